Source: an optimization exercise on an open RTL-to-GDS flow (aim: small area, a short achievable clock period and few clock cycles per item). Production flows keep margins and buffers that such runs may drop. The RTL was checked by simulation tests, not by an equivalence proof against the original design. Order is by start time. A run may have started before the one above it ended, and the first run may already hold edits. Some runs may be left out. An edit can pass the tests and still lose a function that they never use. The flow treats the clock pin as an ideal source, which a real chip does not have.

**design/flow/run.sh**
```bash
#!/bin/bash
# synth_recipe.tcl (not shown) runs the flow's synth.tcl, then flattens the netlist and writes it again
# the make line also repeats each setting of config.mk as NAME=value (left out here)
make -C /OpenROAD-flow-scripts/flow DESIGN_CONFIG=/design/flow/config.mk WORK_HOME=/design/flow/orfs CLKGATE_MAP_FILE= SYNTH_SCRIPT=/design/flow/synth_recipe.tcl finish
```
**design/flow/config.mk**
```make
export PLATFORM = sky130hd
export DESIGN_NAME = neurona_mac
export DESIGN_NICKNAME = neurona_mac
export VERILOG_FILES = /design/flow/design.v
export SDC_FILE = /design/flow/constraint.sdc
export NUM_CORES = 4
export LEC_CHECK = 0
export CAP_MARGIN = 20
export CORE_MARGIN = 2
export CORE_UTILIZATION = 40
export SLEW_MARGIN = 20
```
**design/flow/design.v**
```verilog
module neurona_mac #(
    parameter int Signo     = 1,
    parameter int Magnitud  = 7,
    parameter int Precision = 24,
    parameter int Width     = Signo + Magnitud + Precision,
    parameter int NEntradas = 4
) (
    input  logic             CLK,
    input  logic             RST,
    input  logic             Inicio,
    input  logic [Width-1:0] Sesgo,
    input  logic             EntradaValida,
    input  logic [Width-1:0] Entrada,
    input  logic [Width-1:0] Peso,
    output logic             Ocupado,
    output logic             Listo,
    output logic [Width-1:0] Salida,
    output logic             Error
);
    localparam int AccW = Width + 8;
    localparam int HiW  = Width - Precision + 1;
    localparam logic [Width-1:0] MaxVal = {1'b0, {(Width-1){1'b1}}};
    localparam logic [Width-1:0] MinVal = {1'b1, {(Width-1){1'b0}}};
    localparam logic [7:0]       Ultima = 8'(NEntradas - 1);
    typedef enum logic [1:0] {
        REPOSO  = 2'd0,
        ACUMULA = 2'd1,
        FINAL   = 2'd2
    } estado_t;
    estado_t              state_q, state_d;
    logic [AccW-1:0]      acc_q, acc_d;
    logic [7:0]           cuenta_q, cuenta_d;
    logic                 err_int_q, err_int_d;
    logic [Width-1:0]     salida_q, salida_d;
    logic                 error_q, error_d;
    logic                 listo_q, listo_d;
    logic                 ocupado_q;
    logic signed [2*Width-1:0] prod;
    logic [HiW-1:0]            prod_hi;
    logic                      prod_ovf;
    logic [Width-1:0]          prod_sat;
    logic [8:0]                acc_hi;
    logic                      acc_ovf;
    logic [Width-1:0]          acc_sat;
    logic                      unused_prod_lo;
    assign prod           = $signed(Entrada) * $signed(Peso);
    assign unused_prod_lo = ^prod[Precision-1:0];
    always_comb begin
        prod_hi  = prod[2*Width-1:Precision+Width-1];
        prod_ovf = !((&prod_hi) || !(|prod_hi));
        if (prod_ovf) begin
            prod_sat = prod[2*Width-1] ? MinVal : MaxVal;
        end else begin
            prod_sat = prod[Precision+Width-1:Precision];
        end
    end
    always_comb begin
        acc_hi  = acc_q[AccW-1:Width-1];
        acc_ovf = !((&acc_hi) || !(|acc_hi));
        if (acc_ovf) begin
            acc_sat = acc_q[AccW-1] ? MinVal : MaxVal;
        end else begin
            acc_sat = acc_q[Width-1:0];
        end
    end
    always_comb begin
        state_d   = state_q;
        acc_d     = acc_q;
        cuenta_d  = cuenta_q;
        err_int_d = err_int_q;
        salida_d  = salida_q;
        error_d   = error_q;
        listo_d   = 1'b0;
        case (state_q)
            REPOSO: begin
                if (Inicio) begin
                    state_d   = ACUMULA;
                    acc_d     = {{8{Sesgo[Width-1]}}, Sesgo};
                    cuenta_d  = 8'd0;
                    err_int_d = 1'b0;
                end
            end
            ACUMULA: begin
                if (EntradaValida) begin
                    acc_d     = acc_q + {{8{prod_sat[Width-1]}}, prod_sat};
                    cuenta_d  = cuenta_q + 8'd1;
                    err_int_d = err_int_q | prod_ovf;
                    if (cuenta_q == Ultima) begin
                        state_d = FINAL;
                    end
                end
            end
            FINAL: begin
                state_d  = REPOSO;
                salida_d = acc_sat;
                error_d  = err_int_q | acc_ovf;
                listo_d  = 1'b1;
            end
            default: begin
                state_d = REPOSO;
            end
        endcase
    end
    always_ff @(posedge CLK or posedge RST) begin
        if (RST) begin
            state_q   <= REPOSO;
            acc_q     <= '0;
            cuenta_q  <= 8'd0;
            err_int_q <= 1'b0;
            salida_q  <= '0;
            error_q   <= 1'b0;
            listo_q   <= 1'b0;
            ocupado_q <= 1'b0;
        end else begin
            state_q   <= state_d;
            acc_q     <= acc_d;
            cuenta_q  <= cuenta_d;
            err_int_q <= err_int_d;
            salida_q  <= salida_d;
            error_q   <= error_d;
            listo_q   <= listo_d;
            ocupado_q <= (state_d != REPOSO);
        end
    end
    assign Ocupado = ocupado_q;
    assign Listo   = listo_q;
    assign Salida  = salida_q;
    assign Error   = error_q;
endmodule
```
**design/flow/constraint.sdc**
```tcl
create_clock -name core_clock -period 13.5 [get_ports {CLK}]
set_input_delay 2.7000 -clock core_clock [delete_from_list [all_inputs] [get_ports {CLK}]]
set_output_delay 2.7000 -clock core_clock [all_outputs]
set_load 0.01 [all_outputs]
```
==> flow_summary.json, run 1 <==
{
  "cts-buffers-inserted": 9,
  "cts-root-buf": "clkbuf_16",
  "start_util": 0.402,
  "tritoncts": "done",
  "clock_skew_ns": 0.00883,
  "ys_types": 78,
  "required_ns": 13.69,
  "place.gp.congestion": 0.882,
  "synth_edf_count": 0,
  "remaining_drc_errors": 0,
  "cts_hold_buf": 0,
  "drt_iter0_drc": 1415,
  "synth_top_area_frac": 0.522,
  "area_growth_pct": 14.9,
  "ys_warn_count": 1,
  "overflow": 0,
  "endpoint_kind": "register",
  "avgSynthCellArea_um2": 9.22,
  "final_max_slew_viol_count": 0,
  "postLayoutCoreUtil": 0.462,
  "htreeDepth": 3,
  "path_max_fanout": 21,
  "setup_viol": 0,
  "clock_path_buffers": 2,
  "vias": 30900,
  "async_flop_share": 1.00,
  "dieHeight_um": 326,
  "grt_max_degree": 67,
  "viasPerCell": 5.03,
  "num_rows": 118,
  "synth-seq-cells": 86,
  "core_um2": 103000,
  "synth_top_area_cell": "fa_1",
  "nFillCells": 9833,
  "tightest_slew_ns": 0.882,
  "cpMostUsedCell": "fa_1",
  "grt_util_all_layers": 0.208,
  "post-place-cells": 6118,
  "outcome": "timing/DRC/antenna clean",
  "fp.dieArea_um2": 106000,
  "antenna_found_initial": 0,
  "final_layout_size_suffix_gt1_frac": 0.0939,
  "ant_nets": 0,
  "diodes": 0,
  "max_slew_margin": 0.403,
  "clk_latency_ns": 0.34,
  "routedWlPerCell_um": 17.3,
  "wirelength_um": 106000,
  "fin_cells": 6139,
  "critPathSlowestCell": "fa_2",
  "path_clk_slew_ns": 0.07,
  "nets": 6156,
  "ys_seq_area_frac": 0.0518,
  "clkSinkCount": 86,
  "cpPeakStageDelay_ns": 0.65,
  "syn_inst": 4504,
  "dr.pass1.iters": 6,
  "drv_cap": 0,
  "grt_pass1_vias": 34100,
  "post-dp-hpwl_um": 92900,
  "crit_arrival_ns": 13.27,
  "period_needed_ns": 13.08,
  "synthFlopType": "dfrtp_1",
  "yosys-top-cells-area": "fa_1 52%, inv_1 8.7%, and2_1 7.6%",
  "syn_area_um2": 41500,
  "crit_path_start_kind": "input port",
  "hold_class": "reg -> reg",
  "path_class": "in -> reg",
  "grt_pass1_wl_um": 179000,
  "ios": 135,
  "hold_violations": 0,
  "finalCritPeriodShare": 0.969,
  "die_w_um": 326,
  "portBuffers": 134,
  "max_freq_ghz": 0.0765
}
## cell usage in the layout, fill, tap and decap left out, types with 51 or more instances in the layout
master              n
nand2_1           618
ha_1              214
o21ai_0           135
a21oi_1           115
nor2_1             98
and2_1            501
buf_12             65
clkdlybuf4s50_1   133
fa_1             1075
buf_4             281
xnor2_1            51
inv_1             957
dfrtp_1            86
## synth_stat cells, types with 4 or more instances
cell       number
a21o_1         38
nor4_1          7
xor2_1         34
a31o_2          5
xnor2_1        51
nor3_1         19
nor2b_1         9
fa_1         1082
and2_1        502
o22ai_1        18
o21bai_1       16
a21oi_1       122
a22oi_1         8
buf_2          10
dfrtp_1        86
ha_1          220
or2_2           4
inv_1         961
a211oi_1       14
a21oi_2        10
o21ai_0       144
nand3_1        22
nand2b_1       18
a31oi_1        16
nand2_1       618
o21a_1         14
nor2_1         98
o211ai_1       14
nand4_1        24
nor4b_1         4
clkbuf_1      229
o2111ai_1       4
and3_1         14
mux2i_1         4
## state kept, by name, summed over array words and instances (netlist names)
name,flops
error_q,1
cuenta_q,8
salida_q,32
ocupado_q,1
state_q,2
err_int_q,1
listo_q,1
acc_q,40
## kinds of logic after synthesis
| logic type | share of synthesized area |
|---|---|
| AND/OR/NAND/NOR | 0.161 |
| adder cells (fa/ha/maj) | 0.588 |
| buffers and inverters | 0.110 |
| AO/OA/AOI/OAI | 0.0700 |
| XOR/XNOR | 0.0183 |
| flip-flops | 0.0518 |
| multiplexers | 0.00124 |
## layer usage
| metal | share of wire | routed length [µm] | vias to the layer above | global-route usage |
|---|---|---|---|---|
| met1 | 0.41 | 43400 | 16300 | 0.265 |
| met5 | 0 | 0 | - | 0 |
| li1 | - | - | 13900 | - |
| met2 | 0.54 | 57400 | 571 | 0.387 |
| met4 | 0.024 | 2530 | 0 | 0.0445 |
| met3 | 0.027 | 2910 | 144 | 0.0133 |
## cell type report
| type | instances | area, µm² | share of cell area |
|---|---|---|---|
| Multi-Input combinational cell | 3214 | 35100 | 0.737 |
| Tap cell | 1380 | 1730 | 0.0362 |
| Clock inverter | 7 | 73.8 | 0.00155 |
| Inverter | 961 | 3610 | 0.0757 |
| Clock buffer | 9 | 225 | 0.00472 |
| Timing Repair Buffer | 482 | 4780 | 0.100 |
| Sequential cell | 86 | 2150 | 0.0451 |
## stage by stage
step                      worst slack [ns]  instance area [µm²]  hold slack (ns)  setup TNS, ns
after detailed placement            -0.432                47100            0.469          -3.89
after global placement              -0.403                47100            0.463          -3.40
after CTS                           0.0892                47400            0.482              0
after global routing               -0.0334                47700            0.492        -0.0744
final                                0.424                47700            0.478              0
after floorplan                     0.0781                41500            0.468              0
## critical path: cells and delay by family
family	cells	cell delay [ns]
fa+ha+maj	10	4.82
compound gates	12	2.39
simple gates	9	2.10
buf+inv	6	1.02
xor+xnor	1	0.22
## final timing paths
check	from	slack [ns]	cells after the start	end
min	error_q$_DFFE_PP0P_	0.48	2	error_q$_DFFE_PP0P_
min in group asynchronous	RST	2.74	2	cuenta_q[7]$_DFFE_PP0P_
min reg2reg	error_q$_DFFE_PP0P_	0.48	2	error_q$_DFFE_PP0P_
max reg2reg	acc_q[1]$_DFFE_PP0P_	10.23	12	acc_q[39]$_DFFE_PP0P_
max	Peso[8]	0.42	38	acc_q[39]$_DFFE_PP0P_
max in group asynchronous	RST	9.64	3	acc_q[10]$_DFFE_PP0P_
## timing repair
item                                    in CTS  in global routing
pin swaps                                    0                 30
setup buffers                                2                  3
gates cloned                                 0                  0
resized for setup                            4                 64
endpoints found under the setup margin       7                 24
Testbench counts, summed over its fixed seeds: cycles 3,072, items 512.
Power of run 1 is not shown: default switching activity piles up to over one toggle a cycle in this logic, so the estimate is an artifact.
==> run 2, diff against run 1 <==
==> design/flow/design.v (replaced) <==
module neurona_mac #(
    parameter int Signo     = 1,
    parameter int Magnitud  = 7,
    parameter int Precision = 24,
    parameter int Width     = Signo + Magnitud + Precision,
    parameter int NEntradas = 4
) (
    input  logic             CLK,
    input  logic             RST,
    input  logic             Inicio,
    input  logic [Width-1:0] Sesgo,
    input  logic             EntradaValida,
    input  logic [Width-1:0] Entrada,
    input  logic [Width-1:0] Peso,
    output logic             Ocupado,
    output logic             Listo,
    output logic [Width-1:0] Salida,
    output logic             Error
);
    logic       ocupado_q, listo_q;
    logic [2:0] cuenta_q;
    logic       v1_q, l1_q, v2_q, l2_q;
    logic       acepta, toma, fin;
    assign acepta = Inicio && !ocupado_q;
    assign toma   = ocupado_q && EntradaValida && !cuenta_q[2];
    assign fin    = v2_q && l2_q;
    always_ff @(posedge CLK or posedge RST) begin
        if (RST) begin
            ocupado_q <= 1'b0;
            listo_q   <= 1'b0;
            cuenta_q  <= 3'd0;
            v1_q      <= 1'b0;
            l1_q      <= 1'b0;
            v2_q      <= 1'b0;
            l2_q      <= 1'b0;
        end else begin
            ocupado_q <= acepta || (ocupado_q && !fin);
            listo_q   <= fin;
            if (acepta) cuenta_q <= 3'd0;
            else if (toma) cuenta_q <= cuenta_q + 3'd1;
            v1_q <= toma;
            l1_q <= toma && (cuenta_q == 3'(NEntradas - 1));
            v2_q <= v1_q;
            l2_q <= l1_q;
        end
    end
    logic [31:0] e1_q;
    logic        sg1_q;
    logic [15:0] one1_q, two1_q, neg1_q;
    logic [32:0] wx;
    logic [15:0] one_d, two_d;
    assign wx = {Peso, 1'b0};
    always_comb begin
        for (int i = 0; i < 16; i++) begin
            one_d[i] = wx[2*i+1] ^ wx[2*i];
            two_d[i] = (wx[2*i+2] & ~wx[2*i+1] & ~wx[2*i]) | (~wx[2*i+2] & wx[2*i+1] & wx[2*i]);
        end
    end
    always_ff @(posedge CLK) begin
        e1_q   <= Entrada;
        sg1_q  <= Entrada[31] ^ Peso[31];
        one1_q <= one_d;
        two1_q <= two_d;
        for (int i = 0; i < 16; i++) neg1_q[i] <= Peso[2*i+1];
    end
    logic [33:0] ex;
    assign ex = {e1_q[31], e1_q, 1'b0};
    logic [32:0] pp [16];
    always_comb begin
        for (int i = 0; i < 16; i++)
            for (int j = 0; j < 33; j++)
                pp[i][j] = ((one1_q[i] & ex[j+1]) | (two1_q[i] & ex[j])) ^ neg1_q[i];
    end
    wire pps0 = ~pp[0][32];
    wire pps1 = ~pp[1][32];
    wire pps2 = ~pp[2][32];
    wire pps3 = ~pp[3][32];
    wire pps4 = ~pp[4][32];
    wire pps5 = ~pp[5][32];
    wire pps6 = ~pp[6][32];
    wire pps7 = ~pp[7][32];
    wire pps8 = ~pp[8][32];
    wire pps9 = ~pp[9][32];
    wire pps10 = ~pp[10][32];
    wire pps11 = ~pp[11][32];
    wire pps12 = ~pp[12][32];
    wire pps13 = ~pp[13][32];
    wire pps14 = ~pp[14][32];
    wire pps15 = ~pp[15][32];
    wire b_hs0 = neg1_q[1] ^ pp[0][2];
    wire b_hc0 = neg1_q[1] & pp[0][2];
    wire b_hs1 = pp[0][3] ^ pp[1][1];
    wire b_hc1 = pp[0][3] & pp[1][1];
    wire b_fs0 = neg1_q[2] ^ pp[0][4] ^ pp[1][2];
    wire b_fc0 = (neg1_q[2] & pp[0][4]) | (neg1_q[2] & pp[1][2]) | (pp[0][4] & pp[1][2]);
    wire b_hs2 = pp[2][0] ^ b_hc1;
    wire b_hc2 = pp[2][0] & b_hc1;
    wire b_fs1 = pp[0][5] ^ pp[1][3] ^ pp[2][1];
    wire b_fc1 = (pp[0][5] & pp[1][3]) | (pp[0][5] & pp[2][1]) | (pp[1][3] & pp[2][1]);
    wire b_hs3 = b_fc0 ^ b_hc2;
    wire b_hc3 = b_fc0 & b_hc2;
    wire b_fs2 = neg1_q[3] ^ pp[0][6] ^ pp[1][4];
    wire b_fc2 = (neg1_q[3] & pp[0][6]) | (neg1_q[3] & pp[1][4]) | (pp[0][6] & pp[1][4]);
    wire b_fs3 = pp[2][2] ^ pp[3][0] ^ b_fc1;
    wire b_fc3 = (pp[2][2] & pp[3][0]) | (pp[2][2] & b_fc1) | (pp[3][0] & b_fc1);
    wire b_hs4 = b_fs2 ^ b_hc3;
    wire b_hc4 = b_fs2 & b_hc3;
    wire b_fs4 = pp[0][7] ^ pp[1][5] ^ pp[2][3];
    wire b_fc4 = (pp[0][7] & pp[1][5]) | (pp[0][7] & pp[2][3]) | (pp[1][5] & pp[2][3]);
    wire b_fs5 = pp[3][1] ^ b_fc2 ^ b_fs4;
    wire b_fc5 = (pp[3][1] & b_fc2) | (pp[3][1] & b_fs4) | (b_fc2 & b_fs4);
    wire b_hs5 = b_fc3 ^ b_hc4;
    wire b_hc5 = b_fc3 & b_hc4;
    wire b_fs6 = neg1_q[4] ^ pp[0][8] ^ pp[1][6];
    wire b_fc6 = (neg1_q[4] & pp[0][8]) | (neg1_q[4] & pp[1][6]) | (pp[0][8] & pp[1][6]);
    wire b_fs7 = pp[2][4] ^ pp[3][2] ^ pp[4][0];
    wire b_fc7 = (pp[2][4] & pp[3][2]) | (pp[2][4] & pp[4][0]) | (pp[3][2] & pp[4][0]);
    wire b_fs8 = b_fc4 ^ b_fs6 ^ b_fs7;
    wire b_fc8 = (b_fc4 & b_fs6) | (b_fc4 & b_fs7) | (b_fs6 & b_fs7);
    wire b_hs6 = b_fc5 ^ b_fs8;
    wire b_hc6 = b_fc5 & b_fs8;
    wire b_fs9 = pp[0][9] ^ pp[1][7] ^ pp[2][5];
    wire b_fc9 = (pp[0][9] & pp[1][7]) | (pp[0][9] & pp[2][5]) | (pp[1][7] & pp[2][5]);
    wire b_fs10 = pp[3][3] ^ pp[4][1] ^ b_fc6;
    wire b_fc10 = (pp[3][3] & pp[4][1]) | (pp[3][3] & b_fc6) | (pp[4][1] & b_fc6);
    wire b_fs11 = b_fc7 ^ b_fs9 ^ b_fc8;
    wire b_fc11 = (b_fc7 & b_fs9) | (b_fc7 & b_fc8) | (b_fs9 & b_fc8);
    wire b_hs7 = b_fs10 ^ b_hc6;
    wire b_hc7 = b_fs10 & b_hc6;
    wire b_fs12 = neg1_q[5] ^ pp[0][10] ^ pp[1][8];
    wire b_fc12 = (neg1_q[5] & pp[0][10]) | (neg1_q[5] & pp[1][8]) | (pp[0][10] & pp[1][8]);
    wire b_fs13 = pp[2][6] ^ pp[3][4] ^ pp[4][2];
    wire b_fc13 = (pp[2][6] & pp[3][4]) | (pp[2][6] & pp[4][2]) | (pp[3][4] & pp[4][2]);
    wire b_fs14 = pp[5][0] ^ b_fc9 ^ b_fs12;
    wire b_fc14 = (pp[5][0] & b_fc9) | (pp[5][0] & b_fs12) | (b_fc9 & b_fs12);
    wire b_fs15 = b_fs13 ^ b_fc10 ^ b_fs14;
    wire b_fc15 = (b_fs13 & b_fc10) | (b_fs13 & b_fs14) | (b_fc10 & b_fs14);
    wire b_hs8 = b_fc11 ^ b_hc7;
    wire b_hc8 = b_fc11 & b_hc7;
    wire b_fs16 = pp[0][11] ^ pp[1][9] ^ pp[2][7];
    wire b_fc16 = (pp[0][11] & pp[1][9]) | (pp[0][11] & pp[2][7]) | (pp[1][9] & pp[2][7]);
    wire b_fs17 = pp[3][5] ^ pp[4][3] ^ pp[5][1];
    wire b_fc17 = (pp[3][5] & pp[4][3]) | (pp[3][5] & pp[5][1]) | (pp[4][3] & pp[5][1]);
    wire b_fs18 = b_fc12 ^ b_fc13 ^ b_fs16;
    wire b_fc18 = (b_fc12 & b_fc13) | (b_fc12 & b_fs16) | (b_fc13 & b_fs16);
    wire b_fs19 = b_fs17 ^ b_fc14 ^ b_fs18;
    wire b_fc19 = (b_fs17 & b_fc14) | (b_fs17 & b_fs18) | (b_fc14 & b_fs18);
    wire b_hs9 = b_fc15 ^ b_fs19;
    wire b_hc9 = b_fc15 & b_fs19;
    wire b_fs20 = neg1_q[6] ^ pp[0][12] ^ pp[1][10];
    wire b_fc20 = (neg1_q[6] & pp[0][12]) | (neg1_q[6] & pp[1][10]) | (pp[0][12] & pp[1][10]);
    wire b_fs21 = pp[2][8] ^ pp[3][6] ^ pp[4][4];
    wire b_fc21 = (pp[2][8] & pp[3][6]) | (pp[2][8] & pp[4][4]) | (pp[3][6] & pp[4][4]);
    wire b_fs22 = pp[5][2] ^ pp[6][0] ^ b_fc16;
    wire b_fc22 = (pp[5][2] & pp[6][0]) | (pp[5][2] & b_fc16) | (pp[6][0] & b_fc16);
    wire b_fs23 = b_fc17 ^ b_fs20 ^ b_fs21;
    wire b_fc23 = (b_fc17 & b_fs20) | (b_fc17 & b_fs21) | (b_fs20 & b_fs21);
    wire b_fs24 = b_fc18 ^ b_fs22 ^ b_fs23;
    wire b_fc24 = (b_fc18 & b_fs22) | (b_fc18 & b_fs23) | (b_fs22 & b_fs23);
    wire b_hs10 = b_fc19 ^ b_fs24;
    wire b_hc10 = b_fc19 & b_fs24;
    wire b_fs25 = pp[0][13] ^ pp[1][11] ^ pp[2][9];
    wire b_fc25 = (pp[0][13] & pp[1][11]) | (pp[0][13] & pp[2][9]) | (pp[1][11] & pp[2][9]);
    wire b_fs26 = pp[3][7] ^ pp[4][5] ^ pp[5][3];
    wire b_fc26 = (pp[3][7] & pp[4][5]) | (pp[3][7] & pp[5][3]) | (pp[4][5] & pp[5][3]);
    wire b_fs27 = pp[6][1] ^ b_fc20 ^ b_fc21;
    wire b_fc27 = (pp[6][1] & b_fc20) | (pp[6][1] & b_fc21) | (b_fc20 & b_fc21);
    wire b_fs28 = b_fs25 ^ b_fs26 ^ b_fc22;
    wire b_fc28 = (b_fs25 & b_fs26) | (b_fs25 & b_fc22) | (b_fs26 & b_fc22);
    wire b_fs29 = b_fc23 ^ b_fs27 ^ b_fs28;
    wire b_fc29 = (b_fc23 & b_fs27) | (b_fc23 & b_fs28) | (b_fs27 & b_fs28);
    wire b_hs11 = b_fc24 ^ b_hc10;
    wire b_hc11 = b_fc24 & b_hc10;
    wire b_fs30 = neg1_q[7] ^ pp[0][14] ^ pp[1][12];
    wire b_fc30 = (neg1_q[7] & pp[0][14]) | (neg1_q[7] & pp[1][12]) | (pp[0][14] & pp[1][12]);
    wire b_fs31 = pp[2][10] ^ pp[3][8] ^ pp[4][6];
    wire b_fc31 = (pp[2][10] & pp[3][8]) | (pp[2][10] & pp[4][6]) | (pp[3][8] & pp[4][6]);
    wire b_fs32 = pp[5][4] ^ pp[6][2] ^ pp[7][0];
    wire b_fc32 = (pp[5][4] & pp[6][2]) | (pp[5][4] & pp[7][0]) | (pp[6][2] & pp[7][0]);
    wire b_fs33 = b_fc25 ^ b_fc26 ^ b_fs30;
    wire b_fc33 = (b_fc25 & b_fc26) | (b_fc25 & b_fs30) | (b_fc26 & b_fs30);
    wire b_fs34 = b_fs31 ^ b_fs32 ^ b_fc27;
    wire b_fc34 = (b_fs31 & b_fs32) | (b_fs31 & b_fc27) | (b_fs32 & b_fc27);
    wire b_fs35 = b_fs33 ^ b_fc28 ^ b_fs34;
    wire b_fc35 = (b_fs33 & b_fc28) | (b_fs33 & b_fs34) | (b_fc28 & b_fs34);
    wire b_hs12 = b_fc29 ^ b_fs35;
    wire b_hc12 = b_fc29 & b_fs35;
    wire b_fs36 = pp[0][15] ^ pp[1][13] ^ pp[2][11];
    wire b_fc36 = (pp[0][15] & pp[1][13]) | (pp[0][15] & pp[2][11]) | (pp[1][13] & pp[2][11]);
    wire b_fs37 = pp[3][9] ^ pp[4][7] ^ pp[5][5];
    wire b_fc37 = (pp[3][9] & pp[4][7]) | (pp[3][9] & pp[5][5]) | (pp[4][7] & pp[5][5]);
    wire b_fs38 = pp[6][3] ^ pp[7][1] ^ b_fc30;
    wire b_fc38 = (pp[6][3] & pp[7][1]) | (pp[6][3] & b_fc30) | (pp[7][1] & b_fc30);
    wire b_fs39 = b_fc31 ^ b_fc32 ^ b_fs36;
    wire b_fc39 = (b_fc31 & b_fc32) | (b_fc31 & b_fs36) | (b_fc32 & b_fs36);
    wire b_fs40 = b_fs37 ^ b_fc33 ^ b_fs38;
    wire b_fc40 = (b_fs37 & b_fc33) | (b_fs37 & b_fs38) | (b_fc33 & b_fs38);
    wire b_fs41 = b_fs39 ^ b_fc34 ^ b_fs40;
    wire b_fc41 = (b_fs39 & b_fc34) | (b_fs39 & b_fs40) | (b_fc34 & b_fs40);
    wire b_hs13 = b_fc35 ^ b_fs41;
    wire b_hc13 = b_fc35 & b_fs41;
    wire b_fs42 = neg1_q[8] ^ pp[0][16] ^ pp[1][14];
    wire b_fc42 = (neg1_q[8] & pp[0][16]) | (neg1_q[8] & pp[1][14]) | (pp[0][16] & pp[1][14]);
    wire b_fs43 = pp[2][12] ^ pp[3][10] ^ pp[4][8];
    wire b_fc43 = (pp[2][12] & pp[3][10]) | (pp[2][12] & pp[4][8]) | (pp[3][10] & pp[4][8]);
    wire b_fs44 = pp[5][6] ^ pp[6][4] ^ pp[7][2];
    wire b_fc44 = (pp[5][6] & pp[6][4]) | (pp[5][6] & pp[7][2]) | (pp[6][4] & pp[7][2]);
    wire b_fs45 = pp[8][0] ^ b_fc36 ^ b_fc37;
    wire b_fc45 = (pp[8][0] & b_fc36) | (pp[8][0] & b_fc37) | (b_fc36 & b_fc37);
    wire b_fs46 = b_fs42 ^ b_fs43 ^ b_fs44;
    wire b_fc46 = (b_fs42 & b_fs43) | (b_fs42 & b_fs44) | (b_fs43 & b_fs44);
    wire b_fs47 = b_fc38 ^ b_fc39 ^ b_fs45;
    wire b_fc47 = (b_fc38 & b_fc39) | (b_fc38 & b_fs45) | (b_fc39 & b_fs45);
    wire b_fs48 = b_fs46 ^ b_fc40 ^ b_fs47;
    wire b_fc48 = (b_fs46 & b_fc40) | (b_fs46 & b_fs47) | (b_fc40 & b_fs47);
    wire b_hs14 = b_fc41 ^ b_fs48;
    wire b_hc14 = b_fc41 & b_fs48;
    wire b_fs49 = pp[0][17] ^ pp[1][15] ^ pp[2][13];
    wire b_fc49 = (pp[0][17] & pp[1][15]) | (pp[0][17] & pp[2][13]) | (pp[1][15] & pp[2][13]);
    wire b_fs50 = pp[3][11] ^ pp[4][9] ^ pp[5][7];
    wire b_fc50 = (pp[3][11] & pp[4][9]) | (pp[3][11] & pp[5][7]) | (pp[4][9] & pp[5][7]);
    wire b_fs51 = pp[6][5] ^ pp[7][3] ^ pp[8][1];
    wire b_fc51 = (pp[6][5] & pp[7][3]) | (pp[6][5] & pp[8][1]) | (pp[7][3] & pp[8][1]);
    wire b_fs52 = b_fc42 ^ b_fc43 ^ b_fc44;
    wire b_fc52 = (b_fc42 & b_fc43) | (b_fc42 & b_fc44) | (b_fc43 & b_fc44);
    wire b_fs53 = b_fs49 ^ b_fs50 ^ b_fs51;
    wire b_fc53 = (b_fs49 & b_fs50) | (b_fs49 & b_fs51) | (b_fs50 & b_fs51);
    wire b_fs54 = b_fc45 ^ b_fc46 ^ b_fs52;
    wire b_fc54 = (b_fc45 & b_fc46) | (b_fc45 & b_fs52) | (b_fc46 & b_fs52);
    wire b_fs55 = b_fs53 ^ b_fc47 ^ b_fs54;
    wire b_fc55 = (b_fs53 & b_fc47) | (b_fs53 & b_fs54) | (b_fc47 & b_fs54);
    wire b_hs15 = b_fc48 ^ b_fs55;
    wire b_hc15 = b_fc48 & b_fs55;
    wire b_fs56 = neg1_q[9] ^ pp[0][18] ^ pp[1][16];
    wire b_fc56 = (neg1_q[9] & pp[0][18]) | (neg1_q[9] & pp[1][16]) | (pp[0][18] & pp[1][16]);
    wire b_fs57 = pp[2][14] ^ pp[3][12] ^ pp[4][10];
    wire b_fc57 = (pp[2][14] & pp[3][12]) | (pp[2][14] & pp[4][10]) | (pp[3][12] & pp[4][10]);
    wire b_fs58 = pp[5][8] ^ pp[6][6] ^ pp[7][4];
    wire b_fc58 = (pp[5][8] & pp[6][6]) | (pp[5][8] & pp[7][4]) | (pp[6][6] & pp[7][4]);
    wire b_fs59 = pp[8][2] ^ pp[9][0] ^ b_fc49;
    wire b_fc59 = (pp[8][2] & pp[9][0]) | (pp[8][2] & b_fc49) | (pp[9][0] & b_fc49);
    wire b_fs60 = b_fc50 ^ b_fc51 ^ b_fs56;
    wire b_fc60 = (b_fc50 & b_fc51) | (b_fc50 & b_fs56) | (b_fc51 & b_fs56);
    wire b_fs61 = b_fs57 ^ b_fs58 ^ b_fc52;
    wire b_fc61 = (b_fs57 & b_fs58) | (b_fs57 & b_fc52) | (b_fs58 & b_fc52);
    wire b_fs62 = b_fc53 ^ b_fs59 ^ b_fs60;
    wire b_fc62 = (b_fc53 & b_fs59) | (b_fc53 & b_fs60) | (b_fs59 & b_fs60);
    wire b_fs63 = b_fc54 ^ b_fs61 ^ b_fs62;
    wire b_fc63 = (b_fc54 & b_fs61) | (b_fc54 & b_fs62) | (b_fs61 & b_fs62);
    wire b_hs16 = b_fc55 ^ b_fs63;
    wire b_hc16 = b_fc55 & b_fs63;
    wire b_fs64 = pp[0][19] ^ pp[1][17] ^ pp[2][15];
    wire b_fc64 = (pp[0][19] & pp[1][17]) | (pp[0][19] & pp[2][15]) | (pp[1][17] & pp[2][15]);
    wire b_fs65 = pp[3][13] ^ pp[4][11] ^ pp[5][9];
    wire b_fc65 = (pp[3][13] & pp[4][11]) | (pp[3][13] & pp[5][9]) | (pp[4][11] & pp[5][9]);
    wire b_fs66 = pp[6][7] ^ pp[7][5] ^ pp[8][3];
    wire b_fc66 = (pp[6][7] & pp[7][5]) | (pp[6][7] & pp[8][3]) | (pp[7][5] & pp[8][3]);
    wire b_fs67 = pp[9][1] ^ b_fc56 ^ b_fc57;
    wire b_fc67 = (pp[9][1] & b_fc56) | (pp[9][1] & b_fc57) | (b_fc56 & b_fc57);
    wire b_fs68 = b_fc58 ^ b_fs64 ^ b_fs65;
    wire b_fc68 = (b_fc58 & b_fs64) | (b_fc58 & b_fs65) | (b_fs64 & b_fs65);
    wire b_fs69 = b_fs66 ^ b_fc59 ^ b_fc60;
    wire b_fc69 = (b_fs66 & b_fc59) | (b_fs66 & b_fc60) | (b_fc59 & b_fc60);
    wire b_fs70 = b_fs67 ^ b_fs68 ^ b_fc61;
    wire b_fc70 = (b_fs67 & b_fs68) | (b_fs67 & b_fc61) | (b_fs68 & b_fc61);
    wire b_fs71 = b_fc62 ^ b_fs69 ^ b_fs70;
    wire b_fc71 = (b_fc62 & b_fs69) | (b_fc62 & b_fs70) | (b_fs69 & b_fs70);
    wire b_hs17 = b_fc63 ^ b_fs71;
    wire b_hc17 = b_fc63 & b_fs71;
    wire b_fs72 = neg1_q[10] ^ pp[0][20] ^ pp[1][18];
    wire b_fc72 = (neg1_q[10] & pp[0][20]) | (neg1_q[10] & pp[1][18]) | (pp[0][20] & pp[1][18]);
    wire b_fs73 = pp[2][16] ^ pp[3][14] ^ pp[4][12];
    wire b_fc73 = (pp[2][16] & pp[3][14]) | (pp[2][16] & pp[4][12]) | (pp[3][14] & pp[4][12]);
    wire b_fs74 = pp[5][10] ^ pp[6][8] ^ pp[7][6];
    wire b_fc74 = (pp[5][10] & pp[6][8]) | (pp[5][10] & pp[7][6]) | (pp[6][8] & pp[7][6]);
    wire b_fs75 = pp[8][4] ^ pp[9][2] ^ pp[10][0];
    wire b_fc75 = (pp[8][4] & pp[9][2]) | (pp[8][4] & pp[10][0]) | (pp[9][2] & pp[10][0]);
    wire b_fs76 = b_fc64 ^ b_fc65 ^ b_fc66;
    wire b_fc76 = (b_fc64 & b_fc65) | (b_fc64 & b_fc66) | (b_fc65 & b_fc66);
    wire b_fs77 = b_fs72 ^ b_fs73 ^ b_fs74;
    wire b_fc77 = (b_fs72 & b_fs73) | (b_fs72 & b_fs74) | (b_fs73 & b_fs74);
    wire b_fs78 = b_fs75 ^ b_fc67 ^ b_fc68;
    wire b_fc78 = (b_fs75 & b_fc67) | (b_fs75 & b_fc68) | (b_fc67 & b_fc68);
    wire b_fs79 = b_fs76 ^ b_fs77 ^ b_fc69;
    wire b_fc79 = (b_fs76 & b_fs77) | (b_fs76 & b_fc69) | (b_fs77 & b_fc69);
    wire b_fs80 = b_fs78 ^ b_fc70 ^ b_fs79;
    wire b_fc80 = (b_fs78 & b_fc70) | (b_fs78 & b_fs79) | (b_fc70 & b_fs79);
    wire b_hs18 = b_fc71 ^ b_fs80;
    wire b_hc18 = b_fc71 & b_fs80;
    wire b_fs81 = pp[0][21] ^ pp[1][19] ^ pp[2][17];
    wire b_fc81 = (pp[0][21] & pp[1][19]) | (pp[0][21] & pp[2][17]) | (pp[1][19] & pp[2][17]);
    wire b_fs82 = pp[3][15] ^ pp[4][13] ^ pp[5][11];
    wire b_fc82 = (pp[3][15] & pp[4][13]) | (pp[3][15] & pp[5][11]) | (pp[4][13] & pp[5][11]);
    wire b_fs83 = pp[6][9] ^ pp[7][7] ^ pp[8][5];
    wire b_fc83 = (pp[6][9] & pp[7][7]) | (pp[6][9] & pp[8][5]) | (pp[7][7] & pp[8][5]);
    wire b_fs84 = pp[9][3] ^ pp[10][1] ^ b_fc72;
    wire b_fc84 = (pp[9][3] & pp[10][1]) | (pp[9][3] & b_fc72) | (pp[10][1] & b_fc72);
    wire b_fs85 = b_fc73 ^ b_fc74 ^ b_fc75;
    wire b_fc85 = (b_fc73 & b_fc74) | (b_fc73 & b_fc75) | (b_fc74 & b_fc75);
    wire b_fs86 = b_fs81 ^ b_fs82 ^ b_fs83;
    wire b_fc86 = (b_fs81 & b_fs82) | (b_fs81 & b_fs83) | (b_fs82 & b_fs83);
    wire b_fs87 = b_fc76 ^ b_fc77 ^ b_fs84;
    wire b_fc87 = (b_fc76 & b_fc77) | (b_fc76 & b_fs84) | (b_fc77 & b_fs84);
    wire b_fs88 = b_fs85 ^ b_fs86 ^ b_fc78;
    wire b_fc88 = (b_fs85 & b_fs86) | (b_fs85 & b_fc78) | (b_fs86 & b_fc78);
    wire b_fs89 = b_fs87 ^ b_fc79 ^ b_fs88;
    wire b_fc89 = (b_fs87 & b_fc79) | (b_fs87 & b_fs88) | (b_fc79 & b_fs88);
    wire b_hs19 = b_fc80 ^ b_fs89;
    wire b_hc19 = b_fc80 & b_fs89;
    wire b_fs90 = neg1_q[11] ^ pp[0][22] ^ pp[1][20];
    wire b_fc90 = (neg1_q[11] & pp[0][22]) | (neg1_q[11] & pp[1][20]) | (pp[0][22] & pp[1][20]);
    wire b_fs91 = pp[2][18] ^ pp[3][16] ^ pp[4][14];
    wire b_fc91 = (pp[2][18] & pp[3][16]) | (pp[2][18] & pp[4][14]) | (pp[3][16] & pp[4][14]);
    wire b_fs92 = pp[5][12] ^ pp[6][10] ^ pp[7][8];
    wire b_fc92 = (pp[5][12] & pp[6][10]) | (pp[5][12] & pp[7][8]) | (pp[6][10] & pp[7][8]);
    wire b_fs93 = pp[8][6] ^ pp[9][4] ^ pp[10][2];
    wire b_fc93 = (pp[8][6] & pp[9][4]) | (pp[8][6] & pp[10][2]) | (pp[9][4] & pp[10][2]);
    wire b_fs94 = pp[11][0] ^ b_fc81 ^ b_fc82;
    wire b_fc94 = (pp[11][0] & b_fc81) | (pp[11][0] & b_fc82) | (b_fc81 & b_fc82);
    wire b_fs95 = b_fc83 ^ b_fs90 ^ b_fs91;
    wire b_fc95 = (b_fc83 & b_fs90) | (b_fc83 & b_fs91) | (b_fs90 & b_fs91);
    wire b_fs96 = b_fs92 ^ b_fs93 ^ b_fc84;
    wire b_fc96 = (b_fs92 & b_fs93) | (b_fs92 & b_fc84) | (b_fs93 & b_fc84);
    wire b_fs97 = b_fc85 ^ b_fc86 ^ b_fs94;
    wire b_fc97 = (b_fc85 & b_fc86) | (b_fc85 & b_fs94) | (b_fc86 & b_fs94);
    wire b_fs98 = b_fs95 ^ b_fc87 ^ b_fs96;
    wire b_fc98 = (b_fs95 & b_fc87) | (b_fs95 & b_fs96) | (b_fc87 & b_fs96);
    wire b_fs99 = b_fs97 ^ b_fc88 ^ b_fs98;
    wire b_fc99 = (b_fs97 & b_fc88) | (b_fs97 & b_fs98) | (b_fc88 & b_fs98);
    wire b_hs20 = b_fc89 ^ b_fs99;
    wire b_hc20 = b_fc89 & b_fs99;
    wire b_fs100 = pp[0][23] ^ pp[1][21] ^ pp[2][19];
    wire b_fc100 = (pp[0][23] & pp[1][21]) | (pp[0][23] & pp[2][19]) | (pp[1][21] & pp[2][19]);
    wire b_fs101 = pp[3][17] ^ pp[4][15] ^ pp[5][13];
    wire b_fc101 = (pp[3][17] & pp[4][15]) | (pp[3][17] & pp[5][13]) | (pp[4][15] & pp[5][13]);
    wire b_fs102 = pp[6][11] ^ pp[7][9] ^ pp[8][7];
    wire b_fc102 = (pp[6][11] & pp[7][9]) | (pp[6][11] & pp[8][7]) | (pp[7][9] & pp[8][7]);
    wire b_fs103 = pp[9][5] ^ pp[10][3] ^ pp[11][1];
    wire b_fc103 = (pp[9][5] & pp[10][3]) | (pp[9][5] & pp[11][1]) | (pp[10][3] & pp[11][1]);
    wire b_fs104 = b_fc90 ^ b_fc91 ^ b_fc92;
    wire b_fc104 = (b_fc90 & b_fc91) | (b_fc90 & b_fc92) | (b_fc91 & b_fc92);
    wire b_fs105 = b_fc93 ^ b_fs100 ^ b_fs101;
    wire b_fc105 = (b_fc93 & b_fs100) | (b_fc93 & b_fs101) | (b_fs100 & b_fs101);
    wire b_fs106 = b_fs102 ^ b_fs103 ^ b_fc94;
    wire b_fc106 = (b_fs102 & b_fs103) | (b_fs102 & b_fc94) | (b_fs103 & b_fc94);
    wire b_fs107 = b_fc95 ^ b_fs104 ^ b_fs105;
    wire b_fc107 = (b_fc95 & b_fs104) | (b_fc95 & b_fs105) | (b_fs104 & b_fs105);
    wire b_fs108 = b_fc96 ^ b_fc97 ^ b_fs106;
    wire b_fc108 = (b_fc96 & b_fc97) | (b_fc96 & b_fs106) | (b_fc97 & b_fs106);
    wire b_fs109 = b_fs107 ^ b_fc98 ^ b_fs108;
    wire b_fc109 = (b_fs107 & b_fc98) | (b_fs107 & b_fs108) | (b_fc98 & b_fs108);
    wire b_hs21 = b_fc99 ^ b_fs109;
    wire b_hc21 = b_fc99 & b_fs109;
    wire b_fs110 = neg1_q[12] ^ pp[0][24] ^ pp[1][22];
    wire b_fc110 = (neg1_q[12] & pp[0][24]) | (neg1_q[12] & pp[1][22]) | (pp[0][24] & pp[1][22]);
    wire b_fs111 = pp[2][20] ^ pp[3][18] ^ pp[4][16];
    wire b_fc111 = (pp[2][20] & pp[3][18]) | (pp[2][20] & pp[4][16]) | (pp[3][18] & pp[4][16]);
    wire b_fs112 = pp[5][14] ^ pp[6][12] ^ pp[7][10];
    wire b_fc112 = (pp[5][14] & pp[6][12]) | (pp[5][14] & pp[7][10]) | (pp[6][12] & pp[7][10]);
    wire b_fs113 = pp[8][8] ^ pp[9][6] ^ pp[10][4];
    wire b_fc113 = (pp[8][8] & pp[9][6]) | (pp[8][8] & pp[10][4]) | (pp[9][6] & pp[10][4]);
    wire b_fs114 = pp[11][2] ^ pp[12][0] ^ b_fc100;
    wire b_fc114 = (pp[11][2] & pp[12][0]) | (pp[11][2] & b_fc100) | (pp[12][0] & b_fc100);
    wire b_fs115 = b_fc101 ^ b_fc102 ^ b_fc103;
    wire b_fc115 = (b_fc101 & b_fc102) | (b_fc101 & b_fc103) | (b_fc102 & b_fc103);
    wire b_fs116 = b_fs110 ^ b_fs111 ^ b_fs112;
    wire b_fc116 = (b_fs110 & b_fs111) | (b_fs110 & b_fs112) | (b_fs111 & b_fs112);
    wire b_fs117 = b_fs113 ^ b_fc104 ^ b_fc105;
    wire b_fc117 = (b_fs113 & b_fc104) | (b_fs113 & b_fc105) | (b_fc104 & b_fc105);
    wire b_fs118 = b_fs114 ^ b_fs115 ^ b_fs116;
    wire b_fc118 = (b_fs114 & b_fs115) | (b_fs114 & b_fs116) | (b_fs115 & b_fs116);
    wire b_fs119 = b_fc106 ^ b_fc107 ^ b_fs117;
    wire b_fc119 = (b_fc106 & b_fc107) | (b_fc106 & b_fs117) | (b_fc107 & b_fs117);
    wire b_fs120 = b_fs118 ^ b_fc108 ^ b_fs119;
    wire b_fc120 = (b_fs118 & b_fc108) | (b_fs118 & b_fs119) | (b_fc108 & b_fs119);
    wire b_hs22 = b_fc109 ^ b_fs120;
    wire b_hc22 = b_fc109 & b_fs120;
    wire b_fs121 = pp[0][25] ^ pp[1][23] ^ pp[2][21];
    wire b_fc121 = (pp[0][25] & pp[1][23]) | (pp[0][25] & pp[2][21]) | (pp[1][23] & pp[2][21]);
    wire b_fs122 = pp[3][19] ^ pp[4][17] ^ pp[5][15];
    wire b_fc122 = (pp[3][19] & pp[4][17]) | (pp[3][19] & pp[5][15]) | (pp[4][17] & pp[5][15]);
    wire b_fs123 = pp[6][13] ^ pp[7][11] ^ pp[8][9];
    wire b_fc123 = (pp[6][13] & pp[7][11]) | (pp[6][13] & pp[8][9]) | (pp[7][11] & pp[8][9]);
    wire b_fs124 = pp[9][7] ^ pp[10][5] ^ pp[11][3];
    wire b_fc124 = (pp[9][7] & pp[10][5]) | (pp[9][7] & pp[11][3]) | (pp[10][5] & pp[11][3]);
    wire b_fs125 = pp[12][1] ^ b_fc110 ^ b_fc111;
    wire b_fc125 = (pp[12][1] & b_fc110) | (pp[12][1] & b_fc111) | (b_fc110 & b_fc111);
    wire b_fs126 = b_fc112 ^ b_fc113 ^ b_fs121;
    wire b_fc126 = (b_fc112 & b_fc113) | (b_fc112 & b_fs121) | (b_fc113 & b_fs121);
    wire b_fs127 = b_fs122 ^ b_fs123 ^ b_fs124;
    wire b_fc127 = (b_fs122 & b_fs123) | (b_fs122 & b_fs124) | (b_fs123 & b_fs124);
    wire b_fs128 = b_fc114 ^ b_fc115 ^ b_fc116;
    wire b_fc128 = (b_fc114 & b_fc115) | (b_fc114 & b_fc116) | (b_fc115 & b_fc116);
    wire b_fs129 = b_fs125 ^ b_fs126 ^ b_fs127;
    wire b_fc129 = (b_fs125 & b_fs126) | (b_fs125 & b_fs127) | (b_fs126 & b_fs127);
    wire b_fs130 = b_fc117 ^ b_fc118 ^ b_fs128;
    wire b_fc130 = (b_fc117 & b_fc118) | (b_fc117 & b_fs128) | (b_fc118 & b_fs128);
    wire b_fs131 = b_fs129 ^ b_fc119 ^ b_fs130;
    wire b_fc131 = (b_fs129 & b_fc119) | (b_fs129 & b_fs130) | (b_fc119 & b_fs130);
    wire b_hs23 = b_fc120 ^ b_fs131;
    wire b_hc23 = b_fc120 & b_fs131;
    wire b_fs132 = neg1_q[13] ^ pp[0][26] ^ pp[1][24];
    wire b_fc132 = (neg1_q[13] & pp[0][26]) | (neg1_q[13] & pp[1][24]) | (pp[0][26] & pp[1][24]);
    wire b_fs133 = pp[2][22] ^ pp[3][20] ^ pp[4][18];
    wire b_fc133 = (pp[2][22] & pp[3][20]) | (pp[2][22] & pp[4][18]) | (pp[3][20] & pp[4][18]);
    wire b_fs134 = pp[5][16] ^ pp[6][14] ^ pp[7][12];
    wire b_fc134 = (pp[5][16] & pp[6][14]) | (pp[5][16] & pp[7][12]) | (pp[6][14] & pp[7][12]);
    wire b_fs135 = pp[8][10] ^ pp[9][8] ^ pp[10][6];
    wire b_fc135 = (pp[8][10] & pp[9][8]) | (pp[8][10] & pp[10][6]) | (pp[9][8] & pp[10][6]);
    wire b_fs136 = pp[11][4] ^ pp[12][2] ^ pp[13][0];
    wire b_fc136 = (pp[11][4] & pp[12][2]) | (pp[11][4] & pp[13][0]) | (pp[12][2] & pp[13][0]);
    wire b_fs137 = b_fc121 ^ b_fc122 ^ b_fc123;
    wire b_fc137 = (b_fc121 & b_fc122) | (b_fc121 & b_fc123) | (b_fc122 & b_fc123);
    wire b_fs138 = b_fc124 ^ b_fs132 ^ b_fs133;
    wire b_fc138 = (b_fc124 & b_fs132) | (b_fc124 & b_fs133) | (b_fs132 & b_fs133);
    wire b_fs139 = b_fs134 ^ b_fs135 ^ b_fs136;
    wire b_fc139 = (b_fs134 & b_fs135) | (b_fs134 & b_fs136) | (b_fs135 & b_fs136);
    wire b_fs140 = b_fc125 ^ b_fc126 ^ b_fc127;
    wire b_fc140 = (b_fc125 & b_fc126) | (b_fc125 & b_fc127) | (b_fc126 & b_fc127);
    wire b_fs141 = b_fs137 ^ b_fs138 ^ b_fs139;
    wire b_fc141 = (b_fs137 & b_fs138) | (b_fs137 & b_fs139) | (b_fs138 & b_fs139);
    wire b_fs142 = b_fc128 ^ b_fc129 ^ b_fs140;
    wire b_fc142 = (b_fc128 & b_fc129) | (b_fc128 & b_fs140) | (b_fc129 & b_fs140);
    wire b_fs143 = b_fs141 ^ b_fc130 ^ b_fs142;
    wire b_fc143 = (b_fs141 & b_fc130) | (b_fs141 & b_fs142) | (b_fc130 & b_fs142);
    wire b_hs24 = b_fc131 ^ b_fs143;
    wire b_hc24 = b_fc131 & b_fs143;
    wire b_fs144 = pp[0][27] ^ pp[1][25] ^ pp[2][23];
    wire b_fc144 = (pp[0][27] & pp[1][25]) | (pp[0][27] & pp[2][23]) | (pp[1][25] & pp[2][23]);
    wire b_fs145 = pp[3][21] ^ pp[4][19] ^ pp[5][17];
    wire b_fc145 = (pp[3][21] & pp[4][19]) | (pp[3][21] & pp[5][17]) | (pp[4][19] & pp[5][17]);
    wire b_fs146 = pp[6][15] ^ pp[7][13] ^ pp[8][11];
    wire b_fc146 = (pp[6][15] & pp[7][13]) | (pp[6][15] & pp[8][11]) | (pp[7][13] & pp[8][11]);
    wire b_fs147 = pp[9][9] ^ pp[10][7] ^ pp[11][5];
    wire b_fc147 = (pp[9][9] & pp[10][7]) | (pp[9][9] & pp[11][5]) | (pp[10][7] & pp[11][5]);
    wire b_fs148 = pp[12][3] ^ pp[13][1] ^ b_fc132;
    wire b_fc148 = (pp[12][3] & pp[13][1]) | (pp[12][3] & b_fc132) | (pp[13][1] & b_fc132);
    wire b_fs149 = b_fc133 ^ b_fc134 ^ b_fc135;
    wire b_fc149 = (b_fc133 & b_fc134) | (b_fc133 & b_fc135) | (b_fc134 & b_fc135);
    wire b_fs150 = b_fc136 ^ b_fs144 ^ b_fs145;
    wire b_fc150 = (b_fc136 & b_fs144) | (b_fc136 & b_fs145) | (b_fs144 & b_fs145);
    wire b_fs151 = b_fs146 ^ b_fs147 ^ b_fc137;
    wire b_fc151 = (b_fs146 & b_fs147) | (b_fs146 & b_fc137) | (b_fs147 & b_fc137);
    wire b_fs152 = b_fc138 ^ b_fc139 ^ b_fs148;
    wire b_fc152 = (b_fc138 & b_fc139) | (b_fc138 & b_fs148) | (b_fc139 & b_fs148);
    wire b_fs153 = b_fs149 ^ b_fs150 ^ b_fc140;
    wire b_fc153 = (b_fs149 & b_fs150) | (b_fs149 & b_fc140) | (b_fs150 & b_fc140);
    wire b_fs154 = b_fs151 ^ b_fc141 ^ b_fs152;
    wire b_fc154 = (b_fs151 & b_fc141) | (b_fs151 & b_fs152) | (b_fc141 & b_fs152);
    wire b_fs155 = b_fc142 ^ b_fs153 ^ b_fs154;
    wire b_fc155 = (b_fc142 & b_fs153) | (b_fc142 & b_fs154) | (b_fs153 & b_fs154);
    wire b_hs25 = b_fc143 ^ b_fs155;
    wire b_hc25 = b_fc143 & b_fs155;
    wire b_fs156 = neg1_q[14] ^ pp[0][28] ^ pp[1][26];
    wire b_fc156 = (neg1_q[14] & pp[0][28]) | (neg1_q[14] & pp[1][26]) | (pp[0][28] & pp[1][26]);
    wire b_fs157 = pp[2][24] ^ pp[3][22] ^ pp[4][20];
    wire b_fc157 = (pp[2][24] & pp[3][22]) | (pp[2][24] & pp[4][20]) | (pp[3][22] & pp[4][20]);
    wire b_fs158 = pp[5][18] ^ pp[6][16] ^ pp[7][14];
    wire b_fc158 = (pp[5][18] & pp[6][16]) | (pp[5][18] & pp[7][14]) | (pp[6][16] & pp[7][14]);
    wire b_fs159 = pp[8][12] ^ pp[9][10] ^ pp[10][8];
    wire b_fc159 = (pp[8][12] & pp[9][10]) | (pp[8][12] & pp[10][8]) | (pp[9][10] & pp[10][8]);
    wire b_fs160 = pp[11][6] ^ pp[12][4] ^ pp[13][2];
    wire b_fc160 = (pp[11][6] & pp[12][4]) | (pp[11][6] & pp[13][2]) | (pp[12][4] & pp[13][2]);
    wire b_fs161 = pp[14][0] ^ b_fc144 ^ b_fc145;
    wire b_fc161 = (pp[14][0] & b_fc144) | (pp[14][0] & b_fc145) | (b_fc144 & b_fc145);
    wire b_fs162 = b_fc146 ^ b_fc147 ^ b_fs156;
    wire b_fc162 = (b_fc146 & b_fc147) | (b_fc146 & b_fs156) | (b_fc147 & b_fs156);
    wire b_fs163 = b_fs157 ^ b_fs158 ^ b_fs159;
    wire b_fc163 = (b_fs157 & b_fs158) | (b_fs157 & b_fs159) | (b_fs158 & b_fs159);
    wire b_fs164 = b_fs160 ^ b_fc148 ^ b_fc149;
    wire b_fc164 = (b_fs160 & b_fc148) | (b_fs160 & b_fc149) | (b_fc148 & b_fc149);
    wire b_fs165 = b_fc150 ^ b_fs161 ^ b_fs162;
    wire b_fc165 = (b_fc150 & b_fs161) | (b_fc150 & b_fs162) | (b_fs161 & b_fs162);
    wire b_fs166 = b_fs163 ^ b_fc151 ^ b_fc152;
    wire b_fc166 = (b_fs163 & b_fc151) | (b_fs163 & b_fc152) | (b_fc151 & b_fc152);
    wire b_fs167 = b_fs164 ^ b_fs165 ^ b_fc153;
    wire b_fc167 = (b_fs164 & b_fs165) | (b_fs164 & b_fc153) | (b_fs165 & b_fc153);
    wire b_fs168 = b_fc154 ^ b_fs166 ^ b_fs167;
    wire b_fc168 = (b_fc154 & b_fs166) | (b_fc154 & b_fs167) | (b_fs166 & b_fs167);
    wire b_hs26 = b_fc155 ^ b_hc25;
    wire b_hc26 = b_fc155 & b_hc25;
    wire b_fs169 = pp[0][29] ^ pp[1][27] ^ pp[2][25];
    wire b_fc169 = (pp[0][29] & pp[1][27]) | (pp[0][29] & pp[2][25]) | (pp[1][27] & pp[2][25]);
    wire b_fs170 = pp[3][23] ^ pp[4][21] ^ pp[5][19];
    wire b_fc170 = (pp[3][23] & pp[4][21]) | (pp[3][23] & pp[5][19]) | (pp[4][21] & pp[5][19]);
    wire b_fs171 = pp[6][17] ^ pp[7][15] ^ pp[8][13];
    wire b_fc171 = (pp[6][17] & pp[7][15]) | (pp[6][17] & pp[8][13]) | (pp[7][15] & pp[8][13]);
    wire b_fs172 = pp[9][11] ^ pp[10][9] ^ pp[11][7];
    wire b_fc172 = (pp[9][11] & pp[10][9]) | (pp[9][11] & pp[11][7]) | (pp[10][9] & pp[11][7]);
    wire b_fs173 = pp[12][5] ^ pp[13][3] ^ pp[14][1];
    wire b_fc173 = (pp[12][5] & pp[13][3]) | (pp[12][5] & pp[14][1]) | (pp[13][3] & pp[14][1]);
    wire b_fs174 = b_fc156 ^ b_fc157 ^ b_fc158;
    wire b_fc174 = (b_fc156 & b_fc157) | (b_fc156 & b_fc158) | (b_fc157 & b_fc158);
    wire b_fs175 = b_fc159 ^ b_fc160 ^ b_fs169;
    wire b_fc175 = (b_fc159 & b_fc160) | (b_fc159 & b_fs169) | (b_fc160 & b_fs169);
    wire b_fs176 = b_fs170 ^ b_fs171 ^ b_fs172;
    wire b_fc176 = (b_fs170 & b_fs171) | (b_fs170 & b_fs172) | (b_fs171 & b_fs172);
    wire b_fs177 = b_fs173 ^ b_fc161 ^ b_fc162;
    wire b_fc177 = (b_fs173 & b_fc161) | (b_fs173 & b_fc162) | (b_fc161 & b_fc162);
    wire b_fs178 = b_fc163 ^ b_fs174 ^ b_fs175;
    wire b_fc178 = (b_fc163 & b_fs174) | (b_fc163 & b_fs175) | (b_fs174 & b_fs175);
    wire b_fs179 = b_fs176 ^ b_fc164 ^ b_fc165;
    wire b_fc179 = (b_fs176 & b_fc164) | (b_fs176 & b_fc165) | (b_fc164 & b_fc165);
    wire b_fs180 = b_fs177 ^ b_fs178 ^ b_fc166;
    wire b_fc180 = (b_fs177 & b_fs178) | (b_fs177 & b_fc166) | (b_fs178 & b_fc166);
    wire b_fs181 = b_fs179 ^ b_fc167 ^ b_fs180;
    wire b_fc181 = (b_fs179 & b_fc167) | (b_fs179 & b_fs180) | (b_fc167 & b_fs180);
    wire b_hs27 = b_fc168 ^ b_fs181;
    wire b_hc27 = b_fc168 & b_fs181;
    wire b_fs182 = neg1_q[15] ^ pp[0][30] ^ pp[1][28];
    wire b_fc182 = (neg1_q[15] & pp[0][30]) | (neg1_q[15] & pp[1][28]) | (pp[0][30] & pp[1][28]);
    wire b_fs183 = pp[2][26] ^ pp[3][24] ^ pp[4][22];
    wire b_fc183 = (pp[2][26] & pp[3][24]) | (pp[2][26] & pp[4][22]) | (pp[3][24] & pp[4][22]);
    wire b_fs184 = pp[5][20] ^ pp[6][18] ^ pp[7][16];
    wire b_fc184 = (pp[5][20] & pp[6][18]) | (pp[5][20] & pp[7][16]) | (pp[6][18] & pp[7][16]);
    wire b_fs185 = pp[8][14] ^ pp[9][12] ^ pp[10][10];
    wire b_fc185 = (pp[8][14] & pp[9][12]) | (pp[8][14] & pp[10][10]) | (pp[9][12] & pp[10][10]);
    wire b_fs186 = pp[11][8] ^ pp[12][6] ^ pp[13][4];
    wire b_fc186 = (pp[11][8] & pp[12][6]) | (pp[11][8] & pp[13][4]) | (pp[12][6] & pp[13][4]);
    wire b_fs187 = pp[14][2] ^ pp[15][0] ^ b_fc169;
    wire b_fc187 = (pp[14][2] & pp[15][0]) | (pp[14][2] & b_fc169) | (pp[15][0] & b_fc169);
    wire b_fs188 = b_fc170 ^ b_fc171 ^ b_fc172;
    wire b_fc188 = (b_fc170 & b_fc171) | (b_fc170 & b_fc172) | (b_fc171 & b_fc172);
    wire b_fs189 = b_fc173 ^ b_fs182 ^ b_fs183;
    wire b_fc189 = (b_fc173 & b_fs182) | (b_fc173 & b_fs183) | (b_fs182 & b_fs183);
    wire b_fs190 = b_fs184 ^ b_fs185 ^ b_fs186;
    wire b_fc190 = (b_fs184 & b_fs185) | (b_fs184 & b_fs186) | (b_fs185 & b_fs186);
    wire b_fs191 = b_fc174 ^ b_fc175 ^ b_fc176;
    wire b_fc191 = (b_fc174 & b_fc175) | (b_fc174 & b_fc176) | (b_fc175 & b_fc176);
    wire b_fs192 = b_fs187 ^ b_fs188 ^ b_fs189;
    wire b_fc192 = (b_fs187 & b_fs188) | (b_fs187 & b_fs189) | (b_fs188 & b_fs189);
    wire b_fs193 = b_fs190 ^ b_fc177 ^ b_fc178;
    wire b_fc193 = (b_fs190 & b_fc177) | (b_fs190 & b_fc178) | (b_fc177 & b_fc178);
    wire b_fs194 = b_fs191 ^ b_fs192 ^ b_fc179;
    wire b_fc194 = (b_fs191 & b_fs192) | (b_fs191 & b_fc179) | (b_fs192 & b_fc179);
    wire b_fs195 = b_fs193 ^ b_fc180 ^ b_fs194;
    wire b_fc195 = (b_fs193 & b_fc180) | (b_fs193 & b_fs194) | (b_fc180 & b_fs194);
    wire b_hs28 = b_fc181 ^ b_fs195;
    wire b_hc28 = b_fc181 & b_fs195;
    wire b_fs196 = pp[0][31] ^ pp[1][29] ^ pp[2][27];
    wire b_fc196 = (pp[0][31] & pp[1][29]) | (pp[0][31] & pp[2][27]) | (pp[1][29] & pp[2][27]);
    wire b_fs197 = pp[3][25] ^ pp[4][23] ^ pp[5][21];
    wire b_fc197 = (pp[3][25] & pp[4][23]) | (pp[3][25] & pp[5][21]) | (pp[4][23] & pp[5][21]);
    wire b_fs198 = pp[6][19] ^ pp[7][17] ^ pp[8][15];
    wire b_fc198 = (pp[6][19] & pp[7][17]) | (pp[6][19] & pp[8][15]) | (pp[7][17] & pp[8][15]);
    wire b_fs199 = pp[9][13] ^ pp[10][11] ^ pp[11][9];
    wire b_fc199 = (pp[9][13] & pp[10][11]) | (pp[9][13] & pp[11][9]) | (pp[10][11] & pp[11][9]);
    wire b_fs200 = pp[12][7] ^ pp[13][5] ^ pp[14][3];
    wire b_fc200 = (pp[12][7] & pp[13][5]) | (pp[12][7] & pp[14][3]) | (pp[13][5] & pp[14][3]);
    wire b_fs201 = pp[15][1] ^ b_fc182 ^ b_fc183;
    wire b_fc201 = (pp[15][1] & b_fc182) | (pp[15][1] & b_fc183) | (b_fc182 & b_fc183);
    wire b_fs202 = b_fc184 ^ b_fc185 ^ b_fc186;
    wire b_fc202 = (b_fc184 & b_fc185) | (b_fc184 & b_fc186) | (b_fc185 & b_fc186);
    wire b_fs203 = b_fs196 ^ b_fs197 ^ b_fs198;
    wire b_fc203 = (b_fs196 & b_fs197) | (b_fs196 & b_fs198) | (b_fs197 & b_fs198);
    wire b_fs204 = b_fs199 ^ b_fs200 ^ b_fc187;
    wire b_fc204 = (b_fs199 & b_fs200) | (b_fs199 & b_fc187) | (b_fs200 & b_fc187);
    wire b_fs205 = b_fc188 ^ b_fc189 ^ b_fc190;
    wire b_fc205 = (b_fc188 & b_fc189) | (b_fc188 & b_fc190) | (b_fc189 & b_fc190);
    wire b_fs206 = b_fs201 ^ b_fs202 ^ b_fs203;
    wire b_fc206 = (b_fs201 & b_fs202) | (b_fs201 & b_fs203) | (b_fs202 & b_fs203);
    wire b_fs207 = b_fc191 ^ b_fs204 ^ b_fc192;
    wire b_fc207 = (b_fc191 & b_fs204) | (b_fc191 & b_fc192) | (b_fs204 & b_fc192);
    wire b_fs208 = b_fs205 ^ b_fs206 ^ b_fc193;
    wire b_fc208 = (b_fs205 & b_fs206) | (b_fs205 & b_fc193) | (b_fs206 & b_fc193);
    wire b_fs209 = b_fs207 ^ b_fc194 ^ b_fs208;
    wire b_fc209 = (b_fs207 & b_fc194) | (b_fs207 & b_fs208) | (b_fc194 & b_fs208);
    wire b_hs29 = b_fc195 ^ b_fs209;
    wire b_hc29 = b_fc195 & b_fs209;
    wire b_fs210 = 1'b1 ^ pps0 ^ pp[1][30];
    wire b_fc210 = (1'b1 & pps0) | (1'b1 & pp[1][30]) | (pps0 & pp[1][30]);
    wire b_fs211 = pp[2][28] ^ pp[3][26] ^ pp[4][24];
    wire b_fc211 = (pp[2][28] & pp[3][26]) | (pp[2][28] & pp[4][24]) | (pp[3][26] & pp[4][24]);
    wire b_fs212 = pp[5][22] ^ pp[6][20] ^ pp[7][18];
    wire b_fc212 = (pp[5][22] & pp[6][20]) | (pp[5][22] & pp[7][18]) | (pp[6][20] & pp[7][18]);
    wire b_fs213 = pp[8][16] ^ pp[9][14] ^ pp[10][12];
    wire b_fc213 = (pp[8][16] & pp[9][14]) | (pp[8][16] & pp[10][12]) | (pp[9][14] & pp[10][12]);
    wire b_fs214 = pp[11][10] ^ pp[12][8] ^ pp[13][6];
    wire b_fc214 = (pp[11][10] & pp[12][8]) | (pp[11][10] & pp[13][6]) | (pp[12][8] & pp[13][6]);
    wire b_fs215 = pp[14][4] ^ pp[15][2] ^ b_fc196;
    wire b_fc215 = (pp[14][4] & pp[15][2]) | (pp[14][4] & b_fc196) | (pp[15][2] & b_fc196);
    wire b_fs216 = b_fc197 ^ b_fc198 ^ b_fc199;
    wire b_fc216 = (b_fc197 & b_fc198) | (b_fc197 & b_fc199) | (b_fc198 & b_fc199);
    wire b_fs217 = b_fc200 ^ b_fs210 ^ b_fs211;
    wire b_fc217 = (b_fc200 & b_fs210) | (b_fc200 & b_fs211) | (b_fs210 & b_fs211);
    wire b_fs218 = b_fs212 ^ b_fs213 ^ b_fs214;
    wire b_fc218 = (b_fs212 & b_fs213) | (b_fs212 & b_fs214) | (b_fs213 & b_fs214);
    wire b_fs219 = b_fc201 ^ b_fc202 ^ b_fc203;
    wire b_fc219 = (b_fc201 & b_fc202) | (b_fc201 & b_fc203) | (b_fc202 & b_fc203);
    wire b_fs220 = b_fs215 ^ b_fs216 ^ b_fs217;
    wire b_fc220 = (b_fs215 & b_fs216) | (b_fs215 & b_fs217) | (b_fs216 & b_fs217);
    wire b_fs221 = b_fs218 ^ b_fc204 ^ b_fc205;
    wire b_fc221 = (b_fs218 & b_fc204) | (b_fs218 & b_fc205) | (b_fc204 & b_fc205);
    wire b_fs222 = b_fc206 ^ b_fs219 ^ b_fs220;
    wire b_fc222 = (b_fc206 & b_fs219) | (b_fc206 & b_fs220) | (b_fs219 & b_fs220);
    wire b_fs223 = b_fc207 ^ b_fs221 ^ b_fs222;
    wire b_fc223 = (b_fc207 & b_fs221) | (b_fc207 & b_fs222) | (b_fs221 & b_fs222);
    wire b_fs224 = b_fc208 ^ b_fs223 ^ b_fc209;
    wire b_fc224 = (b_fc208 & b_fs223) | (b_fc208 & b_fc209) | (b_fs223 & b_fc209);
    wire b_fs225 = 1'b1 ^ pp[1][31] ^ pp[2][29];
    wire b_fc225 = (1'b1 & pp[1][31]) | (1'b1 & pp[2][29]) | (pp[1][31] & pp[2][29]);
    wire b_fs226 = pp[3][27] ^ pp[4][25] ^ pp[5][23];
    wire b_fc226 = (pp[3][27] & pp[4][25]) | (pp[3][27] & pp[5][23]) | (pp[4][25] & pp[5][23]);
    wire b_fs227 = pp[6][21] ^ pp[7][19] ^ pp[8][17];
    wire b_fc227 = (pp[6][21] & pp[7][19]) | (pp[6][21] & pp[8][17]) | (pp[7][19] & pp[8][17]);
    wire b_fs228 = pp[9][15] ^ pp[10][13] ^ pp[11][11];
    wire b_fc228 = (pp[9][15] & pp[10][13]) | (pp[9][15] & pp[11][11]) | (pp[10][13] & pp[11][11]);
    wire b_fs229 = pp[12][9] ^ pp[13][7] ^ pp[14][5];
    wire b_fc229 = (pp[12][9] & pp[13][7]) | (pp[12][9] & pp[14][5]) | (pp[13][7] & pp[14][5]);
    wire b_fs230 = pp[15][3] ^ b_fc210 ^ b_fc211;
    wire b_fc230 = (pp[15][3] & b_fc210) | (pp[15][3] & b_fc211) | (b_fc210 & b_fc211);
    wire b_fs231 = b_fc212 ^ b_fc213 ^ b_fc214;
    wire b_fc231 = (b_fc212 & b_fc213) | (b_fc212 & b_fc214) | (b_fc213 & b_fc214);
    wire b_fs232 = b_fs225 ^ b_fs226 ^ b_fs227;
    wire b_fc232 = (b_fs225 & b_fs226) | (b_fs225 & b_fs227) | (b_fs226 & b_fs227);
    wire b_fs233 = b_fs228 ^ b_fs229 ^ b_fc215;
    wire b_fc233 = (b_fs228 & b_fs229) | (b_fs228 & b_fc215) | (b_fs229 & b_fc215);
    wire b_fs234 = b_fc216 ^ b_fc217 ^ b_fc218;
    wire b_fc234 = (b_fc216 & b_fc217) | (b_fc216 & b_fc218) | (b_fc217 & b_fc218);
    wire b_fs235 = b_fs230 ^ b_fs231 ^ b_fs232;
    wire b_fc235 = (b_fs230 & b_fs231) | (b_fs230 & b_fs232) | (b_fs231 & b_fs232);
    wire b_fs236 = b_fc219 ^ b_fs233 ^ b_fc220;
    wire b_fc236 = (b_fc219 & b_fs233) | (b_fc219 & b_fc220) | (b_fs233 & b_fc220);
    wire b_fs237 = b_fs234 ^ b_fs235 ^ b_fc221;
    wire b_fc237 = (b_fs234 & b_fs235) | (b_fs234 & b_fc221) | (b_fs235 & b_fc221);
    wire b_fs238 = b_fc222 ^ b_fs236 ^ b_fs237;
    wire b_fc238 = (b_fc222 & b_fs236) | (b_fc222 & b_fs237) | (b_fs236 & b_fs237);
    wire b_hs30 = b_fc223 ^ b_fs238;
    wire b_hc30 = b_fc223 & b_fs238;
    wire b_fs239 = pps1 ^ pp[2][30] ^ pp[3][28];
    wire b_fc239 = (pps1 & pp[2][30]) | (pps1 & pp[3][28]) | (pp[2][30] & pp[3][28]);
    wire b_fs240 = pp[4][26] ^ pp[5][24] ^ pp[6][22];
    wire b_fc240 = (pp[4][26] & pp[5][24]) | (pp[4][26] & pp[6][22]) | (pp[5][24] & pp[6][22]);
    wire b_fs241 = pp[7][20] ^ pp[8][18] ^ pp[9][16];
    wire b_fc241 = (pp[7][20] & pp[8][18]) | (pp[7][20] & pp[9][16]) | (pp[8][18] & pp[9][16]);
    wire b_fs242 = pp[10][14] ^ pp[11][12] ^ pp[12][10];
    wire b_fc242 = (pp[10][14] & pp[11][12]) | (pp[10][14] & pp[12][10]) | (pp[11][12] & pp[12][10]);
    wire b_fs243 = pp[13][8] ^ pp[14][6] ^ pp[15][4];
    wire b_fc243 = (pp[13][8] & pp[14][6]) | (pp[13][8] & pp[15][4]) | (pp[14][6] & pp[15][4]);
    wire b_fs244 = b_fc225 ^ b_fc226 ^ b_fc227;
    wire b_fc244 = (b_fc225 & b_fc226) | (b_fc225 & b_fc227) | (b_fc226 & b_fc227);
    wire b_fs245 = b_fc228 ^ b_fc229 ^ b_fs239;
    wire b_fc245 = (b_fc228 & b_fc229) | (b_fc228 & b_fs239) | (b_fc229 & b_fs239);
    wire b_fs246 = b_fs240 ^ b_fs241 ^ b_fs242;
    wire b_fc246 = (b_fs240 & b_fs241) | (b_fs240 & b_fs242) | (b_fs241 & b_fs242);
    wire b_fs247 = b_fs243 ^ b_fc230 ^ b_fc231;
    wire b_fc247 = (b_fs243 & b_fc230) | (b_fs243 & b_fc231) | (b_fc230 & b_fc231);
    wire b_fs248 = b_fc232 ^ b_fs244 ^ b_fs245;
    wire b_fc248 = (b_fc232 & b_fs244) | (b_fc232 & b_fs245) | (b_fs244 & b_fs245);
    wire b_fs249 = b_fs246 ^ b_fc233 ^ b_fc234;
    wire b_fc249 = (b_fs246 & b_fc233) | (b_fs246 & b_fc234) | (b_fc233 & b_fc234);
    wire b_fs250 = b_fs247 ^ b_fc235 ^ b_fs248;
    wire b_fc250 = (b_fs247 & b_fc235) | (b_fs247 & b_fs248) | (b_fc235 & b_fs248);
    wire b_fs251 = b_fc236 ^ b_fs249 ^ b_fs250;
    wire b_fc251 = (b_fc236 & b_fs249) | (b_fc236 & b_fs250) | (b_fs249 & b_fs250);
    wire b_fs252 = b_fc237 ^ b_fs251 ^ b_fc238;
    wire b_fc252 = (b_fc237 & b_fs251) | (b_fc237 & b_fc238) | (b_fs251 & b_fc238);
    wire b_fs253 = 1'b1 ^ pp[2][31] ^ pp[3][29];
    wire b_fc253 = (1'b1 & pp[2][31]) | (1'b1 & pp[3][29]) | (pp[2][31] & pp[3][29]);
    wire b_fs254 = pp[4][27] ^ pp[5][25] ^ pp[6][23];
    wire b_fc254 = (pp[4][27] & pp[5][25]) | (pp[4][27] & pp[6][23]) | (pp[5][25] & pp[6][23]);
    wire b_fs255 = pp[7][21] ^ pp[8][19] ^ pp[9][17];
    wire b_fc255 = (pp[7][21] & pp[8][19]) | (pp[7][21] & pp[9][17]) | (pp[8][19] & pp[9][17]);
    wire b_fs256 = pp[10][15] ^ pp[11][13] ^ pp[12][11];
    wire b_fc256 = (pp[10][15] & pp[11][13]) | (pp[10][15] & pp[12][11]) | (pp[11][13] & pp[12][11]);
    wire b_fs257 = pp[13][9] ^ pp[14][7] ^ pp[15][5];
    wire b_fc257 = (pp[13][9] & pp[14][7]) | (pp[13][9] & pp[15][5]) | (pp[14][7] & pp[15][5]);
    wire b_fs258 = b_fc239 ^ b_fc240 ^ b_fc241;
    wire b_fc258 = (b_fc239 & b_fc240) | (b_fc239 & b_fc241) | (b_fc240 & b_fc241);
    wire b_fs259 = b_fc242 ^ b_fc243 ^ b_fs253;
    wire b_fc259 = (b_fc242 & b_fc243) | (b_fc242 & b_fs253) | (b_fc243 & b_fs253);
    wire b_fs260 = b_fs254 ^ b_fs255 ^ b_fs256;
    wire b_fc260 = (b_fs254 & b_fs255) | (b_fs254 & b_fs256) | (b_fs255 & b_fs256);
    wire b_fs261 = b_fs257 ^ b_fc244 ^ b_fc245;
    wire b_fc261 = (b_fs257 & b_fc244) | (b_fs257 & b_fc245) | (b_fc244 & b_fc245);
    wire b_fs262 = b_fc246 ^ b_fs258 ^ b_fs259;
    wire b_fc262 = (b_fc246 & b_fs258) | (b_fc246 & b_fs259) | (b_fs258 & b_fs259);
    wire b_fs263 = b_fs260 ^ b_fc247 ^ b_fc248;
    wire b_fc263 = (b_fs260 & b_fc247) | (b_fs260 & b_fc248) | (b_fc247 & b_fc248);
    wire b_fs264 = b_fs261 ^ b_fs262 ^ b_fc249;
    wire b_fc264 = (b_fs261 & b_fs262) | (b_fs261 & b_fc249) | (b_fs262 & b_fc249);
    wire b_fs265 = b_fc250 ^ b_fs263 ^ b_fs264;
    wire b_fc265 = (b_fc250 & b_fs263) | (b_fc250 & b_fs264) | (b_fs263 & b_fs264);
    wire b_hs31 = b_fc251 ^ b_fs265;
    wire b_hc31 = b_fc251 & b_fs265;
    wire b_fs266 = pps2 ^ pp[3][30] ^ pp[4][28];
    wire b_fc266 = (pps2 & pp[3][30]) | (pps2 & pp[4][28]) | (pp[3][30] & pp[4][28]);
    wire b_fs267 = pp[5][26] ^ pp[6][24] ^ pp[7][22];
    wire b_fc267 = (pp[5][26] & pp[6][24]) | (pp[5][26] & pp[7][22]) | (pp[6][24] & pp[7][22]);
    wire b_fs268 = pp[8][20] ^ pp[9][18] ^ pp[10][16];
    wire b_fc268 = (pp[8][20] & pp[9][18]) | (pp[8][20] & pp[10][16]) | (pp[9][18] & pp[10][16]);
    wire b_fs269 = pp[11][14] ^ pp[12][12] ^ pp[13][10];
    wire b_fc269 = (pp[11][14] & pp[12][12]) | (pp[11][14] & pp[13][10]) | (pp[12][12] & pp[13][10]);
    wire b_fs270 = pp[14][8] ^ pp[15][6] ^ b_fc253;
    wire b_fc270 = (pp[14][8] & pp[15][6]) | (pp[14][8] & b_fc253) | (pp[15][6] & b_fc253);
    wire b_fs271 = b_fc254 ^ b_fc255 ^ b_fc256;
    wire b_fc271 = (b_fc254 & b_fc255) | (b_fc254 & b_fc256) | (b_fc255 & b_fc256);
    wire b_fs272 = b_fc257 ^ b_fs266 ^ b_fs267;
    wire b_fc272 = (b_fc257 & b_fs266) | (b_fc257 & b_fs267) | (b_fs266 & b_fs267);
    wire b_fs273 = b_fs268 ^ b_fs269 ^ b_fc258;
    wire b_fc273 = (b_fs268 & b_fs269) | (b_fs268 & b_fc258) | (b_fs269 & b_fc258);
    wire b_fs274 = b_fc259 ^ b_fc260 ^ b_fs270;
    wire b_fc274 = (b_fc259 & b_fc260) | (b_fc259 & b_fs270) | (b_fc260 & b_fs270);
    wire b_fs275 = b_fs271 ^ b_fs272 ^ b_fc261;
    wire b_fc275 = (b_fs271 & b_fs272) | (b_fs271 & b_fc261) | (b_fs272 & b_fc261);
    wire b_fs276 = b_fs273 ^ b_fc262 ^ b_fs274;
    wire b_fc276 = (b_fs273 & b_fc262) | (b_fs273 & b_fs274) | (b_fc262 & b_fs274);
    wire b_fs277 = b_fc263 ^ b_fs275 ^ b_fs276;
    wire b_fc277 = (b_fc263 & b_fs275) | (b_fc263 & b_fs276) | (b_fs275 & b_fs276);
    wire b_fs278 = b_fc264 ^ b_fs277 ^ b_fc265;
    wire b_fc278 = (b_fc264 & b_fs277) | (b_fc264 & b_fc265) | (b_fs277 & b_fc265);
    wire b_fs279 = 1'b1 ^ pp[3][31] ^ pp[4][29];
    wire b_fc279 = (1'b1 & pp[3][31]) | (1'b1 & pp[4][29]) | (pp[3][31] & pp[4][29]);
    wire b_fs280 = pp[5][27] ^ pp[6][25] ^ pp[7][23];
    wire b_fc280 = (pp[5][27] & pp[6][25]) | (pp[5][27] & pp[7][23]) | (pp[6][25] & pp[7][23]);
    wire b_fs281 = pp[8][21] ^ pp[9][19] ^ pp[10][17];
    wire b_fc281 = (pp[8][21] & pp[9][19]) | (pp[8][21] & pp[10][17]) | (pp[9][19] & pp[10][17]);
    wire b_fs282 = pp[11][15] ^ pp[12][13] ^ pp[13][11];
    wire b_fc282 = (pp[11][15] & pp[12][13]) | (pp[11][15] & pp[13][11]) | (pp[12][13] & pp[13][11]);
    wire b_fs283 = pp[14][9] ^ pp[15][7] ^ b_fc266;
    wire b_fc283 = (pp[14][9] & pp[15][7]) | (pp[14][9] & b_fc266) | (pp[15][7] & b_fc266);
    wire b_fs284 = b_fc267 ^ b_fc268 ^ b_fc269;
    wire b_fc284 = (b_fc267 & b_fc268) | (b_fc267 & b_fc269) | (b_fc268 & b_fc269);
    wire b_fs285 = b_fs279 ^ b_fs280 ^ b_fs281;
    wire b_fc285 = (b_fs279 & b_fs280) | (b_fs279 & b_fs281) | (b_fs280 & b_fs281);
    wire b_fs286 = b_fs282 ^ b_fc270 ^ b_fc271;
    wire b_fc286 = (b_fs282 & b_fc270) | (b_fs282 & b_fc271) | (b_fc270 & b_fc271);
    wire b_fs287 = b_fc272 ^ b_fs283 ^ b_fs284;
    wire b_fc287 = (b_fc272 & b_fs283) | (b_fc272 & b_fs284) | (b_fs283 & b_fs284);
    wire b_fs288 = b_fs285 ^ b_fc273 ^ b_fc274;
    wire b_fc288 = (b_fs285 & b_fc273) | (b_fs285 & b_fc274) | (b_fc273 & b_fc274);
    wire b_fs289 = b_fs286 ^ b_fs287 ^ b_fc275;
    wire b_fc289 = (b_fs286 & b_fs287) | (b_fs286 & b_fc275) | (b_fs287 & b_fc275);
    wire b_fs290 = b_fc276 ^ b_fs288 ^ b_fs289;
    wire b_fc290 = (b_fc276 & b_fs288) | (b_fc276 & b_fs289) | (b_fs288 & b_fs289);
    wire b_hs32 = b_fc277 ^ b_fs290;
    wire b_hc32 = b_fc277 & b_fs290;
    wire b_fs291 = pps3 ^ pp[4][30] ^ pp[5][28];
    wire b_fc291 = (pps3 & pp[4][30]) | (pps3 & pp[5][28]) | (pp[4][30] & pp[5][28]);
    wire b_fs292 = pp[6][26] ^ pp[7][24] ^ pp[8][22];
    wire b_fc292 = (pp[6][26] & pp[7][24]) | (pp[6][26] & pp[8][22]) | (pp[7][24] & pp[8][22]);
    wire b_fs293 = pp[9][20] ^ pp[10][18] ^ pp[11][16];
    wire b_fc293 = (pp[9][20] & pp[10][18]) | (pp[9][20] & pp[11][16]) | (pp[10][18] & pp[11][16]);
    wire b_fs294 = pp[12][14] ^ pp[13][12] ^ pp[14][10];
    wire b_fc294 = (pp[12][14] & pp[13][12]) | (pp[12][14] & pp[14][10]) | (pp[13][12] & pp[14][10]);
    wire b_fs295 = pp[15][8] ^ b_fc279 ^ b_fc280;
    wire b_fc295 = (pp[15][8] & b_fc279) | (pp[15][8] & b_fc280) | (b_fc279 & b_fc280);
    wire b_fs296 = b_fc281 ^ b_fc282 ^ b_fs291;
    wire b_fc296 = (b_fc281 & b_fc282) | (b_fc281 & b_fs291) | (b_fc282 & b_fs291);
    wire b_fs297 = b_fs292 ^ b_fs293 ^ b_fs294;
    wire b_fc297 = (b_fs292 & b_fs293) | (b_fs292 & b_fs294) | (b_fs293 & b_fs294);
    wire b_fs298 = b_fc283 ^ b_fc284 ^ b_fc285;
    wire b_fc298 = (b_fc283 & b_fc284) | (b_fc283 & b_fc285) | (b_fc284 & b_fc285);
    wire b_fs299 = b_fs295 ^ b_fs296 ^ b_fs297;
    wire b_fc299 = (b_fs295 & b_fs296) | (b_fs295 & b_fs297) | (b_fs296 & b_fs297);
    wire b_fs300 = b_fc286 ^ b_fc287 ^ b_fs298;
    wire b_fc300 = (b_fc286 & b_fc287) | (b_fc286 & b_fs298) | (b_fc287 & b_fs298);
    wire b_fs301 = b_fs299 ^ b_fc288 ^ b_fs300;
    wire b_fc301 = (b_fs299 & b_fc288) | (b_fs299 & b_fs300) | (b_fc288 & b_fs300);
    wire b_fs302 = b_fc289 ^ b_fs301 ^ b_fc290;
    wire b_fc302 = (b_fc289 & b_fs301) | (b_fc289 & b_fc290) | (b_fs301 & b_fc290);
    wire b_fs303 = 1'b1 ^ pp[4][31] ^ pp[5][29];
    wire b_fc303 = (1'b1 & pp[4][31]) | (1'b1 & pp[5][29]) | (pp[4][31] & pp[5][29]);
    wire b_fs304 = pp[6][27] ^ pp[7][25] ^ pp[8][23];
    wire b_fc304 = (pp[6][27] & pp[7][25]) | (pp[6][27] & pp[8][23]) | (pp[7][25] & pp[8][23]);
    wire b_fs305 = pp[9][21] ^ pp[10][19] ^ pp[11][17];
    wire b_fc305 = (pp[9][21] & pp[10][19]) | (pp[9][21] & pp[11][17]) | (pp[10][19] & pp[11][17]);
    wire b_fs306 = pp[12][15] ^ pp[13][13] ^ pp[14][11];
    wire b_fc306 = (pp[12][15] & pp[13][13]) | (pp[12][15] & pp[14][11]) | (pp[13][13] & pp[14][11]);
    wire b_fs307 = pp[15][9] ^ b_fc291 ^ b_fc292;
    wire b_fc307 = (pp[15][9] & b_fc291) | (pp[15][9] & b_fc292) | (b_fc291 & b_fc292);
    wire b_fs308 = b_fc293 ^ b_fc294 ^ b_fs303;
    wire b_fc308 = (b_fc293 & b_fc294) | (b_fc293 & b_fs303) | (b_fc294 & b_fs303);
    wire b_fs309 = b_fs304 ^ b_fs305 ^ b_fs306;
    wire b_fc309 = (b_fs304 & b_fs305) | (b_fs304 & b_fs306) | (b_fs305 & b_fs306);
    wire b_fs310 = b_fc295 ^ b_fc296 ^ b_fc297;
    wire b_fc310 = (b_fc295 & b_fc296) | (b_fc295 & b_fc297) | (b_fc296 & b_fc297);
    wire b_fs311 = b_fs307 ^ b_fs308 ^ b_fs309;
    wire b_fc311 = (b_fs307 & b_fs308) | (b_fs307 & b_fs309) | (b_fs308 & b_fs309);
    wire b_fs312 = b_fc298 ^ b_fc299 ^ b_fs310;
    wire b_fc312 = (b_fc298 & b_fc299) | (b_fc298 & b_fs310) | (b_fc299 & b_fs310);
    wire b_fs313 = b_fs311 ^ b_fc300 ^ b_fs312;
    wire b_fc313 = (b_fs311 & b_fc300) | (b_fs311 & b_fs312) | (b_fc300 & b_fs312);
    wire b_hs33 = b_fc301 ^ b_fs313;
    wire b_hc33 = b_fc301 & b_fs313;
    wire b_fs314 = pps4 ^ pp[5][30] ^ pp[6][28];
    wire b_fc314 = (pps4 & pp[5][30]) | (pps4 & pp[6][28]) | (pp[5][30] & pp[6][28]);
    wire b_fs315 = pp[7][26] ^ pp[8][24] ^ pp[9][22];
    wire b_fc315 = (pp[7][26] & pp[8][24]) | (pp[7][26] & pp[9][22]) | (pp[8][24] & pp[9][22]);
    wire b_fs316 = pp[10][20] ^ pp[11][18] ^ pp[12][16];
    wire b_fc316 = (pp[10][20] & pp[11][18]) | (pp[10][20] & pp[12][16]) | (pp[11][18] & pp[12][16]);
    wire b_fs317 = pp[13][14] ^ pp[14][12] ^ pp[15][10];
    wire b_fc317 = (pp[13][14] & pp[14][12]) | (pp[13][14] & pp[15][10]) | (pp[14][12] & pp[15][10]);
    wire b_fs318 = b_fc303 ^ b_fc304 ^ b_fc305;
    wire b_fc318 = (b_fc303 & b_fc304) | (b_fc303 & b_fc305) | (b_fc304 & b_fc305);
    wire b_fs319 = b_fc306 ^ b_fs314 ^ b_fs315;
    wire b_fc319 = (b_fc306 & b_fs314) | (b_fc306 & b_fs315) | (b_fs314 & b_fs315);
    wire b_fs320 = b_fs316 ^ b_fs317 ^ b_fc307;
    wire b_fc320 = (b_fs316 & b_fs317) | (b_fs316 & b_fc307) | (b_fs317 & b_fc307);
    wire b_fs321 = b_fc308 ^ b_fc309 ^ b_fs318;
    wire b_fc321 = (b_fc308 & b_fc309) | (b_fc308 & b_fs318) | (b_fc309 & b_fs318);
    wire b_fs322 = b_fs319 ^ b_fc310 ^ b_fs320;
    wire b_fc322 = (b_fs319 & b_fc310) | (b_fs319 & b_fs320) | (b_fc310 & b_fs320);
    wire b_fs323 = b_fc311 ^ b_fs321 ^ b_fc312;
    wire b_fc323 = (b_fc311 & b_fs321) | (b_fc311 & b_fc312) | (b_fs321 & b_fc312);
    wire b_fs324 = b_fs322 ^ b_fc313 ^ b_fs323;
    wire b_fc324 = (b_fs322 & b_fc313) | (b_fs322 & b_fs323) | (b_fc313 & b_fs323);
    wire b_fs325 = 1'b1 ^ pp[5][31] ^ pp[6][29];
    wire b_fc325 = (1'b1 & pp[5][31]) | (1'b1 & pp[6][29]) | (pp[5][31] & pp[6][29]);
    wire b_fs326 = pp[7][27] ^ pp[8][25] ^ pp[9][23];
    wire b_fc326 = (pp[7][27] & pp[8][25]) | (pp[7][27] & pp[9][23]) | (pp[8][25] & pp[9][23]);
    wire b_fs327 = pp[10][21] ^ pp[11][19] ^ pp[12][17];
    wire b_fc327 = (pp[10][21] & pp[11][19]) | (pp[10][21] & pp[12][17]) | (pp[11][19] & pp[12][17]);
    wire b_fs328 = pp[13][15] ^ pp[14][13] ^ pp[15][11];
    wire b_fc328 = (pp[13][15] & pp[14][13]) | (pp[13][15] & pp[15][11]) | (pp[14][13] & pp[15][11]);
    wire b_fs329 = b_fc314 ^ b_fc315 ^ b_fc316;
    wire b_fc329 = (b_fc314 & b_fc315) | (b_fc314 & b_fc316) | (b_fc315 & b_fc316);
    wire b_fs330 = b_fc317 ^ b_fs325 ^ b_fs326;
    wire b_fc330 = (b_fc317 & b_fs325) | (b_fc317 & b_fs326) | (b_fs325 & b_fs326);
    wire b_fs331 = b_fs327 ^ b_fs328 ^ b_fc318;
    wire b_fc331 = (b_fs327 & b_fs328) | (b_fs327 & b_fc318) | (b_fs328 & b_fc318);
    wire b_fs332 = b_fc319 ^ b_fs329 ^ b_fs330;
    wire b_fc332 = (b_fc319 & b_fs329) | (b_fc319 & b_fs330) | (b_fs329 & b_fs330);
    wire b_fs333 = b_fc320 ^ b_fc321 ^ b_fs331;
    wire b_fc333 = (b_fc320 & b_fc321) | (b_fc320 & b_fs331) | (b_fc321 & b_fs331);
    wire b_fs334 = b_fs332 ^ b_fc322 ^ b_fs333;
    wire b_fc334 = (b_fs332 & b_fc322) | (b_fs332 & b_fs333) | (b_fc322 & b_fs333);
    wire b_hs34 = b_fc323 ^ b_fs334;
    wire b_hc34 = b_fc323 & b_fs334;
    wire b_fs335 = pps5 ^ pp[6][30] ^ pp[7][28];
    wire b_fc335 = (pps5 & pp[6][30]) | (pps5 & pp[7][28]) | (pp[6][30] & pp[7][28]);
    wire b_fs336 = pp[8][26] ^ pp[9][24] ^ pp[10][22];
    wire b_fc336 = (pp[8][26] & pp[9][24]) | (pp[8][26] & pp[10][22]) | (pp[9][24] & pp[10][22]);
    wire b_fs337 = pp[11][20] ^ pp[12][18] ^ pp[13][16];
    wire b_fc337 = (pp[11][20] & pp[12][18]) | (pp[11][20] & pp[13][16]) | (pp[12][18] & pp[13][16]);
    wire b_fs338 = pp[14][14] ^ pp[15][12] ^ b_fc325;
    wire b_fc338 = (pp[14][14] & pp[15][12]) | (pp[14][14] & b_fc325) | (pp[15][12] & b_fc325);
    wire b_fs339 = b_fc326 ^ b_fc327 ^ b_fc328;
    wire b_fc339 = (b_fc326 & b_fc327) | (b_fc326 & b_fc328) | (b_fc327 & b_fc328);
    wire b_fs340 = b_fs335 ^ b_fs336 ^ b_fs337;
    wire b_fc340 = (b_fs335 & b_fs336) | (b_fs335 & b_fs337) | (b_fs336 & b_fs337);
    wire b_fs341 = b_fc329 ^ b_fc330 ^ b_fs338;
    wire b_fc341 = (b_fc329 & b_fc330) | (b_fc329 & b_fs338) | (b_fc330 & b_fs338);
    wire b_fs342 = b_fs339 ^ b_fs340 ^ b_fc331;
    wire b_fc342 = (b_fs339 & b_fs340) | (b_fs339 & b_fc331) | (b_fs340 & b_fc331);
    wire b_fs343 = b_fc332 ^ b_fs341 ^ b_fc333;
    wire b_fc343 = (b_fc332 & b_fs341) | (b_fc332 & b_fc333) | (b_fs341 & b_fc333);
    wire b_fs344 = b_fs342 ^ b_fc334 ^ b_fs343;
    wire b_fc344 = (b_fs342 & b_fc334) | (b_fs342 & b_fs343) | (b_fc334 & b_fs343);
    wire b_fs345 = 1'b1 ^ pp[6][31] ^ pp[7][29];
    wire b_fc345 = (1'b1 & pp[6][31]) | (1'b1 & pp[7][29]) | (pp[6][31] & pp[7][29]);
    wire b_fs346 = pp[8][27] ^ pp[9][25] ^ pp[10][23];
    wire b_fc346 = (pp[8][27] & pp[9][25]) | (pp[8][27] & pp[10][23]) | (pp[9][25] & pp[10][23]);
    wire b_fs347 = pp[11][21] ^ pp[12][19] ^ pp[13][17];
    wire b_fc347 = (pp[11][21] & pp[12][19]) | (pp[11][21] & pp[13][17]) | (pp[12][19] & pp[13][17]);
    wire b_fs348 = pp[14][15] ^ pp[15][13] ^ b_fc335;
    wire b_fc348 = (pp[14][15] & pp[15][13]) | (pp[14][15] & b_fc335) | (pp[15][13] & b_fc335);
    wire b_fs349 = b_fc336 ^ b_fc337 ^ b_fs345;
    wire b_fc349 = (b_fc336 & b_fc337) | (b_fc336 & b_fs345) | (b_fc337 & b_fs345);
    wire b_fs350 = b_fs346 ^ b_fs347 ^ b_fc338;
    wire b_fc350 = (b_fs346 & b_fs347) | (b_fs346 & b_fc338) | (b_fs347 & b_fc338);
    wire b_fs351 = b_fc339 ^ b_fc340 ^ b_fs348;
    wire b_fc351 = (b_fc339 & b_fc340) | (b_fc339 & b_fs348) | (b_fc340 & b_fs348);
    wire b_fs352 = b_fs349 ^ b_fc341 ^ b_fs350;
    wire b_fc352 = (b_fs349 & b_fc341) | (b_fs349 & b_fs350) | (b_fc341 & b_fs350);
    wire b_fs353 = b_fs351 ^ b_fc342 ^ b_fs352;
    wire b_fc353 = (b_fs351 & b_fc342) | (b_fs351 & b_fs352) | (b_fc342 & b_fs352);
    wire b_hs35 = b_fc343 ^ b_fs353;
    wire b_hc35 = b_fc343 & b_fs353;
    wire b_fs354 = pps6 ^ pp[7][30] ^ pp[8][28];
    wire b_fc354 = (pps6 & pp[7][30]) | (pps6 & pp[8][28]) | (pp[7][30] & pp[8][28]);
    wire b_fs355 = pp[9][26] ^ pp[10][24] ^ pp[11][22];
    wire b_fc355 = (pp[9][26] & pp[10][24]) | (pp[9][26] & pp[11][22]) | (pp[10][24] & pp[11][22]);
    wire b_fs356 = pp[12][20] ^ pp[13][18] ^ pp[14][16];
    wire b_fc356 = (pp[12][20] & pp[13][18]) | (pp[12][20] & pp[14][16]) | (pp[13][18] & pp[14][16]);
    wire b_fs357 = pp[15][14] ^ b_fc345 ^ b_fc346;
    wire b_fc357 = (pp[15][14] & b_fc345) | (pp[15][14] & b_fc346) | (b_fc345 & b_fc346);
    wire b_fs358 = b_fc347 ^ b_fs354 ^ b_fs355;
    wire b_fc358 = (b_fc347 & b_fs354) | (b_fc347 & b_fs355) | (b_fs354 & b_fs355);
    wire b_fs359 = b_fs356 ^ b_fc348 ^ b_fc349;
    wire b_fc359 = (b_fs356 & b_fc348) | (b_fs356 & b_fc349) | (b_fc348 & b_fc349);
    wire b_fs360 = b_fs357 ^ b_fs358 ^ b_fc350;
    wire b_fc360 = (b_fs357 & b_fs358) | (b_fs357 & b_fc350) | (b_fs358 & b_fc350);
    wire b_fs361 = b_fc351 ^ b_fs359 ^ b_fc352;
    wire b_fc361 = (b_fc351 & b_fs359) | (b_fc351 & b_fc352) | (b_fs359 & b_fc352);
    wire b_fs362 = b_fs360 ^ b_fc353 ^ b_fs361;
    wire b_fc362 = (b_fs360 & b_fc353) | (b_fs360 & b_fs361) | (b_fc353 & b_fs361);
    wire b_fs363 = 1'b1 ^ pp[7][31] ^ pp[8][29];
    wire b_fc363 = (1'b1 & pp[7][31]) | (1'b1 & pp[8][29]) | (pp[7][31] & pp[8][29]);
    wire b_fs364 = pp[9][27] ^ pp[10][25] ^ pp[11][23];
    wire b_fc364 = (pp[9][27] & pp[10][25]) | (pp[9][27] & pp[11][23]) | (pp[10][25] & pp[11][23]);
    wire b_fs365 = pp[12][21] ^ pp[13][19] ^ pp[14][17];
    wire b_fc365 = (pp[12][21] & pp[13][19]) | (pp[12][21] & pp[14][17]) | (pp[13][19] & pp[14][17]);
    wire b_fs366 = pp[15][15] ^ b_fc354 ^ b_fc355;
    wire b_fc366 = (pp[15][15] & b_fc354) | (pp[15][15] & b_fc355) | (b_fc354 & b_fc355);
    wire b_fs367 = b_fc356 ^ b_fs363 ^ b_fs364;
    wire b_fc367 = (b_fc356 & b_fs363) | (b_fc356 & b_fs364) | (b_fs363 & b_fs364);
    wire b_fs368 = b_fs365 ^ b_fc357 ^ b_fc358;
    wire b_fc368 = (b_fs365 & b_fc357) | (b_fs365 & b_fc358) | (b_fc357 & b_fc358);
    wire b_fs369 = b_fs366 ^ b_fs367 ^ b_fc359;
    wire b_fc369 = (b_fs366 & b_fs367) | (b_fs366 & b_fc359) | (b_fs367 & b_fc359);
    wire b_fs370 = b_fs368 ^ b_fc360 ^ b_fs369;
    wire b_fc370 = (b_fs368 & b_fc360) | (b_fs368 & b_fs369) | (b_fc360 & b_fs369);
    wire b_hs36 = b_fc361 ^ b_fs370;
    wire b_hc36 = b_fc361 & b_fs370;
    wire b_fs371 = pps7 ^ pp[8][30] ^ pp[9][28];
    wire b_fc371 = (pps7 & pp[8][30]) | (pps7 & pp[9][28]) | (pp[8][30] & pp[9][28]);
    wire b_fs372 = pp[10][26] ^ pp[11][24] ^ pp[12][22];
    wire b_fc372 = (pp[10][26] & pp[11][24]) | (pp[10][26] & pp[12][22]) | (pp[11][24] & pp[12][22]);
    wire b_fs373 = pp[13][20] ^ pp[14][18] ^ pp[15][16];
    wire b_fc373 = (pp[13][20] & pp[14][18]) | (pp[13][20] & pp[15][16]) | (pp[14][18] & pp[15][16]);
    wire b_fs374 = b_fc363 ^ b_fc364 ^ b_fc365;
    wire b_fc374 = (b_fc363 & b_fc364) | (b_fc363 & b_fc365) | (b_fc364 & b_fc365);
    wire b_fs375 = b_fs371 ^ b_fs372 ^ b_fs373;
    wire b_fc375 = (b_fs371 & b_fs372) | (b_fs371 & b_fs373) | (b_fs372 & b_fs373);
    wire b_fs376 = b_fc366 ^ b_fc367 ^ b_fs374;
    wire b_fc376 = (b_fc366 & b_fc367) | (b_fc366 & b_fs374) | (b_fc367 & b_fs374);
    wire b_fs377 = b_fs375 ^ b_fc368 ^ b_fs376;
    wire b_fc377 = (b_fs375 & b_fc368) | (b_fs375 & b_fs376) | (b_fc368 & b_fs376);
    wire b_fs378 = b_fc369 ^ b_fs377 ^ b_fc370;
    wire b_fc378 = (b_fc369 & b_fs377) | (b_fc369 & b_fc370) | (b_fs377 & b_fc370);
    wire b_fs379 = 1'b1 ^ pp[8][31] ^ pp[9][29];
    wire b_fc379 = (1'b1 & pp[8][31]) | (1'b1 & pp[9][29]) | (pp[8][31] & pp[9][29]);
    wire b_fs380 = pp[10][27] ^ pp[11][25] ^ pp[12][23];
    wire b_fc380 = (pp[10][27] & pp[11][25]) | (pp[10][27] & pp[12][23]) | (pp[11][25] & pp[12][23]);
    wire b_fs381 = pp[13][21] ^ pp[14][19] ^ pp[15][17];
    wire b_fc381 = (pp[13][21] & pp[14][19]) | (pp[13][21] & pp[15][17]) | (pp[14][19] & pp[15][17]);
    wire b_fs382 = b_fc371 ^ b_fc372 ^ b_fc373;
    wire b_fc382 = (b_fc371 & b_fc372) | (b_fc371 & b_fc373) | (b_fc372 & b_fc373);
    wire b_fs383 = b_fs379 ^ b_fs380 ^ b_fs381;
    wire b_fc383 = (b_fs379 & b_fs380) | (b_fs379 & b_fs381) | (b_fs380 & b_fs381);
    wire b_fs384 = b_fc374 ^ b_fc375 ^ b_fs382;
    wire b_fc384 = (b_fc374 & b_fc375) | (b_fc374 & b_fs382) | (b_fc375 & b_fs382);
    wire b_fs385 = b_fs383 ^ b_fc376 ^ b_fs384;
    wire b_fc385 = (b_fs383 & b_fc376) | (b_fs383 & b_fs384) | (b_fc376 & b_fs384);
    wire b_hs37 = b_fc377 ^ b_fs385;
    wire b_hc37 = b_fc377 & b_fs385;
    wire b_fs386 = pps8 ^ pp[9][30] ^ pp[10][28];
    wire b_fc386 = (pps8 & pp[9][30]) | (pps8 & pp[10][28]) | (pp[9][30] & pp[10][28]);
    wire b_fs387 = pp[11][26] ^ pp[12][24] ^ pp[13][22];
    wire b_fc387 = (pp[11][26] & pp[12][24]) | (pp[11][26] & pp[13][22]) | (pp[12][24] & pp[13][22]);
    wire b_fs388 = pp[14][20] ^ pp[15][18] ^ b_fc379;
    wire b_fc388 = (pp[14][20] & pp[15][18]) | (pp[14][20] & b_fc379) | (pp[15][18] & b_fc379);
    wire b_fs389 = b_fc380 ^ b_fc381 ^ b_fs386;
    wire b_fc389 = (b_fc380 & b_fc381) | (b_fc380 & b_fs386) | (b_fc381 & b_fs386);
    wire b_fs390 = b_fs387 ^ b_fc382 ^ b_fc383;
    wire b_fc390 = (b_fs387 & b_fc382) | (b_fs387 & b_fc383) | (b_fc382 & b_fc383);
    wire b_fs391 = b_fs388 ^ b_fs389 ^ b_fc384;
    wire b_fc391 = (b_fs388 & b_fs389) | (b_fs388 & b_fc384) | (b_fs389 & b_fc384);
    wire b_fs392 = b_fs390 ^ b_fc385 ^ b_fs391;
    wire b_fc392 = (b_fs390 & b_fc385) | (b_fs390 & b_fs391) | (b_fc385 & b_fs391);
    wire b_fs393 = 1'b1 ^ pp[9][31] ^ pp[10][29];
    wire b_fc393 = (1'b1 & pp[9][31]) | (1'b1 & pp[10][29]) | (pp[9][31] & pp[10][29]);
    wire b_fs394 = pp[11][27] ^ pp[12][25] ^ pp[13][23];
    wire b_fc394 = (pp[11][27] & pp[12][25]) | (pp[11][27] & pp[13][23]) | (pp[12][25] & pp[13][23]);
    wire b_fs395 = pp[14][21] ^ pp[15][19] ^ b_fc386;
    wire b_fc395 = (pp[14][21] & pp[15][19]) | (pp[14][21] & b_fc386) | (pp[15][19] & b_fc386);
    wire b_fs396 = b_fc387 ^ b_fs393 ^ b_fs394;
    wire b_fc396 = (b_fc387 & b_fs393) | (b_fc387 & b_fs394) | (b_fs393 & b_fs394);
    wire b_fs397 = b_fc388 ^ b_fc389 ^ b_fs395;
    wire b_fc397 = (b_fc388 & b_fc389) | (b_fc388 & b_fs395) | (b_fc389 & b_fs395);
    wire b_fs398 = b_fs396 ^ b_fc390 ^ b_fs397;
    wire b_fc398 = (b_fs396 & b_fc390) | (b_fs396 & b_fs397) | (b_fc390 & b_fs397);
    wire b_hs38 = b_fc391 ^ b_fs398;
    wire b_hc38 = b_fc391 & b_fs398;
    wire b_fs399 = pps9 ^ pp[10][30] ^ pp[11][28];
    wire b_fc399 = (pps9 & pp[10][30]) | (pps9 & pp[11][28]) | (pp[10][30] & pp[11][28]);
    wire b_fs400 = pp[12][26] ^ pp[13][24] ^ pp[14][22];
    wire b_fc400 = (pp[12][26] & pp[13][24]) | (pp[12][26] & pp[14][22]) | (pp[13][24] & pp[14][22]);
    wire b_fs401 = pp[15][20] ^ b_fc393 ^ b_fc394;
    wire b_fc401 = (pp[15][20] & b_fc393) | (pp[15][20] & b_fc394) | (b_fc393 & b_fc394);
    wire b_fs402 = b_fs399 ^ b_fs400 ^ b_fc395;
    wire b_fc402 = (b_fs399 & b_fs400) | (b_fs399 & b_fc395) | (b_fs400 & b_fc395);
    wire b_fs403 = b_fc396 ^ b_fs401 ^ b_fc397;
    wire b_fc403 = (b_fc396 & b_fs401) | (b_fc396 & b_fc397) | (b_fs401 & b_fc397);
    wire b_fs404 = b_fs402 ^ b_fc398 ^ b_fs403;
    wire b_fc404 = (b_fs402 & b_fc398) | (b_fs402 & b_fs403) | (b_fc398 & b_fs403);
    wire b_fs405 = 1'b1 ^ pp[10][31] ^ pp[11][29];
    wire b_fc405 = (1'b1 & pp[10][31]) | (1'b1 & pp[11][29]) | (pp[10][31] & pp[11][29]);
    wire b_fs406 = pp[12][27] ^ pp[13][25] ^ pp[14][23];
    wire b_fc406 = (pp[12][27] & pp[13][25]) | (pp[12][27] & pp[14][23]) | (pp[13][25] & pp[14][23]);
    wire b_fs407 = pp[15][21] ^ b_fc399 ^ b_fc400;
    wire b_fc407 = (pp[15][21] & b_fc399) | (pp[15][21] & b_fc400) | (b_fc399 & b_fc400);
    wire b_fs408 = b_fs405 ^ b_fs406 ^ b_fc401;
    wire b_fc408 = (b_fs405 & b_fs406) | (b_fs405 & b_fc401) | (b_fs406 & b_fc401);
    wire b_fs409 = b_fs407 ^ b_fc402 ^ b_fs408;
    wire b_fc409 = (b_fs407 & b_fc402) | (b_fs407 & b_fs408) | (b_fc402 & b_fs408);
    wire b_hs39 = b_fc403 ^ b_fs409;
    wire b_hc39 = b_fc403 & b_fs409;
    wire b_fs410 = pps10 ^ pp[11][30] ^ pp[12][28];
    wire b_fc410 = (pps10 & pp[11][30]) | (pps10 & pp[12][28]) | (pp[11][30] & pp[12][28]);
    wire b_fs411 = pp[13][26] ^ pp[14][24] ^ pp[15][22];
    wire b_fc411 = (pp[13][26] & pp[14][24]) | (pp[13][26] & pp[15][22]) | (pp[14][24] & pp[15][22]);
    wire b_fs412 = b_fc405 ^ b_fc406 ^ b_fs410;
    wire b_fc412 = (b_fc405 & b_fc406) | (b_fc405 & b_fs410) | (b_fc406 & b_fs410);
    wire b_fs413 = b_fs411 ^ b_fc407 ^ b_fs412;
    wire b_fc413 = (b_fs411 & b_fc407) | (b_fs411 & b_fs412) | (b_fc407 & b_fs412);
    wire b_fs414 = b_fc408 ^ b_fs413 ^ b_fc409;
    wire b_fc414 = (b_fc408 & b_fs413) | (b_fc408 & b_fc409) | (b_fs413 & b_fc409);
    wire b_fs415 = 1'b1 ^ pp[11][31] ^ pp[12][29];
    wire b_fc415 = (1'b1 & pp[11][31]) | (1'b1 & pp[12][29]) | (pp[11][31] & pp[12][29]);
    wire b_fs416 = pp[13][27] ^ pp[14][25] ^ pp[15][23];
    wire b_fc416 = (pp[13][27] & pp[14][25]) | (pp[13][27] & pp[15][23]) | (pp[14][25] & pp[15][23]);
    wire b_fs417 = b_fc410 ^ b_fc411 ^ b_fs415;
    wire b_fc417 = (b_fc410 & b_fc411) | (b_fc410 & b_fs415) | (b_fc411 & b_fs415);
    wire b_fs418 = b_fs416 ^ b_fc412 ^ b_fs417;
    wire b_fc418 = (b_fs416 & b_fc412) | (b_fs416 & b_fs417) | (b_fc412 & b_fs417);
    wire b_hs40 = b_fc413 ^ b_fs418;
    wire b_hc40 = b_fc413 & b_fs418;
    wire b_fs419 = pps11 ^ pp[12][30] ^ pp[13][28];
    wire b_fc419 = (pps11 & pp[12][30]) | (pps11 & pp[13][28]) | (pp[12][30] & pp[13][28]);
    wire b_fs420 = pp[14][26] ^ pp[15][24] ^ b_fc415;
    wire b_fc420 = (pp[14][26] & pp[15][24]) | (pp[14][26] & b_fc415) | (pp[15][24] & b_fc415);
    wire b_fs421 = b_fc416 ^ b_fs419 ^ b_fc417;
    wire b_fc421 = (b_fc416 & b_fs419) | (b_fc416 & b_fc417) | (b_fs419 & b_fc417);
    wire b_fs422 = b_fs420 ^ b_fc418 ^ b_fs421;
    wire b_fc422 = (b_fs420 & b_fc418) | (b_fs420 & b_fs421) | (b_fc418 & b_fs421);
    wire b_fs423 = 1'b1 ^ pp[12][31] ^ pp[13][29];
    wire b_fc423 = (1'b1 & pp[12][31]) | (1'b1 & pp[13][29]) | (pp[12][31] & pp[13][29]);
    wire b_fs424 = pp[14][27] ^ pp[15][25] ^ b_fc419;
    wire b_fc424 = (pp[14][27] & pp[15][25]) | (pp[14][27] & b_fc419) | (pp[15][25] & b_fc419);
    wire b_fs425 = b_fs423 ^ b_fc420 ^ b_fs424;
    wire b_fc425 = (b_fs423 & b_fc420) | (b_fs423 & b_fs424) | (b_fc420 & b_fs424);
    wire b_hs41 = b_fc421 ^ b_fs425;
    wire b_hc41 = b_fc421 & b_fs425;
    wire b_fs426 = pps12 ^ pp[13][30] ^ pp[14][28];
    wire b_fc426 = (pps12 & pp[13][30]) | (pps12 & pp[14][28]) | (pp[13][30] & pp[14][28]);
    wire b_fs427 = pp[15][26] ^ b_fc423 ^ b_fs426;
    wire b_fc427 = (pp[15][26] & b_fc423) | (pp[15][26] & b_fs426) | (b_fc423 & b_fs426);
    wire b_fs428 = b_fc424 ^ b_fs427 ^ b_fc425;
    wire b_fc428 = (b_fc424 & b_fs427) | (b_fc424 & b_fc425) | (b_fs427 & b_fc425);
    wire b_fs429 = 1'b1 ^ pp[13][31] ^ pp[14][29];
    wire b_fc429 = (1'b1 & pp[13][31]) | (1'b1 & pp[14][29]) | (pp[13][31] & pp[14][29]);
    wire b_fs430 = pp[15][27] ^ b_fc426 ^ b_fs429;
    wire b_fc430 = (pp[15][27] & b_fc426) | (pp[15][27] & b_fs429) | (b_fc426 & b_fs429);
    wire b_hs42 = b_fc427 ^ b_fs430;
    wire b_hc42 = b_fc427 & b_fs430;
    wire b_fs431 = pps13 ^ pp[14][30] ^ pp[15][28];
    wire b_fc431 = (pps13 & pp[14][30]) | (pps13 & pp[15][28]) | (pp[14][30] & pp[15][28]);
    wire b_fs432 = b_fc429 ^ b_fs431 ^ b_fc430;
    wire b_fc432 = (b_fc429 & b_fs431) | (b_fc429 & b_fc430) | (b_fs431 & b_fc430);
    wire b_fs433 = 1'b1 ^ pp[14][31] ^ pp[15][29];
    wire b_fc433 = (1'b1 & pp[14][31]) | (1'b1 & pp[15][29]) | (pp[14][31] & pp[15][29]);
    wire b_hs43 = b_fc431 ^ b_fs433;
    wire b_hc43 = b_fc431 & b_fs433;
    wire b_fs434 = pps14 ^ pp[15][30] ^ b_fc433;
    wire b_fc434 = (pps14 & pp[15][30]) | (pps14 & b_fc433) | (pp[15][30] & b_fc433);
    wire b_hs44 = 1'b1 ^ pp[15][31];
    wire b_hc44 = 1'b1 & pp[15][31];
    wire [15:0] lo_a = {b_hc12 , b_hc11 , b_fs29 , b_hc9 , b_hc8 , b_fs15 , b_fs11 , b_hc5 , b_fs5 , b_fs3 , b_fs1 , b_fs0 , b_hc0 , pp[1][0] , pp[0][1] , pp[0][0]};
    wire [15:0] lo_b = {b_hs13 , b_hs12 , b_hs11 , b_hs10 , b_hs9 , b_hs8 , b_hs7 , b_hs6 , b_hs5 , b_hs4 , b_hs3 , b_hs2 , b_hs1 , b_hs0 , 1'b0 , neg1_q[0]};
    wire [16:0] lo_s = {1'b0, lo_a} + {1'b0, lo_b};
    wire cl_d = lo_s[16];
    wire [63:16] r0_d = {1'b1, pps15, b_fc434, b_hc43, b_fc432, b_hc42, b_fc428, b_hc41, b_fc422, b_hc40, b_fc414, b_hc39, b_fc404, b_hc38, b_fc392, b_hc37, b_fc378, b_hc36, b_fc362, b_hc35, b_fc344, b_hc34, b_fc324, b_hc33, b_fc302, b_hc32, b_fc278, b_hc31, b_fc252, b_hc30, b_fc224, b_hc29, b_hc28, b_hc27, b_hc26, b_fs168, b_hc24, b_hc23, b_hc22, b_hc21, b_hc20, b_hc19, b_hc18, b_hc17, b_hc16, b_hc15, b_hc14, b_hc13};
    wire [63:16] r1_d = {1'b0, b_hc44, b_hs44, b_fs434, b_hs43, b_fs432, b_hs42, b_fs428, b_hs41, b_fs422, b_hs40, b_fs414, b_hs39, b_fs404, b_hs38, b_fs392, b_hs37, b_fs378, b_hs36, b_fs362, b_hs35, b_fs344, b_hs34, b_fs324, b_hs33, b_fs302, b_hs32, b_fs278, b_hs31, b_fs252, b_hs30, b_fs224, b_hs29, b_hs28, b_hs27, b_hs26, b_hs25, b_hs24, b_hs23, b_hs22, b_hs21, b_hs20, b_hs19, b_hs18, b_hs17, b_hs16, b_hs15, b_hs14};
    logic sg2_q, cl2_q;
    logic [63:16] r0_q;
    logic [63:16] r1_q;
    always_ff @(posedge CLK) begin
        sg2_q <= sg1_q;
        cl2_q <= cl_d;
        r0_q <= r0_d;
        r1_q <= r1_d;
    end
    logic [34:0] acc_q;
    logic        err_q;
    logic [31:0] salida_q;
    logic        error_q;
    wire [63:16] pa = r0_q;
    wire [63:16] pb = r1_q;
    wire        c24;
    wire [8:0] mid_s = {1'b0, pa[23:16]} + {1'b0, pb[23:16]} + {8'd0, cl2_q};
    assign c24 = mid_s[8];
    wire [39:0] ph = pa[63:24] + pb[63:24] + {39'd0, c24};
    wire        povf = !((&ph[39:31]) || !(|ph[39:31]));
    wire [34:0] xa = acc_q ^ pa[58:24] ^ pb[58:24];
    wire [34:0] xm = (acc_q & pa[58:24]) | (acc_q & pb[58:24]) | (pa[58:24] & pb[58:24]);
    wire [34:0] sraw = xa + {xm[33:0], c24};
    wire [34:0] smax = acc_q + 35'h07FFFFFFF;
    wire [34:0] smin = acc_q + 35'h780000000;
    wire [34:0] ssat = sg2_q ? smin : smax;
    wire [34:0] acc_d = povf ? ssat : sraw;
    wire        oraw = !((&sraw[34:31]) || !(|sraw[34:31]));
    wire        osat = !((&ssat[34:31]) || !(|ssat[34:31]));
    wire [32:0] craw = oraw ? {1'b1, sraw[34] ? 32'h80000000 : 32'h7FFFFFFF} : {1'b0, sraw[31:0]};
    wire [32:0] csat = osat ? {1'b1, ssat[34] ? 32'h80000000 : 32'h7FFFFFFF} : {1'b0, ssat[31:0]};
    wire [32:0] cfin = povf ? csat : craw;
    always_ff @(posedge CLK) begin
        if (acepta) acc_q <= {{3{Sesgo[31]}}, Sesgo};
        else if (v2_q) acc_q <= acc_d;
    end
    always_ff @(posedge CLK or posedge RST) begin
        if (RST) begin
            err_q    <= 1'b0;
            salida_q <= 32'd0;
            error_q  <= 1'b0;
        end else begin
            if (acepta) err_q <= 1'b0;
            else if (v2_q) err_q <= err_q | povf;
            if (fin) begin
                salida_q <= cfin[31:0];
                error_q  <= err_q | povf | cfin[32];
            end
        end
    end
    assign Ocupado = ocupado_q;
    assign Listo   = listo_q;
    assign Salida  = salida_q;
    assign Error   = error_q;
endmodule
==> run 2 against run 1 <==
Synthesized cell count down 22%; final cell count fell by 26%; worst setup slack better by 8.1 ns; utilization fell by 2.2 points; design area decreased by 23%; worst hold slack got worse by 0.12 ns; clock skew grew 0.018 ns; critical path depth down 28; highest routed layer is now met5; critical endpoint is now pb[13]$_DFF_P_; via count fell by 12%.
==> flow_summary.json, run 2 <==
{
  "crit_path_start_kind": "register",
  "hold_class": "reg -> reg",
  "vias": 27100,
  "crit_arrival_ns": 5.47,
  "path_clk_slew_ns": 0.07,
  "start_util": 0.402,
  "required_ns": 14.00,
  "rr_startpoint": "neg1_q[5]$_DFF_P_",
  "cts-buffers-inserted": 31,
  "ys_types": 77,
  "crit_path_end": "pb[13]$_DFF_P_",
  "dr.pass1.iters": 6,
  "grt_pass1_vias": 27800,
  "antenna_found_initial": 1,
  "clock_path_buffers": 3,
  "post-dp-hpwl_um": 72700,
  "cpMostUsedCell": "fa_1",
  "mostFrequentLayoutCell": "a22oi_1",
  "clkSinkCount": 255,
  "wirelength_um": 111000,
  "grt_max_degree": 84,
  "highest-signal-layer": "met5",
  "clk_latency_ns": 0.64,
  "max_freq_ghz": 0.201,
  "fp.dieArea_um2": 86100,
  "final_layout_size_suffix_gt1_frac": 0.0495,
  "place.gp.congestion": 0.860,
  "hold_violations": 0,
  "synth.top_cells.by_count": "496 x a22oi_1, 455 x fa_1, 390 x inv_1",
  "dr_wl_met2_um": 48400,
  "htreeDepth": 1,
  "diodes": 0,
  "core_um2": 83300,
  "hold_path.startpoint": "l1_q$_DFF_PP0_",
  "nFillCells": 8081,
  "multi_input_area_um2": 25200,
  "wl_met3_um": 11700,
  "portBuffers": 134,
  "drv_cap": 0,
  "ant_nets": 0,
  "nets": 4163,
  "viasPerCell": 5.95,
  "cts_resized": 0,
  "tightest_slew_ns": 1.07,
  "clock_skew_ns": 0.0271,
  "syn_area_um2": 33500,
  "post-place-cells": 4496,
  "reg2reg_slack_ns": 8.54,
  "remaining_drc_errors": 0,
  "synth_edf_count": 35,
  "max_slew_margin": 0.288,
  "ys_seq_area_frac": 0.169,
  "synthFlopType": "dfxtp_1",
  "finalCritPeriodShare": 0.368,
  "post_cts_buffers": 0,
  "synth-seq-cells": 255,
  "rsz0062_at_grt": "false",
  "die_w_um": 293,
  "path_max_fanout": 25,
  "yosys-top-cells-area": "fa_1 27%, a22oi_1 11%, dfxtp_1 11%",
  "syn_inst": 3522,
  "num_rows": 106,
  "dieHeight_um": 293,
  "cts-root-buf": "clkbuf_16",
  "tritoncts": "done",
  "final_max_slew_viol_count": 0,
  "routedWlPerCell_um": 24.3,
  "wl_met1_um": 46600,
  "rr_endpoint": "pb[13]$_DFF_P_",
  "seq_area_um2": 5700,
  "cp_cell_sequence": "inv_2 > xnor2_1 > fa_1 > fa_1 > fa_1 > fa_1 > fa_1 > fa_1 > inv_1 > ha_1",
  "overflow": 0,
  "startpoint": "neg1_q[5]$_DFF_P_",
  "avgSynthCellArea_um2": 9.51,
  "period_needed_ns": 4.96,
  "cpPeakStageDelay_ns": 0.76,
  "setup_viol": 0,
  "endpoint_kind": "register",
  "ios": 135,
  "synth_top_area_frac": 0.272,
  "area_growth_pct": 9.54,
  "final.setup.tns_ns": 0,
  "outcome": "timing/DRC/antenna clean",
  "fin_cells": 4553,
  "synth_top_area_cell": "fa_1",
  "cts_hold_buf": 0,
  "grt_util_all_layers": 0.255,
  "reg2reg_depth": 10,
  "drt_iter0_drc": 3168,
  "critPathSlowestCell": "dfxtp_1",
  "ys_warn_count": 2,
  "grt_pass1_wl_um": 170000,
  "final_cell_mix": "496 x a22oi_1, 455 x fa_1, 389 x inv_1",
  "yosysMostFrequentCell": "a22oi_1",
  "path_class": "reg -> reg",
  "async_flop_share": 0.169
}
-- run 2: changes by cell type after synthesis, sizes merged, moves of 50 or more --
cell   previous run  this run
xnor2            52       268
fa             1082       455
inv             961       393
xor2             34       344
dfxtp             0       177
buf              13        63
nand2           618       102
ha              220       159
and2            503         8
a22oi             8       496
o21ai           148        96
-- run 2: worst min-delay path by stage --
stage	cells past startpoint	end	slack, ns
after floorplan	0	sg2_q$_DFF_P_	0.31
after global placement	0	l2_q$_DFF_PP0_	0.34
after detailed placement	0	l2_q$_DFF_PP0_	0.34
after CTS	0	l2_q$_DFF_PP0_	0.35
after global routing	0	v2_q$_DFF_PP0_	0.37
final	0	l2_q$_DFF_PP0_	0.35
-- run 2: area by class of cell --
type,count,share of cell area
multi-input combinational,2557,0.686
sequential,255,0.155
timing repair buffer,210,0.0521
inverter,394,0.0403
tap,1080,0.0368
clock buffer,41,0.0239
clock inverter,16,0.00518
-- run 2: cells by family (layout without fill, tap and decap cells) --
logic type,after synthesis,count (layout),synth area share
xor+xnor,612,612,0.160
fa+ha+maj,614,614,0.331
buf+inv,710,661,0.0802
compound gates,910,910,0.192
simple gates,402,402,0.0613
flops,255,255,0.169
mux,19,19,0.00605
-- run 2: through the flow --
step	hold WS, ns	utilization	instance area (µm²)	worst slack [ns]
floorplan	0.310	-	33500	8.94
global placement	0.336	0.428	35600	8.54
detailed placement	0.337	0.428	35600	8.52
CTS	0.351	0.441	36700	8.57
global route	0.367	0.441	36700	8.29
finish	0.353	0.441	36700	8.54
-- run 2: metal layers --
metal	up-vias	track usage
li1	11800	-
met1	13400	0.356
met2	1610	0.393
met3	307	0.0545
met4	2	0.0859
met5	-	0
-- run 2: worst max-delay path, delay by kind of cell (launching register included) --
family                   cells  cell delay (ns)
XOR/XNOR                     1             0.31
adder cells (fa/ha/maj)      7             3.13
buffers and inverters        2             0.61
flip-flops                   1             0.76
Testbench counts for the RTL of run 2, summed over its fixed seeds: cycles 3,584, items 512.
Power of run 2 is not shown: the default activity estimate is doubtful for this run.
==> run 3, diff against run 2 <==
==> design/flow/flow/run.sh (new file) <==
#!/bin/bash
set -euo pipefail
MARGIN=$(cat flow/margin.txt)
bash standard.sh SETUP_SLACK_MARGIN=$MARGIN finish > orfs_make.log 2>&1
==> design/flow/flow/margin.txt (new file) <==
9.0
==> design/flow/standard.sh (new file) <==
#!/bin/bash
# synth_recipe.tcl (not shown) runs the flow's synth.tcl, then flattens the netlist and writes it again
# the make line also repeats each setting of config.mk as NAME=value (left out here)
make -C /OpenROAD-flow-scripts/flow DESIGN_CONFIG=/design/flow/config.mk WORK_HOME=/design/flow/orfs CLKGATE_MAP_FILE= SYNTH_SCRIPT=/design/flow/synth_recipe.tcl "${@:-finish}"
removed: design/flow/run.sh
==> run 3 against run 2 <==
Utilization rose by 1.1 points; first-iteration DRC count rose by 5.3%; worst setup slack improved by 0.57 ns; synthesized cell count did not move; final cell count rose by 0.33%; die area did not move; critical path type unchanged; largest cell class unchanged; highest routed layer is now met4.
==> flow_summary.json, run 3 <==
{
  "outcome": "timing/DRC/antenna clean",
  "max_slew_margin": 0.327,
  "drt_iter0_drc": 3335,
  "ys_seq_area_frac": 0.169,
  "clk_latency_ns": 0.57,
  "synth_top_area_cell": "fa_1",
  "overflow": 0,
  "num_rows": 106,
  "rsz0062_at_grt": "true",
  "hold_violations": 0,
  "ys_warn_count": 2,
  "viasPerCell": 5.97,
  "nFillCells": 7929,
  "post-place-cells": 4494,
  "max_freq_ghz": 0.227,
  "ios": 135,
  "period_needed_ns": 4.40,
  "antenna_found_initial": 0,
  "routedWlPerCell_um": 24.9,
  "remaining_drc_errors": 0,
  "final_max_slew_viol_count": 0,
  "crit_path_start_kind": "register",
  "path_clk_slew_ns": 0.06,
  "mostFrequentLayoutCell": "a22oi_1",
  "start_util": 0.402,
  "async_flop_share": 0.169,
  "holdWs_ns": 0.348,
  "place.gp.congestion": 0.879,
  "crit_arrival_ns": 4.82,
  "final.setup.tns_ns": 0,
  "final_cell_mix": "495 x a22oi_1, 454 x fa_1, 388 x inv_1",
  "htreeDepth": 2,
  "clock_skew_ns": 0.0356,
  "area_growth_pct": 12.2,
  "ys_types": 77,
  "syn_inst": 3522,
  "avgSynthCellArea_um2": 9.51,
  "cts-buffers-inserted": 34,
  "synthFlopType": "dfxtp_1",
  "finalCritPeriodShare": 0.326,
  "fin_cells": 4568,
  "portBuffers": 134,
  "tritoncts": "done",
  "synth-seq-cells": 255,
  "final_layout_size_suffix_gt1_frac": 0.0608,
  "setup_viol": 0,
  "endpoint_kind": "register",
  "yosysMostFrequentCell": "a22oi_1",
  "path_class": "reg -> reg",
  "nets": 4180,
  "wirelength_um": 114000,
  "ant_nets": 0,
  "grt_pass1_vias": 27900,
  "core_um2": 83300,
  "diodes": 0,
  "clkSinkCount": 255,
  "synth_edf_count": 35,
  "cts_hold_buf": 0,
  "synth.top_cells.by_count": "496 x a22oi_1, 455 x fa_1, 390 x inv_1",
  "yosys-top-cells-area": "fa_1 27%, a22oi_1 11%, dfxtp_1 11%",
  "grt_pass1_wl_um": 172000,
  "drv_cap": 0,
  "required_ns": 13.93,
  "tightest_slew_ns": 1.00,
  "cts-root-buf": "clkbuf_16",
  "vias": 27300,
  "hold_class": "reg -> reg",
  "syn_area_um2": 33500,
  "grt_max_degree": 84,
  "post-dp-hpwl_um": 72500,
  "path_max_fanout": 34,
  "fp.dieArea_um2": 86100,
  "synth_top_area_frac": 0.272,
  "clock_path_buffers": 3,
  "grt_util_all_layers": 0.258,
  "dieHeight_um": 293,
  "dr.pass1.iters": 6,
  "die_w_um": 293
}
-- run 3: final cells by class --
type	instances	area, µm²	share of cell area
multi-input combinational	2557	25300	0.674
sequential	255	5740	0.153
timing repair buffer	224	2570	0.0683
inverter	394	1490	0.0396
tap	1080	1350	0.0360
clock buffer	47	982	0.0261
clock inverter	11	136	0.00363
-- run 3: worst paths after layout --
path                                             to  cells past startpoint         startpoint  slack (ns)
min in group asynchronous   cuenta_q[2]$_DFFE_PP0P_                      2                RST        2.66
hold reg to reg                      l2_q$_DFF_PP0_                      0     l1_q$_DFF_PP0_        0.35
setup / recovery                     pb[12]$_DFF_P_                     11  neg1_q[3]$_DFF_P_        9.10
hold / removal                       l2_q$_DFF_PP0_                      0     l1_q$_DFF_PP0_        0.35
setup reg to reg                     pb[12]$_DFF_P_                     11  neg1_q[3]$_DFF_P_        9.10
max in group asynchronous  salida_q[29]$_DFFE_PP0P_                      2                RST       10.24
-- run 3: through the flow --
stage	setup WS, ns	cell area (µm²)	utilization
2_1_floorplan	9.06	33500	-
3_3_place_gp	8.56	35600	0.428
3_5_place_dp	8.54	35600	0.428
4_1_cts	9.00	36900	0.443
5_1_grt	8.96	37600	0.451
6_report	9.10	37600	0.451
-- run 3: what timing repair did --
| item | 4_1_cts | 5_1_grt |
|---|---|---|
| setup buffers | 1 | 12 |
| endpoints found under the setup margin | 97 | 79 |
| resized for setup | 46 | 102 |
| cloned | 0 | 2 |
| pin swaps | 1 | 5 |
-- run 3: cell families (layout without fill, tap and decap cells) --
group | after synthesis | in the layout | synth area share
mux | 19 | 19 | 0.00605
buf+inv | 710 | 676 | 0.0802
flops | 255 | 255 | 0.169
xor+xnor | 612 | 612 | 0.160
simple gates | 402 | 402 | 0.0613
fa+ha+maj | 614 | 614 | 0.331
compound gates | 910 | 910 | 0.192
-- run 3: layer usage --
| layer | share of wire | global-route usage | vias up | wire, µm |
|---|---|---|---|---|
| met3 | 0.11 | 0.0681 | 294 | 12200 |
| met4 | 0.040 | 0.0953 | 0 | 4570 |
| li1 | - | - | 11900 | - |
| met1 | 0.42 | 0.350 | 13500 | 47200 |
| met2 | 0.44 | 0.394 | 1600 | 49700 |
| met5 | 0 | 0 | - | 0 |
-- run 3: worst max-delay path, cell delays in order (launching register included) --
cell	delay, ns
dfxtp_2	0.30
buf_4	0.56
xnor2_1	0.20
fa_1	0.56
fa_1	0.58
inv_1	0.06
fa_1	0.42
fa_1	0.50
fa_1	0.54
inv_1	0.05
ha_1	0.19
ha_1	0.28
Power of run 3 is not shown: the default activity estimate is doubtful for this run.
--- run 4: outline of the changes from run 3 ---
design/flow/design.v: 1110 -> 1589 lines; modules unchanged: 0
  neurona_mac: edited, 1110 -> 1570 lines, shown in part
  neurona_mac_fa: new, 10 lines
  neurona_mac_ha: new, 9 lines
==> module neurona_mac, changes in run 4, first 45 of 2446 lines <==
@@ -36,7 +36,7 @@
         end else begin
             ocupado_q <= acepta || (ocupado_q && !fin);
             listo_q   <= fin;
-            if (acepta) cuenta_q <= 3'd0;
+            if (!ocupado_q) cuenta_q <= 3'd0;
             else if (toma) cuenta_q <= cuenta_q + 3'd1;
             v1_q <= toma;
             l1_q <= toma && (cuenta_q == 3'(NEntradas - 1));
@@ -63,13 +63,23 @@
         two1_q <= two_d;
         for (int i = 0; i < 16; i++) neg1_q[i] <= Peso[2*i+1];
     end
+    logic [15:0] onen1_q, twon1_q, negn1_q;
+    always_ff @(posedge CLK) begin
+        onen1_q <= ~one_d;
+        twon1_q <= ~two_d;
+        for (int i = 0; i < 16; i++) negn1_q[i] <= ~Peso[2*i+1];
+    end
     logic [33:0] ex;
     assign ex = {e1_q[31], e1_q, 1'b0};
+    localparam int SPLIT = 99;
     logic [32:0] pp [16];
     always_comb begin
         for (int i = 0; i < 16; i++)
             for (int j = 0; j < 33; j++)
-                pp[i][j] = ((one1_q[i] & ex[j+1]) | (two1_q[i] & ex[j])) ^ neg1_q[i];
+                if (j < SPLIT)
+                    pp[i][j] = ((one1_q[i] & ex[j+1]) | (two1_q[i] & ex[j])) ^ neg1_q[i];
+                else
+                    pp[i][j] = ((~onen1_q[i] & ex[j+1]) | (~twon1_q[i] & ex[j])) ^ ~negn1_q[i];
     end
     wire pps0 = ~pp[0][32];
     wire pps1 = ~pp[1][32];
@@ -87,967 +97,967 @@
     wire pps13 = ~pp[13][32];
     wire pps14 = ~pp[14][32];
     wire pps15 = ~pp[15][32];
-    wire b_hs0 = neg1_q[1] ^ pp[0][2];
-    wire b_hc0 = neg1_q[1] & pp[0][2];
-    wire b_hs1 = pp[0][3] ^ pp[1][1];
-    wire b_hc1 = pp[0][3] & pp[1][1];
-    wire b_fs0 = neg1_q[2] ^ pp[0][4] ^ pp[1][2];
-    wire b_fc0 = (neg1_q[2] & pp[0][4]) | (neg1_q[2] & pp[1][2]) | (pp[0][4] & pp[1][2]);
-    wire b_hs2 = pp[2][0] ^ b_hc1;
==> module neurona_mac_fa as of run 4 <==
module neurona_mac_fa (
    input  logic a,
    input  logic b,
    input  logic c,
    output logic s,
    output logic co
);
    assign s  = a ^ b ^ c;
    assign co = (a & b) | (a & c) | (b & c);
endmodule
==> module neurona_mac_ha as of run 4 <==
module neurona_mac_ha (
    input  logic a,
    input  logic b,
    output logic s,
    output logic co
);
    assign s  = a ^ b;
    assign co = a & b;
endmodule
removed: design/flow/flow/run.sh
removed: design/flow/flow/margin.txt
removed: design/flow/standard.sh
==> design/flow/run.sh (new file) <==
#!/bin/bash
# synth_recipe.tcl (not shown) runs the flow's synth.tcl, then flattens the netlist and writes it again
# the make line also repeats each setting of config.mk as NAME=value (left out here)
make -C /OpenROAD-flow-scripts/flow DESIGN_CONFIG=/design/flow/config.mk WORK_HOME=/design/flow/orfs CLKGATE_MAP_FILE= SYNTH_SCRIPT=/design/flow/synth_recipe.tcl finish
--- a/design/flow/config.mk
+++ b/design/flow/config.mk
@@ -9,3 +9,4 @@
 export CORE_MARGIN = 2
 export CORE_UTILIZATION = 40
 export SLEW_MARGIN = 20
+export SYNTH_HIERARCHICAL = 1
==> run 4 against run 3 <==
Still clean on timing, DRC and antenna; die area decreased by 5.2%; utilization decreased by 0.50 points; maximum frequency decreased by 8.0%; routed wire length down 11%; sequential cell count unchanged; count of clock-buffer cells in the layout decreased by 1; worst setup slack got worse by 0.38 ns; register-to-register slack got worse by 0.38 ns; sequential share of layout area grew 0.96 points; area after synthesis shrank 5.3%; worst hold slack worse by 0.00061 ns; critical endpoint is now pb[20]$_DFF_P_; largest cell class unchanged.
==> flow_summary.json, run 4 <==
{
  "vias": 24300,
  "cpPeakStageDelay_ns": 0.77,
  "synthFlopType": "dfxtp_1",
  "hold_violations": 0,
  "clkSinkCount": 255,
  "async_flop_share": 0.169,
  "critPathSlowestCell": "dfxtp_1",
  "post-dp-hpwl_um": 67300,
  "path_class": "reg -> reg",
  "cts_resized": 0,
  "avgSynthCellArea_um2": 10.4,
  "wirelength_um": 101000,
  "grt.met3_usage": 0.0608,
  "clk_latency_ns": 0.57,
  "clock_path_buffers": 3,
  "max_freq_ghz": 0.209,
  "dieHeight_um": 286,
  "path_clk_slew_ns": 0.06,
  "whs_path_depth": 0,
  "mostFrequentLayoutCell": "xnor2_1",
  "grt_pass1_vias": 24800,
  "finalCritPeriodShare": 0.354,
  "routedWlPerCell_um": 24.8,
  "grt_util_all_layers": 0.246,
  "cts-root-buf": "clkbuf_16",
  "nets": 3733,
  "max_slew_margin": 0.286,
  "htreeDepth": 2,
  "rr_startpoint": "e1_q[25]$_DFF_P_",
  "reg2reg_depth": 10,
  "hold_path.startpoint": "v1_q$_DFF_PP0_",
  "required_ns": 13.93,
  "top_usage_layer": "met2",
  "synth-seq-cells": 255,
  "ys_types": 79,
  "area_growth_pct": 10.8,
  "yosys-top-cells-area": "fa_1 30%, xnor2_1 15%, a22oi_1 12%",
  "cts-buffers-inserted": 35,
  "rsz0062_at_grt": "false",
  "post_cts_buffers": 0,
  "placed_area_um2": 33900,
  "grt_max_degree": 73,
  "crit_arrival_ns": 5.21,
  "core_um2": 78700,
  "diodes": 0,
  "portBuffers": 134,
  "met1_usage": 0.346,
  "final_cell_mix": "559 x xnor2_1, 496 x a22oi_1, 469 x fa_1",
  "grt_pass1_wl_um": 155000,
  "cts_hold_buf": 0,
  "antenna_found_initial": 0,
  "dr.pass1.iters": 8,
  "globalRouteMet2Util": 0.371,
  "tightest_slew_ns": 1.07,
  "cpMostUsedCell": "fa_1",
  "ant_nets": 0,
  "tritoncts": "done",
  "start_util": 0.403,
  "syn_area_um2": 31700,
  "yosysMostFrequentCell": "xnor2_1",
  "synth_edf_count": 35,
  "ys_warn_count": 9,
  "ios": 135,
  "setup_viol": 0,
  "viasPerCell": 5.93,
  "overflow": 0,
  "final_layout_size_suffix_gt1_frac": 0.0680,
  "synth_top_area_cell": "fa_1",
  "ys_seq_area_frac": 0.179,
  "reg2reg_slack_ns": 8.72,
  "clock_skew_ns": 0.0224,
  "die_w_um": 286,
  "endpoint_kind": "register",
  "stdcell_area_um2": 35100,
  "crit_path_start_kind": "register",
  "outcome": "timing/DRC/antenna clean",
  "rr_endpoint": "pb[20]$_DFF_P_",
  "synth.top_cells.by_count": "559 x xnor2_1, 497 x a22oi_1, 469 x fa_1",
  "syn_inst": 3056,
  "remaining_drc_errors": 0,
  "final.setup.tns_ns": 0,
  "fp.dieArea_um2": 81600,
  "hold_class": "reg -> reg",
  "final_max_slew_viol_count": 0,
  "path_max_fanout": 18,
  "worstHoldEndpoint": "v2_q$_DFF_PP0_",
  "period_needed_ns": 4.78,
  "synth_top_area_frac": 0.296,
  "drv_cap": 0,
  "place.gp.congestion": 0.862,
  "drt_iter0_drc": 2708,
  "cp_cell_sequence": "buf_4 > a22oi_1 > xnor2_1 > fa_1 > fa_1 > fa_1 > fa_1 > fa_1 > fa_1 > fa_1",
  "num_rows": 103
}
run 4: cell types whose count changed after synthesis, moves of 26 or more:
cell and change:
o22ai_1 -34, mux2i_1 +28, xnor2_1 +291, o21ai_1 -26, inv_1 -330, xor2_1 -287, o211ai_1 -26
run 4: cell type report:
type	count	area (µm²)
fill	7452	43600
multi-input combinational	2450	24700
sequential	255	5700
timing repair buffer	217	1960
tap	1050	1310
clock buffer	46	1020
inverter	60	225
clock inverter	16	208
run 4: logic make-up (layout without fill, tap and decap cells):
family / count (synthesis) / in the layout / share of synthesized area
muxes: 47 / 47 / 0.0151
DFF: 255 / 255 / 0.179
other: 1 / 16 / 0.000118
xor gates and xnor gates: 616 / 616 / 0.170
buffers and inverters: 366 / 339 / 0.0450
and+or+nand+nor: 375 / 375 / 0.0622
AOI/OAI and AO/OA: 782 / 782 / 0.175
adders and majority gates: 614 / 614 / 0.353
run 4: worst max-delay path: cells and delay by family, from the launching register on:
kind	cells	cell delay, ns
buffers and inverters	1	0.40
DFF	1	0.77
xor gates and xnor gates	1	0.18
AOI/OAI and AO/OA	1	0.13
adders and majority gates	7	3.16
run 4: Yosys stat by module (local to each module, per instance):
module          flip-flops and latches  times used
neurona_mac_ha                       0          45
neurona_mac                        255           1
neurona_mac_fa                       0         435
run 4: metrics by stage:
stage,worst slack (ns),utilization,hold WS (ns),instances
final,8.72,0.446,0.347,4094
after global placement,8.86,0.431,0.336,4032
after detailed placement,8.82,0.431,0.336,4032
after CTS,8.82,0.446,0.347,4094
after floorplan,9.12,-,0.310,3071
after global routing,8.60,0.446,0.356,4094
run 4: layer usage:
metal  routed length [µm]  vias to the layer above
met2                44400                     1401
met4                 3300                        0
met3                10700                      226
met1                43000                    12100
met5                    0                        -
li1                     -                    10600
run 4: worst max path at each step:
| stage | from | endpoint | slack, ns |
|---|---|---|---|
| detailed placement | e1_q[25]$_DFF_P_ | pb[16]$_DFF_P_ | 8.82 |
| finish | e1_q[25]$_DFF_P_ | pb[20]$_DFF_P_ | 8.72 |
| global route | e1_q[25]$_DFF_P_ | pb[20]$_DFF_P_ | 8.60 |
| global placement | e1_q[25]$_DFF_P_ | pb[20]$_DFF_P_ | 8.86 |
| CTS | e1_q[25]$_DFF_P_ | pb[20]$_DFF_P_ | 8.82 |
| floorplan | neg1_q[3]$_DFF_P_ | pb[16]$_DFF_P_ | 9.12 |
Testbench counts for the RTL of run 4, summed over its fixed seeds: cycles 3,584, items 512.
Power of run 4 is not shown: the default activity estimate is doubtful for this run.
==> run 5: too many edits to list; what changed since run 4 <==
design/flow/design.v: 1589 -> 1738 lines; modules unchanged: 2
  neurona_mac: edited, 1570 -> 1719 lines, shown in part
==> module neurona_mac, changes in run 5, first 29 of 2008 lines <==
@@ -257,8 +257,6 @@
     neurona_mac_fa u_b_fa62 (.a(b_fc53), .b(b_fs59), .c(b_fs60), .s(b_fs62), .co(b_fc62));
     wire b_fs63, b_fc63;
     neurona_mac_fa u_b_fa63 (.a(b_fc54), .b(b_fs61), .c(b_fs62), .s(b_fs63), .co(b_fc63));
-    wire b_hs16, b_hc16;
-    neurona_mac_ha u_b_ha16 (.a(b_fc55), .b(b_fs63), .s(b_hs16), .co(b_hc16));
     wire b_fs64, b_fc64;
     neurona_mac_fa u_b_fa64 (.a(pp[0][19]), .b(pp[1][17]), .c(pp[2][15]), .s(b_fs64), .co(b_fc64));
     wire b_fs65, b_fc65;
@@ -273,1060 +271,955 @@
     neurona_mac_fa u_b_fa69 (.a(b_fs66), .b(b_fc59), .c(b_fc60), .s(b_fs69), .co(b_fc69));
     wire b_fs70, b_fc70;
     neurona_mac_fa u_b_fa70 (.a(b_fs67), .b(b_fs68), .c(b_fc61), .s(b_fs70), .co(b_fc70));
-    wire b_fs71, b_fc71;
-    neurona_mac_fa u_b_fa71 (.a(b_fc62), .b(b_fs69), .c(b_fs70), .s(b_fs71), .co(b_fc71));
+    wire b_hs16, b_hc16;
+    neurona_mac_ha u_b_ha16 (.a(b_fc62), .b(b_fs69), .s(b_hs16), .co(b_hc16));
     wire b_hs17, b_hc17;
-    neurona_mac_ha u_b_ha17 (.a(b_fc63), .b(b_fs71), .s(b_hs17), .co(b_hc17));
+    neurona_mac_ha u_b_ha17 (.a(b_hs16), .b(b_fs70), .s(b_hs17), .co(b_hc17));
+    wire b_fs71, b_fc71;
+    neurona_mac_fa u_b_fa71 (.a(pp[0][20]), .b(pp[1][18]), .c(pp[2][16]), .s(b_fs71), .co(b_fc71));
     wire b_fs72, b_fc72;
-    neurona_mac_fa u_b_fa72 (.a(pp[0][20]), .b(pp[1][18]), .c(pp[2][16]), .s(b_fs72), .co(b_fc72));
+    neurona_mac_fa u_b_fa72 (.a(pp[3][14]), .b(pp[4][12]), .c(pp[5][10]), .s(b_fs72), .co(b_fc72));
     wire b_fs73, b_fc73;
-    neurona_mac_fa u_b_fa73 (.a(pp[3][14]), .b(pp[4][12]), .c(pp[5][10]), .s(b_fs73), .co(b_fc73));
+    neurona_mac_fa u_b_fa73 (.a(pp[6][8]), .b(pp[7][6]), .c(pp[8][4]), .s(b_fs73), .co(b_fc73));
     wire b_fs74, b_fc74;
removed: design/flow/run.sh
==> design/flow/flow/run.sh (new file) <==
#!/bin/bash
set -euo pipefail
MARGIN=$(cat flow/margin.txt)
bash standard.sh SETUP_SLACK_MARGIN=$MARGIN finish > orfs_make.log 2>&1
==> design/flow/flow/margin.txt (new file) <==
9.7
==> design/flow/standard.sh (new file) <==
#!/bin/bash
# synth_recipe.tcl (not shown) runs the flow's synth.tcl, then flattens the netlist and writes it again
# the make line also repeats each setting of config.mk as NAME=value (left out here)
make -C /OpenROAD-flow-scripts/flow DESIGN_CONFIG=/design/flow/config.mk WORK_HOME=/design/flow/orfs CLKGATE_MAP_FILE= SYNTH_SCRIPT=/design/flow/synth_recipe.tcl "${@:-finish}"
==> run 5 against run 4 <==
Worst hold slack worse by 0.021 ns; highest routed layer is now met5; largest cell class unchanged; synthesized cell count is 2.7% lower; design area rose by 11%; maximum frequency increased by 17%; sequential share of layout area is 0.33 points higher; routed wire length up 24%; die area grew 0.68%; non-clock buffer count rose by 107; via count up 9.0%.
==> flow_summary.json, run 5 <==
{
  "start_util": 0.404,
  "path_class": "reg -> reg",
  "max_freq_ghz": 0.245,
  "largest-register": "r1_q",
  "cts_hold_buf": 0,
  "core_um2": 79000,
  "synth_compound_area_frac": 0.170,
  "hold_class": "reg -> reg",
  "wirelength_um": 126000,
  "grt_pass1_vias": 27200,
  "finalCritPeriodShare": 0.302,
  "largest_reg_flops": 48,
  "dr.pass1.iters": 9,
  "remaining_drc_errors": 0,
  "syn_area_um2": 31900,
  "rsz0062_at_grt": "true",
  "ys_warn_count": 9,
  "avgSynthCellArea_um2": 10.7,
  "synth-simple-area-share": 0.0479,
  "htreeDepth": 2,
  "async_flop_share": 0.151,
  "nFillCells": 6933,
  "hold_violations": 0,
  "crit_arrival_ns": 4.58,
  "grt_pass1_wl_um": 170000,
  "ios": 135,
  "post-dp-hpwl_um": 69600,
  "mostFrequentLayoutCell": "xnor2_1",
  "crit_path_start_kind": "register",
  "dieHeight_um": 287,
  "final_cell_mix": "529 x xnor2_1, 483 x a22oi_1, 460 x fa_1",
  "ys_seq_area_frac": 0.196,
  "outcome": "timing/DRC/antenna clean",
  "drv_cap": 0,
  "synth_top_area_cell": "fa_1",
  "tightest_slew_ns": 1.10,
  "path_max_fanout": 6,
  "ys_types": 74,
  "yosysMostFrequentCell": "xnor2_1",
  "period_needed_ns": 4.08,
  "clkSinkCount": 284,
  "drt_iter0_drc": 3659,
  "max_slew_margin": 0.263,
  "vias": 26400,
  "synth_edf_count": 35,
  "muxShareOfSynthArea": 0.0123,
  "nets": 3807,
  "postLayoutCoreUtil": 0.494,
  "yosys-top-cells-area": "fa_1 29%, xnor2_1 15%, dfxtp_1 13%",
  "synth_fa_ha_area_frac": 0.365,
  "synth_comb_area_leader": "adder cells",
  "synth.top_cells.by_count": "546 x xnor2_1, 506 x a22oi_1, 470 x fa_1",
  "routedWlPerCell_um": 30.4,
  "path_clk_slew_ns": 0.06,
  "final_layout_size_suffix_gt1_frac": 0.182,
  "clk_latency_ns": 0.61,
  "holdWs_ns": 0.326,
  "endpoint_kind": "register",
  "required_ns": 14.00,
  "clock_skew_ns": 0.0409,
  "area_growth_pct": 22.2,
  "setup_viol": 0,
  "place.gp.congestion": 0.900,
  "tritoncts": "done",
  "synthFlopType": "dfxtp_1",
  "die_w_um": 287,
  "antenna_found_initial": 4,
  "final.setup.tns_ns": 0,
  "synth_top_area_frac": 0.295,
  "overflow": 0,
  "syn_inst": 2974,
  "cts-buffers-inserted": 36,
  "grt_max_degree": 44,
  "viasPerCell": 6.40,
  "portBuffers": 134,
  "grt_util_all_layers": 0.273,
  "synth-seq-cells": 284,
  "cts-root-buf": "clkbuf_16",
  "clock_path_buffers": 3,
  "fp.dieArea_um2": 82100,
  "ant_nets": 0,
  "final_max_slew_viol_count": 0,
  "num_rows": 103,
  "synth_xor_area_frac": 0.169
}
-- run 5: cell count changes after synthesis, moves of 13 or more --
| cell | previous run | this run |
|---|---|---|
| ha_1 | 145 | 180 |
| nand2b_1 | 53 | 23 |
| nor2_1 | 94 | 79 |
| a221oi_1 | 20 | 1 |
| a21oi_1 | 117 | 77 |
| xnor2_1 | 559 | 546 |
| dfxtp_1 | 177 | 206 |
| inv_1 | 60 | 25 |
| nand2_1 | 95 | 69 |
-- run 5: metrics by stage --
stage	cells	setup slack (ns)	area (µm²)
after CTS	4042	9.31	36500
final	4132	9.42	39000
after global placement	3925	8.32	34100
after floorplan	2990	9.71	32200
after detailed placement	3925	8.43	34100
after global routing	4131	9.32	39000
-- run 5: layout make-up --
| type | count | area, µm² | area share |
|---|---|---|---|
| Timing Repair Buffer | 324 | 4220 | 0.108 |
| Clock inverter | 20 | 205 | 0.00526 |
| Multi-Input combinational cell | 2386 | 25800 | 0.660 |
| Inverter | 25 | 93.8 | 0.00240 |
| Clock buffer | 42 | 963 | 0.0247 |
| Sequential cell | 284 | 6460 | 0.166 |
| Tap cell | 1050 | 1310 | 0.0337 |
| Antenna cell | 1 | 2.50 | 0.0000641 |
-- run 5: cells by family after synthesis --
| group | Yosys count |
|---|---|
| other cells | 1 |
| buf+inv | 325 |
| compound gates | 758 |
| xor+xnor | 616 |
| flops | 284 |
| mux | 38 |
| simple gates | 302 |
| fa+ha+maj | 650 |
-- run 5: path summary, 6_finish.rpt --
check,start,end,slack [ns],cells after the start
worst max register to register,r0_q[20]$_DFF_P_,salida_q[5]$_DFFE_PP0P_,9.42,13
worst min register to register,sg1_q$_DFF_P_,sg2_q$_DFF_P_,0.33,0
max in group asynchronous,RST,l2_q$_DFF_PP0_,10.27,2
worst min-delay path,sg1_q$_DFF_P_,sg2_q$_DFF_P_,0.33,0
min in group asynchronous,RST,salida_q[6]$_DFFE_PP0P_,2.64,2
worst max-delay path,r0_q[20]$_DFF_P_,salida_q[5]$_DFFE_PP0P_,9.42,13
-- run 5: worst max-delay path, cell delays in order (launching register included) --
cell	delay (ns)
dfxtp_1	0.31
fa_1	0.62
fa_1	0.45
ha_1	0.22
nor3_1	0.34
o31ai_4	0.17
a31oi_4	0.23
nor4_4	0.08
or3_4	0.42
a41oi_4	0.19
o21ai_1	0.08
or3b_4	0.49
and2_4	0.24
a31oi_4	0.14
-- run 5: modules after synthesis, one instance, submodules excluded --
module	cell area, µm²	copies in the design	flops+latches	cells
neurona_mac_ha	12.5	80	0	1
neurona_mac	21600	1	284	2427
neurona_mac_fa	20.0	467	0	1
-- run 5: what timing repair did --
action	4_1_cts	5_1_grt
endpoints found under the hold margin	0	0
setup buffers	47	70
endpoints found under the setup margin	156	117
resized for setup	325	228
pin swaps	51	80
cloned	8	19
-- run 5: per-layer routing --
metal / wire length [µm] / global-route usage / vias up
li1: - / - / 10600
met1: 45700 / 0.351 / 13100
met2: 53400 / 0.427 / 2134
met3: 17700 / 0.0848 / 579
met4: 8570 / 0.111 / 12
met5: 191 / 0 / -
Testbench counts for the RTL of run 5, summed over its fixed seeds: cycles 3,584, items 512.
Power of run 5 is not shown: the default activity estimate is doubtful for this run.
==> run 6, diff against run 5 <==
--- a/design/flow/config.mk
+++ b/design/flow/config.mk
@@ -10,3 +10,4 @@
 export CORE_UTILIZATION = 40
 export SLEW_MARGIN = 20
 export SYNTH_HIERARCHICAL = 1
+export TNS_END_PERCENT = 0
==> run 6 against run 5 <==
Utilization decreased by 3.5 points; design area fell by 7.2%; sequential cell count unchanged; non-clock buffer count down 102; largest cell class unchanged; critical endpoint is now acc_q[21]$_DFFE_PP_; worst hold slack improved by 0.0030 ns; routed wire length is 8.8% lower; still clean.
==> flow_summary.json, run 6 <==
{
  "ys_seq_area_frac": 0.196,
  "startpoint": "r2_q[9]$_DFF_P_",
  "drt_iter0_drc": 3327,
  "fp.dieArea_um2": 82100,
  "clk_latency_ns": 0.58,
  "fin_cells": 4031,
  "reg2reg_slack_ns": 9.40,
  "final_max_slew_viol_count": 0,
  "post-place-cells": 3924,
  "antenna_found_initial": 1,
  "cts-root-buf": "clkbuf_16",
  "hold_class": "reg -> reg",
  "critPathBufInv": 0,
  "clock_skew_ns": 0.0262,
  "largest_reg_flops": 48,
  "cp_cell_sequence": "fa_1 > fa_1 > ha_4 > nand4_1 > nor2_4 > nand2_1 > a31oi_2 > o21bai_2 > a31o_2 > xnor2_1 > mux2i_1 > o21ai_0",
  "whs_path_depth": 0,
  "seq_area_um2": 6410,
  "post-dp-hpwl_um": 71100,
  "wirelength_um": 114000,
  "synth.top_cells.by_count": "546 x xnor2_1, 506 x a22oi_1, 470 x fa_1",
  "cpPeakStageDelay_ns": 0.58,
  "start_util": 0.404,
  "final_layout_size_suffix_gt1_frac": 0.105,
  "critPathSlowestCell": "fa_1",
  "ant_nets": 0,
  "required_ns": 13.87,
  "drv_cap": 0,
  "place.gp.congestion": 0.905,
  "path_clk_slew_ns": 0.07,
  "tritoncts": "done",
  "dr.pass1.iters": 10,
  "endpoint_kind": "register",
  "synth_edf_count": 35,
  "finalCritPeriodShare": 0.304,
  "grt_max_degree": 44,
  "path_class": "reg -> reg",
  "hold_violations": 0,
  "path_max_fanout": 4,
  "num_rows": 103,
  "max_freq_ghz": 0.244,
  "crit_path_end": "acc_q[21]$_DFFE_PP_",
  "rsz0062_at_grt": "true",
  "htreeDepth": 2,
  "reg2reg_depth": 12,
  "ys_warn_count": 9,
  "rr_startpoint": "r2_q[9]$_DFF_P_",
  "grt_util_all_layers": 0.276,
  "area_growth_pct": 13.4,
  "ios": 135,
  "cpMostUsedCell": "fa_1",
  "grt_pass1_wl_um": 172000,
  "remaining_drc_errors": 0,
  "async_flop_share": 0.151,
  "die_w_um": 287,
  "final_cell_mix": "544 x xnor2_1, 502 x a22oi_1, 469 x fa_1",
  "ys_types": 74,
  "core_um2": 79000,
  "highest-signal-layer": "met4",
  "max_slew_margin": 0.385,
  "wl_met3_um": 14600,
  "synth_top_area_cell": "fa_1",
  "vias": 25200,
  "multi_input_area_um2": 25000,
  "outcome": "timing/DRC/antenna clean",
  "cp.depth": 12,
  "final.setup.tns_ns": 0,
  "rr_endpoint": "acc_q[21]$_DFFE_PP_",
  "synth_top_area_frac": 0.295,
  "synthFlopType": "dfxtp_1",
  "nets": 3703,
  "crit_arrival_ns": 4.47,
  "clock_path_buffers": 3,
  "dieHeight_um": 287,
  "critPathTopFamily": "adder cells",
  "wl_met1_um": 44500,
  "mostFrequentLayoutCell": "xnor2_1",
  "routedWlPerCell_um": 28.4,
  "yosysMostFrequentCell": "xnor2_1",
  "overflow": 0,
  "tightest_slew_ns": 0.923,
  "grt_pass1_vias": 27400,
  "syn_area_um2": 31900,
  "portBuffers": 134,
  "dr_wl_met2_um": 50300,
  "avgSynthCellArea_um2": 10.7,
  "nFillCells": 7208,
  "synth-seq-cells": 284,
  "crit_path_start_kind": "register",
  "cts-buffers-inserted": 35,
  "setup_viol": 0,
  "viasPerCell": 6.25,
  "clkSinkCount": 284,
  "syn_inst": 2974,
  "largest-register": "r1_q",
  "yosys-top-cells-area": "fa_1 29%, xnor2_1 15%, dfxtp_1 13%",
  "cts_hold_buf": 0,
  "period_needed_ns": 4.10
}
-- run 6: what timing repair did --
item | CTS | global route
pin swaps | 16 | 13
setup buffers | 18 | 16
cloned | 7 | 1
endpoints found under the setup margin | 160 | 184
resized for setup | 88 | 84
-- run 6: layer usage --
| layer | global-route usage | vias up |
|---|---|---|
| met4 | 0.113 | 0 |
| met5 | 0 | - |
| li1 | - | 10400 |
| met3 | 0.0859 | 428 |
| met2 | 0.430 | 1788 |
| met1 | 0.356 | 12600 |
-- run 6: worst min path at each step --
stage	end	slack (ns)	startpoint
detailed placement	sg2_q$_DFF_P_	0.31	sg1_q$_DFF_P_
global route	sg2_q$_DFF_P_	0.35	sg1_q$_DFF_P_
floorplan	sg2_q$_DFF_P_	0.31	sg1_q$_DFF_P_
global placement	sg2_q$_DFF_P_	0.31	sg1_q$_DFF_P_
finish	sg2_q$_DFF_P_	0.33	sg1_q$_DFF_P_
CTS	sg2_q$_DFF_P_	0.33	sg1_q$_DFF_P_
-- run 6: stage by stage --
stage,hold WS [ns],util,area (µm²),setup slack (ns)
floorplan,0.310,-,32200,9.69
global placement,0.312,0.431,34100,7.98
detailed placement,0.315,0.432,34100,8.39
CTS,0.329,0.452,35700,9.39
global route,0.350,0.459,36200,9.34
finish,0.329,0.459,36200,9.40
-- run 6: cells by family (layout without fill, tap and decap cells) --
kind of cell / after synthesis / in the layout / share of synthesized area
compound gates: 758 / 758 / 0.170
fa+ha+maj: 650 / 650 / 0.365
xor+xnor: 616 / 616 / 0.169
buf+inv: 325 / 311 / 0.0399
simple gates: 302 / 306 / 0.0479
flops: 284 / 284 / 0.196
mux: 38 / 38 / 0.0123
other cells: 1 / 18 / 0.000117
-- run 6: final cells by class --
type | instances | share of cell area
sequential | 284 | 0.177
clock inverter | 20 | 0.00549
inverter | 25 | 0.00259
tap | 1050 | 0.0363
antenna | 1 | 0.0000691
timing repair buffer | 222 | 0.0611
clock buffer | 44 | 0.0274
multi-input combinational | 2385 | 0.690
-- run 6: worst register-to-register path: stages, from the launching register on --
cell	delay, ns
dfxtp_1	0.32
fa_1	0.58
fa_1	0.47
ha_4	0.33
nand4_1	0.20
nor2_4	0.19
nand2_1	0.14
a31oi_2	0.38
o21bai_2	0.15
a31o_2	0.27
xnor2_1	0.39
mux2i_1	0.16
o21ai_0	0.33
-- run 6: modules after synthesis, one instance, submodules excluded --
module,flops+latches,area (µm²),cells
neurona_mac,284,21600,2427
neurona_mac_ha,0,12.5,1
neurona_mac_fa,0,20.0,1
Power of run 6 is not shown: the default activity estimate is doubtful for this run.
--- run 7: outline of the changes from run 6 ---
design/flow/design.v: 1738 -> 1739 lines; modules unchanged: 2
  neurona_mac: edited, 1719 -> 1687 lines, shown in part
  neurona_mac_c42: new, 17 lines
  neurona_mac_c32: new, 16 lines
==> module neurona_mac, changes in run 7, first 29 of 1424 lines <==
@@ -257,6 +257,8 @@
     neurona_mac_fa u_b_fa62 (.a(b_fc53), .b(b_fs59), .c(b_fs60), .s(b_fs62), .co(b_fc62));
     wire b_fs63, b_fc63;
     neurona_mac_fa u_b_fa63 (.a(b_fc54), .b(b_fs61), .c(b_fs62), .s(b_fs63), .co(b_fc63));
+    wire b_hs16, b_hc16;
+    neurona_mac_ha u_b_ha16 (.a(b_fc55), .b(b_fs63), .s(b_hs16), .co(b_hc16));
     wire b_fs64, b_fc64;
     neurona_mac_fa u_b_fa64 (.a(pp[0][19]), .b(pp[1][17]), .c(pp[2][15]), .s(b_fs64), .co(b_fc64));
     wire b_fs65, b_fc65;
@@ -271,771 +273,779 @@
     neurona_mac_fa u_b_fa69 (.a(b_fs66), .b(b_fc59), .c(b_fc60), .s(b_fs69), .co(b_fc69));
     wire b_fs70, b_fc70;
     neurona_mac_fa u_b_fa70 (.a(b_fs67), .b(b_fs68), .c(b_fc61), .s(b_fs70), .co(b_fc70));
-    wire b_hs16, b_hc16;
-    neurona_mac_ha u_b_ha16 (.a(b_fc62), .b(b_fs69), .s(b_hs16), .co(b_hc16));
-    wire b_hs17, b_hc17;
-    neurona_mac_ha u_b_ha17 (.a(b_hs16), .b(b_fs70), .s(b_hs17), .co(b_hc17));
     wire b_fs71, b_fc71;
-    neurona_mac_fa u_b_fa71 (.a(pp[0][20]), .b(pp[1][18]), .c(pp[2][16]), .s(b_fs71), .co(b_fc71));
+    neurona_mac_fa u_b_fa71 (.a(b_fc62), .b(b_fs69), .c(b_fs70), .s(b_fs71), .co(b_fc71));
+    wire b_hs17, b_hc17;
+    neurona_mac_ha u_b_ha17 (.a(b_fc63), .b(b_fs71), .s(b_hs17), .co(b_hc17));
     wire b_fs72, b_fc72;
-    neurona_mac_fa u_b_fa72 (.a(pp[3][14]), .b(pp[4][12]), .c(pp[5][10]), .s(b_fs72), .co(b_fc72));
+    neurona_mac_fa u_b_fa72 (.a(pp[0][20]), .b(pp[1][18]), .c(pp[2][16]), .s(b_fs72), .co(b_fc72));
     wire b_fs73, b_fc73;
-    neurona_mac_fa u_b_fa73 (.a(pp[6][8]), .b(pp[7][6]), .c(pp[8][4]), .s(b_fs73), .co(b_fc73));
+    neurona_mac_fa u_b_fa73 (.a(pp[3][14]), .b(pp[4][12]), .c(pp[5][10]), .s(b_fs73), .co(b_fc73));
     wire b_fs74, b_fc74;
==> module neurona_mac_c42 as of run 7 <==
module neurona_mac_c42 (
    input  logic a,
    input  logic b,
    input  logic c,
    input  logic d,
    input  logic ci,
    output logic s,
    output logic co,
    output logic cy
);
    logic t, w;
    assign t  = a ^ b;
    assign w  = t ^ (c ^ d);
    assign s  = w ^ ci;
    assign co = t ? c : a;
    assign cy = w ? ci : d;
endmodule
==> module neurona_mac_c32 as of run 7 <==
module neurona_mac_c32 (
    input  logic a,
    input  logic b,
    input  logic c,
    input  logic ci,
    output logic s,
    output logic co,
    output logic cy
);
    logic t, w;
    assign t  = a ^ b;
    assign w  = t ^ c;
    assign s  = w ^ ci;
    assign co = t ? c : a;
    assign cy = w & ci;
endmodule
==> run 7 against run 6 <==
Register-to-register slack better by 0.06 ns; global-route usage is 2.4 points lower; sequential share of layout area shrank 1.1 points; routed wire length shrank 6.1%.
==> flow_summary.json, run 7 <==
{
  "clkSinkCount": 279,
  "period_needed_ns": 4.04,
  "outcome": "timing/DRC/antenna clean",
  "endpoint_kind": "register",
  "fin_cells": 4232,
  "path_clk_slew_ns": 0.06,
  "drv_cap": 0,
  "routedWlPerCell_um": 25.4,
  "required_ns": 13.91,
  "tritoncts": "done",
  "rr_startpoint": "two1_q[13]$_DFF_P_",
  "grt_pass1_vias": 26600,
  "nets": 3859,
  "startpoint": "two1_q[13]$_DFF_P_",
  "place.gp.congestion": 0.839,
  "dp_slack_ns": 8.56,
  "fp.dieArea_um2": 85600,
  "largest-register": "r1_q",
  "antenna_found_initial": 1,
  "syn_area_um2": 33300,
  "die_w_um": 293,
  "ys_warn_count": 9,
  "clk_latency_ns": 0.57,
  "clock_skew_ns": 0.0245,
  "path_class": "reg -> reg",
  "portBuffers": 134,
  "cts-buffers-inserted": 37,
  "tightest_slew_ns": 0.995,
  "seq_area_um2": 6310,
  "finalCritPeriodShare": 0.299,
  "final_cell_mix": "569 x xnor2_1, 496 x a22oi_1, 435 x fa_1",
  "final.setup.tns_ns": 0,
  "globalRouteMet2Util": 0.400,
  "grt.met3_usage": 0.0543,
  "top_usage_layer": "met2",
  "overflow": 0,
  "area_growth_pct": 13.9,
  "clock_path_buffers": 3,
  "post-dp-hpwl_um": 68300,
  "remaining_drc_errors": 0,
  "viasPerCell": 6.02,
  "cts_hold_buf": 0,
  "multi_input_area_um2": 26300,
  "wirelength_um": 107000,
  "hold_path.startpoint": "sg1_q$_DFF_P_",
  "setup_slack_ns": 9.46,
  "met1_usage": 0.341,
  "rsz0062_at_grt": "true",
  "start_util": 0.405,
  "crit_path_start_kind": "register",
  "path_max_fanout": 32,
  "mostFrequentLayoutCell": "xnor2_1",
  "post-place-cells": 4117,
  "setup_viol": 0,
  "max_freq_ghz": 0.248,
  "diodes": 0,
  "grt_util_all_layers": 0.252,
  "dieHeight_um": 293,
  "ant_nets": 0,
  "vias": 25500,
  "nFillCells": 7657,
  "final_layout_size_suffix_gt1_frac": 0.108,
  "crit_arrival_ns": 4.45,
  "grt_max_degree": 44,
  "hold_class": "reg -> reg",
  "largest_reg_flops": 48,
  "htreeDepth": 2,
  "dr.pass1.iters": 6,
  "num_rows": 105,
  "max_slew_margin": 0.336,
  "hold_violations": 0,
  "cts-root-buf": "clkbuf_16",
  "syn_inst": 3149,
  "grt_pass1_wl_um": 166000,
  "ios": 135,
  "avgSynthCellArea_um2": 10.6,
  "core_um2": 82200,
  "drt_iter0_drc": 2614,
  "final_max_slew_viol_count": 0
}
run 7: worst max-delay path, cell delays in order (launching register included):
cell     delay (ns)
dfxtp_2        0.94
a22oi_1        0.23
xnor2_1        0.21
fa_1           0.45
fa_1           0.48
fa_1           0.59
fa_1           0.45
fa_1           0.50
run 7: worst paths after layout:
check                                            to  depth (start not counted)  slack (ns)
max                                r2_q[18]$_DFF_P_                          7        9.46
min                                   sg2_q$_DFF_P_                          0        0.32
max reg2reg                        r2_q[18]$_DFF_P_                          7        9.46
min reg2reg                           sg2_q$_DFF_P_                          0        0.32
max in group asynchronous       ocupado_q$_DFF_PP0_                          2       10.22
min in group asynchronous  salida_q[24]$_DFFE_PP0P_                          2        2.65
run 7: routing by layer:
| metal | up-vias | routed length, µm |
|---|---|---|
| met5 | - | 13 |
| met4 | 2 | 4050 |
| met3 | 260 | 10100 |
| met2 | 1364 | 48500 |
| met1 | 12800 | 44800 |
| li1 | 11000 | - |
run 7: layout make-up:
cell class,count,share of cell area
multi-input cells,2565,0.693
flip-flops and latches,279,0.166
repair buffers,231,0.0692
well taps,1070,0.0353
clock buffers,46,0.0275
clock inverters,21,0.00683
inverters,20,0.00208
run 7: per-stage QoR:
| step | utilization | instance area (µm²) | hold WS, ns |
|---|---|---|---|
| 3_5_place_dp | 0.430 | 35400 | 0.314 |
| 4_1_cts | 0.459 | 37800 | 0.320 |
| 5_1_grt | 0.461 | 37900 | 0.335 |
| 3_3_place_gp | 0.430 | 35400 | 0.311 |
| 6_report | 0.461 | 37900 | 0.315 |
| 2_1_floorplan | - | 33400 | 0.310 |
run 7: timing repair:
action	4_1_cts	5_1_grt
setup endpoints to repair	155	148
setup buffers	31	9
resized for setup	201	36
gates cloned	8	0
pin swaps	15	21
hold endpoints to repair	0	0
Testbench counts for the RTL of run 7, summed over its fixed seeds: cycles 3,584, items 512.
Power of run 7 is not shown: the default activity estimate is doubtful for this run.
==> run 8, diff against run 7 <==
==> design/flow/design.v: back to that of run 5 <==
--- a/design/flow/config.mk
+++ b/design/flow/config.mk
@@ -7,7 +7,8 @@
 export LEC_CHECK = 0
 export CAP_MARGIN = 20
 export CORE_MARGIN = 2
-export CORE_UTILIZATION = 40
+export CORE_UTILIZATION = 65
+export PLACE_DENSITY = 0.75
 export SLEW_MARGIN = 20
 export SYNTH_HIERARCHICAL = 1
 export TNS_END_PERCENT = 0
==> run 8 against run 7 <==
Still clean on timing, DRC and antenna; first-iteration DRC count rose by 30%; worst hold slack better by 0.012 ns; via count grew 0.50%; global-route usage up 16 points; highest routed layer unchanged.
==> flow_summary.json, run 8 <==
{
  "ys_warn_count": 9,
  "routedWlPerCell_um": 28.3,
  "cts-buffers-inserted": 34,
  "synth_top_area_cell": "fa_1",
  "setup_viol": 0,
  "place.gp.congestion": 0.949,
  "final.setup.tns_ns": 0,
  "largest-register": "r1_q",
  "required_ns": 13.90,
  "syn_area_um2": 31900,
  "yosys-top-cells-area": "fa_1 29%, xnor2_1 15%, dfxtp_1 13%",
  "crit_arrival_ns": 4.55,
  "path_max_fanout": 32,
  "nFillCells": 3450,
  "finalCritPeriodShare": 0.307,
  "remaining_drc_errors": 0,
  "grt_pass1_vias": 27300,
  "ant_nets": 0,
  "rsz0062_at_grt": "true",
  "clock_skew_ns": 0.0232,
  "dieHeight_um": 226,
  "clk_latency_ns": 0.56,
  "nets": 3698,
  "synth-seq-cells": 284,
  "fp.dieArea_um2": 50900,
  "period_needed_ns": 4.15,
  "outcome": "timing/DRC/antenna clean",
  "die_w_um": 226,
  "portBuffers": 134,
  "htreeDepth": 2,
  "antenna_found_initial": 3,
  "overflow": 0,
  "final_cell_mix": "546 x xnor2_1, 505 x a22oi_1, 470 x fa_1",
  "core_um2": 48700,
  "clock_path_buffers": 3,
  "syn_inst": 2974,
  "synth_top_area_frac": 0.295,
  "grt_pass1_wl_um": 158000,
  "ys_types": 74,
  "grt_max_degree": 44,
  "grt_util_all_layers": 0.410,
  "max_freq_ghz": 0.241,
  "viasPerCell": 7.04,
  "post-dp-hpwl_um": 65200,
  "tritoncts": "done",
  "hold_class": "reg -> reg",
  "endpoint_kind": "register",
  "path_class": "reg -> reg",
  "vias": 25600,
  "postLayoutCoreUtil": 0.728,
  "synth_edf_count": 35,
  "cts_hold_buf": 0,
  "max_slew_margin": 0.228,
  "start_util": 0.655,
  "area_growth_pct": 11.1,
  "hold_violations": 0,
  "largest_reg_flops": 48,
  "drv_cap": 0,
  "dr.pass1.iters": 10,
  "drt_iter0_drc": 3406,
  "final_max_slew_viol_count": 0,
  "num_rows": 81,
  "synth.top_cells.by_count": "546 x xnor2_1, 506 x a22oi_1, 470 x fa_1",
  "diodes": 0,
  "avgSynthCellArea_um2": 10.7,
  "mostFrequentLayoutCell": "xnor2_1",
  "path_clk_slew_ns": 0.06,
  "tightest_slew_ns": 1.16,
  "crit_path_start_kind": "register",
  "wirelength_um": 103000,
  "ys_seq_area_frac": 0.196,
  "async_flop_share": 0.151,
  "ios": 135,
  "synthFlopType": "dfxtp_1",
  "final_layout_size_suffix_gt1_frac": 0.0935,
  "yosysMostFrequentCell": "xnor2_1",
  "clkSinkCount": 284,
  "cts-root-buf": "clkbuf_16"
}
==> run 8: layout make-up <==
class / instances / area (µm²) / share of cell area
clock buffers: 48 / 1010 / 0.0284
clock inverters: 12 / 165 / 0.00465
inverters: 25 / 93.8 / 0.00264
multi-input cells: 2385 / 25000 / 0.704
flip-flops and latches: 284 / 6320 / 0.178
well taps: 664 / 831 / 0.0234
repair buffers: 218 / 2100 / 0.0592
==> run 8: logic make-up (layout without fill, tap and decap cells) <==
logic type                 count (synthesis)  after routing  synth area share
AOI/OAI and AO/OA                        758            758             0.170
xor gates and xnor gates                 616            616             0.169
adders and majority gates                650            650             0.365
buffers and inverters                    325            303            0.0399
DFF                                      284            284             0.196
muxes                                     38             38            0.0123
other                                      1             17          0.000117
and+or+nand+nor                          302            306            0.0479
==> run 8: per-module statistics from Yosys, one instance, submodules excluded <==
module	flip-flops and latches	cells	cell area, µm²	copies in the design
neurona_mac_fa	0	1	20.0	467
neurona_mac	284	2427	21600	1
neurona_mac_ha	0	1	12.5	80
==> run 8: repair_timing <==
item | 4_1_cts | 5_1_grt
setup buffers | 14 | 1
resized for setup | 85 | 32
pin swaps | 20 | 10
cloned | 7 | 1
endpoints found under the setup margin | 166 | 176
==> run 8: worst max-delay path, stage by stage, from the launching register on <==
cell and delay, ns:
dfxtp_2 1.04, a22oi_1 0.24, xnor2_1 0.28, fa_1 0.51, fa_1 0.43, fa_1 0.52
fa_1 0.43, fa_1 0.53
==> run 8: final timing paths <==
| check | from | endpoint | slack, ns | cells past startpoint |
|---|---|---|---|---|
| worst max-delay path | two1_q[7]$_DFF_P_ | r2_q[22]$_DFF_P_ | 9.35 | 7 |
| worst min-delay path | sg1_q$_DFF_P_ | sg2_q$_DFF_P_ | 0.33 | 0 |
| worst max register to register | two1_q[7]$_DFF_P_ | r2_q[22]$_DFF_P_ | 9.35 | 7 |
| worst min register to register | sg1_q$_DFF_P_ | sg2_q$_DFF_P_ | 0.33 | 0 |
| max in group asynchronous | RST | ocupado_q$_DFF_PP0_ | 10.47 | 3 |
| min in group asynchronous | RST | cuenta_q[2]$_DFFE_PP0P_ | 2.60 | 3 |
==> run 8: metal layers <==
layer | part of all wire | GRT usage
met5 | 0.000087 | 0.00391
met1 | 0.36 | 0.506
met3 | 0.14 | 0.155
met4 | 0.065 | 0.225
met2 | 0.44 | 0.622
==> run 8: metrics by stage <==
| stage | instance area (µm²) | cells | worst slack (ns) | hold slack (ns) |
|---|---|---|---|---|
| 2_1_floorplan | 32200 | 2990 | 9.69 | 0.310 |
| 3_3_place_gp | 33700 | 3552 | 8.23 | 0.311 |
| 3_5_place_dp | 33700 | 3553 | 8.65 | 0.312 |
| 4_1_cts | 35300 | 3634 | 9.41 | 0.327 |
| 5_1_grt | 35500 | 3636 | 9.33 | 0.348 |
| 6_report | 35500 | 3636 | 9.35 | 0.328 |
Testbench counts for the RTL of run 8, summed over its fixed seeds: cycles 3,584, items 512.
Power of run 8 is not shown: the default activity estimate is doubtful for this run.
==> run 9, diff against run 8 <==
--- a/design/flow/design.v
+++ b/design/flow/design.v
@@ -17,14 +17,18 @@
     output logic [Width-1:0] Salida,
     output logic             Error
 );
-    logic       ocupado_q, listo_q;
+    logic       ocupado_q, libre_q, listo_q;
     logic [2:0] cuenta_q;
     logic       v1_q, l1_q, v2_q, l2_q;
     logic       acepta, toma, fin;
-    assign acepta = Inicio && !ocupado_q;
-    assign toma   = ocupado_q && EntradaValida && !cuenta_q[2];
+    assign acepta = Inicio && libre_q;
+    assign toma   = !libre_q && EntradaValida && !cuenta_q[2];
     assign fin    = v2_q && l2_q;
     always_ff @(posedge CLK or posedge RST) begin
+        if (RST) libre_q <= 1'b1;
+        else     libre_q <= !(acepta || (!libre_q && !fin));
+    end
+    always_ff @(posedge CLK or posedge RST) begin
         if (RST) begin
             ocupado_q <= 1'b0;
             listo_q   <= 1'b0;
@@ -34,9 +38,9 @@
             v2_q      <= 1'b0;
             l2_q      <= 1'b0;
         end else begin
-            ocupado_q <= acepta || (ocupado_q && !fin);
+            ocupado_q <= acepta || (!libre_q && !fin);
             listo_q   <= fin;
-            if (!ocupado_q) cuenta_q <= 3'd0;
+            if (libre_q) cuenta_q <= 3'd0;
             else if (toma) cuenta_q <= cuenta_q + 3'd1;
             v1_q <= toma;
             l1_q <= toma && (cuenta_q == 3'(NEntradas - 1));
@@ -57,11 +61,11 @@
         end
     end
     always_ff @(posedge CLK) begin
-        e1_q   <= Entrada;
         sg1_q  <= Entrada[31] ^ Peso[31];
-        one1_q <= one_d;
-        two1_q <= two_d;
-        for (int i = 0; i < 16; i++) neg1_q[i] <= Peso[2*i+1];
+        e1_q   <= toma ? Entrada : 32'd0;
+        one1_q <= toma ? one_d : 16'd0;
+        two1_q <= toma ? two_d : 16'd0;
+        for (int i = 0; i < 16; i++) neg1_q[i] <= toma & Peso[2*i+1];
     end
     logic [15:0] onen1_q, twon1_q, negn1_q;
     always_ff @(posedge CLK) begin
@@ -1029,17 +1033,17 @@
     neurona_mac_ha u_b_ha58 (.a(b_hs57), .b(b_fc405), .s(b_hs58), .co(b_hc58));
     wire b_hs59, b_hc59;
     neurona_mac_ha u_b_ha59 (.a(pps15), .b(b_hc57), .s(b_hs59), .co(b_hc59));
-    wire [15:0] lo_a = {b_hc12 , b_hc11 , b_fs29 , b_hc9 , b_hc8 , b_fs15 , b_fs11 , b_hc5 , b_fs5 , b_fs3 , b_fs1 , b_fs0 , b_hc0 , neg1_q[1] , pp[0][1] , pp[0][0]};
-    wire [15:0] lo_b = {b_hs13 , b_hs12 , b_hs11 , b_hs10 , b_hs9 , b_hs8 , b_hs7 , b_hs6 , b_hs5 , b_hs4 , b_hs3 , b_hs2 , b_hs1 , b_hs0 , 1'b0 , neg1_q[0]};
-    wire [16:0] lo_s = {1'b0, lo_a} + {1'b0, lo_b};
-    wire cl_d = lo_s[16];
-    wire [63:16] r0_d = {1'b1, b_hs59, b_hs58, b_hs56, b_hs55, b_hs53, b_hs52, b_hc49, b_hs49, b_hc46, b_hc44, b_hc42, b_hc41, b_fs376, b_hc39, b_fs365, b_hc37, b_hs37, b_hc36, b_hc35, b_fc321, b_fs320, b_fs312, b_fs302, b_fs293, b_hc31, b_hs31, b_fc249, b_hs30, b_fc224, b_hs29, b_fc197, b_fs197, b_hc26, b_fc159, b_hc24, b_fs147, b_fs136, b_fs125, b_fs115, b_fs105, b_fs96, b_fs87, b_fs78, b_fc63, b_fc55, b_hc14, b_hc13};
-    wire [63:16] r1_d = {b_hc59, b_hc58, b_hc56, b_hc55, b_hc53, b_hc52, b_hc50, b_hs50, b_hc47, b_hs47, b_hs46, b_hs44, b_hs42, b_hs41, b_hs40, b_hs39, b_hs38, b_fc345, b_fc337, b_hs36, b_hs35, b_hc33, b_hs33, b_hc32, b_hs32, b_fc272, b_fs272, b_hc30, b_fs249, b_hc29, b_fs224, b_hc28, b_hc27, b_fs184, b_fs171, b_hs25, b_hc23, b_hc22, b_hc21, b_hc20, b_hc19, b_hc18, b_hs18, b_hc17, b_hs17, b_fs63, b_hs15, b_hs14};
-    wire [63:16] r2_d = {1'b0, 1'b0, 1'b0, 1'b0, 1'b0, 1'b0, 1'b0, 1'b0, 1'b0, 1'b0, 1'b0, 1'b0, 1'b0, b_hc40, 1'b0, b_hc38, 1'b0, 1'b0, b_fs345, b_fs337, 1'b0, b_fs321, b_fc303, b_fs303, b_fc283, b_fs283, b_fc261, b_fs261, b_fc237, b_fs237, b_fc211, b_fs211, b_hs28, b_hs27, b_hs26, b_fs159, b_hs24, b_hs23, b_hs22, b_hs21, b_hs20, b_hs19, b_fc79, b_fs79, 1'b0, b_hc15, 1'b0, 1'b0};
+    wire [11:0] lo_a = {b_hc8 , b_fs15 , b_fs11 , b_hc5 , b_fs5 , b_fs3 , b_fs1 , b_fs0 , b_hc0 , neg1_q[1] , pp[0][1] , pp[0][0]};
+    wire [11:0] lo_b = {b_hs9 , b_hs8 , b_hs7 , b_hs6 , b_hs5 , b_hs4 , b_hs3 , b_hs2 , b_hs1 , b_hs0 , 1'b0 , neg1_q[0]};
+    wire [12:0] lo_s = {1'b0, lo_a} + {1'b0, lo_b};
+    wire cl_d = lo_s[12];
+    wire [63:12] r0_d = {1'b1, b_hs59, b_hs58, b_hs56, b_hs55, b_hs53, b_hs52, b_hc49, b_hs49, b_hc46, b_hc44, b_hc42, b_hc41, b_fs376, b_hc39, b_fs365, b_hc37, b_hs37, b_hc36, b_hc35, b_fc321, b_fs320, b_fs312, b_fs302, b_fs293, b_hc31, b_hs31, b_fc249, b_hs30, b_fc224, b_hs29, b_fc197, b_fs197, b_hc26, b_fc159, b_hc24, b_fs147, b_fs136, b_fs125, b_fs115, b_fs105, b_fs96, b_fs87, b_fs78, b_fc63, b_fc55, b_hc14, b_hc13, b_hc12, b_hc11, b_fs29, b_hc9};
+    wire [63:12] r1_d = {b_hc59, b_hc58, b_hc56, b_hc55, b_hc53, b_hc52, b_hc50, b_hs50, b_hc47, b_hs47, b_hs46, b_hs44, b_hs42, b_hs41, b_hs40, b_hs39, b_hs38, b_fc345, b_fc337, b_hs36, b_hs35, b_hc33, b_hs33, b_hc32, b_hs32, b_fc272, b_fs272, b_hc30, b_fs249, b_hc29, b_fs224, b_hc28, b_hc27, b_fs184, b_fs171, b_hs25, b_hc23, b_hc22, b_hc21, b_hc20, b_hc19, b_hc18, b_hs18, b_hc17, b_hs17, b_fs63, b_hs15, b_hs14, b_hs13, b_hs12, b_hs11, b_hs10};
+    wire [63:12] r2_d = {1'b0, 1'b0, 1'b0, 1'b0, 1'b0, 1'b0, 1'b0, 1'b0, 1'b0, 1'b0, 1'b0, 1'b0, 1'b0, b_hc40, 1'b0, b_hc38, 1'b0, 1'b0, b_fs345, b_fs337, 1'b0, b_fs321, b_fc303, b_fs303, b_fc283, b_fs283, b_fc261, b_fs261, b_fc237, b_fs237, b_fc211, b_fs211, b_hs28, b_hs27, b_hs26, b_fs159, b_hs24, b_hs23, b_hs22, b_hs21, b_hs20, b_hs19, b_fc79, b_fs79, 1'b0, b_hc15, 1'b0, 1'b0, 1'b0, 1'b0, 1'b0, 1'b0};
     logic sg2_q, cl2_q;
-    logic [63:16] r0_q;
-    logic [63:16] r1_q;
-    logic [63:16] r2_q;
+    logic [63:12] r0_q;
+    logic [63:12] r1_q;
+    logic [63:12] r2_q;
     always_ff @(posedge CLK) begin
         sg2_q <= sg1_q;
         cl2_q <= cl_d;
@@ -1047,6 +1051,7 @@
         r1_q <= r1_d;
         r2_q <= r2_d;
     end
+    localparam bit GATE = 1;
     logic [34:0] acc_q;
     logic        err_q;
     logic [31:0] salida_q;
@@ -1143,11 +1148,11 @@
     neurona_mac_ha u_c_ha77 (.a(r0_q[62]), .b(r1_q[62]), .s(c_hs77), .co(c_hc77));
     wire c_hs78, c_hc78;
     neurona_mac_ha u_c_ha78 (.a(r0_q[63]), .b(r1_q[63]), .s(c_hs78), .co(c_hc78));
-    wire [63:16] pa = {c_hc77, c_hc76, c_hc75, c_hc74, c_hc73, c_hc72, c_hc71, c_hc70, c_hc69, c_hc68, c_hc67, c_hc66, c_hs66, c_hc65, c_hs65, c_hc64, c_hc63, c_hs63, c_fc429, c_hc62, c_hs62, c_fc427, c_fc426, c_fc425, c_fc424, c_fc423, c_fc422, c_fc421, c_fc420, c_fc419, c_fc418, c_fc417, c_fc416, c_fc415, c_fc414, c_fc413, c_fc412, c_fc411, c_fc410, c_fc409, c_fc408, c_fc407, c_fc406, c_hc61, c_hc60, r2_q[18], r0_q[17], r0_q[16]};
-    wire [63:16] pb = {c_hs78, c_hs77, c_hs76, c_hs75, c_hs74, c_hs73, c_hs72, c_hs71, c_hs70, c_hs69, c_hs68, c_hs67, c_fc432, c_fs432, c_fc431, c_fs431, c_hs64, c_fc430, c_fs430, c_fs429, c_fc428, c_fs428, c_fs427, c_fs426, c_fs425, c_fs424, c_fs423, c_fs422, c_fs421, c_fs420, c_fs419, c_fs418, c_fs417, c_fs416, c_fs415, c_fs414, c_fs413, c_fs412, c_fs411, c_fs410, c_fs409, c_fs408, c_fs407, c_fs406, c_hs61, c_hs60, r1_q[17], r1_q[16]};
-    wire        c24;
-    wire [8:0] mid_s = {1'b0, pa[23:16]} + {1'b0, pb[23:16]} + {8'd0, cl2_q};
-    assign c24 = mid_s[8];
+    wire [63:12] pa = {c_hc77, c_hc76, c_hc75, c_hc74, c_hc73, c_hc72, c_hc71, c_hc70, c_hc69, c_hc68, c_hc67, c_hc66, c_hs66, c_hc65, c_hs65, c_hc64, c_hc63, c_hs63, c_fc429, c_hc62, c_hs62, c_fc427, c_fc426, c_fc425, c_fc424, c_fc423, c_fc422, c_fc421, c_fc420, c_fc419, c_fc418, c_fc417, c_fc416, c_fc415, c_fc414, c_fc413, c_fc412, c_fc411, c_fc410, c_fc409, c_fc408, c_fc407, c_fc406, c_hc61, c_hc60, r2_q[18], r0_q[17], r0_q[16], r0_q[15], r0_q[14], r0_q[13], r0_q[12]};
+    wire [63:12] pb = {c_hs78, c_hs77, c_hs76, c_hs75, c_hs74, c_hs73, c_hs72, c_hs71, c_hs70, c_hs69, c_hs68, c_hs67, c_fc432, c_fs432, c_fc431, c_fs431, c_hs64, c_fc430, c_fs430, c_fs429, c_fc428, c_fs428, c_fs427, c_fs426, c_fs425, c_fs424, c_fs423, c_fs422, c_fs421, c_fs420, c_fs419, c_fs418, c_fs417, c_fs416, c_fs415, c_fs414, c_fs413, c_fs412, c_fs411, c_fs410, c_fs409, c_fs408, c_fs407, c_fs406, c_hs61, c_hs60, r1_q[17], r1_q[16], r1_q[15], r1_q[14], r1_q[13], r1_q[12]};
+        wire        c24;
+    wire [12:0] mid_s = {1'b0, pa[23:12]} + {1'b0, pb[23:12]} + {12'd0, cl2_q};
+        assign c24 = mid_s[12];
     wire s_hs79, s_hc79;
     neurona_mac_ha u_s_ha79 (.a(acc_q[0]), .b(pa[24]), .s(s_hs79), .co(s_hc79));
     wire s_fs433, s_fc433;
@@ -1695,8 +1700,8 @@
     wire [32:0] csat = osat ? {1'b1, ssat[34] ? 32'h80000000 : 32'h7FFFFFFF} : {1'b0, ssat[31:0]};
     wire [32:0] cfin = povf ? csat : craw;
     always_ff @(posedge CLK) begin
-        if (!ocupado_q) acc_q <= {{3{Sesgo[31]}}, Sesgo};
-        else if (v2_q) acc_q <= acc_d;
+        if (libre_q) acc_q <= {{3{Sesgo[31]}}, Sesgo};
+        else if (v2_q || GATE) acc_q <= acc_d;
     end
     always_ff @(posedge CLK or posedge RST) begin
         if (RST) begin
@@ -1704,8 +1709,8 @@
             salida_q <= 32'd0;
             error_q  <= 1'b0;
         end else begin
-            if (!ocupado_q) err_q <= 1'b0;
-            else if (v2_q) err_q <= err_q | povf;
+            if (libre_q) err_q <= 1'b0;
+            else if (v2_q || GATE) err_q <= err_q | povf;
             if (fin) begin
                 salida_q <= cfin[31:0];
                 error_q  <= err_q | povf | cfin[32];
@@ -1727,6 +1732,39 @@
     assign s  = a ^ b ^ c;
     assign co = (a & b) | (a & c) | (b & c);
 endmodule
+module neurona_mac_c42 (
+    input  logic a,
+    input  logic b,
+    input  logic c,
+    input  logic d,
+    input  logic ci,
+    output logic s,
+    output logic co,
+    output logic cy
+);
+    logic t, w;
+    assign t  = a ^ b;
+    assign w  = t ^ (c ^ d);
+    assign s  = w ^ ci;
+    assign co = t ? c : a;
+    assign cy = w ? ci : d;
+endmodule
+module neurona_mac_c32 (
+    input  logic a,
+    input  logic b,
+    input  logic c,
+    input  logic ci,
+    output logic s,
+    output logic co,
+    output logic cy
+);
+    logic t, w;
+    assign t  = a ^ b;
+    assign w  = t ^ c;
+    assign s  = w ^ ci;
+    assign co = t ? c : a;
+    assign cy = w & ci;
+endmodule
 module neurona_mac_ha (
     input  logic a,
     input  logic b,
--- a/design/flow/config.mk
+++ b/design/flow/config.mk
@@ -7,8 +7,7 @@
 export LEC_CHECK = 0
 export CAP_MARGIN = 20
 export CORE_MARGIN = 2
-export CORE_UTILIZATION = 65
-export PLACE_DENSITY = 0.75
+export CORE_UTILIZATION = 40
 export SLEW_MARGIN = 20
 export SYNTH_HIERARCHICAL = 1
 export TNS_END_PERCENT = 0
==> run 9 against run 8 <==
Critical path depth grew 8; count of clock-buffer cells in the layout grew 6; maximum frequency grew 3.3%; via count shrank 0.86%; sequential cell count grew 9; utilization shrank 27 points; routed wire length grew 5.0%; design area grew 2.9%; first-iteration DRC count shrank 13%; area after synthesis grew 1.7%.
==> flow_summary.json, run 9 <==
{
  "clock_skew_ns": 0.0559,
  "area_growth_pct": 12.4,
  "grt_util_all_layers": 0.258,
  "synth.top_cells.by_count": "560 x xnor2_1, 501 x a22oi_1, 470 x fa_1",
  "start_util": 0.404,
  "clock_path_buffers": 3,
  "clk_latency_ns": 0.60,
  "yosys-top-cells-area": "fa_1 29%, dfxtp_1 15%, xnor2_1 15%",
  "required_ns": 13.96,
  "fp.dieArea_um2": 83500,
  "async_flop_share": 0.150,
  "portBuffers": 134,
  "overflow": 0,
  "final_layout_size_suffix_gt1_frac": 0.0877,
  "setup_viol": 0,
  "ios": 135,
  "hold_class": "reg -> reg",
  "crit_path_start_kind": "register",
  "drv_cap": 0,
  "nets": 3847,
  "nFillCells": 7562,
  "htreeDepth": 2,
  "routedWlPerCell_um": 25.8,
  "max_freq_ghz": 0.249,
  "yosysMostFrequentCell": "xnor2_1",
  "viasPerCell": 6.06,
  "crit_arrival_ns": 4.48,
  "outcome": "timing/DRC/antenna clean",
  "avgSynthCellArea_um2": 10.3,
  "die_w_um": 289,
  "wirelength_um": 108000,
  "path_class": "reg -> reg",
  "ys_seq_area_frac": 0.187,
  "core_um2": 80400,
  "rsz0062_at_grt": "true",
  "grt_pass1_vias": 26400,
  "remaining_drc_errors": 0,
  "mostFrequentLayoutCell": "xnor2_1",
  "finalCritPeriodShare": 0.297,
  "tritoncts": "done",
  "path_max_fanout": 11,
  "cts-root-buf": "clkbuf_16",
  "tightest_slew_ns": 0.856,
  "dieHeight_um": 289,
  "post-dp-hpwl_um": 66800,
  "synth_top_area_cell": "fa_1",
  "ys_warn_count": 9,
  "cts-buffers-inserted": 38,
  "period_needed_ns": 4.01,
  "syn_area_um2": 32500,
  "hold_violations": 0,
  "largest_reg_flops": 52,
  "final_max_slew_viol_count": 0,
  "place.gp.congestion": 0.895,
  "antenna_found_initial": 3,
  "num_rows": 104,
  "ant_nets": 0,
  "grt_max_degree": 65,
  "cts_hold_buf": 0,
  "dr.pass1.iters": 9,
  "synthFlopType": "dfxtp_1",
  "path_clk_slew_ns": 0.06,
  "max_slew_margin": 0.429,
  "synth-seq-cells": 293,
  "largest-register": "r1_q",
  "vias": 25400,
  "endpoint_kind": "register",
  "final_cell_mix": "559 x xnor2_1, 501 x a22oi_1, 468 x fa_1",
  "synth_top_area_frac": 0.290,
  "grt_pass1_wl_um": 164000,
  "ys_types": 84,
  "clkSinkCount": 293,
  "drt_iter0_drc": 2956,
  "syn_inst": 3140,
  "final.setup.tns_ns": 0,
  "synth_edf_count": 0
}
run 9: path summary, 6_finish.rpt:
path / startpoint / to / slack, ns / cells past startpoint
max in group asynchronous: RST / salida_q[3]$_DFFE_PP0P_ / 10.42 / 2
min: v1_q$_DFF_PP0_ / v2_q$_DFF_PP0_ / 0.35 / 0
max reg2reg: r1_q[25]$_DFF_P_ / salida_q[6]$_DFFE_PP0P_ / 9.49 / 15
max: r1_q[25]$_DFF_P_ / salida_q[6]$_DFFE_PP0P_ / 9.49 / 15
min reg2reg: v1_q$_DFF_PP0_ / v2_q$_DFF_PP0_ / 0.35 / 0
min in group asynchronous: RST / salida_q[13]$_DFFE_PP0P_ / 2.58 / 2
run 9: Yosys stat by module, one instance, submodules excluded:
module,cells,flip-flops and latches
neurona_mac_fa,1,0
neurona_mac,2593,293
neurona_mac_ha,1,0
run 9: per-layer routing:
layer,vias to the layer above,global-route usage,wire length (µm)
met5,-,0.0210,294
met4,12,0.0878,3910
met3,341,0.0741,12900
met2,1631,0.391,46700
met1,12500,0.350,44400
li1,10900,-,-
run 9: through the flow:
stage | utilization | setup WS, ns | instance area [µm²] | hold slack, ns | std cells
floorplan | - | 9.71 | 32600 | 0.310 | 3156
global placement | 0.430 | 8.66 | 34600 | 0.332 | 4095
detailed placement | 0.430 | 8.65 | 34600 | 0.337 | 4095
CTS | 0.450 | 9.48 | 36200 | 0.350 | 4176
global route | 0.454 | 9.39 | 36500 | 0.355 | 4185
finish | 0.454 | 9.49 | 36500 | 0.349 | 4186
run 9: area by class of cell:
class / count / area, µm² / share of cell area
Timing Repair Buffer: 204 / 1930 / 0.0528
Clock buffer: 54 / 1170 / 0.0319
Tap cell: 1060 / 1330 / 0.0363
Inverter: 23 / 87.6 / 0.00240
Multi-Input combinational cell: 2537 / 25600 / 0.700
Clock inverter: 14 / 184 / 0.00504
Antenna cell: 1 / 2.50 / 0.0000685
Sequential cell: 293 / 6250 / 0.171
run 9: cells by family after synthesis:
family | share of synthesized area
AND/OR/NAND/NOR | 0.0733
AO/OA/AOI/OAI | 0.171
multiplexers | 0.00789
flip-flops | 0.187
XOR/XNOR | 0.163
adder cells (fa/ha/maj) | 0.359
buffers and inverters | 0.0384
other | 0.000115
run 9: timing repair:
action | in CTS | in global routing
gates resized for setup | 92 | 45
pin swaps | 21 | 35
endpoints found under the setup margin | 179 | 200
gates cloned | 2 | 2
setup buffers | 11 | 6
run 9: critical path: stages, from the launching register on:
cell and delay (ns):
dfxtp_2 0.32, fa_1 0.58, fa_1 0.47, ha_4 0.31, a21o_1 0.15, a31o_1 0.20
a21o_1 0.20, o311ai_4 0.11, buf_6 0.16, o32a_4 0.37, a31o_4 0.25, buf_4 0.15
a21oi_4 0.25, buf_12 0.17, nand2_1 0.06, a31oi_1 0.17
Testbench counts for the RTL of run 9, summed over its fixed seeds: cycles 3,584, items 512.
Power of run 9 is not shown: the default activity estimate is doubtful for this run.
## Run 10: large edit since run 9, in outline
design/flow/design.v: 1776 -> 2012 lines; modules unchanged: 4
  neurona_mac: edited, 1724 -> 1949 lines, shown in part
  neurona_mac_pg: new, 11 lines
==> module neurona_mac, changes in run 10, first 48 of 942 lines <==
@@ -48,6 +48,7 @@
             l2_q <= l1_q;
         end
     end
+    localparam bit GATE = 1;
     logic [31:0] e1_q;
     logic        sg1_q;
     logic [15:0] one1_q, two1_q, neg1_q;
@@ -69,21 +70,24 @@
     end
     logic [15:0] onen1_q, twon1_q, negn1_q;
     always_ff @(posedge CLK) begin
-        onen1_q <= ~one_d;
-        twon1_q <= ~two_d;
-        for (int i = 0; i < 16; i++) negn1_q[i] <= ~Peso[2*i+1];
+        onen1_q <= ~(one_d & {16{toma | !GATE}});
+        twon1_q <= ~(two_d & {16{toma | !GATE}});
+        for (int i = 0; i < 16; i++) negn1_q[i] <= ~(Peso[2*i+1] & (toma | !GATE));
     end
-    logic [33:0] ex;
+    logic [33:0] ex, ey;
     assign ex = {e1_q[31], e1_q, 1'b0};
+    assign ey = ex;
     localparam int SPLIT = 99;
     logic [32:0] pp [16];
     always_comb begin
         for (int i = 0; i < 16; i++)
             for (int j = 0; j < 33; j++)
-                if (j < SPLIT)
+                if (i < 8)
                     pp[i][j] = ((one1_q[i] & ex[j+1]) | (two1_q[i] & ex[j])) ^ neg1_q[i];
+                else if (j < SPLIT)
+                    pp[i][j] = ((one1_q[i] & ey[j+1]) | (two1_q[i] & ey[j])) ^ neg1_q[i];
                 else
-                    pp[i][j] = ((~onen1_q[i] & ex[j+1]) | (~twon1_q[i] & ex[j])) ^ ~negn1_q[i];
+                    pp[i][j] = ((~onen1_q[i] & ey[j+1]) | (~twon1_q[i] & ey[j])) ^ ~negn1_q[i];
     end
     wire pps0 = ~pp[0][32];
     wire pps1 = ~pp[1][32];
@@ -1051,7 +1055,6 @@
         r1_q <= r1_d;
         r2_q <= r2_d;
     end
-    localparam bit GATE = 1;
     logic [34:0] acc_q;
     logic        err_q;
     logic [31:0] salida_q;
@@ -1227,176 +1230,300 @@
==> module neurona_mac_pg as of run 10 <==
module neurona_mac_pg (
    input  logic gh,
    input  logic ph,
    input  logic gl,
    input  logic pl,
    output logic g,
    output logic p
);
    assign g = gh | (ph & gl);
    assign p = ph & pl;
endmodule
==> run 10 against run 9 <==
Highest routed layer unchanged; count of clock-buffer cells in the layout shrank 6; still clean; clock skew shrank 0.027 ns; die area grew 4.9%.
==> flow_summary.json, run 10 <==
{
  "clock_skew_ns": 0.0285,
  "drt_iter0_drc": 2707,
  "hold_path.startpoint": "sg1_q$_DFF_P_",
  "final.setup.tns_ns": 0,
  "tightest_slew_ns": 0.940,
  "ios": 135,
  "path_class": "reg -> reg",
  "wirelength_um": 113000,
  "path_clk_slew_ns": 0.06,
  "remaining_drc_errors": 0,
  "grt_pass1_vias": 27800,
  "viasPerCell": 5.94,
  "place.gp.congestion": 0.912,
  "period_needed_ns": 3.95,
  "whs_path_depth": 0,
  "cts-buffers-inserted": 36,
  "synth.top_cells.by_count": "566 x xnor2_1, 495 x a22oi_1, 470 x fa_1",
  "vias": 26300,
  "overflow": 0,
  "clk_latency_ns": 0.58,
  "synth-seq-cells": 293,
  "worstHoldEndpoint": "sg2_q$_DFF_P_",
  "clkSinkCount": 293,
  "largest_reg_flops": 52,
  "die_w_um": 296,
  "htreeDepth": 2,
  "reg2reg_depth": 8,
  "crit_path_start_kind": "register",
  "cts-root-buf": "clkbuf_16",
  "grt_util_all_layers": 0.258,
  "path_max_fanout": 32,
  "max_slew_margin": 0.372,
  "synth_edf_count": 0,
  "finalCritPeriodShare": 0.293,
  "routedWlPerCell_um": 25.6,
  "ys_seq_area_frac": 0.178,
  "start_util": 0.402,
  "grt_max_degree": 75,
  "outcome": "timing/DRC/antenna clean",
  "final_cell_mix": "566 x xnor2_1, 495 x a22oi_1, 469 x fa_1",
  "final_max_slew_viol_count": 0,
  "final_layout_size_suffix_gt1_frac": 0.0934,
  "num_rows": 107,
  "endpoint_kind": "register",
  "ys_warn_count": 9,
  "synthFlopType": "dfxtp_1",
  "crit_arrival_ns": 4.38,
  "syn_area_um2": 34100,
  "yosys-top-cells-area": "fa_1 28%, dfxtp_1 15%, xnor2_1 15%",
  "grt_pass1_wl_um": 173000,
  "synth_top_area_cell": "fa_1",
  "antenna_found_initial": 1,
  "avgSynthCellArea_um2": 10.3,
  "syn_inst": 3314,
  "clock_path_buffers": 3,
  "synth_top_area_frac": 0.276,
  "post-dp-hpwl_um": 74700,
  "mostFrequentLayoutCell": "xnor2_1",
  "rsz0062_at_grt": "true",
  "ant_nets": 0,
  "required_ns": 13.93,
  "cts_hold_buf": 0,
  "portBuffers": 134,
  "drv_cap": 0,
  "hold_violations": 0,
  "tritoncts": "done",
  "nets": 4009,
  "yosysMostFrequentCell": "xnor2_1",
  "hold_class": "reg -> reg",
  "area_growth_pct": 12.0,
  "rr_endpoint": "r2_q[20]$_DFF_P_",
  "rr_startpoint": "e1_q[31]$_SDFF_PN0_",
  "max_freq_ghz": 0.253,
  "dieHeight_um": 296,
  "fp.dieArea_um2": 87600,
  "async_flop_share": 0.150,
  "setup_viol": 0,
  "diodes": 0,
  "ys_types": 67,
  "dr.pass1.iters": 6,
  "core_um2": 84900,
  "reg2reg_slack_ns": 9.55,
  "largest-register": "r1_q"
}
-- run 10: cell count changes after synthesis, sizes merged, moves of 9 or more --
cell / change
o21ai: -29
nor2: -30
a31oi: -26
a221oi: +27
and2: +169
nor3: -9
or3: -12
a21oi: -16
nand2: -9
nand3: -12
a21o: +161
mux2i: +15
-- run 10: cell families after synthesis --
family / count (synthesis) / synth area share
AOI/OAI and AO/OA: 860 / 0.188
xor gates and xnor gates: 612 / 0.157
adders and majority gates: 650 / 0.342
buffers and inverters: 329 / 0.0376
DFF: 293 / 0.178
muxes: 36 / 0.0106
other: 1 / 0.000110
and+or+nand+nor: 533 / 0.0855
-- run 10: timing repair --
action                     in CTS  in global routing
setup buffers                   8                  2
pin swaps                      11                 15
gates cloned                    2                  0
gates resized for setup       168                 19
setup endpoints to repair     192                190
-- run 10: area by class of cell --
| cell class | instances | area, µm² |
|---|---|---|
| clock buffer | 48 | 1040 |
| inverter | 16 | 61.3 |
| timing repair buffer | 204 | 1990 |
| tap | 1144 | 1430 |
| fill | 8113 | 46700 |
| sequential | 293 | 6230 |
| multi-input combinational | 2708 | 27200 |
| clock inverter | 18 | 218 |
-- run 10: how the worst max path moves through the flow --
stage / to / cells after the start / slack (ns) / startpoint
floorplan: salida_q[1]$_DFFE_PP0P_ / 15 / 9.75 / r0_q[14]$_DFF_P_
global placement: two1_q[0]$_SDFF_PN0_ / 8 / 8.65 / EntradaValida
detailed placement: two1_q[0]$_SDFF_PN0_ / 8 / 8.64 / EntradaValida
CTS: salida_q[13]$_DFFE_PP0P_ / 16 / 9.56 / r2_q[38]$_DFF_P_
global route: salida_q[27]$_DFFE_PP0P_ / 15 / 9.45 / r2_q[16]$_DFF_P_
finish: r2_q[20]$_DFF_P_ / 8 / 9.55 / e1_q[31]$_SDFF_PN0_
-- run 10: metrics by stage --
stage	setup slack [ns]	area (µm²)	util	std cells	hold slack [ns]
floorplan	9.75	34200	-	3330	0.310
finish	9.55	38200	0.450	4431	0.326
detailed placement	8.64	36200	0.427	4352	0.313
global route	9.45	38200	0.450	4431	0.348
CTS	9.56	38000	0.448	4428	0.327
global placement	8.65	36200	0.427	4352	0.311
-- run 10: per-module statistics from Yosys, one instance, submodules excluded --
| module | cells inside | times used |
|---|---|---|
| neurona_mac | 2425 | 1 |
| neurona_mac_fa | 1 | 467 |
| neurona_mac_ha | 1 | 80 |
| neurona_mac_pg | 2 | 171 |
-- run 10: per-layer routing --
metal	part of all wire	vias to the layer above	track usage
met4	0.034	2	0.0889
met5	0.00051	-	0.00443
li1	-	11400	-
met3	0.095	253	0.0553
met1	0.42	13300	0.346
met2	0.45	1396	0.412
-- run 10: worst max-delay path, cell delays in order, from the launching register on --
cell     delay [ns]
dfxtp_1        0.31
buf_4          0.43
a22oi_1        0.20
xnor2_1        0.30
fa_1           0.49
fa_1           0.59
fa_1           0.43
fa_1           0.58
fa_1           0.43
Testbench counts for the RTL of run 10, summed over its fixed seeds: cycles 3,584, items 512.
Power of run 10 is not shown: the default activity estimate is doubtful for this run.
==> run 11, diff against run 10 <==
==> design/flow/design.v: back to that of run 9 <==
--- a/design/flow/config.mk
+++ b/design/flow/config.mk
@@ -8,6 +8,8 @@
 export CAP_MARGIN = 20
 export CORE_MARGIN = 2
 export CORE_UTILIZATION = 40
+export CTS_CLUSTER_DIAMETER = 100
+export CTS_CLUSTER_SIZE = 30
 export SLEW_MARGIN = 20
 export SYNTH_HIERARCHICAL = 1
 export TNS_END_PERCENT = 0
==> run 11 against run 10 <==
Largest cell class unchanged; sequential cell count unchanged; die area is 4.7% lower; register-to-register slack worse by 0.12 ns; worst setup slack got worse by 0.12 ns; sequential share of layout area increased by 1.1 points; via count decreased by 4.3%; still clean; area after synthesis down 4.7%.
==> flow_summary.json, run 11 <==
{
  "hold_class": "reg -> reg",
  "crit_path_start_kind": "register",
  "synth-simple-area-share": 0.0733,
  "cpPeakStageDelay_ns": 0.97,
  "dr.pass1.iters": 9,
  "post-dp-hpwl_um": 66800,
  "worstHoldEndpoint": "v2_q$_DFF_PP0_",
  "synth_xor_area_frac": 0.163,
  "clock_path_buffers": 3,
  "rr_startpoint": "two1_q[15]$_SDFF_PN0_",
  "routedWlPerCell_um": 25.7,
  "mostFrequentLayoutCell": "xnor2_1",
  "synth_compound_area_frac": 0.171,
  "synth.top_cells.by_count": "560 x xnor2_1, 501 x a22oi_1, 470 x fa_1",
  "overflow": 0,
  "grt_pass1_wl_um": 163000,
  "final_cell_mix": "559 x xnor2_1, 501 x a22oi_1, 469 x fa_1",
  "reg2reg_slack_ns": 9.43,
  "syn_area_um2": 32500,
  "critPathTopFamily": "adder cells",
  "max_freq_ghz": 0.246,
  "synth_top_area_frac": 0.290,
  "hold_path.startpoint": "v1_q$_DFF_PP0_",
  "nFillCells": 7651,
  "crit_arrival_ns": 4.48,
  "viasPerCell": 6.06,
  "grt_util_all_layers": 0.255,
  "grt_max_degree": 65,
  "clock_skew_ns": 0.0331,
  "avgSynthCellArea_um2": 10.3,
  "path_max_fanout": 32,
  "yosysMostFrequentCell": "xnor2_1",
  "synthFlopType": "dfxtp_1",
  "whs_path_depth": 0,
  "endpoint_kind": "register",
  "final.setup.tns_ns": 0,
  "synth_edf_count": 0,
  "place.gp.congestion": 0.895,
  "tightest_slew_ns": 1.00,
  "path_class": "reg -> reg",
  "critPathBufInv": 0,
  "core_um2": 80400,
  "postLayoutCoreUtil": 0.446,
  "rr_endpoint": "r2_q[24]$_DFF_P_",
  "synth_top_area_cell": "fa_1",
  "synth_fa_ha_area_frac": 0.359,
  "cts-root-buf": "clkbuf_16",
  "wirelength_um": 107000,
  "required_ns": 13.92,
  "final_max_slew_viol_count": 0,
  "max_slew_margin": 0.327,
  "async_flop_share": 0.150,
  "ys_types": 84,
  "num_rows": 104,
  "largest_reg_flops": 52,
  "yosys-top-cells-area": "fa_1 29%, dfxtp_1 15%, xnor2_1 15%",
  "ios": 135,
  "nets": 3837,
  "cts-buffers-inserted": 19,
  "rsz0062_at_grt": "true",
  "muxShareOfSynthArea": 0.00789,
  "die_w_um": 289,
  "setup_viol": 0,
  "area_growth_pct": 10.4,
  "ys_seq_area_frac": 0.187,
  "htreeDepth": 1,
  "tritoncts": "done",
  "finalCritPeriodShare": 0.301,
  "clk_latency_ns": 0.58,
  "remaining_drc_errors": 0,
  "hold_violations": 0,
  "start_util": 0.404,
  "syn_inst": 3140,
  "critPathSlowestCell": "dfxtp_2",
  "largest-register": "r1_q",
  "synth_comb_area_leader": "adder cells",
  "reg2reg_depth": 7,
  "outcome": "timing/DRC/antenna clean",
  "grt_pass1_vias": 26300,
  "ant_nets": 0,
  "synth-seq-cells": 293,
  "cp_cell_sequence": "a22oi_1 > xnor2_1 > fa_1 > fa_1 > fa_1 > fa_1 > fa_1",
  "antenna_found_initial": 3,
  "ys_warn_count": 9,
  "portBuffers": 134,
  "drt_iter0_drc": 2914,
  "dieHeight_um": 289,
  "holdWs_ns": 0.358,
  "drv_cap": 0,
  "period_needed_ns": 4.07,
  "fp.dieArea_um2": 83500,
  "vias": 25200,
  "path_clk_slew_ns": 0.11,
  "clkSinkCount": 293,
  "final_layout_size_suffix_gt1_frac": 0.0803,
  "cpMostUsedCell": "fa_1"
}
[run 11: stage by stage]
step	worst slack (ns)	cells	cell area [µm²]
global route	9.37	4160	35900
floorplan	9.71	3156	32600
CTS	9.52	4159	35900
finish	9.43	4161	35900
global placement	8.66	4095	34600
detailed placement	8.65	4095	34600
[run 11: Yosys stat by module, one instance, submodules excluded]
module / flip-flops and latches / cell area, µm² / cells / copies in the design
neurona_mac_fa: 0 / 20.0 / 1 / 467
neurona_mac_ha: 0 / 12.5 / 1 / 80
neurona_mac: 293 / 22100 / 2593 / 1
[run 11: final cells by class]
class | instances | area (µm²) | area share
Timing Repair Buffer | 212 | 1980 | 0.0552
Tap cell | 1060 | 1330 | 0.0370
Sequential cell | 293 | 6240 | 0.174
Multi-Input combinational cell | 2538 | 25500 | 0.711
Clock inverter | 13 | 224 | 0.00624
Clock buffer | 21 | 493 | 0.0137
Inverter | 23 | 87.6 | 0.00244
Antenna cell | 1 | 2.50 | 0.0000698
[run 11: worst max path at each step]
stage | start | to | slack, ns | cells past startpoint
2_1_floorplan | r2_q[13]$_DFF_P_ | salida_q[25]$_DFFE_PP0P_ | 9.71 | 12
3_3_place_gp | EntradaValida | two1_q[0]$_SDFF_PN0_ | 8.66 | 8
3_5_place_dp | EntradaValida | two1_q[0]$_SDFF_PN0_ | 8.65 | 8
4_1_cts | r2_q[18]$_DFF_P_ | salida_q[29]$_DFFE_PP0P_ | 9.52 | 13
5_1_grt | r0_q[13]$_DFF_P_ | salida_q[16]$_DFFE_PP0P_ | 9.37 | 15
6_report | two1_q[15]$_SDFF_PN0_ | r2_q[24]$_DFF_P_ | 9.43 | 7
[run 11: cells by family (layout without fill, tap and decap cells)]
logic type,count (synthesis),after routing
AO/OA/AOI/OAI,778,781
buffers and inverters,329,269
adder cells (fa/ha/maj),650,650
other,1,18
flip-flops,293,293
multiplexers,25,25
XOR/XNOR,606,606
AND/OR/NAND/NOR,458,459
[run 11: repair_timing]
action,in CTS,in global routing
setup buffers,27,0
endpoints found under the setup margin,186,177
gates resized for setup,137,7
hold buffers,0,0
pin swaps,27,10
cloned,3,1
[run 11: metal layers]
| layer | GRT usage | wire (µm) | vias up |
|---|---|---|---|
| met5 | 0.0159 | 227 | - |
| met4 | 0.0798 | 3850 | 10 |
| met3 | 0.0697 | 12100 | 328 |
| met2 | 0.391 | 46300 | 1554 |
| met1 | 0.350 | 44500 | 12500 |
| li1 | - | - | 10800 |
Testbench counts for the RTL of run 11, summed over its fixed seeds: cycles 3,584, items 512.
Power of run 11 is not shown: the default activity estimate is doubtful for this run.
==> run 12, diff against run 11 <==
==> design/flow/flow/run.sh (replaced) <==
#!/bin/bash
set -euo pipefail
MARGIN=$(cat flow/margin.txt)
bash standard.sh SETUP_SLACK_MARGIN=$MARGIN \
  "BUFFER_PORTS_ARGS=-buffer_cell sky130_fd_sc_hd__buf_4" \
  MATCH_CELL_FOOTPRINT=0 finish > orfs_make.log 2>&1
--- a/design/flow/config.mk
+++ b/design/flow/config.mk
@@ -8,8 +8,6 @@
 export CAP_MARGIN = 20
 export CORE_MARGIN = 2
 export CORE_UTILIZATION = 40
-export CTS_CLUSTER_DIAMETER = 100
-export CTS_CLUSTER_SIZE = 30
 export SLEW_MARGIN = 20
 export SYNTH_HIERARCHICAL = 1
 export TNS_END_PERCENT = 0
==> run 12 against run 11 <==
Still clean; final cell count increased by 0.24%; via count increased by 0.35%; routed wire length increased by 1.3%; first-iteration DRC count decreased by 11%; non-clock buffer count decreased by 22; clock skew increased by 0.0066 ns; synthesized cell count unchanged; critical path depth unchanged; sequential cell count unchanged; worst setup slack got worse by 0.12 ns; critical path type unchanged; highest routed layer unchanged.
==> flow_summary.json, run 12 <==
{
  "critPathTopFamily": "adder cells",
  "fp.dieArea_um2": 83500,
  "critPathSlowestCell": "dfxtp_2",
  "crit_path_start_kind": "register",
  "dp_slack_ns": 9.01,
  "setup_slack_ns": 9.31,
  "ys_types": 84,
  "async_flop_share": 0.150,
  "final_cell_mix": "559 x xnor2_1, 501 x a22oi_1, 470 x fa_1",
  "drt_iter0_drc": 2583,
  "ios": 135,
  "required_ns": 13.99,
  "grt_pass1_vias": 26100,
  "routedWlPerCell_um": 26.0,
  "finalCritPeriodShare": 0.310,
  "cts-buffers-inserted": 37,
  "post-dp-hpwl_um": 66800,
  "path_clk_slew_ns": 0.06,
  "viasPerCell": 6.07,
  "grt_util_all_layers": 0.259,
  "vias": 25300,
  "cts_hold_buf": 0,
  "fin_cells": 4171,
  "dr.pass1.iters": 7,
  "wirelength_um": 108000,
  "syn_inst": 3140,
  "hold_class": "reg -> reg",
  "synth_top_area_frac": 0.290,
  "clkSinkCount": 293,
  "clock_skew_ns": 0.0396,
  "crit_arrival_ns": 4.68,
  "clock_path_buffers": 3,
  "antenna_found_initial": 3,
  "path_max_fanout": 32,
  "cpPeakStageDelay_ns": 1.04,
  "path_class": "reg -> reg",
  "area_growth_pct": 10.6,
  "grt_max_degree": 50,
  "syn_area_um2": 32500,
  "cpMostUsedCell": "fa_1",
  "diodes": 0,
  "synth-seq-cells": 293,
  "largest_reg_flops": 52,
  "endpoint_kind": "register",
  "ys_seq_area_frac": 0.187,
  "yosysMostFrequentCell": "xnor2_1",
  "place.gp.congestion": 0.882,
  "mostFrequentLayoutCell": "xnor2_1",
  "tightest_slew_ns": 1.08,
  "outcome": "timing/DRC/antenna clean",
  "holdWs_ns": 0.345,
  "yosys-top-cells-area": "fa_1 29%, dfxtp_1 15%, xnor2_1 15%",
  "dieHeight_um": 289,
  "hold_violations": 0,
  "drv_cap": 0,
  "final.setup.tns_ns": 0,
  "synth_top_area_cell": "fa_1",
  "cp_cell_sequence": "a22oi_1 > xnor2_1 > fa_1 > fa_1 > fa_1 > fa_1 > fa_1",
  "cts-root-buf": "clkbuf_16",
  "ys_warn_count": 9,
  "portBuffers": 134,
  "avgSynthCellArea_um2": 10.3,
  "max_slew_margin": 0.279,
  "htreeDepth": 2,
  "critPathBufInv": 0,
  "final_layout_size_suffix_gt1_frac": 0.123,
  "post-place-cells": 4089,
  "setup_viol": 0,
  "synth.top_cells.by_count": "560 x xnor2_1, 501 x a22oi_1, 470 x fa_1",
  "final_max_slew_viol_count": 0,
  "period_needed_ns": 4.19,
  "synthFlopType": "dfxtp_1",
  "clk_latency_ns": 0.60,
  "grt_pass1_wl_um": 164000,
  "reg2reg_slack_ns": 9.31,
  "core_um2": 80400,
  "ant_nets": 0,
  "die_w_um": 289,
  "start_util": 0.404,
  "rsz0062_at_grt": "true",
  "remaining_drc_errors": 0,
  "num_rows": 104,
  "synth_edf_count": 0,
  "largest-register": "r1_q",
  "tritoncts": "done",
  "nets": 3832,
  "max_freq_ghz": 0.239,
  "overflow": 0
}
run 12: area by class of cell:
cell class	count	area [µm²]
Clock buffer	46	1030
Tap cell	1060	1330
Multi-Input combinational cell	2537	25500
Clock inverter	22	313
Fill cell	7718	44500
Sequential cell	293	6230
Timing Repair Buffer	190	1500
Inverter	23	86.3
run 12: worst register-to-register path, cell delays in order, from the launching register on:
cell     delay (ns)
dfxtp_2        1.04
a22oi_1        0.25
xnor2_1        0.21
fa_1           0.46
fa_1           0.49
fa_1           0.57
fa_1           0.43
fa_1           0.64
run 12: path summary, 6_finish.rpt:
kind | start | to | cells past startpoint
setup / recovery | two1_q[11]$_SDFF_PN0_ | r2_q[24]$_DFF_P_ | 7
hold / removal | v1_q$_DFF_PP0_ | v2_q$_DFF_PP0_ | 0
setup reg to reg | two1_q[11]$_SDFF_PN0_ | r2_q[24]$_DFF_P_ | 7
hold reg to reg | v1_q$_DFF_PP0_ | v2_q$_DFF_PP0_ | 0
max in group asynchronous | RST | libre_q$_DFF_PP1_ | 3
min in group asynchronous | RST | salida_q[9]$_DFFE_PP0P_ | 2
run 12: cells by family after synthesis:
family / count (synthesis) / share of synthesized area
buf+inv: 329 / 0.0384
mux: 25 / 0.00789
xor+xnor: 606 / 0.163
simple gates: 458 / 0.0733
compound gates: 778 / 0.171
fa+ha+maj: 650 / 0.359
flops: 293 / 0.187
other cells: 1 / 0.000115
run 12: per-module statistics from Yosys (local to each module, per instance):
| module | cell area [µm²] | flops+latches | times used | cells inside |
|---|---|---|---|---|
| neurona_mac_ha | 12.5 | 0 | 80 | 1 |
| neurona_mac_fa | 20.0 | 0 | 467 | 1 |
| neurona_mac | 22100 | 293 | 1 | 2593 |
run 12: metal layers:
metal  part of all wire  global-route usage
met1               0.42               0.359
met2               0.42               0.381
met3               0.12              0.0832
met4              0.036              0.0869
met5            0.00055             0.00227
run 12: stage by stage:
| step | utilization | cell area (µm²) |
|---|---|---|
| finish | 0.447 | 35900 |
| global route | 0.447 | 35900 |
| CTS | 0.446 | 35900 |
| detailed placement | 0.425 | 34200 |
| global placement | 0.425 | 34200 |
| floorplan | - | 32600 |
run 12: repair_timing:
action,in CTS,in global routing
setup endpoints to repair,127,221
pin swaps,19,0
setup buffers,9,0
resized for setup,49,7
cloned,3,0
hold endpoints to repair,0,0
Power of run 12 is not shown: the default activity estimate is doubtful for this run.
==> run 13, diff against run 12 <==
==> design/flow/flow/run.sh (replaced) <==
#!/bin/bash
set -euo pipefail
MARGIN=$(cat flow/margin.txt)
bash standard.sh SETUP_SLACK_MARGIN=$MARGIN finish > orfs_make.log 2>&1
--- a/design/flow/config.mk
+++ b/design/flow/config.mk
@@ -5,6 +5,7 @@
 export SDC_FILE = /design/flow/constraint.sdc
 export NUM_CORES = 4
 export LEC_CHECK = 0
+export ABC_AREA = 1
 export CAP_MARGIN = 20
 export CORE_MARGIN = 2
 export CORE_UTILIZATION = 40
==> run 13 against run 12 <==
Worst setup slack gained 0.31 ns; via count up 14%; critical path depth decreased by 6; synthesized cell count up 24%; highest routed layer is now met4.
==> flow_summary.json, run 13 <==
{
  "outcome": "timing/DRC/antenna clean",
  "path_class": "reg -> out",
  "crit_arrival_ns": 1.18,
  "final_max_slew_viol_count": 0,
  "nFillCells": 8133,
  "dr.pass1.iters": 8,
  "routedWlPerCell_um": 22.8,
  "ant_nets": 0,
  "diodes": 0,
  "syn_inst": 3897,
  "antenna_found_initial": 0,
  "grt_pass1_wl_um": 175000,
  "crit_path_start_kind": "register",
  "vias": 28900,
  "cts_hold_buf": 0,
  "clock_skew_ns": 0.0493,
  "rsz0062_at_grt": "true",
  "wirelength_um": 115000,
  "synth_top_area_frac": 0.278,
  "synth.top_cells.by_count": "556 x nand2_1, 544 x xor2_1, 495 x o22ai_1",
  "dieHeight_um": 295,
  "grt_max_degree": 73,
  "rr_startpoint": "two1_q[13]$_SDFF_PN0_",
  "synthFlopType": "dfxtp_1",
  "post-dp-hpwl_um": 72800,
  "period_needed_ns": 3.88,
  "endpoint_kind": "output pin",
  "fin_cells": 5061,
  "yosys-top-cells-area": "fa_1 28%, dfxtp_1 15%, xor2_1 14%",
  "synth_top_area_cell": "fa_1",
  "critPathSlowestCell": "dfrtp_1",
  "remaining_drc_errors": 0,
  "rr_endpoint": "r2_q[20]$_DFF_P_",
  "overflow": 0,
  "max_slew_margin": 0.431,
  "path_max_fanout": 2,
  "htreeDepth": 2,
  "final_cell_mix": "549 x nand2_1, 544 x xor2_1, 494 x o22ai_1",
  "cp.depth": 1,
  "final_layout_size_suffix_gt1_frac": 0.0825,
  "largest_reg_flops": 52,
  "ys_warn_count": 9,
  "place.gp.congestion": 0.940,
  "critPathTopFamily": "flip-flops",
  "core_um2": 83700,
  "grt_pass1_vias": 29000,
  "hold_violations": 0,
  "dp_slack_ns": 8.86,
  "nets": 4649,
  "mostFrequentLayoutCell": "nand2_1",
  "hold_class": "reg -> reg",
  "largest-register": "r1_q",
  "yosysMostFrequentCell": "nand2_1",
  "required_ns": 10.80,
  "post-place-cells": 4951,
  "cts-buffers-inserted": 36,
  "viasPerCell": 5.71,
  "avgSynthCellArea_um2": 8.68,
  "tightest_slew_ns": 0.854,
  "start_util": 0.404,
  "die_w_um": 295,
  "ys_types": 48,
  "cpPeakStageDelay_ns": 0.38,
  "clock_path_buffers": 3,
  "setup_viol": 0,
  "synth_edf_count": 0,
  "reg2reg_depth": 9,
  "syn_area_um2": 33800,
  "clk_latency_ns": 0.60,
  "area_growth_pct": 12.7,
  "critPathBufInv": 1,
  "finalCritPeriodShare": 0.287,
  "startpoint": "salida_q[14]$_DFFE_PP0P_",
  "grt_util_all_layers": 0.262,
  "drv_cap": 0,
  "ys_seq_area_frac": 0.180,
  "max_freq_ghz": 0.258,
  "final.setup.tns_ns": 0,
  "async_flop_share": 0.150,
  "synth-seq-cells": 293,
  "clkSinkCount": 293,
  "ios": 135,
  "cts-root-buf": "clkbuf_16",
  "cp_cell_sequence": "clkdlybuf4s15_1",
  "num_rows": 106,
  "portBuffers": 134,
  "setup_slack_ns": 9.62,
  "path_clk_slew_ns": 0.06,
  "tritoncts": "done",
  "fp.dieArea_um2": 86900,
  "drt_iter0_drc": 3092,
  "crit_path_end": "Salida[14]",
  "reg2reg_slack_ns": 9.62
}
-- run 13: repair_timing --
item                                   CTS  global route
setup endpoints to repair              253           213
setup buffers                           17            18
cloned                                   4             4
resized for setup                       63           179
pin swaps                                0            12
endpoints found under the hold margin    0             0
-- run 13: metal layers --
layer / routed length, µm / up-vias / track usage
met4: 5700 / 0 / 0.119
li1: - / 12800 / -
met2: 47700 / 1891 / 0.383
met3: 14500 / 441 / 0.0836
met5: 0 / - / 0
met1: 47200 / 13700 / 0.350
-- run 13: through the flow --
| stage | util | instance area (µm²) | hold WS, ns |
|---|---|---|---|
| after floorplan | - | 33900 | 0.310 |
| after global placement | 0.431 | 36000 | 0.333 |
| after detailed placement | 0.431 | 36000 | 0.343 |
| after CTS | 0.449 | 37600 | 0.356 |
| after global routing | 0.455 | 38100 | 0.364 |
| final | 0.455 | 38100 | 0.354 |
-- run 13: per-module statistics from Yosys (local to each module, per instance) --
module          copies in the design  flops+latches  area, µm²  cells inside
neurona_mac                        1            293      23500          3350
neurona_mac_fa                   467              0       20.0             1
neurona_mac_ha                    80              0       12.5             1
-- run 13: layout make-up --
type	count	area, µm²	area share
Clock buffer	48	1060	0.0278
Clock inverter	18	244	0.00640
Inverter	341	1330	0.0348
Multi-Input combinational cell	2973	25600	0.672
Sequential cell	293	6130	0.161
Tap cell	1134	1420	0.0372
Timing Repair Buffer	250	2280	0.0599
Timing Repair inverter	4	30.0	0.000788
-- run 13: worst min-delay path by stage --
stage                      to  slack [ns]  cells after the start           start
3_3_place_gp   v2_q$_DFF_PP0_        0.33                      0  v1_q$_DFF_PP0_
2_1_floorplan   sg2_q$_DFF_P_        0.31                      0   sg1_q$_DFF_P_
4_1_cts        v2_q$_DFF_PP0_        0.36                      0  v1_q$_DFF_PP0_
3_5_place_dp   v2_q$_DFF_PP0_        0.34                      0  v1_q$_DFF_PP0_
6_report       v2_q$_DFF_PP0_        0.35                      0  v1_q$_DFF_PP0_
5_1_grt        v2_q$_DFF_PP0_        0.36                      0  v1_q$_DFF_PP0_
-- run 13: kinds of logic after synthesis --
group,Yosys count,share of synthesized area
buffers and inverters,650,0.0744
AND/OR/NAND/NOR,1029,0.127
other,1,0.000111
XOR/XNOR,568,0.147
flip-flops,293,0.180
adder cells (fa/ha/maj),650,0.345
AO/OA/AOI/OAI,706,0.127
Power of run 13 is not shown: the default activity estimate is doubtful for this run.
==> run 14, diff against run 13 <==
==> design/flow/flow/run.sh (replaced) <==
#!/bin/bash
set -euo pipefail
MARGIN=$(cat flow/margin.txt)
bash standard.sh SETUP_SLACK_MARGIN=$MARGIN \
  "BUFFER_PORTS_ARGS=-buffer_cell sky130_fd_sc_hd__buf_4" \
  finish > orfs_make.log 2>&1
--- a/design/flow/config.mk
+++ b/design/flow/config.mk
@@ -5,10 +5,9 @@
 export SDC_FILE = /design/flow/constraint.sdc
 export NUM_CORES = 4
 export LEC_CHECK = 0
-export ABC_AREA = 1
 export CAP_MARGIN = 20
 export CORE_MARGIN = 2
 export CORE_UTILIZATION = 40
 export SLEW_MARGIN = 20
 export SYNTH_HIERARCHICAL = 1
-export TNS_END_PERCENT = 0
+export TNS_END_PERCENT = 10
==> run 14 against run 13 <==
Synthesized cell count down 19%; final cell count decreased by 17%; worst hold slack worse by 0.0090 ns; register-to-register slack got worse by 0.16 ns; maximum frequency down 3.9%; count of clock-buffer cells in the layout shrank 2; clock skew decreased by 0.0012 ns; critical path depth grew 12.
==> flow_summary.json, run 14 <==
{
  "dr.pass1.iters": 7,
  "period_needed_ns": 4.03,
  "rr_endpoint": "salida_q[29]$_DFFE_PP0P_",
  "wirelength_um": 117000,
  "largest-register": "r1_q",
  "grt_max_degree": 50,
  "ys_warn_count": 9,
  "path_class": "reg -> reg",
  "largest_reg_flops": 52,
  "max_slew_margin": 0.500,
  "crit_arrival_ns": 4.54,
  "die_w_um": 289,
  "num_rows": 104,
  "dieHeight_um": 289,
  "setup_viol": 0,
  "place.gp.congestion": 0.882,
  "core_um2": 80400,
  "endpoint_kind": "register",
  "cts-buffers-inserted": 37,
  "cts-root-buf": "clkbuf_16",
  "cpPeakStageDelay_ns": 0.58,
  "remaining_drc_errors": 0,
  "start_util": 0.404,
  "yosys-top-cells-area": "fa_1 29%, dfxtp_1 15%, xnor2_1 15%",
  "synth.top_cells.by_count": "560 x xnor2_1, 501 x a22oi_1, 470 x fa_1",
  "avgSynthCellArea_um2": 10.3,
  "routedWlPerCell_um": 27.7,
  "tightest_slew_ns": 0.751,
  "yosysMostFrequentCell": "xnor2_1",
  "finalCritPeriodShare": 0.299,
  "rsz0062_at_grt": "true",
  "crit_path_start_kind": "register",
  "synth-seq-cells": 293,
  "cts_hold_buf": 0,
  "synth_edf_count": 0,
  "grt_pass1_vias": 26100,
  "htreeDepth": 2,
  "mostFrequentLayoutCell": "xnor2_1",
  "area_growth_pct": 14.5,
  "syn_area_um2": 32500,
  "critPathSlowestCell": "fa_1",
  "nFillCells": 7558,
  "final_cell_mix": "559 x xnor2_1, 501 x a22oi_1, 469 x fa_1",
  "post-dp-hpwl_um": 66800,
  "path_clk_slew_ns": 0.06,
  "synthFlopType": "dfxtp_1",
  "hold_path.startpoint": "v1_q$_DFF_PP0_",
  "rr_startpoint": "r2_q[19]$_DFF_P_",
  "portBuffers": 134,
  "clock_skew_ns": 0.0481,
  "synth_top_area_frac": 0.290,
  "startpoint": "r2_q[19]$_DFF_P_",
  "outcome": "timing/DRC/antenna clean",
  "hold_violations": 0,
  "clk_latency_ns": 0.60,
  "reg2reg_depth": 13,
  "ios": 135,
  "post-place-cells": 4089,
  "tritoncts": "done",
  "cp_cell_sequence": "fa_1 > fa_1 > ha_4 > and4_4 > and2_4 > a211o_1 > o311ai_4 > buf_12 > o32a_4 > a31o_4 > and2_4 > or4_1 > a31oi_1",
  "antenna_found_initial": 3,
  "final.setup.tns_ns": 0,
  "max_freq_ghz": 0.248,
  "grt_pass1_wl_um": 164000,
  "syn_inst": 3140,
  "clock_path_buffers": 3,
  "async_flop_share": 0.150,
  "final_max_slew_viol_count": 0,
  "path_max_fanout": 8,
  "hold_class": "reg -> reg",
  "ys_seq_area_frac": 0.187,
  "clkSinkCount": 293,
  "grt_util_all_layers": 0.259,
  "overflow": 0,
  "drv_cap": 0,
  "drt_iter0_drc": 3286,
  "ant_nets": 0,
  "ys_types": 84,
  "crit_path_end": "salida_q[29]$_DFFE_PP0P_",
  "fp.dieArea_um2": 83500,
  "synth_top_area_cell": "fa_1",
  "nets": 3873,
  "vias": 26000,
  "required_ns": 14.00,
  "viasPerCell": 6.17,
  "final_layout_size_suffix_gt1_frac": 0.135,
  "reg2reg_slack_ns": 9.47,
  "fin_cells": 4217
}
==> run 14: cells by family (layout without fill, tap and decap cells) <==
logic type,after synthesis,after routing,share of synthesized area
AOI/OAI and AO/OA,778,781,0.171
DFF,293,293,0.187
buffers and inverters,329,322,0.0384
muxes,25,25,0.00789
and+or+nand+nor,458,458,0.0733
other,1,22,0.000115
xor gates and xnor gates,606,606,0.163
adders and majority gates,650,650,0.359
==> run 14: routing by layer <==
layer  GRT usage  vias up  wire length, µm
met5     0.00227        -              214
met4      0.0869       10             5780
met3      0.0832      412            15100
met2       0.381     1852            48500
met1       0.359    12800            47300
li1            -    10900                -
==> run 14: per-stage QoR <==
step / util / hold WS (ns) / setup WS (ns) / cell area (µm²)
CTS: 0.446 / 0.347 / 9.47 / 35900
floorplan: - / 0.310 / 9.71 / 32600
finish: 0.463 / 0.345 / 9.47 / 37200
global placement: 0.425 / 0.333 / 8.85 / 34200
global route: 0.462 / 0.350 / 9.30 / 37200
detailed placement: 0.425 / 0.335 / 9.01 / 34200
==> run 14: how the worst min path moves through the flow <==
stage / to / slack (ns) / depth (start not counted)
5_1_grt: v2_q$_DFF_PP0_ / 0.35 / 0
3_5_place_dp: l2_q$_DFF_PP0_ / 0.33 / 0
3_3_place_gp: l2_q$_DFF_PP0_ / 0.33 / 0
2_1_floorplan: sg2_q$_DFF_P_ / 0.31 / 0
4_1_cts: l2_q$_DFF_PP0_ / 0.35 / 0
6_report: v2_q$_DFF_PP0_ / 0.34 / 0
==> run 14: area by class of cell <==
cell class | instances | area (µm²) | area share
multi-input cells | 2537 | 25500 | 0.685
flip-flops and latches | 293 | 6260 | 0.168
repair buffers | 231 | 2670 | 0.0719
well taps | 1060 | 1330 | 0.0356
clock buffers | 46 | 1030 | 0.0277
clock inverters | 22 | 313 | 0.00841
inverters | 23 | 86.3 | 0.00232
diodes | 5 | 12.5 | 0.000336
==> run 14: per-module statistics from Yosys, one instance, submodules excluded <==
module / cells / flip-flops and latches / copies in the design
neurona_mac: 2593 / 293 / 1
neurona_mac_fa: 1 / 0 / 467
neurona_mac_ha: 1 / 0 / 80
==> run 14: critical path: cells and delay by family (launching register included) <==
kind                     cells  cell delay, ns
AO/OA/AOI/OAI                5            1.06
adder cells (fa/ha/maj)      3            1.36
buffers and inverters        1            0.17
flip-flops                   1            0.32
AND/OR/NAND/NOR              4            1.03
==> run 14: what timing repair did <==
action,CTS,global route
setup buffers,9,40
setup endpoints to repair,127,221
resized for setup,49,73
endpoints found under the hold margin,0,0
pin swaps,19,8
cloned,3,1
Power of run 14 is not shown: the default activity estimate is doubtful for this run.
==> run 15, diff against run 14 <==
--- a/design/flow/design.v
+++ b/design/flow/design.v
@@ -48,6 +48,7 @@
             l2_q <= l1_q;
         end
     end
+    localparam bit GATE = 1;
     logic [31:0] e1_q;
     logic        sg1_q;
     logic [15:0] one1_q, two1_q, neg1_q;
@@ -62,28 +63,31 @@
     end
     always_ff @(posedge CLK) begin
         sg1_q  <= Entrada[31] ^ Peso[31];
-        e1_q   <= toma ? Entrada : 32'd0;
-        one1_q <= toma ? one_d : 16'd0;
-        two1_q <= toma ? two_d : 16'd0;
-        for (int i = 0; i < 16; i++) neg1_q[i] <= toma & Peso[2*i+1];
+        e1_q   <= Entrada;
+        one1_q <= one_d & {16{toma}};
+        two1_q <= two_d & {16{toma}};
+        for (int i = 0; i < 16; i++) neg1_q[i] <= Peso[2*i+1];
     end
     logic [15:0] onen1_q, twon1_q, negn1_q;
     always_ff @(posedge CLK) begin
-        onen1_q <= ~one_d;
-        twon1_q <= ~two_d;
-        for (int i = 0; i < 16; i++) negn1_q[i] <= ~Peso[2*i+1];
+        onen1_q <= ~(one_d & {16{toma | !GATE}});
+        twon1_q <= ~(two_d & {16{toma | !GATE}});
+        for (int i = 0; i < 16; i++) negn1_q[i] <= ~(Peso[2*i+1] & (toma | !GATE));
     end
-    logic [33:0] ex;
+    logic [33:0] ex, ey;
     assign ex = {e1_q[31], e1_q, 1'b0};
+    assign ey = ex;
     localparam int SPLIT = 99;
     logic [32:0] pp [16];
     always_comb begin
         for (int i = 0; i < 16; i++)
             for (int j = 0; j < 33; j++)
-                if (j < SPLIT)
+                if (i < 8)
                     pp[i][j] = ((one1_q[i] & ex[j+1]) | (two1_q[i] & ex[j])) ^ neg1_q[i];
+                else if (j < SPLIT)
+                    pp[i][j] = ((one1_q[i] & ey[j+1]) | (two1_q[i] & ey[j])) ^ neg1_q[i];
                 else
-                    pp[i][j] = ((~onen1_q[i] & ex[j+1]) | (~twon1_q[i] & ex[j])) ^ ~negn1_q[i];
+                    pp[i][j] = ((~onen1_q[i] & ey[j+1]) | (~twon1_q[i] & ey[j])) ^ ~negn1_q[i];
     end
     wire pps0 = ~pp[0][32];
     wire pps1 = ~pp[1][32];
@@ -1051,7 +1055,6 @@
         r1_q <= r1_d;
         r2_q <= r2_d;
     end
-    localparam bit GATE = 1;
     logic [34:0] acc_q;
     logic        err_q;
     logic [31:0] salida_q;
@@ -1470,9 +1473,9 @@
     wire sr_c35 = (sr_g6_34 | (sr_p6_34 & c24));
     wire [34:0] sraw = {sr_s34, sr_s33, sr_s32, sr_s31, sr_s30, sr_s29, sr_s28, sr_s27, sr_s26, sr_s25, sr_s24, sr_s23, sr_s22, sr_s21, sr_s20, sr_s19, sr_s18, sr_s17, sr_s16, sr_s15, sr_s14, sr_s13, sr_s12, sr_s11, sr_s10, sr_s9, sr_s8, sr_s7, sr_s6, sr_s5, sr_s4, sr_s3, sr_s2, sr_s1, sr_s0};
     wire [3:0] st0 = xa[34:31] + xb[34:31];
-    wire [3:0] st1 = xa[34:31] + xb[34:31] + 4'd1;
-    wire       oraw = sr_c31 ? !((&st1) || !(|st1)) : !((&st0) || !(|st0));
-    wire       sraw_neg = sr_c31 ? st1[3] : st0[3];
+        wire [3:0] st1 = xa[34:31] + xb[34:31] + 4'd1;
+        wire       oraw = sr_c31 ? !((&st1) || !(|st1)) : !((&st0) || !(|st0));
+        wire       sraw_neg = sr_c31 ? st1[3] : st0[3];
     wire [30:0] ph_g0 = pa[54:24] & pb[54:24];
     wire [30:0] ph_p0 = pa[54:24] ^ pb[54:24];
     wire ph_g1_1 = ph_g0[1] | (ph_p0[1] & ph_g0[0]);
@@ -1689,8 +1692,8 @@
     wire ph_s30 = ph_p0[30] ^ ph_c30;
     wire ph_c31 = (ph_g5_30 | (ph_p5_30 & c24));
     wire [8:0] pt0 = pa[63:55] + pb[63:55];
-    wire [8:0] pt1 = pa[63:55] + pb[63:55] + 9'd1;
-    wire       povf = ph_c31 ? !((&pt1) || !(|pt1)) : !((&pt0) || !(|pt0));
+        wire [8:0] pt1 = pa[63:55] + pb[63:55] + 9'd1;
+        wire       povf = ph_c31 ? !((&pt1) || !(|pt1)) : !((&pt0) || !(|pt0));
     wire [34:0] smax = acc_q + 35'h07FFFFFFF;
     wire [34:0] smin = acc_q + 35'h780000000;
     wire [34:0] ssat = sg2_q ? smin : smax;
--- a/design/flow/config.mk
+++ b/design/flow/config.mk
@@ -10,4 +10,4 @@
 export CORE_UTILIZATION = 40
 export SLEW_MARGIN = 20
 export SYNTH_HIERARCHICAL = 1
-export TNS_END_PERCENT = 10
+export TNS_END_PERCENT = 0
==> run 15 against run 14 <==
Final cell count decreased by 1.4%; highest routed layer unchanged; die area shrank 0.72%; design area decreased by 3.5%; clock skew decreased by 0.016 ns; still clean on timing, DRC and antenna; register-to-register slack worse by 0.04 ns.
==> flow_summary.json, run 15 <==
{
  "outcome": "timing/DRC/antenna clean",
  "routedWlPerCell_um": 26.1,
  "clock_skew_ns": 0.0317,
  "dieHeight_um": 288,
  "rr_startpoint": "two1_q[11]$_DFF_P_",
  "synth_top_area_frac": 0.292,
  "async_flop_share": 0.150,
  "crit_path_start_kind": "register",
  "endpoint_kind": "register",
  "num_rows": 104,
  "cts-buffers-inserted": 37,
  "max_slew_margin": 0.339,
  "syn_inst": 3097,
  "path_max_fanout": 32,
  "antenna_found_initial": 1,
  "synth_edf_count": 0,
  "htreeDepth": 2,
  "ys_seq_area_frac": 0.189,
  "grt_pass1_wl_um": 162000,
  "synth.top_cells.by_count": "560 x xnor2_1, 497 x a22oi_1, 470 x fa_1",
  "post-dp-hpwl_um": 67200,
  "met1_usage": 0.353,
  "path_class": "reg -> reg",
  "synthFlopType": "dfxtp_1",
  "crit_arrival_ns": 4.50,
  "final_cell_mix": "560 x xnor2_1, 497 x a22oi_1, 470 x fa_1",
  "vias": 25400,
  "tightest_slew_ns": 0.991,
  "yosys-top-cells-area": "fa_1 29%, dfxtp_1 15%, xnor2_1 15%",
  "final.setup.tns_ns": 0,
  "grt_max_degree": 70,
  "top_usage_layer": "met2",
  "cts-root-buf": "clkbuf_16",
  "area_growth_pct": 11.3,
  "remaining_drc_errors": 0,
  "required_ns": 13.92,
  "nets": 3819,
  "die_w_um": 288,
  "clk_latency_ns": 0.60,
  "grt_util_all_layers": 0.258,
  "ant_nets": 0,
  "grt.met3_usage": 0.0765,
  "hold_class": "reg -> reg",
  "syn_area_um2": 32300,
  "cts_hold_buf": 0,
  "max_freq_ghz": 0.245,
  "hold_violations": 0,
  "drt_iter0_drc": 2897,
  "period_needed_ns": 4.07,
  "largest_reg_flops": 52,
  "core_um2": 80200,
  "start_util": 0.402,
  "setup_viol": 0,
  "largest-register": "r1_q",
  "ys_types": 77,
  "finalCritPeriodShare": 0.302,
  "globalRouteMet2Util": 0.382,
  "grt_pass1_vias": 25800,
  "path_clk_slew_ns": 0.06,
  "clock_path_buffers": 3,
  "place.gp.congestion": 0.874,
  "synth_top_area_cell": "fa_1",
  "viasPerCell": 6.10,
  "ios": 135,
  "dr.pass1.iters": 7,
  "final_layout_size_suffix_gt1_frac": 0.133,
  "final_max_slew_viol_count": 0,
  "avgSynthCellArea_um2": 10.4,
  "synth-seq-cells": 293,
  "fp.dieArea_um2": 82900,
  "yosysMostFrequentCell": "xnor2_1",
  "tritoncts": "done",
  "overflow": 0,
  "rsz0062_at_grt": "true",
  "clkSinkCount": 293,
  "startpoint": "two1_q[11]$_DFF_P_",
  "drv_cap": 0,
  "ys_warn_count": 9,
  "mostFrequentLayoutCell": "xnor2_1",
  "wirelength_um": 108000,
  "hold_path.startpoint": "v1_q$_DFF_PP0_",
  "portBuffers": 134
}
-- run 15: changes by cell type after synthesis, moves of 15 or more --
cell / delta
a31oi_1: -24
and2_1: -51
a32oi_1: +24
nor2_1: +33
o21ai_0: -15
nand2_1: -28
-- run 15: kinds of logic after synthesis --
family / synth area share
buffers and inverters: 0.0402
DFF: 0.189
other: 0.000116
xor gates and xnor gates: 0.165
AOI/OAI and AO/OA: 0.176
muxes: 0.00970
adders and majority gates: 0.362
and+or+nand+nor: 0.0590
-- run 15: area by class of cell --
type / instances / area (µm²)
fill: 7566 / 44300
multi-input combinational: 2488 / 25300
sequential: 293 / 6180
timing repair buffer: 217 / 1730
tap: 1060 / 1330
clock buffer: 48 / 1050
clock inverter: 20 / 181
inverter: 32 / 121
antenna: 1 / 2.50
-- run 15: per-stage QoR --
step                      hold slack (ns)  instances  utilization  area, µm²  setup WS, ns
final                               0.348       4159        0.448      35900          9.43
after global routing                0.365       4158        0.448      35900          9.37
after CTS                           0.348       4152        0.446      35700          9.46
after detailed placement            0.344       4074        0.427      34200          8.53
after global placement              0.335       4074        0.427      34200          8.30
after floorplan                     0.310       3113            -      32500          9.68
-- run 15: critical path: stages, from the launching register on --
cell	delay, ns
dfxtp_2	0.97
a22oi_1	0.27
xnor2_1	0.22
fa_1	0.47
fa_1	0.40
fa_1	0.53
fa_1	0.51
fa_1	0.53
-- run 15: metal layers --
metal,vias to the layer above,part of all wire
met1,12500,0.41
met2,1727,0.42
li1,10800,-
met3,331,0.13
met5,-,0.000074
met4,2,0.040
-- run 15: what timing repair did --
action,CTS,global route
gates cloned,4,2
resized for setup,44,22
setup buffers,6,4
pin swaps,15,7
endpoints found under the setup margin,163,171
-- run 15: final timing paths --
kind,cells past startpoint,slack [ns],to
worst max-delay path,7,9.43,r2_q[27]$_DFF_P_
worst min-delay path,0,0.35,v2_q$_DFF_PP0_
worst max register to register,7,9.43,r2_q[27]$_DFF_P_
worst min register to register,0,0.35,v2_q$_DFF_PP0_
max in group asynchronous,2,10.74,cuenta_q[2]$_DFFE_PP0P_
min in group asynchronous,2,2.25,salida_q[3]$_DFFE_PP0P_
-- run 15: modules after synthesis, one instance, submodules excluded --
module	copies in the design	area [µm²]	cells
neurona_mac_ha	80	12.5	1
neurona_mac	1	21900	2550
neurona_mac_fa	467	20.0	1
Testbench counts for the RTL of run 15, summed over its fixed seeds: cycles 3,584, items 512.
Power of run 15 is not shown: the default activity estimate is doubtful for this run.
==> run 16, diff against run 15 <==
--- a/design/flow/design.v
+++ b/design/flow/design.v
@@ -1474,8 +1474,11 @@
     wire [34:0] sraw = {sr_s34, sr_s33, sr_s32, sr_s31, sr_s30, sr_s29, sr_s28, sr_s27, sr_s26, sr_s25, sr_s24, sr_s23, sr_s22, sr_s21, sr_s20, sr_s19, sr_s18, sr_s17, sr_s16, sr_s15, sr_s14, sr_s13, sr_s12, sr_s11, sr_s10, sr_s9, sr_s8, sr_s7, sr_s6, sr_s5, sr_s4, sr_s3, sr_s2, sr_s1, sr_s0};
     wire [3:0] st0 = xa[34:31] + xb[34:31];
         wire [3:0] st1 = xa[34:31] + xb[34:31] + 4'd1;
-        wire       oraw = sr_c31 ? !((&st1) || !(|st1)) : !((&st0) || !(|st0));
-        wire       sraw_neg = sr_c31 ? st1[3] : st0[3];
+        wire       c31 = sr_c31;
+        wire       ovf0 = !((&st0) || !(|st0));
+        wire       ovf1 = !((&st1) || !(|st1));
+        wire       oraw = c31 ? ovf1 : ovf0;
+        wire       sraw_neg = c31 ? st1[3] : st0[3];
     wire [30:0] ph_g0 = pa[54:24] & pb[54:24];
     wire [30:0] ph_p0 = pa[54:24] ^ pb[54:24];
     wire ph_g1_1 = ph_g0[1] | (ph_p0[1] & ph_g0[0]);
@@ -1702,6 +1705,18 @@
     wire [32:0] craw = oraw ? {1'b1, sraw_neg ? 32'h80000000 : 32'h7FFFFFFF} : {1'b0, sraw[31:0]};
     wire [32:0] csat = osat ? {1'b1, ssat[34] ? 32'h80000000 : 32'h7FFFFFFF} : {1'b0, ssat[31:0]};
     wire [32:0] cfin = povf ? csat : craw;
+    localparam bit SELMOD = 1;
+    wire [31:0] salida_d;
+    wire [31:0] satk0 = {st0[3], {31{~st0[3]}}};
+    wire [31:0] satk1 = {st1[3], {31{~st1[3]}}};
+    genvar gb;
+    generate
+        for (gb = 0; gb < 32; gb++) begin : g_sel
+            neurona_mac_selb u_selb (.s(sraw[gb]), .c(c31), .o0(ovf0), .o1(ovf1), .k0(satk0[gb]),
+                                     .k1(satk1[gb]), .pv(povf), .cs(csat[gb]), .en(fin),
+                                     .q(salida_q[gb]), .y(salida_d[gb]));
+        end
+    endgenerate
     always_ff @(posedge CLK) begin
         if (libre_q) acc_q <= {{3{Sesgo[31]}}, Sesgo};
         else if (v2_q || GATE) acc_q <= acc_d;
@@ -1714,10 +1729,9 @@
         end else begin
             if (libre_q) err_q <= 1'b0;
             else if (v2_q || GATE) err_q <= err_q | povf;
-            if (fin) begin
-                salida_q <= cfin[31:0];
-                error_q  <= err_q | povf | cfin[32];
-            end
+            if (SELMOD) salida_q <= salida_d;
+            else if (fin) salida_q <= cfin[31:0];
+            if (fin) error_q <= err_q | povf | cfin[32];
         end
     end
     assign Ocupado = ocupado_q;
@@ -1725,6 +1739,24 @@
     assign Salida  = salida_q;
     assign Error   = error_q;
 endmodule
+module neurona_mac_selb (
+    input  logic s,
+    input  logic c,
+    input  logic o0,
+    input  logic o1,
+    input  logic k0,
+    input  logic k1,
+    input  logic pv,
+    input  logic cs,
+    input  logic en,
+    input  logic q,
+    output logic y
+);
+    logic r0, r1;
+    assign r0 = o0 ? k0 : s;
+    assign r1 = o1 ? k1 : s;
+    assign y  = !en ? q : pv ? cs : c ? r1 : r0;
+endmodule
 module neurona_mac_fa (
     input  logic a,
     input  logic b,
==> run 16 against run 15 <==
Register-to-register slack got worse by 0.15 ns; critical endpoint is now r2_q[22]$_DFF_P_; maximum frequency shrank 3.4%; count of clock-buffer cells in the layout shrank 7; first-iteration DRC count grew 3.8%; worst hold slack hardly changed; area after synthesis grew 4.4%; still clean on timing, DRC and antenna; routed wire length up 4.8%; sequential share of layout area down 1.1 points; global-route usage increased by 0.24 points.
==> flow_summary.json, run 16 <==
{
  "outcome": "timing/DRC/antenna clean",
  "cts_hold_buf": 0,
  "dr_wl_met2_um": 49500,
  "max_freq_ghz": 0.237,
  "wirelength_um": 114000,
  "fin_cells": 4440,
  "clock_path_buffers": 3,
  "endpoint_kind": "register",
  "cp_cell_sequence": "a22oi_1 > xnor2_1 > fa_1 > fa_1 > fa_1 > fa_1 > fa_1",
  "hold_class": "reg -> reg",
  "wl_met3_um": 12500,
  "core_um2": 83400,
  "clk_latency_ns": 0.59,
  "cts-buffers-inserted": 36,
  "die_w_um": 294,
  "critPathTopFamily": "adder cells",
  "routedWlPerCell_um": 25.6,
  "final.setup.tns_ns": 0,
  "clkSinkCount": 293,
  "num_rows": 106,
  "vias": 27300,
  "nFillCells": 7825,
  "start_util": 0.403,
  "portBuffers": 134,
  "yosysMostFrequentCell": "xnor2_1",
  "dr.pass1.iters": 9,
  "tightest_slew_ns": 1.12,
  "synth_top_area_cell": "fa_1",
  "syn_inst": 3331,
  "path_clk_slew_ns": 0.06,
  "syn_area_um2": 33700,
  "finalCritPeriodShare": 0.313,
  "grt_util_all_layers": 0.260,
  "grt_max_degree": 68,
  "post-place-cells": 4326,
  "place.gp.congestion": 0.862,
  "dieHeight_um": 294,
  "ys_warn_count": 9,
  "cpPeakStageDelay_ns": 1.05,
  "setup_viol": 0,
  "ios": 135,
  "area_growth_pct": 13.2,
  "highest-signal-layer": "met5",
  "crit_arrival_ns": 4.65,
  "synth_edf_count": 0,
  "critPathSlowestCell": "dfxtp_2",
  "hold_violations": 0,
  "final_cell_mix": "564 x xnor2_1, 495 x a22oi_1, 468 x fa_1",
  "synthFlopType": "dfxtp_1",
  "period_needed_ns": 4.22,
  "avgSynthCellArea_um2": 10.1,
  "largest_reg_flops": 52,
  "yosys-top-cells-area": "fa_1 28%, dfxtp_1 15%, xnor2_1 15%",
  "rsz0062_at_grt": "true",
  "critPathBufInv": 0,
  "cpMostUsedCell": "fa_1",
  "rr_startpoint": "two1_q[9]$_DFF_P_",
  "path_class": "reg -> reg",
  "final_layout_size_suffix_gt1_frac": 0.153,
  "tritoncts": "done",
  "synth_top_area_frac": 0.280,
  "mostFrequentLayoutCell": "xnor2_1",
  "reg2reg_slack_ns": 9.28,
  "clock_skew_ns": 0.0378,
  "wl_met1_um": 47300,
  "final_max_slew_viol_count": 0,
  "antenna_found_initial": 7,
  "drv_cap": 0,
  "nets": 4085,
  "worstHoldEndpoint": "l2_q$_DFF_PP0_",
  "async_flop_share": 0.150,
  "cts-root-buf": "clkbuf_16",
  "post-dp-hpwl_um": 71400,
  "max_slew_margin": 0.251,
  "fp.dieArea_um2": 86500,
  "drt_iter0_drc": 3006,
  "largest-register": "r1_q",
  "hold_path.startpoint": "l1_q$_DFF_PP0_",
  "grt_pass1_vias": 27800,
  "diodes": 0,
  "remaining_drc_errors": 0,
  "synth.top_cells.by_count": "566 x xnor2_1, 495 x a22oi_1, 470 x fa_1",
  "path_max_fanout": 32,
  "grt_pass1_wl_um": 173000,
  "htreeDepth": 2,
  "overflow": 0,
  "viasPerCell": 6.14,
  "ant_nets": 0,
  "whs_path_depth": 0,
  "ys_seq_area_frac": 0.181,
  "required_ns": 13.93,
  "reg2reg_depth": 7,
  "crit_path_start_kind": "register",
  "ys_types": 66,
  "postLayoutCoreUtil": 0.457,
  "synth-seq-cells": 293,
  "rr_endpoint": "r2_q[22]$_DFF_P_"
}
run 16: cell count changes after synthesis, moves of 30 or more:
cell / delta
a21bo_2: +32
a21oi_1: +92
mux2_1: +32
nand2b_1: +62
nand3b_1: +30
o32ai_1: +33
run 16: metrics by stage:
step | hold WS [ns] | cell area [µm²] | worst slack (ns)
2_1_floorplan | 0.310 | 33800 | 9.31
3_3_place_gp | 0.334 | 35500 | 7.17
3_5_place_dp | 0.344 | 35500 | 7.02
4_1_cts | 0.351 | 37800 | 9.40
5_1_grt | 0.360 | 38100 | 9.23
6_report | 0.348 | 38100 | 9.28
run 16: cell families after synthesis:
logic type | after synthesis | share of synthesized area
compound gates | 913 | 0.190
simple gates | 501 | 0.0750
xor+xnor | 608 | 0.158
mux | 38 | 0.0126
other cells | 1 | 0.000111
buf+inv | 327 | 0.0368
fa+ha+maj | 650 | 0.346
flops | 293 | 0.181
run 16: worst reg2reg max path: cells and delay by family (launching register included):
kind / cells / cell delay, ns
xor+xnor: 1 / 0.21
compound gates: 1 / 0.27
flops: 1 / 1.05
fa+ha+maj: 5 / 2.53
run 16: cell type report:
cell class                      count  area [µm²]  area share
Clock inverter                     22         284     0.00745
Timing Repair inverter              2        32.5    0.000854
Multi-Input combinational cell   2729       27100       0.711
Timing Repair Buffer              244        2100      0.0550
Clock buffer                       41         961      0.0252
Sequential cell                   293        6160       0.162
Inverter                           29         136     0.00358
Tap cell                         1080        1350      0.0355
run 16: metal layers:
| metal | vias to the layer above | global-route usage |
|---|---|---|
| li1 | 11700 | - |
| met1 | 13600 | 0.353 |
| met5 | - | 0.00227 |
| met2 | 1609 | 0.396 |
| met4 | 4 | 0.0944 |
| met3 | 341 | 0.0728 |
run 16: worst max-delay path by stage:
| stage | start | end | cells after the start |
|---|---|---|---|
| 2_1_floorplan | r0_q[15]$_DFF_P_ | salida_q[20]$_DFF_PP0_ | 13 |
| 3_3_place_gp | r0_q[19]$_DFF_P_ | acc_q[29]$_DFF_P_ | 13 |
| 3_5_place_dp | r0_q[17]$_DFF_P_ | acc_q[18]$_DFF_P_ | 13 |
| 4_1_cts | r2_q[13]$_DFF_P_ | salida_q[10]$_DFF_PP0_ | 15 |
| 5_1_grt | r2_q[21]$_DFF_P_ | salida_q[0]$_DFF_PP0_ | 15 |
| 6_report | two1_q[9]$_DFF_P_ | r2_q[22]$_DFF_P_ | 7 |
run 16: Yosys stat by module (local to each module, per instance):
| module | flip-flops and latches | area [µm²] |
|---|---|---|
| neurona_mac_selb | 0 | 63.8 |
| neurona_mac_ha | 0 | 12.5 |
| neurona_mac | 293 | 21300 |
| neurona_mac_fa | 0 | 20.0 |
run 16: what timing repair did:
| action | in CTS | in global routing |
|---|---|---|
| endpoints found under the setup margin | 172 | 187 |
| gates cloned | 11 | 0 |
| resized for setup | 97 | 41 |
| setup buffers | 23 | 17 |
| pin swaps | 21 | 34 |
Testbench counts for the RTL of run 16, summed over its fixed seeds: cycles 3,584, items 512.
Power of run 16 is not shown: the default activity estimate is doubtful for this run.
==> run 17, diff against run 16 <==
--- a/design/flow/design.v
+++ b/design/flow/design.v
@@ -49,6 +49,7 @@
         end
     end
     localparam bit GATE = 1;
+    localparam bit GATE_NEG = 0;   
     logic [31:0] e1_q;
     logic        sg1_q;
     logic [15:0] one1_q, two1_q, neg1_q;
@@ -72,12 +73,12 @@
     always_ff @(posedge CLK) begin
         onen1_q <= ~(one_d & {16{toma | !GATE}});
         twon1_q <= ~(two_d & {16{toma | !GATE}});
-        for (int i = 0; i < 16; i++) negn1_q[i] <= ~(Peso[2*i+1] & (toma | !GATE));
+        for (int i = 0; i < 16; i++) negn1_q[i] <= ~(Peso[2*i+1] & (toma | !GATE_NEG));
     end
     logic [33:0] ex, ey;
     assign ex = {e1_q[31], e1_q, 1'b0};
     assign ey = ex;
-    localparam int SPLIT = 99;
+    localparam int SPLIT = 17;
     logic [32:0] pp [16];
     always_comb begin
         for (int i = 0; i < 16; i++)
==> run 17 against run 16 <==
Utilization decreased by 0.56 points; count of clock-buffer cells in the layout increased by 9; non-clock buffer count decreased by 30; final cell count increased by 0.34%; largest cell class unchanged.
==> flow_summary.json, run 17 <==
{
  "outcome": "timing/DRC/antenna clean",
  "antenna_found_initial": 1,
  "hold_violations": 0,
  "max_freq_ghz": 0.230,
  "cp_cell_sequence": "fa_2 > fa_1 > ha_4 > a21oi_4 > a21oi_2 > a211o_1 > a311o_1 > o21ai_4 > o21ai_4 > a31oi_4 > clkinvlp_4 > buf_12 > clkbuf_16 > mux2_1 > o32ai_2 > a21oi_1",
  "cpMostUsedCell": "o21ai_4",
  "reg2reg_slack_ns": 9.16,
  "max_slew_margin": 0.213,
  "met1_usage": 0.350,
  "whs_path_depth": 0,
  "crit_arrival_ns": 4.80,
  "drv_cap": 0,
  "clock_path_buffers": 3,
  "tritoncts": "done",
  "drt_iter0_drc": 2882,
  "ys_seq_area_frac": 0.193,
  "largest_reg_flops": 52,
  "wirelength_um": 109000,
  "avgSynthCellArea_um2": 10.2,
  "reg2reg_depth": 16,
  "critPathBufInv": 3,
  "period_needed_ns": 4.34,
  "critPathTopFamily": "compound AO/OA/AOI/OAI gates",
  "dr.pass1.iters": 6,
  "path_max_fanout": 10,
  "start_util": 0.405,
  "final_layout_size_suffix_gt1_frac": 0.130,
  "routedWlPerCell_um": 24.4,
  "setup_viol": 0,
  "yosysMostFrequentCell": "xnor2_1",
  "place.gp.congestion": 0.880,
  "synth_top_area_cell": "fa_1",
  "yosys-top-cells-area": "fa_1 28%, dfxtp_1 16%, xnor2_1 15%",
  "synth_top_area_frac": 0.277,
  "globalRouteMet2Util": 0.358,
  "critPathSlowestCell": "fa_2",
  "area_growth_pct": 11.4,
  "dieHeight_um": 295,
  "finalCritPeriodShare": 0.322,
  "grt_pass1_wl_um": 165000,
  "diodes": 0,
  "ys_types": 77,
  "synth_edf_count": 0,
  "grt_max_degree": 76,
  "synthFlopType": "dfxtp_1",
  "tightest_slew_ns": 1.18,
  "num_rows": 106,
  "clock_skew_ns": 0.0152,
  "syn_area_um2": 34000,
  "hold_class": "reg -> reg",
  "top_usage_layer": "met2",
  "htreeDepth": 2,
  "grt_util_all_layers": 0.244,
  "clkSinkCount": 317,
  "crit_path_end": "salida_q[1]$_DFF_PP0_",
  "synth-seq-cells": 317,
  "endpoint_kind": "register",
  "path_clk_slew_ns": 0.06,
  "final_max_slew_viol_count": 0,
  "die_w_um": 295,
  "portBuffers": 134,
  "required_ns": 13.95,
  "clk_latency_ns": 0.57,
  "cts-root-buf": "clkbuf_16",
  "cts-buffers-inserted": 39,
  "grt_pass1_vias": 26300,
  "rsz0062_at_grt": "true",
  "overflow": 0,
  "remaining_drc_errors": 0,
  "nets": 4043,
  "ant_nets": 0,
  "rr_endpoint": "salida_q[1]$_DFF_PP0_",
  "synth.top_cells.by_count": "564 x xnor2_1, 470 x fa_1, 375 x a22oi_1",
  "crit_path_start_kind": "register",
  "vias": 26400,
  "post-dp-hpwl_um": 73000,
  "startpoint": "r2_q[18]$_DFF_P_",
  "ios": 135,
  "mostFrequentLayoutCell": "xnor2_1",
  "cp.depth": 16,
  "rr_startpoint": "r2_q[18]$_DFF_P_",
  "final_cell_mix": "563 x xnor2_1, 469 x fa_1, 375 x a22oi_1",
  "cpPeakStageDelay_ns": 0.59,
  "grt.met3_usage": 0.0613,
  "core_um2": 83800,
  "fp.dieArea_um2": 87200,
  "ys_warn_count": 9,
  "path_class": "reg -> reg",
  "async_flop_share": 0.139,
  "largest-register": "r1_q",
  "final.setup.tns_ns": 0,
  "viasPerCell": 5.93,
  "syn_inst": 3325
}
[run 17: worst min-delay path by stage]
stage / start / endpoint
2_1_floorplan: sg1_q$_DFF_P_ / sg2_q$_DFF_P_
3_3_place_gp: l1_q$_DFF_PP0_ / l2_q$_DFF_PP0_
3_5_place_dp: sg1_q$_DFF_P_ / sg2_q$_DFF_P_
4_1_cts: v1_q$_DFF_PP0_ / v2_q$_DFF_PP0_
5_1_grt: l1_q$_DFF_PP0_ / l2_q$_DFF_PP0_
6_report: sg1_q$_DFF_P_ / sg2_q$_DFF_P_
[run 17: cells by family (layout without fill, tap and decap cells)]
family | after synthesis | in the layout | share of synthesized area
and+or+nand+nor | 476 | 476 | 0.0723
xor gates and xnor gates | 617 | 618 | 0.159
muxes | 39 | 39 | 0.0131
DFF | 317 | 317 | 0.193
AOI/OAI and AO/OA | 854 | 854 | 0.175
other | 1 | 17 | 0.000110
adders and majority gates | 650 | 650 | 0.343
buffers and inverters | 371 | 350 | 0.0431
[run 17: final cells by class]
cell class	count	area, µm²
Sequential cell	317	6610
Clock inverter	19	155
Multi-Input combinational cell	2654	26500
Tap cell	1134	1420
Clock buffer	50	1120
Fill cell	8032	46000
Timing Repair Buffer	214	1780
Inverter	67	262
[run 17: what timing repair did]
| item | in CTS | in global routing |
|---|---|---|
| gates resized for setup | 25 | 65 |
| endpoints found under the hold margin | 0 | 0 |
| hold buffers | 0 | 0 |
| endpoints found under the setup margin | 216 | 230 |
| pin swaps | 3 | 17 |
| setup buffers | 5 | 10 |
| cloned | 2 | 6 |
[run 17: per-stage QoR]
| step | worst slack, ns | area [µm²] | utilization | hold WS, ns | cells |
|---|---|---|---|---|---|
| after floorplan | 8.49 | 34100 | - | 0.310 | 3341 |
| after global placement | 8.22 | 35800 | 0.428 | 0.335 | 4363 |
| after detailed placement | 8.20 | 35800 | 0.428 | 0.333 | 4363 |
| after CTS | 9.13 | 37300 | 0.445 | 0.352 | 4439 |
| after global routing | 9.05 | 37800 | 0.451 | 0.354 | 4455 |
| final | 9.16 | 37800 | 0.451 | 0.353 | 4455 |
[run 17: Yosys stat by module, one instance, submodules excluded]
module / flops+latches / times used / cell area [µm²]
neurona_mac: 317 / 1 / 21600
neurona_mac_fa: 0 / 467 / 20.0
neurona_mac_ha: 0 / 80 / 12.5
neurona_mac_selb: 0 / 32 / 63.8
[run 17: routing by layer]
layer	vias up	routed length, µm
li1	11500	-
met1	13100	46200
met4	2	3750
met5	-	13
met3	232	12000
met2	1514	46600
[run 17: worst register-to-register path, cell delays in order (launching register included)]
cell        delay (ns)
dfxtp_2           0.32
fa_2              0.59
fa_1              0.46
ha_4              0.28
a21oi_4           0.17
a21oi_2           0.08
a211o_1           0.32
a311o_1           0.37
o21ai_4           0.22
o21ai_4           0.10
a31oi_4           0.19
clkinvlp_4        0.14
buf_12            0.16
clkbuf_16         0.19
mux2_1            0.34
o32ai_2           0.22
a21oi_1           0.07
Testbench counts for the RTL of run 17, summed over its fixed seeds: cycles 3,584, items 512.
Power of run 17 is not shown: the default activity estimate is doubtful for this run.
==> run 18, diff against run 17 <==
--- a/design/flow/design.v
+++ b/design/flow/design.v
@@ -1706,7 +1706,7 @@
     wire [32:0] craw = oraw ? {1'b1, sraw_neg ? 32'h80000000 : 32'h7FFFFFFF} : {1'b0, sraw[31:0]};
     wire [32:0] csat = osat ? {1'b1, ssat[34] ? 32'h80000000 : 32'h7FFFFFFF} : {1'b0, ssat[31:0]};
     wire [32:0] cfin = povf ? csat : craw;
-    localparam bit SELMOD = 1;
+    localparam bit SELMOD = 0;
     wire [31:0] salida_d;
     wire [31:0] satk0 = {st0[3], {31{~st0[3]}}};
     wire [31:0] satk1 = {st1[3], {31{~st1[3]}}};
==> run 18 against run 17 <==
Still clean; sequential cell count stayed put; global-route usage is 0.58 points lower; maximum frequency is 2.9% higher; clock skew is 0.015 ns higher; worst hold slack worse by 0.014 ns; utilization is 0.85 points lower; count of clock-buffer cells in the layout is 1 higher; critical path type unchanged; highest routed layer is now met4.
==> flow_summary.json, run 18 <==
{
  "dr.pass1.iters": 6,
  "die_w_um": 288,
  "drt_iter0_drc": 2787,
  "rr_endpoint": "r2_q[22]$_DFF_P_",
  "rsz0062_at_grt": "true",
  "hold_violations": 0,
  "crit_arrival_ns": 4.66,
  "dieHeight_um": 288,
  "synth_edf_count": 0,
  "ys_warn_count": 9,
  "outcome": "timing/DRC/antenna clean",
  "final_cell_mix": "565 x xnor2_1, 470 x fa_1, 398 x a22oi_1",
  "grt_pass1_wl_um": 152000,
  "grt_pass1_vias": 24100,
  "viasPerCell": 5.88,
  "postLayoutCoreUtil": 0.443,
  "critPathSlowestCell": "dfxtp_2",
  "hold_class": "reg -> reg",
  "rr_startpoint": "e1_q[17]$_DFF_P_",
  "ys_types": 69,
  "reg2reg_depth": 8,
  "yosysMostFrequentCell": "xnor2_1",
  "avgSynthCellArea_um2": 10.4,
  "diodes": 0,
  "dp_slack_ns": 8.43,
  "grt_util_all_layers": 0.239,
  "finalCritPeriodShare": 0.313,
  "path_max_fanout": 17,
  "syn_area_um2": 32300,
  "clock_path_buffers": 3,
  "required_ns": 13.94,
  "area_growth_pct": 10.0,
  "cpMostUsedCell": "fa_1",
  "largest_reg_flops": 52,
  "path_clk_slew_ns": 0.06,
  "path_class": "reg -> reg",
  "period_needed_ns": 4.22,
  "synth-seq-cells": 317,
  "max_slew_margin": 0.253,
  "cpPeakStageDelay_ns": 0.66,
  "vias": 24300,
  "tightest_slew_ns": 1.12,
  "largest-register": "r1_q",
  "crit_path_start_kind": "register",
  "hold_path.startpoint": "sg1_q$_DFF_P_",
  "routedWlPerCell_um": 24.3,
  "grt_max_degree": 70,
  "nFillCells": 7641,
  "cts-root-buf": "clkbuf_16",
  "ys_seq_area_frac": 0.203,
  "ant_nets": 0,
  "ios": 135,
  "setup_slack_ns": 9.28,
  "synth.top_cells.by_count": "565 x xnor2_1, 470 x fa_1, 398 x a22oi_1",
  "synth_top_area_frac": 0.291,
  "cts-buffers-inserted": 38,
  "critPathBufInv": 1,
  "worstHoldEndpoint": "sg2_q$_DFF_P_",
  "fp.dieArea_um2": 83100,
  "synth_top_area_cell": "fa_1",
  "endpoint_kind": "register",
  "whs_path_depth": 0,
  "final_layout_size_suffix_gt1_frac": 0.108,
  "core_um2": 80300,
  "max_freq_ghz": 0.237,
  "drv_cap": 0,
  "overflow": 0,
  "final.setup.tns_ns": 0,
  "setup_viol": 0,
  "syn_inst": 3111,
  "antenna_found_initial": 0,
  "place.gp.congestion": 0.902,
  "tritoncts": "done",
  "clk_latency_ns": 0.59,
  "mostFrequentLayoutCell": "xnor2_1",
  "async_flop_share": 0.139,
  "reg2reg_slack_ns": 9.28,
  "cp_cell_sequence": "inv_1 > o22ai_1 > xnor2_1 > fa_1 > fa_1 > fa_1 > fa_1 > fa_1",
  "stdcell_area_um2": 35500,
  "htreeDepth": 2,
  "final_max_slew_viol_count": 0,
  "post-dp-hpwl_um": 70400,
  "wirelength_um": 101000,
  "clkSinkCount": 317,
  "cts_hold_buf": 0,
  "portBuffers": 134,
  "placed_area_um2": 34000,
  "clock_skew_ns": 0.0299,
  "synthFlopType": "dfxtp_1",
  "start_util": 0.402,
  "num_rows": 104,
  "critPathTopFamily": "adder cells",
  "remaining_drc_errors": 0,
  "nets": 3800,
  "yosys-top-cells-area": "fa_1 29%, dfxtp_1 17%, xnor2_1 15%"
}
## run 18: cell count changes after synthesis, moves of 20 or more
cell and change:
mux2i_1 +20, nand2b_1 -62, o32ai_1 -32, a22oi_1 +23, o21ai_0 +45, mux2_1 -32, nand3b_1 -33, a21bo_2 -32
a21oi_1 -65
## run 18: kinds of logic (layout without fill, tap and decap cells)
logic type,Yosys count,in the layout,share of synthesized area
AO/OA/AOI/OAI,762,762,0.162
adder cells (fa/ha/maj),650,650,0.361
XOR/XNOR,614,614,0.166
AND/OR/NAND/NOR,369,371,0.0537
buffers and inverters,367,316,0.0436
flip-flops,317,317,0.203
multiplexers,31,31,0.0102
other,1,17,0.000116
## run 18: layout make-up
type | count | area, µm² | area share
Clock buffer | 51 | 1090 | 0.0307
Clock inverter | 17 | 221 | 0.00623
Timing Repair Buffer | 187 | 1460 | 0.0410
Sequential cell | 317 | 6610 | 0.186
Tap cell | 1060 | 1330 | 0.0373
Multi-Input combinational cell | 2445 | 24600 | 0.692
Inverter | 61 | 230 | 0.00648
## run 18: timing repair
item / 4_1_cts / 5_1_grt
gates resized for setup: 31 / 3
gates cloned: 1 / 1
endpoints found under the setup margin: 218 / 215
pin swaps: 3 / 3
setup buffers: 3 / 0
## run 18: worst max path at each step
stage	from	endpoint	slack (ns)	depth (start not counted)
2_1_floorplan	r2_q[15]$_DFF_P_	salida_q[19]$_DFFE_PP0P_	9.64	14
3_3_place_gp	EntradaValida	two1_q[15]$_DFF_P_	8.49	6
3_5_place_dp	EntradaValida	two1_q[14]$_DFF_P_	8.43	6
4_1_cts	r0_q[21]$_DFF_P_	salida_q[2]$_DFFE_PP0P_	9.29	14
5_1_grt	r0_q[22]$_DFF_P_	salida_q[1]$_DFFE_PP0P_	9.17	14
6_report	e1_q[17]$_DFF_P_	r2_q[22]$_DFF_P_	9.28	8
## run 18: metal layers
metal	GRT usage	wire length [µm]	vias up
met5	0	0	-
met4	0.0644	2390	0
met3	0.0663	11500	174
met2	0.352	42900	1383
met1	0.343	43800	12200
li1	-	-	10600
## run 18: modules after synthesis, one instance, submodules excluded
module,copies in the design,flops+latches,cells inside
neurona_mac_fa,467,0,1
neurona_mac,1,317,2564
neurona_mac_ha,80,0,1
## run 18: per-stage QoR
| stage | hold WS [ns] | instances |
|---|---|---|
| 2_1_floorplan | 0.310 | 3127 |
| 3_3_place_gp | 0.311 | 4064 |
| 3_5_place_dp | 0.326 | 4064 |
| 4_1_cts | 0.340 | 4136 |
| 5_1_grt | 0.343 | 4138 |
| 6_report | 0.339 | 4138 |
Testbench counts for the RTL of run 18, summed over its fixed seeds: cycles 3,584, items 512.
Power of run 18 is not shown: the default activity estimate is doubtful for this run.
==> run 19, diff against run 18 <==
--- a/design/flow/config.mk
+++ b/design/flow/config.mk
@@ -10,4 +10,4 @@
 export CORE_UTILIZATION = 40
 export SLEW_MARGIN = 20
 export SYNTH_HIERARCHICAL = 1
-export TNS_END_PERCENT = 0
+export TNS_END_PERCENT = 20
==> run 19 against run 18 <==
Register-to-register slack hardly changed; critical path depth is 8 higher; count of clock-buffer cells in the layout did not move; die area unchanged; first-iteration DRC count decreased by 4.8%.
==> flow_summary.json, run 19 <==
{
  "path_clk_slew_ns": 0.06,
  "final.setup.tns_ns": 0,
  "synth_top_area_cell": "fa_1",
  "synth.top_cells.by_count": "565 x xnor2_1, 470 x fa_1, 398 x a22oi_1",
  "dr.pass1.iters": 7,
  "drv_cap": 0,
  "htreeDepth": 2,
  "period_needed_ns": 4.21,
  "syn_inst": 3111,
  "antenna_found_initial": 1,
  "hold_path.startpoint": "v1_q$_DFF_PP0_",
  "vias": 24600,
  "yosysMostFrequentCell": "xnor2_1",
  "wirelength_um": 103000,
  "hold_class": "reg -> reg",
  "max_freq_ghz": 0.237,
  "fp.dieArea_um2": 83100,
  "synth_edf_count": 0,
  "required_ns": 14.03,
  "finalCritPeriodShare": 0.312,
  "core_um2": 80300,
  "routedWlPerCell_um": 24.5,
  "crit_arrival_ns": 4.74,
  "cts-root-buf": "clkbuf_16",
  "clk_latency_ns": 0.60,
  "max_slew_margin": 0.234,
  "holdWs_ns": 0.347,
  "synth_fa_ha_area_frac": 0.361,
  "cts-buffers-inserted": 40,
  "muxShareOfSynthArea": 0.0102,
  "rr_startpoint": "r0_q[18]$_DFF_P_",
  "setup_slack_ns": 9.29,
  "startpoint": "r0_q[18]$_DFF_P_",
  "crit_path_start_kind": "register",
  "clock_path_buffers": 3,
  "viasPerCell": 5.88,
  "place.gp.congestion": 0.917,
  "ios": 135,
  "grt_pass1_vias": 24900,
  "synthFlopType": "dfxtp_1",
  "final_layout_size_suffix_gt1_frac": 0.144,
  "endpoint_kind": "register",
  "rsz0062_at_grt": "true",
  "grt_pass1_wl_um": 156000,
  "dieHeight_um": 288,
  "grt_util_all_layers": 0.246,
  "area_growth_pct": 12.9,
  "outcome": "timing/DRC/antenna clean",
  "grt_max_degree": 71,
  "drt_iter0_drc": 2652,
  "setup_viol": 0,
  "overflow": 0,
  "die_w_um": 288,
  "post-dp-hpwl_um": 71000,
  "num_rows": 104,
  "tritoncts": "done",
  "synth-seq-cells": 317,
  "start_util": 0.402,
  "yosys-top-cells-area": "fa_1 29%, dfxtp_1 17%, xnor2_1 15%",
  "path_class": "reg -> reg",
  "dp_slack_ns": 8.47,
  "avgSynthCellArea_um2": 10.4,
  "final_max_slew_viol_count": 0,
  "path_max_fanout": 6,
  "tightest_slew_ns": 1.15,
  "ys_types": 69,
  "syn_area_um2": 32300,
  "final_cell_mix": "562 x xnor2_1, 470 x fa_1, 394 x a22oi_1",
  "clock_skew_ns": 0.0368,
  "remaining_drc_errors": 0,
  "synth_xor_area_frac": 0.166,
  "largest_reg_flops": 52,
  "clkSinkCount": 317,
  "synth_compound_area_frac": 0.162,
  "portBuffers": 134,
  "ys_seq_area_frac": 0.203,
  "nets": 3847,
  "largest-register": "r1_q",
  "synth_comb_area_leader": "adder cells",
  "hold_violations": 0,
  "async_flop_share": 0.139,
  "ys_warn_count": 9,
  "postLayoutCoreUtil": 0.454,
  "ant_nets": 0,
  "synth-simple-area-share": 0.0537,
  "mostFrequentLayoutCell": "xnor2_1",
  "synth_top_area_frac": 0.291
}
==> run 19: cell counts after synthesis <==
Identical to the previous run, type by type.
==> run 19: timing repair <==
action / CTS / global route
pin swaps: 13 / 13
hold buffers: 0 / 0
setup buffers: 42 / 5
gates resized for setup: 89 / 45
cloned: 2 / 2
endpoints found under the setup margin: 216 / 172
==> run 19: cells by family (layout without fill, tap and decap cells) <==
family	after synthesis	in the layout
buf+inv	367	367
mux	31	31
xor+xnor	614	614
other cells	1	18
fa+ha+maj	650	650
compound gates	762	762
simple gates	369	371
flops	317	317
==> run 19: layer usage <==
metal	GRT usage	vias up	wire [µm]
met5	0	-	0
met3	0.0648	213	11600
met1	0.350	12200	44200
li1	-	10700	-
met2	0.363	1450	43900
met4	0.0777	0	3040
==> run 19: cell type report <==
| cell class | count | area [µm²] |
|---|---|---|
| fill | 7503 | 43800 |
| multi-input combinational | 2445 | 24900 |
| sequential | 317 | 6670 |
| timing repair buffer | 232 | 1890 |
| tap | 1060 | 1330 |
| clock buffer | 51 | 1110 |
| clock inverter | 23 | 357 |
| inverter | 61 | 275 |
| antenna | 1 | 2.50 |
==> run 19: per-stage QoR <==
step                std cells  cell area (µm²)
floorplan                3127            32500
global placement         4064            34000
detailed placement       4064            34000
CTS                      4182            36200
global route             4189            36500
finish                   4190            36500
==> run 19: final timing paths <==
| kind | cells past startpoint | end | slack, ns |
|---|---|---|---|
| max in group asynchronous | 2 | salida_q[6]$_DFFE_PP0P_ | 10.54 |
| max | 16 | salida_q[22]$_DFFE_PP0P_ | 9.29 |
| min in group asynchronous | 2 | listo_q$_DFF_PP0_ | 2.31 |
| min reg2reg | 0 | v2_q$_DFF_PP0_ | 0.35 |
| min | 0 | v2_q$_DFF_PP0_ | 0.35 |
| max reg2reg | 16 | salida_q[22]$_DFFE_PP0P_ | 9.29 |
==> run 19: modules after synthesis, one instance, submodules excluded <==
module	area (µm²)	times used	cells
neurona_mac	22000	1	2564
neurona_mac_fa	20.0	467	1
neurona_mac_ha	12.5	80	1
==> run 19: critical path, stage by stage, from the launching register on <==
cell	delay, ns
dfxtp_2	0.32
fa_1	0.58
fa_1	0.46
ha_4	0.31
nand4_1	0.18
nor4_4	0.36
nand3_2	0.14
nand4_1	0.25
and3b_2	0.25
buf_4	0.12
nor4_4	0.04
mux2i_4	0.21
buf_12	0.16
buf_4	0.14
nor2_4	0.25
nand3_1	0.19
a31oi_4	0.19
Power of run 19 is not shown: the default activity estimate is doubtful for this run.
==> run 20, diff against run 19 <==
--- a/design/flow/config.mk
+++ b/design/flow/config.mk
@@ -10,4 +10,4 @@
 export CORE_UTILIZATION = 40
 export SLEW_MARGIN = 20
 export SYNTH_HIERARCHICAL = 1
-export TNS_END_PERCENT = 20
+export TNS_END_PERCENT = 5
==> run 20 against run 19 <==
Design area shrank 1.9%; still clean on timing, DRC and antenna; critical path type unchanged; register-to-register slack lost 0.02 ns; critical path depth shrank 8; largest cell class unchanged; global-route usage shrank 0.70 points; die area is the same; maximum frequency shrank 0.41%; first-iteration DRC count grew 3.3%.
==> flow_summary.json, run 20 <==
{
  "outcome": "timing/DRC/antenna clean",
  "final_layout_size_suffix_gt1_frac": 0.118,
  "grt_pass1_vias": 24100,
  "die_w_um": 288,
  "synth.top_cells.by_count": "565 x xnor2_1, 470 x fa_1, 398 x a22oi_1",
  "clock_path_buffers": 3,
  "hold_class": "reg -> reg",
  "path_clk_slew_ns": 0.06,
  "muxShareOfSynthArea": 0.0102,
  "dr.pass1.iters": 6,
  "synth_edf_count": 0,
  "grt_util_all_layers": 0.239,
  "largest-register": "r1_q",
  "synth_fa_ha_area_frac": 0.361,
  "final_max_slew_viol_count": 0,
  "cts-root-buf": "clkbuf_16",
  "num_rows": 104,
  "async_flop_share": 0.139,
  "largest_reg_flops": 52,
  "clk_latency_ns": 0.59,
  "required_ns": 13.94,
  "routedWlPerCell_um": 24.3,
  "final.setup.tns_ns": 0,
  "finalCritPeriodShare": 0.313,
  "max_slew_margin": 0.254,
  "ant_nets": 0,
  "synth_top_area_cell": "fa_1",
  "nFillCells": 7609,
  "mostFrequentLayoutCell": "xnor2_1",
  "period_needed_ns": 4.23,
  "setup_viol": 0,
  "remaining_drc_errors": 0,
  "post-dp-hpwl_um": 70400,
  "path_max_fanout": 17,
  "diodes": 0,
  "ys_seq_area_frac": 0.203,
  "tightest_slew_ns": 1.12,
  "ys_types": 69,
  "overflow": 0,
  "synth_xor_area_frac": 0.166,
  "seq_area_um2": 6610,
  "clock_skew_ns": 0.0302,
  "dieHeight_um": 288,
  "synth_comb_area_leader": "adder cells",
  "avgSynthCellArea_um2": 10.4,
  "nets": 3811,
  "synth-seq-cells": 317,
  "synth_top_area_frac": 0.291,
  "portBuffers": 134,
  "tritoncts": "done",
  "multi_input_area_um2": 24700,
  "grt_pass1_wl_um": 152000,
  "antenna_found_initial": 0,
  "final_cell_mix": "565 x xnor2_1, 469 x fa_1, 397 x a22oi_1",
  "drv_cap": 0,
  "holdWs_ns": 0.339,
  "yosys-top-cells-area": "fa_1 29%, dfxtp_1 17%, xnor2_1 15%",
  "syn_area_um2": 32300,
  "rsz0062_at_grt": "true",
  "drt_iter0_drc": 2740,
  "crit_arrival_ns": 4.67,
  "path_class": "reg -> reg",
  "endpoint_kind": "register",
  "core_um2": 80300,
  "synth-simple-area-share": 0.0537,
  "fp.dieArea_um2": 83100,
  "start_util": 0.402,
  "htreeDepth": 2,
  "synthFlopType": "dfxtp_1",
  "place.gp.congestion": 0.902,
  "max_freq_ghz": 0.236,
  "ys_warn_count": 9,
  "yosysMostFrequentCell": "xnor2_1",
  "clkSinkCount": 317,
  "synth_compound_area_frac": 0.162,
  "crit_path_start_kind": "register",
  "vias": 24300,
  "cts-buffers-inserted": 38,
  "area_growth_pct": 10.8,
  "viasPerCell": 5.86,
  "wirelength_um": 101000,
  "hold_violations": 0,
  "syn_inst": 3111,
  "grt_max_degree": 70,
  "ios": 135,
  "reg2reg_slack_ns": 9.27
}
## run 20: cell counts after synthesis
Identical to the previous run, type by type.
## run 20: final cells by class
cell class,count,area share
Tap cell,1060,0.0370
Clock inverter,17,0.00619
Sequential cell,317,0.185
Clock buffer,51,0.0305
Inverter,61,0.00643
Timing Repair Buffer,198,0.0449
Multi-Input combinational cell,2445,0.690
## run 20: cell families after synthesis
| logic type | count (synthesis) |
|---|---|
| compound gates | 762 |
| fa+ha+maj | 650 |
| xor+xnor | 614 |
| simple gates | 369 |
| buf+inv | 367 |
| flops | 317 |
| mux | 31 |
| other cells | 1 |
## run 20: repair_timing
item,CTS,global route
pin swaps,3,12
cloned,2,3
hold buffers,0,0
gates resized for setup,36,27
setup buffers,5,6
setup endpoints to repair,218,215
## run 20: per-module statistics from Yosys (local to each module, per instance)
module	flops+latches	cells	area, µm²	times used
neurona_mac_fa	0	1	20.0	467
neurona_mac_ha	0	1	12.5	80
neurona_mac	317	2564	22000	1
## run 20: critical path: stages, from the launching register on
cell and delay, ns:
dfxtp_2 0.66, inv_1 0.45, o22ai_1 0.27, xnor2_1 0.24, fa_1 0.50, fa_1 0.44
fa_1 0.51, fa_1 0.58, fa_1 0.45
## run 20: per-layer routing
metal,GRT usage,wire (µm)
met1,0.342,43200
met2,0.353,43300
met3,0.0666,11900
met4,0.0645,2580
met5,0,0
## run 20: path summary, 6_finish.rpt
check / from / end / cells after the start
worst max-delay path: e1_q[17]$_DFF_P_ / r2_q[22]$_DFF_P_ / 8
worst min-delay path: sg1_q$_DFF_P_ / sg2_q$_DFF_P_ / 0
worst max register to register: e1_q[17]$_DFF_P_ / r2_q[22]$_DFF_P_ / 8
worst min register to register: sg1_q$_DFF_P_ / sg2_q$_DFF_P_ / 0
max in group asynchronous: RST / salida_q[4]$_DFFE_PP0P_ / 2
min in group asynchronous: RST / listo_q$_DFF_PP0_ / 2
## run 20: stage by stage
step / cell area [µm²] / setup WS (ns) / cells / util
after global placement: 34000 / 8.49 / 4064 / 0.424
after floorplan: 32500 / 9.64 / 3127 / -
final: 35800 / 9.27 / 4149 / 0.446
after CTS: 35600 / 9.29 / 4139 / 0.443
after detailed placement: 34000 / 8.43 / 4064 / 0.424
after global routing: 35800 / 9.20 / 4149 / 0.446
Power of run 20 is not shown: the default activity estimate is doubtful for this run.
==> run 21, diff against run 20 <==
--- a/design/flow/design.v
+++ b/design/flow/design.v
@@ -49,7 +49,7 @@
         end
     end
     localparam bit GATE = 1;
-    localparam bit GATE_NEG = 0;   
+    localparam bit GATE_NEG = 1;   
     logic [31:0] e1_q;
     logic        sg1_q;
     logic [15:0] one1_q, two1_q, neg1_q;
@@ -64,31 +64,23 @@
     end
     always_ff @(posedge CLK) begin
         sg1_q  <= Entrada[31] ^ Peso[31];
-        e1_q   <= Entrada;
-        one1_q <= one_d & {16{toma}};
-        two1_q <= two_d & {16{toma}};
-        for (int i = 0; i < 16; i++) neg1_q[i] <= Peso[2*i+1];
-    end
-    logic [15:0] onen1_q, twon1_q, negn1_q;
-    always_ff @(posedge CLK) begin
-        onen1_q <= ~(one_d & {16{toma | !GATE}});
-        twon1_q <= ~(two_d & {16{toma | !GATE}});
-        for (int i = 0; i < 16; i++) negn1_q[i] <= ~(Peso[2*i+1] & (toma | !GATE_NEG));
+        e1_q   <= toma ? Entrada : 32'd0;
+        one1_q <= toma ? one_d : 16'd0;
+        two1_q <= toma ? two_d : 16'd0;
+        for (int i = 0; i < 16; i++) neg1_q[i] <= toma & Peso[2*i+1];
     end
     logic [33:0] ex, ey;
     assign ex = {e1_q[31], e1_q, 1'b0};
     assign ey = ex;
-    localparam int SPLIT = 17;
+    localparam int SPLIT = 99;   
     logic [32:0] pp [16];
     always_comb begin
         for (int i = 0; i < 16; i++)
             for (int j = 0; j < 33; j++)
                 if (i < 8)
                     pp[i][j] = ((one1_q[i] & ex[j+1]) | (two1_q[i] & ex[j])) ^ neg1_q[i];
-                else if (j < SPLIT)
-                    pp[i][j] = ((one1_q[i] & ey[j+1]) | (two1_q[i] & ey[j])) ^ neg1_q[i];
                 else
-                    pp[i][j] = ((~onen1_q[i] & ey[j+1]) | (~twon1_q[i] & ey[j])) ^ ~negn1_q[i];
+                    pp[i][j] = ((one1_q[i] & ey[j+1]) | (two1_q[i] & ey[j])) ^ neg1_q[i];
     end
     wire pps0 = ~pp[0][32];
     wire pps1 = ~pp[1][32];
==> design/flow/flow/run.sh (replaced) <==
#!/bin/bash
set -euo pipefail
MARGIN=$(cat flow/margin.txt)
bash standard.sh SETUP_SLACK_MARGIN=$MARGIN \
  "BUFFER_PORTS_ARGS=-buffer_cell sky130_fd_sc_hd__buf_2" \
  finish > orfs_make.log 2>&1
--- a/design/flow/config.mk
+++ b/design/flow/config.mk
@@ -10,4 +10,4 @@
 export CORE_UTILIZATION = 40
 export SLEW_MARGIN = 20
 export SYNTH_HIERARCHICAL = 1
-export TNS_END_PERCENT = 5
+export TNS_END_PERCENT = 0
==> run 21 against run 20 <==
Still clean on timing, DRC and antenna; count of clock-buffer cells in the layout decreased by 3; register-to-register slack gained 0.28 ns; global-route usage up 1.4 points; synthesized cell count increased by 0.93%; utilization down 0.072 points; non-clock buffer count is 15 higher; critical path depth increased by 5; highest routed layer is now met5.
==> flow_summary.json, run 21 <==
{
  "fp.dieArea_um2": 83500,
  "outcome": "timing/DRC/antenna clean",
  "post-dp-hpwl_um": 67300,
  "crit_arrival_ns": 4.38,
  "finalCritPeriodShare": 0.293,
  "cts-buffers-inserted": 35,
  "period_needed_ns": 3.95,
  "cp_cell_sequence": "fa_1 > fa_1 > ha_4 > a21o_1 > a31o_1 > a21o_1 > o311ai_4 > o32a_4 > nand2_2 > nor4_4 > buf_6 > o41a_4 > a31oi_1",
  "clock_path_buffers": 3,
  "critPathSlowestCell": "fa_1",
  "drv_cap": 0,
  "die_w_um": 289,
  "antenna_found_initial": 6,
  "clk_latency_ns": 0.58,
  "overflow": 0,
  "ios": 135,
  "ys_seq_area_frac": 0.187,
  "critPathTopFamily": "compound AO/OA/AOI/OAI gates",
  "yosysMostFrequentCell": "xnor2_1",
  "clock_skew_ns": 0.0344,
  "final.setup.tns_ns": 0,
  "synthFlopType": "dfxtp_1",
  "crit_path_start_kind": "register",
  "ys_warn_count": 9,
  "synth-seq-cells": 293,
  "grt_util_all_layers": 0.253,
  "cts-root-buf": "clkbuf_16",
  "path_max_fanout": 8,
  "nets": 3855,
  "required_ns": 13.93,
  "wirelength_um": 107000,
  "mostFrequentLayoutCell": "xnor2_1",
  "avgSynthCellArea_um2": 10.3,
  "nFillCells": 7670,
  "viasPerCell": 6.01,
  "ant_nets": 0,
  "drt_iter0_drc": 2814,
  "synth.top_cells.by_count": "560 x xnor2_1, 501 x a22oi_1, 470 x fa_1",
  "num_rows": 104,
  "tritoncts": "done",
  "cpPeakStageDelay_ns": 0.56,
  "htreeDepth": 2,
  "setup_viol": 0,
  "routedWlPerCell_um": 25.4,
  "max_freq_ghz": 0.253,
  "portBuffers": 134,
  "path_clk_slew_ns": 0.06,
  "remaining_drc_errors": 0,
  "async_flop_share": 0.150,
  "grt_pass1_wl_um": 161000,
  "dieHeight_um": 289,
  "hold_class": "reg -> reg",
  "clkSinkCount": 293,
  "place.gp.congestion": 0.896,
  "largest_reg_flops": 52,
  "critPathBufInv": 1,
  "final_cell_mix": "559 x xnor2_1, 500 x a22oi_1, 470 x fa_1",
  "path_class": "reg -> reg",
  "start_util": 0.404,
  "endpoint_kind": "register",
  "core_um2": 80400,
  "dr.pass1.iters": 7,
  "largest-register": "r1_q",
  "max_slew_margin": 0.458,
  "synth_top_area_cell": "fa_1",
  "rsz0062_at_grt": "true",
  "grt_max_degree": 64,
  "syn_inst": 3140,
  "area_growth_pct": 10.2,
  "synth_edf_count": 0,
  "diodes": 0,
  "hold_violations": 0,
  "final_max_slew_viol_count": 0,
  "synth_top_area_frac": 0.290,
  "vias": 25200,
  "ys_types": 84,
  "tightest_slew_ns": 0.813,
  "syn_area_um2": 32500,
  "grt_pass1_vias": 25800,
  "yosys-top-cells-area": "fa_1 29%, dfxtp_1 15%, xnor2_1 15%",
  "final_layout_size_suffix_gt1_frac": 0.127
}
## run 21: cell types whose count changed in the layout (fill, tap and decap cells not counted), moves of 11 or more
cell | before | now
inv_1 | 57 | 21
a31oi_1 | 8 | 29
or3b_2 | 1 | 15
dfxtp_1 | 242 | 200
nand3b_1 | 1 | 19
o22ai_1 | 123 | 0
o21ai_0 | 68 | 81
dfxtp_2 | 31 | 20
a22oi_1 | 397 | 500
buf_4 | 189 | 72
buf_2 | 0 | 134
dfxtp_4 | 0 | 29
and2_1 | 2 | 53
## run 21: kinds of logic (layout without fill, tap and decap cells)
group / Yosys count / count (layout) / synth area share
AO/OA/AOI/OAI: 778 / 781 / 0.171
XOR/XNOR: 606 / 606 / 0.163
adder cells (fa/ha/maj): 650 / 650 / 0.359
buffers and inverters: 329 / 300 / 0.0384
flip-flops: 293 / 293 / 0.187
multiplexers: 25 / 26 / 0.00789
other: 1 / 17 / 0.000115
AND/OR/NAND/NOR: 458 / 459 / 0.0733
## run 21: timing repair
item	in CTS	in global routing
cloned	4	1
setup buffers	18	3
setup endpoints to repair	133	182
gates resized for setup	61	14
pin swaps	31	3
hold buffers	0	0
## run 21: layout make-up
type	count	area, µm²	area share
clock inverters	16	244	0.00682
multi-input cells	2539	25600	0.715
well taps	1060	1330	0.0370
repair buffers	213	1330	0.0372
clock buffers	48	1000	0.0281
inverters	23	86.3	0.00241
flip-flops and latches	293	6220	0.174
## run 21: routing by layer
metal / global-route usage / vias up / wire [µm]
met5: 0 / - / 39
met4: 0.0880 / 6 / 3810
met3: 0.0702 / 312 / 12500
met2: 0.375 / 1616 / 45200
met1: 0.354 / 12400 / 45000
li1: - / 10900 / -
## run 21: path summary, 6_finish.rpt
path                                        from                       to  slack (ns)  depth (start not counted)
worst min-delay path              v1_q$_DFF_PP0_           v2_q$_DFF_PP0_        0.35                          0
worst min register to register    v1_q$_DFF_PP0_           v2_q$_DFF_PP0_        0.35                          0
worst max register to register  r0_q[13]$_DFF_P_  salida_q[3]$_DFFE_PP0P_        9.55                         13
worst max-delay path            r0_q[13]$_DFF_P_  salida_q[3]$_DFFE_PP0P_        9.55                         13
max in group asynchronous                    RST           l1_q$_DFF_PP0_       10.79                          3
min in group asynchronous                    RST  salida_q[1]$_DFFE_PP0P_        2.29                          3
## run 21: modules after synthesis, one instance, submodules excluded
module	times used	area, µm²	cells
neurona_mac_fa	467	20.0	1
neurona_mac	1	22100	2593
neurona_mac_ha	80	12.5	1
## run 21: per-stage QoR
step	instances	setup slack, ns	utilization	hold WS, ns	instance area [µm²]
5_1_grt	4192	9.43	0.445	0.379	35800
3_5_place_dp	4101	9.02	0.422	0.340	33900
2_1_floorplan	3156	9.71	-	0.310	32600
4_1_cts	4187	9.57	0.443	0.353	35600
3_3_place_gp	4101	9.11	0.422	0.335	33900
6_report	4192	9.55	0.445	0.353	35800
Testbench counts for the RTL of run 21, summed over its fixed seeds: cycles 3,584, items 512.
Power of run 21 is not shown: the default activity estimate is doubtful for this run.
==> run 22, diff against run 21 <==
--- a/design/flow/design.v
+++ b/design/flow/design.v
@@ -49,7 +49,7 @@
         end
     end
     localparam bit GATE = 1;
-    localparam bit GATE_NEG = 1;   
+    localparam bit GATE_NEG = 0;   
     logic [31:0] e1_q;
     logic        sg1_q;
     logic [15:0] one1_q, two1_q, neg1_q;
@@ -64,10 +64,10 @@
     end
     always_ff @(posedge CLK) begin
         sg1_q  <= Entrada[31] ^ Peso[31];
-        e1_q   <= toma ? Entrada : 32'd0;
-        one1_q <= toma ? one_d : 16'd0;
-        two1_q <= toma ? two_d : 16'd0;
-        for (int i = 0; i < 16; i++) neg1_q[i] <= toma & Peso[2*i+1];
+        e1_q   <= Entrada;
+        one1_q <= one_d & {16{toma}};
+        two1_q <= two_d & {16{toma}};
+        for (int i = 0; i < 16; i++) neg1_q[i] <= Peso[2*i+1];
     end
     logic [33:0] ex, ey;
     assign ex = {e1_q[31], e1_q, 1'b0};
==> run 22 against run 21 <==
Highest routed layer unchanged; area after synthesis hardly changed; worst setup slack worse by 0.12 ns; non-clock buffer count is 22 higher; clock skew is 0.0075 ns lower; die area hardly changed; count of clock-buffer cells in the layout is 3 lower; sequential share of layout area is 0.16 points lower; still clean; utilization is 0.11 points higher; global-route usage is 0.13 points higher; design area is 0.41% higher; synthesized cell count is 0.99% lower; final cell count is 0.57% lower; largest cell class unchanged.
==> flow_summary.json, run 22 <==
{
  "synth_top_area_cell": "fa_1",
  "antenna_found_initial": 1,
  "final_max_slew_viol_count": 0,
  "synth.top_cells.by_count": "557 x xnor2_1, 499 x a22oi_1, 470 x fa_1",
  "viasPerCell": 6.10,
  "num_rows": 104,
  "outcome": "timing/DRC/antenna clean",
  "final.setup.tns_ns": 0,
  "tightest_slew_ns": 1.07,
  "max_freq_ghz": 0.245,
  "dp_slack_ns": 8.64,
  "hold_class": "reg -> reg",
  "crit_arrival_ns": 4.48,
  "wirelength_um": 108000,
  "rsz0062_at_grt": "true",
  "die_w_um": 289,
  "syn_area_um2": 32500,
  "largest-register": "r1_q",
  "clock_path_buffers": 3,
  "required_ns": 13.90,
  "async_flop_share": 0.150,
  "routedWlPerCell_um": 25.8,
  "hold_path.startpoint": "sg1_q$_DFF_P_",
  "overflow": 0,
  "setup_slack_ns": 9.42,
  "ys_warn_count": 9,
  "place.gp.congestion": 0.883,
  "crit_path_start_kind": "register",
  "area_growth_pct": 10.6,
  "dieHeight_um": 289,
  "core_um2": 80500,
  "drt_iter0_drc": 2846,
  "htreeDepth": 2,
  "clock_skew_ns": 0.0269,
  "startpoint": "one1_q[8]$_DFF_P_",
  "endpoint_kind": "register",
  "cpPeakStageDelay_ns": 0.97,
  "clkSinkCount": 293,
  "nets": 3836,
  "cp_cell_sequence": "a22oi_1 > xnor2_1 > fa_1 > fa_1 > fa_1 > fa_1 > fa_1",
  "path_max_fanout": 33,
  "critPathSlowestCell": "dfxtp_2",
  "dr.pass1.iters": 7,
  "ys_types": 76,
  "grt_pass1_vias": 25700,
  "synth_top_area_frac": 0.289,
  "critPathTopFamily": "adder cells",
  "yosysMostFrequentCell": "xnor2_1",
  "portBuffers": 134,
  "vias": 25400,
  "stdcell_area_um2": 35900,
  "fp.dieArea_um2": 83600,
  "cts-root-buf": "clkbuf_16",
  "critPathBufInv": 0,
  "start_util": 0.404,
  "tritoncts": "done",
  "diodes": 0,
  "finalCritPeriodShare": 0.302,
  "remaining_drc_errors": 0,
  "cpMostUsedCell": "fa_1",
  "grt_util_all_layers": 0.254,
  "final_layout_size_suffix_gt1_frac": 0.144,
  "final_cell_mix": "557 x xnor2_1, 496 x a22oi_1, 469 x fa_1",
  "post-dp-hpwl_um": 67400,
  "cts-buffers-inserted": 35,
  "synth-seq-cells": 293,
  "hold_violations": 0,
  "drv_cap": 0,
  "path_clk_slew_ns": 0.06,
  "rr_startpoint": "one1_q[8]$_DFF_P_",
  "synth_edf_count": 0,
  "clk_latency_ns": 0.56,
  "mostFrequentLayoutCell": "xnor2_1",
  "max_slew_margin": 0.271,
  "setup_viol": 0,
  "ant_nets": 0,
  "grt_pass1_wl_um": 161000,
  "ys_seq_area_frac": 0.187,
  "synthFlopType": "dfxtp_1",
  "placed_area_um2": 33900,
  "post-place-cells": 4077,
  "fin_cells": 4168,
  "period_needed_ns": 4.08,
  "largest_reg_flops": 52,
  "syn_inst": 3109,
  "ios": 135,
  "avgSynthCellArea_um2": 10.5,
  "yosys-top-cells-area": "fa_1 29%, dfxtp_1 15%, xnor2_1 15%",
  "grt_max_degree": 68,
  "path_class": "reg -> reg"
}
## run 22: per-module statistics from Yosys (local to each module, per instance)
module          flip-flops and latches  cell area [µm²]
neurona_mac                        293            22200
neurona_mac_ha                       0             12.5
neurona_mac_fa                       0             20.0
## run 22: logic make-up after synthesis
group	synth area share
buf+inv	0.0408
flops	0.187
other cells	0.000115
fa+ha+maj	0.359
compound gates	0.174
mux	0.0107
xor+xnor	0.165
simple gates	0.0633
## run 22: worst register-to-register path, delay by kind of cell (launching register included)
kind	cells	cell delay (ns)
AO/OA/AOI/OAI	1	0.26
XOR/XNOR	1	0.23
adder cells (fa/ha/maj)	5	2.47
flip-flops	1	0.97
## run 22: routing by layer
metal / share of wire / up-vias / GRT usage / routed length (µm)
li1: - / 10800 / - / -
met1: 0.42 / 12600 / 0.353 / 44900
met2: 0.43 / 1639 / 0.381 / 46200
met3: 0.12 / 295 / 0.0726 / 12600
met4: 0.037 / 4 / 0.0834 / 3960
met5: 0.00074 / - / 0.00682 / 80
## run 22: area by class of cell
class                           count  area, µm²
Inverter                           21       78.8
Clock inverter                     14        159
Tap cell                         1060       1330
Multi-Input combinational cell   2500      25600
Timing Repair Buffer              235       1600
Sequential cell                   293       6190
Fill cell                        7592      44600
Clock buffer                       45       1000
## run 22: what timing repair did
item | CTS | global route
setup endpoints to repair | 165 | 165
pin swaps | 23 | 19
setup buffers | 19 | 6
resized for setup | 81 | 18
cloned | 4 | 3
hold buffers | 0 | 0
## run 22: worst paths after layout
| check | end | slack [ns] | depth (start not counted) |
|---|---|---|---|
| setup / recovery | r2_q[22]$_DFF_P_ | 9.42 | 7 |
| hold / removal | sg2_q$_DFF_P_ | 0.33 | 0 |
| setup reg to reg | r2_q[22]$_DFF_P_ | 9.42 | 7 |
| hold reg to reg | sg2_q$_DFF_P_ | 0.33 | 0 |
| max in group asynchronous | cuenta_q[0]$_DFFE_PP0P_ | 10.78 | 3 |
| min in group asynchronous | salida_q[6]$_DFFE_PP0P_ | 2.28 | 3 |
## run 22: stage by stage
stage	hold WS [ns]	util
final	0.327	0.446
after global routing	0.335	0.446
after CTS	0.328	0.444
after detailed placement	0.313	0.421
after global placement	0.315	0.421
after floorplan	0.310	-
Testbench counts for the RTL of run 22, summed over its fixed seeds: cycles 3,584, items 512.
Power of run 22 is not shown: the default activity estimate is doubtful for this run.
==> run 23, diff against run 22 <==
--- a/design/flow/design.v
+++ b/design/flow/design.v
@@ -49,7 +49,7 @@
         end
     end
     localparam bit GATE = 1;
-    localparam bit GATE_NEG = 0;   
+    localparam bit GATE_NEG = 1;   
     logic [31:0] e1_q;
     logic        sg1_q;
     logic [15:0] one1_q, two1_q, neg1_q;
@@ -64,10 +64,10 @@
     end
     always_ff @(posedge CLK) begin
         sg1_q  <= Entrada[31] ^ Peso[31];
-        e1_q   <= Entrada;
-        one1_q <= one_d & {16{toma}};
-        two1_q <= two_d & {16{toma}};
-        for (int i = 0; i < 16; i++) neg1_q[i] <= Peso[2*i+1];
+        e1_q   <= toma ? Entrada : 32'd0;
+        one1_q <= toma ? one_d : 16'd0;
+        two1_q <= toma ? two_d : 16'd0;
+        for (int i = 0; i < 16; i++) neg1_q[i] <= toma & Peso[2*i+1];
     end
     logic [33:0] ex, ey;
     assign ex = {e1_q[31], e1_q, 1'b0};
==> design/flow/flow/run.sh (replaced) <==
#!/bin/bash
set -euo pipefail
MARGIN=$(cat flow/margin.txt)
bash standard.sh SETUP_SLACK_MARGIN=$MARGIN \
  "BUFFER_PORTS_ARGS=-buffer_cell sky130_fd_sc_hd__buf_1" \
  finish > orfs_make.log 2>&1
==> run 23 against run 22 <==
Critical path type unchanged; clock skew decreased by 0.0061 ns; register-to-register slack improved by 0.12 ns; utilization decreased by 0.42 points; worst setup slack improved by 0.12 ns; die area about the same; design area decreased by 1.1%; critical endpoint unchanged; sequential cell count unchanged; first-iteration DRC count decreased by 4.3%; non-clock buffer count decreased by 16; sequential share of layout area increased by 0.26 points; global-route usage increased by 0.065 points; via count decreased by 0.66%.
==> flow_summary.json, run 23 <==
{
  "synth_edf_count": 0,
  "synth_top_area_cell": "fa_1",
  "max_slew_margin": 0.212,
  "largest_reg_flops": 52,
  "nets": 3860,
  "required_ns": 13.97,
  "antenna_found_initial": 2,
  "crit_path_start_kind": "register",
  "start_util": 0.404,
  "clock_skew_ns": 0.0208,
  "grt_pass1_wl_um": 162000,
  "yosys-top-cells-area": "fa_1 29%, dfxtp_1 15%, xnor2_1 15%",
  "dp_slack_ns": 9.05,
  "cpMostUsedCell": "fa_1",
  "remaining_drc_errors": 0,
  "cts-buffers-inserted": 35,
  "synth-seq-cells": 293,
  "ios": 135,
  "nFillCells": 7683,
  "async_flop_share": 0.150,
  "avgSynthCellArea_um2": 10.3,
  "placed_area_um2": 33800,
  "overflow": 0,
  "drt_iter0_drc": 2723,
  "grt_util_all_layers": 0.255,
  "drv_cap": 0,
  "cp_cell_sequence": "buf_4 > a22oi_1 > xnor2_1 > fa_1 > fa_1 > fa_1 > fa_1 > fa_1",
  "synth_top_area_frac": 0.290,
  "area_growth_pct": 9.40,
  "critPathSlowestCell": "fa_1",
  "dr.pass1.iters": 7,
  "tightest_slew_ns": 1.17,
  "syn_inst": 3140,
  "max_freq_ghz": 0.252,
  "final_max_slew_viol_count": 0,
  "clock_path_buffers": 3,
  "setup_slack_ns": 9.54,
  "tritoncts": "done",
  "num_rows": 104,
  "finalCritPeriodShare": 0.293,
  "wirelength_um": 107000,
  "vias": 25200,
  "period_needed_ns": 3.96,
  "synth.top_cells.by_count": "560 x xnor2_1, 501 x a22oi_1, 470 x fa_1",
  "hold_violations": 0,
  "crit_arrival_ns": 4.43,
  "rsz0062_at_grt": "true",
  "dieHeight_um": 289,
  "place.gp.congestion": 0.889,
  "yosysMostFrequentCell": "xnor2_1",
  "portBuffers": 134,
  "path_max_fanout": 18,
  "largest-register": "r1_q",
  "path_clk_slew_ns": 0.06,
  "fp.dieArea_um2": 83500,
  "cts-root-buf": "clkbuf_16",
  "stdcell_area_um2": 35500,
  "htreeDepth": 2,
  "grt_max_degree": 67,
  "viasPerCell": 6.02,
  "ys_seq_area_frac": 0.187,
  "grt_pass1_vias": 26100,
  "cpPeakStageDelay_ns": 0.66,
  "ys_warn_count": 9,
  "path_class": "reg -> reg",
  "final_cell_mix": "559 x xnor2_1, 501 x a22oi_1, 470 x fa_1",
  "hold_class": "reg -> reg",
  "ys_types": 84,
  "clkSinkCount": 293,
  "post-dp-hpwl_um": 67600,
  "final.setup.tns_ns": 0,
  "endpoint_kind": "register",
  "diodes": 0,
  "routedWlPerCell_um": 25.6,
  "syn_area_um2": 32500,
  "die_w_um": 289,
  "mostFrequentLayoutCell": "xnor2_1",
  "ant_nets": 0,
  "clk_latency_ns": 0.57,
  "outcome": "timing/DRC/antenna clean",
  "core_um2": 80400,
  "setup_viol": 0,
  "synthFlopType": "dfxtp_1",
  "final_layout_size_suffix_gt1_frac": 0.0859
}
-- run 23: what timing repair did --
item	4_1_cts	5_1_grt
setup buffers	12	11
hold buffers	0	0
resized for setup	50	28
setup endpoints to repair	112	191
gates cloned	4	1
pin swaps	24	22
-- run 23: layout make-up --
cell class / instances / area (µm²) / share of cell area
Clock buffer: 44 / 980 / 0.0276
Clock inverter: 16 / 163 / 0.00458
Inverter: 23 / 86.3 / 0.00243
Multi-Input combinational cell: 2538 / 25600 / 0.719
Sequential cell: 293 / 6210 / 0.175
Tap cell: 1060 / 1330 / 0.0373
Timing Repair Buffer: 219 / 1210 / 0.0340
-- run 23: logic make-up after synthesis --
logic type / synth area share
AOI/OAI and AO/OA: 0.171
xor gates and xnor gates: 0.163
adders and majority gates: 0.359
buffers and inverters: 0.0384
DFF: 0.187
muxes: 0.00789
other: 0.000115
and+or+nand+nor: 0.0733
-- run 23: metal layers --
| layer | GRT usage | vias up | part of all wire |
|---|---|---|---|
| li1 | - | 10900 | - |
| met2 | 0.378 | 1631 | 0.42 |
| met1 | 0.348 | 12400 | 0.41 |
| met5 | 0 | - | 0.00082 |
| met4 | 0.0929 | 5 | 0.040 |
| met3 | 0.0820 | 322 | 0.12 |
-- run 23: worst paths after layout --
kind                                 startpoint                      end  slack (ns)  depth (start not counted)
setup / recovery           one1_q[3]$_SDFF_PN0_         r2_q[22]$_DFF_P_        9.54                          8
hold / removal                   v1_q$_DFF_PP0_           v2_q$_DFF_PP0_        0.35                          0
setup reg to reg           one1_q[3]$_SDFF_PN0_         r2_q[22]$_DFF_P_        9.54                          8
hold reg to reg                  v1_q$_DFF_PP0_           v2_q$_DFF_PP0_        0.35                          0
max in group asynchronous                   RST  cuenta_q[2]$_DFFE_PP0P_       10.79                          3
min in group asynchronous                   RST  salida_q[6]$_DFFE_PP0P_        2.27                          3
-- run 23: through the flow --
step                cells  hold WS (ns)   util
floorplan            3156         0.310      -
global placement     4105         0.334  0.420
detailed placement   4105         0.335  0.420
CTS                  4181         0.349  0.439
global route         4193         0.354  0.442
finish               4193         0.349  0.442
-- run 23: Yosys stat by module, one instance, submodules excluded --
module,area [µm²],cells inside
neurona_mac_fa,20.0,1
neurona_mac,22100,2593
neurona_mac_ha,12.5,1
-- run 23: worst max-delay path: cells and delay by family (launching register included) --
family | cells | cell delay [ns]
fa+ha+maj | 5 | 2.52
flops | 1 | 0.65
buf+inv | 1 | 0.36
xor+xnor | 1 | 0.19
compound gates | 1 | 0.13
Testbench counts for the RTL of run 23, summed over its fixed seeds: cycles 3,584, items 512.
Power of run 23 is not shown: the default activity estimate is doubtful for this run.
## Run 24: large edit since run 23, in outline
design/flow/design.v: 1804 -> 1826 lines; modules unchanged: 5
  neurona_mac: edited, 1734 -> 1756 lines, shown in part
==> module neurona_mac, changes in run 24, first 29 of 1411 lines <==
@@ -258,6 +258,8 @@
     neurona_mac_fa u_b_fa62 (.a(b_fc53), .b(b_fs59), .c(b_fs60), .s(b_fs62), .co(b_fc62));
     wire b_fs63, b_fc63;
     neurona_mac_fa u_b_fa63 (.a(b_fc54), .b(b_fs61), .c(b_fs62), .s(b_fs63), .co(b_fc63));
+    wire b_hs16, b_hc16;
+    neurona_mac_ha u_b_ha16 (.a(b_fc55), .b(b_fs63), .s(b_hs16), .co(b_hc16));
     wire b_fs64, b_fc64;
     neurona_mac_fa u_b_fa64 (.a(pp[0][19]), .b(pp[1][17]), .c(pp[2][15]), .s(b_fs64), .co(b_fc64));
     wire b_fs65, b_fc65;
@@ -272,771 +274,795 @@
     neurona_mac_fa u_b_fa69 (.a(b_fs66), .b(b_fc59), .c(b_fc60), .s(b_fs69), .co(b_fc69));
     wire b_fs70, b_fc70;
     neurona_mac_fa u_b_fa70 (.a(b_fs67), .b(b_fs68), .c(b_fc61), .s(b_fs70), .co(b_fc70));
-    wire b_hs16, b_hc16;
-    neurona_mac_ha u_b_ha16 (.a(b_fc62), .b(b_fs69), .s(b_hs16), .co(b_hc16));
-    wire b_hs17, b_hc17;
-    neurona_mac_ha u_b_ha17 (.a(b_hs16), .b(b_fs70), .s(b_hs17), .co(b_hc17));
     wire b_fs71, b_fc71;
-    neurona_mac_fa u_b_fa71 (.a(pp[0][20]), .b(pp[1][18]), .c(pp[2][16]), .s(b_fs71), .co(b_fc71));
+    neurona_mac_fa u_b_fa71 (.a(b_fc62), .b(b_fs69), .c(b_fs70), .s(b_fs71), .co(b_fc71));
+    wire b_hs17, b_hc17;
+    neurona_mac_ha u_b_ha17 (.a(b_fc63), .b(b_fs71), .s(b_hs17), .co(b_hc17));
     wire b_fs72, b_fc72;
-    neurona_mac_fa u_b_fa72 (.a(pp[3][14]), .b(pp[4][12]), .c(pp[5][10]), .s(b_fs72), .co(b_fc72));
+    neurona_mac_fa u_b_fa72 (.a(pp[0][20]), .b(pp[1][18]), .c(pp[2][16]), .s(b_fs72), .co(b_fc72));
     wire b_fs73, b_fc73;
-    neurona_mac_fa u_b_fa73 (.a(pp[6][8]), .b(pp[7][6]), .c(pp[8][4]), .s(b_fs73), .co(b_fc73));
+    neurona_mac_fa u_b_fa73 (.a(pp[3][14]), .b(pp[4][12]), .c(pp[5][10]), .s(b_fs73), .co(b_fc73));
     wire b_fs74, b_fc74;
==> design/flow/flow/run.sh (replaced) <==
#!/bin/bash
set -euo pipefail
MARGIN=$(cat flow/margin.txt)
bash standard.sh SETUP_SLACK_MARGIN=$MARGIN \
  "BUFFER_PORTS_ARGS=-buffer_cell sky130_fd_sc_hd__buf_2" \
  finish > orfs_make.log 2>&1
==> run 24 against run 23 <==
Utilization up 1.5 points; sequential cell count down 9; clock skew up 0.023 ns; critical path type unchanged; first-iteration DRC count up 14%; still clean on timing, DRC and antenna; count of clock-buffer cells in the layout up 1; die area down 0.13%.
==> flow_summary.json, run 24 <==
{
  "outcome": "timing/DRC/antenna clean",
  "drt_iter0_drc": 3098,
  "setup_viol": 0,
  "overflow": 0,
  "grt_pass1_vias": 26100,
  "largest-register": "r1_q",
  "routedWlPerCell_um": 26.4,
  "viasPerCell": 6.11,
  "worstHoldEndpoint": "l2_q$_DFF_PP0_",
  "finalCritPeriodShare": 0.296,
  "cpPeakStageDelay_ns": 0.66,
  "critPathTopFamily": "adder cells",
  "final_cell_mix": "559 x xnor2_1, 498 x a22oi_1, 467 x fa_1",
  "yosys-top-cells-area": "fa_1 29%, xnor2_1 15%, dfxtp_1 15%",
  "ys_seq_area_frac": 0.182,
  "synth_fa_ha_area_frac": 0.364,
  "cts_hold_buf": 0,
  "clock_path_buffers": 3,
  "clk_latency_ns": 0.59,
  "period_needed_ns": 4.00,
  "max_slew_margin": 0.348,
  "die_w_um": 289,
  "rr_endpoint": "r2_q[23]$_DFF_P_",
  "synth_xor_area_frac": 0.164,
  "reg2reg_slack_ns": 9.50,
  "rsz0062_at_grt": "true",
  "endpoint_kind": "register",
  "largest_reg_flops": 52,
  "synth_compound_area_frac": 0.171,
  "syn_area_um2": 32400,
  "grt_pass1_wl_um": 166000,
  "synth_edf_count": 0,
  "fp.dieArea_um2": 83400,
  "syn_inst": 3142,
  "clock_skew_ns": 0.0436,
  "path_max_fanout": 17,
  "dr.pass1.iters": 7,
  "crit_path_start_kind": "register",
  "multi_input_area_um2": 25800,
  "avgSynthCellArea_um2": 10.3,
  "hold_path.startpoint": "l1_q$_DFF_PP0_",
  "htreeDepth": 2,
  "area_growth_pct": 13.4,
  "path_class": "reg -> reg",
  "cts-buffers-inserted": 36,
  "seq_area_um2": 5990,
  "synth_top_area_cell": "fa_1",
  "vias": 25800,
  "ant_nets": 0,
  "core_um2": 80400,
  "synth.top_cells.by_count": "560 x xnor2_1, 501 x a22oi_1, 470 x fa_1",
  "nets": 3903,
  "post-place-cells": 4118,
  "rr_startpoint": "two1_q[9]$_SDFF_PN0_",
  "whs_path_depth": 0,
  "clkSinkCount": 284,
  "yosysMostFrequentCell": "xnor2_1",
  "grt_util_all_layers": 0.264,
  "muxShareOfSynthArea": 0.00790,
  "synth_top_area_frac": 0.290,
  "synth-seq-cells": 284,
  "final_layout_size_suffix_gt1_frac": 0.137,
  "hold_class": "reg -> reg",
  "ys_warn_count": 9,
  "antenna_found_initial": 4,
  "place.gp.congestion": 0.891,
  "mostFrequentLayoutCell": "xnor2_1",
  "dieHeight_um": 289,
  "crit_arrival_ns": 4.46,
  "start_util": 0.404,
  "wirelength_um": 112000,
  "tightest_slew_ns": 0.967,
  "num_rows": 104,
  "ios": 135,
  "reg2reg_depth": 8,
  "synth-simple-area-share": 0.0734,
  "final.setup.tns_ns": 0,
  "final_max_slew_viol_count": 0,
  "post-dp-hpwl_um": 67300,
  "ys_types": 84,
  "critPathSlowestCell": "fa_1",
  "cp_cell_sequence": "a22oi_1 > xnor2_1 > fa_1 > fa_1 > fa_1 > fa_1 > fa_1 > fa_1",
  "async_flop_share": 0.155,
  "hold_violations": 0,
  "fin_cells": 4230,
  "path_clk_slew_ns": 0.07,
  "max_freq_ghz": 0.250,
  "synth_comb_area_leader": "adder cells",
  "portBuffers": 134,
  "cpMostUsedCell": "fa_1",
  "critPathBufInv": 0,
  "remaining_drc_errors": 0,
  "grt_max_degree": 50,
  "drv_cap": 0,
  "cts-root-buf": "clkbuf_16",
  "nFillCells": 7549,
  "required_ns": 13.96,
  "synthFlopType": "dfxtp_1",
  "tritoncts": "done"
}
-- run 24: per-module statistics from Yosys (local to each module, per instance) --
module | cell area (µm²) | flip-flops and latches | times used | cells inside
neurona_mac_ha | 12.5 | 0 | 91 | 1
neurona_mac | 22000 | 284 | 1 | 2584
neurona_mac_fa | 20.0 | 0 | 467 | 1
-- run 24: metrics by stage --
| step | hold WS, ns | area (µm²) | worst slack (ns) | utilization |
|---|---|---|---|---|
| after detailed placement | 0.341 | 33900 | 8.96 | 0.422 |
| after floorplan | 0.310 | 32500 | 9.69 | - |
| after global placement | 0.341 | 33900 | 9.04 | 0.422 |
| after global routing | 0.375 | 36800 | 9.47 | 0.457 |
| after CTS | 0.365 | 36500 | 9.62 | 0.454 |
| final | 0.363 | 36800 | 9.50 | 0.457 |
-- run 24: how the worst max path moves through the flow --
| stage | start | to | depth (start not counted) |
|---|---|---|---|
| 4_1_cts | r2_q[14]$_DFF_P_ | salida_q[23]$_DFFE_PP0P_ | 12 |
| 3_5_place_dp | r0_q[12]$_DFF_P_ | salida_q[22]$_DFFE_PP0P_ | 12 |
| 6_report | two1_q[9]$_SDFF_PN0_ | r2_q[23]$_DFF_P_ | 8 |
| 2_1_floorplan | r0_q[12]$_DFF_P_ | salida_q[25]$_DFFE_PP0P_ | 12 |
| 5_1_grt | r0_q[32]$_DFF_P_ | acc_q[34]$_DFF_P_ | 11 |
| 3_3_place_gp | r0_q[12]$_DFF_P_ | salida_q[22]$_DFFE_PP0P_ | 12 |
-- run 24: area by class of cell --
type / instances / share of cell area
antenna: 2 / 0.000136
clock inverter: 19 / 0.00636
sequential: 284 / 0.163
inverter: 23 / 0.00238
tap: 1060 / 0.0361
clock buffer: 45 / 0.0268
timing repair buffer: 248 / 0.0645
multi-input combinational: 2549 / 0.701
-- run 24: logic make-up after synthesis --
| kind of cell | Yosys count |
|---|---|
| and+or+nand+nor | 458 |
| muxes | 25 |
| adders and majority gates | 661 |
| DFF | 284 |
| buffers and inverters | 329 |
| AOI/OAI and AO/OA | 778 |
| other | 1 |
| xor gates and xnor gates | 606 |
-- run 24: what timing repair did --
| item | in CTS | in global routing |
|---|---|---|
| setup buffers | 33 | 6 |
| resized for setup | 163 | 55 |
| gates cloned | 7 | 0 |
| pin swaps | 33 | 15 |
| setup endpoints to repair | 139 | 159 |
-- run 24: metal layers --
metal,track usage,vias to the layer above,part of all wire
met5,0,-,0.00020
met4,0.103,4,0.045
met3,0.0857,374,0.13
met2,0.383,1756,0.41
met1,0.365,12700,0.41
li1,-,11000,-
Testbench counts for the RTL of run 24, summed over its fixed seeds: cycles 3,584, items 512.
Power of run 24 is not shown: the default activity estimate is doubtful for this run.
## Run 25: large edit since run 24, in outline
design/flow/design.v: 1826 -> 1790 lines; modules unchanged: 5
  neurona_mac: edited, 1756 -> 1720 lines, shown in part
==> module neurona_mac, changes in run 25, first 29 of 1538 lines <==
@@ -180,8 +180,6 @@
     neurona_mac_fa u_b_fa28 (.a(b_fs25), .b(b_fs26), .c(b_fc22), .s(b_fs28), .co(b_fc28));
     wire b_fs29, b_fc29;
     neurona_mac_fa u_b_fa29 (.a(b_fc23), .b(b_fs27), .c(b_fs28), .s(b_fs29), .co(b_fc29));
-    wire b_hs11, b_hc11;
-    neurona_mac_ha u_b_ha11 (.a(b_fc24), .b(b_hc10), .s(b_hs11), .co(b_hc11));
     wire b_fs30, b_fc30;
     neurona_mac_fa u_b_fa30 (.a(pp[0][14]), .b(pp[1][12]), .c(pp[2][10]), .s(b_fs30), .co(b_fc30));
     wire b_fs31, b_fc31;
@@ -192,877 +190,829 @@
     neurona_mac_fa u_b_fa33 (.a(b_fc25), .b(b_fc26), .c(b_fs30), .s(b_fs33), .co(b_fc33));
     wire b_fs34, b_fc34;
     neurona_mac_fa u_b_fa34 (.a(b_fs31), .b(b_fs32), .c(b_fc27), .s(b_fs34), .co(b_fc34));
-    wire b_fs35, b_fc35;
-    neurona_mac_fa u_b_fa35 (.a(b_fs33), .b(b_fc28), .c(b_fs34), .s(b_fs35), .co(b_fc35));
+    wire b_hs11, b_hc11;
+    neurona_mac_ha u_b_ha11 (.a(b_fs33), .b(b_fc28), .s(b_hs11), .co(b_hc11));
     wire b_hs12, b_hc12;
-    neurona_mac_ha u_b_ha12 (.a(b_fc29), .b(b_fs35), .s(b_hs12), .co(b_hc12));
+    neurona_mac_ha u_b_ha12 (.a(b_fs34), .b(b_hs11), .s(b_hs12), .co(b_hc12));
+    wire b_fs35, b_fc35;
+    neurona_mac_fa u_b_fa35 (.a(pp[0][15]), .b(pp[1][13]), .c(pp[2][11]), .s(b_fs35), .co(b_fc35));
     wire b_fs36, b_fc36;
-    neurona_mac_fa u_b_fa36 (.a(pp[0][15]), .b(pp[1][13]), .c(pp[2][11]), .s(b_fs36), .co(b_fc36));
+    neurona_mac_fa u_b_fa36 (.a(pp[3][9]), .b(pp[4][7]), .c(pp[5][5]), .s(b_fs36), .co(b_fc36));
     wire b_fs37, b_fc37;
-    neurona_mac_fa u_b_fa37 (.a(pp[3][9]), .b(pp[4][7]), .c(pp[5][5]), .s(b_fs37), .co(b_fc37));
+    neurona_mac_fa u_b_fa37 (.a(pp[6][3]), .b(pp[7][1]), .c(b_fc30), .s(b_fs37), .co(b_fc37));
     wire b_fs38, b_fc38;
==> design/flow/flow/run.sh (replaced) <==
#!/bin/bash
set -euo pipefail
MARGIN=$(cat flow/margin.txt)
bash standard.sh SETUP_SLACK_MARGIN=$MARGIN \
  "BUFFER_PORTS_ARGS=-buffer_cell sky130_fd_sc_hd__buf_1" \
  finish > orfs_make.log 2>&1
==> run 25 against run 24 <==
First-iteration DRC count grew 1.7%; sequential cell count grew 17; largest cell class unchanged; worst setup slack lost 0.16 ns; clock skew shrank 0.0013 ns; register-to-register slack lost 0.16 ns; final cell count shrank 1.6%; utilization shrank 1.4 points; worst hold slack lost 0.014 ns; critical path depth shrank 1; sequential share of layout area grew 1.5 points; via count shrank 2.0%; still clean.
==> flow_summary.json, run 25 <==
{
  "cp_cell_sequence": "a22oi_1 > xnor2_1 > fa_1 > fa_1 > fa_1 > fa_1 > fa_1",
  "async_flop_share": 0.146,
  "outcome": "timing/DRC/antenna clean",
  "synth_top_area_cell": "fa_1",
  "place.gp.congestion": 0.896,
  "synth-seq-cells": 301,
  "dr.pass1.iters": 6,
  "antenna_found_initial": 4,
  "die_w_um": 290,
  "final.setup.tns_ns": 0,
  "required_ns": 13.89,
  "grt_pass1_vias": 26300,
  "nets": 3820,
  "largest_reg_flops": 52,
  "portBuffers": 134,
  "yosys-top-cells-area": "fa_1 29%, dfxtp_1 16%, xnor2_1 15%",
  "ys_seq_area_frac": 0.192,
  "core_um2": 80700,
  "diodes": 0,
  "mostFrequentLayoutCell": "xnor2_1",
  "ant_nets": 0,
  "syn_inst": 3111,
  "final_cell_mix": "567 x xnor2_1, 496 x a22oi_1, 468 x fa_1",
  "path_max_fanout": 32,
  "drv_cap": 0,
  "multi_input_area_um2": 25500,
  "synthFlopType": "dfxtp_1",
  "crit_arrival_ns": 4.55,
  "setup_viol": 0,
  "ys_types": 78,
  "start_util": 0.404,
  "final_layout_size_suffix_gt1_frac": 0.0973,
  "crit_path_start_kind": "register",
  "final_max_slew_viol_count": 0,
  "path_class": "reg -> reg",
  "cts-root-buf": "clkbuf_16",
  "post-dp-hpwl_um": 67100,
  "tightest_slew_ns": 1.12,
  "htreeDepth": 2,
  "max_freq_ghz": 0.240,
  "tritoncts": "done",
  "finalCritPeriodShare": 0.308,
  "overflow": 0,
  "cpPeakStageDelay_ns": 1.05,
  "synth.top_cells.by_count": "567 x xnor2_1, 496 x a22oi_1, 470 x fa_1",
  "clk_latency_ns": 0.59,
  "syn_area_um2": 32600,
  "viasPerCell": 6.08,
  "dieHeight_um": 290,
  "ios": 135,
  "rsz0062_at_grt": "true",
  "num_rows": 104,
  "clock_skew_ns": 0.0423,
  "fp.dieArea_um2": 83800,
  "path_clk_slew_ns": 0.06,
  "nFillCells": 7689,
  "hold_class": "reg -> reg",
  "avgSynthCellArea_um2": 10.5,
  "grt_pass1_wl_um": 162000,
  "routedWlPerCell_um": 25.6,
  "critPathSlowestCell": "dfxtp_2",
  "max_slew_margin": 0.255,
  "cts_hold_buf": 0,
  "synth_edf_count": 0,
  "remaining_drc_errors": 0,
  "grt_util_all_layers": 0.254,
  "grt_max_degree": 61,
  "synth_top_area_frac": 0.289,
  "hold_violations": 0,
  "cpMostUsedCell": "fa_1",
  "seq_area_um2": 6340,
  "clkSinkCount": 301,
  "area_growth_pct": 9.61,
  "ys_warn_count": 9,
  "vias": 25300,
  "yosysMostFrequentCell": "xnor2_1",
  "cts-buffers-inserted": 36,
  "largest-register": "r1_q",
  "endpoint_kind": "register",
  "wirelength_um": 107000,
  "drt_iter0_drc": 3152,
  "clock_path_buffers": 3,
  "period_needed_ns": 4.16
}
run 25: changes by cell type after synthesis, moves of 11 or more:
cell     change
a31oi_1     -17
and2_1      -49
and3_1      +47
dfxtp_1     +17
ha_1        -18
mux2_2      +14
nand2_1     -56
nand4_1     +11
o21ai_0     -15
o22a_1      +18
o22ai_1     +16
run 25: cells by family (layout without fill, tap and decap cells):
| logic type | after synthesis | count (layout) | share of synthesized area |
|---|---|---|---|
| flip-flops | 301 | 301 | 0.192 |
| AND/OR/NAND/NOR | 401 | 404 | 0.0661 |
| AO/OA/AOI/OAI | 781 | 781 | 0.171 |
| buffers and inverters | 340 | 313 | 0.0398 |
| XOR/XNOR | 611 | 611 | 0.164 |
| adder cells (fa/ha/maj) | 643 | 643 | 0.355 |
| other | 1 | 17 | 0.000115 |
| multiplexers | 33 | 34 | 0.0120 |
run 25: per-stage QoR:
step           cells  worst slack, ns  instance area, µm²  hold slack (ns)   util
2_1_floorplan   3127             9.65               32700            0.310      -
3_3_place_gp    4070             8.34               33800            0.334  0.420
3_5_place_dp    4070             8.37               33800            0.337  0.420
4_1_cts         4150             9.45               35500            0.351  0.441
5_1_grt         4164             9.34               35700            0.352  0.443
6_report        4164             9.34               35700            0.349  0.443
run 25: routing by layer:
layer  global-route usage  wire length [µm]
met5              0.00284                49
met4               0.0938              4200
met3               0.0739             13000
met2                0.373             44500
met1                0.356             44900
run 25: area by class of cell:
type	instances	share of cell area
clock buffer	49	0.0286
clock inverter	16	0.00669
inverter	27	0.00284
multi-input combinational	2490	0.713
sequential	301	0.177
tap	1060	0.0371
timing repair buffer	221	0.0341
run 25: worst paths after layout:
check / from / slack (ns) / to / depth (start not counted)
setup / recovery: two1_q[11]$_SDFF_PN0_ / 9.34 / r2_q[24]$_DFF_P_ / 7
hold / removal: l1_q$_DFF_PP0_ / 0.35 / l2_q$_DFF_PP0_ / 0
hold reg to reg: l1_q$_DFF_PP0_ / 0.35 / l2_q$_DFF_PP0_ / 0
setup reg to reg: two1_q[11]$_SDFF_PN0_ / 9.34 / r2_q[24]$_DFF_P_ / 7
min in group asynchronous: RST / 2.28 / salida_q[20]$_DFFE_PP0P_ / 3
max in group asynchronous: RST / 10.77 / cuenta_q[1]$_DFFE_PP0P_ / 3
run 25: timing repair:
action,CTS,global route
pin swaps,30,24
cloned,4,2
setup buffers,11,12
resized for setup,56,25
endpoints found under the setup margin,130,146
run 25: per-module statistics from Yosys, one instance, submodules excluded:
module,cell area (µm²),cells inside,copies in the design
neurona_mac_ha,12.5,1,73
neurona_mac_fa,20.0,1,467
neurona_mac,22300,2571,1
run 25: worst max-delay path: cells and delay by family, from the launching register on:
| family | cells | cell delay [ns] |
|---|---|---|
| AO/OA/AOI/OAI | 1 | 0.25 |
| XOR/XNOR | 1 | 0.21 |
| adder cells (fa/ha/maj) | 5 | 2.48 |
| flip-flops | 1 | 1.05 |
Testbench counts for the RTL of run 25, summed over its fixed seeds: cycles 3,584, items 512.
Power of run 25 is not shown: the default activity estimate is doubtful for this run.
==> run 26, diff against run 25 <==
==> design/flow/design.v: back to that of run 21 <==
==> design/flow/flow/margin.txt (replaced) <==
9.5
==> run 26 against run 25 <==
Area after synthesis is 0.36% lower; worst setup slack improved by 0.070 ns; first-iteration DRC count fell by 7.6%; utilization is 0.33 points lower; sequential share of layout area decreased by 0.18 points; global-route usage barely moved; critical path depth did not move; via count fell by 0.42%.
==> flow_summary.json, run 26 <==
{
  "overflow": 0,
  "path_class": "reg -> reg",
  "fp.dieArea_um2": 83500,
  "cpMostUsedCell": "fa_1",
  "tightest_slew_ns": 0.977,
  "stdcell_area_um2": 35400,
  "async_flop_share": 0.150,
  "synth-seq-cells": 293,
  "ant_nets": 0,
  "dieHeight_um": 289,
  "period_needed_ns": 4.09,
  "critPathTopFamily": "adder cells",
  "portBuffers": 134,
  "antenna_found_initial": 2,
  "max_freq_ghz": 0.244,
  "drv_cap": 0,
  "rsz0062_at_grt": "true",
  "syn_inst": 3140,
  "nets": 3842,
  "remaining_drc_errors": 0,
  "ys_seq_area_frac": 0.187,
  "startpoint": "two1_q[15]$_SDFF_PN0_",
  "cp_cell_sequence": "a22oi_1 > xnor2_1 > fa_1 > fa_1 > fa_1 > fa_1 > fa_1",
  "drt_iter0_drc": 2911,
  "crit_arrival_ns": 4.53,
  "hold_class": "reg -> reg",
  "crit_path_start_kind": "register",
  "rr_startpoint": "two1_q[15]$_SDFF_PN0_",
  "final_max_slew_viol_count": 0,
  "synth_edf_count": 0,
  "synth.top_cells.by_count": "560 x xnor2_1, 501 x a22oi_1, 470 x fa_1",
  "place.gp.congestion": 0.898,
  "yosys-top-cells-area": "fa_1 29%, dfxtp_1 15%, xnor2_1 15%",
  "grt_max_degree": 69,
  "reg2reg_slack_ns": 9.41,
  "routedWlPerCell_um": 25.6,
  "post-dp-hpwl_um": 67300,
  "start_util": 0.404,
  "ios": 135,
  "tritoncts": "done",
  "fin_cells": 4177,
  "critPathBufInv": 0,
  "clk_latency_ns": 0.59,
  "required_ns": 13.94,
  "ys_warn_count": 9,
  "synth_top_area_frac": 0.290,
  "final_cell_mix": "559 x xnor2_1, 501 x a22oi_1, 470 x fa_1",
  "grt.met3_usage": 0.0750,
  "cts_hold_buf": 0,
  "viasPerCell": 6.04,
  "yosysMostFrequentCell": "xnor2_1",
  "wirelength_um": 107000,
  "avgSynthCellArea_um2": 10.3,
  "cts-root-buf": "clkbuf_16",
  "max_slew_margin": 0.349,
  "met1_usage": 0.356,
  "clkSinkCount": 293,
  "num_rows": 104,
  "holdWs_ns": 0.349,
  "path_clk_slew_ns": 0.06,
  "final_layout_size_suffix_gt1_frac": 0.0767,
  "syn_area_um2": 32500,
  "diodes": 0,
  "critPathSlowestCell": "dfxtp_2",
  "core_um2": 80400,
  "cts-buffers-inserted": 34,
  "vias": 25200,
  "area_growth_pct": 8.83,
  "dr.pass1.iters": 6,
  "grt_pass1_wl_um": 162000,
  "largest_reg_flops": 52,
  "globalRouteMet2Util": 0.372,
  "outcome": "timing/DRC/antenna clean",
  "htreeDepth": 2,
  "grt_pass1_vias": 26100,
  "ys_types": 84,
  "synth_top_area_cell": "fa_1",
  "finalCritPeriodShare": 0.303,
  "endpoint_kind": "register",
  "hold_path.startpoint": "l1_q$_DFF_PP0_",
  "top_usage_layer": "met2",
  "grt_util_all_layers": 0.255,
  "largest-register": "r1_q",
  "path_max_fanout": 32,
  "hold_violations": 0,
  "final.setup.tns_ns": 0,
  "setup_viol": 0,
  "synthFlopType": "dfxtp_1",
  "clock_path_buffers": 3,
  "clock_skew_ns": 0.0528,
  "post-place-cells": 4102,
  "cpPeakStageDelay_ns": 0.97,
  "mostFrequentLayoutCell": "xnor2_1",
  "die_w_um": 289,
  "placed_area_um2": 33700
}
## run 26: cell types whose count changed after synthesis, sizes merged, moves of 9 or more
cell / before / now
and3: 56 / 9
o22ai: 16 / 0
or3: 12 / 21
a31oi: 14 / 32
mux2: 19 / 5
and2: 5 / 55
nor2: 90 / 101
o21ai: 70 / 87
nand4: 23 / 11
o22a: 18 / 0
nand2: 79 / 135
## run 26: modules after synthesis (local to each module, per instance)
module	cell area (µm²)	cells inside	flops+latches	copies in the design
neurona_mac	22100	2593	293	1
neurona_mac_fa	20.0	1	0	467
neurona_mac_ha	12.5	1	0	80
## run 26: cells by family (layout without fill, tap and decap cells)
family | count (synthesis) | after routing | synth area share
AOI/OAI and AO/OA | 778 | 781 | 0.171
xor gates and xnor gates | 606 | 606 | 0.163
DFF | 293 | 293 | 0.187
muxes | 25 | 25 | 0.00789
adders and majority gates | 650 | 650 | 0.359
buffers and inverters | 329 | 286 | 0.0384
and+or+nand+nor | 458 | 459 | 0.0733
other | 1 | 17 | 0.000115
## run 26: final cells by class
cell class	instances	area [µm²]
clock inverter	13	175
timing repair buffer	202	1060
inverter	23	87.6
fill	7666	45100
clock buffer	48	965
tap	1060	1330
sequential	293	6210
multi-input combinational	2538	25500
## run 26: metal layers
metal	up-vias	part of all wire
met1	12400	0.42
met3	311	0.12
li1	10800	-
met4	4	0.038
met2	1659	0.42
met5	-	0.00025
## run 26: worst paths after layout
kind / cells past startpoint / to
worst max-delay path: 7 / r2_q[24]$_DFF_P_
worst min-delay path: 0 / l2_q$_DFF_PP0_
worst max register to register: 7 / r2_q[24]$_DFF_P_
worst min register to register: 0 / l2_q$_DFF_PP0_
max in group asynchronous: 2 / l1_q$_DFF_PP0_
min in group asynchronous: 2 / salida_q[1]$_DFFE_PP0P_
## run 26: repair_timing
action                                  CTS  global route
endpoints found under the hold margin     0             0
pin swaps                                11            14
setup buffers                             5             4
gates cloned                              3             1
resized for setup                        47            22
endpoints found under the setup margin   74            53
## run 26: metrics by stage
step           setup slack, ns   util
2_1_floorplan             9.55      -
6_report                  9.41  0.440
3_5_place_dp              8.75  0.419
3_3_place_gp              8.83  0.419
4_1_cts                   9.48  0.437
5_1_grt                   9.37  0.440
Testbench counts for the RTL of run 26, summed over its fixed seeds: cycles 3,584, items 512.
Power of run 26 is not shown: the default activity estimate is doubtful for this run.
==> run 27, diff against run 26 <==
--- a/design/flow/design.v
+++ b/design/flow/design.v
@@ -69,18 +69,13 @@
         two1_q <= toma ? two_d : 16'd0;
         for (int i = 0; i < 16; i++) neg1_q[i] <= toma & Peso[2*i+1];
     end
-    logic [33:0] ex, ey;
+    logic [33:0] ex;
     assign ex = {e1_q[31], e1_q, 1'b0};
-    assign ey = ex;
-    localparam int SPLIT = 99;   
     logic [32:0] pp [16];
     always_comb begin
         for (int i = 0; i < 16; i++)
             for (int j = 0; j < 33; j++)
-                if (i < 8)
-                    pp[i][j] = ((one1_q[i] & ex[j+1]) | (two1_q[i] & ex[j])) ^ neg1_q[i];
-                else
-                    pp[i][j] = ((one1_q[i] & ey[j+1]) | (two1_q[i] & ey[j])) ^ neg1_q[i];
+                pp[i][j] = ((one1_q[i] & ex[j+1]) | (two1_q[i] & ex[j])) ^ neg1_q[i];
     end
     wire pps0 = ~pp[0][32];
     wire pps1 = ~pp[1][32];
@@ -1699,15 +1694,25 @@
     wire [32:0] csat = osat ? {1'b1, ssat[34] ? 32'h80000000 : 32'h7FFFFFFF} : {1'b0, ssat[31:0]};
     wire [32:0] cfin = povf ? csat : craw;
     localparam bit SELMOD = 0;
+    localparam bit TAIL = 1;
     wire [31:0] salida_d;
     wire [31:0] satk0 = {st0[3], {31{~st0[3]}}};
     wire [31:0] satk1 = {st1[3], {31{~st1[3]}}};
     genvar gb;
     generate
-        for (gb = 0; gb < 32; gb++) begin : g_sel
-            neurona_mac_selb u_selb (.s(sraw[gb]), .c(c31), .o0(ovf0), .o1(ovf1), .k0(satk0[gb]),
-                                     .k1(satk1[gb]), .pv(povf), .cs(csat[gb]), .en(fin),
-                                     .q(salida_q[gb]), .y(salida_d[gb]));
+        if (SELMOD) begin : g_selmod
+            for (gb = 0; gb < 32; gb++) begin : g_sel
+                neurona_mac_selb u_selb (.s(sraw[gb]), .c(c31), .o0(ovf0), .o1(ovf1), .k0(satk0[gb]),
+                                         .k1(satk1[gb]), .pv(povf), .cs(csat[gb]), .en(fin),
+                                         .q(salida_q[gb]), .y(salida_d[gb]));
+            end
+        end else if (TAIL) begin : g_tail
+            for (gb = 0; gb < 4; gb++) begin : g_sl
+                neurona_mac_sal8 u_sal8 (.s(sraw[8*gb+7:8*gb]), .cs(csat[8*gb+7:8*gb]),
+                                         .q(salida_q[8*gb+7:8*gb]), .k0(satk0[8*gb+7:8*gb]),
+                                         .k1(satk1[8*gb+7:8*gb]), .c(c31), .o0(ovf0), .o1(ovf1),
+                                         .pv(povf), .en(fin), .y(salida_d[8*gb+7:8*gb]));
+            end
         end
     endgenerate
     always_ff @(posedge CLK) begin
@@ -1722,8 +1727,7 @@
         end else begin
             if (libre_q) err_q <= 1'b0;
             else if (v2_q || GATE) err_q <= err_q | povf;
-            if (SELMOD) salida_q <= salida_d;
-            else if (fin) salida_q <= cfin[31:0];
+            salida_q <= salida_d;
             if (fin) error_q <= err_q | povf | cfin[32];
         end
     end
@@ -1732,23 +1736,24 @@
     assign Salida  = salida_q;
     assign Error   = error_q;
 endmodule
-module neurona_mac_selb (
-    input  logic s,
-    input  logic c,
-    input  logic o0,
-    input  logic o1,
-    input  logic k0,
-    input  logic k1,
-    input  logic pv,
-    input  logic cs,
-    input  logic en,
-    input  logic q,
-    output logic y
+module neurona_mac_sal8 (
+    input  logic [7:0] s,
+    input  logic [7:0] cs,
+    input  logic [7:0] q,
+    input  logic [7:0] k0,
+    input  logic [7:0] k1,
+    input  logic       c,
+    input  logic       o0,
+    input  logic       o1,
+    input  logic       pv,
+    input  logic       en,
+    output logic [7:0] y
 );
-    logic r0, r1;
-    assign r0 = o0 ? k0 : s;
-    assign r1 = o1 ? k1 : s;
-    assign y  = !en ? q : pv ? cs : c ? r1 : r0;
+    logic       sel;
+    logic [7:0] k;
+    assign sel = c ? o1 : o0;
+    assign k   = c ? k1 : k0;
+    assign y   = !en ? q : pv ? cs : sel ? k : s;
 endmodule
 module neurona_mac_fa (
     input  logic a,
==> design/flow/flow/margin.txt (replaced) <==
9.7
==> run 27 against run 26 <==
Non-clock buffer count up 18; final cell count grew 2.0%; first-iteration DRC count fell by 20%; worst hold slack got worse by 0.015 ns; global-route usage shrank 0.51 points; die area increased by 2.6%; area after synthesis rose by 2.6%; worst setup slack worse by 0.044 ns; count of clock-buffer cells in the layout increased by 3; sequential cell count stayed put; sequential share of layout area shrank 0.70 points; largest cell class unchanged; highest routed layer unchanged.
==> flow_summary.json, run 27 <==
{
  "outcome": "timing/DRC/antenna clean",
  "ios": 135,
  "vias": 25400,
  "nets": 3912,
  "synth_top_area_frac": 0.282,
  "avgSynthCellArea_um2": 10.4,
  "ys_types": 82,
  "setup_viol": 0,
  "final_max_slew_viol_count": 0,
  "remaining_drc_errors": 0,
  "finalCritPeriodShare": 0.306,
  "hold_path.startpoint": "sg1_q$_DFF_P_",
  "top_usage_layer": "met2",
  "grt.met3_usage": 0.0705,
  "dieHeight_um": 293,
  "clk_latency_ns": 0.59,
  "final_cell_mix": "569 x xnor2_1, 497 x a22oi_1, 463 x fa_1",
  "cts-root-buf": "clkbuf_16",
  "hold_violations": 0,
  "path_max_fanout": 32,
  "dp_slack_ns": 8.17,
  "hold_class": "reg -> reg",
  "num_rows": 105,
  "yosys-top-cells-area": "fa_1 28%, xnor2_1 15%, dfxtp_1 15%",
  "clkSinkCount": 293,
  "met1_usage": 0.338,
  "synth_top_area_cell": "fa_1",
  "die_w_um": 293,
  "cpPeakStageDelay_ns": 1.01,
  "overflow": 0,
  "rr_startpoint": "two1_q[9]$_SDFF_PN0_",
  "path_clk_slew_ns": 0.06,
  "endpoint_kind": "register",
  "critPathBufInv": 0,
  "ys_seq_area_frac": 0.183,
  "synthFlopType": "dfxtp_1",
  "globalRouteMet2Util": 0.384,
  "grt_util_all_layers": 0.250,
  "ys_warn_count": 9,
  "rsz0062_at_grt": "true",
  "grt_max_degree": 68,
  "grt_pass1_wl_um": 166000,
  "startpoint": "two1_q[9]$_SDFF_PN0_",
  "crit_path_start_kind": "register",
  "largest-register": "r1_q",
  "wirelength_um": 108000,
  "period_needed_ns": 4.14,
  "drt_iter0_drc": 2339,
  "tightest_slew_ns": 1.11,
  "cp_cell_sequence": "a22oi_1 > xnor2_1 > fa_1 > fa_1 > fa_1 > fa_1 > fa_1",
  "max_slew_margin": 0.259,
  "final.setup.tns_ns": 0,
  "tritoncts": "done",
  "async_flop_share": 0.150,
  "nFillCells": 7833,
  "required_ns": 13.94,
  "clock_path_buffers": 3,
  "htreeDepth": 2,
  "synth.top_cells.by_count": "571 x xnor2_1, 499 x a22oi_1, 470 x fa_1",
  "cts-buffers-inserted": 37,
  "synth_edf_count": 0,
  "largest_reg_flops": 52,
  "clock_skew_ns": 0.0608,
  "core_um2": 82400,
  "ant_nets": 0,
  "max_freq_ghz": 0.242,
  "drv_cap": 0,
  "synth-seq-cells": 293,
  "syn_inst": 3200,
  "dr.pass1.iters": 6,
  "path_class": "reg -> reg",
  "cpMostUsedCell": "fa_1",
  "portBuffers": 134,
  "viasPerCell": 5.97,
  "mostFrequentLayoutCell": "xnor2_1",
  "antenna_found_initial": 4,
  "routedWlPerCell_um": 25.3,
  "final_layout_size_suffix_gt1_frac": 0.104,
  "syn_area_um2": 33300,
  "critPathSlowestCell": "dfxtp_2",
  "reg2reg_slack_ns": 9.36,
  "grt_pass1_vias": 26600,
  "area_growth_pct": 9.44,
  "post-dp-hpwl_um": 70700,
  "diodes": 0,
  "critPathTopFamily": "adder cells",
  "yosysMostFrequentCell": "xnor2_1",
  "start_util": 0.405,
  "crit_arrival_ns": 4.57,
  "setup_slack_ns": 9.36,
  "fp.dieArea_um2": 85700,
  "place.gp.congestion": 0.854
}
run 27: cell types whose count changed after synthesis, sizes merged, moves of 24 or more:
cell    previous run  this run
nand2            135        73
o31ai              4        36
nor2             101        58
nand2b            11        35
o32ai              0        32
nor3              25        54
inv               22        65
run 27: final timing paths:
check	to	depth (start not counted)
max in group asynchronous	v2_q$_DFF_PP0_	2
worst min register to register	sg2_q$_DFF_P_	0
worst min-delay path	sg2_q$_DFF_P_	0
min in group asynchronous	salida_q[0]$_DFF_PP0_	2
worst max register to register	r2_q[22]$_DFF_P_	7
worst max-delay path	r2_q[22]$_DFF_P_	7
run 27: final cells by class:
class	count	area [µm²]	area share
well taps	1070	1340	0.0367
inverters	65	251	0.00689
repair buffers	220	1230	0.0337
clock inverters	16	131	0.00360
clock buffers	51	1050	0.0288
multi-input cells	2544	26300	0.722
repair inverters	1	7.51	0.000206
flip-flops and latches	293	6150	0.169
run 27: logic make-up after synthesis:
logic type                 share of synthesized area
adders and majority gates                      0.350
xor gates and xnor gates                       0.162
AOI/OAI and AO/OA                              0.176
muxes                                         0.0169
other                                       0.000112
buffers and inverters                         0.0458
DFF                                            0.183
and+or+nand+nor                               0.0673
run 27: timing repair:
action                     4_1_cts  5_1_grt
setup endpoints to repair      138      222
setup buffers                   21        3
pin swaps                       12       10
hold endpoints to repair         0        0
gates cloned                     3        2
gates resized for setup         46       17
hold buffers                     0        0
run 27: per-module statistics from Yosys, one instance, submodules excluded:
module            cell area (µm²)  cells inside
neurona_mac_ha               12.5             1
neurona_mac                 21600          2433
neurona_mac_sal8              348            55
neurona_mac_fa               20.0             1
run 27: routing by layer:
| metal | share of wire | vias up | wire length [µm] |
|---|---|---|---|
| met2 | 0.44 | 1419 | 47700 |
| li1 | - | 11100 | - |
| met3 | 0.10 | 224 | 11200 |
| met1 | 0.42 | 12700 | 45700 |
| met4 | 0.028 | 6 | 3020 |
| met5 | 0.00033 | - | 36 |
run 27: per-stage QoR:
step           instance area, µm²  std cells  hold slack (ns)  utilization
2_1_floorplan               33700       3216            0.310            -
3_3_place_gp                34700       4164            0.312        0.422
3_5_place_dp                34700       4164            0.319        0.422
4_1_cts                     36400       4255            0.333        0.442
5_1_grt                     36500       4260            0.336        0.443
6_report                    36500       4260            0.334        0.443
Testbench counts for the RTL of run 27, summed over its fixed seeds: cycles 3,584, items 512.
Power of run 27 is not shown: the default activity estimate is doubtful for this run.
==> run 28, diff against run 27 <==
--- a/design/flow/design.v
+++ b/design/flow/design.v
@@ -1693,28 +1693,6 @@
     wire [32:0] craw = oraw ? {1'b1, sraw_neg ? 32'h80000000 : 32'h7FFFFFFF} : {1'b0, sraw[31:0]};
     wire [32:0] csat = osat ? {1'b1, ssat[34] ? 32'h80000000 : 32'h7FFFFFFF} : {1'b0, ssat[31:0]};
     wire [32:0] cfin = povf ? csat : craw;
-    localparam bit SELMOD = 0;
-    localparam bit TAIL = 1;
-    wire [31:0] salida_d;
-    wire [31:0] satk0 = {st0[3], {31{~st0[3]}}};
-    wire [31:0] satk1 = {st1[3], {31{~st1[3]}}};
-    genvar gb;
-    generate
-        if (SELMOD) begin : g_selmod
-            for (gb = 0; gb < 32; gb++) begin : g_sel
-                neurona_mac_selb u_selb (.s(sraw[gb]), .c(c31), .o0(ovf0), .o1(ovf1), .k0(satk0[gb]),
-                                         .k1(satk1[gb]), .pv(povf), .cs(csat[gb]), .en(fin),
-                                         .q(salida_q[gb]), .y(salida_d[gb]));
-            end
-        end else if (TAIL) begin : g_tail
-            for (gb = 0; gb < 4; gb++) begin : g_sl
-                neurona_mac_sal8 u_sal8 (.s(sraw[8*gb+7:8*gb]), .cs(csat[8*gb+7:8*gb]),
-                                         .q(salida_q[8*gb+7:8*gb]), .k0(satk0[8*gb+7:8*gb]),
-                                         .k1(satk1[8*gb+7:8*gb]), .c(c31), .o0(ovf0), .o1(ovf1),
-                                         .pv(povf), .en(fin), .y(salida_d[8*gb+7:8*gb]));
-            end
-        end
-    endgenerate
     always_ff @(posedge CLK) begin
         if (libre_q) acc_q <= {{3{Sesgo[31]}}, Sesgo};
         else if (v2_q || GATE) acc_q <= acc_d;
@@ -1727,7 +1705,7 @@
         end else begin
             if (libre_q) err_q <= 1'b0;
             else if (v2_q || GATE) err_q <= err_q | povf;
-            salida_q <= salida_d;
+            if (fin) salida_q <= cfin[31:0];
             if (fin) error_q <= err_q | povf | cfin[32];
         end
     end
@@ -1736,25 +1714,6 @@
     assign Salida  = salida_q;
     assign Error   = error_q;
 endmodule
-module neurona_mac_sal8 (
-    input  logic [7:0] s,
-    input  logic [7:0] cs,
-    input  logic [7:0] q,
-    input  logic [7:0] k0,
-    input  logic [7:0] k1,
-    input  logic       c,
-    input  logic       o0,
-    input  logic       o1,
-    input  logic       pv,
-    input  logic       en,
-    output logic [7:0] y
-);
-    logic       sel;
-    logic [7:0] k;
-    assign sel = c ? o1 : o0;
-    assign k   = c ? k1 : k0;
-    assign y   = !en ? q : pv ? cs : sel ? k : s;
-endmodule
 module neurona_mac_fa (
     input  logic a,
     input  logic b,
==> run 28 against run 27 <==
Die area fell by 3.4%; maximum frequency rose by 5.8%; via count fell by 3.7%; critical path depth did not move; sequential cell count did not move; worst setup slack improved by 0.23 ns; register-to-register slack improved by 0.23 ns; critical endpoint is now r2_q[26]$_DFF_P_; largest cell class unchanged; first-iteration DRC count fell by 4.1%.
==> flow_summary.json, run 28 <==
{
  "synth-seq-cells": 293,
  "grt_pass1_vias": 25700,
  "overflow": 0,
  "fin_cells": 4139,
  "antenna_found_initial": 7,
  "yosysMostFrequentCell": "xnor2_1",
  "drv_cap": 0,
  "seq_area_um2": 6230,
  "portBuffers": 134,
  "die_w_um": 288,
  "core_um2": 80200,
  "yosys-top-cells-area": "fa_1 29%, dfxtp_1 15%, xnor2_1 15%",
  "grt_max_degree": 76,
  "nFillCells": 7635,
  "cts_hold_buf": 0,
  "crit_arrival_ns": 4.33,
  "setup_viol": 0,
  "grt_util_all_layers": 0.250,
  "path_class": "reg -> reg",
  "ys_types": 66,
  "mostFrequentLayoutCell": "xnor2_1",
  "crit_path_start_kind": "register",
  "outcome": "timing/DRC/antenna clean",
  "tightest_slew_ns": 0.940,
  "clock_path_buffers": 3,
  "stdcell_area_um2": 35300,
  "dr.pass1.iters": 6,
  "wirelength_um": 103000,
  "placed_area_um2": 33400,
  "max_slew_margin": 0.369,
  "routedWlPerCell_um": 25.0,
  "tritoncts": "done",
  "final_layout_size_suffix_gt1_frac": 0.0916,
  "ys_warn_count": 9,
  "path_max_fanout": 32,
  "start_util": 0.402,
  "clk_latency_ns": 0.58,
  "avgSynthCellArea_um2": 10.4,
  "endpoint_kind": "register",
  "synth.top_cells.by_count": "559 x xnor2_1, 523 x a22oi_1, 470 x fa_1",
  "cts-buffers-inserted": 37,
  "ys_seq_area_frac": 0.189,
  "dieHeight_um": 288,
  "clkSinkCount": 293,
  "largest-register": "r1_q",
  "ant_nets": 0,
  "post-place-cells": 4045,
  "synthFlopType": "dfxtp_1",
  "finalCritPeriodShare": 0.290,
  "area_growth_pct": 9.60,
  "synth_top_area_cell": "fa_1",
  "nets": 3801,
  "remaining_drc_errors": 0,
  "required_ns": 13.92,
  "clock_skew_ns": 0.0462,
  "holdWs_ns": 0.332,
  "vias": 24500,
  "synth_edf_count": 0,
  "fp.dieArea_um2": 82700,
  "drt_iter0_drc": 2242,
  "final_cell_mix": "558 x xnor2_1, 521 x a22oi_1, 470 x fa_1",
  "post-dp-hpwl_um": 67500,
  "htreeDepth": 2,
  "path_clk_slew_ns": 0.06,
  "period_needed_ns": 3.91,
  "largest_reg_flops": 52,
  "cts-root-buf": "clkbuf_16",
  "place.gp.congestion": 0.828,
  "grt_pass1_wl_um": 159000,
  "viasPerCell": 5.92,
  "syn_area_um2": 32200,
  "async_flop_share": 0.150,
  "multi_input_area_um2": 25300,
  "synth_top_area_frac": 0.292,
  "max_freq_ghz": 0.256,
  "ios": 135,
  "final_max_slew_viol_count": 0,
  "rsz0062_at_grt": "true",
  "hold_class": "reg -> reg",
  "final.setup.tns_ns": 0,
  "syn_inst": 3087,
  "hold_violations": 0,
  "num_rows": 104
}
==> run 28: cell types whose count changed after synthesis, sizes merged, moves of 11 or more <==
cell    before  now
xnor2      572  559
mux2        28    5
o21ai      101   77
a21oi       73   90
xor2        44   55
a221o       12    0
a22oi      499  523
inv         65   19
nand2b      35   16
nor3        54   28
nand2       73  102
o31ai       36    4
nor2        58   99
o32ai       32    0
==> run 28: layout make-up <==
cell class / instances / share of cell area
clock buffer: 41 / 0.0273
timing repair buffer: 214 / 0.0333
sequential: 293 / 0.177
clock inverter: 25 / 0.00646
multi-input combinational: 2485 / 0.717
antenna: 1 / 0.0000709
inverter: 20 / 0.00213
tap: 1060 / 0.0376
==> run 28: timing repair <==
action	4_1_cts	5_1_grt
resized for setup	96	10
endpoints found under the hold margin	0	0
gates cloned	2	0
setup endpoints to repair	131	104
setup buffers	23	2
pin swaps	24	7
==> run 28: modules after synthesis, one instance, submodules excluded <==
| module | flops+latches | area, µm² | cells inside |
|---|---|---|---|
| neurona_mac | 293 | 21800 | 2540 |
| neurona_mac_fa | 0 | 20.0 | 1 |
| neurona_mac_ha | 0 | 12.5 | 1 |
==> run 28: metrics by stage <==
stage	setup slack, ns	util
after floorplan	9.77	-
after global placement	8.58	0.416
after CTS	9.61	0.439
after detailed placement	8.93	0.416
after global routing	9.41	0.440
final	9.59	0.440
==> run 28: routing by layer <==
| metal | up-vias | wire (µm) | global-route usage | part of all wire |
|---|---|---|---|---|
| li1 | 10600 | - | - | - |
| met1 | 12300 | 43600 | 0.337 | 0.42 |
| met2 | 1343 | 45600 | 0.388 | 0.44 |
| met3 | 251 | 10800 | 0.0680 | 0.10 |
| met4 | 6 | 3390 | 0.0817 | 0.033 |
| met5 | - | 32 | 0 | 0.00031 |
==> run 28: final timing paths <==
kind | slack (ns) | startpoint | end | depth (start not counted)
min reg2reg | 0.33 | sg1_q$_DFF_P_ | sg2_q$_DFF_P_ | 0
max in group asynchronous | 10.61 | RST | salida_q[1]$_DFFE_PP0P_ | 2
max reg2reg | 9.59 | two1_q[14]$_SDFF_PN0_ | r2_q[26]$_DFF_P_ | 7
min in group asynchronous | 2.30 | RST | salida_q[5]$_DFFE_PP0P_ | 2
min | 0.33 | sg1_q$_DFF_P_ | sg2_q$_DFF_P_ | 0
max | 9.59 | two1_q[14]$_SDFF_PN0_ | r2_q[26]$_DFF_P_ | 7
==> run 28: kinds of logic (layout without fill, tap and decap cells) <==
family                     Yosys count  after routing  share of synthesized area
muxes                               36             36                     0.0114
other                                1             18                   0.000117
xor gates and xnor gates           614            614                      0.167
adders and majority gates          650            650                      0.362
AOI/OAI and AO/OA                  767            767                      0.167
buffers and inverters              326            300                     0.0391
DFF                                293            293                      0.189
and+or+nand+nor                    400            401                     0.0636
==> run 28: worst max-delay path, stage by stage, from the launching register on <==
cell and delay (ns):
dfxtp_2 0.88, a22oi_1 0.23, xnor2_1 0.20, fa_1 0.47
fa_1 0.47, fa_1 0.46, fa_1 0.55, fa_1 0.49
Testbench counts for the RTL of run 28, summed over its fixed seeds: cycles 3,584, items 512.
Power of run 28 is not shown: the default activity estimate is doubtful for this run.
==> run 29, diff against run 28 <==
--- a/design/flow/design.v
+++ b/design/flow/design.v
@@ -49,9 +49,11 @@
         end
     end
     localparam bit GATE = 1;
-    localparam bit GATE_NEG = 1;   
+    localparam bit GATE_NEG = 0;   
     logic [31:0] e1_q;
     logic        sg1_q;
+    logic [31:0] e1n_q;
+    always_ff @(posedge CLK) e1n_q <= ~Entrada;
     logic [15:0] one1_q, two1_q, neg1_q;
     logic [32:0] wx;
     logic [15:0] one_d, two_d;
@@ -64,18 +66,23 @@
     end
     always_ff @(posedge CLK) begin
         sg1_q  <= Entrada[31] ^ Peso[31];
-        e1_q   <= toma ? Entrada : 32'd0;
-        one1_q <= toma ? one_d : 16'd0;
-        two1_q <= toma ? two_d : 16'd0;
-        for (int i = 0; i < 16; i++) neg1_q[i] <= toma & Peso[2*i+1];
+        e1_q   <= Entrada;
+        one1_q <= one_d & {16{toma}};
+        two1_q <= two_d & {16{toma}};
+        for (int i = 0; i < 16; i++) neg1_q[i] <= Peso[2*i+1];
     end
-    logic [33:0] ex;
+    logic [33:0] ex, ey;
     assign ex = {e1_q[31], e1_q, 1'b0};
+    assign ey = {~e1n_q[31], ~e1n_q, 1'b0};
+    localparam int SPLIT = 99;   
     logic [32:0] pp [16];
     always_comb begin
         for (int i = 0; i < 16; i++)
             for (int j = 0; j < 33; j++)
-                pp[i][j] = ((one1_q[i] & ex[j+1]) | (two1_q[i] & ex[j])) ^ neg1_q[i];
+                if (i < 8)
+                    pp[i][j] = ((one1_q[i] & ex[j+1]) | (two1_q[i] & ex[j])) ^ neg1_q[i];
+                else
+                    pp[i][j] = ((one1_q[i] & ey[j+1]) | (two1_q[i] & ey[j])) ^ neg1_q[i];
     end
     wire pps0 = ~pp[0][32];
     wire pps1 = ~pp[1][32];
@@ -1693,6 +1700,28 @@
     wire [32:0] craw = oraw ? {1'b1, sraw_neg ? 32'h80000000 : 32'h7FFFFFFF} : {1'b0, sraw[31:0]};
     wire [32:0] csat = osat ? {1'b1, ssat[34] ? 32'h80000000 : 32'h7FFFFFFF} : {1'b0, ssat[31:0]};
     wire [32:0] cfin = povf ? csat : craw;
+    localparam bit SELMOD = 0;
+    localparam bit TAIL = 1;
+    wire [31:0] salida_d;
+    wire [31:0] satk0 = {st0[3], {31{~st0[3]}}};
+    wire [31:0] satk1 = {st1[3], {31{~st1[3]}}};
+    genvar gb;
+    generate
+        if (SELMOD) begin : g_selmod
+            for (gb = 0; gb < 32; gb++) begin : g_sel
+                neurona_mac_selb u_selb (.s(sraw[gb]), .c(c31), .o0(ovf0), .o1(ovf1), .k0(satk0[gb]),
+                                         .k1(satk1[gb]), .pv(povf), .cs(csat[gb]), .en(fin),
+                                         .q(salida_q[gb]), .y(salida_d[gb]));
+            end
+        end else if (TAIL) begin : g_tail
+            for (gb = 0; gb < 4; gb++) begin : g_sl
+                neurona_mac_sal8 u_sal8 (.s(sraw[8*gb+7:8*gb]), .cs(csat[8*gb+7:8*gb]),
+                                         .q(salida_q[8*gb+7:8*gb]), .k0(satk0[8*gb+7:8*gb]),
+                                         .k1(satk1[8*gb+7:8*gb]), .c(c31), .o0(ovf0), .o1(ovf1),
+                                         .pv(povf), .en(fin), .y(salida_d[8*gb+7:8*gb]));
+            end
+        end
+    endgenerate
     always_ff @(posedge CLK) begin
         if (libre_q) acc_q <= {{3{Sesgo[31]}}, Sesgo};
         else if (v2_q || GATE) acc_q <= acc_d;
@@ -1705,7 +1734,7 @@
         end else begin
             if (libre_q) err_q <= 1'b0;
             else if (v2_q || GATE) err_q <= err_q | povf;
-            if (fin) salida_q <= cfin[31:0];
+            salida_q <= salida_d;
             if (fin) error_q <= err_q | povf | cfin[32];
         end
     end
@@ -1714,6 +1743,25 @@
     assign Salida  = salida_q;
     assign Error   = error_q;
 endmodule
+module neurona_mac_sal8 (
+    input  logic [7:0] s,
+    input  logic [7:0] cs,
+    input  logic [7:0] q,
+    input  logic [7:0] k0,
+    input  logic [7:0] k1,
+    input  logic       c,
+    input  logic       o0,
+    input  logic       o1,
+    input  logic       pv,
+    input  logic       en,
+    output logic [7:0] y
+);
+    logic       sel;
+    logic [7:0] k;
+    assign sel = c ? o1 : o0;
+    assign k   = c ? k1 : k0;
+    assign y   = !en ? q : pv ? cs : sel ? k : s;
+endmodule
 module neurona_mac_fa (
     input  logic a,
     input  logic b,
==> run 29 against run 28 <==
Worst hold slack improved by 0.015 ns; critical path type unchanged; highest routed layer unchanged; area after synthesis up 4.2%; first-iteration DRC count grew 21%; worst setup slack worse by 0.23 ns; sequential cell count grew 32.
==> flow_summary.json, run 29 <==
{
  "htreeDepth": 2,
  "final_max_slew_viol_count": 0,
  "rr_startpoint": "two1_q[3]$_DFF_P_",
  "ys_seq_area_frac": 0.201,
  "rsz0062_at_grt": "true",
  "tritoncts": "done",
  "clock_skew_ns": 0.0280,
  "dieHeight_um": 294,
  "synthFlopType": "dfxtp_1",
  "critPathSlowestCell": "dfxtp_2",
  "finalCritPeriodShare": 0.307,
  "endpoint_kind": "register",
  "final.setup.tns_ns": 0,
  "remaining_drc_errors": 0,
  "clock_path_buffers": 3,
  "clk_latency_ns": 0.59,
  "whs_path_depth": 0,
  "cp.depth": 9,
  "period_needed_ns": 4.14,
  "max_freq_ghz": 0.241,
  "hold_violations": 0,
  "largest-register": "r1_q",
  "dp_slack_ns": 8.26,
  "setup_viol": 0,
  "overflow": 0,
  "ys_warn_count": 9,
  "cp_cell_sequence": "a22oi_1 > xnor2_1 > fa_1 > fa_1 > fa_1 > ha_1 > ha_1 > o2111ai_1 > o21ai_0",
  "critPathTopFamily": "adder cells",
  "path_max_fanout": 32,
  "final_layout_size_suffix_gt1_frac": 0.0881,
  "portBuffers": 134,
  "num_rows": 106,
  "routedWlPerCell_um": 25.0,
  "cts-buffers-inserted": 38,
  "fp.dieArea_um2": 86200,
  "viasPerCell": 5.92,
  "synth.top_cells.by_count": "470 x fa_1, 326 x xnor2_1, 289 x xor2_1",
  "avgSynthCellArea_um2": 10.3,
  "dr.pass1.iters": 6,
  "reg2reg_depth": 9,
  "grt_pass1_wl_um": 165000,
  "cpMostUsedCell": "fa_1",
  "syn_inst": 3270,
  "mostFrequentLayoutCell": "fa_1",
  "place.gp.congestion": 0.889,
  "yosysMostFrequentCell": "fa_1",
  "drv_cap": 0,
  "tightest_slew_ns": 1.06,
  "grt_pass1_vias": 26300,
  "antenna_found_initial": 1,
  "largest_reg_flops": 52,
  "outcome": "timing/DRC/antenna clean",
  "core_um2": 83300,
  "die_w_um": 294,
  "hold_path.startpoint": "l1_q$_DFF_PP0_",
  "grt_max_degree": 78,
  "start_util": 0.403,
  "final_cell_mix": "468 x fa_1, 324 x xnor2_1, 288 x xor2_1",
  "critPathBufInv": 0,
  "ant_nets": 0,
  "yosys-top-cells-area": "fa_1 28%, dfxtp_1 17%, xnor2_1 8.5%",
  "wirelength_um": 108000,
  "diodes": 0,
  "nFillCells": 7995,
  "drt_iter0_drc": 2719,
  "crit_arrival_ns": 4.56,
  "cts-root-buf": "clkbuf_16",
  "grt_util_all_layers": 0.249,
  "path_class": "reg -> reg",
  "ys_types": 77,
  "crit_path_start_kind": "register",
  "path_clk_slew_ns": 0.06,
  "synth-seq-cells": 325,
  "nets": 3955,
  "startpoint": "two1_q[3]$_DFF_P_",
  "post-dp-hpwl_um": 73200,
  "synth_top_area_frac": 0.281,
  "synth_top_area_cell": "fa_1",
  "required_ns": 13.91,
  "post-place-cells": 4217,
  "async_flop_share": 0.135,
  "cpPeakStageDelay_ns": 0.90,
  "max_slew_margin": 0.287,
  "ios": 135,
  "clkSinkCount": 325,
  "setup_slack_ns": 9.36,
  "syn_area_um2": 33500,
  "hold_class": "reg -> reg",
  "area_growth_pct": 9.52,
  "cts_hold_buf": 0,
  "fin_cells": 4314,
  "synth_edf_count": 0,
  "vias": 25600
}
[run 29: changes by cell type in the layout (fill, tap and decap cells not counted), moves of 29 or more]
| cell | previous run | this run |
|---|---|---|
| a22oi_1 | 521 | 248 |
| o31ai_1 | 3 | 34 |
| xor2_1 | 55 | 288 |
| dfxtp_4 | 30 | 1 |
| o22ai_1 | 1 | 248 |
| inv_1 | 17 | 103 |
| o32ai_1 | 0 | 33 |
| and2_1 | 51 | 4 |
| xnor2_1 | 558 | 324 |
| dfxtp_1 | 197 | 253 |
[run 29: area by class of cell]
| type | count | area [µm²] | area share |
|---|---|---|---|
| multi-input cells | 2520 | 25700 | 0.699 |
| flip-flops and latches | 325 | 6770 | 0.184 |
| well taps | 1080 | 1350 | 0.0368 |
| repair buffers | 209 | 1210 | 0.0330 |
| clock buffers | 47 | 1070 | 0.0291 |
| inverters | 110 | 420 | 0.0114 |
| clock inverters | 22 | 216 | 0.00589 |
| repair inverters | 1 | 7.51 | 0.000204 |
[run 29: timing repair]
item	CTS	global route
gates cloned	6	1
setup buffers	20	0
resized for setup	65	32
endpoints found under the setup margin	155	161
pin swaps	25	1
[run 29: cells by family (layout without fill, tap and decap cells)]
kind of cell               Yosys count  after routing  share of synthesized area
buffers and inverters              444            389                     0.0511
xor gates and xnor gates           616            617                      0.161
DFF                                325            325                      0.201
AOI/OAI and AO/OA                  806            808                      0.163
adders and majority gates          650            650                      0.348
muxes                               52             52                     0.0191
and+or+nand+nor                    376            376                     0.0573
other                                1             17                   0.000112
[run 29: final timing paths]
| path | end | slack (ns) |
|---|---|---|
| min reg2reg | l2_q$_DFF_PP0_ | 0.35 |
| min in group asynchronous | salida_q[28]$_DFF_PP0_ | 2.04 |
| max reg2reg | cl2_q$_DFF_P_ | 9.36 |
| max | cl2_q$_DFF_P_ | 9.36 |
| min | l2_q$_DFF_PP0_ | 0.35 |
| max in group asynchronous | libre_q$_DFF_PP1_ | 10.91 |
[run 29: layer usage]
| layer | wire length (µm) | vias to the layer above | track usage |
|---|---|---|---|
| met5 | 12 | - | 0 |
| met4 | 3150 | 2 | 0.0769 |
| met3 | 12700 | 227 | 0.0826 |
| met2 | 46300 | 1471 | 0.374 |
| met1 | 45700 | 12600 | 0.339 |
| li1 | - | 11200 | - |
[run 29: per-stage QoR]
step                       util  hold WS [ns]  cell area, µm²
final                     0.441         0.347           36700
after floorplan               -         0.310           33700
after global placement    0.416         0.332           34600
after global routing      0.441         0.364           36700
after CTS                 0.440         0.348           36600
after detailed placement  0.416         0.335           34600
[run 29: Yosys stat by module, one instance, submodules excluded]
module	area (µm²)	cells	flops+latches	copies in the design
neurona_mac	21800	2503	325	1
neurona_mac_sal8	348	55	0	4
neurona_mac_fa	20.0	1	0	467
neurona_mac_ha	12.5	1	0	80
Testbench counts for the RTL of run 29, summed over its fixed seeds: cycles 3,584, items 512.
Power of run 29 is not shown: the default activity estimate is doubtful for this run.
==> run 30, diff against run 29 <==
--- a/design/flow/design.v
+++ b/design/flow/design.v
@@ -50,10 +50,9 @@
     end
     localparam bit GATE = 1;
     localparam bit GATE_NEG = 0;   
+    localparam bit GATE_DIG = 0;   
     logic [31:0] e1_q;
     logic        sg1_q;
-    logic [31:0] e1n_q;
-    always_ff @(posedge CLK) e1n_q <= ~Entrada;
     logic [15:0] one1_q, two1_q, neg1_q;
     logic [32:0] wx;
     logic [15:0] one_d, two_d;
@@ -66,23 +65,31 @@
     end
     always_ff @(posedge CLK) begin
         sg1_q  <= Entrada[31] ^ Peso[31];
-        e1_q   <= Entrada;
-        one1_q <= one_d & {16{toma}};
-        two1_q <= two_d & {16{toma}};
+        e1_q   <= toma ? Entrada : 32'd0;
+        one1_q <= one_d;
+        two1_q <= two_d;
         for (int i = 0; i < 16; i++) neg1_q[i] <= Peso[2*i+1];
     end
+    logic [15:0] onen1_q, twon1_q, negn1_q;
+    always_ff @(posedge CLK) begin
+        onen1_q <= ~(one_d & {16{toma | !GATE_DIG}});
+        twon1_q <= ~(two_d & {16{toma | !GATE_DIG}});
+        for (int i = 0; i < 16; i++) negn1_q[i] <= ~(Peso[2*i+1] & (toma | !GATE_NEG));
+    end
     logic [33:0] ex, ey;
     assign ex = {e1_q[31], e1_q, 1'b0};
-    assign ey = {~e1n_q[31], ~e1n_q, 1'b0};
-    localparam int SPLIT = 99;   
+    assign ey = ex;
+    localparam int SPLIT = 17;   
     logic [32:0] pp [16];
     always_comb begin
         for (int i = 0; i < 16; i++)
             for (int j = 0; j < 33; j++)
                 if (i < 8)
                     pp[i][j] = ((one1_q[i] & ex[j+1]) | (two1_q[i] & ex[j])) ^ neg1_q[i];
-                else
+                else if (j < SPLIT)
                     pp[i][j] = ((one1_q[i] & ey[j+1]) | (two1_q[i] & ey[j])) ^ neg1_q[i];
+                else
+                    pp[i][j] = ((~onen1_q[i] & ey[j+1]) | (~twon1_q[i] & ey[j])) ^ ~negn1_q[i];
     end
     wire pps0 = ~pp[0][32];
     wire pps1 = ~pp[1][32];
==> run 30 against run 29 <==
Synthesized cell count is 1.3% lower; routed wire length is 1.7% lower; clock skew rose by 0.043 ns; via count rose by 0.37%; final cell count barely moved; design area grew 0.96%; worst hold slack worse by 0.022 ns; area after synthesis decreased by 0.21%; utilization grew 0.43 points; worst setup slack got worse by 0.059 ns; first-iteration DRC count up 2.1%; critical path type unchanged.
==> flow_summary.json, run 30 <==
{
  "crit_path_start_kind": "register",
  "syn_inst": 3228,
  "nets": 3959,
  "ys_types": 74,
  "max_slew_margin": 0.250,
  "tritoncts": "done",
  "portBuffers": 134,
  "die_w_um": 293,
  "synth_top_area_frac": 0.281,
  "overflow": 0,
  "cts-buffers-inserted": 38,
  "vias": 25600,
  "startpoint": "one1_q[9]$_DFF_P_",
  "rr_endpoint": "r2_q[18]$_DFF_P_",
  "final.setup.tns_ns": 0,
  "avgSynthCellArea_um2": 10.4,
  "htreeDepth": 2,
  "path_clk_slew_ns": 0.06,
  "cts-root-buf": "clkbuf_16",
  "ys_seq_area_frac": 0.196,
  "rr_startpoint": "one1_q[9]$_DFF_P_",
  "synth-seq-cells": 317,
  "crit_arrival_ns": 4.68,
  "core_um2": 83300,
  "mostFrequentLayoutCell": "xnor2_1",
  "hold_class": "reg -> reg",
  "period_needed_ns": 4.20,
  "setup_viol": 0,
  "nFillCells": 7910,
  "fp.dieArea_um2": 86000,
  "max_freq_ghz": 0.238,
  "syn_area_um2": 33500,
  "area_growth_pct": 10.8,
  "hold_violations": 0,
  "grt_max_degree": 73,
  "wirelength_um": 106000,
  "final_layout_size_suffix_gt1_frac": 0.101,
  "async_flop_share": 0.139,
  "diodes": 0,
  "outcome": "timing/DRC/antenna clean",
  "clock_skew_ns": 0.0711,
  "ys_warn_count": 9,
  "path_class": "reg -> reg",
  "ios": 135,
  "grt_pass1_wl_um": 162000,
  "antenna_found_initial": 1,
  "synth_edf_count": 0,
  "clkSinkCount": 317,
  "tightest_slew_ns": 1.12,
  "required_ns": 13.98,
  "remaining_drc_errors": 0,
  "grt_util_all_layers": 0.244,
  "num_rows": 106,
  "synthFlopType": "dfxtp_1",
  "largest_reg_flops": 52,
  "largest-register": "r1_q",
  "ant_nets": 0,
  "crit_path_end": "r2_q[18]$_DFF_P_",
  "rsz0062_at_grt": "true",
  "final_max_slew_viol_count": 0,
  "finalCritPeriodShare": 0.311,
  "viasPerCell": 5.94,
  "yosysMostFrequentCell": "xnor2_1",
  "dr.pass1.iters": 6,
  "dieHeight_um": 293,
  "final_cell_mix": "564 x xnor2_1, 470 x fa_1, 377 x a22oi_1",
  "drv_cap": 0,
  "grt_pass1_vias": 25800,
  "clock_path_buffers": 3,
  "drt_iter0_drc": 2776,
  "place.gp.congestion": 0.904,
  "path_max_fanout": 17,
  "post-dp-hpwl_um": 71400,
  "reg2reg_slack_ns": 9.30,
  "synth_top_area_cell": "fa_1",
  "clk_latency_ns": 0.61,
  "routedWlPerCell_um": 24.6,
  "start_util": 0.402,
  "reg2reg_depth": 8,
  "endpoint_kind": "register",
  "synth.top_cells.by_count": "569 x xnor2_1, 470 x fa_1, 377 x a22oi_1",
  "yosys-top-cells-area": "fa_1 28%, dfxtp_1 16%, xnor2_1 15%"
}
## run 30: cell count changes after synthesis, sizes merged, moves of 9 or more
cell / change
o22ai: -128
buf: -19
a21o: -15
nor2: -62
a22oi: +129
o21ai: +9
nand2: +24
inv: -21
a21oi: -10
clkbuf: +9
xor2: -240
xnor2: +242
and3: +34
## run 30: critical path, cell delays in order, from the launching register on
cell,delay [ns]
dfxtp_1,1.04
a22oi_1,0.24
xnor2_1,0.21
fa_1,0.46
fa_1,0.55
fa_1,0.48
fa_1,0.41
fa_1,0.39
ha_1,0.30
## run 30: how the worst min path moves through the flow
| stage | startpoint | to | cells past startpoint |
|---|---|---|---|
| floorplan | sg1_q$_DFF_P_ | sg2_q$_DFF_P_ | 0 |
| global placement | sg1_q$_DFF_P_ | sg2_q$_DFF_P_ | 0 |
| detailed placement | sg1_q$_DFF_P_ | sg2_q$_DFF_P_ | 0 |
| CTS | sg1_q$_DFF_P_ | sg2_q$_DFF_P_ | 0 |
| global route | sg1_q$_DFF_P_ | sg2_q$_DFF_P_ | 0 |
| finish | sg1_q$_DFF_P_ | sg2_q$_DFF_P_ | 0 |
## run 30: per-stage QoR
step                      setup WS, ns  cell area, µm²  hold WS [ns]  std cells  utilization
after floorplan                   9.60           33600         0.310       3244            -
after global placement            8.39           34600         0.310       4186        0.415
after global routing              9.25           37100         0.330       4317        0.445
after CTS                         9.43           36700         0.330       4300        0.441
final                             9.30           37100         0.326       4317        0.445
after detailed placement          8.29           34600         0.319       4186        0.415
## run 30: area by class of cell
cell class,count,area [µm²],area share
Clock inverter,21,349,0.00941
Clock buffer,47,1070,0.0287
Inverter,89,362,0.00975
Sequential cell,317,6620,0.179
Tap cell,1080,1350,0.0364
Multi-Input combinational cell,2517,25800,0.697
Timing Repair inverter,1,7.51,0.000202
Timing Repair Buffer,245,1480,0.0399
## run 30: cell families after synthesis
group / Yosys count / synth area share
multiplexers: 42 / 0.0156
buffers and inverters: 413 / 0.0477
adder cells (fa/ha/maj): 650 / 0.348
AO/OA/AOI/OAI: 800 / 0.167
other: 1 / 0.000112
AND/OR/NAND/NOR: 387 / 0.0632
flip-flops: 317 / 0.196
XOR/XNOR: 618 / 0.162
## run 30: Yosys stat by module, one instance, submodules excluded
module            times used  cell area [µm²]  cells inside  flip-flops and latches
neurona_mac_sal8           4              348            55                       0
neurona_mac                1            21700          2461                     317
neurona_mac_fa           467             20.0             1                       0
neurona_mac_ha            80             12.5             1                       0
## run 30: what timing repair did
item                                   in CTS  in global routing
gates resized for setup                    62                 44
pin swaps                                  25                 19
setup endpoints to repair                 183                193
endpoints found under the hold margin       0                  0
hold buffers                                0                  0
gates cloned                                5                  1
setup buffers                              41                 15
## run 30: per-layer routing
metal / global-route usage / routed length [µm]
met3: 0.0775 / 12600
met1: 0.344 / 45400
met4: 0.0799 / 3890
met5: 0 / 13
met2: 0.353 / 44100
Testbench counts for the RTL of run 30, summed over its fixed seeds: cycles 3,584, items 512.
Power of run 30 is not shown: the default activity estimate is doubtful for this run.
==> run 31, diff against run 30 <==
--- a/design/flow/design.v
+++ b/design/flow/design.v
@@ -49,8 +49,8 @@
         end
     end
     localparam bit GATE = 1;
-    localparam bit GATE_NEG = 0;   
-    localparam bit GATE_DIG = 0;   
+    localparam bit GATE_NEG = 1;   
+    localparam bit GATE_DIG = 1;   
     logic [31:0] e1_q;
     logic        sg1_q;
     logic [15:0] one1_q, two1_q, neg1_q;
@@ -66,30 +66,17 @@
     always_ff @(posedge CLK) begin
         sg1_q  <= Entrada[31] ^ Peso[31];
         e1_q   <= toma ? Entrada : 32'd0;
-        one1_q <= one_d;
-        two1_q <= two_d;
-        for (int i = 0; i < 16; i++) neg1_q[i] <= Peso[2*i+1];
+        one1_q <= toma ? one_d : 16'd0;
+        two1_q <= toma ? two_d : 16'd0;
+        for (int i = 0; i < 16; i++) neg1_q[i] <= toma & Peso[2*i+1];
     end
-    logic [15:0] onen1_q, twon1_q, negn1_q;
-    always_ff @(posedge CLK) begin
-        onen1_q <= ~(one_d & {16{toma | !GATE_DIG}});
-        twon1_q <= ~(two_d & {16{toma | !GATE_DIG}});
-        for (int i = 0; i < 16; i++) negn1_q[i] <= ~(Peso[2*i+1] & (toma | !GATE_NEG));
-    end
-    logic [33:0] ex, ey;
+    logic [33:0] ex;
     assign ex = {e1_q[31], e1_q, 1'b0};
-    assign ey = ex;
-    localparam int SPLIT = 17;   
     logic [32:0] pp [16];
     always_comb begin
         for (int i = 0; i < 16; i++)
             for (int j = 0; j < 33; j++)
-                if (i < 8)
-                    pp[i][j] = ((one1_q[i] & ex[j+1]) | (two1_q[i] & ex[j])) ^ neg1_q[i];
-                else if (j < SPLIT)
-                    pp[i][j] = ((one1_q[i] & ey[j+1]) | (two1_q[i] & ey[j])) ^ neg1_q[i];
-                else
-                    pp[i][j] = ((~onen1_q[i] & ey[j+1]) | (~twon1_q[i] & ey[j])) ^ ~negn1_q[i];
+                pp[i][j] = ((one1_q[i] & ex[j+1]) | (two1_q[i] & ex[j])) ^ neg1_q[i];
     end
     wire pps0 = ~pp[0][32];
     wire pps1 = ~pp[1][32];
--- a/design/flow/config.mk
+++ b/design/flow/config.mk
@@ -8,6 +8,7 @@
 export CAP_MARGIN = 20
 export CORE_MARGIN = 2
 export CORE_UTILIZATION = 40
+export CTS_BUF_LIST = sky130_fd_sc_hd__clkbuf_8
 export SLEW_MARGIN = 20
 export SYNTH_HIERARCHICAL = 1
 export TNS_END_PERCENT = 0
==> run 31 against run 30 <==
Routed wire length grew 1.4%; area after synthesis is 0.36% lower; maximum frequency is 1.1% higher; utilization shrank 0.072 points; largest cell class unchanged; die area is 0.35% lower.
==> flow_summary.json, run 31 <==
{
  "clock_skew_ns": 0.0863,
  "hold_path.startpoint": "sg1_q$_DFF_P_",
  "largest_reg_flops": 52,
  "portBuffers": 134,
  "clk_latency_ns": 0.70,
  "ys_warn_count": 9,
  "outcome": "timing/DRC/antenna clean",
  "setup_slack_ns": 9.34,
  "grt_pass1_wl_um": 165000,
  "tightest_slew_ns": 1.09,
  "synth_fa_ha_area_frac": 0.350,
  "critPathSlowestCell": "dfxtp_2",
  "drv_cap": 0,
  "crit_arrival_ns": 4.68,
  "path_max_fanout": 32,
  "synth_xor_area_frac": 0.162,
  "avgSynthCellArea_um2": 10.4,
  "cts-root-buf": "clkbuf_8",
  "cp_cell_sequence": "a22oi_1 > xnor2_1 > fa_1 > fa_1 > fa_1 > fa_1 > fa_1",
  "final_max_slew_viol_count": 0,
  "ys_types": 82,
  "cts-buffers-inserted": 53,
  "yosysMostFrequentCell": "xnor2_1",
  "rsz0062_at_grt": "true",
  "synth_top_area_frac": 0.282,
  "setup_viol": 0,
  "muxShareOfSynthArea": 0.0169,
  "max_slew_margin": 0.275,
  "syn_area_um2": 33300,
  "grt_pass1_vias": 26800,
  "synth_comb_area_leader": "adder cells",
  "crit_path_start_kind": "register",
  "place.gp.congestion": 0.854,
  "fp.dieArea_um2": 85700,
  "hold_violations": 0,
  "rr_startpoint": "two1_q[9]$_SDFF_PN0_",
  "drt_iter0_drc": 2332,
  "synth.top_cells.by_count": "571 x xnor2_1, 499 x a22oi_1, 470 x fa_1",
  "final.setup.tns_ns": 0,
  "holdWs_ns": 0.335,
  "ys_seq_area_frac": 0.183,
  "area_growth_pct": 9.81,
  "clock_path_buffers": 3,
  "vias": 25600,
  "mostFrequentLayoutCell": "xnor2_1",
  "dr.pass1.iters": 6,
  "ios": 135,
  "path_clk_slew_ns": 0.07,
  "max_freq_ghz": 0.241,
  "synthFlopType": "dfxtp_1",
  "synth_edf_count": 0,
  "synth_top_area_cell": "fa_1",
  "finalCritPeriodShare": 0.308,
  "hold_class": "reg -> reg",
  "core_um2": 82400,
  "viasPerCell": 5.97,
  "die_w_um": 293,
  "endpoint_kind": "register",
  "htreeDepth": 2,
  "post-dp-hpwl_um": 70700,
  "required_ns": 14.02,
  "period_needed_ns": 4.16,
  "synth-seq-cells": 293,
  "synth-simple-area-share": 0.0673,
  "final_cell_mix": "569 x xnor2_1, 497 x a22oi_1, 461 x fa_1",
  "yosys-top-cells-area": "fa_1 28%, xnor2_1 15%, dfxtp_1 15%",
  "grt_util_all_layers": 0.249,
  "postLayoutCoreUtil": 0.445,
  "antenna_found_initial": 4,
  "dp_slack_ns": 8.17,
  "start_util": 0.405,
  "dieHeight_um": 293,
  "remaining_drc_errors": 0,
  "cpMostUsedCell": "fa_1",
  "num_rows": 105,
  "startpoint": "two1_q[9]$_SDFF_PN0_",
  "final_layout_size_suffix_gt1_frac": 0.115,
  "grt_max_degree": 68,
  "overflow": 0,
  "wirelength_um": 107000,
  "path_class": "reg -> reg",
  "clkSinkCount": 293,
  "tritoncts": "done",
  "cpPeakStageDelay_ns": 1.01,
  "routedWlPerCell_um": 25.0,
  "nets": 3931,
  "synth_compound_area_frac": 0.176,
  "syn_inst": 3200,
  "async_flop_share": 0.150,
  "largest-register": "r1_q",
  "ant_nets": 0
}
==> run 31: changes by cell type in the layout (fill, tap and decap cells not counted), moves of 25 or more <==
cell	before	now
a22oi_1	377	497
o22ai_1	120	0
clkbuf_16	39	0
clkbuf_8	6	62
and2_1	4	52
dfxtp_1	239	203
nor3_2	9	34
nand2_1	100	73
and3_1	39	1
==> run 31: through the flow <==
| stage | instance area, µm² | std cells |
|---|---|---|
| floorplan | 33700 | 3216 |
| global placement | 34700 | 4164 |
| detailed placement | 34700 | 4164 |
| CTS | 36500 | 4284 |
| global route | 36600 | 4293 |
| finish | 36600 | 4293 |
==> run 31: worst max-delay path, delay by kind of cell (launching register included) <==
family	cells	cell delay (ns)
AO/OA/AOI/OAI	1	0.24
flip-flops	1	1.01
adder cells (fa/ha/maj)	5	2.52
XOR/XNOR	1	0.21
==> run 31: timing repair <==
| item | in CTS | in global routing |
|---|---|---|
| gates resized for setup | 49 | 22 |
| setup buffers | 21 | 6 |
| pin swaps | 14 | 18 |
| cloned | 3 | 2 |
| hold buffers | 0 | 0 |
| endpoints found under the setup margin | 134 | 207 |
==> run 31: worst paths after layout <==
kind / slack [ns] / endpoint / depth (start not counted)
max in group asynchronous: 10.66 / v2_q$_DFF_PP0_ / 2
worst min register to register: 0.33 / sg2_q$_DFF_P_ / 0
worst max register to register: 9.34 / r2_q[22]$_DFF_P_ / 7
worst max-delay path: 9.34 / r2_q[22]$_DFF_P_ / 7
worst min-delay path: 0.33 / sg2_q$_DFF_P_ / 0
min in group asynchronous: 2.20 / salida_q[5]$_DFF_PP0_ / 2
==> run 31: cell type report <==
class	instances	area [µm²]
clock inverters	34	410
repair inverters	1	7.51
repair buffers	223	1250
multi-input cells	2544	26400
clock buffers	62	853
flip-flops and latches	293	6140
well taps	1070	1340
fillers	7818	45800
inverters	65	251
diodes	1	2.50
==> run 31: cells by family (layout without fill, tap and decap cells) <==
| family | after synthesis | after routing |
|---|---|---|
| adder cells (fa/ha/maj) | 650 | 650 |
| XOR/XNOR | 616 | 618 |
| AO/OA/AOI/OAI | 814 | 814 |
| other | 1 | 18 |
| flip-flops | 293 | 293 |
| AND/OR/NAND/NOR | 394 | 394 |
| buffers and inverters | 381 | 385 |
| multiplexers | 51 | 51 |
==> run 31: per-module statistics from Yosys (local to each module, per instance) <==
| module | area (µm²) | cells | times used |
|---|---|---|---|
| neurona_mac_fa | 20.0 | 1 | 467 |
| neurona_mac_sal8 | 348 | 55 | 4 |
| neurona_mac | 21600 | 2433 | 1 |
| neurona_mac_ha | 12.5 | 1 | 80 |
==> run 31: metal layers <==
metal | global-route usage | wire [µm] | share of wire
met4 | 0.0813 | 3030 | 0.028
met5 | 0 | 11 | 0.00010
met3 | 0.0669 | 10900 | 0.10
met2 | 0.383 | 47600 | 0.44
met1 | 0.339 | 45900 | 0.43
Testbench counts for the RTL of run 31, summed over its fixed seeds: cycles 3,584, items 512.
Power of run 31 is not shown: the default activity estimate is doubtful for this run.
==> run 32, diff against run 31 <==
--- a/design/flow/design.v
+++ b/design/flow/design.v
@@ -1026,17 +1026,17 @@
     neurona_mac_ha u_b_ha58 (.a(b_hs57), .b(b_fc405), .s(b_hs58), .co(b_hc58));
     wire b_hs59, b_hc59;
     neurona_mac_ha u_b_ha59 (.a(pps15), .b(b_hc57), .s(b_hs59), .co(b_hc59));
-    wire [11:0] lo_a = {b_hc8 , b_fs15 , b_fs11 , b_hc5 , b_fs5 , b_fs3 , b_fs1 , b_fs0 , b_hc0 , neg1_q[1] , pp[0][1] , pp[0][0]};
-    wire [11:0] lo_b = {b_hs9 , b_hs8 , b_hs7 , b_hs6 , b_hs5 , b_hs4 , b_hs3 , b_hs2 , b_hs1 , b_hs0 , 1'b0 , neg1_q[0]};
-    wire [12:0] lo_s = {1'b0, lo_a} + {1'b0, lo_b};
-    wire cl_d = lo_s[12];
-    wire [63:12] r0_d = {1'b1, b_hs59, b_hs58, b_hs56, b_hs55, b_hs53, b_hs52, b_hc49, b_hs49, b_hc46, b_hc44, b_hc42, b_hc41, b_fs376, b_hc39, b_fs365, b_hc37, b_hs37, b_hc36, b_hc35, b_fc321, b_fs320, b_fs312, b_fs302, b_fs293, b_hc31, b_hs31, b_fc249, b_hs30, b_fc224, b_hs29, b_fc197, b_fs197, b_hc26, b_fc159, b_hc24, b_fs147, b_fs136, b_fs125, b_fs115, b_fs105, b_fs96, b_fs87, b_fs78, b_fc63, b_fc55, b_hc14, b_hc13, b_hc12, b_hc11, b_fs29, b_hc9};
-    wire [63:12] r1_d = {b_hc59, b_hc58, b_hc56, b_hc55, b_hc53, b_hc52, b_hc50, b_hs50, b_hc47, b_hs47, b_hs46, b_hs44, b_hs42, b_hs41, b_hs40, b_hs39, b_hs38, b_fc345, b_fc337, b_hs36, b_hs35, b_hc33, b_hs33, b_hc32, b_hs32, b_fc272, b_fs272, b_hc30, b_fs249, b_hc29, b_fs224, b_hc28, b_hc27, b_fs184, b_fs171, b_hs25, b_hc23, b_hc22, b_hc21, b_hc20, b_hc19, b_hc18, b_hs18, b_hc17, b_hs17, b_fs63, b_hs15, b_hs14, b_hs13, b_hs12, b_hs11, b_hs10};
-    wire [63:12] r2_d = {1'b0, 1'b0, 1'b0, 1'b0, 1'b0, 1'b0, 1'b0, 1'b0, 1'b0, 1'b0, 1'b0, 1'b0, 1'b0, b_hc40, 1'b0, b_hc38, 1'b0, 1'b0, b_fs345, b_fs337, 1'b0, b_fs321, b_fc303, b_fs303, b_fc283, b_fs283, b_fc261, b_fs261, b_fc237, b_fs237, b_fc211, b_fs211, b_hs28, b_hs27, b_hs26, b_fs159, b_hs24, b_hs23, b_hs22, b_hs21, b_hs20, b_hs19, b_fc79, b_fs79, 1'b0, b_hc15, 1'b0, 1'b0, 1'b0, 1'b0, 1'b0, 1'b0};
+    wire [15:0] lo_a = {b_hc12 , b_hc11 , b_fs29 , b_hc9 , b_hc8 , b_fs15 , b_fs11 , b_hc5 , b_fs5 , b_fs3 , b_fs1 , b_fs0 , b_hc0 , neg1_q[1] , pp[0][1] , pp[0][0]};
+    wire [15:0] lo_b = {b_hs13 , b_hs12 , b_hs11 , b_hs10 , b_hs9 , b_hs8 , b_hs7 , b_hs6 , b_hs5 , b_hs4 , b_hs3 , b_hs2 , b_hs1 , b_hs0 , 1'b0 , neg1_q[0]};
+    wire [16:0] lo_s = {1'b0, lo_a} + {1'b0, lo_b};
+    wire cl_d = lo_s[16];
+    wire [63:16] r0_d = {1'b1, b_hs59, b_hs58, b_hs56, b_hs55, b_hs53, b_hs52, b_hc49, b_hs49, b_hc46, b_hc44, b_hc42, b_hc41, b_fs376, b_hc39, b_fs365, b_hc37, b_hs37, b_hc36, b_hc35, b_fc321, b_fs320, b_fs312, b_fs302, b_fs293, b_hc31, b_hs31, b_fc249, b_hs30, b_fc224, b_hs29, b_fc197, b_fs197, b_hc26, b_fc159, b_hc24, b_fs147, b_fs136, b_fs125, b_fs115, b_fs105, b_fs96, b_fs87, b_fs78, b_fc63, b_fc55, b_hc14, b_hc13};
+    wire [63:16] r1_d = {b_hc59, b_hc58, b_hc56, b_hc55, b_hc53, b_hc52, b_hc50, b_hs50, b_hc47, b_hs47, b_hs46, b_hs44, b_hs42, b_hs41, b_hs40, b_hs39, b_hs38, b_fc345, b_fc337, b_hs36, b_hs35, b_hc33, b_hs33, b_hc32, b_hs32, b_fc272, b_fs272, b_hc30, b_fs249, b_hc29, b_fs224, b_hc28, b_hc27, b_fs184, b_fs171, b_hs25, b_hc23, b_hc22, b_hc21, b_hc20, b_hc19, b_hc18, b_hs18, b_hc17, b_hs17, b_fs63, b_hs15, b_hs14};
+    wire [63:16] r2_d = {1'b0, 1'b0, 1'b0, 1'b0, 1'b0, 1'b0, 1'b0, 1'b0, 1'b0, 1'b0, 1'b0, 1'b0, 1'b0, b_hc40, 1'b0, b_hc38, 1'b0, 1'b0, b_fs345, b_fs337, 1'b0, b_fs321, b_fc303, b_fs303, b_fc283, b_fs283, b_fc261, b_fs261, b_fc237, b_fs237, b_fc211, b_fs211, b_hs28, b_hs27, b_hs26, b_fs159, b_hs24, b_hs23, b_hs22, b_hs21, b_hs20, b_hs19, b_fc79, b_fs79, 1'b0, b_hc15, 1'b0, 1'b0};
     logic sg2_q, cl2_q;
-    logic [63:12] r0_q;
-    logic [63:12] r1_q;
-    logic [63:12] r2_q;
+    logic [63:16] r0_q;
+    logic [63:16] r1_q;
+    logic [63:16] r2_q;
     always_ff @(posedge CLK) begin
         sg2_q <= sg1_q;
         cl2_q <= cl_d;
@@ -1140,11 +1140,11 @@
     neurona_mac_ha u_c_ha77 (.a(r0_q[62]), .b(r1_q[62]), .s(c_hs77), .co(c_hc77));
     wire c_hs78, c_hc78;
     neurona_mac_ha u_c_ha78 (.a(r0_q[63]), .b(r1_q[63]), .s(c_hs78), .co(c_hc78));
-    wire [63:12] pa = {c_hc77, c_hc76, c_hc75, c_hc74, c_hc73, c_hc72, c_hc71, c_hc70, c_hc69, c_hc68, c_hc67, c_hc66, c_hs66, c_hc65, c_hs65, c_hc64, c_hc63, c_hs63, c_fc429, c_hc62, c_hs62, c_fc427, c_fc426, c_fc425, c_fc424, c_fc423, c_fc422, c_fc421, c_fc420, c_fc419, c_fc418, c_fc417, c_fc416, c_fc415, c_fc414, c_fc413, c_fc412, c_fc411, c_fc410, c_fc409, c_fc408, c_fc407, c_fc406, c_hc61, c_hc60, r2_q[18], r0_q[17], r0_q[16], r0_q[15], r0_q[14], r0_q[13], r0_q[12]};
-    wire [63:12] pb = {c_hs78, c_hs77, c_hs76, c_hs75, c_hs74, c_hs73, c_hs72, c_hs71, c_hs70, c_hs69, c_hs68, c_hs67, c_fc432, c_fs432, c_fc431, c_fs431, c_hs64, c_fc430, c_fs430, c_fs429, c_fc428, c_fs428, c_fs427, c_fs426, c_fs425, c_fs424, c_fs423, c_fs422, c_fs421, c_fs420, c_fs419, c_fs418, c_fs417, c_fs416, c_fs415, c_fs414, c_fs413, c_fs412, c_fs411, c_fs410, c_fs409, c_fs408, c_fs407, c_fs406, c_hs61, c_hs60, r1_q[17], r1_q[16], r1_q[15], r1_q[14], r1_q[13], r1_q[12]};
+    wire [63:16] pa = {c_hc77, c_hc76, c_hc75, c_hc74, c_hc73, c_hc72, c_hc71, c_hc70, c_hc69, c_hc68, c_hc67, c_hc66, c_hs66, c_hc65, c_hs65, c_hc64, c_hc63, c_hs63, c_fc429, c_hc62, c_hs62, c_fc427, c_fc426, c_fc425, c_fc424, c_fc423, c_fc422, c_fc421, c_fc420, c_fc419, c_fc418, c_fc417, c_fc416, c_fc415, c_fc414, c_fc413, c_fc412, c_fc411, c_fc410, c_fc409, c_fc408, c_fc407, c_fc406, c_hc61, c_hc60, r2_q[18], r0_q[17], r0_q[16]};
+    wire [63:16] pb = {c_hs78, c_hs77, c_hs76, c_hs75, c_hs74, c_hs73, c_hs72, c_hs71, c_hs70, c_hs69, c_hs68, c_hs67, c_fc432, c_fs432, c_fc431, c_fs431, c_hs64, c_fc430, c_fs430, c_fs429, c_fc428, c_fs428, c_fs427, c_fs426, c_fs425, c_fs424, c_fs423, c_fs422, c_fs421, c_fs420, c_fs419, c_fs418, c_fs417, c_fs416, c_fs415, c_fs414, c_fs413, c_fs412, c_fs411, c_fs410, c_fs409, c_fs408, c_fs407, c_fs406, c_hs61, c_hs60, r1_q[17], r1_q[16]};
         wire        c24;
-    wire [12:0] mid_s = {1'b0, pa[23:12]} + {1'b0, pb[23:12]} + {12'd0, cl2_q};
-        assign c24 = mid_s[12];
+    wire [8:0] mid_s = {1'b0, pa[23:16]} + {1'b0, pb[23:16]} + {8'd0, cl2_q};
+        assign c24 = mid_s[8];
     wire s_hs79, s_hc79;
     neurona_mac_ha u_s_ha79 (.a(acc_q[0]), .b(pa[24]), .s(s_hs79), .co(s_hc79));
     wire s_fs433, s_fc433;
--- a/design/flow/config.mk
+++ b/design/flow/config.mk
@@ -8,7 +8,6 @@
 export CAP_MARGIN = 20
 export CORE_MARGIN = 2
 export CORE_UTILIZATION = 40
-export CTS_BUF_LIST = sky130_fd_sc_hd__clkbuf_8
 export SLEW_MARGIN = 20
 export SYNTH_HIERARCHICAL = 1
 export TNS_END_PERCENT = 0
==> run 32 against run 31 <==
Still clean; die area is 0.97% higher; utilization up 1.1 points; non-clock buffer count increased by 26; first-iteration DRC count is 32% higher; routed wire length up 8.7%; clock skew decreased by 0.046 ns; worst setup slack worse by 0.0036 ns; sequential share of layout area fell by 0.81 points; critical path type unchanged; critical endpoint is now cl2_q$_DFF_P_; highest routed layer unchanged.
==> flow_summary.json, run 32 <==
{
  "outcome": "timing/DRC/antenna clean",
  "tightest_slew_ns": 1.06,
  "grt_pass1_vias": 27400,
  "ys_types": 90,
  "clkSinkCount": 285,
  "tritoncts": "done",
  "portBuffers": 134,
  "htreeDepth": 2,
  "start_util": 0.403,
  "avgSynthCellArea_um2": 10.3,
  "final_layout_size_suffix_gt1_frac": 0.131,
  "max_slew_margin": 0.292,
  "rr_startpoint": "two1_q[1]$_SDFF_PN0_",
  "yosysMostFrequentCell": "xnor2_1",
  "path_max_fanout": 16,
  "cts-buffers-inserted": 36,
  "path_clk_slew_ns": 0.06,
  "clock_path_buffers": 3,
  "post-place-cells": 4228,
  "core_um2": 83600,
  "hold_violations": 0,
  "ys_warn_count": 9,
  "synth.top_cells.by_count": "568 x xnor2_1, 496 x a22oi_1, 470 x fa_1",
  "async_flop_share": 0.154,
  "max_freq_ghz": 0.240,
  "grt_util_all_layers": 0.266,
  "yosys-top-cells-area": "fa_1 28%, xnor2_1 15%, dfxtp_1 14%",
  "crit_arrival_ns": 4.54,
  "ys_seq_area_frac": 0.176,
  "syn_inst": 3284,
  "grt_pass1_wl_um": 176000,
  "largest_reg_flops": 48,
  "ios": 135,
  "final.setup.tns_ns": 0,
  "cts-root-buf": "clkbuf_16",
  "setup_viol": 0,
  "fin_cells": 4359,
  "rsz0062_at_grt": "true",
  "place.gp.congestion": 0.904,
  "fp.dieArea_um2": 86500,
  "rr_endpoint": "cl2_q$_DFF_P_",
  "path_class": "reg -> reg",
  "routedWlPerCell_um": 26.8,
  "dr.pass1.iters": 6,
  "endpoint_kind": "register",
  "ant_nets": 0,
  "drv_cap": 0,
  "nets": 4002,
  "whs_path_depth": 0,
  "nFillCells": 7834,
  "period_needed_ns": 4.16,
  "finalCritPeriodShare": 0.308,
  "worstHoldEndpoint": "sg2_q$_DFF_P_",
  "vias": 27100,
  "largest-register": "r1_q",
  "clk_latency_ns": 0.60,
  "hold_path.startpoint": "sg1_q$_DFF_P_",
  "syn_area_um2": 33700,
  "synth_edf_count": 0,
  "mostFrequentLayoutCell": "xnor2_1",
  "reg2reg_slack_ns": 9.34,
  "synth_top_area_cell": "fa_1",
  "hold_class": "reg -> reg",
  "holdWs_ns": 0.326,
  "overflow": 0,
  "setup_slack_ns": 9.34,
  "viasPerCell": 6.22,
  "crit_path_start_kind": "register",
  "post-dp-hpwl_um": 72900,
  "grt_max_degree": 73,
  "die_w_um": 294,
  "final_max_slew_viol_count": 0,
  "diodes": 0,
  "synth-seq-cells": 285,
  "synth_top_area_frac": 0.279,
  "area_growth_pct": 13.2,
  "wirelength_um": 117000,
  "dieHeight_um": 294,
  "remaining_drc_errors": 0,
  "num_rows": 106,
  "antenna_found_initial": 6,
  "reg2reg_depth": 11,
  "final_cell_mix": "563 x xnor2_1, 486 x a22oi_1, 462 x fa_1",
  "synthFlopType": "dfxtp_1",
  "required_ns": 13.88,
  "dp_slack_ns": 7.66,
  "drt_iter0_drc": 3086,
  "clock_skew_ns": 0.0406
}
==> run 32: metrics by stage <==
stage | util | area, µm²
after detailed placement | 0.418 | 34900
after global placement | 0.418 | 34900
after global routing | 0.456 | 38100
final | 0.456 | 38100
after floorplan | - | 34000
after CTS | 0.452 | 37700
==> run 32: cell families (layout without fill, tap and decap cells) <==
| kind of cell | after synthesis | after routing | share of synthesized area |
|---|---|---|---|
| fa+ha+maj | 650 | 650 | 0.346 |
| buf+inv | 407 | 385 | 0.0477 |
| mux | 10 | 10 | 0.00375 |
| simple gates | 453 | 453 | 0.0768 |
| xor+xnor | 610 | 611 | 0.159 |
| compound gates | 868 | 868 | 0.191 |
| other cells | 1 | 17 | 0.000111 |
| flops | 285 | 285 | 0.176 |
==> run 32: what timing repair did <==
action / CTS / global route
gates cloned: 16 / 3
setup buffers: 40 / 7
resized for setup: 187 / 61
setup endpoints to repair: 185 / 162
pin swaps: 16 / 10
hold buffers: 0 / 0
==> run 32: worst max path at each step <==
| stage | from | endpoint | cells past startpoint |
|---|---|---|---|
| CTS | two1_q[1]$_SDFF_PN0_ | cl2_q$_DFF_P_ | 11 |
| global route | r2_q[17]$_DFF_P_ | salida_q[26]$_DFF_PP0_ | 13 |
| detailed placement | r0_q[7]$_DFF_P_ | salida_q[24]$_DFF_PP0_ | 15 |
| finish | two1_q[1]$_SDFF_PN0_ | cl2_q$_DFF_P_ | 11 |
| global placement | r0_q[7]$_DFF_P_ | salida_q[24]$_DFF_PP0_ | 15 |
| floorplan | r2_q[17]$_DFF_P_ | salida_q[22]$_DFF_PP0_ | 13 |
==> run 32: worst max-delay path, stage by stage, from the launching register on <==
cell      delay (ns)
dfxtp_4         0.39
buf_12          0.17
a22oi_2         0.09
xnor2_1         0.23
fa_2            0.50
fa_2            0.36
fa_1            0.49
fa_1            0.55
ha_4            0.22
ha_4            0.27
nand4_1         0.08
o211ai_1        0.61
==> run 32: Yosys stat by module, one instance, submodules excluded <==
module            copies in the design  flip-flops and latches  cell area, µm²
neurona_mac_sal8                     4                       0             348
neurona_mac_ha                      80                       0            12.5
neurona_mac                          1                     285           21900
neurona_mac_fa                     467                       0            20.0
==> run 32: layout make-up <==
class	instances	area, µm²	share of cell area
Inverter	69	294	0.00772
Timing Repair Buffer	249	2170	0.0570
Clock inverter	14	179	0.00470
Clock buffer	51	1020	0.0267
Tap cell	1080	1350	0.0355
Timing Repair inverter	2	23.8	0.000624
Sequential cell	285	6080	0.160
Multi-Input combinational cell	2609	27000	0.708
==> run 32: layer usage <==
metal  vias up  wire [µm]  track usage
met5         -         55            0
met4         8       4510       0.0946
met3       333      13100       0.0763
met2      1630      51400        0.409
met1     13500      47800        0.356
li1      11600          -            -
Testbench counts for the RTL of run 32, summed over its fixed seeds: cycles 3,584, items 512.
Power of run 32 is not shown: the default activity estimate is doubtful for this run.
==> run 33, diff against run 32 <==
==> design/flow/design.v: back to that of run 27 <==
==> design/flow/flow/run.sh (replaced) <==
#!/bin/bash
set -euo pipefail
MARGIN=$(cat flow/margin.txt)
bash standard.sh SETUP_SLACK_MARGIN=$MARGIN \
  "BUFFER_PORTS_ARGS=-buffer_cell sky130_fd_sc_hd__buf_1" \
  "POST_CTS_TCL=$PWD/flow/post_cts.tcl" \
  finish > orfs_make.log 2>&1
==> design/flow/flow/post_cts.tcl (new file) <==
# Extra setup repair after CTS: the same margin as the flow's own repair, with more passes,
# then legalize the placement again.
log_cmd repair_timing -setup -setup_margin $::env(SETUP_SLACK_MARGIN) -repair_tns 0 \
  -max_passes 200 -max_iterations 2000 -match_cell_footprint -verbose
log_cmd detailed_placement
check_placement -verbose
==> run 33 against run 32 <==
Final cell count down 2.2%; first-iteration DRC count down 25%; critical endpoint is now salida_q[6]$_DFF_PP0_; sequential share of layout area up 0.93 points; critical path type unchanged; sequential cell count up 8; largest cell class unchanged; still clean.
==> flow_summary.json, run 33 <==
{
  "clk_latency_ns": 0.59,
  "outcome": "timing/DRC/antenna clean",
  "endpoint_kind": "register",
  "final.setup.tns_ns": 0,
  "die_w_um": 293,
  "synth_top_area_frac": 0.282,
  "final_cell_mix": "570 x xnor2_1, 497 x a22oi_1, 463 x fa_1",
  "final_max_slew_viol_count": 0,
  "worstHoldEndpoint": "sg2_q$_DFF_P_",
  "critPathSlowestCell": "fa_2",
  "portBuffers": 134,
  "fin_cells": 4261,
  "hold_class": "reg -> reg",
  "largest-register": "r1_q",
  "path_class": "reg -> reg",
  "critPathTopFamily": "adder cells",
  "synth_comb_area_leader": "adder cells",
  "rr_endpoint": "salida_q[6]$_DFF_PP0_",
  "mostFrequentLayoutCell": "xnor2_1",
  "grt_util_all_layers": 0.250,
  "synthFlopType": "dfxtp_1",
  "dr.pass1.iters": 6,
  "muxShareOfSynthArea": 0.0169,
  "hold_path.startpoint": "sg1_q$_DFF_P_",
  "wirelength_um": 108000,
  "path_max_fanout": 8,
  "finalCritPeriodShare": 0.303,
  "drv_cap": 0,
  "vias": 25500,
  "ant_nets": 0,
  "antenna_found_initial": 4,
  "synth_xor_area_frac": 0.162,
  "area_growth_pct": 9.47,
  "period_needed_ns": 4.09,
  "start_util": 0.405,
  "remaining_drc_errors": 0,
  "rr_startpoint": "r0_q[27]$_DFF_P_",
  "grt_pass1_vias": 26600,
  "tritoncts": "done",
  "crit_path_start_kind": "register",
  "max_freq_ghz": 0.244,
  "tightest_slew_ns": 1.06,
  "cpMostUsedCell": "buf_4",
  "synth-simple-area-share": 0.0673,
  "place.gp.congestion": 0.854,
  "avgSynthCellArea_um2": 10.4,
  "final_layout_size_suffix_gt1_frac": 0.103,
  "yosysMostFrequentCell": "xnor2_1",
  "grt_pass1_wl_um": 166000,
  "critPathBufInv": 3,
  "setup_viol": 0,
  "max_slew_margin": 0.297,
  "cpPeakStageDelay_ns": 0.64,
  "synth_edf_count": 0,
  "required_ns": 13.93,
  "post-place-cells": 4164,
  "hold_violations": 0,
  "cp_cell_sequence": "fa_2 > fa_1 > ha_4 > nand4_1 > buf_4 > nor2_1 > a22oi_2 > a21oi_2 > o211a_4 > a31oi_4 > clkinvlp_4 > buf_4 > mux2_4 > nor3_2 > o32ai_1",
  "clkSinkCount": 293,
  "syn_inst": 3200,
  "ys_types": 82,
  "overflow": 0,
  "synth_top_area_cell": "fa_1",
  "synth.top_cells.by_count": "571 x xnor2_1, 499 x a22oi_1, 470 x fa_1",
  "reg2reg_slack_ns": 9.41,
  "core_um2": 82400,
  "ys_seq_area_frac": 0.183,
  "async_flop_share": 0.150,
  "grt_max_degree": 68,
  "dieHeight_um": 293,
  "largest_reg_flops": 52,
  "synth-seq-cells": 293,
  "yosys-top-cells-area": "fa_1 28%, xnor2_1 15%, dfxtp_1 15%",
  "whs_path_depth": 0,
  "drt_iter0_drc": 2304,
  "fp.dieArea_um2": 85700,
  "synth_fa_ha_area_frac": 0.350,
  "ys_warn_count": 9,
  "post-dp-hpwl_um": 70700,
  "rsz0062_at_grt": "true",
  "ios": 135,
  "syn_area_um2": 33300,
  "viasPerCell": 5.99,
  "routedWlPerCell_um": 25.3,
  "clock_skew_ns": 0.0590,
  "crit_arrival_ns": 4.52,
  "synth_compound_area_frac": 0.176,
  "nets": 3913,
  "nFillCells": 7825,
  "reg2reg_depth": 15,
  "num_rows": 105,
  "diodes": 0,
  "path_clk_slew_ns": 0.06
}
[run 33: worst max path at each step]
stage / startpoint / endpoint / cells after the start / slack, ns
after global routing: r2_q[26]$_DFF_P_ / salida_q[22]$_DFF_PP0_ / 15 / 9.31
final: r0_q[27]$_DFF_P_ / salida_q[6]$_DFF_PP0_ / 15 / 9.41
after floorplan: r2_q[21]$_DFF_P_ / salida_q[0]$_DFF_PP0_ / 14 / 9.57
after detailed placement: r0_q[11]$_DFF_P_ / salida_q[19]$_DFF_PP0_ / 14 / 8.17
after global placement: r0_q[11]$_DFF_P_ / salida_q[22]$_DFF_PP0_ / 14 / 8.23
[run 33: cell families after synthesis]
family	count (synthesis)
xor+xnor	616
mux	51
flops	293
simple gates	394
compound gates	814
other cells	1
fa+ha+maj	650
buf+inv	381
[run 33: layer usage]
metal  up-vias  global-route usage  share of wire
li1      11100                   -              -
met1     12700               0.339           0.42
met2      1479               0.384           0.44
met3       229              0.0704           0.11
met4         6              0.0828          0.029
met5         -                   0        0.00032
[run 33: Yosys stat by module (local to each module, per instance)]
module,cell area [µm²],copies in the design,flops+latches,cells inside
neurona_mac_ha,12.5,80,0,1
neurona_mac_fa,20.0,467,0,1
neurona_mac,21600,1,293,2433
neurona_mac_sal8,348,4,0,55
[run 33: cell type report]
cell class | count | area (µm²) | share of cell area
repair inverters | 1 | 7.51 | 0.000206
clock inverters | 16 | 131 | 0.00360
repair buffers | 221 | 1240 | 0.0339
clock buffers | 51 | 1050 | 0.0288
inverters | 65 | 251 | 0.00689
multi-input cells | 2544 | 26300 | 0.721
flip-flops and latches | 293 | 6170 | 0.169
well taps | 1070 | 1340 | 0.0367
[run 33: metrics by stage]
stage | util | hold WS, ns | setup WS [ns] | area, µm²
finish | 0.443 | 0.333 | 9.41 | 36500
global route | 0.443 | 0.336 | 9.31 | 36500
detailed placement | 0.422 | 0.319 | 8.17 | 34700
global placement | 0.422 | 0.312 | 8.23 | 34700
floorplan | - | 0.310 | 9.57 | 33700
Testbench counts for the RTL of run 33, summed over its fixed seeds: cycles 3,584, items 512.
Power of run 33 is not shown: the default activity estimate is doubtful for this run.
==> run 34, diff against run 33 <==
==> design/flow/design.v: back to that of run 28 <==
==> run 34 against run 33 <==
Utilization down 0.31 points; non-clock buffer count down 7; worst setup slack better by 0.18 ns; area after synthesis down 3.5%; maximum frequency up 4.6%; still clean on timing, DRC and antenna; sequential share of layout area up 0.76 points; count of clock-buffer cells in the layout down 10; synthesized cell count down 3.5%; sequential cell count unchanged; routed wire length down 4.0%.
==> flow_summary.json, run 34 <==
{
  "synth_edf_count": 0,
  "endpoint_kind": "register",
  "area_growth_pct": 9.60,
  "max_slew_margin": 0.369,
  "portBuffers": 134,
  "clock_skew_ns": 0.0462,
  "critPathBufInv": 0,
  "tightest_slew_ns": 0.940,
  "clk_latency_ns": 0.58,
  "finalCritPeriodShare": 0.290,
  "num_rows": 104,
  "ys_warn_count": 9,
  "core_um2": 80200,
  "largest_reg_flops": 52,
  "ys_types": 66,
  "path_class": "reg -> reg",
  "drv_cap": 0,
  "multi_input_area_um2": 25300,
  "start_util": 0.402,
  "holdWs_ns": 0.332,
  "dr.pass1.iters": 6,
  "final_layout_size_suffix_gt1_frac": 0.0916,
  "dieHeight_um": 288,
  "nets": 3801,
  "syn_area_um2": 32200,
  "fin_cells": 4139,
  "largest-register": "r1_q",
  "overflow": 0,
  "synth_top_area_cell": "fa_1",
  "postLayoutCoreUtil": 0.440,
  "hold_class": "reg -> reg",
  "cpPeakStageDelay_ns": 0.88,
  "hold_violations": 0,
  "clkSinkCount": 293,
  "path_max_fanout": 32,
  "outcome": "timing/DRC/antenna clean",
  "synth_top_area_frac": 0.292,
  "path_clk_slew_ns": 0.06,
  "final_cell_mix": "558 x xnor2_1, 521 x a22oi_1, 470 x fa_1",
  "ant_nets": 0,
  "fp.dieArea_um2": 82700,
  "drt_iter0_drc": 2242,
  "yosys-top-cells-area": "fa_1 29%, dfxtp_1 15%, xnor2_1 15%",
  "synthFlopType": "dfxtp_1",
  "period_needed_ns": 3.91,
  "critPathSlowestCell": "dfxtp_2",
  "antenna_found_initial": 7,
  "yosysMostFrequentCell": "xnor2_1",
  "grt_pass1_wl_um": 159000,
  "ys_seq_area_frac": 0.189,
  "final_max_slew_viol_count": 0,
  "die_w_um": 288,
  "ios": 135,
  "grt_util_all_layers": 0.250,
  "crit_path_start_kind": "register",
  "wirelength_um": 103000,
  "crit_arrival_ns": 4.33,
  "cp_cell_sequence": "a22oi_1 > xnor2_1 > fa_1 > fa_1 > fa_1 > fa_1 > fa_1",
  "setup_viol": 0,
  "grt_pass1_vias": 25700,
  "routedWlPerCell_um": 25.0,
  "post-dp-hpwl_um": 67500,
  "final.setup.tns_ns": 0,
  "mostFrequentLayoutCell": "xnor2_1",
  "remaining_drc_errors": 0,
  "max_freq_ghz": 0.256,
  "synth.top_cells.by_count": "559 x xnor2_1, 523 x a22oi_1, 470 x fa_1",
  "syn_inst": 3087,
  "required_ns": 13.92,
  "vias": 24500,
  "seq_area_um2": 6230,
  "synth-seq-cells": 293,
  "grt_max_degree": 76,
  "avgSynthCellArea_um2": 10.4,
  "critPathTopFamily": "adder cells",
  "tritoncts": "done",
  "place.gp.congestion": 0.828,
  "cpMostUsedCell": "fa_1",
  "post-place-cells": 4045,
  "nFillCells": 7635,
  "viasPerCell": 5.92,
  "async_flop_share": 0.150,
  "rsz0062_at_grt": "true"
}
-- run 34: changes by cell type after synthesis, sizes merged, moves of 13 or more --
cell	before	now
nor3	54	28
nand2	73	102
o32ai	32	0
a21oi	73	90
nor2	58	99
o21ai	101	77
a22oi	499	523
nand2b	35	16
o31ai	36	4
mux2	28	5
inv	65	19
xnor2	572	559
-- run 34: per-layer routing --
metal  share of wire  up-vias  track usage
li1                -    10600            -
met4           0.033        6       0.0817
met5         0.00031        -            0
met1            0.42    12300        0.337
met2            0.44     1343        0.388
met3            0.10      251       0.0680
-- run 34: metrics by stage --
step           setup WS (ns)  area [µm²]
6_report                9.59       35300
5_1_grt                 9.41       35300
3_5_place_dp            8.93       33400
3_3_place_gp            8.58       33400
2_1_floorplan           9.77       32200
-- run 34: cell type report --
type,instances,area share
antenna,1,0.0000709
clock buffer,41,0.0273
clock inverter,25,0.00646
inverter,20,0.00213
multi-input combinational,2485,0.717
sequential,293,0.177
tap,1060,0.0376
timing repair buffer,214,0.0333
-- run 34: path summary, 6_finish.rpt --
check | cells past startpoint | from | slack, ns | to
max in group asynchronous | 2 | RST | 10.61 | salida_q[1]$_DFFE_PP0P_
min in group asynchronous | 2 | RST | 2.30 | salida_q[5]$_DFFE_PP0P_
hold / removal | 0 | sg1_q$_DFF_P_ | 0.33 | sg2_q$_DFF_P_
hold reg to reg | 0 | sg1_q$_DFF_P_ | 0.33 | sg2_q$_DFF_P_
setup reg to reg | 7 | two1_q[14]$_SDFF_PN0_ | 9.59 | r2_q[26]$_DFF_P_
setup / recovery | 7 | two1_q[14]$_SDFF_PN0_ | 9.59 | r2_q[26]$_DFF_P_
-- run 34: cell families after synthesis --
family / Yosys count / share of synthesized area
buffers and inverters: 326 / 0.0391
muxes: 36 / 0.0114
AOI/OAI and AO/OA: 767 / 0.167
and+or+nand+nor: 400 / 0.0636
xor gates and xnor gates: 614 / 0.167
adders and majority gates: 650 / 0.362
DFF: 293 / 0.189
other: 1 / 0.000117
-- run 34: modules after synthesis, one instance, submodules excluded --
module          cells  area (µm²)  flip-flops and latches
neurona_mac      2540       21800                     293
neurona_mac_fa      1        20.0                       0
neurona_mac_ha      1        12.5                       0
Testbench counts for the RTL of run 34, summed over its fixed seeds: cycles 3,584, items 512.
Power of run 34 is not shown: the default activity estimate is doubtful for this run.
==> run 35, diff against run 34 <==
==> design/flow/flow/run.sh (replaced) <==
#!/bin/bash
set -euo pipefail
MARGIN=$(cat flow/margin.txt)
bash standard.sh SETUP_SLACK_MARGIN=$MARGIN \
  "BUFFER_PORTS_ARGS=-buffer_cell sky130_fd_sc_hd__buf_1" \
  finish > orfs_make.log 2>&1
==> design/flow/flow/margin.txt (replaced) <==
9.9
removed: design/flow/flow/post_cts.tcl
==> run 35 against run 34 <==
Sequential share of layout area about the same; die area unchanged; critical path type unchanged; sequential cell count unchanged; worst setup slack worse by 0.085 ns; still clean.
==> flow_summary.json, run 35 <==
{
  "largest_reg_flops": 52,
  "critPathSlowestCell": "dfxtp_2",
  "reg2reg_slack_ns": 9.50,
  "fp.dieArea_um2": 82700,
  "dr.pass1.iters": 7,
  "yosys-top-cells-area": "fa_1 29%, dfxtp_1 15%, xnor2_1 15%",
  "start_util": 0.402,
  "ant_nets": 0,
  "endpoint_kind": "register",
  "post-place-cells": 4043,
  "nets": 3785,
  "overflow": 0,
  "hold_violations": 0,
  "grt_max_degree": 76,
  "ys_seq_area_frac": 0.189,
  "core_um2": 80200,
  "dieHeight_um": 288,
  "routedWlPerCell_um": 24.8,
  "seq_area_um2": 6230,
  "tritoncts": "done",
  "synth-seq-cells": 293,
  "cts-root-buf": "clkbuf_16",
  "cpMostUsedCell": "fa_1",
  "htreeDepth": 2,
  "max_freq_ghz": 0.250,
  "period_needed_ns": 4.00,
  "synth.top_cells.by_count": "559 x xnor2_1, 523 x a22oi_1, 470 x fa_1",
  "antenna_found_initial": 5,
  "path_clk_slew_ns": 0.06,
  "fin_cells": 4124,
  "finalCritPeriodShare": 0.296,
  "path_class": "reg -> reg",
  "crit_path_start_kind": "register",
  "viasPerCell": 5.93,
  "avgSynthCellArea_um2": 10.4,
  "synth_top_area_cell": "fa_1",
  "synthFlopType": "dfxtp_1",
  "portBuffers": 134,
  "dp_slack_ns": 9.01,
  "syn_inst": 3087,
  "grt_pass1_wl_um": 157000,
  "tightest_slew_ns": 0.996,
  "area_growth_pct": 9.88,
  "hold_class": "reg -> reg",
  "place.gp.congestion": 0.844,
  "clkSinkCount": 293,
  "rsz0062_at_grt": "true",
  "ios": 135,
  "outcome": "timing/DRC/antenna clean",
  "final_max_slew_viol_count": 0,
  "post-dp-hpwl_um": 67900,
  "setup_viol": 0,
  "max_slew_margin": 0.336,
  "mostFrequentLayoutCell": "xnor2_1",
  "grt_pass1_vias": 25500,
  "wirelength_um": 102000,
  "clock_path_buffers": 3,
  "die_w_um": 288,
  "ys_warn_count": 9,
  "vias": 24400,
  "largest-register": "r1_q",
  "num_rows": 104,
  "path_max_fanout": 33,
  "remaining_drc_errors": 0,
  "drt_iter0_drc": 2538,
  "cpPeakStageDelay_ns": 0.95,
  "synth_edf_count": 0,
  "final_layout_size_suffix_gt1_frac": 0.0872,
  "multi_input_area_um2": 25300,
  "final.setup.tns_ns": 0,
  "cts-buffers-inserted": 37,
  "cp_cell_sequence": "a22oi_1 > xnor2_1 > fa_1 > fa_1 > fa_1 > fa_1 > fa_1",
  "required_ns": 13.97,
  "setup_slack_ns": 9.50,
  "syn_area_um2": 32200,
  "synth_top_area_frac": 0.292,
  "final_cell_mix": "559 x xnor2_1, 521 x a22oi_1, 470 x fa_1",
  "grt_util_all_layers": 0.247,
  "nFillCells": 7631,
  "crit_arrival_ns": 4.47,
  "clock_skew_ns": 0.0369,
  "clk_latency_ns": 0.58,
  "ys_types": 66,
  "async_flop_share": 0.150,
  "yosysMostFrequentCell": "xnor2_1",
  "drv_cap": 0
}
run 35: metrics by stage:
| stage | instance area [µm²] | hold WS, ns | utilization |
|---|---|---|---|
| after floorplan | 32200 | 0.310 | - |
| after global placement | 33400 | 0.312 | 0.416 |
| after detailed placement | 33400 | 0.320 | 0.416 |
| after CTS | 35200 | 0.335 | 0.439 |
| after global routing | 35400 | 0.339 | 0.441 |
| final | 35400 | 0.335 | 0.441 |
run 35: area by class of cell:
| type | count | share of cell area |
|---|---|---|
| clock buffer | 46 | 0.0304 |
| tap | 1060 | 0.0375 |
| timing repair buffer | 199 | 0.0307 |
| clock inverter | 20 | 0.00814 |
| antenna | 2 | 0.000142 |
| inverter | 20 | 0.00223 |
| multi-input combinational | 2484 | 0.715 |
| sequential | 293 | 0.176 |
run 35: worst paths after layout:
| kind | startpoint | to | cells past startpoint |
|---|---|---|---|
| max in group asynchronous | RST | salida_q[21]$_DFFE_PP0P_ | 2 |
| min in group asynchronous | RST | salida_q[1]$_DFFE_PP0P_ | 2 |
| min reg2reg | sg1_q$_DFF_P_ | sg2_q$_DFF_P_ | 0 |
| max reg2reg | one1_q[10]$_SDFF_PN0_ | r2_q[28]$_DFF_P_ | 7 |
| min | sg1_q$_DFF_P_ | sg2_q$_DFF_P_ | 0 |
| max | one1_q[10]$_SDFF_PN0_ | r2_q[28]$_DFF_P_ | 7 |
run 35: routing by layer:
metal	global-route usage	routed length [µm]
met1	0.329	42800
met2	0.388	46000
met3	0.0679	10700
met4	0.0795	2910
met5	0	30
run 35: critical path, delay by kind of cell (launching register included):
kind / cells / cell delay [ns]
DFF: 1 / 0.95
adders and majority gates: 5 / 2.46
xor gates and xnor gates: 1 / 0.24
AOI/OAI and AO/OA: 1 / 0.21
run 35: logic make-up after synthesis:
| group | after synthesis | synth area share |
|---|---|---|
| compound gates | 767 | 0.167 |
| xor+xnor | 614 | 0.167 |
| fa+ha+maj | 650 | 0.362 |
| buf+inv | 326 | 0.0391 |
| flops | 293 | 0.189 |
| mux | 36 | 0.0114 |
| other cells | 1 | 0.000117 |
| simple gates | 400 | 0.0636 |
run 35: Yosys stat by module, one instance, submodules excluded:
module	flip-flops and latches	cell area (µm²)	cells
neurona_mac_ha	0	12.5	1
neurona_mac_fa	0	20.0	1
neurona_mac	293	21800	2540
run 35: timing repair:
action	4_1_cts	5_1_grt
setup endpoints to repair	242	226
pin swaps	13	11
cloned	2	1
hold buffers	0	0
resized for setup	82	20
setup buffers	5	5
Power of run 35 is not shown: the default activity estimate is doubtful for this run.
==> run 36, diff against run 35 <==
--- a/design/flow/design.v
+++ b/design/flow/design.v
@@ -49,7 +49,8 @@
         end
     end
     localparam bit GATE = 1;
-    localparam bit GATE_NEG = 1;   
+    localparam bit GATE_NEG = 0;   
+    localparam bit GATE_DIG = 0;   
     logic [31:0] e1_q;
     logic        sg1_q;
     logic [15:0] one1_q, two1_q, neg1_q;
@@ -65,9 +66,9 @@
     always_ff @(posedge CLK) begin
         sg1_q  <= Entrada[31] ^ Peso[31];
         e1_q   <= toma ? Entrada : 32'd0;
-        one1_q <= toma ? one_d : 16'd0;
-        two1_q <= toma ? two_d : 16'd0;
-        for (int i = 0; i < 16; i++) neg1_q[i] <= toma & Peso[2*i+1];
+        one1_q <= one_d;
+        two1_q <= two_d;
+        for (int i = 0; i < 16; i++) neg1_q[i] <= Peso[2*i+1];
     end
     logic [33:0] ex;
     assign ex = {e1_q[31], e1_q, 1'b0};
==> design/flow/flow/margin.txt (replaced) <==
9.7
==> run 36 against run 35 <==
Sequential share of layout area down 0.24 points; sequential cell count did not move; maximum frequency fell by 6.6%; synthesized cell count up 1.7%; global-route usage up 1.2 points; critical path depth stayed put; worst setup slack got worse by 0.28 ns; critical path type unchanged; area after synthesis increased by 1.4%; via count increased by 4.0%; count of clock-buffer cells in the layout decreased by 1; worst hold slack lost 0.0062 ns; routed wire length increased by 6.4%.
==> flow_summary.json, run 36 <==
{
  "path_class": "reg -> reg",
  "antenna_found_initial": 1,
  "wirelength_um": 109000,
  "drt_iter0_drc": 3218,
  "async_flop_share": 0.150,
  "final_max_slew_viol_count": 0,
  "synth-seq-cells": 293,
  "crit_path_start_kind": "register",
  "max_slew_margin": 0.219,
  "viasPerCell": 6.10,
  "rsz0062_at_grt": "true",
  "routedWlPerCell_um": 26.1,
  "ys_warn_count": 9,
  "path_clk_slew_ns": 0.06,
  "finalCritPeriodShare": 0.317,
  "yosysMostFrequentCell": "xnor2_1",
  "mostFrequentLayoutCell": "xnor2_1",
  "hold_class": "reg -> reg",
  "htreeDepth": 2,
  "cts-root-buf": "clkbuf_16",
  "outcome": "timing/DRC/antenna clean",
  "crit_path_end": "r2_q[22]$_DFF_P_",
  "grt_max_degree": 73,
  "largest-register": "r1_q",
  "clock_skew_ns": 0.0505,
  "ys_seq_area_frac": 0.187,
  "cts-buffers-inserted": 36,
  "rr_endpoint": "r2_q[22]$_DFF_P_",
  "setup_viol": 0,
  "post-dp-hpwl_um": 67900,
  "start_util": 0.404,
  "avgSynthCellArea_um2": 10.4,
  "syn_inst": 3140,
  "largest_reg_flops": 52,
  "nets": 3832,
  "reg2reg_depth": 7,
  "ys_types": 81,
  "period_needed_ns": 4.28,
  "dieHeight_um": 290,
  "fp.dieArea_um2": 83900,
  "synth.top_cells.by_count": "545 x xnor2_1, 495 x a22oi_1, 470 x fa_1",
  "clkSinkCount": 293,
  "tritoncts": "done",
  "synth_top_area_cell": "fa_1",
  "clk_latency_ns": 0.59,
  "syn_area_um2": 32600,
  "portBuffers": 134,
  "tightest_slew_ns": 1.17,
  "clock_path_buffers": 3,
  "max_freq_ghz": 0.234,
  "drv_cap": 0,
  "crit_arrival_ns": 4.70,
  "reg2reg_slack_ns": 9.22,
  "place.gp.congestion": 0.884,
  "rr_startpoint": "one1_q[7]$_DFF_P_",
  "grt_pass1_vias": 26100,
  "final_layout_size_suffix_gt1_frac": 0.0756,
  "startpoint": "one1_q[7]$_DFF_P_",
  "synth_edf_count": 0,
  "path_max_fanout": 33,
  "holdWs_ns": 0.329,
  "remaining_drc_errors": 0,
  "overflow": 0,
  "yosys-top-cells-area": "fa_1 29%, dfxtp_1 15%, xnor2_1 15%",
  "num_rows": 104,
  "ant_nets": 0,
  "hold_violations": 0,
  "dr.pass1.iters": 9,
  "area_growth_pct": 8.43,
  "grt_util_all_layers": 0.259,
  "ios": 135,
  "hold_path.startpoint": "sg1_q$_DFF_P_",
  "vias": 25400,
  "die_w_um": 290,
  "synthFlopType": "dfxtp_1",
  "grt_pass1_wl_um": 164000,
  "final_cell_mix": "545 x xnor2_1, 495 x a22oi_1, 470 x fa_1",
  "final.setup.tns_ns": 0,
  "required_ns": 13.93,
  "synth_top_area_frac": 0.288,
  "core_um2": 80700,
  "endpoint_kind": "register"
}
## run 36: cell types whose count changed after synthesis, moves of 8 or more
cell / delta
or3b_2: -16
a22oi_1: -28
a21oi_1: -47
and2_1: -44
mux2_2: +14
clkbuf_1: +11
and3_1: +38
mux2i_1: -20
nor3_1: +8
xnor2_1: -14
nand3_1: +13
a31oi_1: +31
or3_1: +44
nand3b_1: +10
## run 36: stage by stage
stage	instances	cell area, µm²	utilization	worst slack [ns]
4_1_cts	4168	35400	0.438	9.29
5_1_grt	4168	35400	0.438	9.11
2_1_floorplan	3156	32800	-	9.62
3_3_place_gp	4096	33900	0.420	8.88
6_report	4169	35400	0.439	9.22
3_5_place_dp	4096	33900	0.420	8.80
## run 36: worst min-delay path by stage
stage	end	cells after the start
final	sg2_q$_DFF_P_	0
after floorplan	sg2_q$_DFF_P_	0
after global routing	sg2_q$_DFF_P_	0
after global placement	sg2_q$_DFF_P_	0
after CTS	sg2_q$_DFF_P_	0
after detailed placement	sg2_q$_DFF_P_	0
## run 36: final cells by class
cell class / count / area [µm²]
Tap cell: 1060 / 1330
Sequential cell: 293 / 6150
Antenna cell: 1 / 2.50
Clock buffer: 45 / 1040
Multi-Input combinational cell: 2527 / 25400
Fill cell: 7665 / 45300
Timing Repair Buffer: 199 / 1020
Inverter: 25 / 93.8
Clock inverter: 19 / 322
## run 36: critical path, cell delays in order (launching register included)
cell     delay, ns
dfxtp_2       1.10
a22oi_1       0.25
xnor2_1       0.27
fa_1          0.48
fa_1          0.41
fa_1          0.61
fa_1          0.46
fa_1          0.54
## run 36: metal layers
metal | wire length, µm | global-route usage
met5 | 13 | 0
met2 | 45400 | 0.375
met1 | 45000 | 0.353
met3 | 13700 | 0.0846
met4 | 4910 | 0.110
## run 36: kinds of logic after synthesis
group                      synth area share
and+or+nand+nor                      0.0787
AOI/OAI and AO/OA                     0.164
DFF                                   0.187
adders and majority gates             0.357
other                              0.000115
buffers and inverters                0.0403
muxes                                0.0111
xor gates and xnor gates              0.162
## run 36: timing repair
action,4_1_cts,5_1_grt
hold buffers,0,0
resized for setup,12,6
setup buffers,7,0
cloned,1,0
endpoints found under the setup margin,150,187
pin swaps,4,3
## run 36: per-module statistics from Yosys (local to each module, per instance)
module	area, µm²	cells	flip-flops and latches	times used
neurona_mac_ha	12.5	1	0	80
neurona_mac_fa	20.0	1	0	467
neurona_mac	22300	2593	293	1
Testbench counts for the RTL of run 36, summed over its fixed seeds: cycles 3,584, items 512.
Power of run 36 is not shown: the default activity estimate is doubtful for this run.

[port drivers added, routing unchanged]
No port has a modelled driver above. Below, the same layouts with a new extraction and two added sets of constraints. Step 1 (the two cells are an assumption about what drives the block):
set clk [get_ports {CLK}]
set_driving_cell -lib_cell sky130_fd_sc_hd__clkbuf_16 $clk
set_driving_cell -lib_cell sky130_fd_sc_hd__buf_2 [delete_from_list [all_inputs] $clk]
Step 2 moves the port delays by t, midway between the first and last clock arrival at a register: inputs arrive t later, outputs are due t later. That takes back most of the time a late clock gives input paths. Slacks: no drivers / after step 1 / after step 2; pairs: no drivers / after step 1.
run | t, ns | slack for setup (ns) | worst hold slack (ns) | latest minus earliest clock arrival (ns)
run 1 | 0.372 | 0.424 / 0.440 / 0.067 | 0.478 / 0.478 / 0.478 | 0.009 / 0.009
run 2 | 0.694 | 8.535 / 8.535 / 8.509 | 0.353 / 0.353 / 0.353 | 0.027 / 0.027
run 3 | 0.621 | 9.104 / 9.104 / 8.532 | 0.348 / 0.348 / 0.348 | 0.035 / 0.035
run 4 | 0.623 | 8.724 / 8.724 / 8.724 | 0.347 / 0.347 / 0.347 | 0.025 / 0.024
run 5 | 0.661 | 9.418 / 9.418 / 9.418 | 0.326 / 0.326 / 0.326 | 0.045 / 0.045
run 6 | 0.636 | 9.399 / 9.391 / 9.399 | 0.329 / 0.329 / 0.329 | 0.027 / 0.026
run 7 | 0.626 | 9.461 / 9.461 / 9.461 | 0.315 / 0.315 / 0.315 | 0.025 / 0.024
run 8 | 0.610 | 9.354 / 9.354 / 9.354 | 0.328 / 0.328 / 0.328 | 0.023 / 0.024
run 9 | 0.637 | 9.486 / 9.464 / 8.939 | 0.349 / 0.349 / 0.349 | 0.056 / 0.056
run 10 | 0.641 | 9.551 / 9.519 / 9.002 | 0.326 / 0.326 / 0.326 | 0.028 / 0.029
run 11 | 0.628 | 9.435 / 9.435 / 8.900 | 0.358 / 0.358 / 0.358 | 0.033 / 0.034
run 12 | 0.643 | 9.313 / 9.313 / 9.015 | 0.345 / 0.345 / 0.345 | 0.040 / 0.041
run 13 | 0.643 | 9.624 / 9.558 / 9.091 | 0.354 / 0.354 / 0.354 | 0.050 / 0.049
run 14 | 0.647 | 9.468 / 9.468 / 9.014 | 0.345 / 0.345 / 0.345 | 0.049 / 0.049
run 15 | 0.651 | 9.425 / 9.425 / 9.425 | 0.348 / 0.348 / 0.348 | 0.032 / 0.032
run 16 | 0.640 | 9.280 / 9.280 / 9.280 | 0.348 / 0.348 / 0.348 | 0.037 / 0.038
run 17 | 0.634 | 9.159 / 9.159 / 8.843 | 0.353 / 0.353 / 0.353 | 0.018 / 0.018
run 18 | 0.639 | 9.280 / 9.280 / 8.782 | 0.339 / 0.339 / 0.339 | 0.030 / 0.030
run 19 | 0.653 | 9.289 / 9.289 / 8.795 | 0.347 / 0.347 / 0.347 | 0.037 / 0.037
run 20 | 0.640 | 9.271 / 9.271 / 8.780 | 0.339 / 0.339 / 0.339 | 0.030 / 0.030
run 21 | 0.629 | 9.548 / 9.548 / 9.016 | 0.353 / 0.353 / 0.353 | 0.038 / 0.039
run 22 | 0.614 | 9.423 / 9.423 / 9.423 | 0.327 / 0.327 / 0.327 | 0.029 / 0.028
run 23 | 0.627 | 9.539 / 9.539 / 8.998 | 0.349 / 0.349 / 0.349 | 0.024 / 0.025
run 24 | 0.633 | 9.501 / 9.501 / 9.074 | 0.363 / 0.363 / 0.363 | 0.044 / 0.045
run 25 | 0.637 | 9.336 / 9.336 / 9.336 | 0.349 / 0.349 / 0.349 | 0.042 / 0.043
run 26 | 0.627 | 9.407 / 9.407 / 8.956 | 0.349 / 0.349 / 0.349 | 0.054 / 0.054
run 27 | 0.635 | 9.363 / 9.363 / 9.001 | 0.334 / 0.334 / 0.334 | 0.061 / 0.061
run 28 | 0.624 | 9.589 / 9.585 / 9.090 | 0.332 / 0.332 / 0.332 | 0.046 / 0.046
run 29 | 0.638 | 9.359 / 9.359 / 9.266 | 0.347 / 0.347 / 0.347 | 0.028 / 0.028
run 30 | 0.641 | 9.300 / 9.300 / 9.300 | 0.326 / 0.326 / 0.326 | 0.071 / 0.071
run 31 | 0.723 | 9.344 / 9.344 / 8.990 | 0.335 / 0.335 / 0.335 | 0.086 / 0.087
run 32 | 0.639 | 9.341 / 9.341 / 9.341 | 0.326 / 0.326 / 0.326 | 0.041 / 0.041
run 33 | 0.633 | 9.410 / 9.410 / 8.999 | 0.333 / 0.333 / 0.333 | 0.059 / 0.059
run 34 | 0.624 | 9.589 / 9.585 / 9.090 | 0.332 / 0.332 / 0.332 | 0.046 / 0.046
run 35 | 0.624 | 9.505 / 9.505 / 9.112 | 0.335 / 0.335 / 0.335 | 0.037 / 0.038
run 36 | 0.639 | 9.223 / 9.223 / 9.223 | 0.329 / 0.329 / 0.329 | 0.050 / 0.050
After both steps every run listed still meets setup and hold. For run 3, which loses most, drivers alone change the setup slack by 0.000 ns; drivers and shift together by -0.572 ns.
